From an optimization exercise on the open Yosys and OpenROAD flow, aimed at small area, a short achievable clock period and few clock cycles; shortcuts taken in it are not production practice. At most, simulation tests tie the RTL to the original design; equivalence was not proved. The runs stand in the order in which they began. Some may have run side by side, so a run need not build on the results above it, and the first need not be the original design. The series may have gaps, and a smaller design here may also do less where the tests do not look. The RTL of runs 5 to 10, 14 to 17 and 24 was laid out without a check of its function.

**design.v**
```verilog
package cds_pkg;
    localparam int DAY_W   = 5;
    localparam int MONTH_W = 4;
    localparam int YEAR_W  = 14;
    localparam int COUNT_W = 16;
    localparam int MASK_W  = 7;
    localparam int WD_W    = 3;
    localparam int DOY_W   = 9;
    localparam logic [1:0] REQ_LOAD   = 2'd0;
    localparam logic [1:0] REQ_DAYS   = 2'd1;
    localparam logic [1:0] REQ_MONTHS = 2'd2;
    localparam logic [MONTH_W-1:0] JAN = 4'd1;
    localparam logic [MONTH_W-1:0] FEB = 4'd2;
    localparam logic [MONTH_W-1:0] DEC = 4'd12;
    localparam logic [15:0] INV25     = 16'd23593;
    localparam logic [15:0] DIV25_LIM = 16'd2621;
    localparam logic [14:0] RECIP100 = 15'd20972;
    localparam logic [15:0] RECIP7   = 16'd37450;
    typedef struct packed {
        logic accept;     
        logic step;       
        logic cap1;       
        logic cap2;       
        logic load_out;   
    } cds_cmd_t;
    typedef struct packed {
        logic start_step;   
        logic step_done;    
        logic out_free;     
    } cds_stat_t;
endpackage
import cds_pkg::*;
module cds_leap (
    input  logic [YEAR_W-1:0] y,
    output logic              leap
);
    logic [15:0] prod;
    logic        div25;
    assign prod  = 16'({2'b00, y} * INV25);
    assign div25 = (prod <= DIV25_LIM);
    assign leap  = (y[1:0] == 2'b00) && (!div25 || (y[3:0] == 4'd0));
endmodule
module cds_month_len (
    input  logic               leap,
    input  logic [MONTH_W-1:0] m,
    output logic [DAY_W-1:0]   len
);
    always_comb begin
        unique case (m)
            4'd1, 4'd3, 4'd5, 4'd7, 4'd8, 4'd10, 4'd12: len = 5'd31;
            4'd4, 4'd6, 4'd9, 4'd11:                    len = 5'd30;
            4'd2:    len = leap ? 5'd29 : 5'd28;
            default: len = 5'd0;
        endcase
    end
endmodule
module cds_days_before (
    input  logic [MONTH_W-1:0] m,
    output logic [DOY_W-1:0]   days
);
    always_comb begin
        unique case (m)
            4'd3:    days = 9'd31 + 9'd28;
            4'd4:    days = 9'd90;
            4'd5:    days = 9'd120;
            4'd6:    days = 9'd151;
            4'd7:    days = 9'd181;
            4'd8:    days = 9'd212;
            4'd9:    days = 9'd243;
            4'd10:   days = 9'd273;
            4'd11:   days = 9'd304;
            4'd12:   days = 9'd334;
            4'd2:    days = 9'd31;
            default: days = 9'd0;
        endcase
    end
endmodule
module cds_month_term (
    input  logic [MONTH_W-1:0] m,
    output logic [5:0]         term
);
    always_comb begin
        unique case (m)
            4'd1:    term = 6'd28;
            4'd2:    term = 6'd31;
            4'd3:    term = 6'd2;
            4'd4:    term = 6'd5;
            4'd5:    term = 6'd7;
            4'd6:    term = 6'd10;
            4'd7:    term = 6'd12;
            4'd8:    term = 6'd15;
            4'd9:    term = 6'd18;
            4'd10:   term = 6'd20;
            4'd11:   term = 6'd23;
            4'd12:   term = 6'd25;
            default: term = 6'd0;
        endcase
    end
endmodule
import cds_pkg::*;
module cds_ctrl
(
    input  logic      aclk,
    input  logic      aresetn,
    input  logic      s_valid,
    output logic      s_ready,
    input cds_pkg::cds_stat_t stat,
    output cds_pkg::cds_cmd_t  cmd
);
    typedef enum logic [4:0] {
        ST_IDLE = 5'b00001,
        ST_STEP = 5'b00010,
        ST_CAP1 = 5'b00100,
        ST_CAP2 = 5'b01000,
        ST_HOLD = 5'b10000
    } state_t;
    state_t state_reg, state_next;
    assign s_ready = (state_reg == ST_IDLE);
    always_comb begin
        state_next   = state_reg;
        cmd          = '0;
        unique case (state_reg)
            ST_IDLE: begin
                if (s_valid) begin
                    cmd.accept = 1'b1;
                    state_next = stat.start_step ? ST_STEP : ST_CAP1;
                end
            end
            ST_STEP: begin
                cmd.step = 1'b1;
                if (stat.step_done) begin
                    state_next = ST_CAP1;
                end
            end
            ST_CAP1: begin
                cmd.cap1   = 1'b1;
                state_next = ST_CAP2;
            end
            ST_CAP2: begin
                cmd.cap2   = 1'b1;
                state_next = ST_HOLD;
            end
            ST_HOLD: begin
                if (stat.out_free) begin
                    cmd.load_out = 1'b1;
                    state_next   = ST_IDLE;
                end
            end
            default: state_next = ST_IDLE;
        endcase
    end
    always_ff @(posedge aclk) begin
        if (!aresetn) begin
            state_reg <= ST_IDLE;
        end else begin
            state_reg <= state_next;
        end
    end
endmodule
import cds_pkg::*;
module cds_datapath
#(
    parameter int unsigned MAX_YEAR = 9999
) (
    input  logic               aclk,
    input  logic               aresetn,
    input cds_pkg::cds_cmd_t           cmd,
    input  logic [1:0]         s_req_type,
    input  logic               s_step_back,
    input  logic [COUNT_W-1:0] s_step_count,
    input  logic [DAY_W-1:0]   s_load_day,
    input  logic [MONTH_W-1:0] s_load_month,
    input  logic [YEAR_W-1:0]  s_load_year,
    output logic               start_step,
    output logic               step_done,
    output logic [DAY_W-1:0]   day,
    output logic [MONTH_W-1:0] month,
    output logic [YEAR_W-1:0]  year,
    output logic               leap,
    output logic               range_err
);
    localparam logic [YEAR_W-1:0] MAX_Y = YEAR_W'(MAX_YEAR);
    logic [DAY_W-1:0]   day_reg, day_next;
    logic [MONTH_W-1:0] month_reg, month_next;
    logic [YEAR_W-1:0]  year_reg, year_next;
    logic [COUNT_W-1:0] count_reg, count_next;
    logic               back_reg, back_next;
    logic               by_month_reg, by_month_next;
    logic               err_reg, err_next;
    logic               is_step_req;
    logic               fit;
    logic [DAY_W-1:0]   len_cur;
    logic [MONTH_W-1:0] month_prev, month_fwd, month_new;
    logic [DAY_W-1:0]   len_new;
    logic               top_wrap, bot_wrap;
    logic               fail;
    logic [DAY_W-1:0]   st_day;
    logic [DAY_W-1:0]   len_prev;
    logic [MONTH_W-1:0] st_month;
    logic [YEAR_W-1:0]  st_year;
    cds_leap      u_leap     (.y(year_reg), .leap(leap));
    cds_month_len u_len_cur  (.leap(leap), .m(month_reg), .len(len_cur));
    assign fit     = (len_cur != '0) && (day_reg != '0) && (day_reg <= len_cur)
                     && (year_reg != '0) && (year_reg <= MAX_Y);
    assign is_step_req = (s_req_type == REQ_DAYS) || (s_req_type == REQ_MONTHS);
    assign start_step  = is_step_req && fit && (s_step_count != '0);
    assign month_prev = (month_reg == JAN) ? DEC : month_reg - 4'd1;
    assign month_fwd  = (month_reg == DEC) ? JAN : month_reg + 4'd1;
    assign top_wrap   = (month_reg == DEC) && (year_reg >= MAX_Y);
    assign bot_wrap   = (month_reg == JAN) && (year_reg <= YEAR_W'(1));
    assign month_new = back_reg ? month_prev : month_fwd;
    cds_month_len u_len_new  (.leap(leap), .m(month_new), .len(len_new));
    cds_month_len u_len_prev (.leap(leap), .m(month_prev), .len(len_prev));
    always_comb begin
        st_day   = day_reg;
        st_month = month_reg;
        st_year  = year_reg;
        fail     = 1'b0;
        if (by_month_reg) begin
            fail     = back_reg ? bot_wrap : top_wrap;
            st_month = month_new;
            if (back_reg && month_reg == JAN) begin
                st_year = year_reg - YEAR_W'(1);
            end else if (!back_reg && month_reg == DEC) begin
                st_year = year_reg + YEAR_W'(1);
            end
            st_day = (len_new < day_reg) ? len_new : day_reg;
        end else if (back_reg) begin
            if (day_reg == DAY_W'(1)) begin
                fail     = bot_wrap;
                st_month = month_prev;
                st_day   = len_prev;
                if (month_reg == JAN) begin
                    st_year = year_reg - YEAR_W'(1);
                end
            end else begin
                st_day = day_reg - DAY_W'(1);
            end
        end else begin
            if (day_reg == len_cur) begin
                fail     = top_wrap;
                st_month = month_fwd;
                st_day   = DAY_W'(1);
                if (month_reg == DEC) begin
                    st_year = year_reg + YEAR_W'(1);
                end
            end else begin
                st_day = day_reg + DAY_W'(1);
            end
        end
    end
    assign step_done = fail || (count_reg == COUNT_W'(1));
    always_comb begin
        day_next      = day_reg;
        month_next    = month_reg;
        year_next     = year_reg;
        count_next    = count_reg;
        back_next     = back_reg;
        by_month_next = by_month_reg;
        err_next      = err_reg;
        if (cmd.accept) begin
            if (s_req_type == REQ_LOAD) begin
                day_next   = s_load_day;
                month_next = s_load_month;
                year_next  = s_load_year;
            end
            count_next    = s_step_count;
            back_next     = s_step_back;
            by_month_next = (s_req_type == REQ_MONTHS);
            err_next      = is_step_req && !fit;
        end else if (cmd.step) begin
            if (fail) begin
                err_next = 1'b1;
            end else begin
                day_next   = st_day;
                month_next = st_month;
                year_next  = st_year;
                count_next = count_reg - COUNT_W'(1);
            end
        end
    end
    always_ff @(posedge aclk) begin
        if (!aresetn) begin
            day_reg   <= DAY_W'(1);
            month_reg <= JAN;
            year_reg  <= YEAR_W'(2000);
            err_reg   <= 1'b0;
        end else begin
            day_reg   <= day_next;
            month_reg <= month_next;
            year_reg  <= year_next;
            err_reg   <= err_next;
        end
    end
    always_ff @(posedge aclk) begin
        count_reg    <= count_next;
        back_reg     <= back_next;
        by_month_reg <= by_month_next;
    end
    assign day       = day_reg;
    assign month     = month_reg;
    assign year      = year_reg;
    assign range_err = err_reg;
endmodule
import cds_pkg::*;
module cds_report
(
    input  logic               aclk,
    input  logic               aresetn,
    input cds_pkg::cds_cmd_t           cmd,
    output logic               out_free,
    input  logic               cfg_wr_en,
    input  logic [MASK_W-1:0]  cfg_wr_data,
    input  logic [DAY_W-1:0]   day,
    input  logic [MONTH_W-1:0] month,
    input  logic [YEAR_W-1:0]  year,
    input  logic               leap,
    input  logic               range_err,
    output logic               m_valid,
    input  logic               m_ready,
    output logic [DAY_W-1:0]   m_out_day,
    output logic [MONTH_W-1:0] m_out_month,
    output logic [YEAR_W-1:0]  m_out_year,
    output logic [WD_W-1:0]    m_weekday,
    output logic [DOY_W-1:0]   m_day_of_year,
    output logic               m_is_leap,
    output logic [DAY_W-1:0]   m_month_length,
    output logic               m_date_valid,
    output logic               m_is_weekend,
    output logic               m_range_error
);
    logic [MASK_W-1:0]  mask_reg;
    logic               valid_out_reg;
    logic [DAY_W-1:0]   s1_day_reg;
    logic [MONTH_W-1:0] s1_month_reg;
    logic [YEAR_W-1:0]  s1_year_reg;
    logic               s1_leap_reg;
    logic [DAY_W-1:0]   s1_len_reg;
    logic               s1_ok_reg;
    logic [DOY_W-1:0]   s1_doy_reg;
    logic               s1_err_reg;
    logic [14:0]        s1_yy_reg;
    logic [7:0]         s1_q100_reg;
    logic [5:0]         s1_mterm_reg;
    logic [DAY_W-1:0]   s2_day_reg;
    logic [MONTH_W-1:0] s2_month_reg;
    logic [YEAR_W-1:0]  s2_year_reg;
    logic               s2_leap_reg;
    logic [DAY_W-1:0]   s2_len_reg;
    logic               s2_ok_reg;
    logic [DOY_W-1:0]   s2_doy_reg;
    logic               s2_err_reg;
    logic [14:0]        s2_sum_reg;
    logic [11:0]        s2_q7_reg;
    logic [DAY_W-1:0]   o_day_reg;
    logic [MONTH_W-1:0] o_month_reg;
    logic [YEAR_W-1:0]  o_year_reg;
    logic [WD_W-1:0]    o_wd_reg;
    logic [DOY_W-1:0]   o_doy_reg;
    logic               o_leap_reg;
    logic [DAY_W-1:0]   o_len_reg;
    logic               o_ok_reg;
    logic               o_wkend_reg;
    logic               o_err_reg;
    logic [DAY_W-1:0]   len;
    logic               ok;
    logic               early;
    logic [14:0]        yy;
    logic [29:0]        prod100;
    logic [DOY_W-1:0]   doy;
    logic [14:0]        sum;
    logic [30:0]        prod7;
    logic [14:0]        q7x7;
    logic [14:0]        rem7;
    logic [WD_W-1:0]    wd;
    logic [DOY_W-1:0]   dbefore;
    logic [5:0]         mterm;
    cds_month_len   u_len     (.leap(leap), .m(month), .len(len));
    cds_days_before u_dbefore (.m(month), .days(dbefore));
    cds_month_term  u_mterm   (.m(month), .term(mterm));
    assign ok    = (len != '0) && (day != '0) && (day <= len);
    assign early = (month <= FEB);
    assign yy      = 15'(year) + 15'd400 - 15'(early);
    assign prod100 = 30'(yy) * 30'(RECIP100);
    assign doy     = dbefore + 9'(day)
                     + 9'(leap && (month > FEB));
    assign sum = 15'(s1_day_reg) + s1_yy_reg + (s1_yy_reg >> 2)
                 - 15'(s1_q100_reg) + 15'(s1_q100_reg >> 2) + 15'(s1_mterm_reg);
    assign prod7 = 31'(sum) * 31'(RECIP7);
    assign q7x7 = {s2_q7_reg, 3'b000} - {3'b000, s2_q7_reg};
    assign rem7 = s2_sum_reg - q7x7;
    assign wd   = rem7[WD_W-1:0];
    assign out_free = !valid_out_reg || m_ready;
    always_ff @(posedge aclk) begin
        if (cmd.cap1) begin
            s1_day_reg   <= day;
            s1_month_reg <= month;
            s1_year_reg  <= year;
            s1_leap_reg  <= leap;
            s1_len_reg   <= len;
            s1_ok_reg    <= ok;
            s1_doy_reg   <= doy;
            s1_err_reg   <= range_err;
            s1_yy_reg    <= yy;
            s1_q100_reg  <= prod100[28:21];
            s1_mterm_reg <= mterm;
        end
        if (cmd.cap2) begin
            s2_day_reg   <= s1_day_reg;
            s2_month_reg <= s1_month_reg;
            s2_year_reg  <= s1_year_reg;
            s2_leap_reg  <= s1_leap_reg;
            s2_len_reg   <= s1_len_reg;
            s2_ok_reg    <= s1_ok_reg;
            s2_doy_reg   <= s1_doy_reg;
            s2_err_reg   <= s1_err_reg;
            s2_sum_reg   <= sum;
            s2_q7_reg    <= prod7[29:18];
        end
        if (cmd.load_out) begin
            o_day_reg   <= s2_day_reg;
            o_month_reg <= s2_month_reg;
            o_year_reg  <= s2_year_reg;
            o_wd_reg    <= s2_ok_reg ? wd : '0;
            o_doy_reg   <= s2_ok_reg ? s2_doy_reg : '0;
            o_leap_reg  <= s2_leap_reg;
            o_len_reg   <= s2_len_reg;
            o_ok_reg    <= s2_ok_reg;
            o_wkend_reg <= s2_ok_reg && mask_reg[wd];
            o_err_reg   <= s2_err_reg;
        end
    end
    always_ff @(posedge aclk) begin
        if (!aresetn) begin
            mask_reg      <= MASK_W'(96);
            valid_out_reg <= 1'b0;
        end else begin
            if (cfg_wr_en) begin
                mask_reg <= cfg_wr_data;
            end
            if (cmd.load_out) begin
                valid_out_reg <= 1'b1;
            end else if (m_ready) begin
                valid_out_reg <= 1'b0;
            end
        end
    end
    assign m_valid        = valid_out_reg;
    assign m_out_day      = o_day_reg;
    assign m_out_month    = o_month_reg;
    assign m_out_year     = o_year_reg;
    assign m_weekday      = o_wd_reg;
    assign m_day_of_year  = o_doy_reg;
    assign m_is_leap      = o_leap_reg;
    assign m_month_length = o_len_reg;
    assign m_date_valid   = o_ok_reg;
    assign m_is_weekend   = o_wkend_reg;
    assign m_range_error  = o_err_reg;
endmodule
import cds_pkg::*;
module calendar_date_stepper
#(
    parameter int unsigned MAX_YEAR = 9999
) (
    input  logic               aclk,
    input  logic               aresetn,
    input  logic               cfg_wr_en,
    input  logic [MASK_W-1:0]  cfg_wr_data,
    input  logic               s_valid,
    output logic               s_ready,
    input  logic [1:0]         s_req_type,
    input  logic               s_step_back,
    input  logic [COUNT_W-1:0] s_step_count,
    input  logic [DAY_W-1:0]   s_load_day,
    input  logic [MONTH_W-1:0] s_load_month,
    input  logic [YEAR_W-1:0]  s_load_year,
    output logic               m_valid,
    input  logic               m_ready,
    output logic [DAY_W-1:0]   m_out_day,
    output logic [MONTH_W-1:0] m_out_month,
    output logic [YEAR_W-1:0]  m_out_year,
    output logic [WD_W-1:0]    m_weekday,
    output logic [DOY_W-1:0]   m_day_of_year,
    output logic               m_is_leap,
    output logic [DAY_W-1:0]   m_month_length,
    output logic               m_date_valid,
    output logic               m_is_weekend,
    output logic               m_range_error
);
    cds_pkg::cds_cmd_t           cmd;
    cds_pkg::cds_stat_t          stat;
    logic               dp_start_step;
    logic               dp_step_done;
    logic               rpt_out_free;
    logic [DAY_W-1:0]   cur_day;
    logic [MONTH_W-1:0] cur_month;
    logic [YEAR_W-1:0]  cur_year;
    logic               cur_leap;
    logic               cur_err;
    assign stat = {dp_start_step, dp_step_done, rpt_out_free};
    cds_ctrl u_ctrl (
        .aclk    (aclk),
        .aresetn (aresetn),
        .s_valid (s_valid),
        .s_ready (s_ready),
        .stat    (stat),
        .cmd     (cmd)
    );
    cds_datapath #(
        .MAX_YEAR (MAX_YEAR)
    ) u_datapath (
        .aclk         (aclk),
        .aresetn      (aresetn),
        .cmd          (cmd),
        .s_req_type   (s_req_type),
        .s_step_back  (s_step_back),
        .s_step_count (s_step_count),
        .s_load_day   (s_load_day),
        .s_load_month (s_load_month),
        .s_load_year  (s_load_year),
        .start_step   (dp_start_step),
        .step_done    (dp_step_done),
        .day          (cur_day),
        .month        (cur_month),
        .year         (cur_year),
        .leap         (cur_leap),
        .range_err    (cur_err)
    );
    cds_report u_report (
        .aclk           (aclk),
        .aresetn        (aresetn),
        .cmd            (cmd),
        .out_free       (rpt_out_free),
        .cfg_wr_en      (cfg_wr_en),
        .cfg_wr_data    (cfg_wr_data),
        .day            (cur_day),
        .month          (cur_month),
        .year           (cur_year),
        .leap           (cur_leap),
        .range_err      (cur_err),
        .m_valid        (m_valid),
        .m_ready        (m_ready),
        .m_out_day      (m_out_day),
        .m_out_month    (m_out_month),
        .m_out_year     (m_out_year),
        .m_weekday      (m_weekday),
        .m_day_of_year  (m_day_of_year),
        .m_is_leap      (m_is_leap),
        .m_month_length (m_month_length),
        .m_date_valid   (m_date_valid),
        .m_is_weekend   (m_is_weekend),
        .m_range_error  (m_range_error)
    );
endmodule
```
**run.sh**
```bash
#!/bin/bash
# synth_recipe.tcl (not shown) runs the flow's synth.tcl, then flattens the netlist and writes it again
# the make line also repeats each setting of config.mk as NAME=value (left out here)
make -C /OpenROAD-flow-scripts/flow DESIGN_CONFIG=/design/flow/config.mk WORK_HOME=/design/flow/orfs CLKGATE_MAP_FILE= SYNTH_SCRIPT=/design/flow/synth_recipe.tcl finish
```
**config.mk**
```make
export PLATFORM = sky130hd
export DESIGN_NAME = calendar_date_stepper
export DESIGN_NICKNAME = calendar_date_stepper
export VERILOG_FILES = /design/flow/design.v
export SDC_FILE = /design/flow/constraint.sdc
export NUM_CORES = 4
export LEC_CHECK = 0
export CAP_MARGIN = 20
export CORE_MARGIN = 2
export CORE_UTILIZATION = 40
export SLEW_MARGIN = 20
```
**constraint.sdc**
```tcl
create_clock -name core_clock -period 9.0 [get_ports {aclk}]
set_input_delay 1.8000 -clock core_clock [delete_from_list [all_inputs] [get_ports {aclk}]]
set_output_delay 1.8000 -clock core_clock [all_outputs]
set_load 0.01 [all_outputs]
```
==> summary.txt, run 1 <==
largest net degree at the start of global routing - 60
Nets - 2335
top cell type by total area after synthesis - edfxtp_1
clock sink total - 216
CTS H-tree depth - 1
DP Cell Count - 2390
TritonCTS clock tree - done
Remaining Overflow, GRT - 0
Pins Over Slew Limit - 0
Setup CP Type - flip-flop to flip-flop
top_reg_cell synth - edfxtp_1
Die Area - 48100 sq um
row count - 78
RD Place Congestion - 0.889
Hold Buf Count CTS - 0
Seq/Total Area, Yosys - 32.5%
crit path to - u_report.s2_q7_reg[2]
Skew-Pair Late Insertion Delay - 0.54 ns
ANT cells - 0
overall via count from detail_route - 12359
Synth Warn # - 6
final hold vios - 0
Synth cell types - 82
min Tclk post-route - 8.58 ns
post-layout util - 46.7%
outcome - complete, no violations
flops & latches, synth - 216
fmax - 117 MHz
Vias/cell - 5.07
clock buffer depth - 3
Layout Area Growth over Synthesis - 14.6%
setup TNS - 0 ns
WL final - 40.4 mm
commonest non-fill, non-tap cell in the layout - ha_1
vias in the first global route - 12556
syn_area_per_cell - 11.0 sq um
I/O pin count - 100
ys async rst share - 0%
Rel. slew slack - 21.1%
Mapped Area - 18600 sq um
Crit-path slowest cell - fa_1
Fin Hold WS - 0.417 ns
die height - 219 um
Clock Root Buffer - clkbuf_16
antenna-violating nets left - 0
EDFF count, synth - 170
Die Wd - 219 um
Yosys top cell area share - 27.5%
crit share post-route - 95.3%
starting density of the core - 40.7%
number of CTS-inserted buffers - 24
drt first pass iters - 5
WP data arrival - 8.86 ns
max reg flops - 16
DRC viols - 0
commonest cells after routing, fill and taps aside - ha_1 (320), inv_1 (287), edfxtp_1 (170), fa_1 (143), clkdlybuf4s50_1 (99)
Worst Setup SP - u_report.s1_yy_reg[2]
share of cells above drive strength 1 - 6.05%
RSZ-0062 raised after global routing - false
Min-Delay Path Class - flip-flop to flip-flop
initial antenna violation count - 1
number of port buffers - 99
cells after synthesis - 1685
Synth area leaders - edfxtp_1 (27%), ha_1 (22%), fa_1 (15%)
Crit Path Max Fanout - 4
maxcap violations - 0
launching point of the worst reg2reg path - u_report.s1_yy_reg[2]
HPWL after DPL - 32.2 mm
CP max stage delay - 0.56 ns
Clock Skew - 0.0146 ns
r2r setup slk - 0.42 ns
crit start category - flip-flop
core area - 45600 sq um
crit end category - flip-flop
Worst-path clk slew - 0.06 ns
Net Count, Synth - 2202
Reg2Reg Capture Point - u_report.s2_q7_reg[2]
Slew @ Worst Pin - 1.17 ns
Most Frequent Cell on Critical Path - fa_1
endpoints failing setup - 0
Worst EP required - 9.28 ns
gr usage total - 17.1%
first-pass GRT wire length - 65.2 mm
DR WL/cell - 16.6 um
final cell count without fillers - 2436
Starting DRT DRC Count - 690
cell count of the worst reg-to-reg path - 31
[critical path, delay by kind of cell (launching register included)]
family | cells | cell delay (ns)
flip-flops | 1 | 0.44
buffers and inverters | 4 | 0.21
AO/OA/AOI/OAI | 10 | 1.76
AND/OR/NAND/NOR | 2 | 0.41
adder cells (fa/ha/maj) | 12 | 4.87
XOR/XNOR | 3 | 0.62
[area by class of cell]
cell class                 instances  area [sq um]
fill                            4274         24300
multi-input combinational       1147         11300
sequential                       216          6030
timing repair buffer             139          1290
inverter                         290          1090
tap                              600           751
clock buffer                      27           612
clock inverter                    17           194
[cell families (layout without fill, tap and decap cells)]
| logic type | after synthesis | in the layout | share of synthesized area [%] |
|---|---|---|---|
| buf+inv | 322 | 473 | 6.75 |
| xor+xnor | 88 | 88 | 4.30 |
| fa+ha+maj | 463 | 463 | 37.0 |
| flops | 216 | 216 | 32.5 |
| compound gates | 261 | 261 | 9.45 |
| mux | 23 | 23 | 1.40 |
| simple gates | 312 | 312 | 8.65 |
[layer usage]
| layer | up-vias | GRT usage (%) | part of all wire, % |
|---|---|---|---|
| li1 | 6063 | - | - |
| met2 | 268 | 27.3 | 45 |
| met4 | 0 | 3.45 | 1.8 |
| met1 | 5978 | 24.8 | 48 |
| met5 | - | 0 | 0 |
| met3 | 50 | 2.19 | 4.7 |
[per-stage QoR]
| step | setup slack [ns] | cell area [sq um] |
|---|---|---|
| after floorplan | 0.810 | 18600 |
| after global placement | 0.423 | 20400 |
| after detailed placement | 0.128 | 20400 |
| after CTS | 0.0981 | 21200 |
| after global routing | 0.0150 | 21300 |
| final | 0.422 | 21300 |
[synth_stat cells, types with 18 or more instances]
cell and instances:
and2_1 21, xor2_1 19, mux2i_1 20, xnor2_1 67, fa_1 143, a21o_1 20
a31oi_1 18, nand3_1 23, edfxtp_1 170, nor2b_1 19, inv_1 288, nand2_1 84
ha_1 320, nor2_1 64, dfxtp_1 46, nor3_1 24, o21ai_0 47, a21oi_1 67
[worst min path at each step]
| stage | slack, ns | end | startpoint | cells after the start |
|---|---|---|---|---|
| finish | 0.42 | u_report.s2_doy_reg[8] | u_report.s1_doy_reg[8] | 0 |
| global route | 0.42 | u_report.s2_doy_reg[8] | u_report.s1_doy_reg[8] | 0 |
| CTS | 0.42 | u_report.s2_doy_reg[8] | u_report.s1_doy_reg[8] | 0 |
| detailed placement | 0.40 | u_report.o_leap_reg | u_report.s2_leap_reg | 0 |
| global placement | 0.40 | u_report.s2_doy_reg[1] | u_report.s1_doy_reg[1] | 0 |
| floorplan | 0.40 | u_report.o_day_reg[0] | u_report.s2_day_reg[0] | 0 |
[repair_timing]
action / in CTS / in global routing
endpoints found under the setup margin: 0 / 16
setup buffers: 0 / 2
gates resized for setup: 0 / 8
Testbench counts, summed over its fixed seeds: cycles 949,262.
Power of run 1 is left out: the tool's default activity adds up to more than one toggle a clock period on the data nets, which glitch-free logic cannot reach.
==> inputs of run 2 (changes only) <==
==> design.v (replaced) <==
package cds_pkg;
    localparam int DAY_W   = 5;
    localparam int MONTH_W = 4;
    localparam int YEAR_W  = 14;
    localparam int COUNT_W = 16;
    localparam int MASK_W  = 7;
    localparam int WD_W    = 3;
    localparam int DOY_W   = 9;
endpackage
module cds_mod7 (
    input  logic [15:0] x,
    output logic [2:0]  r
);
    logic [5:0] s1;
    logic [3:0] s2;
    logic [2:0] s3;
    assign s1 = 6'(x[2:0]) + 6'(x[5:3]) + 6'(x[8:6]) + 6'(x[11:9]) + 6'(x[14:12]) + 6'(x[15]);
    assign s2 = 4'(s1[2:0]) + 4'(s1[5:3]);
    assign s3 = s2[2:0] + 3'(s2[3]);
    assign r  = (s3 == 3'd7) ? 3'd0 : s3;
endmodule
module cds_month_len (
    input  logic       leap,
    input  logic [3:0] m,
    output logic [4:0] len
);
    always_comb begin
        case (m)
            4'd1, 4'd3, 4'd5, 4'd7, 4'd8, 4'd10, 4'd12: len = 5'd31;
            4'd4, 4'd6, 4'd9, 4'd11:                    len = 5'd30;
            4'd2:    len = leap ? 5'd29 : 5'd28;
            default: len = 5'd0;
        endcase
    end
endmodule
module cds_days_before (
    input  logic [3:0] m,
    output logic [8:0] days
);
    always_comb begin
        case (m)
            4'd2:    days = 9'd31;
            4'd3:    days = 9'd59;
            4'd4:    days = 9'd90;
            4'd5:    days = 9'd120;
            4'd6:    days = 9'd151;
            4'd7:    days = 9'd181;
            4'd8:    days = 9'd212;
            4'd9:    days = 9'd243;
            4'd10:   days = 9'd273;
            4'd11:   days = 9'd304;
            4'd12:   days = 9'd334;
            default: days = 9'd0;
        endcase
    end
endmodule
module cds_doy_split (
    input  logic [8:0] r,
    input  logic       leap,
    output logic [3:0] m,
    output logic [4:0] d
);
    logic [8:0] cum;
    logic [8:0] lo;
    always_comb begin
        m = 4'd1;
        if (r >= 9'd31)                  m = 4'd2;
        if (r >= 9'd59  + 9'(leap))      m = 4'd3;
        if (r >= 9'd90  + 9'(leap))      m = 4'd4;
        if (r >= 9'd120 + 9'(leap))      m = 4'd5;
        if (r >= 9'd151 + 9'(leap))      m = 4'd6;
        if (r >= 9'd181 + 9'(leap))      m = 4'd7;
        if (r >= 9'd212 + 9'(leap))      m = 4'd8;
        if (r >= 9'd243 + 9'(leap))      m = 4'd9;
        if (r >= 9'd273 + 9'(leap))      m = 4'd10;
        if (r >= 9'd304 + 9'(leap))      m = 4'd11;
        if (r >= 9'd334 + 9'(leap))      m = 4'd12;
    end
    cds_days_before u_cum (.m(m), .days(cum));
    assign lo = cum + 9'(leap && (m > 4'd2));
    assign d  = r[4:0] - lo[4:0] + 5'd1;
endmodule
import cds_pkg::*;
module calendar_date_stepper
#(
    parameter int unsigned MAX_YEAR = 9999
) (
    input  logic               aclk,
    input  logic               aresetn,
    input  logic               cfg_wr_en,
    input  logic [MASK_W-1:0]  cfg_wr_data,
    input  logic               s_valid,
    output logic               s_ready,
    input  logic [1:0]         s_req_type,
    input  logic               s_step_back,
    input  logic [COUNT_W-1:0] s_step_count,
    input  logic [DAY_W-1:0]   s_load_day,
    input  logic [MONTH_W-1:0] s_load_month,
    input  logic [YEAR_W-1:0]  s_load_year,
    output logic               m_valid,
    input  logic               m_ready,
    output logic [DAY_W-1:0]   m_out_day,
    output logic [MONTH_W-1:0] m_out_month,
    output logic [YEAR_W-1:0]  m_out_year,
    output logic [WD_W-1:0]    m_weekday,
    output logic [DOY_W-1:0]   m_day_of_year,
    output logic               m_is_leap,
    output logic [DAY_W-1:0]   m_month_length,
    output logic               m_date_valid,
    output logic               m_is_weekend,
    output logic               m_range_error
);
    localparam logic signed [15:0] MAXY = 16'(MAX_YEAR);
    typedef enum logic [3:0] {
        ST_IDLE = 4'd0,
        ST_D1   = 4'd1,
        ST_D2   = 4'd2,
        ST_D3   = 4'd3,
        ST_DC   = 4'd4,
        ST_M1   = 4'd5,
        ST_M2   = 4'd6,
        ST_F    = 4'd7,
        ST_G    = 4'd8,
        ST_H    = 4'd9,
        ST_RW   = 4'd10
    } state_t;
    state_t st;
    logic [4:0]  o_day;
    logic [3:0]  o_month;
    logic [13:0] o_year;
    logic [2:0]  o_wd;
    logic [8:0]  o_doy;
    logic        o_leap;
    logic [4:0]  o_len;
    logic        o_valid;
    logic        o_wkend;
    logic        o_err;
    logic        mvalid;
    logic [6:0]  ym100;    
    logic [1:0]  h4;       
    logic [6:0]  mask;
    logic               rmon;     
    logic               rback;
    logic signed [17:0] acc;
    logic [2:0]         wdn;
    logic signed [9:0]  de;
    logic signed [10:0] wv;
    logic signed [15:0] wy;
    logic [3:0]         wm;
    logic [4:0]         wdd;
    logic               werr;
    logic [12:0]        wq;
    logic [6:0]         wrem;
    logic [1:0]         nfc;
    logic               has30;
    logic               fl_e, fl_m, fl_p;
    logic               wleap;
    logic [4:0]         wlen;
    logic               wvalid;
    logic [8:0]         wdoy;
    logic [15:0]        wsum;
    logic outfree;
    assign outfree = !mvalid || m_ready;
    assign s_ready = (st == ST_IDLE);
    logic        fit, is_day, is_mon, nz_cnt;
    logic [2:0]  nmod7;
    logic [3:0]  wsum_f, wsum_b;
    logic [2:0]  wdn_next;
    logic signed [17:0] acc_acc;
    logic signed [17:0] ncnt;
    assign ncnt = 18'(s_step_count);
    assign fit    = o_valid && (o_year != 14'd0) && (16'(o_year) <= 16'(MAX_YEAR));
    assign is_day = (s_req_type == 2'd1);
    assign is_mon = (s_req_type == 2'd2);
    assign nz_cnt = (s_step_count != 16'd0);
    cds_mod7 u_nmod7 (.x(s_step_count), .r(nmod7));
    assign wsum_f   = 4'(o_wd) + 4'(nmod7);
    assign wsum_b   = 4'(o_wd) + 4'd7 - 4'(nmod7);
    always_comb begin
        if (s_step_back) wdn_next = (wsum_b >= 4'd7) ? 3'(wsum_b - 4'd7) : wsum_b[2:0];
        else             wdn_next = (wsum_f >= 4'd7) ? 3'(wsum_f - 4'd7) : wsum_f[2:0];
    end
    always_comb begin
        if (is_day) begin
            if (s_step_back) acc_acc = 18'(o_doy) - 18'sd1 - ncnt;
            else             acc_acc = 18'(o_doy) - 18'sd1 + ncnt;
        end else begin
            if (s_step_back) acc_acc = ncnt + 18'sd12 - 18'(o_month);
            else             acc_acc = ncnt + 18'(o_month) - 18'sd1;
        end
    end
    logic signed [10:0] a7;
    logic signed [16:0] prod45;
    logic signed [9:0]  de_next;
    assign a7      = acc[17:7];
    assign prod45  = 17'(a7) * 17'sd45;
    assign de_next = 10'(prod45 >>> 7);
    logic signed [2:0]  vq;
    logic [6:0]         vm;
    logic signed [3:0]  cv, d100, d400;
    logic               nz100;
    logic [1:0]         c4;
    logic [3:0]         t400;
    logic signed [10:0] t4, t4s, d4, pd;
    logic [10:0]        dy365;
    logic signed [10:0] r0;
    logic [1:0]         ye2, hqe;
    logic               ly_e, ly_m, ly_p;
    always_comb begin
        if (wv >= 11'sd200)       begin vq = 3'sd2;  vm = 7'(wv - 11'sd200); end
        else if (wv >= 11'sd100)  begin vq = 3'sd1;  vm = 7'(wv - 11'sd100); end
        else if (wv >= 11'sd0)    begin vq = 3'sd0;  vm = 7'(wv);            end
        else if (wv >= -11'sd100) begin vq = -3'sd1; vm = 7'(wv + 11'sd100); end
        else                      begin vq = -3'sd2; vm = 7'(wv + 11'sd200); end
    end
    assign nz100 = (ym100 != 7'd0);
    assign cv    = 4'(vq) + 4'(vm != 7'd0);
    assign d100  = cv - 4'(nz100);
    assign c4    = h4 + 2'(nz100);
    assign t400  = 4'(c4) + 4'(d100) + 4'd3;
    assign d400  = 4'(t400[3:2]) - 4'(c4 != 2'd0);
    assign t4    = 11'(o_year[1:0]) + 11'(de) + 11'sd3;
    assign t4s   = t4 >>> 2;
    assign d4    = t4s - 11'(o_year[1:0] != 2'd0);
    assign pd    = d4 - 11'(d100) + 11'(d400);
    assign dy365 = 11'(de) * 11'd365;
    assign r0    = acc[10:0] - dy365 - pd;
    assign ye2   = o_year[1:0] + de[1:0];
    assign hqe   = h4 + vq[1:0];
    assign ly_e  = (ye2 == 2'd0) && ((vm != 7'd0)  || (hqe == 2'd0));
    assign ly_m  = (ye2 == 2'd1) && ((vm != 7'd1)  || (hqe == 2'd0));
    assign ly_p  = (ye2 == 2'd3) && ((vm != 7'd99) || (hqe == 2'd3));
    logic               rneg, rover;
    logic signed [9:0]  dfin;
    logic [9:0]         rfix;
    assign rneg  = acc[10];
    assign rover = !rneg && (acc[9:0] >= 10'd365 + 10'(fl_e));
    assign dfin  = de + 10'(rover) - 10'(rneg);
    always_comb begin
        if (rneg)       rfix = acc[9:0] + 10'd365 + 10'(fl_m);
        else if (rover) rfix = acc[9:0] - 10'd365 - 10'(fl_e);
        else            rfix = acc[9:0];
    end
    logic [3:0] dc_m;
    logic [4:0] dc_d;
    logic [4:0] dc_len;
    logic       dc_hi, dc_lo;
    cds_doy_split u_split (.r(acc[8:0]), .leap(wleap), .m(dc_m), .d(dc_d));
    cds_month_len u_dclen (.leap(wleap), .m(dc_m), .len(dc_len));
    assign dc_hi = (wy > MAXY);
    assign dc_lo = (wy < 16'sd1);
    logic [24:0] p1365;
    logic [12:0] qe_next;
    logic [5:0]  q12lo;
    logic signed [5:0] rm0_next;
    assign p1365    = 25'(acc[16:3]) * 25'd1365;
    assign qe_next  = 13'(p1365 >> 11) + 13'd1;
    assign q12lo    = 6'({qe_next, 3'b000}) + 6'({qe_next, 2'b00});
    assign rm0_next = acc[5:0] - q12lo;
    logic              mneg, mover;
    logic [12:0]       mq;
    logic [3:0]        mr;
    logic signed [5:0] rm0;
    assign rm0   = wrem[5:0];
    assign mneg  = rm0 < 6'sd0;
    assign mover = rm0 >= 6'sd12;
    assign mq    = wq + 13'(mover) - 13'(mneg);
    always_comb begin
        if (mneg)       mr = 4'(rm0 + 6'sd12);
        else if (mover) mr = 4'(rm0 - 6'sd12);
        else            mr = 4'(rm0);
    end
    logic        f_hi, f_lo;
    logic [13:0] yc;
    logic [3:0]  mc;
    logic [13:0] p41;
    logic [7:0]  fqe;
    logic [8:0]  f100lo;
    logic signed [8:0] frem0;
    logic [7:0]  fq;
    logic [6:0]  frem;
    logic [13:0] ydif;
    logic [1:0]  dys;
    logic signed [3:0] nf;
    logic        h30;
    assign f_hi = rmon && !rback && (wy > MAXY);
    assign f_lo = rmon && rback && (wy < 16'sd1);
    assign yc   = f_hi ? 14'(MAX_YEAR) : f_lo ? 14'd1 : wy[13:0];
    assign mc   = f_hi ? 4'd12 : f_lo ? 4'd1 : wm;
    assign p41  = 14'(yc[13:6]) * 14'd41;
    assign fqe  = p41[13:6];
    assign f100lo = 9'({fqe, 6'b0}) + 9'({fqe, 5'b0}) + 9'({fqe, 2'b0});
    assign frem0  = yc[8:0] - f100lo;
    always_comb begin
        if (frem0 < 9'sd0)        begin fq = fqe - 8'd1; frem = 7'(frem0 + 9'sd100); end
        else if (frem0 >= 9'sd100) begin fq = fqe + 8'd1; frem = 7'(frem0 - 9'sd100); end
        else                      begin fq = fqe;        frem = 7'(frem0);           end
    end
    assign ydif = rback ? (o_year - yc) : (yc - o_year);
    assign dys  = (ydif >= 14'd3) ? 2'd3 : ydif[1:0];
    always_comb begin
        if (!rback) nf = 4'(dys) - 4'(mc == 4'd1) + 4'(o_month == 4'd1);
        else        nf = 4'(dys) - 4'(o_month < 4'd3) + 4'(mc < 4'd3);
    end
    always_comb begin
        logic [12:0] sel;
        sel = '0;
        for (int k = 1; k <= 12; k++) begin
            if (!rback) begin
                if (mc >= o_month) sel[k] = (k > o_month) && (k <= mc);
                else              sel[k] = (k > o_month) || (k <= mc);
            end else begin
                if (mc <= o_month) sel[k] = (k >= mc) && (k < o_month);
                else              sel[k] = (k >= mc) || (k < o_month);
            end
        end
        h30 = sel[4] || sel[6] || sel[9] || sel[11];
    end
    logic       g_lp, g_lm, g_lpp, g_feb;
    logic [4:0] g_l, g_d, g_len;
    logic       g_valid;
    logic [8:0] g_cum, g_doy;
    logic [7:0] g_c100;
    logic [15:0] g_sum;
    assign g_lp  = (wy[1:0] == 2'd0) && ((wrem != 7'd0)  || (wq[1:0] == 2'd0));
    assign g_lm  = (wy[1:0] == 2'd1) && ((wrem != 7'd1)  || (wq[1:0] == 2'd0));
    assign g_lpp = (wy[1:0] == 2'd3) && ((wrem != 7'd99) || (wq[1:0] == 2'd3));
    assign g_feb = !rback ? ((wm >= 4'd2) ? g_lp : g_lm) : ((wm <= 4'd2) ? g_lp : g_lpp);
    always_comb begin
        if (!rmon)             g_l = 5'd31;
        else if (nfc == 2'd2)  g_l = 5'd28;
        else if (nfc == 2'd1)  g_l = g_feb ? 5'd29 : 5'd28;
        else if (has30)        g_l = 5'd30;
        else                   g_l = 5'd31;
    end
    assign g_d = (wdd < g_l) ? wdd : g_l;
    cds_month_len   u_glen (.leap(g_lp), .m(wm), .len(g_len));
    cds_days_before u_gcum (.m(wm), .days(g_cum));
    assign g_valid = (g_len != 5'd0) && (g_d != 5'd0) && (g_d <= g_len);
    assign g_doy   = g_cum + 9'(g_lp && (wm > 4'd2)) + 9'(g_d);
    assign g_c100  = wq[7:0] + 8'(wrem != 7'd0);
    assign g_sum   = 16'(wy[13:0]) + 16'((15'(wy[13:0]) + 15'd3) >> 2) + 16'd173 - 16'(g_c100)
                     + 16'((9'(g_c100) + 9'd3) >> 2) + 16'(g_doy);
    logic [2:0] h_wd;
    cds_mod7 u_hmod7 (.x(wsum), .r(h_wd));
    logic acc_step, rpt_now, commit_d, commit_h, commit_r;
    assign acc_step = (is_day || is_mon) && fit && nz_cnt;
    assign rpt_now  = (st == ST_IDLE) && s_valid && (s_req_type != 2'd0) && !acc_step;
    assign commit_r = (rpt_now || (st == ST_RW)) && outfree;
    assign commit_d = (st == ST_DC) && outfree;
    assign commit_h = (st == ST_H) && outfree;
    always_ff @(posedge aclk) begin
        if (!aresetn) begin
            st      <= ST_IDLE;
            mvalid  <= 1'b0;
            mask    <= 7'd96;
            o_day   <= 5'd1;
            o_month <= 4'd1;
            o_year  <= 14'd2000;
            o_wd    <= 3'd6;
            o_doy   <= 9'd1;
            o_leap  <= 1'b1;
            o_len   <= 5'd31;
            o_valid <= 1'b1;
            o_wkend <= 1'b1;
            o_err   <= 1'b0;
            ym100   <= 7'd0;
            h4      <= 2'd0;
        end else begin
            if (cfg_wr_en) mask <= cfg_wr_data;
            if (commit_r || commit_d || commit_h) mvalid <= 1'b1;
            else if (m_ready)                     mvalid <= 1'b0;
            unique case (st)
                ST_IDLE: begin
                    if (s_valid) begin
                        if (s_req_type == 2'd0) st <= ST_F;
                        else if (acc_step)      st <= is_day ? ST_D1 : ST_M1;
                        else if (!outfree)      st <= ST_RW;
                    end
                end
                ST_RW:   if (outfree) st <= ST_IDLE;
                ST_D1:   st <= ST_D2;
                ST_D2:   st <= ST_D3;
                ST_D3:   st <= ST_DC;
                ST_DC:   if (outfree) st <= ST_IDLE;
                ST_M1:   st <= ST_M2;
                ST_M2:   st <= ST_F;
                ST_F:    st <= ST_G;
                ST_G:    st <= ST_H;
                ST_H:    if (outfree) st <= ST_IDLE;
                default: st <= ST_IDLE;
            endcase
            if (commit_r) begin
                o_err   <= (st == ST_RW) ? werr : ((is_day || is_mon) && !fit);
                o_wkend <= o_valid && mask[o_wd];
            end
            if (commit_d) begin
                o_valid <= 1'b1;
                if (dc_hi) begin
                    o_day <= 5'd31; o_month <= 4'd12; o_year <= 14'(MAX_YEAR);
                    o_wd <= 3'd5; o_doy <= 9'd365; o_leap <= 1'b0; o_len <= 5'd31;
                    o_wkend <= mask[5]; o_err <= 1'b1; ym100 <= 7'd99; h4 <= 2'd3;
                end else if (dc_lo) begin
                    o_day <= 5'd1; o_month <= 4'd1; o_year <= 14'd1;
                    o_wd <= 3'd1; o_doy <= 9'd1; o_leap <= 1'b0; o_len <= 5'd31;
                    o_wkend <= mask[1]; o_err <= 1'b1; ym100 <= 7'd1; h4 <= 2'd0;
                end else begin
                    o_day <= dc_d; o_month <= dc_m; o_year <= wy[13:0];
                    o_wd <= wdn; o_doy <= acc[8:0] + 9'd1; o_leap <= wleap; o_len <= dc_len;
                    o_wkend <= mask[wdn]; o_err <= 1'b0; ym100 <= wrem; h4 <= wq[1:0];
                end
            end
            if (commit_h) begin
                o_day   <= wdd;
                o_month <= wm;
                o_year  <= wy[13:0];
                o_wd    <= wvalid ? h_wd : 3'd0;
                o_doy   <= wvalid ? wdoy : 9'd0;
                o_leap  <= wleap;
                o_len   <= wlen;
                o_valid <= wvalid;
                o_wkend <= wvalid && mask[h_wd];
                o_err   <= werr;
                ym100   <= wrem;
                h4      <= wq[1:0];
            end
        end
    end
    always_ff @(posedge aclk) begin
        unique case (st)
            ST_IDLE: begin
                rback <= s_step_back;
                acc   <= acc_acc;
                wdn   <= wdn_next;
                rmon  <= is_mon;
                werr  <= (is_day || is_mon) && !fit;
                if (s_req_type == 2'd0) begin
                    wdd <= s_load_day;
                    wm  <= s_load_month;
                    wy  <= 16'(s_load_year);
                end else begin
                    wdd <= o_day;
                    wm  <= o_month;
                    wy  <= 16'(o_year);
                end
            end
            ST_D1: begin
                de <= de_next;
                wv <= 11'(ym100) + 11'(de_next);
            end
            ST_D2: begin
                acc  <= 18'(r0);
                wrem <= vm;
                wq   <= 13'(hqe);
                fl_e <= ly_e;
                fl_m <= ly_m;
                fl_p <= ly_p;
            end
            ST_D3: begin
                wy    <= 16'(o_year) + 16'(dfin);
                acc   <= 18'(rfix);
                wleap <= rneg ? fl_m : rover ? fl_p : fl_e;
                if (rneg) begin
                    wrem <= (wrem == 7'd0) ? 7'd99 : wrem - 7'd1;
                    wq   <= 13'(wq[1:0] - 2'(wrem == 7'd0));
                end else if (rover) begin
                    wrem <= (wrem == 7'd99) ? 7'd0 : wrem + 7'd1;
                    wq   <= 13'(wq[1:0] + 2'(wrem == 7'd99));
                end
            end
            ST_M1: begin
                wq   <= qe_next;
                wrem <= 7'(rm0_next);
            end
            ST_M2: begin
                wy <= rback ? 16'(o_year) - 16'(mq) : 16'(o_year) + 16'(mq);
                wm <= rback ? 4'd12 - mr : mr + 4'd1;
            end
            ST_F: begin
                wy    <= 16'(yc);
                wm    <= mc;
                werr  <= f_hi || f_lo;
                wq    <= 13'(fq);
                wrem  <= frem;
                nfc   <= (nf >= 4'sd2) ? 2'd2 : (nf == 4'sd1) ? 2'd1 : 2'd0;
                has30 <= h30;
            end
            ST_G: begin
                wdd    <= g_d;
                wleap  <= g_lp;
                wlen   <= g_len;
                wvalid <= g_valid;
                wdoy   <= g_doy;
                wsum   <= g_sum;
            end
            default: ;
        endcase
    end
    assign m_valid        = mvalid;
    assign m_out_day      = o_day;
    assign m_out_month    = o_month;
    assign m_out_year     = o_year;
    assign m_weekday      = o_wd;
    assign m_day_of_year  = o_doy;
    assign m_is_leap      = o_leap;
    assign m_month_length = o_len;
    assign m_date_valid   = o_valid;
    assign m_is_weekend   = o_wkend;
    assign m_range_error  = o_err;
endmodule
==> run 2 against run 1 <==
  * Sequential share of layout area decreased by 13 points
  * Hold slack improved by 0.082 ns
  * Flip-flop and latch count decreased by 18
  * Clock skew increased by 0.0058 ns
  * Setup slack got worse by 0.14 ns
  * Non-clock buffer count increased by 65
  * Fmax decreased by 1.6%
  * Critical path depth increased by 5
  * Wire length increased by 130%
  * Largest cell class unchanged
==> summary.txt, run 2 <==
count leader, synth - ha_1
Synth cell types - 95
DP Worst Slack - -0.395 ns
Die Area - 80800 sq um
crit end category - flip-flop
final worst setup slack - 0.283 ns
ys async rst share - 0%
initial antenna violation count - 1
Skew-Pair Late Insertion Delay - 0.52 ns
largest net degree at the start of global routing - 64
post-route cell area - 35000 sq um
syn_area_per_cell - 8.58 sq um
Clock Root Buffer - clkbuf_16
RSZ-0062 raised after global routing - true
flops & latches, synth - 198
WL final - 92.6 mm
gr usage total - 22.7%
crit start category - flip-flop
Worst-path clk slew - 0.09 ns
endpoints failing setup - 0
vias in the first global route - 25438
CP max stage delay - 0.57 ns
clock buffer depth - 2
Clock Skew - 0.0204 ns
CTS H-tree depth - 4
Remaining Overflow, GRT - 0
area occupied by multi-input gates - 24000 sq um
Hold Buf Count CTS - 0
Net Count, Synth - 4466
commonest cells after routing, fill and taps aside - ha_1 (564), inv_1 (546), a21oi_1 (240), nand2_1 (225), nor2_1 (213)
starting density of the core - 40.5%
overall via count from detail_route - 26344
cell count of the worst reg-to-reg path - 36
Synth Warn # - 4
number of port buffers - 99
antenna-violating nets left - 0
WP depth - 36
Seq/Total Area, Yosys - 16.6%
CP delay by family, top - adder cells
DRC viols - 0
row count - 102
max reg flops - 18
Rel. slew slack - 29.7%
cells after synthesis - 3663
Vias/cell - 5.45
top_reg_cell synth - edfxtp_1
drt first pass iters - 6
commonest non-fill, non-tap cell in the layout - ha_1
top cell type by total area after synthesis - ha_1
Most Frequent Cell on Critical Path - fa_1
register area - 5230 sq um
Mapped Area - 31400 sq um
outcome - complete, no violations
crit share post-route - 96.9%
die height - 284 um
Starting DRT DRC Count - 2117
HPWL after DPL - 75.8 mm
Worst EP required - 9.24 ns
final hold vios - 0
share of cells above drive strength 1 - 6.28%
core area - 77600 sq um
number of CTS-inserted buffers - 17
post-layout util - 45.1%
hold depth - 2
first-pass GRT wire length - 145 mm
Layout Area Growth over Synthesis - 11.3%
WP data arrival - 8.96 ns
Pins Over Slew Limit - 0
min Tclk post-route - 8.72 ns
TritonCTS clock tree - done
EDFF count, synth - 126
Crit Path Max Fanout - 8
Nets - 4581
Synth area leaders - ha_1 (23%), edfxtp_1 (12%), fa_1 (11%)
RD Place Congestion - 0.937
I/O pin count - 100
fmax - 115 MHz
clock sink total - 198
Area after DPL - 34000 sq um
Die Wd - 284 um
Min-Delay Path Class - flip-flop to flip-flop
Crit-path slowest cell - or4_4
Yosys top cell area share - 22.8%
ANT cells - 0
Setup CP Type - flip-flop to flip-flop
DR WL/cell - 19.2 um
fillers - 7783
Worst Path Buf+Inv - 4
maxcap violations - 0
Post-synth top cells - ha_1 (572), inv_1 (550), a21oi_1 (244)
Slew @ Worst Pin - 1.05 ns
==> run 2: cell count changes after synthesis, sizes merged, moves of 144 or more <==
cell,before,now
xnor2,67,211
a21oi,70,247
o21ai,48,223
nor2,65,215
inv,289,552
ha,320,572
==> run 2: logic make-up (layout without fill, tap and decap cells) <==
| family | after synthesis | after routing | share of synthesized area, % |
|---|---|---|---|
| simple gates | 797 | 797 | 12.2 |
| flops | 198 | 198 | 16.6 |
| mux | 80 | 80 | 2.78 |
| buf+inv | 662 | 790 | 8.02 |
| xor+xnor | 303 | 303 | 8.58 |
| fa+ha+maj | 752 | 752 | 34.2 |
| compound gates | 871 | 871 | 17.6 |
==> run 2: layout make-up <==
| type | count | share of cell area [%] |
|---|---|---|
| inverter | 554 | 5.95 |
| sequential | 198 | 14.9 |
| clock buffer | 17 | 1.22 |
| timing repair buffer | 204 | 5.14 |
| tap | 1040 | 3.72 |
| clock inverter | 15 | 0.537 |
| multi-input combinational | 2803 | 68.5 |
==> run 2: through the flow <==
stage / setup TNS (ns) / hold slack, ns / cells
after floorplan: 0 / 0.481 / 3663
after global placement: -2.03 / 0.474 / 4785
after detailed placement: -3.12 / 0.481 / 4785
after CTS: 0 / 0.497 / 4817
after global routing: -0.685 / 0.522 / 4831
final: 0 / 0.499 / 4831
==> run 2: worst paths after layout <==
kind	from	end	slack, ns
worst min register to register	o_day[0]	o_day[0]	0.50
worst max register to register	wv[2]	acc[15]	0.28
worst max-delay path	wv[2]	acc[15]	0.28
worst min-delay path	o_day[0]	o_day[0]	0.50
==> run 2: routing by layer <==
| metal | GRT usage, % | up-vias | part of all wire, % |
|---|---|---|---|
| li1 | - | 12899 | - |
| met2 | 37.0 | 762 | 46 |
| met4 | 5.21 | 0 | 2.0 |
| met1 | 31.8 | 12582 | 47 |
| met3 | 3.26 | 101 | 5.8 |
| met5 | 0 | - | 0 |
==> run 2: worst min-delay path, delay by kind of cell (launching register included) <==
family / cells / cell delay, ns
flops: 1 / 0.33
simple gates: 2 / 0.12
==> run 2: timing repair <==
action | CTS | global route
cloned | 0 | 0
gates resized for setup | 10 | 51
endpoints found under the setup margin | 10 | 16
pin swaps | 2 | 41
setup buffers | 0 | 13
Testbench counts for the RTL of run 2, summed over its fixed seeds: cycles 4,783.
Power of run 2 is left out for the same reason.
==> inputs of run 3 (changes only) <==
==> design.v (replaced) <==
package cds_pkg;
    localparam int DAY_W   = 5;
    localparam int MONTH_W = 4;
    localparam int YEAR_W  = 14;
    localparam int COUNT_W = 16;
    localparam int MASK_W  = 7;
    localparam int WD_W    = 3;
    localparam int DOY_W   = 9;
endpackage
module cds_mod7 (
    input  logic [15:0] x,
    output logic [2:0]  r
);
    logic [5:0] s1;
    logic [3:0] s2;
    logic [2:0] s3;
    assign s1 = 6'(x[2:0]) + 6'(x[5:3]) + 6'(x[8:6]) + 6'(x[11:9]) + 6'(x[14:12]) + 6'(x[15]);
    assign s2 = 4'(s1[2:0]) + 4'(s1[5:3]);
    assign s3 = s2[2:0] + 3'(s2[3]);
    assign r  = (s3 == 3'd7) ? 3'd0 : s3;
endmodule
module cds_month_len (
    input  logic       leap,
    input  logic [3:0] m,
    output logic [4:0] len
);
    always_comb begin
        case (m)
            4'd1, 4'd3, 4'd5, 4'd7, 4'd8, 4'd10, 4'd12: len = 5'd31;
            4'd4, 4'd6, 4'd9, 4'd11:                    len = 5'd30;
            4'd2:    len = leap ? 5'd29 : 5'd28;
            default: len = 5'd0;
        endcase
    end
endmodule
module cds_days_before (
    input  logic [3:0] m,
    output logic [8:0] days
);
    always_comb begin
        case (m)
            4'd2:    days = 9'd31;
            4'd3:    days = 9'd59;
            4'd4:    days = 9'd90;
            4'd5:    days = 9'd120;
            4'd6:    days = 9'd151;
            4'd7:    days = 9'd181;
            4'd8:    days = 9'd212;
            4'd9:    days = 9'd243;
            4'd10:   days = 9'd273;
            4'd11:   days = 9'd304;
            4'd12:   days = 9'd334;
            default: days = 9'd0;
        endcase
    end
endmodule
module cds_doy_split (
    input  logic [8:0] r,
    input  logic       leap,
    output logic [3:0] m,
    output logic [4:0] d
);
    logic       feb29;
    logic [8:0] rr;
    logic [8:0] cum;
    assign feb29 = leap && (r == 9'd59);
    assign rr    = (leap && (r > 9'd59)) ? r - 9'd1 : r;
    always_comb begin
        if (feb29)             m = 4'd2;
        else if (rr < 9'd31)   m = 4'd1;
        else if (rr < 9'd59)   m = 4'd2;
        else if (rr < 9'd90)   m = 4'd3;
        else if (rr < 9'd120)  m = 4'd4;
        else if (rr < 9'd151)  m = 4'd5;
        else if (rr < 9'd181)  m = 4'd6;
        else if (rr < 9'd212)  m = 4'd7;
        else if (rr < 9'd243)  m = 4'd8;
        else if (rr < 9'd273)  m = 4'd9;
        else if (rr < 9'd304)  m = 4'd10;
        else if (rr < 9'd334)  m = 4'd11;
        else                   m = 4'd12;
    end
    cds_days_before u_cum (.m(m), .days(cum));
    assign d = feb29 ? 5'd29 : rr[4:0] - cum[4:0] + 5'd1;
endmodule
module cds_div100 (
    input  logic [13:0] y,
    output logic [7:0]  q,
    output logic [6:0]  rem
);
    logic [13:0]       p41;
    logic [7:0]        qe;
    logic signed [8:0] r0;
    logic              neg, over;
    assign p41  = {6'b0, y[13:6]} + {1'b0, y[13:6], 5'b0} + {3'b0, y[13:6], 3'b0};
    assign qe   = p41[13:6];
    assign r0   = y[8:0] - {qe, 6'b0} - {qe, 5'b0} - {qe, 2'b0};
    assign neg  = r0[8];
    assign over = !neg && (r0 >= 9'sd100);
    assign q    = qe + {{7{neg}}, neg || over};
    assign rem  = 7'(r0 + (neg ? 9'sd100 : over ? -9'sd100 : 9'sd0));
endmodule
module cds_div3 #(
    parameter int W = 15
) (
    input  logic [W-1:0] x,
    output logic [W-1:0] q,
    output logic [1:0]   r
);
    logic [W:0] r1, r0;
    assign r1[W] = 1'b0;
    assign r0[W] = 1'b0;
    for (genvar i = W - 1; i >= 0; i--) begin : g_st
        assign q[i]  = r1[i+1] | (r0[i+1] & x[i]);
        assign r1[i] = (r0[i+1] & !x[i]) | (r1[i+1] & x[i]);
        assign r0[i] = (!r1[i+1] & !r0[i+1] & x[i]) | (r1[i+1] & !x[i]);
    end
    assign r = {r1[0], r0[0]};
endmodule
module cds_pass30 (
    input  logic       back,
    input  logic [3:0] from,
    input  logic [3:0] to,
    output logic       hit
);
    logic [12:0] sel;
    always_comb begin
        sel = '0;
        for (int k = 1; k <= 12; k++) begin
            if (!back) begin
                if (to >= from) sel[k] = (4'(k) > from) && (4'(k) <= to);
                else            sel[k] = (4'(k) > from) || (4'(k) <= to);
            end else begin
                if (to <= from) sel[k] = (4'(k) >= to) && (4'(k) < from);
                else            sel[k] = (4'(k) >= to) || (4'(k) < from);
            end
        end
        hit = sel[4] || sel[6] || sel[9] || sel[11];
    end
endmodule
import cds_pkg::*;
module calendar_date_stepper
#(
    parameter int unsigned MAX_YEAR = 9999
) (
    input  logic               aclk,
    input  logic               aresetn,
    input  logic               cfg_wr_en,
    input  logic [MASK_W-1:0]  cfg_wr_data,
    input  logic               s_valid,
    output logic               s_ready,
    input  logic [1:0]         s_req_type,
    input  logic               s_step_back,
    input  logic [COUNT_W-1:0] s_step_count,
    input  logic [DAY_W-1:0]   s_load_day,
    input  logic [MONTH_W-1:0] s_load_month,
    input  logic [YEAR_W-1:0]  s_load_year,
    output logic               m_valid,
    input  logic               m_ready,
    output logic [DAY_W-1:0]   m_out_day,
    output logic [MONTH_W-1:0] m_out_month,
    output logic [YEAR_W-1:0]  m_out_year,
    output logic [WD_W-1:0]    m_weekday,
    output logic [DOY_W-1:0]   m_day_of_year,
    output logic               m_is_leap,
    output logic [DAY_W-1:0]   m_month_length,
    output logic               m_date_valid,
    output logic               m_is_weekend,
    output logic               m_range_error
);
    localparam logic signed [15:0] MAXY = 16'(MAX_YEAR);
    typedef enum logic [2:0] {
        ST_IDLE = 3'd0,
        ST_D1   = 3'd1,
        ST_D2   = 3'd2,
        ST_M1   = 3'd3,
        ST_M2   = 3'd4,
        ST_G    = 3'd5,
        ST_RW   = 3'd6
    } state_t;
    state_t st;
    logic [4:0]  o_day;
    logic [3:0]  o_month;
    logic [13:0] o_year;
    logic [2:0]  o_wd;
    logic [8:0]  o_doy;
    logic        o_leap;
    logic [4:0]  o_len;
    logic        o_valid;
    logic        o_wkend;
    logic        o_err;
    logic        mvalid;
    logic [8:0]  yc400;    
    logic [6:0]  mask;
    logic               rmon;     
    logic               rback;
    logic signed [17:0] acc;
    logic [2:0]         wdn;
    logic signed [15:0] wy;
    logic signed [10:0] wx;
    logic [3:0]         wm;
    logic [4:0]         wdd;
    logic               werr;
    logic [12:0]        wq;
    logic [6:0]         wrem;
    logic [1:0]         nfc;
    logic               has30;
    logic               fl_e, fl_m, fl_p;
    logic outfree;
    assign outfree = !mvalid || m_ready;
    assign s_ready = (st == ST_IDLE);
    logic        fit, is_day, is_mon, is_step, nz_cnt;
    logic [2:0]  nmod7;
    logic [3:0]  wsum;
    logic [2:0]  wdn_next;
    logic signed [17:0] acc_acc;
    logic [8:0]  acc_a;
    logic [17:0] acc_b;
    assign fit     = o_valid && (o_year != 14'd0) && (o_year <= 14'(MAX_YEAR));
    assign is_day  = (s_req_type == 2'd1);
    assign is_mon  = (s_req_type == 2'd2);
    assign is_step = is_day || is_mon;
    assign nz_cnt  = (s_step_count != 16'd0);
    cds_mod7 u_nmod7 (.x(s_step_count), .r(nmod7));
    logic [2:0] nsel;
    assign nsel     = s_step_back ? ~nmod7 : nmod7;
    assign wsum     = 4'(o_wd) + 4'(nsel);
    assign wdn_next = (wsum >= 4'd7) ? 3'(wsum + 4'd1) : wsum[2:0];
    logic [8:0] doy_m1;
    logic [3:0] mterm;
    assign doy_m1 = o_doy - 9'd1;
    assign mterm  = s_step_back ? 4'd12 - o_month : o_month - 4'd1;
    assign acc_a  = is_day ? (s_step_back ? o_doy : doy_m1) : 9'(mterm);
    assign acc_b  = (is_day && s_step_back) ? ~{2'b00, s_step_count} : {2'b00, s_step_count};
    assign acc_acc = 18'(acc_a) + acc_b;
    logic signed [10:0] a7;
    logic signed [16:0] prod45;
    logic signed [9:0]  de;
    logic signed [10:0] xe;
    logic signed [10:0] t4, t4s, d4, pd;
    logic [2:0]         cnt;
    logic [2:0]         kx;
    logic [10:0]        dy365;
    logic signed [10:0] r0;
    logic               e_lp, e_lm, e_lpp;
    assign a7     = acc[17:7];
    assign prod45 = (17'(a7) <<< 5) + (17'(a7) <<< 3) + (17'(a7) <<< 2) + 17'(a7);
    assign de     = 10'(prod45 >>> 7);
    assign xe     = 11'(yc400) + 11'(de);
    assign t4     = 11'(yc400[1:0]) + 11'(de) + 11'sd3;
    assign t4s    = t4 >>> 2;
    assign d4     = t4s - 11'(yc400[1:0] != 2'd0);
    assign cnt    = 3'(xe > -11'sd100) + 3'(xe > 11'sd0) + 3'(xe > 11'sd100) + 3'(xe > 11'sd200)
                    + 3'(xe > 11'sd300) + 3'(xe > 11'sd400) + 3'(xe > 11'sd500);
    assign kx     = 3'(yc400 > 9'd0) + 3'(yc400 > 9'd100) + 3'(yc400 > 9'd200) + 3'(yc400 > 9'd300);
    assign pd     = d4 - 11'(cnt) + 11'(kx) + 11'(xe > 11'sd0) + 11'(xe > 11'sd400)
                    - 11'(yc400 != 9'd0) + 11'sd1;
    assign dy365  = (11'(de) << 8) + (11'(de) << 6) + (11'(de) << 5) + (11'(de) << 3)
                    + (11'(de) << 2) + 11'(de);
    assign r0     = acc[10:0] - dy365 - pd;
    assign e_lp   = (xe[1:0] == 2'd0) && (xe != -11'sd100) && (xe != 11'sd100) && (xe != 11'sd200)
                    && (xe != 11'sd300) && (xe != 11'sd500);
    assign e_lm   = (xe[1:0] == 2'd1) && (xe != -11'sd99) && (xe != 11'sd101) && (xe != 11'sd201)
                    && (xe != 11'sd301) && (xe != 11'sd501);
    assign e_lpp  = (xe[1:0] == 2'd3) && (xe != -11'sd101) && (xe != 11'sd99) && (xe != 11'sd199)
                    && (xe != 11'sd299) && (xe != 11'sd499);
    logic               rneg, rover;
    logic [9:0]         rfix;
    logic signed [15:0] yfin;
    logic signed [10:0] xfin;
    logic [8:0]         ycfin;
    logic               lfin;
    logic [3:0]         dc_m;
    logic [4:0]         dc_d;
    logic [4:0]         dc_len;
    logic               dc_hi, dc_lo;
    assign rneg  = acc[10];
    assign rover = !rneg && (fl_e ? (acc[9:0] >= 10'd366) : (acc[9:0] >= 10'd365));
    logic [9:0] radd;
    always_comb begin
        if (rneg)       radd = fl_m ? 10'd366 : 10'd365;
        else if (rover) radd = fl_e ? -10'd366 : -10'd365;
        else            radd = 10'd0;
    end
    assign rfix  = acc[9:0] + radd;
    assign yfin  = wy + {{15{rneg}}, rneg || rover};
    assign xfin  = wx + {{10{rneg}}, rneg || rover};
    assign ycfin = 9'(xfin + ((xfin < 11'sd0) ? 11'sd400 : (xfin >= 11'sd400) ? -11'sd400 : 11'sd0));
    assign lfin  = rneg ? fl_m : rover ? fl_p : fl_e;
    cds_doy_split u_split (.r(rfix[8:0]), .leap(lfin), .m(dc_m), .d(dc_d));
    cds_month_len u_dclen (.leap(lfin), .m(dc_m), .len(dc_len));
    assign dc_hi = (yfin > MAXY);
    assign dc_lo = (yfin < 16'sd1);
    logic [14:0] m3q;
    logic [1:0]  m3r;
    logic [12:0] mq;
    logic [3:0]  mr;
    cds_div3 #(.W(15)) u_div3 (.x(acc[16:2]), .q(m3q), .r(m3r));
    assign mq = m3q[12:0];
    assign mr = {m3r, acc[1:0]};
    logic signed [15:0] ymv;
    logic               f_hi, f_lo;
    logic [13:0]        yc;
    logic [3:0]         mc;
    logic [1:0]         dys;
    logic signed [3:0]  nf;
    logic               h30;
    logic [13:0]        fy;
    logic [7:0]         fq;
    logic [6:0]         frem;
    assign ymv  = 16'(o_year) + (rback ? ~{3'b0, wq} : {3'b0, wq}) + 16'(rback);
    assign f_hi = !rback && (ymv > MAXY);
    assign f_lo = rback && (ymv < 16'sd1);
    assign yc   = f_hi ? 14'(MAX_YEAR) : f_lo ? 14'd1 : ymv[13:0];
    assign mc   = f_hi ? 4'd12 : f_lo ? 4'd1 : wm;
    always_comb begin
        if (f_hi)                 dys = (o_year >= 14'd9997) ? 2'(2'd3 - o_year[1:0]) : 2'd3;
        else if (f_lo)            dys = (o_year <= 14'd3) ? 2'(o_year - 14'd1) : 2'd3;
        else if (wq >= 13'd3)     dys = 2'd3;
        else                      dys = wq[1:0];
    end
    always_comb begin
        if (!rback) nf = 4'(dys) - 4'(mc == 4'd1) + 4'(o_month == 4'd1);
        else        nf = 4'(dys) - 4'(o_month < 4'd3) + 4'(mc < 4'd3);
    end
    cds_pass30 u_p30 (.back(rback), .from(o_month), .to(mc), .hit(h30));
    assign fy = (st == ST_IDLE) ? s_load_year : yc;
    cds_div100 u_div100 (.y(fy), .q(fq), .rem(frem));
    logic        g_lp, g_lm, g_lpp, g_feb;
    logic [4:0]  g_l, g_d, g_len;
    logic        g_valid;
    logic [8:0]  g_cum, g_doy;
    logic [2:0]  g_wd;
    logic [8:0]  g_yc400;
    assign g_lp  = (wy[1:0] == 2'd0) && ((wrem != 7'd0)  || (wq[1:0] == 2'd0));
    assign g_lm  = (wy[1:0] == 2'd1) && ((wrem != 7'd1)  || (wq[1:0] == 2'd0));
    assign g_lpp = (wy[1:0] == 2'd3) && ((wrem != 7'd99) || (wq[1:0] == 2'd3));
    assign g_feb = !rback ? ((wm >= 4'd2) ? g_lp : g_lm) : ((wm <= 4'd2) ? g_lp : g_lpp);
    always_comb begin
        if (!rmon)             g_l = 5'd31;
        else if (nfc == 2'd2)  g_l = 5'd28;
        else if (nfc == 2'd1)  g_l = g_feb ? 5'd29 : 5'd28;
        else if (has30)        g_l = 5'd30;
        else                   g_l = 5'd31;
    end
    assign g_d = (wdd < g_l) ? wdd : g_l;
    cds_month_len   u_glen (.leap(g_lp), .m(wm), .len(g_len));
    cds_days_before u_gcum (.m(wm), .days(g_cum));
    assign g_valid = (g_len != 5'd0) && (g_d != 5'd0) && (g_d <= g_len);
    assign g_doy   = g_cum + 9'(g_lp && (wm > 4'd2)) + 9'(g_d);
    logic [1:0]  g_a4;
    logic        g_bnz, g_xnz;
    logic [4:0]  g_k;
    logic [10:0] g_s;
    assign g_a4    = wq[1:0];
    assign g_bnz   = (wrem != 7'd0);
    assign g_xnz   = g_bnz || (g_a4 != 2'd0);
    always_comb begin
        case (g_a4)
            2'd0:    g_k = 5'd5;
            2'd1:    g_k = 5'd10;
            2'd2:    g_k = 5'd15;
            default: g_k = 5'd20;
        endcase
    end
    assign g_s     = 11'(wrem) + 11'((8'(wrem) + 8'd3) >> 2) + 11'(g_doy) + 11'(g_k)
                     - 11'(g_bnz) + 11'(g_xnz);
    cds_mod7 u_gmod7 (.x(16'(g_s)), .r(g_wd));
    always_comb begin
        case (g_a4)
            2'd0:    g_yc400 = 9'(wrem);
            2'd1:    g_yc400 = 9'd100 + 9'(wrem);
            2'd2:    g_yc400 = 9'd200 + 9'(wrem);
            default: g_yc400 = 9'd300 + 9'(wrem);
        endcase
    end
    logic acc_step, rpt_now, commit_d, commit_g, commit_r;
    assign acc_step = is_step && fit && nz_cnt;
    assign rpt_now  = (st == ST_IDLE) && s_valid && (s_req_type != 2'd0) && !acc_step;
    assign commit_r = (rpt_now || (st == ST_RW)) && outfree;
    assign commit_d = (st == ST_D2) && outfree;
    assign commit_g = (st == ST_G) && outfree;
    always_ff @(posedge aclk) begin
        if (!aresetn) begin
            st      <= ST_IDLE;
            mvalid  <= 1'b0;
            mask    <= 7'd96;
            o_day   <= 5'd1;
            o_month <= 4'd1;
            o_year  <= 14'd2000;
            o_wd    <= 3'd6;
            o_doy   <= 9'd1;
            o_leap  <= 1'b1;
            o_len   <= 5'd31;
            o_valid <= 1'b1;
            o_wkend <= 1'b1;
            o_err   <= 1'b0;
            yc400   <= 9'd0;
        end else begin
            if (cfg_wr_en) mask <= cfg_wr_data;
            if (commit_r || commit_d || commit_g) mvalid <= 1'b1;
            else if (m_ready)                     mvalid <= 1'b0;
            unique case (st)
                ST_IDLE: begin
                    if (s_valid) begin
                        if (s_req_type == 2'd0) st <= ST_G;
                        else if (acc_step)      st <= is_day ? ST_D1 : ST_M1;
                        else if (!outfree)      st <= ST_RW;
                    end
                end
                ST_RW:   if (outfree) st <= ST_IDLE;
                ST_D1:   st <= ST_D2;
                ST_D2:   if (outfree) st <= ST_IDLE;
                ST_M1:   st <= ST_M2;
                ST_M2:   st <= ST_G;
                ST_G:    if (outfree) st <= ST_IDLE;
                default: st <= ST_IDLE;
            endcase
            if (commit_r) begin
                o_err   <= (st == ST_RW) ? werr : (is_step && !fit);
                o_wkend <= o_valid && mask[o_wd];
            end
            if (commit_d) begin
                o_valid <= 1'b1;
                if (dc_hi) begin
                    o_day <= 5'd31; o_month <= 4'd12; o_year <= 14'(MAX_YEAR);
                    o_wd <= 3'd5; o_doy <= 9'd365; o_leap <= 1'b0; o_len <= 5'd31;
                    o_wkend <= mask[5]; o_err <= 1'b1; yc400 <= 9'd399;
                end else if (dc_lo) begin
                    o_day <= 5'd1; o_month <= 4'd1; o_year <= 14'd1;
                    o_wd <= 3'd1; o_doy <= 9'd1; o_leap <= 1'b0; o_len <= 5'd31;
                    o_wkend <= mask[1]; o_err <= 1'b1; yc400 <= 9'd1;
                end else begin
                    o_day <= dc_d; o_month <= dc_m; o_year <= yfin[13:0];
                    o_wd <= wdn; o_doy <= rfix[8:0] + 9'd1; o_leap <= lfin; o_len <= dc_len;
                    o_wkend <= mask[wdn]; o_err <= 1'b0; yc400 <= ycfin;
                end
            end
            if (commit_g) begin
                o_day   <= g_d;
                o_month <= wm;
                o_year  <= wy[13:0];
                o_wd    <= g_valid ? g_wd : 3'd0;
                o_doy   <= g_valid ? g_doy : 9'd0;
                o_leap  <= g_lp;
                o_len   <= g_len;
                o_valid <= g_valid;
                o_wkend <= g_valid && mask[g_wd];
                o_err   <= werr;
                yc400   <= g_yc400;
            end
        end
    end
    always_ff @(posedge aclk) begin
        unique case (st)
            ST_IDLE: begin
                rback <= s_step_back;
                acc   <= acc_acc;
                wdn   <= wdn_next;
                rmon  <= is_mon;
                werr  <= is_step && !fit;
                wq    <= 13'(fq);
                wrem  <= frem;
                if (s_req_type == 2'd0) begin
                    wdd <= s_load_day;
                    wm  <= s_load_month;
                    wy  <= 16'(s_load_year);
                end else begin
                    wdd <= o_day;
                    wm  <= o_month;
                    wy  <= 16'(o_year);
                end
            end
            ST_D1: begin
                acc  <= 18'(r0);
                wy   <= 16'(o_year) + 16'(de);
                wx   <= xe;
                fl_e <= e_lp;
                fl_m <= e_lm;
                fl_p <= e_lpp;
            end
            ST_M1: begin
                wq <= mq;
                wm <= rback ? 4'd12 - mr : mr + 4'd1;
            end
            ST_M2: begin
                wy    <= 16'(yc);
                wm    <= mc;
                werr  <= f_hi || f_lo;
                wq    <= 13'(fq);
                wrem  <= frem;
                nfc   <= (nf >= 4'sd2) ? 2'd2 : (nf == 4'sd1) ? 2'd1 : 2'd0;
                has30 <= h30;
            end
            default: ;
        endcase
    end
    assign m_valid        = mvalid;
    assign m_out_day      = o_day;
    assign m_out_month    = o_month;
    assign m_out_year     = o_year;
    assign m_weekday      = o_wd;
    assign m_day_of_year  = o_doy;
    assign m_is_leap      = o_leap;
    assign m_month_length = o_len;
    assign m_date_valid   = o_valid;
    assign m_is_weekend   = o_wkend;
    assign m_range_error  = o_err;
endmodule
==> run 3 against run 2 <==
  * The layout now fails its checks (negative setup slack)
  * Global-route usage grew 3.8 points
  * Sequential share of layout area shrank 1.4 points
  * Area after synthesis shrank 27%
  * Count of clock-buffer cells in the layout grew 3
  * Synthesized cell count shrank 25%
  * Non-clock buffer count grew 365
  * Die area shrank 27%
  * Critical endpoint unchanged
  * Largest cell class unchanged
  * Highest routed layer is now met5
==> summary.txt, run 3 <==
outcome - failed layout checks
Layout Check Fails - negative setup slack
number of port buffers - 99
TritonCTS clock tree - done
first-pass GRT wire length - 123 mm
clock sink total - 157
Clock Skew - 0.0151 ns
final hold vios - 0
Nets - 3705
min Tclk post-route - 11.41 ns
maxcap violations - 0
Yosys top cell area share - 17.3%
M1 wire length - 34.1 mm
share of cells above drive strength 1 - 23.3%
ys async rst share - 0%
row count - 87
flops & latches, synth - 157
Synth area leaders - ha_1 (17%), edfxtp_1 (11%), fa_1 (9.5%)
vias in the first global route - 22264
RSZ-0062 raised after global routing - true
overall via count from detail_route - 22459
DRC viols - 0
WP data arrival - 11.61 ns
HPWL after DPL - 64.5 mm
die height - 243 um
initial antenna violation count - 1
largest net degree at the start of global routing - 63
number of CTS-inserted buffers - 17
Layout Area Growth over Synthesis - 30.1%
Pins Over Slew Limit - 0
Die Wd - 243 um
commonest non-fill, non-tap cell in the layout - buf_4
Post-synth top cells - inv_1 (341), ha_1 (315), a21oi_1 (200)
antenna-violating nets left - 0
Slew @ Worst Pin - 1.04 ns
crit end category - flip-flop
crit start category - flip-flop
Met2 Wirelength - 37.2 mm
Min-Delay Path Class - flip-flop to flip-flop
Worst-path clk slew - 0.08 ns
Skew-Pair Late Insertion Delay - 0.47 ns
Die Area - 58900 sq um
max reg flops - 18
Crit-path slowest cell - fa_1
core area - 56400 sq um
Remaining Overflow, GRT - 0
Net Count, Synth - 3221
Synth cell types - 91
DR WL/cell - 19.9 um
Crit Path Max Fanout - 8
endpoints failing setup - 32
Setup CP Type - flip-flop to flip-flop
routed wl met3 - 5.46 mm
Starting DRT DRC Count - 1798
Rel. slew slack - 30.8%
ANT cells - 0
Synth Warn # - 5
Most Frequent Cell on Critical Path - a21oi_2
I/O pin count - 100
syn_area_per_cell - 8.30 sq um
commonest cells after routing, fill and taps aside - buf_4 (456), inv_1 (315), ha_1 (287), nand2_1 (189), nor2_1 (164)
Vias/cell - 5.62
max layer used - met5
RD Place Congestion - 0.976
Mapped Area - 22800 sq um
count leader, synth - inv_1
fmax - 87.7 MHz
gr usage total - 26.5%
CTS H-tree depth - 4
top cell type by total area after synthesis - ha_1
Seq/Total Area, Yosys - 17.6%
CP max stage delay - 0.57 ns
post-layout util - 52.6%
Worst EP required - 9.20 ns
Clock Root Buffer - clkbuf_16
starting density of the core - 40.4%
top_reg_cell synth - edfxtp_1
final worst setup slack - -2.41 ns
clock buffer depth - 2
crit share post-route - 127%
WL final - 79.4 mm
cells after synthesis - 2744
EDFF count, synth - 86
drt first pass iters - 6
[run 3: cell count changes in the layout (fill, tap and decap cells not counted), sizes merged, moves of 15 or more]
| cell | change |
|---|---|
| nor2 | -39 |
| ha | -257 |
| a21oi | -46 |
| edfxtp | -40 |
| fa | -69 |
| nand2 | -31 |
| inv | -211 |
| xnor2 | -39 |
| buf | +364 |
| nor3 | -27 |
| o21ai | -71 |
| a21o | -15 |
| nor2b | -23 |
[run 3: path summary, 6_finish.rpt]
check	from	to	slack (ns)	depth (start not counted)
max	acc[7]	acc[15]	-2.41	53
min	o_err	o_err	0.51	2
max reg2reg	acc[7]	acc[15]	-2.41	53
min reg2reg	o_err	o_err	0.51	2
[run 3: timing repair]
action                                 in CTS  in global routing
setup buffers                              52                 21
cloned                                      0                  0
setup endpoints to repair                  34                 37
resized for setup                          98                 66
endpoints found under the hold margin       0                  0
pin swaps                                 111                 91
hold buffers                                0                  0
[run 3: stage by stage]
step	instance area [sq um]	TNS [ns]	std cells	worst slack, ns	hold WS [ns]
after floorplan	23300	-47.12	2744	-3.17	0.481
after global placement	27800	-43.25	3907	-2.40	0.467
after detailed placement	27800	-49.14	3907	-2.73	0.490
after CTS	29200	-39.63	3983	-2.49	0.499
after global routing	29600	-54.48	3997	-2.97	0.526
final	29600	-38.99	3997	-2.41	0.508
[run 3: critical path: cells and delay by family (launching register included)]
kind | cells | cell delay [ns]
AOI/OAI and AO/OA | 21 | 2.88
xor gates and xnor gates | 5 | 0.87
adders and majority gates | 15 | 6.10
buffers and inverters | 10 | 0.67
DFF | 1 | 0.37
and+or+nand+nor | 2 | 0.25
[run 3: layout make-up]
class | count | area [sq um]
multi-input combinational | 2137 | 18300
sequential | 157 | 4000
tap | 756 | 946
fill | 5295 | 26700
clock buffer | 20 | 457
clock inverter | 12 | 96.3
inverter | 346 | 1300
timing repair buffer | 569 | 4580
[run 3: cells by family (layout without fill, tap and decap cells)]
| logic type | after synthesis | in the layout | share of synthesized area [%] |
|---|---|---|---|
| adders and majority gates | 426 | 426 | 26.9 |
| xor gates and xnor gates | 254 | 254 | 9.76 |
| DFF | 157 | 157 | 17.6 |
| AOI/OAI and AO/OA | 721 | 721 | 20.8 |
| muxes | 68 | 68 | 3.27 |
| and+or+nand+nor | 668 | 668 | 14.1 |
| buffers and inverters | 450 | 947 | 7.57 |
[run 3: metal layers]
metal	vias up	global-route usage [%]
met5	-	0
met4	2	7.98
met3	147	4.26
met2	827	44.6
met1	10886	35.0
li1	10597	-
Testbench counts for the RTL of run 3, summed over its fixed seeds: cycles 2,927.
Power of run 3 is left out for the same reason.
==> inputs of run 4 (changes only) <==
--- a/config.mk
+++ b/config.mk
@@ -7,5 +7,6 @@
 export LEC_CHECK = 0
 export CAP_MARGIN = 20
 export CORE_MARGIN = 2
-export CORE_UTILIZATION = 40
+export CORE_UTILIZATION = 60
+export SETUP_SLACK_MARGIN = 2.5
 export SLEW_MARGIN = 20
==> run 4 against run 3 <==
  * The layout still fails its checks (negative setup slack)
  * Global-route usage increased by 15 points
  * Register-to-register slack about the same
  * Via count increased by 4.9%
  * Setup slack got worse by 0.015 ns
  * Wire length increased by 4.5%
  * Critical endpoint unchanged
  * Largest cell class unchanged
==> summary.txt, run 4 <==
register area - 4000 sq um
Seq/Total Area, Yosys - 17.6%
CTS H-tree depth - 4
crit end category - flip-flop
ANT cells - 0
flops & latches, synth - 157
endpoints failing setup - 34
WL final - 83.0 mm
maxcap violations - 0
Skew-Pair Late Insertion Delay - 0.46 ns
TritonCTS clock tree - done
Worst EP required - 9.19 ns
row count - 71
Synth area leaders - ha_1 (17%), edfxtp_1 (11%), fa_1 (9.5%)
number of CTS-inserted buffers - 17
Mapped Area - 22800 sq um
Worst-path clk slew - 0.07 ns
commonest cells after routing, fill and taps aside - buf_4 (474), inv_1 (304), ha_1 (275), nand2_1 (181), nor2_1 (163)
first-pass GRT wire length - 125 mm
Crit-path slowest cell - fa_1
gr usage total - 41.2%
clock buffer depth - 2
ys async rst share - 0%
Starting DRT DRC Count - 2125
Die Area - 39600 sq um
Setup CP Type - flip-flop to flip-flop
largest net degree at the start of global routing - 63
Rel. slew slack - 24.8%
crit start category - flip-flop
Clock Root Buffer - clkbuf_16
share of cells above drive strength 1 - 27.2%
crit share post-route - 127%
fillers - 2436
Layout Area Growth over Synthesis - 33.7%
Clock Skew - 0.0123 ns
core area - 37600 sq um
Most Frequent Cell on Critical Path - fa_1
DRC viols - 0
Vias/cell - 6.21
EDFF count, synth - 86
Crit Path Max Fanout - 8
cells after synthesis - 2744
antenna-violating nets left - 0
DR WL/cell - 21.9 um
Remaining Overflow, GRT - 0
Synth Warn # - 5
count leader, synth - inv_1
top cell type by total area after synthesis - ha_1
Post-synth top cells - inv_1 (341), ha_1 (315), a21oi_1 (200)
WP data arrival - 11.61 ns
final worst setup slack - -2.42 ns
Hold Buf Count CTS - 0
Nets - 3749
max reg flops - 18
Net Count, Synth - 3221
Area after DPL - 27600 sq um
I/O pin count - 100
outcome - failed layout checks
top_reg_cell synth - edfxtp_1
commonest non-fill, non-tap cell in the layout - buf_4
starting density of the core - 60.6%
Fin Hold WS - 0.501 ns
Min-Delay Path Class - flip-flop to flip-flop
Yosys top cell area share - 17.3%
post-route cell area - 30500 sq um
Die Wd - 199 um
syn_area_per_cell - 8.30 sq um
Synth cell types - 91
vias in the first global route - 23741
drt first pass iters - 6
area occupied by multi-input gates - 18900 sq um
initial antenna violation count - 1
final hold vios - 0
Pins Over Slew Limit - 0
min Tclk post-route - 11.42 ns
Slew @ Worst Pin - 1.12 ns
RSZ-0062 raised after global routing - true
die height - 199 um
Layout Check Fails - negative setup slack
overall via count from detail_route - 23566
clock sink total - 157
RD Place Congestion - 0.989
number of port buffers - 99
fmax - 87.5 MHz
HPWL after DPL - 62.6 mm
CP max stage delay - 0.53 ns
==> run 4: cell counts after synthesis <==
No cell type changed its count.
==> run 4: worst max-delay path, delay by kind of cell, from the launching register on <==
family                     cells  cell delay, ns
buffers and inverters          9            0.61
DFF                            1            0.40
adders and majority gates     15            6.02
and+or+nand+nor                2            0.20
xor gates and xnor gates       5            0.89
AOI/OAI and AO/OA             21            3.06
==> run 4: area by class of cell <==
cell class	instances	share of cell area, %
tap	511	2.10
inverter	346	4.27
clock buffer	20	1.64
sequential	157	13.1
clock inverter	12	0.526
multi-input combinational	2137	61.9
timing repair buffer	613	16.4
==> run 4: logic make-up (layout without fill, tap and decap cells) <==
kind of cell / Yosys count / count (layout) / synth area share (%)
compound gates: 721 / 721 / 20.8
simple gates: 668 / 668 / 14.1
buf+inv: 450 / 991 / 7.57
fa+ha+maj: 426 / 426 / 26.9
xor+xnor: 254 / 254 / 9.76
flops: 157 / 157 / 17.6
mux: 68 / 68 / 3.27
==> run 4: per-stage QoR <==
stage / std cells / setup WS [ns] / setup TNS, ns / utilization (%)
2_1_floorplan: 2744 / -3.17 / -47.07 / -
3_3_place_gp: 3671 / -2.29 / -40.95 / 73.6
3_5_place_dp: 3671 / -2.51 / -47.15 / 73.6
4_1_cts: 3767 / -2.24 / -36.74 / 79.2
5_1_grt: 3796 / -3.01 / -59.81 / 81.1
6_report: 3796 / -2.42 / -45.24 / 81.1
==> run 4: worst paths after layout <==
kind / startpoint / to / slack [ns] / cells past startpoint
worst max-delay path: acc[10] / acc[15] / -2.42 / 52
worst max register to register: acc[10] / acc[15] / -2.42 / 52
worst min register to register: o_err / o_err / 0.50 / 2
worst min-delay path: o_err / o_err / 0.50 / 2
==> run 4: repair_timing <==
item | 4_1_cts | 5_1_grt
setup buffers | 64 | 29
setup endpoints to repair | 56 | 69
pin swaps | 155 | 101
gates resized for setup | 233 | 104
==> run 4: per-layer routing <==
layer	share of wire (%)	track usage (%)	vias to the layer above	routed length, um
met2	46	67.4	1265	37900
met1	38	49.8	11233	31600
li1	-	-	10692	-
met3	8.9	7.51	374	7420
met4	7.3	27.3	2	6070
met5	0.016	0	-	13
Power of run 4 is left out for the same reason.
==> inputs of run 5 (changes only) <==
--- a/design.v
+++ b/design.v
@@ -173,7 +173,6 @@
         ST_IDLE = 3'd0,
         ST_D1   = 3'd1,
         ST_D2   = 3'd2,
-        ST_M1   = 3'd3,
         ST_M2   = 3'd4,
         ST_G    = 3'd5,
         ST_RW   = 3'd6
@@ -194,7 +193,9 @@
     logic [6:0]  mask;
     logic               rmon;     
     logic               rback;
-    logic signed [17:0] acc;
+    logic signed [10:0] acc;
+    logic signed [9:0]  de;
+    logic               wc;
     logic [2:0]         wdn;
     logic signed [15:0] wy;
     logic signed [10:0] wx;
@@ -227,15 +228,27 @@
     assign wsum     = 4'(o_wd) + 4'(nsel);
     assign wdn_next = (wsum >= 4'd7) ? 3'(wsum + 4'd1) : wsum[2:0];
     logic [8:0] doy_m1;
-    logic [3:0] mterm;
     assign doy_m1 = o_doy - 9'd1;
-    assign mterm  = s_step_back ? 4'd12 - o_month : o_month - 4'd1;
-    assign acc_a  = is_day ? (s_step_back ? o_doy : doy_m1) : 9'(mterm);
-    assign acc_b  = (is_day && s_step_back) ? ~{2'b00, s_step_count} : {2'b00, s_step_count};
+    assign acc_a  = s_step_back ? o_doy : doy_m1;
+    assign acc_b  = s_step_back ? ~{2'b00, s_step_count} : {2'b00, s_step_count};
     assign acc_acc = 18'(acc_a) + acc_b;
     logic signed [10:0] a7;
     logic signed [16:0] prod45;
-    logic signed [9:0]  de;
+    logic signed [9:0]  de_next;
+    assign a7      = acc_acc[17:7];
+    assign prod45  = (17'(a7) <<< 5) + (17'(a7) <<< 3) + (17'(a7) <<< 2) + 17'(a7);
+    assign de_next = 10'(prod45 >>> 7);
+    logic [13:0] n3q;
+    logic [1:0]  n3r;
+    logic [3:0]  mterm;
+    logic [4:0]  mt;
+    logic        mcar;
+    logic [3:0]  mr;
+    cds_div3 #(.W(14)) u_div3 (.x(s_step_count[15:2]), .q(n3q), .r(n3r));
+    assign mterm = s_step_back ? 4'd12 - o_month : o_month - 4'd1;
+    assign mt    = 5'({n3r, s_step_count[1:0]}) + 5'(mterm);
+    assign mcar  = (mt >= 5'd12);
+    assign mr    = mcar ? 4'(mt - 5'd12) : mt[3:0];
     logic signed [10:0] xe;
     logic signed [10:0] t4, t4s, d4, pd;
     logic [2:0]         cnt;
@@ -243,9 +256,6 @@
     logic [10:0]        dy365;
     logic signed [10:0] r0;
     logic               e_lp, e_lm, e_lpp;
-    assign a7     = acc[17:7];
-    assign prod45 = (17'(a7) <<< 5) + (17'(a7) <<< 3) + (17'(a7) <<< 2) + 17'(a7);
-    assign de     = 10'(prod45 >>> 7);
     assign xe     = 11'(yc400) + 11'(de);
     assign t4     = 11'(yc400[1:0]) + 11'(de) + 11'sd3;
     assign t4s    = t4 >>> 2;
@@ -291,13 +301,6 @@
     cds_month_len u_dclen (.leap(lfin), .m(dc_m), .len(dc_len));
     assign dc_hi = (yfin > MAXY);
     assign dc_lo = (yfin < 16'sd1);
-    logic [14:0] m3q;
-    logic [1:0]  m3r;
-    logic [12:0] mq;
-    logic [3:0]  mr;
-    cds_div3 #(.W(15)) u_div3 (.x(acc[16:2]), .q(m3q), .r(m3r));
-    assign mq = m3q[12:0];
-    assign mr = {m3r, acc[1:0]};
     logic signed [15:0] ymv;
     logic               f_hi, f_lo;
     logic [13:0]        yc;
@@ -308,7 +311,7 @@
     logic [13:0]        fy;
     logic [7:0]         fq;
     logic [6:0]         frem;
-    assign ymv  = 16'(o_year) + (rback ? ~{3'b0, wq} : {3'b0, wq}) + 16'(rback);
+    assign ymv  = 16'(o_year) + (rback ? ~{3'b0, wq} : {3'b0, wq}) + 16'(rback ? !wc : wc);
     assign f_hi = !rback && (ymv > MAXY);
     assign f_lo = rback && (ymv < 16'sd1);
     assign yc   = f_hi ? 14'(MAX_YEAR) : f_lo ? 14'd1 : ymv[13:0];
@@ -316,8 +319,8 @@
     always_comb begin
         if (f_hi)                 dys = (o_year >= 14'd9997) ? 2'(2'd3 - o_year[1:0]) : 2'd3;
         else if (f_lo)            dys = (o_year <= 14'd3) ? 2'(o_year - 14'd1) : 2'd3;
-        else if (wq >= 13'd3)     dys = 2'd3;
-        else                      dys = wq[1:0];
+        else if ((wq >= 13'd3) || ((wq == 13'd2) && wc)) dys = 2'd3;
+        else                      dys = wq[1:0] + 2'(wc);
     end
     always_comb begin
         if (!rback) nf = 4'(dys) - 4'(mc == 4'd1) + 4'(o_month == 4'd1);
@@ -404,14 +407,13 @@
                 ST_IDLE: begin
                     if (s_valid) begin
                         if (s_req_type == 2'd0) st <= ST_G;
-                        else if (acc_step)      st <= is_day ? ST_D1 : ST_M1;
+                        else if (acc_step)      st <= is_day ? ST_D1 : ST_M2;
                         else if (!outfree)      st <= ST_RW;
                     end
                 end
                 ST_RW:   if (outfree) st <= ST_IDLE;
                 ST_D1:   st <= ST_D2;
                 ST_D2:   if (outfree) st <= ST_IDLE;
-                ST_M1:   st <= ST_M2;
                 ST_M2:   st <= ST_G;
                 ST_G:    if (outfree) st <= ST_IDLE;
                 default: st <= ST_IDLE;
@@ -455,11 +457,13 @@
         unique case (st)
             ST_IDLE: begin
                 rback <= s_step_back;
-                acc   <= acc_acc;
+                acc   <= acc_acc[10:0];
+                de    <= de_next;
+                wc    <= mcar;
                 wdn   <= wdn_next;
                 rmon  <= is_mon;
                 werr  <= is_step && !fit;
-                wq    <= 13'(fq);
+                wq    <= is_mon ? n3q[12:0] : 13'(fq);
                 wrem  <= frem;
                 if (s_req_type == 2'd0) begin
                     wdd <= s_load_day;
@@ -467,22 +471,18 @@
                     wy  <= 16'(s_load_year);
                 end else begin
                     wdd <= o_day;
-                    wm  <= o_month;
+                    wm  <= s_step_back ? 4'd12 - mr : mr + 4'd1;
                     wy  <= 16'(o_year);
                 end
             end
             ST_D1: begin
-                acc  <= 18'(r0);
+                acc  <= r0;
                 wy   <= 16'(o_year) + 16'(de);
                 wx   <= xe;
                 fl_e <= e_lp;
                 fl_m <= e_lm;
                 fl_p <= e_lpp;
             end
-            ST_M1: begin
-                wq <= mq;
-                wm <= rback ? 4'd12 - mr : mr + 4'd1;
-            end
             ST_M2: begin
                 wy    <= 16'(yc);
                 wm    <= mc;
--- a/config.mk
+++ b/config.mk
@@ -7,6 +7,5 @@
 export LEC_CHECK = 0
 export CAP_MARGIN = 20
 export CORE_MARGIN = 2
-export CORE_UTILIZATION = 60
-export SETUP_SLACK_MARGIN = 2.5
+export CORE_UTILIZATION = 40
 export SLEW_MARGIN = 20
==> run 5 against run 4 <==
  * Still fails the layout checks on negative setup slack
  * Area after synthesis is 0.79% higher
  * Global-route usage fell by 14 points
  * Via count fell by 5.4%
  * Register-to-register slack improved by 1.3 ns
  * Critical path depth shrank 11
  * First-iteration DRC count is 19% lower
  * Flip-flop and latch count up 4
  * Synthesized cell count is 0.15% higher
  * Cell count grew 4.8%
==> summary.txt, run 5 <==
vias in the first global route - 22226
overall via count from detail_route - 22283
Remaining Overflow, GRT - 0
Setup CP Type - flip-flop to flip-flop
number of port buffers - 99
Crit-path slowest cell - fa_1
top_reg_cell synth - edfxtp_1
Synth Warn # - 5
Rel. slew slack - 31.2%
DP Cell Count - 3900
gr usage total - 26.9%
register area - 4120 sq um
largest net degree at the start of global routing - 35
Post-synth top cells - inv_1 (334), ha_1 (318), a21oi_1 (222)
final hold vios - 0
Die Wd - 244 um
CTS H-tree depth - 4
WP data arrival - 10.36 ns
share of cells above drive strength 1 - 21.3%
Clock Skew - 0.0158 ns
DRC viols - 0
Mapped Area - 23000 sq um
Yosys top cell area share - 17.3%
endpoints failing setup - 16
cells after synthesis - 2748
starting density of the core - 40.6%
Min-Delay Path Class - flip-flop to flip-flop
RD Place Congestion - 0.995
syn_area_per_cell - 8.36 sq um
clock sink total - 161
r2r setup slk - -1.11 ns
fmax - 98.9 MHz
Seq/Total Area, Yosys - 18.0%
commonest non-fill, non-tap cell in the layout - buf_4
Hold Buf Count CTS - 0
drt first pass iters - 8
Layout Area Growth over Synthesis - 28.1%
min Tclk post-route - 10.11 ns
maxcap violations - 0
commonest cells after routing, fill and taps aside - buf_4 (431), inv_1 (309), ha_1 (296), nand2_1 (194), a21oi_1 (194)
core area - 56600 sq um
outcome - failed layout checks
initial antenna violation count - 0
Synth cell types - 100
crit share post-route - 112%
HPWL after DPL - 65.9 mm
number of CTS-inserted buffers - 17
TritonCTS clock tree - done
Net Count, Synth - 3229
RSZ-0062 raised after global routing - true
Layout Check Fails - negative setup slack
Crit Path Max Fanout - 4
final cell count without fillers - 3980
crit end category - flip-flop
max reg flops - 16
Skew-Pair Late Insertion Delay - 0.49 ns
Worst EP required - 9.25 ns
Vias/cell - 5.60
crit start category - flip-flop
Clock Root Buffer - clkbuf_16
Synth area leaders - ha_1 (17%), edfxtp_1 (12%), fa_1 (9.5%)
fillers - 5320
count leader, synth - inv_1
Die Area - 59400 sq um
Pins Over Slew Limit - 0
DR WL/cell - 20.1 um
die height - 244 um
flops & latches, synth - 161
row count - 87
Worst-path clk slew - 0.08 ns
WL final - 79.9 mm
I/O pin count - 100
EDFF count, synth - 90
CP max stage delay - 0.55 ns
top cell type by total area after synthesis - ha_1
Slew @ Worst Pin - 1.02 ns
Nets - 3691
area occupied by multi-input gates - 18200 sq um
ys async rst share - 0%
clock buffer depth - 2
first-pass GRT wire length - 125 mm
Fin Hold WS - 0.545 ns
Starting DRT DRC Count - 1716
final worst setup slack - -1.11 ns
antenna-violating nets left - 0
[run 5: cell count changes in the layout (fill, tap and decap cells not counted), sizes merged, moves of 10 or more]
cell | before | now
clkinv | 5 | 15
a21oi | 201 | 222
nor2b | 33 | 22
nor3 | 41 | 71
buf | 519 | 443
xnor2 | 172 | 158
nand3 | 46 | 36
and2 | 31 | 17
o21ai | 152 | 128
[run 5: routing by layer]
metal  part of all wire, %  wire length, um  track usage [%]  vias to the layer above
li1                      -                -                -                    10674
met2                    46            37000             44.5                      717
met1                    44            35400             35.8                    10753
met4                   3.6             2920             9.97                        0
met3                   5.8             4620             3.76                      139
met5                     0                0                0                        -
[run 5: critical path, delay by kind of cell (launching register included)]
family,cells,cell delay [ns]
adders and majority gates,9,3.38
AOI/OAI and AO/OA,13,3.15
and+or+nand+nor,9,1.38
xor gates and xnor gates,6,1.19
DFF,1,0.43
buffers and inverters,4,0.35
[run 5: kinds of logic after synthesis]
group	Yosys count	share of synthesized area, %
AND/OR/NAND/NOR	659	13.7
AO/OA/AOI/OAI	752	21.7
adder cells (fa/ha/maj)	429	26.9
multiplexers	60	2.85
XOR/XNOR	245	9.52
flip-flops	161	18.0
buffers and inverters	442	7.30
[run 5: worst paths after layout]
path         cells past startpoint  endpoint      from
min                              2  o_len[3]  o_len[3]
min reg2reg                      2  o_len[3]  o_len[3]
max reg2reg                     41     wq[6]     rback
max                             41     wq[6]     rback
[run 5: final cells by class]
class                   instances  area share (%)
clock buffers                  17            1.45
flip-flops and latches        161            14.0
well taps                     756            3.21
clock inverters                15           0.417
repair buffers                541            14.8
multi-input cells            2145            61.7
diodes                          1         0.00850
inverters                     344            4.41
[run 5: metrics by stage]
stage                     area, sq um  worst slack, ns  setup TNS [ns]  util [%]
after global placement          27700           -0.988           -9.80      48.9
final                           29400            -1.11           -9.65      52.0
after detailed placement        27700            -1.34          -15.72      49.0
after global routing            29400            -1.59          -18.28      52.0
after CTS                       28900           -0.963           -6.89      51.1
after floorplan                 23200            -1.44          -11.70         -
[run 5: what timing repair did]
action                     4_1_cts  5_1_grt
setup buffers                   34       23
pin swaps                      103      118
setup endpoints to repair       21       36
gates resized for setup         85       90
gates cloned                     0        0
Power of run 5 is left out for the same reason.
==> inputs of run 6 (changes only) <==
--- a/design.v
+++ b/design.v
@@ -216,7 +216,7 @@
     logic [2:0]  wdn_next;
     logic signed [17:0] acc_acc;
     logic [8:0]  acc_a;
-    logic [17:0] acc_b;
+    logic signed [17:0] acc_b;
     assign fit     = o_valid && (o_year != 14'd0) && (o_year <= 14'(MAX_YEAR));
     assign is_day  = (s_req_type == 2'd1);
     assign is_mon  = (s_req_type == 2'd2);
@@ -232,12 +232,14 @@
     assign acc_a  = s_step_back ? o_doy : doy_m1;
     assign acc_b  = s_step_back ? ~{2'b00, s_step_count} : {2'b00, s_step_count};
     assign acc_acc = 18'(acc_a) + acc_b;
-    logic signed [10:0] a7;
-    logic signed [16:0] prod45;
+    logic signed [23:0] bx, p45;
     logic signed [9:0]  de_next;
-    assign a7      = acc_acc[17:7];
-    assign prod45  = (17'(a7) <<< 5) + (17'(a7) <<< 3) + (17'(a7) <<< 2) + 17'(a7);
-    assign de_next = 10'(prod45 >>> 7);
+    logic signed [10:0] xe_next;
+    assign bx      = 24'(acc_b);
+    assign p45     = (bx <<< 5) + (bx <<< 3) + (bx <<< 2) + bx
+                     + 24'({acc_a, 5'b0}) + 24'({acc_a, 3'b0}) + 24'({acc_a, 2'b0}) + 24'(acc_a);
+    assign de_next = 10'(p45 >>> 14);
+    assign xe_next = 11'(yc400) + 11'(de_next);
     logic [13:0] n3q;
     logic [1:0]  n3r;
     logic [3:0]  mterm;
@@ -249,31 +251,29 @@
     assign mt    = 5'({n3r, s_step_count[1:0]}) + 5'(mterm);
     assign mcar  = (mt >= 5'd12);
     assign mr    = mcar ? 4'(mt - 5'd12) : mt[3:0];
-    logic signed [10:0] xe;
     logic signed [10:0] t4, t4s, d4, pd;
     logic [2:0]         cnt;
     logic [2:0]         kx;
     logic [10:0]        dy365;
     logic signed [10:0] r0;
     logic               e_lp, e_lm, e_lpp;
-    assign xe     = 11'(yc400) + 11'(de);
     assign t4     = 11'(yc400[1:0]) + 11'(de) + 11'sd3;
     assign t4s    = t4 >>> 2;
     assign d4     = t4s - 11'(yc400[1:0] != 2'd0);
-    assign cnt    = 3'(xe > -11'sd100) + 3'(xe > 11'sd0) + 3'(xe > 11'sd100) + 3'(xe > 11'sd200)
-                    + 3'(xe > 11'sd300) + 3'(xe > 11'sd400) + 3'(xe > 11'sd500);
+    assign cnt    = 3'(wx > -11'sd100) + 3'(wx > 11'sd0) + 3'(wx > 11'sd100) + 3'(wx > 11'sd200)
+                    + 3'(wx > 11'sd300) + 3'(wx > 11'sd400) + 3'(wx > 11'sd500);
     assign kx     = 3'(yc400 > 9'd0) + 3'(yc400 > 9'd100) + 3'(yc400 > 9'd200) + 3'(yc400 > 9'd300);
-    assign pd     = d4 - 11'(cnt) + 11'(kx) + 11'(xe > 11'sd0) + 11'(xe > 11'sd400)
+    assign pd     = d4 - 11'(cnt) + 11'(kx) + 11'(wx > 11'sd0) + 11'(wx > 11'sd400)
                     - 11'(yc400 != 9'd0) + 11'sd1;
     assign dy365  = (11'(de) << 8) + (11'(de) << 6) + (11'(de) << 5) + (11'(de) << 3)
                     + (11'(de) << 2) + 11'(de);
     assign r0     = acc[10:0] - dy365 - pd;
-    assign e_lp   = (xe[1:0] == 2'd0) && (xe != -11'sd100) && (xe != 11'sd100) && (xe != 11'sd200)
-                    && (xe != 11'sd300) && (xe != 11'sd500);
-    assign e_lm   = (xe[1:0] == 2'd1) && (xe != -11'sd99) && (xe != 11'sd101) && (xe != 11'sd201)
-                    && (xe != 11'sd301) && (xe != 11'sd501);
-    assign e_lpp  = (xe[1:0] == 2'd3) && (xe != -11'sd101) && (xe != 11'sd99) && (xe != 11'sd199)
-                    && (xe != 11'sd299) && (xe != 11'sd499);
+    assign e_lp   = (wx[1:0] == 2'd0) && (wx != -11'sd100) && (wx != 11'sd100) && (wx != 11'sd200)
+                    && (wx != 11'sd300) && (wx != 11'sd500);
+    assign e_lm   = (wx[1:0] == 2'd1) && (wx != -11'sd99) && (wx != 11'sd101) && (wx != 11'sd201)
+                    && (wx != 11'sd301) && (wx != 11'sd501);
+    assign e_lpp  = (wx[1:0] == 2'd3) && (wx != -11'sd101) && (wx != 11'sd99) && (wx != 11'sd199)
+                    && (wx != 11'sd299) && (wx != 11'sd499);
     logic               rneg, rover;
     logic [9:0]         rfix;
     logic signed [15:0] yfin;
@@ -327,7 +327,7 @@
         else        nf = 4'(dys) - 4'(o_month < 4'd3) + 4'(mc < 4'd3);
     end
     cds_pass30 u_p30 (.back(rback), .from(o_month), .to(mc), .hit(h30));
-    assign fy = (st == ST_IDLE) ? s_load_year : yc;
+    assign fy = (st == ST_IDLE) ? s_load_year : ymv[13:0];
     cds_div100 u_div100 (.y(fy), .q(fq), .rem(frem));
     logic        g_lp, g_lm, g_lpp, g_feb;
     logic [4:0]  g_l, g_d, g_len;
@@ -354,7 +354,6 @@
     logic [1:0]  g_a4;
     logic        g_bnz, g_xnz;
     logic [4:0]  g_k;
-    logic [10:0] g_s;
     assign g_a4    = wq[1:0];
     assign g_bnz   = (wrem != 7'd0);
     assign g_xnz   = g_bnz || (g_a4 != 2'd0);
@@ -366,9 +365,24 @@
             default: g_k = 5'd20;
         endcase
     end
-    assign g_s     = 11'(wrem) + 11'((8'(wrem) + 8'd3) >> 2) + 11'(g_doy) + 11'(g_k)
-                     - 11'(g_bnz) + 11'(g_xnz);
-    cds_mod7 u_gmod7 (.x(16'(g_s)), .r(g_wd));
+    logic [7:0] g_yp;
+    logic [2:0] g_ym, g_cm;
+    logic [5:0] g_ds;
+    assign g_yp = 8'(wrem) + 8'((8'(wrem) + 8'd3) >> 2) + 8'(g_k) - 8'(g_bnz) + 8'(g_xnz);
+    cds_mod7 u_ymod7 (.x(16'(g_yp)), .r(g_ym));
+    always_comb begin
+        case (wm)
+            4'd2, 4'd3, 4'd11: g_cm = 3'd3;
+            4'd4, 4'd7:        g_cm = 3'd6;
+            4'd5:              g_cm = 3'd1;
+            4'd6:              g_cm = 3'd4;
+            4'd8:              g_cm = 3'd2;
+            4'd9, 4'd12:       g_cm = 3'd5;
+            default:           g_cm = 3'd0;
+        endcase
+    end
+    assign g_ds = 6'(g_ym) + 6'(g_cm) + 6'(g_lp && (wm > 4'd2)) + 6'(g_d);
+    cds_mod7 u_gmod7 (.x(16'(g_ds)), .r(g_wd));
     always_comb begin
         case (g_a4)
             2'd0:    g_yc400 = 9'(wrem);
@@ -459,6 +473,7 @@
                 rback <= s_step_back;
                 acc   <= acc_acc[10:0];
                 de    <= de_next;
+                wx    <= xe_next;
                 wc    <= mcar;
                 wdn   <= wdn_next;
                 rmon  <= is_mon;
@@ -478,7 +493,6 @@
             ST_D1: begin
                 acc  <= r0;
                 wy   <= 16'(o_year) + 16'(de);
-                wx   <= xe;
                 fl_e <= e_lp;
                 fl_m <= e_lm;
                 fl_p <= e_lpp;
@@ -487,8 +501,8 @@
                 wy    <= 16'(yc);
                 wm    <= mc;
                 werr  <= f_hi || f_lo;
-                wq    <= 13'(fq);
-                wrem  <= frem;
+                wq    <= f_hi ? 13'd99 : f_lo ? 13'd0 : 13'(fq);
+                wrem  <= f_hi ? 7'd99 : f_lo ? 7'd1 : frem;
                 nfc   <= (nf >= 4'sd2) ? 2'd2 : (nf == 4'sd1) ? 2'd1 : 2'd0;
                 has30 <= h30;
             end
==> run 6 against run 5 <==
  * Still fails the layout checks on negative setup slack
  * Largest cell class unchanged
  * Utilization is 4.8 points lower
  * Register-to-register slack better by 1.0 ns
  * Clock skew is 0.00061 ns lower
  * First-iteration DRC count is 2.5% higher
  * Die area is 8.3% higher
  * Non-clock buffer count is 241 lower
  * Sequential share of layout area is 0.38 points higher
  * Hold slack better by 0.029 ns
  * Flip-flop and latch count is 3 higher
==> summary.txt, run 6 <==
outcome - failed layout checks
Layout Check Fails - negative setup slack
DRC viols - 0
hold depth - 2
area occupied by multi-input gates - 19500 sq um
WP data arrival - 9.40 ns
syn_area_per_cell - 8.60 sq um
clock sink total - 164
TritonCTS clock tree - done
Layout Area Growth over Synthesis - 16.7%
min Tclk post-route - 9.08 ns
WL final - 81.5 mm
Nets - 3668
Vias/cell - 5.70
core area - 61600 sq um
most used routing layer - met2
ANT cells - 0
die height - 254 um
max reg flops - 16
Setup CP Type - flip-flop to flip-flop
Crit-path slowest cell - fa_1
Die Area - 64300 sq um
CTS H-tree depth - 4
drt first pass iters - 6
Skew-Pair Late Insertion Delay - 0.49 ns
top cell type by total area after synthesis - ha_1
Worst EP required - 9.32 ns
overall via count from detail_route - 22584
Most Frequent Cell on Critical Path - fa_1
clock buffer depth - 2
commonest non-fill, non-tap cell in the layout - ha_1
met2 usage - 41.7%
crit share post-route - 101%
top_reg_cell synth - edfxtp_1
count leader, synth - ha_1
RD Place Congestion - 0.911
met3 Resource Use GR - 3.39%
Die Wd - 254 um
commonest cells after routing, fill and taps aside - ha_1 (332), inv_1 (316), buf_4 (198), nand2_1 (196), nor2_1 (192)
Post-synth top cells - ha_1 (350), inv_1 (324), nand2_1 (199)
Pins Over Slew Limit - 0
Min-Delay Path Class - flip-flop to flip-flop
Seq/Total Area, Yosys - 16.8%
Slew @ Worst Pin - 1.10 ns
Crit Path Max Fanout - 3
largest net degree at the start of global routing - 64
starting density of the core - 40.5%
ys async rst share - 0%
Yosys top cell area share - 17.6%
HPWL after DPL - 65.7 mm
cells after synthesis - 2897
initial antenna violation count - 2
gr usage total - 25.5%
Synth cell types - 109
maxcap violations - 0
Clock Root Buffer - clkbuf_16
crit start category - flip-flop
Synth area leaders - ha_1 (18%), fa_1 (12%), edfxtp_1 (11%)
final worst setup slack - -0.0805 ns
Worst-path clk slew - 0.07 ns
DR WL/cell - 20.6 um
Rel. slew slack - 25.8%
grt met1 use - 34.7%
Starting DRT DRC Count - 1759
Net Count, Synth - 3454
EDFF count, synth - 90
fmax - 110 MHz
row count - 91
setup TNS - -0.0805 ns
number of CTS-inserted buffers - 17
final hold vios - 0
Mapped Area - 24900 sq um
flops & latches, synth - 164
CP max stage delay - 0.49 ns
Synth Warn # - 5
register area - 4180 sq um
crit end category - flip-flop
Remaining Overflow, GRT - 0
first-pass GRT wire length - 127 mm
I/O pin count - 100
Clock Skew - 0.0151 ns
Hold Buf Count CTS - 0
antenna-violating nets left - 0
cell count of the worst reg-to-reg path - 46
share of cells above drive strength 1 - 12.1%
vias in the first global route - 22655
RSZ-0062 raised after global routing - true
fillers - 6001
number of port buffers - 99
endpoints failing setup - 1
## run 6: changes by cell type in the layout (fill, tap and decap cells not counted), moves of 12 or more
cell | before | now
nor2_1 | 167 | 192
nor2b_1 | 20 | 40
ha_1 | 296 | 332
or3_1 | 13 | 25
inv_2 | 23 | 10
o21bai_1 | 37 | 23
a21o_1 | 51 | 71
fa_1 | 96 | 147
nor3_1 | 67 | 49
buf_4 | 431 | 198
a21oi_1 | 194 | 181
o21ai_1 | 10 | 24
## run 6: metrics by stage
stage                     utilization [%]  hold WS, ns  worst slack [ns]  cells  instance area (sq um)
final                                47.2        0.574           -0.0805   3961                  29100
after global routing                 47.2        0.592            -0.676   3961                  29100
after CTS                            46.7        0.566           -0.0951   3950                  28800
after detailed placement             45.5        0.549            -0.441   3909                  28000
after global placement               45.5        0.543            -0.280   3909                  28000
after floorplan                         -        0.481            -0.139   2897                  25100
## run 6: path summary, 6_finish.rpt
path                                  end  slack, ns  startpoint
worst max-delay path              o_wkend      -0.08       wq[0]
worst min-delay path            o_year[7]       0.57       wy[7]
worst max register to register    o_wkend      -0.08       wq[0]
worst min register to register  o_year[7]       0.57       wy[7]
## run 6: final cells by class
cell class	instances	share of cell area (%)
Clock buffer	21	1.62
Clock inverter	11	0.331
Inverter	333	4.30
Multi-Input combinational cell	2295	67.1
Sequential cell	164	14.4
Tap cell	837	3.60
Timing Repair Buffer	300	8.65
## run 6: worst max-delay path, delay by kind of cell (launching register included)
family | cells | cell delay [ns]
DFF | 1 | 0.36
adders and majority gates | 15 | 4.48
and+or+nand+nor | 6 | 0.83
xor gates and xnor gates | 8 | 1.34
muxes | 1 | 0.21
buffers and inverters | 6 | 0.34
AOI/OAI and AO/OA | 10 | 1.31
## run 6: kinds of logic after synthesis
family | count (synthesis) | synth area share (%)
AOI/OAI and AO/OA | 748 | 20.5
xor gates and xnor gates | 247 | 8.83
adders and majority gates | 506 | 30.0
buffers and inverters | 438 | 6.79
DFF | 164 | 16.8
muxes | 63 | 2.73
other | 1 | 0.0151
and+or+nand+nor | 730 | 14.4
## run 6: timing repair
item | in CTS | in global routing
endpoints found under the setup margin | 6 | 11
setup buffers | 9 | 11
pin swaps | 21 | 26
resized for setup | 18 | 52
## run 6: metal layers
metal,part of all wire (%),vias to the layer above
met4,2.6,0
met3,5.9,117
met2,46,710
met1,45,11035
met5,0,-
li1,-,10722
Power of run 6 is left out for the same reason.
==> inputs of run 7 (changes only) <==
--- a/design.v
+++ b/design.v
@@ -214,7 +214,7 @@
     logic [2:0]  nmod7;
     logic [3:0]  wsum;
     logic [2:0]  wdn_next;
-    logic signed [17:0] acc_acc;
+    logic [10:0] acc_acc;
     logic [8:0]  acc_a;
     logic signed [17:0] acc_b;
     assign fit     = o_valid && (o_year != 14'd0) && (o_year <= 14'(MAX_YEAR));
@@ -231,14 +231,25 @@
     assign doy_m1 = o_doy - 9'd1;
     assign acc_a  = s_step_back ? o_doy : doy_m1;
     assign acc_b  = s_step_back ? ~{2'b00, s_step_count} : {2'b00, s_step_count};
-    assign acc_acc = 18'(acc_a) + acc_b;
-    logic signed [23:0] bx, p45;
+    assign acc_acc = 11'(acc_a) + acc_b[10:0];
+    logic signed [11:0] bx;
+    logic [7:0]         ax45;
+    logic signed [17:0] p45;
     logic signed [9:0]  de_next;
     logic signed [10:0] xe_next;
-    assign bx      = 24'(acc_b);
-    assign p45     = (bx <<< 5) + (bx <<< 3) + (bx <<< 2) + bx
-                     + 24'({acc_a, 5'b0}) + 24'({acc_a, 3'b0}) + 24'({acc_a, 2'b0}) + 24'(acc_a);
-    assign de_next = 10'(p45 >>> 14);
+    assign bx      = acc_b[17:6];
+    always_comb begin
+        case (acc_a[8:6])
+            3'd0:    ax45 = 8'd0;
+            3'd1:    ax45 = 8'd45;
+            3'd2:    ax45 = 8'd90;
+            3'd3:    ax45 = 8'd135;
+            3'd4:    ax45 = 8'd180;
+            default: ax45 = 8'd225;
+        endcase
+    end
+    assign p45     = (18'(bx) <<< 5) + (18'(bx) <<< 3) + (18'(bx) <<< 2) + 18'(bx) + 18'(ax45);
+    assign de_next = 10'(p45 >>> 8);
     assign xe_next = 11'(yc400) + 11'(de_next);
     logic [13:0] n3q;
     logic [1:0]  n3r;
--- a/config.mk
+++ b/config.mk
@@ -5,7 +5,8 @@
 export SDC_FILE = /design/flow/constraint.sdc
 export NUM_CORES = 4
 export LEC_CHECK = 0
+export ABC_CLOCK_PERIOD_IN_PS = 7000
 export CAP_MARGIN = 20
 export CORE_MARGIN = 2
-export CORE_UTILIZATION = 40
+export CORE_UTILIZATION = 55
 export SLEW_MARGIN = 20
==> run 7 against run 6 <==
  * The layout still fails its checks (negative setup slack)
  * Die area is 30% lower
  * Utilization is 19 points higher
  * Design area is 2.2% lower
  * Setup slack worse by 0.13 ns
  * Global-route usage is 10 points higher
  * Critical path depth is 4 higher
  * Fmax is 1.4% lower
  * Area after synthesis is 4.8% lower
  * Clock skew is 0.0011 ns higher
  * First-iteration DRC count is 19% higher
  * Flip-flop and latch count stayed put
  * Cell count is 7.1% lower
  * Critical endpoint unchanged
  * Highest routed layer is now met5
==> summary.txt, run 7 <==
Remaining Overflow, GRT - 0
largest family of logic cells by synthesized area - adder cells
Crit-path slowest cell - fa_1
CP delay by family, top - adder cells
max reg flops - 16
Compound-Gate Fraction of Synth Area - 22.4%
Layout Area Growth over Synthesis - 20.0%
Vias/cell - 6.24
WP data arrival - 9.56 ns
area occupied by multi-input gates - 18700 sq um
register area - 4180 sq um
Nets - 3620
post-synthesis mux area share - 2.67%
CP max stage delay - 0.53 ns
HPWL after DPL - 64.8 mm
top_reg_cell synth - edfxtp_1
Die Wd - 212 um
WL final - 80.0 mm
number of port buffers - 99
Min-Delay Path Class - flip-flop to flip-flop
Skew-Pair Late Insertion Delay - 0.49 ns
fmax - 109 MHz
number of CTS-inserted buffers - 17
crit start category - flip-flop
starting density of the core - 55.4%
Mapped Area - 23700 sq um
Crit Path Max Fanout - 3
die height - 212 um
final hold vios - 0
Fin Hold WS - 0.542 ns
drt first pass iters - 5
Pins Over Slew Limit - 0
final worst setup slack - -0.212 ns
ANT cells - 0
crit end category - flip-flop
Synth cell types - 97
cells after synthesis - 2813
Synth area leaders - ha_1 (17%), edfxtp_1 (11%), fa_1 (9.5%)
Rel. slew slack - 26.8%
Worst-path clk slew - 0.08 ns
Setup CP Type - flip-flop to flip-flop
Seq/Total Area, Yosys - 17.6%
clock buffer depth - 2
top cell type by total area after synthesis - ha_1
fillers - 3632
Adder-Cell Fraction of Synth Area - 27.0%
Clock Skew - 0.0163 ns
vias in the first global route - 22656
CTS H-tree depth - 4
Worst EP required - 9.35 ns
commonest cells after routing, fill and taps aside - ha_1 (311), buf_4 (280), inv_1 (271), nor2_1 (204), a21oi_1 (182)
TritonCTS clock tree - done
Worst Path Buf+Inv - 8
initial antenna violation count - 1
I/O pin count - 100
clock sink total - 164
simple-gate share of the synthesized area - 15.1%
RD Place Congestion - 0.978
RSZ-0062 raised after global routing - true
share of cells above drive strength 1 - 15.4%
core area - 42800 sq um
outcome - failed layout checks
Net Count, Synth - 3311
DR WL/cell - 21.7 um
largest net degree at the start of global routing - 64
DRC viols - 0
syn_area_per_cell - 8.43 sq um
Starting DRT DRC Count - 2093
Yosys top cell area share - 17.5%
Hold Buf Count CTS - 0
row count - 76
count leader, synth - ha_1
overall via count from detail_route - 22981
crit share post-route - 102%
commonest non-fill, non-tap cell in the layout - ha_1
antenna-violating nets left - 0
gr usage total - 35.8%
Die Area - 44800 sq um
flops & latches, synth - 164
Layout Check Fails - negative setup slack
xor-xnor portion of the synthesized cell area - 9.04%
EDFF count, synth - 90
Slew @ Worst Pin - 1.09 ns
min Tclk post-route - 9.21 ns
Clock Root Buffer - clkbuf_16
Post-synth top cells - ha_1 (331), inv_1 (284), nor2_1 (210)
endpoints failing setup - 5
maxcap violations - 0
Synth Warn # - 5
first-pass GRT wire length - 124 mm
ys async rst share - 0%
==> run 7: cell count changes after synthesis, moves of 10 or more <==
cell | previous run | this run
a21o_1 | 71 | 55
fa_1 | 153 | 113
ha_1 | 350 | 331
inv_1 | 324 | 284
nand2_1 | 199 | 181
nor2_1 | 195 | 210
nor3_1 | 50 | 60
o211ai_1 | 31 | 21
o21ai_0 | 116 | 163
o21ai_1 | 19 | 4
or3_1 | 25 | 14
xnor2_1 | 159 | 145
==> run 7: cell families after synthesis <==
group,count (synthesis)
mux,59
compound gates,785
other cells,1
buf+inv,385
xor+xnor,240
fa+ha+maj,445
simple gates,734
flops,164
==> run 7: metal layers <==
metal  share of wire, %  vias up  GRT usage (%)
met5              0.016        -              0
met1                 41    11060           45.1
li1                   -    10754              -
met4                4.1        2           14.1
met3                7.0      210           5.74
met2                 48      955           61.2
==> run 7: final cells by class <==
class,instances,share of cell area (%)
Tap cell,546,2.40
Inverter,289,3.86
Clock buffer,17,1.50
Sequential cell,164,14.7
Multi-Input combinational cell,2264,65.8
Clock inverter,15,0.581
Timing Repair Buffer,386,11.1
==> run 7: worst min-delay path, stage by stage (launching register included) <==
cell	delay (ns)
dfxtp_1	0.35
a21oi_1	0.07
o21ai_0	0.08
==> run 7: metrics by stage <==
step	utilization [%]	cells	instance area [sq um]	setup WS [ns]	TNS [ns]
floorplan	-	2813	24000	-0.0388	-0.0658
global placement	63.7	3625	27300	-0.301	-1.31
detailed placement	63.7	3625	27300	-0.490	-4.41
CTS	65.6	3670	28100	-0.152	-0.265
global route	66.5	3681	28400	-0.690	-4.17
finish	66.5	3681	28400	-0.212	-0.663
==> run 7: final timing paths <==
path,start,end,slack (ns),cells past startpoint
setup / recovery,wq[1],o_wkend,-0.21,50
hold / removal,o_len[1],o_len[1],0.54,2
setup reg to reg,wq[1],o_wkend,-0.21,50
hold reg to reg,o_len[1],o_len[1],0.54,2
==> run 7: repair_timing <==
action | 4_1_cts | 5_1_grt
resized for setup | 23 | 65
setup endpoints to repair | 9 | 27
pin swaps | 44 | 44
setup buffers | 13 | 12
cloned | 0 | 0
Power of run 7 is left out for the same reason.
==> inputs of run 8 (changes only) <==
--- a/config.mk
+++ b/config.mk
@@ -5,7 +5,6 @@
 export SDC_FILE = /design/flow/constraint.sdc
 export NUM_CORES = 4
 export LEC_CHECK = 0
-export ABC_CLOCK_PERIOD_IN_PS = 7000
 export CAP_MARGIN = 20
 export CORE_MARGIN = 2
 export CORE_UTILIZATION = 55
==> run 8 against run 7 <==
  * Still fails the layout checks on negative setup slack
  * Global-route usage unchanged
  * Die area unchanged
  * Highest routed layer unchanged
  * Design area unchanged
  * Sequential share of layout area unchanged
  * Critical path type unchanged
  * Critical endpoint unchanged
==> summary.txt, run 8 <==
largest family of logic cells by synthesized area - adder cells
fmax - 109 MHz
WP data arrival - 9.56 ns
Synth cell types - 97
crit end category - flip-flop
Worst-path clk slew - 0.08 ns
Clock Root Buffer - clkbuf_16
largest net degree at the start of global routing - 64
Min-Delay Path Class - flip-flop to flip-flop
Post-synth top cells - ha_1 (331), inv_1 (284), nor2_1 (210)
Mapped Area - 23700 sq um
ys async rst share - 0%
HPWL after DPL - 64.8 mm
final hold vios - 0
antenna-violating nets left - 0
count leader, synth - ha_1
Rel. slew slack - 26.8%
ANT cells - 0
Skew-Pair Late Insertion Delay - 0.49 ns
overall via count from detail_route - 22981
Starting DRT DRC Count - 2093
vias in the first global route - 22656
initial antenna violation count - 1
Remaining Overflow, GRT - 0
DR WL/cell - 21.7 um
commonest non-fill, non-tap cell in the layout - ha_1
I/O pin count - 100
CP max stage delay - 0.53 ns
core area - 42800 sq um
Synth area leaders - ha_1 (17%), edfxtp_1 (11%), fa_1 (9.5%)
number of CTS-inserted buffers - 17
xor-xnor portion of the synthesized cell area - 9.04%
Vias/cell - 6.24
Nets - 3620
post-synthesis mux area share - 2.67%
Hold Startpoint - o_len[1]
final cell count without fillers - 3681
Die Area - 44800 sq um
max reg flops - 16
maxcap violations - 0
crit start category - flip-flop
RD Place Congestion - 0.978
Fin Hold WS - 0.542 ns
launching point of the worst reg2reg path - wq[1]
first-pass GRT wire length - 124 mm
RSZ-0062 raised after global routing - true
DRC viols - 0
Compound-Gate Fraction of Synth Area - 22.4%
Pins Over Slew Limit - 0
top_reg_cell synth - edfxtp_1
die height - 212 um
gr usage total - 35.8%
syn_area_per_cell - 8.43 sq um
Setup CP Type - flip-flop to flip-flop
Seq/Total Area, Yosys - 17.6%
clock buffer depth - 2
setup TNS - -0.663 ns
Hold Buf Count CTS - 0
Crit-path slowest cell - fa_1
WL final - 80.0 mm
outcome - failed layout checks
Net Count, Synth - 3311
Clock Skew - 0.0163 ns
Adder-Cell Fraction of Synth Area - 27.0%
flops & latches, synth - 164
starting density of the core - 55.4%
CTS H-tree depth - 4
min Tclk post-route - 9.21 ns
Slew @ Worst Pin - 1.09 ns
clock sink total - 164
final worst setup slack - -0.212 ns
Layout Area Growth over Synthesis - 20.0%
TritonCTS clock tree - done
Layout Check Fails - negative setup slack
drt first pass iters - 5
endpoints failing setup - 5
Yosys top cell area share - 17.5%
number of port buffers - 99
post-route cell area - 28400 sq um
share of cells above drive strength 1 - 15.4%
fillers - 3632
crit share post-route - 102%
EDFF count, synth - 90
Synth Warn # - 5
Die Wd - 212 um
Crit Path Max Fanout - 3
Area after DPL - 27300 sq um
cells after synthesis - 2813
Worst Setup SP - wq[1]
simple-gate share of the synthesized area - 15.1%
row count - 76
commonest cells after routing, fill and taps aside - ha_1 (311), buf_4 (280), inv_1 (271), nor2_1 (204), a21oi_1 (182)
top cell type by total area after synthesis - ha_1
DP Cell Count - 3625
Worst EP required - 9.35 ns
## run 8: cell counts in the layout (fill, tap and decap cells not counted)
Identical to the previous run, type by type.
## run 8: cell families after synthesis
family,Yosys count
buffers and inverters,385
xor gates and xnor gates,240
muxes,59
DFF,164
other,1
and+or+nand+nor,734
AOI/OAI and AO/OA,785
adders and majority gates,445
## run 8: worst paths after layout
kind                   end  slack (ns)  depth (start not counted)
hold / removal    o_len[1]        0.54                          2
hold reg to reg   o_len[1]        0.54                          2
setup / recovery   o_wkend       -0.21                         50
setup reg to reg   o_wkend       -0.21                         50
## run 8: through the flow
| stage | util [%] | setup slack [ns] |
|---|---|---|
| finish | 66.5 | -0.212 |
| global route | 66.5 | -0.690 |
| CTS | 65.6 | -0.152 |
| detailed placement | 63.7 | -0.490 |
| global placement | 63.7 | -0.301 |
| floorplan | - | -0.0388 |
## run 8: layout make-up
type                            count  area [sq um]  area share (%)
Inverter                          289          1100            3.86
Clock inverter                     15           165           0.581
Timing Repair Buffer              386          3170            11.1
Sequential cell                   164          4180            14.7
Clock buffer                       17           425            1.50
Multi-Input combinational cell   2264         18700            65.8
Tap cell                          546           683            2.40
## run 8: critical path: cells and delay by family (launching register included)
kind | cells | cell delay, ns
fa+ha+maj | 15 | 4.33
compound gates | 13 | 1.86
xor+xnor | 7 | 1.14
buf+inv | 8 | 0.40
simple gates | 6 | 0.66
flops | 1 | 0.46
mux | 1 | 0.21
## run 8: metal layers
metal / global-route usage [%] / up-vias / wire length (um)
li1: - / 10754 / -
met1: 45.1 / 11060 / 33100
met2: 61.2 / 955 / 38100
met3: 5.74 / 210 / 5600
met4: 14.1 / 2 / 3300
met5: 0 / - / 13
## run 8: timing repair
item	CTS	global route
resized for setup	23	65
pin swaps	44	44
endpoints found under the setup margin	9	27
setup buffers	13	12
Power of run 8 is left out for the same reason.
==> inputs of run 9 (changes only) <==
--- a/design.v
+++ b/design.v
@@ -97,8 +97,11 @@
     assign r0   = y[8:0] - {qe, 6'b0} - {qe, 5'b0} - {qe, 2'b0};
     assign neg  = r0[8];
     assign over = !neg && (r0 >= 9'sd100);
+    logic [6:0] rp, rm;
+    assign rp   = 7'(r0[6:0] + 7'd100);
+    assign rm   = 7'(r0[6:0] - 7'd100);
     assign q    = qe + {{7{neg}}, neg || over};
-    assign rem  = 7'(r0 + (neg ? 9'sd100 : over ? -9'sd100 : 9'sd0));
+    assign rem  = neg ? rp : over ? rm : r0[6:0];
 endmodule
 module cds_div3 #(
     parameter int W = 15
@@ -203,6 +206,7 @@
     logic [4:0]         wdd;
     logic               werr;
     logic [12:0]        wq;
+    logic [1:0]         wa;       
     logic [6:0]         wrem;
     logic [1:0]         nfc;
     logic               has30;
@@ -320,7 +324,7 @@
     logic signed [3:0]  nf;
     logic               h30;
     logic [13:0]        fy;
-    logic [7:0]         fq;
+    logic [1:0]         fq;
     logic [6:0]         frem;
     assign ymv  = 16'(o_year) + (rback ? ~{3'b0, wq} : {3'b0, wq}) + 16'(rback ? !wc : wc);
     assign f_hi = !rback && (ymv > MAXY);
@@ -346,9 +350,9 @@
     logic [8:0]  g_cum, g_doy;
     logic [2:0]  g_wd;
     logic [8:0]  g_yc400;
-    assign g_lp  = (wy[1:0] == 2'd0) && ((wrem != 7'd0)  || (wq[1:0] == 2'd0));
-    assign g_lm  = (wy[1:0] == 2'd1) && ((wrem != 7'd1)  || (wq[1:0] == 2'd0));
-    assign g_lpp = (wy[1:0] == 2'd3) && ((wrem != 7'd99) || (wq[1:0] == 2'd3));
+    assign g_lp  = (wy[1:0] == 2'd0) && ((wrem != 7'd0)  || (wa == 2'd0));
+    assign g_lm  = (wy[1:0] == 2'd1) && ((wrem != 7'd1)  || (wa == 2'd0));
+    assign g_lpp = (wy[1:0] == 2'd3) && ((wrem != 7'd99) || (wa == 2'd3));
     assign g_feb = !rback ? ((wm >= 4'd2) ? g_lp : g_lm) : ((wm <= 4'd2) ? g_lp : g_lpp);
     always_comb begin
         if (!rmon)             g_l = 5'd31;
@@ -365,7 +369,7 @@
     logic [1:0]  g_a4;
     logic        g_bnz, g_xnz;
     logic [4:0]  g_k;
-    assign g_a4    = wq[1:0];
+    assign g_a4    = wa;
     assign g_bnz   = (wrem != 7'd0);
     assign g_xnz   = g_bnz || (g_a4 != 2'd0);
     always_comb begin
@@ -378,7 +382,6 @@
     end
     logic [7:0] g_yp;
     logic [2:0] g_ym, g_cm;
-    logic [5:0] g_ds;
     assign g_yp = 8'(wrem) + 8'((8'(wrem) + 8'd3) >> 2) + 8'(g_k) - 8'(g_bnz) + 8'(g_xnz);
     cds_mod7 u_ymod7 (.x(16'(g_yp)), .r(g_ym));
     always_comb begin
@@ -392,8 +395,24 @@
             default:           g_cm = 3'd0;
         endcase
     end
-    assign g_ds = 6'(g_ym) + 6'(g_cm) + 6'(g_lp && (wm > 4'd2)) + 6'(g_d);
-    cds_mod7 u_gmod7 (.x(16'(g_ds)), .r(g_wd));
+    logic [3:0] g_es, g_ws;
+    logic [2:0] g_e, g_dm;
+    assign g_es = 4'(g_ym) + 4'(g_cm) + 4'(g_lp && (wm > 4'd2));
+    assign g_e  = (g_es >= 4'd14) ? 3'(g_es - 4'd14) : (g_es >= 4'd7) ? 3'(g_es - 4'd7) : g_es[2:0];
+    always_comb begin
+        case (g_d)
+            5'd7, 5'd14, 5'd21, 5'd28:  g_dm = 3'd0;
+            5'd1, 5'd8, 5'd15, 5'd22, 5'd29: g_dm = 3'd1;
+            5'd2, 5'd9, 5'd16, 5'd23, 5'd30: g_dm = 3'd2;
+            5'd3, 5'd10, 5'd17, 5'd24, 5'd31: g_dm = 3'd3;
+            5'd4, 5'd11, 5'd18, 5'd25: g_dm = 3'd4;
+            5'd5, 5'd12, 5'd19, 5'd26: g_dm = 3'd5;
+            5'd6, 5'd13, 5'd20, 5'd27: g_dm = 3'd6;
+            default: g_dm = 3'd0;
+        endcase
+    end
+    assign g_ws = 4'(g_e) + 4'(g_dm);
+    assign g_wd = (g_ws >= 4'd7) ? 3'(g_ws - 4'd7) : g_ws[2:0];
     always_comb begin
         case (g_a4)
             2'd0:    g_yc400 = 9'(wrem);
@@ -489,7 +508,8 @@
                 wdn   <= wdn_next;
                 rmon  <= is_mon;
                 werr  <= is_step && !fit;
-                wq    <= is_mon ? n3q[12:0] : 13'(fq);
+                wq    <= n3q[12:0];
+                wa    <= fq;
                 wrem  <= frem;
                 if (s_req_type == 2'd0) begin
                     wdd <= s_load_day;
@@ -512,7 +532,7 @@
                 wy    <= 16'(yc);
                 wm    <= mc;
                 werr  <= f_hi || f_lo;
-                wq    <= f_hi ? 13'd99 : f_lo ? 13'd0 : 13'(fq);
+                wa    <= f_hi ? 2'd3 : f_lo ? 2'd0 : fq;
                 wrem  <= f_hi ? 7'd99 : f_lo ? 7'd1 : frem;
                 nfc   <= (nf >= 4'sd2) ? 2'd2 : (nf == 4'sd1) ? 2'd1 : 2'd0;
                 has30 <= h30;
==> run 9 against run 8 <==
  * Largest cell class unchanged
  * Design area decreased by 3.9%
  * Via count down 2.1%
  * Wire length shrank 5.8%
  * Flip-flop and latch count grew 2
  * Sequential share of layout area increased by 0.81 points
  * Area after synthesis increased by 1.4%
  * Clock skew fell by 0.0019 ns
  * Highest routed layer is now met4
  * Non-clock buffer count fell by 136
  * Still fails the layout checks on negative setup slack
  * Fmax fell by 0.69%
  * Setup slack worse by 0.064 ns
==> summary.txt, run 9 <==
Fin Hold WS - 0.508 ns
Net Count, Synth - 3386
Layout Check Fails - negative setup slack
top_reg_cell synth - edfxtp_1
drt first pass iters - 5
Min-Delay Path Class - flip-flop to flip-flop
Worst-path clk slew - 0.07 ns
Worst Path Buf+Inv - 9
CP delay by family, top - adder cells
Seq/Total Area, Yosys - 17.7%
Mapped Area - 24000 sq um
WL final - 75.4 mm
EDFF count, synth - 92
I/O pin count - 100
crit end category - flip-flop
final hold vios - 0
Starting DRT DRC Count - 2101
ys async rst share - 0%
row count - 76
Clock Root Buffer - clkbuf_16
Layout Area Growth over Synthesis - 13.8%
outcome - failed layout checks
syn_area_per_cell - 8.31 sq um
Worst EP required - 9.33 ns
Synth cell types - 100
CTS H-tree depth - 4
Skew-Pair Late Insertion Delay - 0.46 ns
CP max stage delay - 0.63 ns
Slew @ Worst Pin - 1.02 ns
initial antenna violation count - 0
maxcap violations - 0
Crit-path slowest cell - fa_2
Die Area - 45400 sq um
clock buffer depth - 2
Hold Buf Count CTS - 0
count leader, synth - ha_1
Nets - 3529
TritonCTS clock tree - done
DR WL/cell - 20.7 um
Die Wd - 213 um
die height - 213 um
final worst setup slack - -0.276 ns
commonest cells after routing, fill and taps aside - ha_1 (318), inv_1 (280), nor2_1 (226), nand2_1 (208), a21oi_1 (184)
core area - 43100 sq um
crit start category - flip-flop
fillers - 3790
Crit Path Max Fanout - 4
antenna-violating nets left - 0
RSZ-0062 raised after global routing - true
Yosys top cell area share - 17.1%
number of port buffers - 99
flops & latches, synth - 166
DRC viols - 0
Setup CP Type - flip-flop to flip-flop
max reg flops - 16
number of CTS-inserted buffers - 17
overall via count from detail_route - 22507
Most Frequent Cell on Critical Path - inv_2
endpoints failing setup - 2
HPWL after DPL - 60.2 mm
vias in the first global route - 21635
largest net degree at the start of global routing - 37
min Tclk post-route - 9.28 ns
Synth area leaders - ha_1 (17%), edfxtp_1 (11%), fa_1 (9.2%)
gr usage total - 32.7%
Vias/cell - 6.19
crit share post-route - 103%
post-layout util - 63.5%
RD Place Congestion - 0.979
Pins Over Slew Limit - 0
cells after synthesis - 2894
starting density of the core - 55.8%
Synth Warn # - 6
share of cells above drive strength 1 - 9.93%
first-pass GRT wire length - 116 mm
clock sink total - 166
Remaining Overflow, GRT - 0
commonest non-fill, non-tap cell in the layout - ha_1
fmax - 108 MHz
WP data arrival - 9.61 ns
Clock Skew - 0.0144 ns
Rel. slew slack - 29.7%
Post-synth top cells - ha_1 (328), inv_1 (286), nor2_1 (226)
top cell type by total area after synthesis - ha_1
setup TNS - -0.430 ns
-- run 9: changes by cell type in the layout (fill, tap and decap cells not counted), sizes merged, moves of 10 or more --
| cell | previous run | this run |
|---|---|---|
| nor2b | 44 | 34 |
| nor2 | 210 | 228 |
| nand2 | 181 | 210 |
| and3 | 28 | 15 |
| nor4 | 20 | 30 |
| buf | 289 | 152 |
-- run 9: metrics by stage --
step	cells	area (sq um)	worst slack [ns]
2_1_floorplan	2894	24100	-0.118
3_3_place_gp	3591	26400	-0.272
3_5_place_dp	3591	26400	-0.607
4_1_cts	3627	27000	-0.227
5_1_grt	3635	27400	-0.650
6_report	3636	27400	-0.276
-- run 9: cells by family after synthesis --
group / synth area share [%]
other cells: 0.0156
buf+inv: 6.70
fa+ha+maj: 26.3
xor+xnor: 8.75
simple gates: 15.6
compound gates: 22.0
mux: 2.94
flops: 17.7
-- run 9: per-layer routing --
metal / vias up / GRT usage, % / part of all wire [%]
li1: 10669 / - / -
met1: 10815 / 42.0 / 42
met2: 862 / 55.7 / 47
met3: 161 / 5.09 / 7.5
met4: 0 / 11.5 / 3.7
met5: - / 0 / 0
-- run 9: worst register-to-register path, delay by kind of cell (launching register included) --
kind	cells	cell delay, ns
simple gates	3	0.66
compound gates	14	2.26
buf+inv	9	0.70
xor+xnor	5	0.87
fa+ha+maj	13	4.32
flops	1	0.37
-- run 9: repair_timing --
| item | 4_1_cts | 5_1_grt |
|---|---|---|
| gates resized for setup | 11 | 52 |
| gates cloned | 0 | 0 |
| setup buffers | 4 | 8 |
| pin swaps | 17 | 16 |
| hold endpoints to repair | 0 | 0 |
| setup endpoints to repair | 4 | 25 |
-- run 9: path summary, 6_finish.rpt --
path	from	end	slack [ns]	depth (start not counted)
hold / removal	o_len[0]	o_len[0]	0.51	2
setup / recovery	wa[1]	o_wkend	-0.28	44
hold reg to reg	o_len[0]	o_len[0]	0.51	2
setup reg to reg	wa[1]	o_wkend	-0.28	44
-- run 9: final cells by class --
cell class | instances | area (sq um) | share of cell area, %
Multi-Input combinational cell | 2310 | 18500 | 67.8
Sequential cell | 166 | 4240 | 15.5
Timing Repair Buffer | 250 | 2150 | 7.84
Inverter | 292 | 1100 | 4.01
Tap cell | 585 | 732 | 2.68
Clock buffer | 22 | 508 | 1.86
Clock inverter | 10 | 80.1 | 0.293
Antenna cell | 1 | 2.50 | 0.00915
Power of run 9 is left out for the same reason.
==> inputs of run 10 (changes only) <==
--- a/config.mk
+++ b/config.mk
@@ -7,5 +7,5 @@
 export LEC_CHECK = 0
 export CAP_MARGIN = 20
 export CORE_MARGIN = 2
-export CORE_UTILIZATION = 55
+export CORE_UTILIZATION = 40
 export SLEW_MARGIN = 20
==> run 10 against run 9 <==
  * Still fails the layout checks on negative setup slack
  * Global-route usage shrank 8.0 points
  * Critical path depth shrank 1
  * Design area increased by 0.47%
  * Setup slack better by 0.041 ns
  * Area after synthesis stayed put
  * Cell count rose by 4.8%
  * Critical path type unchanged
==> summary.txt, run 10 <==
number of port buffers - 99
top cell type by total area after synthesis - ha_1
core area - 59200 sq um
max reg flops - 16
die height - 249 um
top_reg_cell synth - edfxtp_1
DRC viols - 0
min Tclk post-route - 9.24 ns
fmax - 108 MHz
Remaining Overflow, GRT - 0
Starting DRT DRC Count - 1746
RSZ-0062 raised after global routing - true
Layout Area Growth over Synthesis - 14.3%
r2r setup slk - -0.24 ns
HPWL after DPL - 62.4 mm
TritonCTS clock tree - done
first-pass GRT wire length - 122 mm
Seq/Total Area, Yosys - 17.7%
Hold Buf Count CTS - 0
final hold vios - 0
initial antenna violation count - 1
Die Wd - 249 um
post-route cell area - 27500 sq um
Setup CP Type - flip-flop to flip-flop
Vias/cell - 5.87
Clock Root Buffer - clkbuf_16
DR WL/cell - 20.4 um
Pins Over Slew Limit - 0
CP max stage delay - 0.67 ns
Mapped Area - 24000 sq um
Worst EP required - 9.35 ns
ys async rst share - 0%
drt first pass iters - 6
cells after synthesis - 2894
Min-Delay Path Class - flip-flop to flip-flop
setup TNS - -0.340 ns
Skew-Pair Late Insertion Delay - 0.47 ns
Slew @ Worst Pin - 1.05 ns
syn_area_per_cell - 8.31 sq um
I/O pin count - 100
count leader, synth - ha_1
Area after DPL - 26500 sq um
Nets - 3518
Synth Warn # - 6
Layout Check Fails - negative setup slack
commonest non-fill, non-tap cell in the layout - ha_1
Synth area leaders - ha_1 (17%), edfxtp_1 (11%), fa_1 (9.2%)
Clock Skew - 0.0154 ns
Yosys top cell area share - 17.1%
outcome - failed layout checks
crit share post-route - 103%
WL final - 77.8 mm
crit end category - flip-flop
overall via count from detail_route - 22384
crit start category - flip-flop
Crit-path slowest cell - fa_2
clock buffer depth - 2
largest net degree at the start of global routing - 34
endpoints failing setup - 2
flops & latches, synth - 166
fillers - 5752
starting density of the core - 40.6%
Synth cell types - 100
Die Area - 62100 sq um
commonest cells after routing, fill and taps aside - ha_1 (319), inv_1 (281), nor2_1 (226), nand2_1 (207), a21oi_1 (180)
Worst-path clk slew - 0.07 ns
CTS H-tree depth - 4
clock sink total - 166
vias in the first global route - 21812
Post-synth top cells - ha_1 (328), inv_1 (286), nor2_1 (226)
gr usage total - 24.7%
final worst setup slack - -0.235 ns
RD Place Congestion - 0.919
ANT cells - 0
WP data arrival - 9.59 ns
Net Count, Synth - 3386
post-layout util - 46.4%
antenna-violating nets left - 0
EDFF count, synth - 92
Fin Hold WS - 0.486 ns
maxcap violations - 0
row count - 89
Crit Path Max Fanout - 4
number of CTS-inserted buffers - 17
share of cells above drive strength 1 - 9.58%
Rel. slew slack - 28.0%
[run 10: cell count changes in the layout (fill, tap and decap cells not counted), moves of 2 or more]
cell,change
xnor2_1,+2
a21oi_2,+5
xor2_1,-2
inv_8,+2
buf_4,-10
inv_4,+2
a21oi_1,-4
[run 10: timing repair]
action	in CTS	in global routing
pin swaps	19	16
resized for setup	11	40
setup buffers	3	11
setup endpoints to repair	3	22
[run 10: worst paths after layout]
| path | cells after the start | start | endpoint |
|---|---|---|---|
| worst min-delay path | 2 | o_len[0] | o_len[0] |
| worst max-delay path | 43 | wa[1] | o_wkend |
| worst max register to register | 43 | wa[1] | o_wkend |
| worst min register to register | 2 | o_len[0] | o_len[0] |
[run 10: cell families after synthesis]
logic type / share of synthesized area [%]
other cells: 0.0156
mux: 2.94
fa+ha+maj: 26.3
simple gates: 15.6
flops: 17.7
xor+xnor: 8.75
buf+inv: 6.70
compound gates: 22.0
[run 10: area by class of cell]
class | instances | area, sq um | area share [%]
multi-input cells | 2310 | 18500 | 67.4
flip-flops and latches | 166 | 4240 | 15.4
repair buffers | 239 | 2060 | 7.51
inverters | 292 | 1100 | 3.99
well taps | 773 | 967 | 3.52
clock buffers | 20 | 479 | 1.74
clock inverters | 12 | 103 | 0.373
[run 10: per-stage QoR]
stage / instances / worst slack, ns
floorplan: 2894 / -0.118
global placement: 3766 / -0.291
detailed placement: 3766 / -0.480
CTS: 3801 / -0.212
global route: 3812 / -0.685
finish: 3812 / -0.235
[run 10: routing by layer]
| layer | track usage, % | share of wire [%] | vias to the layer above |
|---|---|---|---|
| met1 | 33.0 | 44 | 10832 |
| met5 | 0 | 0.017 | - |
| met3 | 3.10 | 6.1 | 119 |
| met4 | 8.59 | 3.1 | 2 |
| met2 | 40.9 | 47 | 798 |
| li1 | - | - | 10633 |
[run 10: critical path: cells and delay by family, from the launching register on]
kind                       cells  cell delay, ns
buffers and inverters          8            0.54
and+or+nand+nor                4            0.72
adders and majority gates     14            4.81
xor gates and xnor gates       5            0.91
DFF                            1            0.36
AOI/OAI and AO/OA             11            1.45
muxes                          1            0.32
Power of run 10 is left out for the same reason.
==> inputs of run 11 (changes only) <==
--- a/design.v
+++ b/design.v
@@ -141,6 +141,417 @@
         hit = sel[4] || sel[6] || sel[9] || sel[11];
     end
 endmodule
+module cds_ywd (
+    input  logic [1:0] a,
+    input  logic [6:0] b,
+    output logic [2:0] w
+);
+    always_comb begin
+        case ({a, b})
+            9'd0: w = 3'd5;
+            9'd1: w = 3'd0;
+            9'd2: w = 3'd1;
+            9'd3: w = 3'd2;
+            9'd4: w = 3'd3;
+            9'd5: w = 3'd5;
+            9'd6: w = 3'd6;
+            9'd7: w = 3'd0;
+            9'd8: w = 3'd1;
+            9'd9: w = 3'd3;
+            9'd10: w = 3'd4;
+            9'd11: w = 3'd5;
+            9'd12: w = 3'd6;
+            9'd13: w = 3'd1;
+            9'd14: w = 3'd2;
+            9'd15: w = 3'd3;
+            9'd16: w = 3'd4;
+            9'd17: w = 3'd6;
+            9'd18: w = 3'd0;
+            9'd19: w = 3'd1;
+            9'd20: w = 3'd2;
+            9'd21: w = 3'd4;
+            9'd22: w = 3'd5;
+            9'd23: w = 3'd6;
+            9'd24: w = 3'd0;
+            9'd25: w = 3'd2;
+            9'd26: w = 3'd3;
+            9'd27: w = 3'd4;
+            9'd28: w = 3'd5;
+            9'd29: w = 3'd0;
+            9'd30: w = 3'd1;
+            9'd31: w = 3'd2;
+            9'd32: w = 3'd3;
+            9'd33: w = 3'd5;
+            9'd34: w = 3'd6;
+            9'd35: w = 3'd0;
+            9'd36: w = 3'd1;
+            9'd37: w = 3'd3;
+            9'd38: w = 3'd4;
+            9'd39: w = 3'd5;
+            9'd40: w = 3'd6;
+            9'd41: w = 3'd1;
+            9'd42: w = 3'd2;
+            9'd43: w = 3'd3;
+            9'd44: w = 3'd4;
+            9'd45: w = 3'd6;
+            9'd46: w = 3'd0;
+            9'd47: w = 3'd1;
+            9'd48: w = 3'd2;
+            9'd49: w = 3'd4;
+            9'd50: w = 3'd5;
+            9'd51: w = 3'd6;
+            9'd52: w = 3'd0;
+            9'd53: w = 3'd2;
+            9'd54: w = 3'd3;
+            9'd55: w = 3'd4;
+            9'd56: w = 3'd5;
+            9'd57: w = 3'd0;
+            9'd58: w = 3'd1;
+            9'd59: w = 3'd2;
+            9'd60: w = 3'd3;
+            9'd61: w = 3'd5;
+            9'd62: w = 3'd6;
+            9'd63: w = 3'd0;
+            9'd64: w = 3'd1;
+            9'd65: w = 3'd3;
+            9'd66: w = 3'd4;
+            9'd67: w = 3'd5;
+            9'd68: w = 3'd6;
+            9'd69: w = 3'd1;
+            9'd70: w = 3'd2;
+            9'd71: w = 3'd3;
+            9'd72: w = 3'd4;
+            9'd73: w = 3'd6;
+            9'd74: w = 3'd0;
+            9'd75: w = 3'd1;
+            9'd76: w = 3'd2;
+            9'd77: w = 3'd4;
+            9'd78: w = 3'd5;
+            9'd79: w = 3'd6;
+            9'd80: w = 3'd0;
+            9'd81: w = 3'd2;
+            9'd82: w = 3'd3;
+            9'd83: w = 3'd4;
+            9'd84: w = 3'd5;
+            9'd85: w = 3'd0;
+            9'd86: w = 3'd1;
+            9'd87: w = 3'd2;
+            9'd88: w = 3'd3;
+            9'd89: w = 3'd5;
+            9'd90: w = 3'd6;
+            9'd91: w = 3'd0;
+            9'd92: w = 3'd1;
+            9'd93: w = 3'd3;
+            9'd94: w = 3'd4;
+            9'd95: w = 3'd5;
+            9'd96: w = 3'd6;
+            9'd97: w = 3'd1;
+            9'd98: w = 3'd2;
+            9'd99: w = 3'd3;
+            9'd128: w = 3'd4;
+            9'd129: w = 3'd5;
+            9'd130: w = 3'd6;
+            9'd131: w = 3'd0;
+            9'd132: w = 3'd1;
+            9'd133: w = 3'd3;
+            9'd134: w = 3'd4;
+            9'd135: w = 3'd5;
+            9'd136: w = 3'd6;
+            9'd137: w = 3'd1;
+            9'd138: w = 3'd2;
+            9'd139: w = 3'd3;
+            9'd140: w = 3'd4;
+            9'd141: w = 3'd6;
+            9'd142: w = 3'd0;
+            9'd143: w = 3'd1;
+            9'd144: w = 3'd2;
+            9'd145: w = 3'd4;
+            9'd146: w = 3'd5;
+            9'd147: w = 3'd6;
+            9'd148: w = 3'd0;
+            9'd149: w = 3'd2;
+            9'd150: w = 3'd3;
+            9'd151: w = 3'd4;
+            9'd152: w = 3'd5;
+            9'd153: w = 3'd0;
+            9'd154: w = 3'd1;
+            9'd155: w = 3'd2;
+            9'd156: w = 3'd3;
+            9'd157: w = 3'd5;
+            9'd158: w = 3'd6;
+            9'd159: w = 3'd0;
+            9'd160: w = 3'd1;
+            9'd161: w = 3'd3;
+            9'd162: w = 3'd4;
+            9'd163: w = 3'd5;
+            9'd164: w = 3'd6;
+            9'd165: w = 3'd1;
+            9'd166: w = 3'd2;
+            9'd167: w = 3'd3;
+            9'd168: w = 3'd4;
+            9'd169: w = 3'd6;
+            9'd170: w = 3'd0;
+            9'd171: w = 3'd1;
+            9'd172: w = 3'd2;
+            9'd173: w = 3'd4;
+            9'd174: w = 3'd5;
+            9'd175: w = 3'd6;
+            9'd176: w = 3'd0;
+            9'd177: w = 3'd2;
+            9'd178: w = 3'd3;
+            9'd179: w = 3'd4;
+            9'd180: w = 3'd5;
+            9'd181: w = 3'd0;
+            9'd182: w = 3'd1;
+            9'd183: w = 3'd2;
+            9'd184: w = 3'd3;
+            9'd185: w = 3'd5;
+            9'd186: w = 3'd6;
+            9'd187: w = 3'd0;
+            9'd188: w = 3'd1;
+            9'd189: w = 3'd3;
+            9'd190: w = 3'd4;
+            9'd191: w = 3'd5;
+            9'd192: w = 3'd6;
+            9'd193: w = 3'd1;
+            9'd194: w = 3'd2;
+            9'd195: w = 3'd3;
+            9'd196: w = 3'd4;
+            9'd197: w = 3'd6;
+            9'd198: w = 3'd0;
+            9'd199: w = 3'd1;
+            9'd200: w = 3'd2;
+            9'd201: w = 3'd4;
+            9'd202: w = 3'd5;
+            9'd203: w = 3'd6;
+            9'd204: w = 3'd0;
+            9'd205: w = 3'd2;
+            9'd206: w = 3'd3;
+            9'd207: w = 3'd4;
+            9'd208: w = 3'd5;
+            9'd209: w = 3'd0;
+            9'd210: w = 3'd1;
+            9'd211: w = 3'd2;
+            9'd212: w = 3'd3;
+            9'd213: w = 3'd5;
+            9'd214: w = 3'd6;
+            9'd215: w = 3'd0;
+            9'd216: w = 3'd1;
+            9'd217: w = 3'd3;
+            9'd218: w = 3'd4;
+            9'd219: w = 3'd5;
+            9'd220: w = 3'd6;
+            9'd221: w = 3'd1;
+            9'd222: w = 3'd2;
+            9'd223: w = 3'd3;
+            9'd224: w = 3'd4;
+            9'd225: w = 3'd6;
+            9'd226: w = 3'd0;
+            9'd227: w = 3'd1;
+            9'd256: w = 3'd2;
+            9'd257: w = 3'd3;
+            9'd258: w = 3'd4;
+            9'd259: w = 3'd5;
+            9'd260: w = 3'd6;
+            9'd261: w = 3'd1;
+            9'd262: w = 3'd2;
+            9'd263: w = 3'd3;
+            9'd264: w = 3'd4;
+            9'd265: w = 3'd6;
+            9'd266: w = 3'd0;
+            9'd267: w = 3'd1;
+            9'd268: w = 3'd2;
+            9'd269: w = 3'd4;
+            9'd270: w = 3'd5;
+            9'd271: w = 3'd6;
+            9'd272: w = 3'd0;
+            9'd273: w = 3'd2;
+            9'd274: w = 3'd3;
+            9'd275: w = 3'd4;
+            9'd276: w = 3'd5;
+            9'd277: w = 3'd0;
+            9'd278: w = 3'd1;
+            9'd279: w = 3'd2;
+            9'd280: w = 3'd3;
+            9'd281: w = 3'd5;
+            9'd282: w = 3'd6;
+            9'd283: w = 3'd0;
+            9'd284: w = 3'd1;
+            9'd285: w = 3'd3;
+            9'd286: w = 3'd4;
+            9'd287: w = 3'd5;
+            9'd288: w = 3'd6;
+            9'd289: w = 3'd1;
+            9'd290: w = 3'd2;
+            9'd291: w = 3'd3;
+            9'd292: w = 3'd4;
+            9'd293: w = 3'd6;
+            9'd294: w = 3'd0;
+            9'd295: w = 3'd1;
+            9'd296: w = 3'd2;
+            9'd297: w = 3'd4;
+            9'd298: w = 3'd5;
+            9'd299: w = 3'd6;
+            9'd300: w = 3'd0;
+            9'd301: w = 3'd2;
+            9'd302: w = 3'd3;
+            9'd303: w = 3'd4;
+            9'd304: w = 3'd5;
+            9'd305: w = 3'd0;
+            9'd306: w = 3'd1;
+            9'd307: w = 3'd2;
+            9'd308: w = 3'd3;
+            9'd309: w = 3'd5;
+            9'd310: w = 3'd6;
+            9'd311: w = 3'd0;
+            9'd312: w = 3'd1;
+            9'd313: w = 3'd3;
+            9'd314: w = 3'd4;
+            9'd315: w = 3'd5;
+            9'd316: w = 3'd6;
+            9'd317: w = 3'd1;
+            9'd318: w = 3'd2;
+            9'd319: w = 3'd3;
+            9'd320: w = 3'd4;
+            9'd321: w = 3'd6;
+            9'd322: w = 3'd0;
+            9'd323: w = 3'd1;
+            9'd324: w = 3'd2;
+            9'd325: w = 3'd4;
+            9'd326: w = 3'd5;
+            9'd327: w = 3'd6;
+            9'd328: w = 3'd0;
+            9'd329: w = 3'd2;
+            9'd330: w = 3'd3;
+            9'd331: w = 3'd4;
+            9'd332: w = 3'd5;
+            9'd333: w = 3'd0;
+            9'd334: w = 3'd1;
+            9'd335: w = 3'd2;
+            9'd336: w = 3'd3;
+            9'd337: w = 3'd5;
+            9'd338: w = 3'd6;
+            9'd339: w = 3'd0;
+            9'd340: w = 3'd1;
+            9'd341: w = 3'd3;
+            9'd342: w = 3'd4;
+            9'd343: w = 3'd5;
+            9'd344: w = 3'd6;
+            9'd345: w = 3'd1;
+            9'd346: w = 3'd2;
+            9'd347: w = 3'd3;
+            9'd348: w = 3'd4;
+            9'd349: w = 3'd6;
+            9'd350: w = 3'd0;
+            9'd351: w = 3'd1;
+            9'd352: w = 3'd2;
+            9'd353: w = 3'd4;
+            9'd354: w = 3'd5;
+            9'd355: w = 3'd6;
+            9'd384: w = 3'd0;
+            9'd385: w = 3'd1;
+            9'd386: w = 3'd2;
+            9'd387: w = 3'd3;
+            9'd388: w = 3'd4;
+            9'd389: w = 3'd6;
+            9'd390: w = 3'd0;
+            9'd391: w = 3'd1;
+            9'd392: w = 3'd2;
+            9'd393: w = 3'd4;
+            9'd394: w = 3'd5;
+            9'd395: w = 3'd6;
+            9'd396: w = 3'd0;
+            9'd397: w = 3'd2;
+            9'd398: w = 3'd3;
+            9'd399: w = 3'd4;
+            9'd400: w = 3'd5;
+            9'd401: w = 3'd0;
+            9'd402: w = 3'd1;
+            9'd403: w = 3'd2;
+            9'd404: w = 3'd3;
+            9'd405: w = 3'd5;
+            9'd406: w = 3'd6;
+            9'd407: w = 3'd0;
+            9'd408: w = 3'd1;
+            9'd409: w = 3'd3;
+            9'd410: w = 3'd4;
+            9'd411: w = 3'd5;
+            9'd412: w = 3'd6;
+            9'd413: w = 3'd1;
+            9'd414: w = 3'd2;
+            9'd415: w = 3'd3;
+            9'd416: w = 3'd4;
+            9'd417: w = 3'd6;
+            9'd418: w = 3'd0;
+            9'd419: w = 3'd1;
+            9'd420: w = 3'd2;
+            9'd421: w = 3'd4;
+            9'd422: w = 3'd5;
+            9'd423: w = 3'd6;
+            9'd424: w = 3'd0;
+            9'd425: w = 3'd2;
+            9'd426: w = 3'd3;
+            9'd427: w = 3'd4;
+            9'd428: w = 3'd5;
+            9'd429: w = 3'd0;
+            9'd430: w = 3'd1;
+            9'd431: w = 3'd2;
+            9'd432: w = 3'd3;
+            9'd433: w = 3'd5;
+            9'd434: w = 3'd6;
+            9'd435: w = 3'd0;
+            9'd436: w = 3'd1;
+            9'd437: w = 3'd3;
+            9'd438: w = 3'd4;
+            9'd439: w = 3'd5;
+            9'd440: w = 3'd6;
+            9'd441: w = 3'd1;
+            9'd442: w = 3'd2;
+            9'd443: w = 3'd3;
+            9'd444: w = 3'd4;
+            9'd445: w = 3'd6;
+            9'd446: w = 3'd0;
+            9'd447: w = 3'd1;
+            9'd448: w = 3'd2;
+            9'd449: w = 3'd4;
+            9'd450: w = 3'd5;
+            9'd451: w = 3'd6;
+            9'd452: w = 3'd0;
+            9'd453: w = 3'd2;
+            9'd454: w = 3'd3;
+            9'd455: w = 3'd4;
+            9'd456: w = 3'd5;
+            9'd457: w = 3'd0;
+            9'd458: w = 3'd1;
+            9'd459: w = 3'd2;
+            9'd460: w = 3'd3;
+            9'd461: w = 3'd5;
+            9'd462: w = 3'd6;
+            9'd463: w = 3'd0;
+            9'd464: w = 3'd1;
+            9'd465: w = 3'd3;
+            9'd466: w = 3'd4;
+            9'd467: w = 3'd5;
+            9'd468: w = 3'd6;
+            9'd469: w = 3'd1;
+            9'd470: w = 3'd2;
+            9'd471: w = 3'd3;
+            9'd472: w = 3'd4;
+            9'd473: w = 3'd6;
+            9'd474: w = 3'd0;
+            9'd475: w = 3'd1;
+            9'd476: w = 3'd2;
+            9'd477: w = 3'd4;
+            9'd478: w = 3'd5;
+            9'd479: w = 3'd6;
+            9'd480: w = 3'd0;
+            9'd481: w = 3'd2;
+            9'd482: w = 3'd3;
+            9'd483: w = 3'd4;
+            default: w = 3'd0;
+        endcase
+    end
+endmodule
 import cds_pkg::*;
 module calendar_date_stepper
 #(
@@ -367,23 +778,9 @@
     assign g_valid = (g_len != 5'd0) && (g_d != 5'd0) && (g_d <= g_len);
     assign g_doy   = g_cum + 9'(g_lp && (wm > 4'd2)) + 9'(g_d);
     logic [1:0]  g_a4;
-    logic        g_bnz, g_xnz;
-    logic [4:0]  g_k;
     assign g_a4    = wa;
-    assign g_bnz   = (wrem != 7'd0);
-    assign g_xnz   = g_bnz || (g_a4 != 2'd0);
-    always_comb begin
-        case (g_a4)
-            2'd0:    g_k = 5'd5;
-            2'd1:    g_k = 5'd10;
-            2'd2:    g_k = 5'd15;
-            default: g_k = 5'd20;
-        endcase
-    end
-    logic [7:0] g_yp;
     logic [2:0] g_ym, g_cm;
-    assign g_yp = 8'(wrem) + 8'((8'(wrem) + 8'd3) >> 2) + 8'(g_k) - 8'(g_bnz) + 8'(g_xnz);
-    cds_mod7 u_ymod7 (.x(16'(g_yp)), .r(g_ym));
+    cds_ywd u_ywd (.a(wa), .b(wrem), .w(g_ym));
     always_comb begin
         case (wm)
             4'd2, 4'd3, 4'd11: g_cm = 3'd3;
==> run 11 against run 10 <==
  * Still fails the layout checks on negative setup slack
  * Fmax grew 0.13%
  * First-iteration DRC count shrank 7.3%
  * Critical endpoint is now g_ym[0]
  * Critical path depth shrank 4
  * Highest routed layer is now met4
  * Cell count grew 3.5%
==> summary.txt, run 11 <==
Layout Check Fails - negative setup slack
Mapped Area - 24100 sq um
Starting DRT DRC Count - 1618
Rel. slew slack - 26.3%
starting density of the core - 40.2%
final hold vios - 0
fmax - 108 MHz
Worst Path Buf+Inv - 2
min Tclk post-route - 9.22 ns
EDFF count, synth - 92
die height - 250 um
fillers - 5764
I/O pin count - 100
CTS H-tree depth - 4
top cell type by total area after synthesis - ha_1
Pins Over Slew Limit - 0
RD Place Congestion - 0.915
endpoints failing setup - 3
maxcap violations - 0
Crit Path Max Fanout - 6
Vias/cell - 5.80
number of port buffers - 99
Fin Hold WS - 0.496 ns
Clock Skew - 0.0151 ns
Slew @ Worst Pin - 1.10 ns
cells after synthesis - 2897
crit start category - flip-flop
commonest cells after routing, fill and taps aside - ha_1 (302), inv_1 (267), buf_4 (252), nand2_1 (225), a21oi_1 (204)
Post-synth top cells - ha_1 (306), inv_1 (269), nand2_1 (231)
core area - 60000 sq um
crit end category - flip-flop
row count - 90
commonest non-fill, non-tap cell in the layout - ha_1
met3 Resource Use GR - 3.07%
Die Wd - 250 um
Seq/Total Area, Yosys - 17.8%
clock sink total - 169
syn_area_per_cell - 8.33 sq um
Min-Delay Path Class - flip-flop to flip-flop
Remaining Overflow, GRT - 0
count leader, synth - ha_1
number of CTS-inserted buffers - 17
overall via count from detail_route - 22900
CP delay by family, top - compound AO/OA/AOI/OAI gates
clock buffer depth - 2
initial antenna violation count - 0
HPWL after DPL - 64.7 mm
RSZ-0062 raised after global routing - true
share of cells above drive strength 1 - 14.7%
flops & latches, synth - 169
DRC viols - 0
met2 usage - 42.6%
Worst EP required - 9.33 ns
Clock Root Buffer - clkbuf_16
antenna-violating nets left - 0
Hold Buf Count CTS - 0
WL final - 80.8 mm
Synth Warn # - 7
most used routing layer - met2
WP data arrival - 9.55 ns
Skew-Pair Late Insertion Delay - 0.46 ns
TritonCTS clock tree - done
crit share post-route - 102%
drt first pass iters - 6
Setup CP Type - flip-flop to flip-flop
outcome - failed layout checks
max reg flops - 16
ANT cells - 0
Net Count, Synth - 3358
Yosys top cell area share - 15.9%
Synth area leaders - ha_1 (16%), edfxtp_1 (11%), fa_1 (8.4%)
top_reg_cell synth - edfxtp_1
DP Worst Slack - -0.631 ns
largest net degree at the start of global routing - 65
ys async rst share - 0%
Worst-path clk slew - 0.07 ns
Synth cell types - 105
vias in the first global route - 22601
first-pass GRT wire length - 126 mm
post-layout util - 47.9%
grt met1 use - 33.7%
gr usage total - 25.4%
CP max stage delay - 0.54 ns
Crit-path slowest cell - mux4_2
final worst setup slack - -0.223 ns
Die Area - 62300 sq um
Nets - 3611
DR WL/cell - 20.5 um
Layout Area Growth over Synthesis - 19.2%
## run 11: stage by stage
| step | std cells | TNS, ns | cell area, sq um |
|---|---|---|---|
| floorplan | 2897 | -0.415 | 24300 |
| global placement | 3889 | -1.14 | 27500 |
| detailed placement | 3889 | -1.73 | 27500 |
| CTS | 3938 | -0.529 | 28500 |
| global route | 3945 | -1.85 | 28800 |
| finish | 3945 | -0.585 | 28800 |
## run 11: path summary, 6_finish.rpt
kind | slack [ns] | startpoint | cells after the start | end
setup reg to reg | -0.22 | rback | 39 | g_ym[0]
hold / removal | 0.50 | o_day[0] | 2 | o_day[0]
setup / recovery | -0.22 | rback | 39 | g_ym[0]
hold reg to reg | 0.50 | o_day[0] | 2 | o_day[0]
## run 11: logic make-up (layout without fill, tap and decap cells)
| family | count (synthesis) | after routing | share of synthesized area [%] |
|---|---|---|---|
| compound gates | 840 | 840 | 23.7 |
| xor+xnor | 230 | 230 | 8.38 |
| fa+ha+maj | 408 | 408 | 24.3 |
| buf+inv | 408 | 674 | 6.69 |
| flops | 169 | 169 | 17.8 |
| mux | 93 | 93 | 4.21 |
| simple gates | 749 | 749 | 14.9 |
## run 11: layer usage
metal  share of wire [%]  wire length [um]
met5                   0                 0
met4                 3.5              2850
met3                 4.9              3990
met2                  47             37600
met1                  45             36300
## run 11: worst min-delay path, delay by kind of cell, from the launching register on
kind             cells  cell delay (ns)
and+or+nand+nor      2             0.12
DFF                  1             0.32
## run 11: layout make-up
cell class,instances,area (sq um),area share (%)
flip-flops and latches,169,4300,15.0
inverters,276,1040,3.62
clock inverters,14,196,0.683
multi-input cells,2320,18700,65.1
repair buffers,366,3100,10.8
clock buffers,18,429,1.49
well taps,782,978,3.40
## run 11: timing repair
item,CTS,global route
endpoints found under the setup margin,3,15
pin swaps,30,24
resized for setup,47,45
setup buffers,15,7
hold endpoints to repair,0,0
cloned,2,0
Testbench counts for the RTL of run 11, summed over its fixed seeds: cycles 2,663.
Power of run 11 is left out for the same reason.
==> inputs of run 12 (changes only) <==
--- a/config.mk
+++ b/config.mk
@@ -5,6 +5,7 @@
 export SDC_FILE = /design/flow/constraint.sdc
 export NUM_CORES = 4
 export LEC_CHECK = 0
+export ABC_AREA = 1
 export CAP_MARGIN = 20
 export CORE_MARGIN = 2
 export CORE_UTILIZATION = 40
==> run 12 against run 11 <==
  * Area after synthesis down 1.4%
  * Count of clock-buffer cells in the layout up 1
  * Fmax up 9.3%
  * Cell count up 6.9%
  * Register-to-register slack better by 0.78 ns
  * Now clean on timing, DRC and antenna
  * First-iteration DRC count up 4.1%
  * Sequential share of layout area up 1.2 points
  * Setup slack better by 0.78 ns
  * Critical endpoint is now g_ym[1]
  * Die area down 1.4%
  * Global-route usage down 1.1 points
  * Critical path depth up 13
  * Wire length down 8.2%
==> summary.txt, run 12 <==
final cell count without fillers - 4219
crit start category - flip-flop
xor-xnor portion of the synthesized cell area - 6.76%
HPWL after DPL - 60.2 mm
drt first pass iters - 7
Crit-path slowest cell - fa_1
outcome - complete, no violations
maxcap violations - 0
vias in the first global route - 20971
fmax - 118 MHz
clock buffer depth - 2
Mapped Area - 23800 sq um
TritonCTS clock tree - done
Area after DPL - 25700 sq um
Rel. slew slack - 24.5%
post-route cell area - 26600 sq um
syn_area_per_cell - 7.17 sq um
overall via count from detail_route - 22355
Hold Startpoint - o_err
count leader, synth - nand2_1
Skew-Pair Late Insertion Delay - 0.47 ns
Seq/Total Area, Yosys - 18.1%
Clock Root Buffer - clkbuf_16
Synth area leaders - ha_1 (16%), edfxtp_1 (12%), nand2_1 (11%)
antenna-violating nets left - 0
first-pass GRT wire length - 117 mm
Slew @ Worst Pin - 1.13 ns
RSZ-0062 raised after global routing - true
max reg flops - 16
Die Wd - 248 um
Vias/cell - 5.30
Nets - 3894
largest family of logic cells by synthesized area - simple AND/OR/NAND/NOR gates
simple-gate share of the synthesized area - 25.0%
Remaining Overflow, GRT - 0
CTS H-tree depth - 4
largest net degree at the start of global routing - 41
flops & latches, synth - 169
Worst EP required - 9.36 ns
final hold vios - 0
Net Count, Synth - 3781
core area - 58900 sq um
RD Place Congestion - 0.955
row count - 89
top cell type by total area after synthesis - ha_1
Worst-path clk slew - 0.07 ns
Setup CP Type - flip-flop to flip-flop
Pins Over Slew Limit - 0
launching point of the worst reg2reg path - rback
Yosys top cell area share - 16.1%
WP data arrival - 8.81 ns
number of CTS-inserted buffers - 17
Most Frequent Cell on Critical Path - nand2_1
EDFF count, synth - 92
ys async rst share - 0%
gr usage total - 24.3%
hold depth - 2
Synth Warn # - 7
DR WL/cell - 17.6 um
cells after synthesis - 3320
commonest cells after routing, fill and taps aside - nand2_1 (713), inv_1 (533), ha_1 (305), nand3_1 (227), nor2_1 (205)
CP max stage delay - 0.51 ns
min Tclk post-route - 8.44 ns
Reg2Reg Capture Point - g_ym[1]
Crit Path Max Fanout - 13
starting density of the core - 40.4%
die height - 248 um
DP Cell Count - 4173
commonest non-fill, non-tap cell in the layout - nand2_1
top_reg_cell synth - edfxtp_1
number of port buffers - 99
post-synthesis mux area share - 0.0841%
Adder-Cell Fraction of Synth Area - 24.6%
Starting DRT DRC Count - 1684
Layout Area Growth over Synthesis - 11.7%
clock sink total - 169
Hold Path End - o_err
Min-Delay Path Class - flip-flop to flip-flop
DRC viols - 0
endpoints failing setup - 0
WL final - 74.1 mm
crit share post-route - 93.8%
Synth cell types - 80
r2r setup slk - 0.56 ns
crit end category - flip-flop
ANT cells - 0
I/O pin count - 100
cell count of the worst reg-to-reg path - 52
Compound-Gate Fraction of Synth Area - 14.8%
Clock Skew - 0.0118 ns
Die Area - 61500 sq um
Post-synth top cells - nand2_1 (716), inv_1 (535), ha_1 (306)
initial antenna violation count - 0
share of cells above drive strength 1 - 7.23%
## run 12: timing repair
action	in CTS	in global routing
cloned	0	2
setup buffers	0	12
hold buffers	0	0
pin swaps	0	11
endpoints found under the setup margin	1	16
gates resized for setup	1	41
## run 12: metrics by stage
| stage | util, % | setup TNS [ns] | worst slack, ns | hold WS [ns] |
|---|---|---|---|---|
| 6_report | 45.1 | 0 | 0.558 | 0.473 |
| 5_1_grt | 45.1 | -0.189 | -0.0769 | 0.491 |
| 4_1_cts | 44.7 | 0 | 0.170 | 0.472 |
| 3_5_place_dp | 43.7 | -0.290 | -0.115 | 0.461 |
| 3_3_place_gp | 43.7 | -0.0429 | -0.0331 | 0.460 |
| 2_1_floorplan | - | 0 | 0.0946 | 0.459 |
## run 12: kinds of logic (layout without fill, tap and decap cells)
family	after synthesis	after routing
AO/OA/AOI/OAI	587	587
flip-flops	169	169
XOR/XNOR	179	179
AND/OR/NAND/NOR	1344	1346
multiplexers	2	2
buffers and inverters	631	755
adder cells (fa/ha/maj)	408	408
## run 12: layout make-up
type / instances / area [sq um]
tap: 773 / 967
multi-input combinational: 2522 / 17100
sequential: 169 / 4300
clock buffer: 19 / 475
timing repair buffer: 168 / 1540
clock inverter: 13 / 124
inverter: 555 / 2090
fill: 5951 / 32300
## run 12: worst max-delay path, delay by kind of cell (launching register included)
kind | cells | cell delay (ns)
adder cells (fa/ha/maj) | 6 | 2.26
buffers and inverters | 5 | 0.73
AO/OA/AOI/OAI | 5 | 0.91
flip-flops | 1 | 0.45
XOR/XNOR | 4 | 0.83
AND/OR/NAND/NOR | 32 | 3.13
## run 12: how the worst max path moves through the flow
stage	start	endpoint	slack (ns)	cells after the start
4_1_cts	rback	g_ym[0]	0.17	52
5_1_grt	rback	g_ym[0]	-0.08	53
6_report	rback	g_ym[1]	0.56	52
3_3_place_gp	s_step_count[14]	g_cm[0]	-0.03	49
2_1_floorplan	rback	g_ym[0]	0.09	47
3_5_place_dp	s_step_count[15]	g_cm[0]	-0.12	49
## run 12: metal layers
metal	track usage, %	part of all wire [%]	wire (um)
met5	0	0	0
met4	10.0	4.1	3060
met3	2.31	5.2	3830
met2	39.2	45	33100
met1	33.3	46	34200
Power of run 12 is left out for the same reason.
==> inputs of run 13 (changes only) <==
--- a/design.v
+++ b/design.v
@@ -677,6 +677,48 @@
     assign mt    = 5'({n3r, s_step_count[1:0]}) + 5'(mterm);
     assign mcar  = (mt >= 5'd12);
     assign mr    = mcar ? 4'(mt - 5'd12) : mt[3:0];
+    logic       small_d, small_m;
+    logic       s_lm, s_lp;
+    logic [1:0] s_a;
+    logic [6:0] s_b;
+    assign small_d = (s_step_count < 16'd365);
+    assign small_m = (s_step_count < 16'd12);
+    assign s_lm    = (yc400[1:0] == 2'd1) && (yc400 != 9'd101) && (yc400 != 9'd201) && (yc400 != 9'd301);
+    assign s_lp    = (yc400[1:0] == 2'd3) && (yc400 != 9'd99) && (yc400 != 9'd199) && (yc400 != 9'd299);
+    always_comb begin
+        if (yc400 >= 9'd300)      begin s_a = 2'd3; s_b = 7'(yc400 - 9'd300); end
+        else if (yc400 >= 9'd200) begin s_a = 2'd2; s_b = 7'(yc400 - 9'd200); end
+        else if (yc400 >= 9'd100) begin s_a = 2'd1; s_b = 7'(yc400 - 9'd100); end
+        else                      begin s_a = 2'd0; s_b = 7'(yc400);          end
+    end
+    logic [4:0]  mts;
+    logic        mcs, sm_hi, sm_lo;
+    logic [3:0]  mrs, mcm;
+    logic [15:0] ysm;
+    logic [1:0]  asm_;
+    logic [6:0]  bsm;
+    assign mts   = 5'(s_step_count[3:0]) + 5'(mterm);
+    assign mcs   = (mts >= 5'd12);
+    assign mrs   = mcs ? 4'(mts - 5'd12) : mts[3:0];
+    assign sm_hi = !s_step_back && mcs && (o_year == 14'(MAX_YEAR));
+    assign sm_lo = s_step_back && mcs && (o_year == 14'd1);
+    assign mcm   = sm_hi ? 4'd12 : sm_lo ? 4'd1 : (s_step_back ? 4'd12 - mrs : mrs + 4'd1);
+    always_comb begin
+        ysm  = 16'(o_year);
+        asm_ = s_a;
+        bsm  = s_b;
+        if (mcs && !sm_hi && !sm_lo) begin
+            if (!s_step_back) begin
+                ysm = 16'(o_year) + 16'd1;
+                if (s_b == 7'd99) begin bsm = 7'd0; asm_ = s_a + 2'd1; end
+                else              bsm = s_b + 7'd1;
+            end else begin
+                ysm = 16'(o_year) - 16'd1;
+                if (s_b == 7'd0) begin bsm = 7'd99; asm_ = s_a - 2'd1; end
+                else             bsm = s_b - 7'd1;
+            end
+        end
+    end
     logic signed [10:0] t4, t4s, d4, pd;
     logic [2:0]         cnt;
     logic [2:0]         kx;
@@ -748,11 +790,17 @@
         else if ((wq >= 13'd3) || ((wq == 13'd2) && wc)) dys = 2'd3;
         else                      dys = wq[1:0] + 2'(wc);
     end
+    logic       n_back;
+    logic [3:0] n_to;
+    logic [1:0] n_dys;
+    assign n_back = (st == ST_IDLE) ? s_step_back : rback;
+    assign n_to   = (st == ST_IDLE) ? mcm : mc;
+    assign n_dys  = (st == ST_IDLE) ? 2'((mcs && !sm_hi && !sm_lo)) : dys;
     always_comb begin
-        if (!rback) nf = 4'(dys) - 4'(mc == 4'd1) + 4'(o_month == 4'd1);
-        else        nf = 4'(dys) - 4'(o_month < 4'd3) + 4'(mc < 4'd3);
+        if (!n_back) nf = 4'(n_dys) - 4'(n_to == 4'd1) + 4'(o_month == 4'd1);
+        else         nf = 4'(n_dys) - 4'(o_month < 4'd3) + 4'(n_to < 4'd3);
     end
-    cds_pass30 u_p30 (.back(rback), .from(o_month), .to(mc), .hit(h30));
+    cds_pass30 u_p30 (.back(n_back), .from(o_month), .to(n_to), .hit(h30));
     assign fy = (st == ST_IDLE) ? s_load_year : ymv[13:0];
     cds_div100 u_div100 (.y(fy), .q(fq), .rem(frem));
     logic        g_lp, g_lm, g_lpp, g_feb;
@@ -848,7 +896,8 @@
                 ST_IDLE: begin
                     if (s_valid) begin
                         if (s_req_type == 2'd0) st <= ST_G;
-                        else if (acc_step)      st <= is_day ? ST_D1 : ST_M2;
+                        else if (acc_step)      st <= is_day ? (small_d ? ST_D2 : ST_D1)
+                                                     : (small_m ? ST_G : ST_M2);
                         else if (!outfree)      st <= ST_RW;
                     end
                 end
@@ -900,22 +949,27 @@
                 rback <= s_step_back;
                 acc   <= acc_acc[10:0];
                 de    <= de_next;
-                wx    <= xe_next;
+                wx    <= small_d ? 11'(yc400) : xe_next;
+                fl_e  <= o_leap;
+                fl_m  <= s_lm;
+                fl_p  <= s_lp;
+                nfc   <= (nf >= 4'sd2) ? 2'd2 : (nf == 4'sd1) ? 2'd1 : 2'd0;
+                has30 <= h30;
                 wc    <= mcar;
                 wdn   <= wdn_next;
                 rmon  <= is_mon;
-                werr  <= is_step && !fit;
+                werr  <= (is_step && !fit) || (is_mon && (sm_hi || sm_lo));
                 wq    <= n3q[12:0];
-                wa    <= fq;
-                wrem  <= frem;
+                wa    <= is_mon ? asm_ : fq;
+                wrem  <= is_mon ? bsm : frem;
                 if (s_req_type == 2'd0) begin
                     wdd <= s_load_day;
                     wm  <= s_load_month;
                     wy  <= 16'(s_load_year);
                 end else begin
                     wdd <= o_day;
-                    wm  <= s_step_back ? 4'd12 - mr : mr + 4'd1;
-                    wy  <= 16'(o_year);
+                    wm  <= small_m ? mcm : (s_step_back ? 4'd12 - mr : mr + 4'd1);
+                    wy  <= (is_mon && small_m) ? ysm : 16'(o_year);
                 end
             end
             ST_D1: begin
==> run 13 against run 12 <==
  * Area after synthesis up 6.7%
  * Largest cell class unchanged
  * Utilization is 0.10 points lower
  * Register-to-register slack improved by 0.07 ns
  * Critical path type unchanged
  * Clock skew up 0.00095 ns
  * Count of clock-buffer cells in the layout rose by 1
  * Global-route usage is 1.4 points higher
  * Synthesized cell count is 11% higher
  * Design area is 6.6% higher
  * Highest routed layer unchanged
  * Setup slack gained 0.066 ns
  * Via count grew 11%
==> summary.txt, run 13 <==
WL final - 85.2 mm
CP delay by family, top - adder cells
Crit-path slowest cell - fa_1
Worst Path Buf+Inv - 6
fmax - 119 MHz
commonest cells after routing, fill and taps aside - nand2_1 (752), inv_1 (606), ha_1 (319), o21ai_0 (256), nand3_1 (245)
crit start category - flip-flop
min Tclk post-route - 8.38 ns
HPWL after DPL - 68.9 mm
top_reg_cell synth - edfxtp_1
cell count of the worst reg-to-reg path - 53
largest net degree at the start of global routing - 43
Most Frequent Cell on Critical Path - nand2_1
die height - 256 um
Remaining Overflow, GRT - 0
CTS H-tree depth - 4
Clock Root Buffer - clkbuf_16
syn_area_per_cell - 6.92 sq um
flops & latches, synth - 169
drt first pass iters - 6
starting density of the core - 40.3%
Die Wd - 256 um
launching point of the worst reg2reg path - wq[0]
core area - 63000 sq um
Reg2Reg Capture Point - g_ym[2]
crit share post-route - 93.1%
initial antenna violation count - 0
overall via count from detail_route - 24886
WP data arrival - 8.77 ns
Yosys top cell area share - 15.8%
max reg flops - 16
Die Area - 65500 sq um
DP Worst Slack - 0.0901 ns
Layout Area Growth over Synthesis - 11.7%
final hold vios - 0
Hold Buf Count CTS - 0
clock sink total - 169
RSZ-0062 raised after global routing - true
top cell type by total area after synthesis - ha_1
final cell count without fillers - 4635
Clock Skew - 0.0128 ns
Worst EP required - 9.40 ns
final worst setup slack - 0.624 ns
count leader, synth - nand2_1
DP Cell Count - 4588
Hold Startpoint - o_len[0]
maxcap violations - 0
Synth cell types - 70
DR WL/cell - 18.4 um
row count - 92
crit end category - flip-flop
vias in the first global route - 23512
CP max stage delay - 0.55 ns
Fin Hold WS - 0.491 ns
r2r setup slk - 0.62 ns
Pins Over Slew Limit - 0
Worst-path clk slew - 0.07 ns
Rel. slew slack - 25.6%
Vias/cell - 5.37
antenna-violating nets left - 0
Hold Path End - o_len[0]
Synth Warn # - 7
Starting DRT DRC Count - 2303
Nets - 4252
TritonCTS clock tree - done
ANT cells - 0
hold depth - 2
ys async rst share - 0%
endpoints failing setup - 0
Setup CP Type - flip-flop to flip-flop
Slew @ Worst Pin - 1.11 ns
commonest non-fill, non-tap cell in the layout - nand2_1
Seq/Total Area, Yosys - 16.9%
clock buffer depth - 2
Min-Delay Path Class - flip-flop to flip-flop
share of cells above drive strength 1 - 6.36%
Crit Path Max Fanout - 6
RD Place Congestion - 0.984
DRC viols - 0
Mapped Area - 25400 sq um
Post-synth top cells - nand2_1 (754), inv_1 (606), ha_1 (321)
post-layout util - 45.0%
cells after synthesis - 3670
I/O pin count - 100
Synth area leaders - ha_1 (16%), nand2_1 (11%), edfxtp_1 (11%)
EDFF count, synth - 91
Net Count, Synth - 4146
outcome - complete, no violations
number of port buffers - 99
first-pass GRT wire length - 133 mm
Skew-Pair Late Insertion Delay - 0.51 ns
number of CTS-inserted buffers - 17
gr usage total - 25.8%
run 13: worst max-delay path by stage:
| stage | start | slack [ns] | to | cells after the start |
|---|---|---|---|---|
| 5_1_grt | wq[0] | -0.04 | g_ym[1] | 59 |
| 3_5_place_dp | s_step_count[14] | 0.09 | g_cm[0] | 48 |
| 3_3_place_gp | s_load_year[8] | 0.20 | g_ym[2] | 43 |
| 6_report | wq[0] | 0.62 | g_ym[2] | 53 |
| 4_1_cts | wq[0] | 0.22 | g_ym[1] | 59 |
| 2_1_floorplan | rback | 0.32 | g_ym[1] | 58 |
run 13: through the flow:
step | cell area (sq um) | TNS, ns
after global placement | 27500 | 0
after global routing | 28400 | -0.0414
final | 28400 | 0
after detailed placement | 27500 | 0
after floorplan | 25400 | 0
after CTS | 28100 | 0
run 13: worst min-delay path, cell delays in order, from the launching register on:
cell and delay [ns]:
dfxtp_1 0.33, nand2_1 0.05, nand3_1 0.07
run 13: layout make-up:
| cell class | count | area [sq um] |
|---|---|---|
| flip-flops and latches | 169 | 4300 |
| clock buffers | 20 | 458 |
| inverters | 627 | 2360 |
| clock inverters | 12 | 111 |
| repair buffers | 176 | 1600 |
| well taps | 846 | 1060 |
| fillers | 6477 | 34600 |
| multi-input cells | 2785 | 18500 |
run 13: per-layer routing:
layer	wire, um	global-route usage [%]
met3	5520	3.06
met1	38000	34.7
met5	0	0
met2	38400	42.3
met4	3260	9.65
run 13: logic make-up (layout without fill, tap and decap cells):
logic type / Yosys count / after routing / synth area share, %
AND/OR/NAND/NOR: 1427 / 1429 / 24.3
adder cells (fa/ha/maj): 423 / 423 / 23.8
AO/OA/AOI/OAI: 729 / 729 / 16.9
XOR/XNOR: 199 / 199 / 6.92
flip-flops: 169 / 169 / 16.9
multiplexers: 5 / 5 / 0.197
buffers and inverters: 718 / 835 / 10.9
run 13: what timing repair did:
action	CTS	global route
setup buffers	0	13
setup endpoints to repair	0	15
gates resized for setup	0	39
Testbench counts for the RTL of run 13, summed over its fixed seeds: cycles 2,192.
Power of run 13 is left out for the same reason.
==> inputs of run 14 (changes only) <==
--- a/design.v
+++ b/design.v
@@ -146,411 +146,27 @@
     input  logic [6:0] b,
     output logic [2:0] w
 );
+    logic [4:0] s;
+    logic [3:0] s1;
+    logic [2:0] s7;
+    logic [2:0] f5;
+    logic [3:0] t;
+    assign s  = 5'(a) + 5'(b[6:2]) + 5'd1;
+    assign s1 = 4'(s[2:0]) + 4'(s[4:3]);
+    assign s7 = (s1 >= 4'd7) ? 3'(s1 - 4'd7) : s1[2:0];
     always_comb begin
-        case ({a, b})
-            9'd0: w = 3'd5;
-            9'd1: w = 3'd0;
-            9'd2: w = 3'd1;
-            9'd3: w = 3'd2;
-            9'd4: w = 3'd3;
-            9'd5: w = 3'd5;
-            9'd6: w = 3'd6;
-            9'd7: w = 3'd0;
-            9'd8: w = 3'd1;
-            9'd9: w = 3'd3;
-            9'd10: w = 3'd4;
-            9'd11: w = 3'd5;
-            9'd12: w = 3'd6;
-            9'd13: w = 3'd1;
-            9'd14: w = 3'd2;
-            9'd15: w = 3'd3;
-            9'd16: w = 3'd4;
-            9'd17: w = 3'd6;
-            9'd18: w = 3'd0;
-            9'd19: w = 3'd1;
-            9'd20: w = 3'd2;
-            9'd21: w = 3'd4;
-            9'd22: w = 3'd5;
-            9'd23: w = 3'd6;
-            9'd24: w = 3'd0;
-            9'd25: w = 3'd2;
-            9'd26: w = 3'd3;
-            9'd27: w = 3'd4;
-            9'd28: w = 3'd5;
-            9'd29: w = 3'd0;
-            9'd30: w = 3'd1;
-            9'd31: w = 3'd2;
-            9'd32: w = 3'd3;
-            9'd33: w = 3'd5;
-            9'd34: w = 3'd6;
-            9'd35: w = 3'd0;
-            9'd36: w = 3'd1;
-            9'd37: w = 3'd3;
-            9'd38: w = 3'd4;
-            9'd39: w = 3'd5;
-            9'd40: w = 3'd6;
-            9'd41: w = 3'd1;
-            9'd42: w = 3'd2;
-            9'd43: w = 3'd3;
-            9'd44: w = 3'd4;
-            9'd45: w = 3'd6;
-            9'd46: w = 3'd0;
-            9'd47: w = 3'd1;
-            9'd48: w = 3'd2;
-            9'd49: w = 3'd4;
-            9'd50: w = 3'd5;
-            9'd51: w = 3'd6;
-            9'd52: w = 3'd0;
-            9'd53: w = 3'd2;
-            9'd54: w = 3'd3;
-            9'd55: w = 3'd4;
-            9'd56: w = 3'd5;
-            9'd57: w = 3'd0;
-            9'd58: w = 3'd1;
-            9'd59: w = 3'd2;
-            9'd60: w = 3'd3;
-            9'd61: w = 3'd5;
-            9'd62: w = 3'd6;
-            9'd63: w = 3'd0;
-            9'd64: w = 3'd1;
-            9'd65: w = 3'd3;
-            9'd66: w = 3'd4;
-            9'd67: w = 3'd5;
-            9'd68: w = 3'd6;
-            9'd69: w = 3'd1;
-            9'd70: w = 3'd2;
-            9'd71: w = 3'd3;
-            9'd72: w = 3'd4;
-            9'd73: w = 3'd6;
-            9'd74: w = 3'd0;
-            9'd75: w = 3'd1;
-            9'd76: w = 3'd2;
-            9'd77: w = 3'd4;
-            9'd78: w = 3'd5;
-            9'd79: w = 3'd6;
-            9'd80: w = 3'd0;
-            9'd81: w = 3'd2;
-            9'd82: w = 3'd3;
-            9'd83: w = 3'd4;
-            9'd84: w = 3'd5;
-            9'd85: w = 3'd0;
-            9'd86: w = 3'd1;
-            9'd87: w = 3'd2;
-            9'd88: w = 3'd3;
-            9'd89: w = 3'd5;
-            9'd90: w = 3'd6;
-            9'd91: w = 3'd0;
-            9'd92: w = 3'd1;
-            9'd93: w = 3'd3;
-            9'd94: w = 3'd4;
-            9'd95: w = 3'd5;
-            9'd96: w = 3'd6;
-            9'd97: w = 3'd1;
-            9'd98: w = 3'd2;
-            9'd99: w = 3'd3;
-            9'd128: w = 3'd4;
-            9'd129: w = 3'd5;
-            9'd130: w = 3'd6;
-            9'd131: w = 3'd0;
-            9'd132: w = 3'd1;
-            9'd133: w = 3'd3;
-            9'd134: w = 3'd4;
-            9'd135: w = 3'd5;
-            9'd136: w = 3'd6;
-            9'd137: w = 3'd1;
-            9'd138: w = 3'd2;
-            9'd139: w = 3'd3;
-            9'd140: w = 3'd4;
-            9'd141: w = 3'd6;
-            9'd142: w = 3'd0;
-            9'd143: w = 3'd1;
-            9'd144: w = 3'd2;
-            9'd145: w = 3'd4;
-            9'd146: w = 3'd5;
-            9'd147: w = 3'd6;
-            9'd148: w = 3'd0;
-            9'd149: w = 3'd2;
-            9'd150: w = 3'd3;
-            9'd151: w = 3'd4;
-            9'd152: w = 3'd5;
-            9'd153: w = 3'd0;
-            9'd154: w = 3'd1;
-            9'd155: w = 3'd2;
-            9'd156: w = 3'd3;
-            9'd157: w = 3'd5;
-            9'd158: w = 3'd6;
-            9'd159: w = 3'd0;
-            9'd160: w = 3'd1;
-            9'd161: w = 3'd3;
-            9'd162: w = 3'd4;
-            9'd163: w = 3'd5;
-            9'd164: w = 3'd6;
-            9'd165: w = 3'd1;
-            9'd166: w = 3'd2;
-            9'd167: w = 3'd3;
-            9'd168: w = 3'd4;
-            9'd169: w = 3'd6;
-            9'd170: w = 3'd0;
-            9'd171: w = 3'd1;
-            9'd172: w = 3'd2;
-            9'd173: w = 3'd4;
-            9'd174: w = 3'd5;
-            9'd175: w = 3'd6;
-            9'd176: w = 3'd0;
-            9'd177: w = 3'd2;
-            9'd178: w = 3'd3;
-            9'd179: w = 3'd4;
-            9'd180: w = 3'd5;
-            9'd181: w = 3'd0;
-            9'd182: w = 3'd1;
-            9'd183: w = 3'd2;
-            9'd184: w = 3'd3;
-            9'd185: w = 3'd5;
-            9'd186: w = 3'd6;
-            9'd187: w = 3'd0;
-            9'd188: w = 3'd1;
-            9'd189: w = 3'd3;
-            9'd190: w = 3'd4;
-            9'd191: w = 3'd5;
-            9'd192: w = 3'd6;
-            9'd193: w = 3'd1;
-            9'd194: w = 3'd2;
-            9'd195: w = 3'd3;
-            9'd196: w = 3'd4;
-            9'd197: w = 3'd6;
-            9'd198: w = 3'd0;
-            9'd199: w = 3'd1;
-            9'd200: w = 3'd2;
-            9'd201: w = 3'd4;
-            9'd202: w = 3'd5;
-            9'd203: w = 3'd6;
-            9'd204: w = 3'd0;
-            9'd205: w = 3'd2;
-            9'd206: w = 3'd3;
-            9'd207: w = 3'd4;
-            9'd208: w = 3'd5;
-            9'd209: w = 3'd0;
-            9'd210: w = 3'd1;
-            9'd211: w = 3'd2;
-            9'd212: w = 3'd3;
-            9'd213: w = 3'd5;
-            9'd214: w = 3'd6;
-            9'd215: w = 3'd0;
-            9'd216: w = 3'd1;
-            9'd217: w = 3'd3;
-            9'd218: w = 3'd4;
-            9'd219: w = 3'd5;
-            9'd220: w = 3'd6;
-            9'd221: w = 3'd1;
-            9'd222: w = 3'd2;
-            9'd223: w = 3'd3;
-            9'd224: w = 3'd4;
-            9'd225: w = 3'd6;
-            9'd226: w = 3'd0;
-            9'd227: w = 3'd1;
-            9'd256: w = 3'd2;
-            9'd257: w = 3'd3;
-            9'd258: w = 3'd4;
-            9'd259: w = 3'd5;
-            9'd260: w = 3'd6;
-            9'd261: w = 3'd1;
-            9'd262: w = 3'd2;
-            9'd263: w = 3'd3;
-            9'd264: w = 3'd4;
-            9'd265: w = 3'd6;
-            9'd266: w = 3'd0;
-            9'd267: w = 3'd1;
-            9'd268: w = 3'd2;
-            9'd269: w = 3'd4;
-            9'd270: w = 3'd5;
-            9'd271: w = 3'd6;
-            9'd272: w = 3'd0;
-            9'd273: w = 3'd2;
-            9'd274: w = 3'd3;
-            9'd275: w = 3'd4;
-            9'd276: w = 3'd5;
-            9'd277: w = 3'd0;
-            9'd278: w = 3'd1;
-            9'd279: w = 3'd2;
-            9'd280: w = 3'd3;
-            9'd281: w = 3'd5;
-            9'd282: w = 3'd6;
-            9'd283: w = 3'd0;
-            9'd284: w = 3'd1;
-            9'd285: w = 3'd3;
-            9'd286: w = 3'd4;
-            9'd287: w = 3'd5;
-            9'd288: w = 3'd6;
-            9'd289: w = 3'd1;
-            9'd290: w = 3'd2;
-            9'd291: w = 3'd3;
-            9'd292: w = 3'd4;
-            9'd293: w = 3'd6;
-            9'd294: w = 3'd0;
-            9'd295: w = 3'd1;
-            9'd296: w = 3'd2;
-            9'd297: w = 3'd4;
-            9'd298: w = 3'd5;
-            9'd299: w = 3'd6;
-            9'd300: w = 3'd0;
-            9'd301: w = 3'd2;
-            9'd302: w = 3'd3;
-            9'd303: w = 3'd4;
-            9'd304: w = 3'd5;
-            9'd305: w = 3'd0;
-            9'd306: w = 3'd1;
-            9'd307: w = 3'd2;
-            9'd308: w = 3'd3;
-            9'd309: w = 3'd5;
-            9'd310: w = 3'd6;
-            9'd311: w = 3'd0;
-            9'd312: w = 3'd1;
-            9'd313: w = 3'd3;
-            9'd314: w = 3'd4;
-            9'd315: w = 3'd5;
-            9'd316: w = 3'd6;
-            9'd317: w = 3'd1;
-            9'd318: w = 3'd2;
-            9'd319: w = 3'd3;
-            9'd320: w = 3'd4;
-            9'd321: w = 3'd6;
-            9'd322: w = 3'd0;
-            9'd323: w = 3'd1;
-            9'd324: w = 3'd2;
-            9'd325: w = 3'd4;
-            9'd326: w = 3'd5;
-            9'd327: w = 3'd6;
-            9'd328: w = 3'd0;
-            9'd329: w = 3'd2;
-            9'd330: w = 3'd3;
-            9'd331: w = 3'd4;
-            9'd332: w = 3'd5;
-            9'd333: w = 3'd0;
-            9'd334: w = 3'd1;
-            9'd335: w = 3'd2;
-            9'd336: w = 3'd3;
-            9'd337: w = 3'd5;
-            9'd338: w = 3'd6;
-            9'd339: w = 3'd0;
-            9'd340: w = 3'd1;
-            9'd341: w = 3'd3;
-            9'd342: w = 3'd4;
-            9'd343: w = 3'd5;
-            9'd344: w = 3'd6;
-            9'd345: w = 3'd1;
-            9'd346: w = 3'd2;
-            9'd347: w = 3'd3;
-            9'd348: w = 3'd4;
-            9'd349: w = 3'd6;
-            9'd350: w = 3'd0;
-            9'd351: w = 3'd1;
-            9'd352: w = 3'd2;
-            9'd353: w = 3'd4;
-            9'd354: w = 3'd5;
-            9'd355: w = 3'd6;
-            9'd384: w = 3'd0;
-            9'd385: w = 3'd1;
-            9'd386: w = 3'd2;
-            9'd387: w = 3'd3;
-            9'd388: w = 3'd4;
-            9'd389: w = 3'd6;
-            9'd390: w = 3'd0;
-            9'd391: w = 3'd1;
-            9'd392: w = 3'd2;
-            9'd393: w = 3'd4;
-            9'd394: w = 3'd5;
-            9'd395: w = 3'd6;
-            9'd396: w = 3'd0;
-            9'd397: w = 3'd2;
-            9'd398: w = 3'd3;
-            9'd399: w = 3'd4;
-            9'd400: w = 3'd5;
-            9'd401: w = 3'd0;
-            9'd402: w = 3'd1;
-            9'd403: w = 3'd2;
-            9'd404: w = 3'd3;
-            9'd405: w = 3'd5;
-            9'd406: w = 3'd6;
-            9'd407: w = 3'd0;
-            9'd408: w = 3'd1;
-            9'd409: w = 3'd3;
-            9'd410: w = 3'd4;
-            9'd411: w = 3'd5;
-            9'd412: w = 3'd6;
-            9'd413: w = 3'd1;
-            9'd414: w = 3'd2;
-            9'd415: w = 3'd3;
-            9'd416: w = 3'd4;
-            9'd417: w = 3'd6;
-            9'd418: w = 3'd0;
-            9'd419: w = 3'd1;
-            9'd420: w = 3'd2;
-            9'd421: w = 3'd4;
-            9'd422: w = 3'd5;
-            9'd423: w = 3'd6;
-            9'd424: w = 3'd0;
-            9'd425: w = 3'd2;
-            9'd426: w = 3'd3;
-            9'd427: w = 3'd4;
-            9'd428: w = 3'd5;
-            9'd429: w = 3'd0;
-            9'd430: w = 3'd1;
-            9'd431: w = 3'd2;
-            9'd432: w = 3'd3;
-            9'd433: w = 3'd5;
-            9'd434: w = 3'd6;
-            9'd435: w = 3'd0;
-            9'd436: w = 3'd1;
-            9'd437: w = 3'd3;
-            9'd438: w = 3'd4;
-            9'd439: w = 3'd5;
-            9'd440: w = 3'd6;
-            9'd441: w = 3'd1;
-            9'd442: w = 3'd2;
-            9'd443: w = 3'd3;
-            9'd444: w = 3'd4;
-            9'd445: w = 3'd6;
-            9'd446: w = 3'd0;
-            9'd447: w = 3'd1;
-            9'd448: w = 3'd2;
-            9'd449: w = 3'd4;
-            9'd450: w = 3'd5;
-            9'd451: w = 3'd6;
-            9'd452: w = 3'd0;
-            9'd453: w = 3'd2;
-            9'd454: w = 3'd3;
-            9'd455: w = 3'd4;
-            9'd456: w = 3'd5;
-            9'd457: w = 3'd0;
-            9'd458: w = 3'd1;
-            9'd459: w = 3'd2;
-            9'd460: w = 3'd3;
-            9'd461: w = 3'd5;
-            9'd462: w = 3'd6;
-            9'd463: w = 3'd0;
-            9'd464: w = 3'd1;
-            9'd465: w = 3'd3;
-            9'd466: w = 3'd4;
-            9'd467: w = 3'd5;
-            9'd468: w = 3'd6;
-            9'd469: w = 3'd1;
-            9'd470: w = 3'd2;
-            9'd471: w = 3'd3;
-            9'd472: w = 3'd4;
-            9'd473: w = 3'd6;
-            9'd474: w = 3'd0;
-            9'd475: w = 3'd1;
-            9'd476: w = 3'd2;
-            9'd477: w = 3'd4;
-            9'd478: w = 3'd5;
-            9'd479: w = 3'd6;
-            9'd480: w = 3'd0;
-            9'd481: w = 3'd2;
-            9'd482: w = 3'd3;
-            9'd483: w = 3'd4;
-            default: w = 3'd0;
+        case (s7)
+            3'd1:    f5 = 3'd5;
+            3'd2:    f5 = 3'd3;
+            3'd3:    f5 = 3'd1;
+            3'd4:    f5 = 3'd6;
+            3'd5:    f5 = 3'd4;
+            3'd6:    f5 = 3'd2;
+            default: f5 = 3'd0;
         endcase
     end
+    assign t = 4'(f5) + 4'(b[1:0]) + 4'(b[1:0] != 2'd0) + 4'((b == 7'd0) && (a != 2'd0));
+    assign w = (t >= 4'd7) ? 3'(t - 4'd7) : t[2:0];
 endmodule
 import cds_pkg::*;
 module calendar_date_stepper
--- a/config.mk
+++ b/config.mk
@@ -8,5 +8,6 @@
 export ABC_AREA = 1
 export CAP_MARGIN = 20
 export CORE_MARGIN = 2
-export CORE_UTILIZATION = 40
+export CORE_UTILIZATION = 55
+export PLACE_DENSITY = 0.7
 export SLEW_MARGIN = 20
==> run 14 against run 13 <==
  * Still clean
  * First-iteration DRC count fell by 0.74%
  * Utilization rose by 16 points
  * Fmax fell by 2.2%
  * Non-clock buffer count fell by 28
  * Global-route usage rose by 10 points
  * Register-to-register slack got worse by 0.19 ns
  * Setup slack got worse by 0.19 ns
  * Area after synthesis fell by 2.7%
  * Design area fell by 4.0%
  * Via count rose by 0.14%
  * Wire length fell by 1.4%
  * Largest cell class unchanged
==> summary.txt, run 14 <==
outcome - complete, no violations
CP delay by family, top - adder cells
starting density of the core - 55.7%
maxcap violations - 0
RD Place Congestion - 1.02
commonest cells after routing, fill and taps aside - nand2_1 (743), inv_1 (579), ha_1 (321), nor2_1 (267), nand3_1 (228)
r2r setup slk - 0.44 ns
Most Frequent Cell on Critical Path - inv_1
DRC viols - 0
crit path to - o_wkend
Mapped Area - 24700 sq um
post-layout util - 61.4%
ANT cells - 0
Layout Area Growth over Synthesis - 10.2%
Synth area leaders - ha_1 (16%), nand2_1 (11%), edfxtp_1 (11%)
overall via count from detail_route - 24921
RSZ-0062 raised after global routing - true
core area - 44300 sq um
clock buffer depth - 2
drt first pass iters - 6
number of CTS-inserted buffers - 17
cells after synthesis - 3552
max reg flops - 16
Setup CP Type - flip-flop to flip-flop
Slew @ Worst Pin - 1.06 ns
DR WL/cell - 19.7 um
WL final - 83.9 mm
Skew-Pair Late Insertion Delay - 0.51 ns
largest net degree at the start of global routing - 68
flops & latches, synth - 166
CTS H-tree depth - 4
WP data arrival - 8.96 ns
Worst Path Buf+Inv - 12
Nets - 4130
Seq/Total Area, Yosys - 17.1%
Remaining Overflow, GRT - 0
Reg2Reg Capture Point - o_wkend
endpoints failing setup - 0
number of port buffers - 99
Worst Setup SP - wa[0]
cell count of the worst reg-to-reg path - 48
Die Wd - 216 um
Crit Path Max Fanout - 4
row count - 77
antenna-violating nets left - 0
share of cells above drive strength 1 - 5.41%
crit end category - flip-flop
Min-Delay Path Class - flip-flop to flip-flop
Starting DRT DRC Count - 2286
crit start category - flip-flop
Yosys top cell area share - 16.3%
syn_area_per_cell - 6.95 sq um
top_reg_cell synth - edfxtp_1
count leader, synth - nand2_1
CP max stage delay - 0.51 ns
TritonCTS clock tree - done
commonest non-fill, non-tap cell in the layout - nand2_1
Pins Over Slew Limit - 0
min Tclk post-route - 8.56 ns
Worst EP required - 9.40 ns
die height - 216 um
vias in the first global route - 24284
Worst-path clk slew - 0.08 ns
gr usage total - 36.2%
fmax - 117 MHz
WP depth - 48
Clock Root Buffer - clkbuf_16
Post-synth top cells - nand2_1 (746), inv_1 (582), ha_1 (322)
EDFF count, synth - 91
top cell type by total area after synthesis - ha_1
launching point of the worst reg2reg path - wa[0]
ys async rst share - 0%
final worst setup slack - 0.438 ns
final hold vios - 0
fillers - 4203
Synth Warn # - 7
I/O pin count - 100
Rel. slew slack - 29.1%
DP Worst Slack - -0.124 ns
crit share post-route - 95.1%
Crit-path slowest cell - fa_1
Net Count, Synth - 4033
Vias/cell - 5.86
clock sink total - 166
initial antenna violation count - 1
Die Area - 46600 sq um
HPWL after DPL - 68.0 mm
Synth cell types - 66
Clock Skew - 0.0169 ns
first-pass GRT wire length - 131 mm
## run 14: stage by stage
step	std cells	area (sq um)	hold WS, ns	TNS, ns
finish	4254	27200	0.481	0
CTS	4249	27100	0.479	0
floorplan	3552	24700	0.465	0
detailed placement	4217	26500	0.467	-0.124
global placement	4217	26500	0.457	0
global route	4254	27200	0.525	-0.0809
## run 14: worst reg2reg max path: cells and delay by family, from the launching register on
| family | cells | cell delay (ns) |
|---|---|---|
| flops | 1 | 0.35 |
| fa+ha+maj | 14 | 4.46 |
| xor+xnor | 4 | 0.79 |
| buf+inv | 12 | 0.92 |
| simple gates | 12 | 1.30 |
| compound gates | 6 | 0.65 |
## run 14: worst min-delay path by stage
stage	from	cells after the start	slack [ns]	endpoint
detailed placement	o_err	2	0.47	o_err
global placement	o_len[0]	2	0.46	o_len[0]
CTS	o_err	2	0.48	o_err
finish	o_len[0]	2	0.48	o_len[0]
floorplan	mask[3]	2	0.46	mask[3]
global route	o_len[0]	2	0.52	o_len[0]
## run 14: area by class of cell
cell class	count	area [sq um]	area share [%]
timing repair buffer	148	1350	4.97
multi-input combinational	2719	18000	66.3
inverter	597	2240	8.23
tap	592	741	2.72
sequential	166	4230	15.6
clock inverter	13	159	0.584
clock buffer	19	454	1.67
## run 14: cell families (layout without fill, tap and decap cells)
group           Yosys count  count (layout)  share of synthesized area [%]
buf+inv                 667             777                           10.3
simple gates           1422            1422                           24.8
mux                       4               4                          0.162
flops                   166             166                           17.1
xor+xnor                197             197                           7.02
compound gates          669             669                           15.8
fa+ha+maj               427             427                           24.8
## run 14: per-layer routing
metal  global-route usage [%]  part of all wire [%]
met5                        0                     0
met1                     46.9                    42
met2                     59.9                    46
met4                     16.3                   4.6
met3                     4.96                   7.2
## run 14: what timing repair did
item                                    4_1_cts  5_1_grt
hold buffers                                  0        0
endpoints found under the setup margin        1        9
resized for setup                             2       32
pin swaps                                     0        8
setup buffers                                 0        5
Power of run 14 is left out for the same reason.
==> inputs of run 15 (changes only) <==
--- a/config.mk
+++ b/config.mk
@@ -8,6 +8,6 @@
 export ABC_AREA = 1
 export CAP_MARGIN = 20
 export CORE_MARGIN = 2
-export CORE_UTILIZATION = 55
-export PLACE_DENSITY = 0.7
+export CORE_UTILIZATION = 40
+export SETUP_SLACK_MARGIN = 1.0
 export SLEW_MARGIN = 20
==> run 15 against run 14 <==
  * Global-route usage fell by 10 points
  * Cell count up 5.6%
  * Highest routed layer unchanged
  * Register-to-register slack improved by 0.47 ns
==> summary.txt, run 15 <==
number of port buffers - 99
overall via count from detail_route - 24316
crit start category - flip-flop
EDFF count, synth - 91
Nets - 4172
fmax - 124 MHz
largest net degree at the start of global routing - 40
Vias/cell - 5.41
Fin Hold WS - 0.505 ns
ANT cells - 0
Rel. slew slack - 31.8%
starting density of the core - 40.2%
clock buffer depth - 2
Synth area leaders - ha_1 (16%), nand2_1 (11%), edfxtp_1 (11%)
commonest non-fill, non-tap cell in the layout - nand2_1
crit share post-route - 89.9%
CTS H-tree depth - 4
WL final - 83.3 mm
Layout Area Growth over Synthesis - 14.5%
Min-Delay Path Class - flip-flop to flip-flop
largest family of logic cells by synthesized area - adder cells
Adder-Cell Fraction of Synth Area - 24.8%
die height - 252 um
cells after synthesis - 3552
max reg flops - 16
post-layout util - 46.1%
Net Count, Synth - 4033
antenna-violating nets left - 0
TritonCTS clock tree - done
crit end category - flip-flop
Most Frequent Cell on Critical Path - inv_2
ys async rst share - 0%
DR WL/cell - 18.5 um
Pins Over Slew Limit - 0
WP data arrival - 8.52 ns
count leader, synth - nand2_1
vias in the first global route - 22908
Clock Skew - 0.0196 ns
outcome - complete, no violations
Worst EP required - 9.42 ns
Crit-path slowest cell - fa_1
Die Wd - 252 um
endpoints failing setup - 0
RSZ-0062 raised after global routing - true
I/O pin count - 100
post-synthesis mux area share - 0.162%
top_reg_cell synth - edfxtp_1
top cell type by total area after synthesis - ha_1
Mapped Area - 24700 sq um
initial antenna violation count - 0
flops & latches, synth - 166
Slew @ Worst Pin - 1.02 ns
Synth Warn # - 7
RD Place Congestion - 0.991
setup TNS - 0 ns
DRC viols - 0
maxcap violations - 0
Worst Path Buf+Inv - 12
Area after DPL - 26700 sq um
min Tclk post-route - 8.09 ns
HPWL after DPL - 67.0 mm
Skew-Pair Late Insertion Delay - 0.48 ns
share of cells above drive strength 1 - 9.77%
Seq/Total Area, Yosys - 17.1%
core area - 61400 sq um
Compound-Gate Fraction of Synth Area - 15.8%
Synth cell types - 66
CP max stage delay - 0.55 ns
gr usage total - 26.0%
CP delay by family, top - adder cells
Crit Path Max Fanout - 4
Clock Root Buffer - clkbuf_16
Die Area - 63800 sq um
syn_area_per_cell - 6.95 sq um
final hold vios - 0
Yosys top cell area share - 16.3%
Post-synth top cells - nand2_1 (746), inv_1 (582), ha_1 (322)
Remaining Overflow, GRT - 0
Starting DRT DRC Count - 1939
Setup CP Type - flip-flop to flip-flop
drt first pass iters - 6
number of CTS-inserted buffers - 17
clock sink total - 166
first-pass GRT wire length - 129 mm
Hold Buf Count CTS - 0
xor-xnor portion of the synthesized cell area - 7.02%
commonest cells after routing, fill and taps aside - nand2_1 (729), inv_1 (553), ha_1 (302), nor2_1 (258), nand3_1 (222)
row count - 91
Worst-path clk slew - 0.08 ns
post-route cell area - 28300 sq um
simple-gate share of the synthesized area - 24.8%
r2r setup slk - 0.91 ns
run 15: cell families after synthesis:
logic type | count (synthesis)
flops | 166
buf+inv | 667
simple gates | 1422
compound gates | 669
fa+ha+maj | 427
mux | 4
xor+xnor | 197
run 15: final timing paths:
path / to / depth (start not counted) / start
setup / recovery: o_wkend / 48 / wrem[2]
hold / removal: o_len[0] / 2 / o_len[0]
setup reg to reg: o_wkend / 48 / wrem[2]
hold reg to reg: o_len[0] / 2 / o_len[0]
run 15: timing repair:
action | CTS | global route
setup endpoints to repair | 13 | 34
setup buffers | 16 | 35
endpoints found under the hold margin | 0 | 0
pin swaps | 32 | 83
resized for setup | 45 | 138
run 15: per-stage QoR:
step	worst slack (ns)	std cells
floorplan	0.869	3552
global placement	0.518	4411
detailed placement	0.404	4411
CTS	0.926	4459
global route	0.492	4494
finish	0.906	4494
run 15: area by class of cell:
| class | count | area [sq um] |
|---|---|---|
| fillers | 6272 | 33100 |
| multi-input cells | 2719 | 18600 |
| flip-flops and latches | 166 | 4240 |
| inverters | 597 | 2240 |
| repair buffers | 190 | 1670 |
| well taps | 790 | 988 |
| clock buffers | 20 | 468 |
| clock inverters | 12 | 116 |
run 15: routing by layer:
metal	GRT usage, %	vias to the layer above	part of all wire [%]
met5	0	-	0
met4	8.98	0	3.3
met3	4.13	147	7.0
met2	42.2	890	45
met1	35.2	11268	44
li1	-	12011	-
run 15: worst reg2reg max path, delay by kind of cell (launching register included):
family	cells	cell delay [ns]
AOI/OAI and AO/OA	4	0.42
DFF	1	0.38
buffers and inverters	12	0.80
xor gates and xnor gates	4	0.68
and+or+nand+nor	14	1.32
adders and majority gates	14	4.44
Power of run 15 is left out for the same reason.
==> inputs of run 16 (changes only) <==
--- a/config.mk
+++ b/config.mk
@@ -8,6 +8,7 @@
 export ABC_AREA = 1
 export CAP_MARGIN = 20
 export CORE_MARGIN = 2
-export CORE_UTILIZATION = 40
-export SETUP_SLACK_MARGIN = 1.0
+export CORE_UTILIZATION = 55
+export PLACE_DENSITY = 0.7
+export SETUP_SLACK_MARGIN = 1.5
 export SLEW_MARGIN = 20
==> run 16 against run 15 <==
  * Still clean on timing, DRC and antenna
  * Global-route usage up 11 points
  * Sequential share of layout area fell by 0.51 points
  * Utilization rose by 20 points
  * Critical path type unchanged
==> summary.txt, run 16 <==
outcome - complete, no violations
crit share post-route - 92.8%
Mapped Area - 24700 sq um
Synth Warn # - 7
Synth area leaders - ha_1 (16%), nand2_1 (11%), edfxtp_1 (11%)
max reg flops - 16
crit end category - flip-flop
DR WL/cell - 20.1 um
top_reg_cell synth - edfxtp_1
commonest non-fill, non-tap cell in the layout - nand2_1
number of port buffers - 99
row count - 77
EDFF count, synth - 91
WL final - 87.8 mm
Die Area - 46600 sq um
Remaining Overflow, GRT - 0
RSZ-0062 raised after global routing - true
Hold Buf Count CTS - 0
cell count of the worst reg-to-reg path - 49
Post-synth top cells - nand2_1 (746), inv_1 (582), ha_1 (322)
r2r setup slk - 0.65 ns
overall via count from detail_route - 25782
final worst setup slack - 0.650 ns
number of CTS-inserted buffers - 17
register area - 4240 sq um
HPWL after DPL - 68.7 mm
setup TNS - 0 ns
TritonCTS clock tree - done
Min-Delay Path Class - flip-flop to flip-flop
die height - 216 um
maxcap violations - 0
WP data arrival - 8.75 ns
starting density of the core - 55.7%
drt first pass iters - 6
RD Place Congestion - 1.06
largest net degree at the start of global routing - 57
endpoints failing setup - 0
Clock Root Buffer - clkbuf_16
gr usage total - 37.0%
Setup CP Type - flip-flop to flip-flop
commonest cells after routing, fill and taps aside - nand2_1 (710), inv_1 (545), ha_1 (292), nor2_1 (246), nand3_1 (212)
DP Worst Slack - 0.374 ns
final hold vios - 0
vias in the first global route - 24629
Skew-Pair Late Insertion Delay - 0.50 ns
count leader, synth - nand2_1
Worst-path clk slew - 0.08 ns
Crit Path Max Fanout - 4
Rel. slew slack - 39.2%
Clock Skew - 0.0151 ns
flops & latches, synth - 166
fmax - 120 MHz
hold depth - 2
clock sink total - 166
DP Cell Count - 4212
antenna-violating nets left - 0
I/O pin count - 100
Nets - 4241
cells after synthesis - 3552
Seq/Total Area, Yosys - 17.1%
share of cells above drive strength 1 - 14.1%
min Tclk post-route - 8.35 ns
core area - 44300 sq um
ys async rst share - 0%
top cell type by total area after synthesis - ha_1
post-layout util - 66.1%
Crit-path slowest cell - fa_1
CTS H-tree depth - 4
Vias/cell - 5.91
Yosys top cell area share - 16.3%
initial antenna violation count - 1
first-pass GRT wire length - 135 mm
Slew @ Worst Pin - 0.912 ns
DRC viols - 0
ANT cells - 0
Starting DRT DRC Count - 2446
Pins Over Slew Limit - 0
syn_area_per_cell - 6.95 sq um
Layout Area Growth over Synthesis - 18.6%
fillers - 3849
area occupied by multi-input gates - 19200 sq um
final cell count without fillers - 4365
crit start category - flip-flop
clock buffer depth - 2
Net Count, Synth - 4033
Die Wd - 216 um
CP max stage delay - 0.56 ns
Synth cell types - 66
Worst EP required - 9.40 ns
Most Frequent Cell on Critical Path - inv_2
[run 16: cell count changes in the layout (fill, tap and decap cells not counted), moves of 11 or more]
| cell | before | now |
|---|---|---|
| nand2_2 | 31 | 44 |
| nand2_1 | 729 | 710 |
| a21oi_1 | 204 | 193 |
| buf_4 | 90 | 144 |
| o21ai_0 | 214 | 200 |
| buf_6 | 0 | 13 |
| nor2_1 | 258 | 246 |
[run 16: timing repair]
item,in CTS,in global routing
setup buffers,75,44
gates resized for setup,135,192
endpoints found under the setup margin,34,46
gates cloned,0,2
pin swaps,78,107
[run 16: logic make-up (layout without fill, tap and decap cells)]
family | count (synthesis) | count (layout) | share of synthesized area (%)
compound gates | 669 | 669 | 15.8
xor+xnor | 197 | 197 | 7.02
fa+ha+maj | 427 | 427 | 24.8
buf+inv | 667 | 888 | 10.3
flops | 166 | 166 | 17.1
mux | 4 | 4 | 0.162
simple gates | 1422 | 1422 | 24.8
[run 16: cell type report]
| type | instances | area share, % |
|---|---|---|
| multi-input cells | 2719 | 65.4 |
| flip-flops and latches | 166 | 14.5 |
| inverters | 597 | 7.70 |
| repair buffers | 258 | 7.70 |
| well taps | 592 | 2.53 |
| clock buffers | 19 | 1.62 |
| clock inverters | 13 | 0.517 |
| repair inverters | 1 | 0.0256 |
[run 16: worst paths after layout]
kind / from / endpoint
setup / recovery: wa[0] / o_wkend
hold / removal: o_len[0] / o_len[0]
setup reg to reg: wa[0] / o_wkend
hold reg to reg: o_len[0] / o_len[0]
[run 16: per-layer routing]
metal | up-vias | share of wire, % | GRT usage, %
met4 | 2 | 4.5 | 15.0
met5 | - | 0.015 | 0
li1 | 12167 | - | -
met2 | 1204 | 45 | 60.0
met3 | 238 | 8.4 | 5.69
met1 | 12171 | 42 | 49.3
[run 16: metrics by stage]
step,hold WS [ns],area (sq um)
after CTS,0.489,28300
after global placement,0.459,26600
after detailed placement,0.469,26600
after global routing,0.523,29300
final,0.489,29300
after floorplan,0.465,24900
[run 16: worst max-delay path, delay by kind of cell (launching register included)]
kind                     cells  cell delay (ns)
AO/OA/AOI/OAI                6             0.72
adder cells (fa/ha/maj)     14             4.45
XOR/XNOR                     4             0.71
flip-flops                   1             0.43
buffers and inverters       13             0.82
AND/OR/NAND/NOR             12             1.13
Power of run 16 is left out for the same reason.
==> inputs of run 17 (changes only) <==
--- a/config.mk
+++ b/config.mk
@@ -8,7 +8,6 @@
 export ABC_AREA = 1
 export CAP_MARGIN = 20
 export CORE_MARGIN = 2
-export CORE_UTILIZATION = 55
-export PLACE_DENSITY = 0.7
-export SETUP_SLACK_MARGIN = 1.5
+export CORE_UTILIZATION = 40
+export SETUP_SLACK_MARGIN = 2.0
 export SLEW_MARGIN = 20
==> run 17 against run 16 <==
  * Still clean on timing, DRC and antenna
  * Flip-flop and latch count unchanged
  * Hold slack improved by 0.0026 ns
  * Utilization decreased by 16 points
  * Critical path type unchanged
==> summary.txt, run 17 <==
outcome - complete, no violations
Layout Area Growth over Synthesis - 23.8%
Net Count, Synth - 4033
Vias/cell - 5.41
fillers - 6016
Crit Path Max Fanout - 4
Mapped Area - 24700 sq um
flops & latches, synth - 166
DRC viols - 0
Worst Setup SP - wa[0]
Min-Delay Path Class - flip-flop to flip-flop
initial antenna violation count - 0
Yosys top cell area share - 16.3%
gr usage total - 26.8%
Setup CP Type - flip-flop to flip-flop
clock sink total - 166
DR WL/cell - 18.9 um
Synth cell types - 66
overall via count from detail_route - 25037
Worst EP required - 9.42 ns
Die Wd - 252 um
Pins Over Slew Limit - 0
RD Place Congestion - 1.01
Starting DRT DRC Count - 2212
post-route cell area - 30600 sq um
max reg flops - 16
top cell type by total area after synthesis - ha_1
Post-synth top cells - nand2_1 (746), inv_1 (582), ha_1 (322)
WP data arrival - 8.51 ns
Synth area leaders - ha_1 (16%), nand2_1 (11%), edfxtp_1 (11%)
post-layout util - 49.8%
ys async rst share - 0%
Remaining Overflow, GRT - 0
clock buffer depth - 2
EDFF count, synth - 91
simple-gate share of the synthesized area - 24.8%
Synth Warn # - 7
die height - 252 um
Die Area - 63800 sq um
launching point of the worst reg2reg path - wa[0]
Slew @ Worst Pin - 0.931 ns
I/O pin count - 100
first-pass GRT wire length - 132 mm
top_reg_cell synth - edfxtp_1
syn_area_per_cell - 6.95 sq um
drt first pass iters - 6
Area after DPL - 27100 sq um
Hold Buf Count CTS - 0
crit start category - flip-flop
post-synthesis mux area share - 0.162%
HPWL after DPL - 67.5 mm
share of cells above drive strength 1 - 18.3%
RSZ-0062 raised after global routing - true
maxcap violations - 0
final hold vios - 0
Worst-path clk slew - 0.07 ns
xor-xnor portion of the synthesized cell area - 7.02%
row count - 91
crit end category - flip-flop
starting density of the core - 40.2%
largest family of logic cells by synthesized area - adder cells
antenna-violating nets left - 0
Rel. slew slack - 37.4%
Adder-Cell Fraction of Synth Area - 24.8%
Compound-Gate Fraction of Synth Area - 15.8%
min Tclk post-route - 8.09 ns
Crit-path slowest cell - fa_1
crit share post-route - 89.9%
CTS H-tree depth - 4
Clock Skew - 0.0225 ns
Hold Startpoint - o_len[0]
WL final - 87.7 mm
ANT cells - 0
setup TNS - 0 ns
Skew-Pair Late Insertion Delay - 0.49 ns
Nets - 4309
Seq/Total Area, Yosys - 17.1%
largest net degree at the start of global routing - 58
commonest non-fill, non-tap cell in the layout - nand2_1
core area - 61400 sq um
number of CTS-inserted buffers - 17
TritonCTS clock tree - done
fmax - 124 MHz
vias in the first global route - 23388
number of port buffers - 99
CP max stage delay - 0.53 ns
commonest cells after routing, fill and taps aside - nand2_1 (683), inv_1 (533), ha_1 (280), nor2_1 (243), buf_4 (207)
Clock Root Buffer - clkbuf_16
cells after synthesis - 3552
count leader, synth - nand2_1
endpoints failing setup - 0
[run 17: cell count changes in the layout (fill, tap and decap cells not counted), moves of 6 or more]
cell	delta
buf_4	+63
ha_1	-12
ha_4	+11
inv_1	-12
inv_2	+9
nand2_1	-27
nand2_2	+20
nand2_4	+6
nand3_1	-22
nand3_2	+15
nand3_4	+7
o21ai_0	-9
o21ai_1	+8
[run 17: metal layers]
layer | share of wire (%) | up-vias | global-route usage [%]
li1 | - | 12301 | -
met1 | 44 | 11643 | 36.2
met2 | 46 | 932 | 43.9
met3 | 7.2 | 161 | 4.22
met4 | 2.9 | 0 | 8.06
met5 | 0 | - | 0
[run 17: worst paths after layout]
kind	endpoint	cells after the start	slack, ns
setup / recovery	o_wkend	48	0.91
hold / removal	o_len[0]	2	0.49
setup reg to reg	o_wkend	48	0.91
hold reg to reg	o_len[0]	2	0.49
[run 17: area by class of cell]
| type | instances | area [sq um] | area share [%] |
|---|---|---|---|
| timing repair inverter | 1 | 5.00 | 0.0164 |
| clock inverter | 13 | 114 | 0.372 |
| sequential | 166 | 4240 | 13.9 |
| inverter | 597 | 2270 | 7.42 |
| tap | 790 | 988 | 3.23 |
| clock buffer | 19 | 454 | 1.48 |
| multi-input combinational | 2722 | 19800 | 64.6 |
| timing repair buffer | 323 | 2760 | 9.01 |
[run 17: cells by family (layout without fill, tap and decap cells)]
kind of cell | after synthesis | after routing
and+or+nand+nor | 1422 | 1425
AOI/OAI and AO/OA | 669 | 669
muxes | 4 | 4
buffers and inverters | 667 | 953
DFF | 166 | 166
xor gates and xnor gates | 197 | 197
adders and majority gates | 427 | 427
[run 17: worst max-delay path: cells and delay by family, from the launching register on]
| kind | cells | cell delay [ns] |
|---|---|---|
| AOI/OAI and AO/OA | 4 | 0.41 |
| xor gates and xnor gates | 4 | 0.74 |
| adders and majority gates | 14 | 4.39 |
| buffers and inverters | 12 | 0.81 |
| DFF | 1 | 0.41 |
| and+or+nand+nor | 14 | 1.26 |
[run 17: metrics by stage]
| step | worst slack (ns) | hold slack (ns) | cells |
|---|---|---|---|
| 2_1_floorplan | 1.16 | 0.465 | 3552 |
| 3_3_place_gp | 0.676 | 0.489 | 4407 |
| 3_5_place_dp | 0.472 | 0.484 | 4407 |
| 4_1_cts | 1.01 | 0.502 | 4557 |
| 5_1_grt | 0.456 | 0.516 | 4631 |
| 6_report | 0.908 | 0.491 | 4631 |
[run 17: what timing repair did]
item,CTS,global route
pin swaps,94,144
setup buffers,118,70
setup endpoints to repair,40,48
gates cloned,0,4
resized for setup,161,268
Power of run 17 is left out for the same reason.
==> inputs of run 18 (changes only) <==
--- a/design.v
+++ b/design.v
@@ -223,19 +223,25 @@
     logic [6:0]  mask;
     logic               rmon;     
     logic               rback;
-    logic signed [10:0] acc;
     logic signed [9:0]  de;
     logic               wc;
     logic [2:0]         wdn;
     logic signed [15:0] wy;
-    logic signed [10:0] wx;
     logic [3:0]         wm;
     logic [4:0]         wdd;
     logic               werr;
-    logic [12:0]        wq;
+    logic [12:0]        wq;       
+    logic [10:0]        wz;       
+    logic signed [10:0] acc;
+    logic signed [10:0] wx;
     logic [1:0]         wa;       
     logic [6:0]         wrem;
     logic [1:0]         nfc;
+    assign acc  = wq[10:0];
+    assign wx   = wz;
+    assign wrem = wz[6:0];
+    assign wa   = wz[8:7];
+    assign nfc  = wz[10:9];
     logic               has30;
     logic               fl_e, fl_m, fl_p;
     logic outfree;
@@ -563,21 +569,19 @@
         unique case (st)
             ST_IDLE: begin
                 rback <= s_step_back;
-                acc   <= acc_acc[10:0];
                 de    <= de_next;
-                wx    <= small_d ? 11'(yc400) : xe_next;
                 fl_e  <= o_leap;
                 fl_m  <= s_lm;
                 fl_p  <= s_lp;
-                nfc   <= (nf >= 4'sd2) ? 2'd2 : (nf == 4'sd1) ? 2'd1 : 2'd0;
                 has30 <= h30;
                 wc    <= mcar;
                 wdn   <= wdn_next;
                 rmon  <= is_mon;
                 werr  <= (is_step && !fit) || (is_mon && (sm_hi || sm_lo));
-                wq    <= n3q[12:0];
-                wa    <= is_mon ? asm_ : fq;
-                wrem  <= is_mon ? bsm : frem;
+                wq    <= is_day ? 13'(acc_acc) : n3q[12:0];
+                if (is_day)      wz <= small_d ? 11'(yc400) : xe_next;
+                else if (is_mon) wz <= {(nf >= 4'sd2) ? 2'd2 : (nf == 4'sd1) ? 2'd1 : 2'd0, asm_, bsm};
+                else             wz <= {2'd0, fq, frem};
                 if (s_req_type == 2'd0) begin
                     wdd <= s_load_day;
                     wm  <= s_load_month;
@@ -589,7 +593,7 @@
                 end
             end
             ST_D1: begin
-                acc  <= r0;
+                wq   <= 13'(r0);
                 wy   <= 16'(o_year) + 16'(de);
                 fl_e <= e_lp;
                 fl_m <= e_lm;
@@ -599,9 +603,9 @@
                 wy    <= 16'(yc);
                 wm    <= mc;
                 werr  <= f_hi || f_lo;
-                wa    <= f_hi ? 2'd3 : f_lo ? 2'd0 : fq;
-                wrem  <= f_hi ? 7'd99 : f_lo ? 7'd1 : frem;
-                nfc   <= (nf >= 4'sd2) ? 2'd2 : (nf == 4'sd1) ? 2'd1 : 2'd0;
+                wz    <= {(nf >= 4'sd2) ? 2'd2 : (nf == 4'sd1) ? 2'd1 : 2'd0,
+                          f_hi ? 2'd3 : f_lo ? 2'd0 : fq,
+                          f_hi ? 7'd99 : f_lo ? 7'd1 : frem};
                 has30 <= h30;
             end
             default: ;
--- a/config.mk
+++ b/config.mk
@@ -9,5 +9,5 @@
 export CAP_MARGIN = 20
 export CORE_MARGIN = 2
 export CORE_UTILIZATION = 40
-export SETUP_SLACK_MARGIN = 2.0
+export SETUP_SLACK_MARGIN = 1.0
 export SLEW_MARGIN = 20
==> run 18 against run 17 <==
  * Sequential share of layout area is 1.1 points lower
  * Area after synthesis is 2.1% lower
  * Cell count is 3.6% lower
  * Critical endpoint unchanged
==> summary.txt, run 18 <==
outcome - complete, no violations
largest net degree at the start of global routing - 41
Worst Setup SP - wz[8]
HPWL after DPL - 69.1 mm
Crit-path slowest cell - edfxtp_1
Skew-Pair Late Insertion Delay - 0.50 ns
Worst EP required - 9.40 ns
Nets - 4158
Die Wd - 250 um
row count - 90
initial antenna violation count - 1
antenna-violating nets left - 0
Synth cell types - 76
Slew @ Worst Pin - 1.07 ns
Seq/Total Area, Yosys - 14.8%
first-pass GRT wire length - 132 mm
final cell count without fillers - 4466
core area - 60000 sq um
share of cells above drive strength 1 - 11.5%
RD Place Congestion - 0.990
final hold vios - 0
Crit Path Max Fanout - 6
I/O pin count - 100
Synth Warn # - 7
Hold Buf Count CTS - 0
syn_area_per_cell - 6.91 sq um
DP Cell Count - 4362
EDFF count, synth - 69
endpoints failing setup - 0
crit start category - flip-flop
Pins Over Slew Limit - 0
Layout Area Growth over Synthesis - 16.3%
commonest cells after routing, fill and taps aside - nand2_1 (701), inv_1 (546), ha_1 (307), nor2_1 (224), a21oi_1 (219)
flops & latches, synth - 144
WP data arrival - 8.70 ns
Net Count, Synth - 3990
top_reg_cell synth - dfxtp_1
CTS H-tree depth - 4
Mapped Area - 24200 sq um
RSZ-0062 raised after global routing - true
min Tclk post-route - 8.30 ns
crit share post-route - 92.3%
fmax - 120 MHz
ys async rst share - 0%
Starting DRT DRC Count - 1994
cells after synthesis - 3502
clock sink total - 144
top cell type by total area after synthesis - ha_1
clock buffer depth - 2
count leader, synth - nand2_1
Clock Root Buffer - clkbuf_16
die height - 250 um
DR WL/cell - 19.3 um
Hold Startpoint - o_len[1]
number of port buffers - 99
drt first pass iters - 6
gr usage total - 27.4%
WL final - 86.1 mm
crit end category - flip-flop
CP max stage delay - 0.52 ns
r2r setup slk - 0.70 ns
setup TNS - 0 ns
routed wl met3 - 5.81 mm
Setup CP Type - flip-flop to flip-flop
TritonCTS clock tree - done
maxcap violations - 0
max layer used - met5
Post-synth top cells - nand2_1 (725), inv_1 (573), ha_1 (329)
DRC viols - 0
M1 wire length - 38.1 mm
Worst-path clk slew - 0.07 ns
Yosys top cell area share - 17.0%
Vias/cell - 5.42
Met2 Wirelength - 38.9 mm
Clock Skew - 0.0122 ns
Remaining Overflow, GRT - 0
vias in the first global route - 22916
max reg flops - 16
starting density of the core - 40.3%
launching point of the worst reg2reg path - wz[8]
Min-Delay Path Class - flip-flop to flip-flop
overall via count from detail_route - 24217
Rel. slew slack - 28.9%
Synth area leaders - ha_1 (17%), nand2_1 (11%), inv_1 (8.9%)
commonest non-fill, non-tap cell in the layout - nand2_1
number of CTS-inserted buffers - 17
Die Area - 62500 sq um
run 18: per-stage QoR:
step,area (sq um),setup slack [ns],hold WS [ns],utilization (%)
detailed placement,26400,0.424,0.457,44.0
floorplan,24300,0.926,0.458,-
global placement,26400,0.484,0.459,44.0
finish,28100,0.697,0.479,46.9
CTS,27500,0.882,0.475,45.8
global route,28100,0.146,0.518,46.9
run 18: what timing repair did:
item / 4_1_cts / 5_1_grt
pin swaps: 44 / 56
endpoints found under the setup margin: 11 / 33
setup buffers: 34 / 37
resized for setup: 59 / 105
run 18: final timing paths:
check / end / cells after the start
worst max-delay path: o_wkend / 50
worst max register to register: o_wkend / 50
worst min register to register: o_len[1] / 2
worst min-delay path: o_len[1] / 2
run 18: critical path: cells and delay by family (launching register included):
family          cells  cell delay (ns)
buf+inv            14             0.90
flops               1             0.52
fa+ha+maj          13             4.32
xor+xnor            4             0.66
simple gates       12             1.14
compound gates      7             0.67
run 18: cell type report:
| type | instances | area (sq um) |
|---|---|---|
| Clock buffer | 18 | 450 |
| Tap cell | 782 | 978 |
| Timing Repair Buffer | 222 | 1950 |
| Sequential cell | 144 | 3580 |
| Fill cell | 6063 | 31900 |
| Multi-Input combinational cell | 2678 | 18700 |
| Inverter | 607 | 2290 |
| Antenna cell | 1 | 2.50 |
| Clock inverter | 14 | 145 |
run 18: per-layer routing:
metal | GRT usage [%] | vias to the layer above
li1 | - | 11937
met1 | 36.7 | 11252
met5 | 0 | -
met2 | 44.3 | 865
met3 | 3.99 | 161
met4 | 11.1 | 2
run 18: logic make-up (layout without fill, tap and decap cells):
kind of cell,after synthesis,after routing,synth area share (%)
AOI/OAI and AO/OA,703,703,17.3
adders and majority gates,434,434,25.7
other,0,1,0
and+or+nand+nor,1335,1335,24.0
DFF,144,144,14.8
muxes,5,5,0.207
xor gates and xnor gates,201,201,7.37
buffers and inverters,680,861,10.7
Testbench counts for the RTL of run 18, summed over its fixed seeds: cycles 2,192.
Power of run 18 is left out for the same reason.
==> inputs of run 19 (changes only) <==
--- a/config.mk
+++ b/config.mk
@@ -9,5 +9,5 @@
 export CAP_MARGIN = 20
 export CORE_MARGIN = 2
 export CORE_UTILIZATION = 40
-export SETUP_SLACK_MARGIN = 1.0
+export SETUP_SLACK_MARGIN = 0.6
 export SLEW_MARGIN = 20
==> run 19 against run 18 <==
  * Area after synthesis did not move
  * Synthesized cell count did not move
  * Setup slack improved by 0.15 ns
  * Design area fell by 1.5%
  * Die area did not move
  * Global-route usage rose by 0.29 points
  * Still clean on timing, DRC and antenna
  * Via count rose by 0.24%
  * Utilization fell by 0.70 points
  * Wire length rose by 1.5%
  * Critical endpoint unchanged
  * Highest routed layer is now met4
  * Non-clock buffer count fell by 21
  * Count of clock-buffer cells in the layout fell by 1
==> summary.txt, run 19 <==
register area - 3580 sq um
clock buffer depth - 2
Synth Warn # - 7
endpoints failing setup - 0
row count - 90
ANT cells - 0
maxcap violations - 0
max reg flops - 16
setup TNS - 0 ns
clock sink total - 144
cells after synthesis - 3502
TritonCTS clock tree - done
Hold Buf Count CTS - 0
Clock Root Buffer - clkbuf_16
vias in the first global route - 22588
Nets - 4137
top cell type by total area after synthesis - ha_1
Post-synth top cells - nand2_1 (725), inv_1 (573), ha_1 (329)
commonest cells after routing, fill and taps aside - nand2_1 (710), inv_1 (548), ha_1 (311), nor2_1 (224), a21oi_1 (221)
Seq/Total Area, Yosys - 14.8%
Min-Delay Path Class - flip-flop to flip-flop
crit start category - flip-flop
Layout Area Growth over Synthesis - 14.6%
Skew-Pair Late Insertion Delay - 0.49 ns
syn_area_per_cell - 6.91 sq um
Net Count, Synth - 3990
Rel. slew slack - 37.9%
core area - 60000 sq um
die height - 250 um
Crit-path slowest cell - fa_1
final hold vios - 0
number of CTS-inserted buffers - 17
min Tclk post-route - 8.16 ns
drt first pass iters - 8
RSZ-0062 raised after global routing - true
flops & latches, synth - 144
gr usage total - 27.7%
CP delay by family, top - adder cells
top_reg_cell synth - dfxtp_1
first-pass GRT wire length - 133 mm
Clock Skew - 0.0142 ns
Area after DPL - 26400 sq um
Synth area leaders - ha_1 (17%), nand2_1 (11%), inv_1 (8.9%)
area occupied by multi-input gates - 18500 sq um
outcome - complete, no violations
Die Area - 62500 sq um
ys async rst share - 0%
Pins Over Slew Limit - 0
Crit Path Max Fanout - 8
crit end category - flip-flop
CP max stage delay - 0.55 ns
EDFF count, synth - 69
DR WL/cell - 19.7 um
Setup CP Type - flip-flop to flip-flop
Worst-path clk slew - 0.07 ns
WL final - 87.5 mm
DRC viols - 0
post-route cell area - 27700 sq um
number of port buffers - 99
Vias/cell - 5.46
Slew @ Worst Pin - 0.929 ns
commonest non-fill, non-tap cell in the layout - nand2_1
Synth cell types - 76
Worst EP required - 9.39 ns
WP data arrival - 8.54 ns
initial antenna violation count - 0
share of cells above drive strength 1 - 10.1%
overall via count from detail_route - 24275
Die Wd - 250 um
starting density of the core - 40.3%
count leader, synth - nand2_1
Yosys top cell area share - 17.0%
fillers - 6245
Mapped Area - 24200 sq um
I/O pin count - 100
largest net degree at the start of global routing - 41
Remaining Overflow, GRT - 0
antenna-violating nets left - 0
Starting DRT DRC Count - 2043
Most Frequent Cell on Critical Path - inv_1
crit share post-route - 90.6%
fmax - 123 MHz
HPWL after DPL - 71.5 mm
RD Place Congestion - 0.965
Worst Path Buf+Inv - 12
CTS H-tree depth - 4
-- run 19: cell type report --
cell class | count | area share, %
clock buffer | 17 | 1.53
clock inverter | 15 | 0.497
inverter | 607 | 8.28
multi-input combinational | 2678 | 66.9
sequential | 144 | 12.9
tap | 782 | 3.53
timing repair buffer | 201 | 6.38
-- run 19: repair_timing --
| action | CTS | global route |
|---|---|---|
| endpoints found under the setup margin | 5 | 31 |
| setup buffers | 5 | 24 |
| pin swaps | 7 | 62 |
| resized for setup | 22 | 135 |
| gates cloned | 0 | 0 |
-- run 19: kinds of logic after synthesis --
group,synth area share [%]
flip-flops,14.8
XOR/XNOR,7.37
AND/OR/NAND/NOR,24.0
adder cells (fa/ha/maj),25.7
buffers and inverters,10.7
AO/OA/AOI/OAI,17.3
multiplexers,0.207
-- run 19: routing by layer --
layer  vias up  routed length (um)  global-route usage (%)
li1      11880                   -                       -
met5         -                   0                       0
met2       927               37800                    43.3
met4         0                3800                    11.8
met3       156                6810                    4.01
met1     11312               39000                    38.1
-- run 19: stage by stage --
stage / setup slack, ns / std cells / hold slack [ns] / utilization (%)
floorplan: 0.637 / 3502 / 0.458 / -
global placement: 0.403 / 4383 / 0.454 / 44.0
detailed placement: 0.287 / 4383 / 0.470 / 44.0
CTS: 0.590 / 4420 / 0.486 / 45.1
global route: 0.438 / 4444 / 0.533 / 46.2
finish: 0.845 / 4444 / 0.483 / 46.2
-- run 19: worst paths after layout --
| path | startpoint | endpoint | slack [ns] | depth (start not counted) |
|---|---|---|---|---|
| setup / recovery | wz[7] | o_wkend | 0.84 | 48 |
| setup reg to reg | wz[7] | o_wkend | 0.84 | 48 |
| hold / removal | o_len[1] | o_len[1] | 0.48 | 2 |
| hold reg to reg | o_len[1] | o_len[1] | 0.48 | 2 |
-- run 19: tightest hold or removal path, delay by kind of cell (launching register included) --
family / cells / cell delay, ns
compound gates: 1 / 0.07
simple gates: 1 / 0.06
flops: 1 / 0.33
Power of run 19 is left out for the same reason.
==> inputs of run 20 (changes only) <==
--- a/design.v
+++ b/design.v
@@ -144,13 +144,12 @@
 module cds_ywd (
     input  logic [1:0] a,
     input  logic [6:0] b,
-    output logic [2:0] w
+    output logic [3:0] w
 );
     logic [4:0] s;
     logic [3:0] s1;
     logic [2:0] s7;
     logic [2:0] f5;
-    logic [3:0] t;
     assign s  = 5'(a) + 5'(b[6:2]) + 5'd1;
     assign s1 = 4'(s[2:0]) + 4'(s[4:3]);
     assign s7 = (s1 >= 4'd7) ? 3'(s1 - 4'd7) : s1[2:0];
@@ -165,8 +164,7 @@
             default: f5 = 3'd0;
         endcase
     end
-    assign t = 4'(f5) + 4'(b[1:0]) + 4'(b[1:0] != 2'd0) + 4'((b == 7'd0) && (a != 2'd0));
-    assign w = (t >= 4'd7) ? 3'(t - 4'd7) : t[2:0];
+    assign w = 4'(f5) + 4'(b[1:0]) + 4'(b[1:0] != 2'd0) + 4'((b == 7'd0) && (a != 2'd0));
 endmodule
 import cds_pkg::*;
 module calendar_date_stepper
@@ -449,7 +447,8 @@
     assign g_doy   = g_cum + 9'(g_lp && (wm > 4'd2)) + 9'(g_d);
     logic [1:0]  g_a4;
     assign g_a4    = wa;
-    logic [2:0] g_ym, g_cm;
+    logic [3:0] g_ym;
+    logic [2:0] g_cm;
     cds_ywd u_ywd (.a(wa), .b(wrem), .w(g_ym));
     always_comb begin
         case (wm)
@@ -462,10 +461,9 @@
             default:           g_cm = 3'd0;
         endcase
     end
-    logic [3:0] g_es, g_ws;
-    logic [2:0] g_e, g_dm;
-    assign g_es = 4'(g_ym) + 4'(g_cm) + 4'(g_lp && (wm > 4'd2));
-    assign g_e  = (g_es >= 4'd14) ? 3'(g_es - 4'd14) : (g_es >= 4'd7) ? 3'(g_es - 4'd7) : g_es[2:0];
+    logic [2:0] g_dm;
+    logic [4:0] g_ws;
+    logic [3:0] g_w1;
     always_comb begin
         case (g_d)
             5'd7, 5'd14, 5'd21, 5'd28:  g_dm = 3'd0;
@@ -478,8 +476,9 @@
             default: g_dm = 3'd0;
         endcase
     end
-    assign g_ws = 4'(g_e) + 4'(g_dm);
-    assign g_wd = (g_ws >= 4'd7) ? 3'(g_ws - 4'd7) : g_ws[2:0];
+    assign g_ws = 5'(g_ym) + 5'(g_cm) + 5'(g_lp && (wm > 4'd2)) + 5'(g_dm);
+    assign g_w1 = 4'(g_ws[2:0]) + 4'(g_ws[4:3]);
+    assign g_wd = (g_w1 >= 4'd7) ? 3'(g_w1 - 4'd7) : g_w1[2:0];
     always_comb begin
         case (g_a4)
             2'd0:    g_yc400 = 9'(wrem);
--- a/config.mk
+++ b/config.mk
@@ -9,5 +9,5 @@
 export CAP_MARGIN = 20
 export CORE_MARGIN = 2
 export CORE_UTILIZATION = 40
-export SETUP_SLACK_MARGIN = 0.6
+export SETUP_SLACK_MARGIN = 0.8
 export SLEW_MARGIN = 20
==> run 20 against run 19 <==
  * Via count grew 0.67%
  * Critical path depth shrank 6
  * Wire length is essentially flat
  * Design area grew 0.35%
  * First-iteration DRC count shrank 3.2%
  * Hold slack lost 0.0045 ns
  * Die area grew 1.1%
  * Largest cell class unchanged
  * Register-to-register slack gained 0.03 ns
==> summary.txt, run 20 <==
Hold Startpoint - o_err
Worst Setup SP - wz[10]
WL final - 87.5 mm
clock sink total - 144
RSZ-0062 raised after global routing - true
CTS H-tree depth - 4
Pins Over Slew Limit - 0
post-route cell area - 27800 sq um
number of port buffers - 99
Worst Path Buf+Inv - 16
share of cells above drive strength 1 - 8.84%
HPWL after DPL - 70.8 mm
ys async rst share - 0%
crit end category - flip-flop
Worst-path clk slew - 0.07 ns
TritonCTS clock tree - done
launching point of the worst reg2reg path - wz[10]
overall via count from detail_route - 24437
top cell type by total area after synthesis - ha_1
commonest cells after routing, fill and taps aside - nand2_1 (775), inv_1 (559), ha_1 (319), nor2_1 (263), a21oi_1 (206)
met2 usage - 45.0%
I/O pin count - 100
outcome - complete, no violations
maxcap violations - 0
Hold Path End - o_err
Min-Delay Path Class - flip-flop to flip-flop
grt met1 use - 37.8%
vias in the first global route - 23242
most used routing layer - met2
Rel. slew slack - 40.3%
syn_area_per_cell - 6.80 sq um
Vias/cell - 5.40
Synth area leaders - ha_1 (17%), nand2_1 (12%), inv_1 (8.8%)
commonest non-fill, non-tap cell in the layout - nand2_1
setup TNS - 0 ns
DR WL/cell - 19.3 um
WP depth - 42
largest net degree at the start of global routing - 41
fillers - 6213
Starting DRT DRC Count - 1977
DRC viols - 0
initial antenna violation count - 0
CP delay by family, top - adder cells
r2r setup slk - 0.88 ns
fmax - 123 MHz
Layout Area Growth over Synthesis - 13.8%
Setup CP Type - flip-flop to flip-flop
count leader, synth - nand2_1
CP max stage delay - 0.56 ns
Nets - 4214
RD Place Congestion - 0.988
Clock Root Buffer - clkbuf_16
antenna-violating nets left - 0
post-layout util - 46.1%
min Tclk post-route - 8.12 ns
starting density of the core - 40.5%
drt first pass iters - 6
Yosys top cell area share - 16.7%
Remaining Overflow, GRT - 0
first-pass GRT wire length - 135 mm
clock buffer depth - 2
Fin Hold WS - 0.478 ns
Mapped Area - 24500 sq um
Post-synth top cells - nand2_1 (781), inv_1 (576), ha_1 (327)
cell count of the worst reg-to-reg path - 42
endpoints failing setup - 0
WP data arrival - 8.46 ns
Area after DPL - 26600 sq um
Crit Path Max Fanout - 2
Slew @ Worst Pin - 0.892 ns
Worst EP required - 9.34 ns
Synth cell types - 73
flops & latches, synth - 144
Clock Skew - 0.0186 ns
Skew-Pair Late Insertion Delay - 0.49 ns
Synth Warn # - 7
Crit-path slowest cell - fa_1
final hold vios - 0
die height - 251 um
hold depth - 2
crit share post-route - 90.3%
Net Count, Synth - 4079
top_reg_cell synth - dfxtp_1
crit start category - flip-flop
Hold Buf Count CTS - 0
number of CTS-inserted buffers - 17
cells after synthesis - 3595
max reg flops - 16
ANT cells - 0
Die Area - 63100 sq um
row count - 90
EDFF count, synth - 69
core area - 60400 sq um
gr usage total - 27.8%
Seq/Total Area, Yosys - 14.6%
met3 Resource Use GR - 3.73%
Die Wd - 251 um
Reg2Reg Capture Point - wq[8]
run 20: cell type report:
cell class                      count  area, sq um  share of cell area [%]
Sequential cell                   144         3570                    12.9
Inverter                          605         2280                    8.18
Multi-Input combinational cell   2760        18600                    66.9
Tap cell                          782          978                    3.52
Timing Repair Buffer              202         1780                    6.40
Clock inverter                     13          130                   0.468
Clock buffer                       19          475                    1.71
run 20: worst min-delay path, stage by stage (launching register included):
cell and delay (ns):
dfxtp_1 0.32, nand2_1 0.06, a21oi_1 0.06
run 20: worst max-delay path by stage:
stage	to	slack (ns)
2_1_floorplan	wq[10]	0.81
3_3_place_gp	wq[10]	0.50
3_5_place_dp	wq[10]	0.46
4_1_cts	wq[10]	0.80
5_1_grt	wq[11]	0.50
6_report	wq[8]	0.88
run 20: kinds of logic (layout without fill, tap and decap cells):
kind of cell | after synthesis | after routing | share of synthesized area, %
and+or+nand+nor | 1460 | 1460 | 25.7
xor gates and xnor gates | 198 | 198 | 7.18
AOI/OAI and AO/OA | 670 | 670 | 16.5
buffers and inverters | 691 | 839 | 10.8
adders and majority gates | 430 | 430 | 25.2
DFF | 144 | 144 | 14.6
muxes | 2 | 2 | 0.0819
run 20: what timing repair did:
item / in CTS / in global routing
pin swaps: 18 / 45
setup buffers: 15 / 16
setup endpoints to repair: 4 / 28
endpoints found under the hold margin: 0 / 0
gates resized for setup: 27 / 73
run 20: per-stage QoR:
step	cells	worst slack [ns]
finish	4525	0.877
global route	4525	0.501
CTS	4509	0.799
detailed placement	4462	0.459
global placement	4462	0.496
floorplan	3595	0.808
run 20: layer usage:
| metal | vias up | wire, um |
|---|---|---|
| met1 | 11386 | 39300 |
| li1 | 12129 | - |
| met5 | - | 0 |
| met3 | 147 | 5220 |
| met2 | 775 | 39600 |
| met4 | 0 | 3380 |
Testbench counts for the RTL of run 20, summed over its fixed seeds: cycles 2,192.
Power of run 20 is left out for the same reason.
==> inputs of run 21 (changes only) <==
--- a/design.v
+++ b/design.v
@@ -144,12 +144,13 @@
 module cds_ywd (
     input  logic [1:0] a,
     input  logic [6:0] b,
-    output logic [3:0] w
+    output logic [2:0] w
 );
     logic [4:0] s;
     logic [3:0] s1;
     logic [2:0] s7;
     logic [2:0] f5;
+    logic [3:0] t;
     assign s  = 5'(a) + 5'(b[6:2]) + 5'd1;
     assign s1 = 4'(s[2:0]) + 4'(s[4:3]);
     assign s7 = (s1 >= 4'd7) ? 3'(s1 - 4'd7) : s1[2:0];
@@ -164,7 +165,8 @@
             default: f5 = 3'd0;
         endcase
     end
-    assign w = 4'(f5) + 4'(b[1:0]) + 4'(b[1:0] != 2'd0) + 4'((b == 7'd0) && (a != 2'd0));
+    assign t = 4'(f5) + 4'(b[1:0]) + 4'(b[1:0] != 2'd0) + 4'((b == 7'd0) && (a != 2'd0));
+    assign w = (t >= 4'd7) ? 3'(t - 4'd7) : t[2:0];
 endmodule
 import cds_pkg::*;
 module calendar_date_stepper
@@ -447,8 +449,7 @@
     assign g_doy   = g_cum + 9'(g_lp && (wm > 4'd2)) + 9'(g_d);
     logic [1:0]  g_a4;
     assign g_a4    = wa;
-    logic [3:0] g_ym;
-    logic [2:0] g_cm;
+    logic [2:0] g_ym, g_cm;
     cds_ywd u_ywd (.a(wa), .b(wrem), .w(g_ym));
     always_comb begin
         case (wm)
@@ -461,9 +462,10 @@
             default:           g_cm = 3'd0;
         endcase
     end
-    logic [2:0] g_dm;
-    logic [4:0] g_ws;
-    logic [3:0] g_w1;
+    logic [3:0] g_es, g_ws;
+    logic [2:0] g_e, g_dm;
+    assign g_es = 4'(g_ym) + 4'(g_cm) + 4'(g_lp && (wm > 4'd2));
+    assign g_e  = (g_es >= 4'd14) ? 3'(g_es - 4'd14) : (g_es >= 4'd7) ? 3'(g_es - 4'd7) : g_es[2:0];
     always_comb begin
         case (g_d)
             5'd7, 5'd14, 5'd21, 5'd28:  g_dm = 3'd0;
@@ -476,9 +478,8 @@
             default: g_dm = 3'd0;
         endcase
     end
-    assign g_ws = 5'(g_ym) + 5'(g_cm) + 5'(g_lp && (wm > 4'd2)) + 5'(g_dm);
-    assign g_w1 = 4'(g_ws[2:0]) + 4'(g_ws[4:3]);
-    assign g_wd = (g_w1 >= 4'd7) ? 3'(g_w1 - 4'd7) : g_w1[2:0];
+    assign g_ws = 4'(g_e) + 4'(g_dm);
+    assign g_wd = (g_ws >= 4'd7) ? 3'(g_ws - 4'd7) : g_ws[2:0];
     always_comb begin
         case (g_a4)
             2'd0:    g_yc400 = 9'(wrem);
--- a/config.mk
+++ b/config.mk
@@ -8,6 +8,6 @@
 export ABC_AREA = 1
 export CAP_MARGIN = 20
 export CORE_MARGIN = 2
-export CORE_UTILIZATION = 40
-export SETUP_SLACK_MARGIN = 0.8
+export CORE_UTILIZATION = 62
+export SETUP_SLACK_MARGIN = 0.6
 export SLEW_MARGIN = 20
==> run 21 against run 20 <==
  * Largest cell class unchanged
  * Hold slack got worse by 0.012 ns
  * Count of clock-buffer cells in the layout fell by 2
  * Clock skew rose by 0.0027 ns
  * Still clean on timing, DRC and antenna
==> summary.txt, run 21 <==
simple-gate share of the synthesized area - 24.0%
Nets - 4144
starting density of the core - 62.7%
commonest cells after routing, fill and taps aside - nand2_1 (710), inv_1 (549), ha_1 (309), nor2_1 (227), a21oi_1 (224)
share of cells above drive strength 1 - 10.2%
WL final - 90.4 mm
Crit-path slowest cell - fa_1
Area after DPL - 26000 sq um
largest family of logic cells by synthesized area - adder cells
Remaining Overflow, GRT - 0
largest net degree at the start of global routing - 41
min Tclk post-route - 8.49 ns
Synth Warn # - 7
commonest non-fill, non-tap cell in the layout - nand2_1
crit end category - flip-flop
CTS H-tree depth - 4
Net Count, Synth - 3990
Most Frequent Cell on Critical Path - inv_1
area occupied by multi-input gates - 18600 sq um
setup TNS - 0 ns
Rel. slew slack - 33.5%
number of port buffers - 99
overall via count from detail_route - 26129
routed wl met3 - 10.2 mm
r2r setup slk - 0.51 ns
row count - 72
CP max stage delay - 0.58 ns
Die Area - 40600 sq um
outcome - complete, no violations
clock sink total - 144
Pins Over Slew Limit - 0
drt first pass iters - 9
launching point of the worst reg2reg path - wz[7]
top cell type by total area after synthesis - ha_1
Starting DRT DRC Count - 3290
M1 wire length - 33.3 mm
syn_area_per_cell - 6.91 sq um
Seq/Total Area, Yosys - 14.8%
RD Place Congestion - 1.02
Slew @ Worst Pin - 0.996 ns
Die Wd - 202 um
Worst-path clk slew - 0.07 ns
final hold vios - 0
ys async rst share - 0%
max reg flops - 16
Compound-Gate Fraction of Synth Area - 17.3%
Mapped Area - 24200 sq um
DR WL/cell - 21.6 um
crit start category - flip-flop
register area - 3580 sq um
top_reg_cell synth - dfxtp_1
max layer used - met5
maxcap violations - 0
core area - 38600 sq um
initial antenna violation count - 2
die height - 202 um
HPWL after DPL - 70.8 mm
clock buffer depth - 2
Layout Area Growth over Synthesis - 14.0%
Post-synth top cells - nand2_1 (725), inv_1 (573), ha_1 (329)
EDFF count, synth - 69
I/O pin count - 100
Hold Path End - o_len[1]
Skew-Pair Late Insertion Delay - 0.46 ns
endpoints failing setup - 0
Synth cell types - 76
cells after synthesis - 3502
Setup CP Type - flip-flop to flip-flop
Reg2Reg Capture Point - o_wkend
TritonCTS clock tree - done
DRC viols - 0
Synth area leaders - ha_1 (17%), nand2_1 (11%), inv_1 (8.9%)
number of CTS-inserted buffers - 17
antenna-violating nets left - 0
RSZ-0062 raised after global routing - true
vias in the first global route - 24835
Hold Buf Count CTS - 0
xor-xnor portion of the synthesized cell area - 7.37%
Worst EP required - 9.35 ns
fmax - 118 MHz
Crit Path Max Fanout - 4
Met2 Wirelength - 40.9 mm
fillers - 3061
Worst Setup SP - wz[7]
Yosys top cell area share - 17.0%
Clock Skew - 0.0212 ns
hold depth - 2
first-pass GRT wire length - 136 mm
Vias/cell - 6.24
flops & latches, synth - 144
gr usage total - 42.8%
Hold Startpoint - o_len[1]
post-synthesis mux area share - 0.207%
WP data arrival - 8.84 ns
Min-Delay Path Class - flip-flop to flip-flop
crit share post-route - 94.3%
ANT cells - 0
count leader, synth - nand2_1
cell count of the worst reg-to-reg path - 50
Clock Root Buffer - clkbuf_16
post-route cell area - 27600 sq um
Adder-Cell Fraction of Synth Area - 25.7%
[run 21: changes by cell type in the layout (fill, tap and decap cells not counted), moves of 8 or more]
cell and change:
nand2_1 -65, nor2_1 -36, nand3_1 -21, a21oi_1 +18
o21ai_1 +13, o21ai_0 +11, ha_1 -10, inv_1 -10
clkinv_1 +8, ha_2 +8, nor3_1 -8
[run 21: worst max-delay path by stage]
stage / endpoint / slack, ns / depth (start not counted)
final: o_wkend / 0.51 / 50
after global routing: o_wkend / 0.20 / 53
after CTS: o_wkend / 0.60 / 54
after detailed placement: o_wkend / 0.21 / 52
after global placement: o_wkend / 0.43 / 51
after floorplan: o_wkend / 0.64 / 52
[run 21: logic make-up (layout without fill, tap and decap cells)]
family	after synthesis	count (layout)
multiplexers	5	5
AND/OR/NAND/NOR	1335	1335
XOR/XNOR	201	201
buffers and inverters	680	847
adder cells (fa/ha/maj)	434	434
AO/OA/AOI/OAI	703	703
flip-flops	144	144
[run 21: through the flow]
stage               util (%)  setup slack (ns)  std cells  hold WS [ns]
detailed placement      67.4             0.208       4105         0.450
finish                  71.5             0.510       4187         0.466
CTS                     69.8             0.599       4158         0.466
global route            71.5             0.202       4187         0.512
global placement        67.4             0.430       4105         0.454
floorplan                  -             0.637       3502         0.458
[run 21: area by class of cell]
class,instances,area share [%]
tap,518,2.35
multi-input combinational,2678,67.4
clock buffer,17,1.54
sequential,144,13.0
clock inverter,15,0.640
inverter,607,8.29
timing repair buffer,208,6.84
[run 21: what timing repair did]
action / in CTS / in global routing
setup buffers: 21 / 28
setup endpoints to repair: 9 / 31
resized for setup: 51 / 112
pin swaps: 18 / 68
[run 21: critical path, delay by kind of cell (launching register included)]
family,cells,cell delay [ns]
buffers and inverters,14,1.00
flip-flops,1,0.38
AO/OA/AOI/OAI,6,0.59
XOR/XNOR,5,0.87
adder cells (fa/ha/maj),14,4.48
AND/OR/NAND/NOR,11,1.04
[run 21: layer usage]
layer	global-route usage, %	vias to the layer above
li1	-	11906
met1	52.8	12065
met2	69.9	1739
met3	8.60	415
met4	24.4	4
met5	0	-
Testbench counts for the RTL of run 21, summed over its fixed seeds: cycles 2,192.
Power of run 21 is left out for the same reason.
==> inputs of run 22 (changes only) <==
--- a/design.v
+++ b/design.v
@@ -144,13 +144,12 @@
 module cds_ywd (
     input  logic [1:0] a,
     input  logic [6:0] b,
-    output logic [2:0] w
+    output logic [3:0] w
 );
     logic [4:0] s;
     logic [3:0] s1;
     logic [2:0] s7;
     logic [2:0] f5;
-    logic [3:0] t;
     assign s  = 5'(a) + 5'(b[6:2]) + 5'd1;
     assign s1 = 4'(s[2:0]) + 4'(s[4:3]);
     assign s7 = (s1 >= 4'd7) ? 3'(s1 - 4'd7) : s1[2:0];
@@ -165,8 +164,7 @@
             default: f5 = 3'd0;
         endcase
     end
-    assign t = 4'(f5) + 4'(b[1:0]) + 4'(b[1:0] != 2'd0) + 4'((b == 7'd0) && (a != 2'd0));
-    assign w = (t >= 4'd7) ? 3'(t - 4'd7) : t[2:0];
+    assign w = 4'(f5) + 4'(b[1:0]) + 4'(b[1:0] != 2'd0) + 4'((b == 7'd0) && (a != 2'd0));
 endmodule
 import cds_pkg::*;
 module calendar_date_stepper
@@ -199,13 +197,15 @@
     output logic               m_range_error
 );
     localparam logic signed [15:0] MAXY = 16'(MAX_YEAR);
-    typedef enum logic [2:0] {
-        ST_IDLE = 3'd0,
-        ST_D1   = 3'd1,
-        ST_D2   = 3'd2,
-        ST_M2   = 3'd4,
-        ST_G    = 3'd5,
-        ST_RW   = 3'd6
+    typedef enum logic [3:0] {
+        ST_IDLE = 4'd0,
+        ST_D1   = 4'd1,
+        ST_D2   = 4'd2,
+        ST_L    = 4'd3,
+        ST_M2   = 4'd4,
+        ST_G    = 4'd5,
+        ST_RW   = 4'd6,
+        ST_A    = 4'd7
     } state_t;
     state_t st;
     logic [4:0]  o_day;
@@ -246,8 +246,21 @@
     logic               fl_e, fl_m, fl_p;
     logic outfree;
     assign outfree = !mvalid || m_ready;
-    assign s_ready = (st == ST_IDLE);
+    logic        last, done_now, pend;
+    logic        cap, cap_now, cap_load;
+    logic [1:0]  cq_type;
+    logic        cq_back;
+    logic [22:0] cq_x;        
+    logic [15:0] cq_n;
+    assign cq_n     = cq_x[15:0];
+    assign last     = (st == ST_D2) || (st == ST_G) || (st == ST_RW) || ((st == ST_A) && rpt_now);
+    assign done_now = (st == ST_IDLE) || (last && outfree);
+    assign s_ready  = !pend && ((st == ST_IDLE) || last);
+    assign cap      = s_valid && s_ready;
+    assign cap_now  = cap && done_now;
+    assign cap_load = cap_now && (s_req_type == 2'd0);
     logic        fit, is_day, is_mon, is_step, nz_cnt;
+    logic        acc_step, rpt_now;
     logic [2:0]  nmod7;
     logic [3:0]  wsum;
     logic [2:0]  wdn_next;
@@ -255,19 +268,21 @@
     logic [8:0]  acc_a;
     logic signed [17:0] acc_b;
     assign fit     = o_valid && (o_year != 14'd0) && (o_year <= 14'(MAX_YEAR));
-    assign is_day  = (s_req_type == 2'd1);
-    assign is_mon  = (s_req_type == 2'd2);
+    assign is_day  = (cq_type == 2'd1);
+    assign is_mon  = (cq_type == 2'd2);
     assign is_step = is_day || is_mon;
-    assign nz_cnt  = (s_step_count != 16'd0);
-    cds_mod7 u_nmod7 (.x(s_step_count), .r(nmod7));
+    assign nz_cnt  = (cq_n != 16'd0);
+    assign acc_step = is_step && fit && nz_cnt;
+    assign rpt_now  = !acc_step;
+    cds_mod7 u_nmod7 (.x(cq_n), .r(nmod7));
     logic [2:0] nsel;
-    assign nsel     = s_step_back ? ~nmod7 : nmod7;
+    assign nsel     = cq_back ? ~nmod7 : nmod7;
     assign wsum     = 4'(o_wd) + 4'(nsel);
     assign wdn_next = (wsum >= 4'd7) ? 3'(wsum + 4'd1) : wsum[2:0];
     logic [8:0] doy_m1;
     assign doy_m1 = o_doy - 9'd1;
-    assign acc_a  = s_step_back ? o_doy : doy_m1;
-    assign acc_b  = s_step_back ? ~{2'b00, s_step_count} : {2'b00, s_step_count};
+    assign acc_a  = cq_back ? o_doy : doy_m1;
+    assign acc_b  = cq_back ? ~{2'b00, cq_n} : {2'b00, cq_n};
     assign acc_acc = 11'(acc_a) + acc_b[10:0];
     logic signed [11:0] bx;
     logic [7:0]         ax45;
@@ -294,17 +309,17 @@
     logic [4:0]  mt;
     logic        mcar;
     logic [3:0]  mr;
-    cds_div3 #(.W(14)) u_div3 (.x(s_step_count[15:2]), .q(n3q), .r(n3r));
-    assign mterm = s_step_back ? 4'd12 - o_month : o_month - 4'd1;
-    assign mt    = 5'({n3r, s_step_count[1:0]}) + 5'(mterm);
+    cds_div3 #(.W(14)) u_div3 (.x(cq_n[15:2]), .q(n3q), .r(n3r));
+    assign mterm = cq_back ? 4'd12 - o_month : o_month - 4'd1;
+    assign mt    = 5'({n3r, cq_n[1:0]}) + 5'(mterm);
     assign mcar  = (mt >= 5'd12);
     assign mr    = mcar ? 4'(mt - 5'd12) : mt[3:0];
     logic       small_d, small_m;
     logic       s_lm, s_lp;
     logic [1:0] s_a;
     logic [6:0] s_b;
-    assign small_d = (s_step_count < 16'd365);
-    assign small_m = (s_step_count < 16'd12);
+    assign small_d = (cq_n < 16'd365);
+    assign small_m = (cq_n < 16'd12);
     assign s_lm    = (yc400[1:0] == 2'd1) && (yc400 != 9'd101) && (yc400 != 9'd201) && (yc400 != 9'd301);
     assign s_lp    = (yc400[1:0] == 2'd3) && (yc400 != 9'd99) && (yc400 != 9'd199) && (yc400 != 9'd299);
     always_comb begin
@@ -319,18 +334,18 @@
     logic [15:0] ysm;
     logic [1:0]  asm_;
     logic [6:0]  bsm;
-    assign mts   = 5'(s_step_count[3:0]) + 5'(mterm);
+    assign mts   = 5'(cq_n[3:0]) + 5'(mterm);
     assign mcs   = (mts >= 5'd12);
     assign mrs   = mcs ? 4'(mts - 5'd12) : mts[3:0];
-    assign sm_hi = !s_step_back && mcs && (o_year == 14'(MAX_YEAR));
-    assign sm_lo = s_step_back && mcs && (o_year == 14'd1);
-    assign mcm   = sm_hi ? 4'd12 : sm_lo ? 4'd1 : (s_step_back ? 4'd12 - mrs : mrs + 4'd1);
+    assign sm_hi = !cq_back && mcs && (o_year == 14'(MAX_YEAR));
+    assign sm_lo = cq_back && mcs && (o_year == 14'd1);
+    assign mcm   = sm_hi ? 4'd12 : sm_lo ? 4'd1 : (cq_back ? 4'd12 - mrs : mrs + 4'd1);
     always_comb begin
         ysm  = 16'(o_year);
         asm_ = s_a;
         bsm  = s_b;
         if (mcs && !sm_hi && !sm_lo) begin
-            if (!s_step_back) begin
+            if (!cq_back) begin
                 ysm = 16'(o_year) + 16'd1;
                 if (s_b == 7'd99) begin bsm = 7'd0; asm_ = s_a + 2'd1; end
                 else              bsm = s_b + 7'd1;
@@ -415,15 +430,15 @@
     logic       n_back;
     logic [3:0] n_to;
     logic [1:0] n_dys;
-    assign n_back = (st == ST_IDLE) ? s_step_back : rback;
-    assign n_to   = (st == ST_IDLE) ? mcm : mc;
-    assign n_dys  = (st == ST_IDLE) ? 2'((mcs && !sm_hi && !sm_lo)) : dys;
+    assign n_back = (st == ST_A) ? cq_back : rback;
+    assign n_to   = (st == ST_A) ? mcm : mc;
+    assign n_dys  = (st == ST_A) ? 2'((mcs && !sm_hi && !sm_lo)) : dys;
     always_comb begin
         if (!n_back) nf = 4'(n_dys) - 4'(n_to == 4'd1) + 4'(o_month == 4'd1);
         else         nf = 4'(n_dys) - 4'(o_month < 4'd3) + 4'(n_to < 4'd3);
     end
     cds_pass30 u_p30 (.back(n_back), .from(o_month), .to(n_to), .hit(h30));
-    assign fy = (st == ST_IDLE) ? s_load_year : ymv[13:0];
+    assign fy = (st == ST_M2) ? ymv[13:0] : (st == ST_L) ? cq_x[22:9] : s_load_year;
     cds_div100 u_div100 (.y(fy), .q(fq), .rem(frem));
     logic        g_lp, g_lm, g_lpp, g_feb;
     logic [4:0]  g_l, g_d, g_len;
@@ -449,7 +464,8 @@
     assign g_doy   = g_cum + 9'(g_lp && (wm > 4'd2)) + 9'(g_d);
     logic [1:0]  g_a4;
     assign g_a4    = wa;
-    logic [2:0] g_ym, g_cm;
+    logic [3:0] g_ym;
+    logic [2:0] g_cm;
     cds_ywd u_ywd (.a(wa), .b(wrem), .w(g_ym));
     always_comb begin
         case (wm)
@@ -462,10 +478,9 @@
             default:           g_cm = 3'd0;
         endcase
     end
-    logic [3:0] g_es, g_ws;
-    logic [2:0] g_e, g_dm;
-    assign g_es = 4'(g_ym) + 4'(g_cm) + 4'(g_lp && (wm > 4'd2));
-    assign g_e  = (g_es >= 4'd14) ? 3'(g_es - 4'd14) : (g_es >= 4'd7) ? 3'(g_es - 4'd7) : g_es[2:0];
+    logic [2:0] g_dm;
+    logic [4:0] g_ws;
+    logic [3:0] g_w1;
     always_comb begin
         case (g_d)
             5'd7, 5'd14, 5'd21, 5'd28:  g_dm = 3'd0;
@@ -478,8 +493,9 @@
             default: g_dm = 3'd0;
         endcase
     end
-    assign g_ws = 4'(g_e) + 4'(g_dm);
-    assign g_wd = (g_ws >= 4'd7) ? 3'(g_ws - 4'd7) : g_ws[2:0];
+    assign g_ws = 5'(g_ym) + 5'(g_cm) + 5'(g_lp && (wm > 4'd2)) + 5'(g_dm);
+    assign g_w1 = 4'(g_ws[2:0]) + 4'(g_ws[4:3]);
+    assign g_wd = (g_w1 >= 4'd7) ? 3'(g_w1 - 4'd7) : g_w1[2:0];
     always_comb begin
         case (g_a4)
             2'd0:    g_yc400 = 9'(wrem);
@@ -488,15 +504,14 @@
             default: g_yc400 = 9'd300 + 9'(wrem);
         endcase
     end
-    logic acc_step, rpt_now, commit_d, commit_g, commit_r;
-    assign acc_step = is_step && fit && nz_cnt;
-    assign rpt_now  = (st == ST_IDLE) && s_valid && (s_req_type != 2'd0) && !acc_step;
-    assign commit_r = (rpt_now || (st == ST_RW)) && outfree;
+    logic commit_d, commit_g, commit_r;
+    assign commit_r = (((st == ST_A) && rpt_now) || (st == ST_RW)) && outfree;
     assign commit_d = (st == ST_D2) && outfree;
     assign commit_g = (st == ST_G) && outfree;
     always_ff @(posedge aclk) begin
         if (!aresetn) begin
             st      <= ST_IDLE;
+            pend    <= 1'b0;
             mvalid  <= 1'b0;
             mask    <= 7'd96;
             o_day   <= 5'd1;
@@ -515,21 +530,27 @@
             if (commit_r || commit_d || commit_g) mvalid <= 1'b1;
             else if (m_ready)                     mvalid <= 1'b0;
             unique case (st)
-                ST_IDLE: begin
-                    if (s_valid) begin
-                        if (s_req_type == 2'd0) st <= ST_G;
-                        else if (acc_step)      st <= is_day ? (small_d ? ST_D2 : ST_D1)
-                                                     : (small_m ? ST_G : ST_M2);
-                        else if (!outfree)      st <= ST_RW;
-                    end
+                ST_IDLE: if (cap) st <= cap_load ? ST_G : ST_A;
+                ST_A: begin
+                    if (acc_step)      st <= is_day ? (small_d ? ST_D2 : ST_D1)
+                                            : (small_m ? ST_G : ST_M2);
+                    else if (outfree)  st <= cap ? (cap_load ? ST_G : ST_A) : ST_IDLE;
+                    else               st <= ST_RW;
                 end
-                ST_RW:   if (outfree) st <= ST_IDLE;
                 ST_D1:   st <= ST_D2;
-                ST_D2:   if (outfree) st <= ST_IDLE;
                 ST_M2:   st <= ST_G;
-                ST_G:    if (outfree) st <= ST_IDLE;
+                ST_L:    st <= ST_G;
+                ST_D2, ST_G, ST_RW: begin
+                    if (outfree) begin
+                        if (cap)       st <= cap_load ? ST_G : ST_A;
+                        else if (pend) st <= (cq_type == 2'd0) ? ST_L : ST_A;
+                        else           st <= ST_IDLE;
+                    end
+                end
                 default: st <= ST_IDLE;
             endcase
+            if (cap && !done_now) pend <= 1'b1;
+            else if (done_now)    pend <= 1'b0;
             if (commit_r) begin
                 o_err   <= (st == ST_RW) ? werr : (is_step && !fit);
                 o_wkend <= o_valid && mask[o_wd];
@@ -566,9 +587,24 @@
         end
     end
     always_ff @(posedge aclk) begin
+        if (cap) begin
+            cq_type <= s_req_type;
+            cq_back <= s_step_back;
+            cq_x    <= (s_req_type == 2'd0) ? {s_load_year, s_load_month, s_load_day}
+                                            : 23'(s_step_count);
+        end
         unique case (st)
-            ST_IDLE: begin
-                rback <= s_step_back;
+            ST_L: begin
+                wdd  <= cq_x[4:0];
+                wm   <= cq_x[8:5];
+                wy   <= 16'(cq_x[22:9]);
+                wz   <= {2'd0, fq, frem};
+                werr <= 1'b0;
+                rmon <= 1'b0;
+            end
+            ST_A: begin
+                rback <= cq_back;
+                rmon  <= is_mon;
                 de    <= de_next;
                 fl_e  <= o_leap;
                 fl_m  <= s_lm;
@@ -576,21 +612,13 @@
                 has30 <= h30;
                 wc    <= mcar;
                 wdn   <= wdn_next;
-                rmon  <= is_mon;
                 werr  <= (is_step && !fit) || (is_mon && (sm_hi || sm_lo));
                 wq    <= is_day ? 13'(acc_acc) : n3q[12:0];
-                if (is_day)      wz <= small_d ? 11'(yc400) : xe_next;
-                else if (is_mon) wz <= {(nf >= 4'sd2) ? 2'd2 : (nf == 4'sd1) ? 2'd1 : 2'd0, asm_, bsm};
-                else             wz <= {2'd0, fq, frem};
-                if (s_req_type == 2'd0) begin
-                    wdd <= s_load_day;
-                    wm  <= s_load_month;
-                    wy  <= 16'(s_load_year);
-                end else begin
-                    wdd <= o_day;
-                    wm  <= small_m ? mcm : (s_step_back ? 4'd12 - mr : mr + 4'd1);
-                    wy  <= (is_mon && small_m) ? ysm : 16'(o_year);
-                end
+                if (is_day) wz <= small_d ? 11'(yc400) : xe_next;
+                else        wz <= {(nf >= 4'sd2) ? 2'd2 : (nf == 4'sd1) ? 2'd1 : 2'd0, asm_, bsm};
+                wdd <= o_day;
+                wm  <= small_m ? mcm : (cq_back ? 4'd12 - mr : mr + 4'd1);
+                wy  <= (is_mon && small_m) ? ysm : 16'(o_year);
             end
             ST_D1: begin
                 wq   <= 13'(r0);
@@ -610,6 +638,14 @@
             end
             default: ;
         endcase
+        if (cap_load) begin
+            wdd  <= s_load_day;
+            wm   <= s_load_month;
+            wy   <= 16'(s_load_year);
+            wz   <= {2'd0, fq, frem};
+            werr <= 1'b0;
+            rmon <= 1'b0;
+        end
     end
     assign m_valid        = mvalid;
     assign m_out_day      = o_day;
--- a/config.mk
+++ b/config.mk
@@ -8,6 +8,6 @@
 export ABC_AREA = 1
 export CAP_MARGIN = 20
 export CORE_MARGIN = 2
-export CORE_UTILIZATION = 62
-export SETUP_SLACK_MARGIN = 0.6
+export CORE_UTILIZATION = 40
+export SETUP_SLACK_MARGIN = 0.8
 export SLEW_MARGIN = 20
==> run 22 against run 21 <==
  * Still clean
  * Count of clock-buffer cells in the layout increased by 1
  * Critical path depth decreased by 11
  * Die area is 64% higher
  * Sequential share of layout area up 1.9 points
  * First-iteration DRC count decreased by 21%
  * Global-route usage decreased by 14 points
  * Critical path type unchanged
  * Highest routed layer is now met4
==> summary.txt, run 22 <==
share of cells above drive strength 1 - 8.24%
die height - 258 um
top cell type by total area after synthesis - ha_1
DRC viols - 0
core area - 64000 sq um
outcome - complete, no violations
Remaining Overflow, GRT - 0
fmax - 124 MHz
HPWL after DPL - 78.5 mm
Crit-path slowest cell - fa_1
DR WL/cell - 20.5 um
row count - 93
first-pass GRT wire length - 147 mm
Clock Skew - 0.0171 ns
number of port buffers - 99
WL final - 96.7 mm
Post-synth top cells - nand2_1 (808), inv_1 (605), ha_1 (328)
CP max stage delay - 0.56 ns
Vias/cell - 5.49
clock sink total - 171
final hold vios - 0
flops & latches, synth - 171
gr usage total - 28.8%
Synth area leaders - ha_1 (16%), nand2_1 (12%), edfxtp_1 (10%)
Nets - 4334
Synth Warn # - 7
clock buffer depth - 2
Slew @ Worst Pin - 0.990 ns
Mapped Area - 25700 sq um
ANT cells - 0
antenna-violating nets left - 0
Seq/Total Area, Yosys - 16.8%
Die Area - 66400 sq um
crit share post-route - 89.8%
Clock Root Buffer - clkbuf_16
overall via count from detail_route - 25891
Crit Path Max Fanout - 4
max reg flops - 23
register area - 4320 sq um
maxcap violations - 0
TritonCTS clock tree - done
Area after DPL - 27900 sq um
drt first pass iters - 6
commonest non-fill, non-tap cell in the layout - nand2_1
Most Frequent Cell on Critical Path - fa_1
Setup CP Type - flip-flop to flip-flop
vias in the first global route - 24302
Worst Path Buf+Inv - 11
Layout Area Growth over Synthesis - 12.9%
CTS H-tree depth - 4
Net Count, Synth - 4226
Synth cell types - 76
count leader, synth - nand2_1
largest net degree at the start of global routing - 49
top_reg_cell synth - edfxtp_1
Hold Buf Count CTS - 0
Die Wd - 258 um
post-layout util - 45.4%
starting density of the core - 40.2%
Fin Hold WS - 0.458 ns
Worst-path clk slew - 0.07 ns
setup TNS - 0 ns
initial antenna violation count - 0
syn_area_per_cell - 6.89 sq um
crit end category - flip-flop
Worst EP required - 9.21 ns
Min-Delay Path Class - flip-flop to flip-flop
CP delay by family, top - adder cells
number of CTS-inserted buffers - 17
RD Place Congestion - 0.983
RSZ-0062 raised after global routing - true
I/O pin count - 100
WP data arrival - 8.29 ns
area occupied by multi-input gates - 19100 sq um
commonest cells after routing, fill and taps aside - nand2_1 (796), inv_1 (589), ha_1 (316), nor2_1 (262), o21ai_0 (234)
fillers - 6720
Rel. slew slack - 33.9%
post-route cell area - 29100 sq um
Yosys top cell area share - 15.9%
endpoints failing setup - 0
cells after synthesis - 3738
EDFF count, synth - 89
Skew-Pair Late Insertion Delay - 0.50 ns
Starting DRT DRC Count - 2595
ys async rst share - 0%
min Tclk post-route - 8.08 ns
crit start category - flip-flop
Pins Over Slew Limit - 0
## run 22: final cells by class
class / count / area share [%]
inverters: 628 / 8.12
flip-flops and latches: 171 / 14.9
clock buffers: 18 / 1.48
well taps: 855 / 3.68
multi-input cells: 2843 / 65.7
repair buffers: 185 / 5.70
clock inverters: 14 / 0.499
## run 22: path summary, 6_finish.rpt
path	startpoint	endpoint	slack (ns)	cells past startpoint
max	wz[8]	wq[11]	0.92	39
min	o_len[0]	o_len[0]	0.46	2
max reg2reg	wz[8]	wq[11]	0.92	39
min reg2reg	o_len[0]	o_len[0]	0.46	2
## run 22: logic make-up after synthesis
| group | count (synthesis) | share of synthesized area [%] |
|---|---|---|
| compound gates | 713 | 16.3 |
| xor+xnor | 201 | 6.96 |
| fa+ha+maj | 434 | 24.2 |
| buf+inv | 724 | 10.7 |
| flops | 171 | 16.8 |
| mux | 3 | 0.117 |
| simple gates | 1492 | 25.0 |
## run 22: worst register-to-register path, delay by kind of cell (launching register included)
family                   cells  cell delay [ns]
AND/OR/NAND/NOR             11             1.36
AO/OA/AOI/OAI                5             0.43
adder cells (fa/ha/maj)     11             4.65
XOR/XNOR                     1             0.15
buffers and inverters       11             0.79
flip-flops                   1             0.43
## run 22: repair_timing
item / in CTS / in global routing
pin swaps: 4 / 49
gates resized for setup: 16 / 94
setup buffers: 4 / 16
setup endpoints to repair: 7 / 15
## run 22: metal layers
metal  part of all wire (%)  routed length (um)  global-route usage [%]  up-vias
met3                    7.5                7290                    4.40      197
met5                      0                   0                       0        -
li1                       -                   -                       -    12538
met1                     44               42300                    39.1    12108
met4                    4.9                4700                    13.3        0
met2                     44               42400                    45.2     1048
## run 22: stage by stage
stage / cells / setup slack [ns]
CTS: 4697 / 0.820
global placement: 4661 / 0.530
global route: 4714 / 0.610
finish: 4714 / 0.922
floorplan: 3738 / 0.853
detailed placement: 4661 / 0.421
Testbench counts for the RTL of run 22, summed over its fixed seeds: cycles 2,039.
Power of run 22 is left out for the same reason.
==> inputs of run 23 (changes only) <==
--- a/design.v
+++ b/design.v
@@ -253,7 +253,7 @@
     logic [22:0] cq_x;        
     logic [15:0] cq_n;
     assign cq_n     = cq_x[15:0];
-    assign last     = (st == ST_D2) || (st == ST_G) || (st == ST_RW) || ((st == ST_A) && rpt_now);
+    assign last     = (st == ST_D2) || (st == ST_G) || (st == ST_RW) || ((st == ST_A) && (rpt_now || day_now));
     assign done_now = (st == ST_IDLE) || (last && outfree);
     assign s_ready  = !pend && ((st == ST_IDLE) || last);
     assign cap      = s_valid && s_ready;
@@ -273,6 +273,7 @@
     assign is_step = is_day || is_mon;
     assign nz_cnt  = (cq_n != 16'd0);
     assign acc_step = is_step && fit && nz_cnt;
+    assign day_now  = is_day && acc_step && (cq_n < 16'd365);
     assign rpt_now  = !acc_step;
     cds_mod7 u_nmod7 (.x(cq_n), .r(nmod7));
     logic [2:0] nsel;
@@ -381,6 +382,7 @@
                     && (wx != 11'sd299) && (wx != 11'sd499);
     logic               rneg, rover;
     logic [9:0]         rfix;
+    logic               day_now;
     logic signed [15:0] yfin;
     logic signed [10:0] xfin;
     logic [8:0]         ycfin;
@@ -389,19 +391,41 @@
     logic [4:0]         dc_d;
     logic [4:0]         dc_len;
     logic               dc_hi, dc_lo;
-    assign rneg  = acc[10];
-    assign rover = !rneg && (fl_e ? (acc[9:0] >= 10'd366) : (acc[9:0] >= 10'd365));
-    logic [9:0] radd;
+    logic               d2a;
+    logic               rneg_r, rover_r, rneg_a, rover_a;
+    logic               fe, fm, fp;
+    logic signed [15:0] wy_in;
+    logic signed [10:0] wx_in;
+    logic [2:0]         wdn_in;
+    logic [9:0]         radd, rfix_r, rfix_a;
+    logic [10:0]        t_lo, t_hi;
+    assign d2a     = (st == ST_A);
+    assign rneg_r  = acc[10];
+    assign rover_r = !rneg_r && (fl_e ? (acc[9:0] >= 10'd366) : (acc[9:0] >= 10'd365));
     always_comb begin
-        if (rneg)       radd = fl_m ? 10'd366 : 10'd365;
-        else if (rover) radd = fl_e ? -10'd366 : -10'd365;
-        else            radd = 10'd0;
+        if (rneg_r)       radd = fl_m ? 10'd366 : 10'd365;
+        else if (rover_r) radd = fl_e ? -10'd366 : -10'd365;
+        else              radd = 10'd0;
     end
-    assign rfix  = acc[9:0] + radd;
-    assign yfin  = wy + {{15{rneg}}, rneg || rover};
-    assign xfin  = wx + {{10{rneg}}, rneg || rover};
+    assign rfix_r  = acc[9:0] + radd;
+    assign rneg_a  = acc_acc[10];
+    assign rover_a = !rneg_a && (o_leap ? (acc_acc[9:0] >= 10'd366) : (acc_acc[9:0] >= 10'd365));
+    assign t_lo    = 11'(acc_a) + acc_b[10:0] + (s_lm ? 11'd366 : 11'd365);
+    assign t_hi    = 11'(acc_a) + acc_b[10:0] - (o_leap ? 11'd366 : 11'd365);
+    assign rfix_a  = rneg_a ? t_lo[9:0] : rover_a ? t_hi[9:0] : acc_acc[9:0];
+    assign rneg    = d2a ? rneg_a : rneg_r;
+    assign rover   = d2a ? rover_a : rover_r;
+    assign rfix    = d2a ? rfix_a : rfix_r;
+    assign fe      = d2a ? o_leap : fl_e;
+    assign fm      = d2a ? s_lm : fl_m;
+    assign fp      = d2a ? s_lp : fl_p;
+    assign wy_in   = d2a ? 16'(o_year) : wy;
+    assign wx_in   = d2a ? 11'(yc400) : wx;
+    assign wdn_in  = d2a ? wdn_next : wdn;
+    assign yfin  = wy_in + {{15{rneg}}, rneg || rover};
+    assign xfin  = wx_in + {{10{rneg}}, rneg || rover};
     assign ycfin = 9'(xfin + ((xfin < 11'sd0) ? 11'sd400 : (xfin >= 11'sd400) ? -11'sd400 : 11'sd0));
-    assign lfin  = rneg ? fl_m : rover ? fl_p : fl_e;
+    assign lfin  = rneg ? fm : rover ? fp : fe;
     cds_doy_split u_split (.r(rfix[8:0]), .leap(lfin), .m(dc_m), .d(dc_d));
     cds_month_len u_dclen (.leap(lfin), .m(dc_m), .len(dc_len));
     assign dc_hi = (yfin > MAXY);
@@ -506,7 +530,7 @@
     end
     logic commit_d, commit_g, commit_r;
     assign commit_r = (((st == ST_A) && rpt_now) || (st == ST_RW)) && outfree;
-    assign commit_d = (st == ST_D2) && outfree;
+    assign commit_d = ((st == ST_D2) || ((st == ST_A) && day_now)) && outfree;
     assign commit_g = (st == ST_G) && outfree;
     always_ff @(posedge aclk) begin
         if (!aresetn) begin
@@ -532,8 +556,8 @@
             unique case (st)
                 ST_IDLE: if (cap) st <= cap_load ? ST_G : ST_A;
                 ST_A: begin
-                    if (acc_step)      st <= is_day ? (small_d ? ST_D2 : ST_D1)
-                                            : (small_m ? ST_G : ST_M2);
+                    if (day_now)       st <= !outfree ? ST_D2 : cap ? (cap_load ? ST_G : ST_A) : ST_IDLE;
+                    else if (acc_step) st <= is_day ? ST_D1 : (small_m ? ST_G : ST_M2);
                     else if (outfree)  st <= cap ? (cap_load ? ST_G : ST_A) : ST_IDLE;
                     else               st <= ST_RW;
                 end
@@ -567,8 +591,8 @@
                     o_wkend <= mask[1]; o_err <= 1'b1; yc400 <= 9'd1;
                 end else begin
                     o_day <= dc_d; o_month <= dc_m; o_year <= yfin[13:0];
-                    o_wd <= wdn; o_doy <= rfix[8:0] + 9'd1; o_leap <= lfin; o_len <= dc_len;
-                    o_wkend <= mask[wdn]; o_err <= 1'b0; yc400 <= ycfin;
+                    o_wd <= wdn_in; o_doy <= rfix[8:0] + 9'd1; o_leap <= lfin; o_len <= dc_len;
+                    o_wkend <= mask[wdn_in]; o_err <= 1'b0; yc400 <= ycfin;
                 end
             end
             if (commit_g) begin
==> run 23 against run 22 <==
  * Still clean
  * Setup slack gained 0.12 ns
  * Utilization is 0.77 points higher
  * Fmax increased by 1.6%
  * Register-to-register slack improved by 0.12 ns
  * Area after synthesis rose by 2.1%
  * Count of clock-buffer cells in the layout is 1 higher
  * Via count increased by 4.1%
  * Sequential share of layout area down 0.50 points
  * Critical endpoint unchanged
  * Largest cell class unchanged
==> summary.txt, run 23 <==
outcome - complete, no violations
row count - 93
Clock Root Buffer - clkbuf_16
clock sink total - 171
WL final - 103 mm
overall via count from detail_route - 26943
vias in the first global route - 25334
Crit Path Max Fanout - 5
Crit-path slowest cell - fa_1
number of port buffers - 99
crit share post-route - 88.4%
cells after synthesis - 3816
Area after DPL - 28500 sq um
WP data arrival - 8.19 ns
clock buffer depth - 2
Synth cell types - 75
Starting DRT DRC Count - 2589
final worst setup slack - 1.05 ns
core area - 64700 sq um
commonest cells after routing, fill and taps aside - nand2_1 (764), inv_1 (594), ha_1 (329), nor2_1 (287), o21ai_0 (249)
Hold Buf Count CTS - 0
CTS H-tree depth - 4
Rel. slew slack - 37.9%
Remaining Overflow, GRT - 0
Die Wd - 260 um
count leader, synth - nand2_1
min Tclk post-route - 7.95 ns
maxcap violations - 0
crit start category - flip-flop
post-layout util - 46.2%
Seq/Total Area, Yosys - 16.3%
RD Place Congestion - 0.980
top cell type by total area after synthesis - ha_1
fmax - 126 MHz
starting density of the core - 40.6%
Nets - 4443
Net Count, Synth - 4309
crit end category - flip-flop
ys async rst share - 0%
final hold vios - 0
Mapped Area - 26300 sq um
flops & latches, synth - 171
Setup CP Type - flip-flop to flip-flop
HPWL after DPL - 83.2 mm
Slew @ Worst Pin - 0.932 ns
Worst-path clk slew - 0.08 ns
Synth area leaders - ha_1 (16%), nand2_1 (11%), edfxtp_1 (9.8%)
Clock Skew - 0.0127 ns
Layout Area Growth over Synthesis - 13.7%
Synth Warn # - 7
number of CTS-inserted buffers - 17
Vias/cell - 5.59
ANT cells - 0
Min-Delay Path Class - flip-flop to flip-flop
initial antenna violation count - 0
antenna-violating nets left - 0
endpoints failing setup - 0
largest net degree at the start of global routing - 64
syn_area_per_cell - 6.89 sq um
DR WL/cell - 21.4 um
DP Worst Slack - 0.416 ns
I/O pin count - 100
commonest non-fill, non-tap cell in the layout - nand2_1
drt first pass iters - 6
die height - 260 um
Most Frequent Cell on Critical Path - inv_1
DRC viols - 0
Yosys top cell area share - 15.9%
CP max stage delay - 0.55 ns
TritonCTS clock tree - done
Pins Over Slew Limit - 0
Worst EP required - 9.24 ns
EDFF count, synth - 86
first-pass GRT wire length - 154 mm
setup TNS - 0 ns
max reg flops - 23
Post-synth top cells - nand2_1 (778), inv_1 (608), ha_1 (335)
gr usage total - 30.3%
Skew-Pair Late Insertion Delay - 0.50 ns
post-route cell area - 29900 sq um
RSZ-0062 raised after global routing - true
Die Area - 67800 sq um
share of cells above drive strength 1 - 9.59%
top_reg_cell synth - edfxtp_1
-- run 23: layer usage --
| metal | GRT usage [%] | routed length [um] | up-vias |
|---|---|---|---|
| li1 | - | - | 12894 |
| met1 | 40.0 | 43500 | 12660 |
| met2 | 49.0 | 46900 | 1157 |
| met3 | 3.58 | 7680 | 232 |
| met4 | 14.5 | 5280 | 0 |
| met5 | 0 | 0 | - |
-- run 23: cell families (layout without fill, tap and decap cells) --
| logic type | count (synthesis) | after routing | synth area share, % |
|---|---|---|---|
| DFF | 171 | 171 | 16.3 |
| adders and majority gates | 439 | 439 | 23.9 |
| muxes | 2 | 2 | 0.0762 |
| buffers and inverters | 736 | 883 | 10.7 |
| xor gates and xnor gates | 202 | 202 | 6.80 |
| and+or+nand+nor | 1487 | 1487 | 24.7 |
| AOI/OAI and AO/OA | 779 | 779 | 17.6 |
-- run 23: worst paths after layout --
check,start,end,slack [ns],cells past startpoint
hold reg to reg,o_err,o_err,0.47,2
setup reg to reg,wz[5],wq[11],1.05,37
hold / removal,o_err,o_err,0.47,2
setup / recovery,wz[5],wq[11],1.05,37
-- run 23: cell type report --
cell class,count,area [sq um]
clock buffer,19,454
inverter,634,2400
multi-input combinational,2909,19600
clock inverter,13,105
sequential,171,4290
timing repair buffer,217,1910
fill,6809,34800
tap,855,1070
-- run 23: metrics by stage --
step | cells | hold slack, ns
floorplan | 3816 | 0.456
global placement | 4735 | 0.456
detailed placement | 4735 | 0.461
CTS | 4774 | 0.473
global route | 4818 | 0.488
finish | 4818 | 0.472
-- run 23: worst max-delay path: cells and delay by family, from the launching register on --
kind                     cells  cell delay [ns]
adder cells (fa/ha/maj)     11             4.40
buffers and inverters       10             0.68
flip-flops                   1             0.46
AND/OR/NAND/NOR              5             0.76
XOR/XNOR                     1             0.21
AO/OA/AOI/OAI               10             1.18
-- run 23: what timing repair did --
item / 4_1_cts / 5_1_grt
endpoints found under the setup margin: 9 / 51
pin swaps: 2 / 49
gates resized for setup: 27 / 107
setup buffers: 7 / 44
Testbench counts for the RTL of run 23, summed over its fixed seeds: cycles 1,720.
Power of run 23 is left out for the same reason.
==> inputs of run 24 (changes only) <==
--- a/design.v
+++ b/design.v
@@ -253,7 +253,7 @@
     logic [22:0] cq_x;        
     logic [15:0] cq_n;
     assign cq_n     = cq_x[15:0];
-    assign last     = (st == ST_D2) || (st == ST_G) || (st == ST_RW) || ((st == ST_A) && (rpt_now || day_now));
+    assign last     = (st == ST_D2) || (st == ST_G) || (st == ST_RW) || ((st == ST_A) && (rpt_now || day_now || mon_now));
     assign done_now = (st == ST_IDLE) || (last && outfree);
     assign s_ready  = !pend && ((st == ST_IDLE) || last);
     assign cap      = s_valid && s_ready;
@@ -261,6 +261,7 @@
     assign cap_load = cap_now && (s_req_type == 2'd0);
     logic        fit, is_day, is_mon, is_step, nz_cnt;
     logic        acc_step, rpt_now;
+    logic        day_now, mon_now;
     logic [2:0]  nmod7;
     logic [3:0]  wsum;
     logic [2:0]  wdn_next;
@@ -274,6 +275,7 @@
     assign nz_cnt  = (cq_n != 16'd0);
     assign acc_step = is_step && fit && nz_cnt;
     assign day_now  = is_day && acc_step && (cq_n < 16'd365);
+    assign mon_now  = is_mon && acc_step && (cq_n < 16'd12);
     assign rpt_now  = !acc_step;
     cds_mod7 u_nmod7 (.x(cq_n), .r(nmod7));
     logic [2:0] nsel;
@@ -382,7 +384,6 @@
                     && (wx != 11'sd299) && (wx != 11'sd499);
     logic               rneg, rover;
     logic [9:0]         rfix;
-    logic               day_now;
     logic signed [15:0] yfin;
     logic signed [10:0] xfin;
     logic [8:0]         ycfin;
@@ -464,35 +465,54 @@
     cds_pass30 u_p30 (.back(n_back), .from(o_month), .to(n_to), .hit(h30));
     assign fy = (st == ST_M2) ? ymv[13:0] : (st == ST_L) ? cq_x[22:9] : s_load_year;
     cds_div100 u_div100 (.y(fy), .q(fq), .rem(frem));
+    logic               g1;
+    logic signed [15:0] gy;
+    logic [3:0]         gm;
+    logic [4:0]         gdd;
+    logic [1:0]         ga;
+    logic [6:0]         grem;
+    logic [1:0]         gnfc;
+    logic               gh30, gmon, gback, gerr;
+    assign g1    = (st == ST_A);
+    assign gy    = g1 ? ysm : wy;
+    assign gm    = g1 ? mcm : wm;
+    assign gdd   = g1 ? o_day : wdd;
+    assign ga    = g1 ? asm_ : wa;
+    assign grem  = g1 ? bsm : wrem;
+    assign gnfc  = g1 ? ((nf >= 4'sd2) ? 2'd2 : (nf == 4'sd1) ? 2'd1 : 2'd0) : nfc;
+    assign gh30  = g1 ? h30 : has30;
+    assign gmon  = g1 ? 1'b1 : rmon;
+    assign gback = g1 ? cq_back : rback;
+    assign gerr  = g1 ? (sm_hi || sm_lo) : werr;
     logic        g_lp, g_lm, g_lpp, g_feb;
     logic [4:0]  g_l, g_d, g_len;
     logic        g_valid;
     logic [8:0]  g_cum, g_doy;
     logic [2:0]  g_wd;
     logic [8:0]  g_yc400;
-    assign g_lp  = (wy[1:0] == 2'd0) && ((wrem != 7'd0)  || (wa == 2'd0));
-    assign g_lm  = (wy[1:0] == 2'd1) && ((wrem != 7'd1)  || (wa == 2'd0));
-    assign g_lpp = (wy[1:0] == 2'd3) && ((wrem != 7'd99) || (wa == 2'd3));
-    assign g_feb = !rback ? ((wm >= 4'd2) ? g_lp : g_lm) : ((wm <= 4'd2) ? g_lp : g_lpp);
+    assign g_lp  = (gy[1:0] == 2'd0) && ((grem != 7'd0)  || (ga == 2'd0));
+    assign g_lm  = (gy[1:0] == 2'd1) && ((grem != 7'd1)  || (ga == 2'd0));
+    assign g_lpp = (gy[1:0] == 2'd3) && ((grem != 7'd99) || (ga == 2'd3));
+    assign g_feb = !gback ? ((gm >= 4'd2) ? g_lp : g_lm) : ((gm <= 4'd2) ? g_lp : g_lpp);
     always_comb begin
-        if (!rmon)             g_l = 5'd31;
-        else if (nfc == 2'd2)  g_l = 5'd28;
-        else if (nfc == 2'd1)  g_l = g_feb ? 5'd29 : 5'd28;
-        else if (has30)        g_l = 5'd30;
+        if (!gmon)             g_l = 5'd31;
+        else if (gnfc == 2'd2)  g_l = 5'd28;
+        else if (gnfc == 2'd1)  g_l = g_feb ? 5'd29 : 5'd28;
+        else if (gh30)        g_l = 5'd30;
         else                   g_l = 5'd31;
     end
-    assign g_d = (wdd < g_l) ? wdd : g_l;
-    cds_month_len   u_glen (.leap(g_lp), .m(wm), .len(g_len));
-    cds_days_before u_gcum (.m(wm), .days(g_cum));
+    assign g_d = (gdd < g_l) ? gdd : g_l;
+    cds_month_len   u_glen (.leap(g_lp), .m(gm), .len(g_len));
+    cds_days_before u_gcum (.m(gm), .days(g_cum));
     assign g_valid = (g_len != 5'd0) && (g_d != 5'd0) && (g_d <= g_len);
-    assign g_doy   = g_cum + 9'(g_lp && (wm > 4'd2)) + 9'(g_d);
+    assign g_doy   = g_cum + 9'(g_lp && (gm > 4'd2)) + 9'(g_d);
     logic [1:0]  g_a4;
-    assign g_a4    = wa;
+    assign g_a4    = ga;
     logic [3:0] g_ym;
     logic [2:0] g_cm;
-    cds_ywd u_ywd (.a(wa), .b(wrem), .w(g_ym));
+    cds_ywd u_ywd (.a(ga), .b(grem), .w(g_ym));
     always_comb begin
-        case (wm)
+        case (gm)
             4'd2, 4'd3, 4'd11: g_cm = 3'd3;
             4'd4, 4'd7:        g_cm = 3'd6;
             4'd5:              g_cm = 3'd1;
@@ -517,21 +537,21 @@
             default: g_dm = 3'd0;
         endcase
     end
-    assign g_ws = 5'(g_ym) + 5'(g_cm) + 5'(g_lp && (wm > 4'd2)) + 5'(g_dm);
+    assign g_ws = 5'(g_ym) + 5'(g_cm) + 5'(g_lp && (gm > 4'd2)) + 5'(g_dm);
     assign g_w1 = 4'(g_ws[2:0]) + 4'(g_ws[4:3]);
     assign g_wd = (g_w1 >= 4'd7) ? 3'(g_w1 - 4'd7) : g_w1[2:0];
     always_comb begin
         case (g_a4)
-            2'd0:    g_yc400 = 9'(wrem);
-            2'd1:    g_yc400 = 9'd100 + 9'(wrem);
-            2'd2:    g_yc400 = 9'd200 + 9'(wrem);
-            default: g_yc400 = 9'd300 + 9'(wrem);
+            2'd0:    g_yc400 = 9'(grem);
+            2'd1:    g_yc400 = 9'd100 + 9'(grem);
+            2'd2:    g_yc400 = 9'd200 + 9'(grem);
+            default: g_yc400 = 9'd300 + 9'(grem);
         endcase
     end
     logic commit_d, commit_g, commit_r;
     assign commit_r = (((st == ST_A) && rpt_now) || (st == ST_RW)) && outfree;
     assign commit_d = ((st == ST_D2) || ((st == ST_A) && day_now)) && outfree;
-    assign commit_g = (st == ST_G) && outfree;
+    assign commit_g = ((st == ST_G) || ((st == ST_A) && mon_now)) && outfree;
     always_ff @(posedge aclk) begin
         if (!aresetn) begin
             st      <= ST_IDLE;
@@ -557,7 +577,8 @@
                 ST_IDLE: if (cap) st <= cap_load ? ST_G : ST_A;
                 ST_A: begin
                     if (day_now)       st <= !outfree ? ST_D2 : cap ? (cap_load ? ST_G : ST_A) : ST_IDLE;
-                    else if (acc_step) st <= is_day ? ST_D1 : (small_m ? ST_G : ST_M2);
+                    else if (mon_now)  st <= !outfree ? ST_G : cap ? (cap_load ? ST_G : ST_A) : ST_IDLE;
+                    else if (acc_step) st <= is_day ? ST_D1 : ST_M2;
                     else if (outfree)  st <= cap ? (cap_load ? ST_G : ST_A) : ST_IDLE;
                     else               st <= ST_RW;
                 end
@@ -597,15 +618,15 @@
             end
             if (commit_g) begin
                 o_day   <= g_d;
-                o_month <= wm;
-                o_year  <= wy[13:0];
+                o_month <= gm;
+                o_year  <= gy[13:0];
                 o_wd    <= g_valid ? g_wd : 3'd0;
                 o_doy   <= g_valid ? g_doy : 9'd0;
                 o_leap  <= g_lp;
                 o_len   <= g_len;
                 o_valid <= g_valid;
                 o_wkend <= g_valid && mask[g_wd];
-                o_err   <= werr;
+                o_err   <= gerr;
                 yc400   <= g_yc400;
             end
         end
==> run 24 against run 23 <==
  * Now fails the layout checks on negative setup slack
  * Flip-flop and latch count down 12
  * Count of clock-buffer cells in the layout down 2
  * Design area up 11%
  * Largest cell class unchanged
==> summary.txt, run 24 <==
clock buffer depth - 2
Nets - 4796
DRC viols - 0
Seq/Total Area, Yosys - 15.4%
ys async rst share - 0%
drt first pass iters - 6
syn_area_per_cell - 6.82 sq um
overall via count from detail_route - 28430
top_reg_cell synth - edfxtp_1
antenna-violating nets left - 0
crit path to - o_wkend
Skew-Pair Late Insertion Delay - 0.52 ns
Crit Path Max Fanout - 6
Clock Skew - 0.0224 ns
Net Count, Synth - 4332
endpoints failing setup - 4
WL final - 107 mm
Mapped Area - 26300 sq um
Slew @ Worst Pin - 1.00 ns
cell count of the worst reg-to-reg path - 70
Rel. slew slack - 32.9%
WP data arrival - 10.71 ns
Clock Root Buffer - clkbuf_16
Vias/cell - 5.49
Layout Area Growth over Synthesis - 25.8%
Worst EP required - 9.37 ns
crit share post-route - 115%
max reg flops - 23
gr usage total - 31.2%
Yosys top cell area share - 15.1%
Die Wd - 260 um
Starting DRT DRC Count - 2608
most used routing layer - met2
RSZ-0062 raised after global routing - true
Min-Delay Path Class - flip-flop to flip-flop
largest net degree at the start of global routing - 50
commonest cells after routing, fill and taps aside - nand2_1 (730), inv_1 (602), buf_4 (428), ha_1 (296), nor2_1 (277)
top cell type by total area after synthesis - ha_1
launching point of the worst reg2reg path - wq[0]
Die Area - 67700 sq um
register area - 4050 sq um
first-pass GRT wire length - 160 mm
Crit-path slowest cell - fa_1
min Tclk post-route - 10.35 ns
EDFF count, synth - 86
DR WL/cell - 20.6 um
met2 usage - 49.4%
commonest non-fill, non-tap cell in the layout - nand2_1
r2r setup slk - -1.35 ns
Pins Over Slew Limit - 0
Layout Check Fails - negative setup slack
crit start category - flip-flop
row count - 93
flops & latches, synth - 159
final worst setup slack - -1.35 ns
initial antenna violation count - 2
starting density of the core - 40.6%
Synth cell types - 77
share of cells above drive strength 1 - 19.0%
count leader, synth - nand2_1
die height - 260 um
Worst-path clk slew - 0.08 ns
final hold vios - 0
CP max stage delay - 0.55 ns
Synth area leaders - ha_1 (15%), nand2_1 (11%), edfxtp_1 (9.8%)
ANT cells - 0
met3 Resource Use GR - 4.77%
TritonCTS clock tree - done
number of port buffers - 99
Reg2Reg Capture Point - o_wkend
crit end category - flip-flop
cells after synthesis - 3851
I/O pin count - 100
Post-synth top cells - nand2_1 (779), inv_1 (634), ha_1 (318)
RD Place Congestion - 0.993
fillers - 6566
grt met1 use - 42.6%
Synth Warn # - 7
post-layout util - 51.1%
CTS H-tree depth - 4
Remaining Overflow, GRT - 0
clock sink total - 159
number of CTS-inserted buffers - 17
HPWL after DPL - 85.6 mm
Setup CP Type - flip-flop to flip-flop
vias in the first global route - 26734
area occupied by multi-input gates - 20400 sq um
Worst Setup SP - wq[0]
core area - 64700 sq um
fmax - 96.7 MHz
maxcap violations - 0
outcome - failed layout checks
## run 24: changes by cell type in the layout (fill, tap and decap cells not counted), sizes merged, moves of 16 or more
cell / change
xor2: +16
inv: +32
ha: -17
o21ai: +36
a21oi: -31
buf: +325
## run 24: final cells by class
| type | count | area share [%] |
|---|---|---|
| clock buffer | 17 | 1.29 |
| clock inverter | 15 | 0.575 |
| inverter | 670 | 7.71 |
| multi-input combinational | 2925 | 61.7 |
| sequential | 159 | 12.2 |
| tap | 855 | 3.24 |
| timing repair buffer | 542 | 13.3 |
## run 24: worst min-delay path by stage
stage	from	to	slack [ns]	depth (start not counted)
floorplan	rmon	rmon	0.45	2
global placement	o_err	o_err	0.46	2
detailed placement	o_len[0]	o_len[0]	0.46	2
CTS	o_err	o_err	0.47	2
global route	o_len[0]	o_len[0]	0.51	2
finish	o_err	o_err	0.47	2
## run 24: stage by stage
| stage | hold slack, ns | setup WS [ns] | cells | area, sq um | TNS, ns |
|---|---|---|---|---|---|
| 2_1_floorplan | 0.449 | -1.45 | 3851 | 26400 | -4.60 |
| 3_3_place_gp | 0.463 | -1.42 | 5071 | 30800 | -4.69 |
| 3_5_place_dp | 0.459 | -1.56 | 5071 | 30800 | -5.24 |
| 4_1_cts | 0.473 | -1.33 | 5142 | 32100 | -4.61 |
| 5_1_grt | 0.507 | -2.03 | 5183 | 33100 | -7.28 |
| 6_report | 0.469 | -1.35 | 5183 | 33100 | -4.74 |
## run 24: cells by family after synthesis
| logic type | after synthesis | synth area share (%) |
|---|---|---|
| AND/OR/NAND/NOR | 1473 | 24.2 |
| adder cells (fa/ha/maj) | 427 | 23.5 |
| XOR/XNOR | 213 | 7.13 |
| flip-flops | 159 | 15.4 |
| multiplexers | 3 | 0.119 |
| buffers and inverters | 767 | 11.1 |
| AO/OA/AOI/OAI | 809 | 18.6 |
## run 24: critical path, delay by kind of cell (launching register included)
| family | cells | cell delay [ns] |
|---|---|---|
| simple gates | 32 | 3.10 |
| xor+xnor | 4 | 0.62 |
| buf+inv | 12 | 0.97 |
| flops | 1 | 0.43 |
| compound gates | 9 | 1.10 |
| fa+ha+maj | 13 | 3.94 |
## run 24: layer usage
metal,vias up,routed length (um)
met5,-,0
met2,1185,47000
li1,13682,-
met4,0,4560
met1,13330,46400
met3,233,8470
## run 24: repair_timing
| action | CTS | global route |
|---|---|---|
| hold buffers | 0 | 0 |
| gates resized for setup | 108 | 168 |
| setup endpoints to repair | 47 | 58 |
| endpoints found under the hold margin | 0 | 0 |
| pin swaps | 51 | 88 |
| setup buffers | 39 | 41 |
Power of run 24 is left out for the same reason.
==> inputs of run 25 (changes only) <==
--- a/design.v
+++ b/design.v
@@ -455,14 +455,23 @@
     logic       n_back;
     logic [3:0] n_to;
     logic [1:0] n_dys;
-    assign n_back = (st == ST_A) ? cq_back : rback;
-    assign n_to   = (st == ST_A) ? mcm : mc;
-    assign n_dys  = (st == ST_A) ? 2'((mcs && !sm_hi && !sm_lo)) : dys;
+    assign n_back = rback;
+    assign n_to   = mc;
+    assign n_dys  = dys;
     always_comb begin
         if (!n_back) nf = 4'(n_dys) - 4'(n_to == 4'd1) + 4'(o_month == 4'd1);
         else         nf = 4'(n_dys) - 4'(o_month < 4'd3) + 4'(n_to < 4'd3);
     end
     cds_pass30 u_p30 (.back(n_back), .from(o_month), .to(n_to), .hit(h30));
+    logic signed [3:0] nf_a;
+    logic              h30_a;
+    logic [1:0]        dys_a;
+    assign dys_a = 2'(mcs && !sm_hi && !sm_lo);
+    always_comb begin
+        if (!cq_back) nf_a = 4'(dys_a) - 4'(mcm == 4'd1) + 4'(o_month == 4'd1);
+        else          nf_a = 4'(dys_a) - 4'(o_month < 4'd3) + 4'(mcm < 4'd3);
+    end
+    cds_pass30 u_p30a (.back(cq_back), .from(o_month), .to(mcm), .hit(h30_a));
     assign fy = (st == ST_M2) ? ymv[13:0] : (st == ST_L) ? cq_x[22:9] : s_load_year;
     cds_div100 u_div100 (.y(fy), .q(fq), .rem(frem));
     logic               g1;
@@ -479,8 +488,8 @@
     assign gdd   = g1 ? o_day : wdd;
     assign ga    = g1 ? asm_ : wa;
     assign grem  = g1 ? bsm : wrem;
-    assign gnfc  = g1 ? ((nf >= 4'sd2) ? 2'd2 : (nf == 4'sd1) ? 2'd1 : 2'd0) : nfc;
-    assign gh30  = g1 ? h30 : has30;
+    assign gnfc  = g1 ? ((nf_a >= 4'sd2) ? 2'd2 : (nf_a == 4'sd1) ? 2'd1 : 2'd0) : nfc;
+    assign gh30  = g1 ? h30_a : has30;
     assign gmon  = g1 ? 1'b1 : rmon;
     assign gback = g1 ? cq_back : rback;
     assign gerr  = g1 ? (sm_hi || sm_lo) : werr;
@@ -654,13 +663,13 @@
                 fl_e  <= o_leap;
                 fl_m  <= s_lm;
                 fl_p  <= s_lp;
-                has30 <= h30;
+                has30 <= h30_a;
                 wc    <= mcar;
                 wdn   <= wdn_next;
                 werr  <= (is_step && !fit) || (is_mon && (sm_hi || sm_lo));
                 wq    <= is_day ? 13'(acc_acc) : n3q[12:0];
                 if (is_day) wz <= small_d ? 11'(yc400) : xe_next;
-                else        wz <= {(nf >= 4'sd2) ? 2'd2 : (nf == 4'sd1) ? 2'd1 : 2'd0, asm_, bsm};
+                else        wz <= {(nf_a >= 4'sd2) ? 2'd2 : (nf_a == 4'sd1) ? 2'd1 : 2'd0, asm_, bsm};
                 wdd <= o_day;
                 wm  <= small_m ? mcm : (cq_back ? 4'd12 - mr : mr + 4'd1);
                 wy  <= (is_mon && small_m) ? ysm : 16'(o_year);
==> run 25 against run 24 <==
  * The layout still fails its checks (negative setup slack)
  * Flip-flop and latch count unchanged
  * Non-clock buffer count down 131
  * Via count down 0.52%
  * Design area down 2.0%
  * Sequential share of layout area up 0.28 points
  * Cell count down 0.50%
  * Utilization down 2.1 points
  * Area after synthesis up 2.2%
  * Hold slack better by 0.013 ns
  * Count of clock-buffer cells in the layout up 1
  * Register-to-register slack better by 0.77 ns
==> summary.txt, run 25 <==
Yosys top cell area share - 15.3%
setup TNS - -1.68 ns
final hold vios - 0
Worst EP required - 9.46 ns
RD Place Congestion - 1.01
syn_area_per_cell - 6.80 sq um
Remaining Overflow, GRT - 0
Die Area - 69200 sq um
Skew-Pair Late Insertion Delay - 0.52 ns
DP Cell Count - 5055
Synth cell types - 80
Worst Setup SP - o_month[0]
launching point of the worst reg2reg path - o_month[0]
maxcap violations - 0
RSZ-0062 raised after global routing - true
endpoints failing setup - 4
vias in the first global route - 27071
Net Count, Synth - 4440
crit end category - flip-flop
ys async rst share - 0%
Slew @ Worst Pin - 1.09 ns
commonest non-fill, non-tap cell in the layout - nand2_1
clock buffer depth - 2
flops & latches, synth - 159
max reg flops - 23
cells after synthesis - 3948
Crit Path Max Fanout - 6
drt first pass iters - 6
Starting DRT DRC Count - 2726
Worst-path clk slew - 0.08 ns
Min-Delay Path Class - flip-flop to flip-flop
Synth Warn # - 7
Layout Area Growth over Synthesis - 20.6%
row count - 94
Die Wd - 263 um
Vias/cell - 5.48
core area - 66100 sq um
crit share post-route - 106%
Synth area leaders - ha_1 (15%), nand2_1 (11%), edfxtp_1 (9.6%)
Clock Skew - 0.0126 ns
ANT cells - 0
overall via count from detail_route - 28282
WL final - 106 mm
fmax - 104 MHz
EDFF count, synth - 86
Post-synth top cells - nand2_1 (788), inv_1 (659), ha_1 (329)
clock sink total - 159
WP data arrival - 10.04 ns
first-pass GRT wire length - 161 mm
antenna-violating nets left - 0
Layout Check Fails - negative setup slack
share of cells above drive strength 1 - 15.7%
commonest cells after routing, fill and taps aside - nand2_1 (759), inv_1 (634), ha_1 (307), buf_4 (301), nor2_1 (299)
number of CTS-inserted buffers - 17
top_reg_cell synth - edfxtp_1
starting density of the core - 40.6%
die height - 263 um
Hold Startpoint - o_len[0]
fillers - 6807
number of port buffers - 99
Nets - 4772
post-layout util - 49.0%
register area - 4050 sq um
crit start category - flip-flop
top cell type by total area after synthesis - ha_1
count leader, synth - nand2_1
min Tclk post-route - 9.58 ns
Pins Over Slew Limit - 0
area occupied by multi-input gates - 20600 sq um
Crit-path slowest cell - fa_1
gr usage total - 30.4%
outcome - failed layout checks
Rel. slew slack - 26.6%
DRC viols - 0
CP max stage delay - 0.58 ns
DR WL/cell - 20.5 um
CTS H-tree depth - 4
Most Frequent Cell on Critical Path - inv_2
HPWL after DPL - 85.6 mm
Setup CP Type - flip-flop to flip-flop
Clock Root Buffer - clkbuf_16
Mapped Area - 26800 sq um
Seq/Total Area, Yosys - 15.1%
I/O pin count - 100
TritonCTS clock tree - done
final worst setup slack - -0.577 ns
initial antenna violation count - 0
largest net degree at the start of global routing - 54
final cell count without fillers - 5157
## run 25: changes by cell type after synthesis, sizes merged, moves of 10 or more
cell	delta
nand3	+12
nor2	+27
a21oi	+22
xor2	-10
ha	+11
o21ai	+12
inv	+28
nand2	+20
## run 25: worst paths after layout
| path | cells after the start | slack [ns] | endpoint |
|---|---|---|---|
| max | 64 | -0.58 | o_wkend |
| max reg2reg | 64 | -0.58 | o_wkend |
| min reg2reg | 2 | 0.48 | o_len[0] |
| min | 2 | 0.48 | o_len[0] |
## run 25: logic make-up after synthesis
group	Yosys count	share of synthesized area, %
AND/OR/NAND/NOR	1523	24.6
AO/OA/AOI/OAI	824	18.5
buffers and inverters	793	11.4
adder cells (fa/ha/maj)	439	23.5
XOR/XNOR	207	6.88
flip-flops	159	15.1
multiplexers	3	0.112
## run 25: layer usage
layer,global-route usage [%],routed length (um),up-vias
met4,13.2,4700,0
met2,47.6,46200,1134
met3,5.72,8560,222
met5,0,0,-
li1,-,-,13704
met1,40.6,46500,13222
## run 25: repair_timing
| action | CTS | global route |
|---|---|---|
| gates resized for setup | 95 | 107 |
| endpoints found under the setup margin | 32 | 65 |
| setup buffers | 53 | 17 |
| hold buffers | 0 | 0 |
| pin swaps | 50 | 37 |
## run 25: through the flow
stage          cell area (sq um)  hold WS [ns]  setup WS (ns)
2_1_floorplan              27100         0.463          -1.03
3_3_place_gp               30500         0.470         -0.745
3_5_place_dp               30500         0.463         -0.817
5_1_grt                    32400         0.513          -1.25
6_report                   32400         0.482         -0.577
4_1_cts                    31800         0.486         -0.403
## run 25: final cells by class
class | instances | share of cell area [%]
Tap cell | 864 | 3.34
Timing Repair Buffer | 411 | 10.4
Clock inverter | 14 | 0.607
Multi-Input combinational cell | 2996 | 63.7
Inverter | 695 | 8.11
Sequential cell | 159 | 12.5
Clock buffer | 18 | 1.33
## run 25: critical path: cells and delay by family (launching register included)
family / cells / cell delay [ns]
adder cells (fa/ha/maj): 14 / 4.10
AO/OA/AOI/OAI: 13 / 1.78
AND/OR/NAND/NOR: 17 / 1.60
buffers and inverters: 16 / 0.94
XOR/XNOR: 4 / 0.72
flip-flops: 1 / 0.34
Testbench counts for the RTL of run 25, summed over its fixed seeds: cycles 1,568.
Power of run 25 is left out for the same reason.
==> inputs of run 26 (changes only) <==
--- a/config.mk
+++ b/config.mk
@@ -9,5 +9,5 @@
 export CAP_MARGIN = 20
 export CORE_MARGIN = 2
 export CORE_UTILIZATION = 40
-export SETUP_SLACK_MARGIN = 0.8
+export SETUP_SLACK_MARGIN = 1.5
 export SLEW_MARGIN = 20
==> run 26 against run 25 <==
  * Still fails the layout checks on negative setup slack
  * Clock skew is 0.0042 ns higher
  * Area after synthesis unchanged
  * Wire length grew 6.8%
  * Cell count increased by 2.3%
  * Sequential share of layout area shrank 0.79 points
  * Hold slack improved by 0.0078 ns
  * Flip-flop and latch count unchanged
  * Setup slack improved by 0.0038 ns
  * Critical endpoint unchanged
==> summary.txt, run 26 <==
outcome - failed layout checks
Layout Check Fails - negative setup slack
Synth area leaders - ha_1 (15%), nand2_1 (11%), edfxtp_1 (9.6%)
Clock Root Buffer - clkbuf_16
Layout Area Growth over Synthesis - 28.9%
register area - 4060 sq um
commonest non-fill, non-tap cell in the layout - nand2_1
Die Wd - 263 um
number of CTS-inserted buffers - 17
Net Count, Synth - 4440
antenna-violating nets left - 0
fmax - 104 MHz
EDFF count, synth - 86
Mapped Area - 26800 sq um
starting density of the core - 40.6%
RD Place Congestion - 1.01
DR WL/cell - 21.4 um
commonest cells after routing, fill and taps aside - nand2_1 (738), inv_1 (616), buf_4 (318), ha_1 (295), nor2_1 (282)
CTS H-tree depth - 4
crit start category - flip-flop
Yosys top cell area share - 15.3%
largest net degree at the start of global routing - 97
ANT cells - 0
initial antenna violation count - 3
CP max stage delay - 0.57 ns
top_reg_cell synth - edfxtp_1
Worst-path clk slew - 0.08 ns
gr usage total - 31.5%
vias in the first global route - 27836
Crit Path Max Fanout - 6
crit share post-route - 106%
HPWL after DPL - 86.3 mm
number of port buffers - 99
share of cells above drive strength 1 - 21.2%
Setup CP Type - flip-flop to flip-flop
die height - 263 um
Worst EP required - 9.45 ns
overall via count from detail_route - 29434
WP data arrival - 10.03 ns
DP Cell Count - 5052
Slew @ Worst Pin - 1.07 ns
syn_area_per_cell - 6.80 sq um
count leader, synth - nand2_1
Synth cell types - 80
flops & latches, synth - 159
Skew-Pair Late Insertion Delay - 0.52 ns
Hold Buf Count CTS - 0
TritonCTS clock tree - done
core area - 66100 sq um
Fin Hold WS - 0.490 ns
clock sink total - 159
Area after DPL - 30600 sq um
DRC viols - 0
row count - 94
I/O pin count - 100
final hold vios - 0
DP Worst Slack - -0.922 ns
Remaining Overflow, GRT - 0
Clock Skew - 0.0168 ns
Nets - 4892
crit end category - flip-flop
Starting DRT DRC Count - 2895
ys async rst share - 0%
cells after synthesis - 3948
post-route cell area - 34600 sq um
WL final - 113 mm
Rel. slew slack - 28.3%
area occupied by multi-input gates - 21500 sq um
final cell count without fillers - 5277
min Tclk post-route - 9.57 ns
clock buffer depth - 2
Seq/Total Area, Yosys - 15.1%
Pins Over Slew Limit - 0
Synth Warn # - 7
first-pass GRT wire length - 166 mm
RSZ-0062 raised after global routing - true
fillers - 6505
max reg flops - 23
Min-Delay Path Class - flip-flop to flip-flop
drt first pass iters - 6
Die Area - 69200 sq um
final worst setup slack - -0.574 ns
Vias/cell - 5.58
top cell type by total area after synthesis - ha_1
Post-synth top cells - nand2_1 (788), inv_1 (659), ha_1 (329)
Crit-path slowest cell - fa_2
endpoints failing setup - 7
maxcap violations - 0
## run 26: worst max-delay path: cells and delay by family, from the launching register on
family	cells	cell delay [ns]
compound gates	10	1.34
flops	1	0.54
buf+inv	16	1.36
xor+xnor	4	0.72
simple gates	14	1.47
fa+ha+maj	13	4.06
## run 26: repair_timing
item,in CTS,in global routing
gates resized for setup,217,275
setup buffers,146,41
pin swaps,109,111
endpoints found under the setup margin,67,68
endpoints found under the hold margin,0,0
cloned,5,1
## run 26: logic make-up after synthesis
group	synth area share, %
xor gates and xnor gates	6.88
and+or+nand+nor	24.6
DFF	15.1
AOI/OAI and AO/OA	18.5
muxes	0.112
buffers and inverters	11.4
adders and majority gates	23.5
## run 26: layer usage
layer	vias up	global-route usage [%]	wire length, um	share of wire (%)
met4	2	13.3	5660	5.0
li1	13945	-	-	-
met5	-	0	16	0.014
met1	13775	42.5	48100	43
met2	1418	49.8	49800	44
met3	294	4.94	9520	8.4
## run 26: path summary, 6_finish.rpt
kind,startpoint,end,slack (ns),cells past startpoint
setup reg to reg,cq_back,o_wkend,-0.57,57
setup / recovery,cq_back,o_wkend,-0.57,57
hold reg to reg,o_len[0],o_len[0],0.49,2
hold / removal,o_len[0],o_len[0],0.49,2
## run 26: cell type report
cell class	instances	share of cell area, %
multi-input combinational	2999	62.0
timing repair buffer	528	13.8
sequential	159	11.7
clock inverter	13	0.329
inverter	695	7.67
tap	864	3.12
clock buffer	19	1.34
## run 26: stage by stage
step / setup TNS (ns) / utilization [%]
after floorplan: -3.12 / -
after global placement: -2.46 / 46.3
after detailed placement: -2.99 / 46.3
after CTS: -1.79 / 50.2
after global routing: -5.14 / 52.3
final: -2.02 / 52.3
Power of run 26 is left out for the same reason.
==> inputs of run 27 (changes only) <==
--- a/design.v
+++ b/design.v
@@ -532,10 +532,11 @@
         endcase
     end
     logic [2:0] g_dm;
-    logic [4:0] g_ws;
-    logic [3:0] g_w1;
+    logic [4:0] g_base;
+    logic [5:0] g_s0;
+    logic [2:0] g_c0, g_c28, g_c29, g_c30;
     always_comb begin
-        case (g_d)
+        case (gdd)
             5'd7, 5'd14, 5'd21, 5'd28:  g_dm = 3'd0;
             5'd1, 5'd8, 5'd15, 5'd22, 5'd29: g_dm = 3'd1;
             5'd2, 5'd9, 5'd16, 5'd23, 5'd30: g_dm = 3'd2;
@@ -546,9 +547,18 @@
             default: g_dm = 3'd0;
         endcase
     end
-    assign g_ws = 5'(g_ym) + 5'(g_cm) + 5'(g_lp && (gm > 4'd2)) + 5'(g_dm);
-    assign g_w1 = 4'(g_ws[2:0]) + 4'(g_ws[4:3]);
-    assign g_wd = (g_w1 >= 4'd7) ? 3'(g_w1 - 4'd7) : g_w1[2:0];
+    assign g_base = 5'(g_ym) + 5'(g_cm) + 5'(g_lp && (gm > 4'd2));
+    assign g_s0   = 6'(g_base) + 6'(g_dm);
+    cds_mod7 u_wd0  (.x(16'(g_s0)), .r(g_c0));
+    cds_mod7 u_wd28 (.x(16'(g_base)), .r(g_c28));
+    cds_mod7 u_wd29 (.x(16'(g_base) + 16'd1), .r(g_c29));
+    cds_mod7 u_wd30 (.x(16'(g_base) + 16'd2), .r(g_c30));
+    always_comb begin
+        if (gdd <= g_l)          g_wd = g_c0;
+        else if (g_l == 5'd28)   g_wd = g_c28;
+        else if (g_l == 5'd29)   g_wd = g_c29;
+        else                     g_wd = g_c30;
+    end
     always_comb begin
         case (g_a4)
             2'd0:    g_yc400 = 9'(grem);
--- a/config.mk
+++ b/config.mk
@@ -9,5 +9,5 @@
 export CAP_MARGIN = 20
 export CORE_MARGIN = 2
 export CORE_UTILIZATION = 40
-export SETUP_SLACK_MARGIN = 1.5
+export SETUP_SLACK_MARGIN = 0.8
 export SLEW_MARGIN = 20
==> run 27 against run 26 <==
  * Still fails the layout checks on negative setup slack
  * Register-to-register slack got worse by 0.29 ns
  * Cell count up 4.9%
  * Utilization down 1.4 points
  * First-iteration DRC count fell by 1.3%
  * Count of clock-buffer cells in the layout down 1
  * Hold slack improved by 0.013 ns
  * Critical path type unchanged
==> summary.txt, run 27 <==
core area - 68800 sq um
Layout Check Fails - negative setup slack
starting density of the core - 40.6%
maxcap violations - 0
final worst setup slack - -0.868 ns
top cell type by total area after synthesis - ha_1
Die Area - 71900 sq um
Setup CP Type - flip-flop to flip-flop
Starting DRT DRC Count - 2858
flops & latches, synth - 159
DR WL/cell - 20.8 um
crit end category - flip-flop
post-route cell area - 35100 sq um
number of port buffers - 99
Min-Delay Path Class - flip-flop to flip-flop
HPWL after DPL - 92.0 mm
top_reg_cell synth - edfxtp_1
Pins Over Slew Limit - 0
vias in the first global route - 28156
Layout Area Growth over Synthesis - 25.6%
Synth Warn # - 7
Rel. slew slack - 40.7%
clock buffer depth - 2
count leader, synth - nand2_1
endpoints failing setup - 4
Synth area leaders - ha_1 (16%), nand2_1 (12%), inv_1 (9.4%)
Crit Path Max Fanout - 6
Synth cell types - 69
initial antenna violation count - 5
Worst EP required - 9.39 ns
crit start category - flip-flop
Net Count, Synth - 4697
Clock Skew - 0.0156 ns
WP data arrival - 10.26 ns
register area - 4060 sq um
DRC viols - 0
min Tclk post-route - 9.87 ns
I/O pin count - 100
Die Wd - 268 um
overall via count from detail_route - 30361
share of cells above drive strength 1 - 18.7%
ANT cells - 0
Worst Path Buf+Inv - 10
gr usage total - 31.1%
Skew-Pair Late Insertion Delay - 0.51 ns
commonest non-fill, non-tap cell in the layout - nand2_1
fmax - 101 MHz
Post-synth top cells - nand2_1 (865), inv_1 (697), ha_1 (366)
Seq/Total Area, Yosys - 14.5%
RD Place Congestion - 1.01
Hold Buf Count CTS - 0
Remaining Overflow, GRT - 0
clock sink total - 159
Area after DPL - 32000 sq um
outcome - failed layout checks
crit share post-route - 110%
Worst-path clk slew - 0.07 ns
final hold vios - 0
syn_area_per_cell - 6.70 sq um
Nets - 5121
largest net degree at the start of global routing - 61
CP max stage delay - 0.59 ns
Slew @ Worst Pin - 0.880 ns
Crit-path slowest cell - fa_2
ys async rst share - 0%
number of CTS-inserted buffers - 17
WL final - 115 mm
antenna-violating nets left - 0
max reg flops - 23
Vias/cell - 5.48
EDFF count, synth - 86
first-pass GRT wire length - 168 mm
CP delay by family, top - adder cells
fillers - 6985
Mapped Area - 27900 sq um
area occupied by multi-input gates - 22300 sq um
CTS H-tree depth - 4
Clock Root Buffer - clkbuf_16
row count - 96
TritonCTS clock tree - done
drt first pass iters - 6
RSZ-0062 raised after global routing - true
commonest cells after routing, fill and taps aside - nand2_1 (806), inv_1 (652), buf_4 (397), ha_1 (334), nor2_1 (314)
die height - 268 um
Yosys top cell area share - 16.4%
cells after synthesis - 4170
run 27: worst min-delay path: cells and delay by family, from the launching register on:
kind	cells	cell delay [ns]
flip-flops	1	0.33
AND/OR/NAND/NOR	1	0.07
AO/OA/AOI/OAI	1	0.06
run 27: through the flow:
step	worst slack (ns)	util (%)	hold slack, ns	TNS [ns]	cells
final	-0.868	51.0	0.503	-3.26	5538
after global routing	-1.32	51.0	0.506	-5.00	5538
after CTS	-0.672	48.0	0.493	-2.36	5441
after detailed placement	-0.944	46.5	0.482	-3.31	5383
after global placement	-0.805	46.5	0.482	-2.79	5383
after floorplan	-1.22	-	0.454	-4.22	4170
run 27: cell families after synthesis:
group | synth area share [%]
AO/OA/AOI/OAI | 17.5
XOR/XNOR | 6.92
adder cells (fa/ha/maj) | 24.1
buffers and inverters | 11.4
flip-flops | 14.5
multiplexers | 0.0358
AND/OR/NAND/NOR | 25.6
run 27: what timing repair did:
action	4_1_cts	5_1_grt
pin swaps	36	180
gates cloned	0	1
setup buffers	26	96
endpoints found under the setup margin	26	44
resized for setup	69	320
run 27: area by class of cell:
cell class,instances,share of cell area (%)
clock buffer,18,1.22
clock inverter,14,0.382
inverter,715,7.78
multi-input combinational,3185,63.6
sequential,159,11.6
tap,931,3.32
timing repair buffer,516,12.2
run 27: metal layers:
metal,wire length (um),global-route usage (%),share of wire [%]
met1,49100,41.5,43
met2,51700,50.2,45
met3,9340,4.77,8.1
met4,4890,12.3,4.3
met5,23,0,0.020
run 27: worst paths after layout:
path,startpoint,cells past startpoint,slack (ns),to
setup / recovery,cq_back,58,-0.87,o_wkend
hold / removal,o_err,2,0.50,o_err
setup reg to reg,cq_back,58,-0.87,o_wkend
hold reg to reg,o_err,2,0.50,o_err
Testbench counts for the RTL of run 27, summed over its fixed seeds: cycles 1,568.
Power of run 27 is left out for the same reason.
==> inputs of run 28 (changes only) <==
--- a/config.mk
+++ b/config.mk
@@ -9,5 +9,5 @@
 export CAP_MARGIN = 20
 export CORE_MARGIN = 2
 export CORE_UTILIZATION = 40
-export SETUP_SLACK_MARGIN = 0.8
+export SETUP_SLACK_MARGIN = 1.3
 export SLEW_MARGIN = 20
==> run 28 against run 27 <==
  * Hold slack worse by 0.022 ns
  * The layout still fails its checks (negative setup slack)
  * Highest routed layer unchanged
  * Register-to-register slack better by 0.07 ns
  * Count of clock-buffer cells in the layout stayed put
  * Setup slack better by 0.065 ns
  * Synthesized cell count stayed put
  * Global-route usage is 0.29 points higher
  * Design area is 2.4% higher
  * Area after synthesis stayed put
  * Critical path depth is 1 lower
==> summary.txt, run 28 <==
vias in the first global route - 28333
Worst Setup SP - cq_back
fmax - 102 MHz
commonest non-fill, non-tap cell in the layout - nand2_1
crit path to - o_wkend
Synth cell types - 69
simple-gate share of the synthesized area - 25.6%
Min-Delay Path Class - flip-flop to flip-flop
cell count of the worst reg-to-reg path - 57
initial antenna violation count - 4
Reg2Reg Capture Point - o_wkend
Compound-Gate Fraction of Synth Area - 17.5%
Rel. slew slack - 42.0%
RSZ-0062 raised after global routing - true
die height - 268 um
RD Place Congestion - 0.993
gr usage total - 31.3%
DP Cell Count - 5375
Skew-Pair Late Insertion Delay - 0.51 ns
CTS H-tree depth - 4
syn_area_per_cell - 6.70 sq um
Slew @ Worst Pin - 0.861 ns
Layout Check Fails - negative setup slack
cells after synthesis - 4170
core area - 68800 sq um
WP data arrival - 10.19 ns
crit end category - flip-flop
HPWL after DPL - 91.6 mm
largest net degree at the start of global routing - 54
ys async rst share - 0%
crit share post-route - 109%
Synth Warn # - 7
post-layout util - 52.2%
final worst setup slack - -0.803 ns
xor-xnor portion of the synthesized cell area - 6.92%
Adder-Cell Fraction of Synth Area - 24.1%
Clock Skew - 0.0199 ns
outcome - failed layout checks
CP max stage delay - 0.61 ns
Worst EP required - 9.39 ns
number of port buffers - 99
share of cells above drive strength 1 - 21.6%
post-synthesis mux area share - 0.0358%
starting density of the core - 40.6%
Clock Root Buffer - clkbuf_16
Die Area - 71900 sq um
Die Wd - 268 um
Pins Over Slew Limit - 0
flops & latches, synth - 159
first-pass GRT wire length - 170 mm
Hold Startpoint - o_len[0]
largest family of logic cells by synthesized area - simple AND/OR/NAND/NOR gates
Post-synth top cells - nand2_1 (865), inv_1 (697), ha_1 (366)
final cell count without fillers - 5574
fillers - 6831
top cell type by total area after synthesis - ha_1
launching point of the worst reg2reg path - cq_back
number of CTS-inserted buffers - 17
Layout Area Growth over Synthesis - 28.7%
ANT cells - 0
final hold vios - 0
overall via count from detail_route - 30654
max reg flops - 23
clock sink total - 159
drt first pass iters - 6
row count - 96
Vias/cell - 5.50
EDFF count, synth - 86
Hold Buf Count CTS - 0
Starting DRT DRC Count - 3062
Worst-path clk slew - 0.08 ns
Yosys top cell area share - 16.4%
antenna-violating nets left - 0
Crit Path Max Fanout - 5
Mapped Area - 27900 sq um
crit start category - flip-flop
Setup CP Type - flip-flop to flip-flop
count leader, synth - nand2_1
setup TNS - -2.96 ns
DRC viols - 0
Seq/Total Area, Yosys - 14.5%
Remaining Overflow, GRT - 0
DR WL/cell - 20.8 um
WL final - 116 mm
r2r setup slk - -0.80 ns
Crit-path slowest cell - fa_2
commonest cells after routing, fill and taps aside - nand2_1 (774), inv_1 (646), buf_4 (418), ha_1 (326), nor2_1 (307)
Net Count, Synth - 4697
maxcap violations - 0
Synth area leaders - ha_1 (16%), nand2_1 (12%), inv_1 (9.4%)
clock buffer depth - 2
min Tclk post-route - 9.80 ns
I/O pin count - 100
Nets - 5157
endpoints failing setup - 4
TritonCTS clock tree - done
top_reg_cell synth - edfxtp_1
Fin Hold WS - 0.480 ns
-- run 28: layout make-up --
| class | instances | area, sq um | share of cell area (%) |
|---|---|---|---|
| flip-flops and latches | 159 | 4060 | 11.3 |
| well taps | 931 | 1160 | 3.24 |
| repair buffers | 552 | 4570 | 12.7 |
| clock inverters | 14 | 133 | 0.369 |
| multi-input cells | 3185 | 22900 | 63.6 |
| clock buffers | 18 | 429 | 1.19 |
| inverters | 715 | 2730 | 7.60 |
-- run 28: how the worst min path moves through the flow --
stage,slack [ns],to,cells after the start
6_report,0.48,o_len[0],2
3_3_place_gp,0.47,o_len[0],2
3_5_place_dp,0.47,o_len[0],2
2_1_floorplan,0.45,mask[4],2
5_1_grt,0.50,o_err,2
4_1_cts,0.48,o_err,2
-- run 28: metal layers --
layer	GRT usage [%]	vias to the layer above	share of wire, %
met5	0	-	0.022
met2	50.7	1281	45
met3	4.55	259	7.3
met4	12.9	4	4.7
li1	-	14664	-
met1	41.8	14446	43
-- run 28: timing repair --
item / CTS / global route
setup buffers: 87 / 79
resized for setup: 185 / 344
endpoints found under the setup margin: 51 / 66
pin swaps: 119 / 208
cloned: 0 / 1
-- run 28: cell families (layout without fill, tap and decap cells) --
logic type	Yosys count	in the layout
compound gates	824	824
xor+xnor	218	218
fa+ha+maj	474	474
buf+inv	826	1299
flops	159	159
mux	1	1
simple gates	1668	1668
-- run 28: critical path, delay by kind of cell, from the launching register on --
kind | cells | cell delay, ns
fa+ha+maj | 14 | 4.36
simple gates | 22 | 2.01
xor+xnor | 7 | 1.25
compound gates | 5 | 0.81
buf+inv | 9 | 0.76
flops | 1 | 0.48
-- run 28: per-stage QoR --
step,setup slack [ns],instance area [sq um]
2_1_floorplan,-1.21,28300
3_3_place_gp,-0.812,32000
3_5_place_dp,-0.945,32000
4_1_cts,-0.560,33900
5_1_grt,-1.33,35900
6_report,-0.803,35900
Power of run 28 is left out for the same reason.

-- what the ideal ports hide --
The flow's constraints put no driver on any port. The routed layouts listed below were extracted and timed again, unchanged, in two steps. Step 1 assumes that a clkbuf_16 drives the clock port and a buf_2 every other input. Step 2, shift: input delay + t, output delay - t, t = (earliest + latest rising clock arrival at the registers) / 2. This alone moves slack from input paths to output paths. Slacks: ideal ports / drivers / drivers and shift; pairs: ideal ports / drivers.
run	t (ns)	setup WS [ns]	worst setup path at the end	slew at the worst register clock pin (ns)	worst slew at a driven data input, ns
run 1	0.579	0.422 / 0.422 / 0.422	register to register	0.06 / 0.06	0.05
run 2	0.571	0.283 / 0.283 / 0.283	register to register	0.10 / 0.10	0.05
run 3	0.526	-2.408 / -2.408 / -2.408	register to register	0.08 / 0.08	0.07
run 4	0.514	-2.423 / -2.423 / -2.423	register to register	0.08 / 0.08	0.06
run 5	0.537	-1.109 / -1.109 / -1.109	register to register	0.08 / 0.08	0.06
run 6	0.538	-0.081 / -0.081 / -0.081	register to register	0.08 / 0.08	0.05
run 7	0.542	-0.212 / -0.212 / -0.212	register to register	0.08 / 0.08	0.05
run 8	0.542	-0.212 / -0.212 / -0.212	register to register	0.08 / 0.08	0.05
run 9	0.498	-0.276 / -0.276 / -0.276	register to register	0.08 / 0.08	0.10
run 10	0.528	-0.235 / -0.235 / -0.235	register to register	0.08 / 0.08	0.05
run 11	0.508	-0.223 / -0.223 / -0.404	input to register	0.08 / 0.08	0.06
run 12	0.528	0.558 / 0.558 / 0.249	input to register	0.07 / 0.07	0.04
run 13	0.557	0.624 / 0.624 / 0.220	input to register	0.08 / 0.08	0.06
run 14	0.557	0.438 / 0.438 / 0.092	input to register	0.08 / 0.08	0.05
run 15	0.527	0.906 / 0.906 / 0.821	input to register	0.08 / 0.08	0.04
run 16	0.548	0.650 / 0.650 / 0.650	register to register	0.09 / 0.09	0.04
run 17	0.534	0.908 / 0.908 / 0.908	register to register	0.09 / 0.09	0.07
run 18	0.561	0.697 / 0.697 / 0.697	register to register	0.08 / 0.08	0.05
run 19	0.543	0.845 / 0.845 / 0.463	input to register	0.08 / 0.08	0.05
run 20	0.542	0.877 / 0.877 / 0.682	input to register	0.08 / 0.08	0.06
run 21	0.508	0.510 / 0.510 / 0.355	input to register	0.08 / 0.08	0.05
run 22	0.550	0.922 / 0.922 / 0.731	input to register	0.09 / 0.09	0.04
run 23	0.557	1.047 / 1.047 / 0.903	input to register	0.08 / 0.08	0.05
run 24	0.568	-1.345 / -1.345 / -1.345	register to register	0.09 / 0.09	0.06
run 25	0.581	-0.577 / -0.577 / -0.577	register to register	0.08 / 0.08	0.11
run 26	0.577	-0.574 / -0.574 / -0.574	register to register	0.08 / 0.08	0.05
run 27	0.562	-0.868 / -0.868 / -0.868	register to register	0.08 / 0.08	0.09
run 28	0.559	-0.803 / -0.803 / -0.803	register to register	0.09 / 0.09	0.09
The setup slack of run 13, which loses most, moves by 0.000 ns with the drivers and by -0.404 ns with both steps.
